This design comes from an exercise in tuning for small area, a short achievable clock period and few clock cycles on the open sky130 flow, not from production work.
At most, simulation tests tie the RTL to the original design; equivalence was not proved.
The runs stand in the order in which they began. Some may have run side by side, so a run need not build on the results above it, and the first need not be the original design.
Not every run is shown, and edits may drop behaviour that the tests do not exercise.
No functional check of the RTL was part of runs 1 to 3.
No activity file was given, so power comes from the tool's default toggle rates.

File: design/flow/design.v
module alu_mc #(
  parameter int WIDTH = 64
) (
  input  logic             clk,
  input  logic             rst_n,
  input  logic             in_valid,
  output logic             in_ready,
  input  logic [WIDTH-1:0] A,
  input  logic [WIDTH-1:0] B,
  input  logic [4:0]       FS,
  input  logic             C0,
  output logic             out_valid,
  input  logic             out_ready,
  output logic [WIDTH-1:0] F,
  output logic [3:0]       status,
  output logic             busy
);
  localparam int K  = 8;         
  localparam int SW = 56;        
  logic          busy_reg, valid_reg;
  logic [3:0]    cnt_reg;
  logic          accept, op_is_mul, mul_last;
  logic [63:0]   a_reg;            
  logic [63:0]   r_reg;            
  logic [SW-1:0] sw_reg, cw_reg;   
  logic [K-1:0]  xq_reg, yq_reg;   
  logic          zq_reg;           
  logic [1:0]    cr_reg;           
  logic          bprev_reg;        
  logic          v_reg, c_reg;
  assign in_ready  = rst_n & ~busy_reg & (~valid_reg | out_ready);
  assign out_valid = valid_reg;
  assign busy      = busy_reg;
  assign F         = r_reg;
  assign status    = {v_reg, c_reg, r_reg[63], ~|r_reg};
  assign accept    = in_valid & in_ready;
  assign op_is_mul = (FS[4:2] == 3'b110);
  assign mul_last  = (cnt_reg == 4'd8);
  logic [63:0] a_op, b_op, alu_res;
  logic [63:0] ag, ap, aco;
  logic [64:0] sum;
  logic        alu_v, alu_c;
  assign a_op = FS[1] ? ~A : A;
  assign b_op = FS[0] ? ~B : B;
  assign ag   = {a_op[63:1] & b_op[63:1], (a_op[0] & b_op[0]) | ((a_op[0] ^ b_op[0]) & C0)};
  assign ap   = a_op ^ b_op;
  alu_pfx64 u_add (.g(ag), .p(ap), .co(aco));
  assign sum  = {aco[63], ap[63:1] ^ aco[62:0], ap[0] ^ C0};
  logic [63:0] sh_in, sh_out, shr;
  always_comb begin
    for (int i = 0; i < 64; i++) sh_in[i] = FS[2] ? A[63-i] : A[i];
    sh_out = sh_in << B[5:0];
    for (int i = 0; i < 64; i++) shr[i] = sh_out[63-i];
  end
  always_comb begin
    alu_res = '0;
    alu_v   = 1'b0;
    alu_c   = 1'b0;
    case (FS[4:2])
      3'b000: alu_res = a_op & b_op;
      3'b001: alu_res = a_op | b_op;
      3'b010: begin
        alu_res = sum[63:0];
        alu_c   = sum[64];
        alu_v   = ~(a_op[63] ^ b_op[63]) & (sum[63] ^ a_op[63]);
      end
      3'b011: alu_res = a_op ^ b_op;
      3'b100: alu_res = sh_out;
      3'b101: alu_res = shr;
      3'b110: alu_res = B;           
      default: alu_res = '0;
    endcase
  end
  logic [K:0]    mb;
  logic [3:0]     bone, btwo, bneg;
  logic [63:0]   pp [0:3];
  assign mb = {r_reg[K-1:0], bprev_reg};
  always_comb begin
    for (int m = 0; m < 4; m++) begin
      bone[m] = mb[2*m+1] ^ mb[2*m];
      btwo[m] = (mb[2*m+2] & ~mb[2*m+1] & ~mb[2*m]) | (~mb[2*m+2] & mb[2*m+1] & mb[2*m]);
      bneg[m] = mb[2*m+2];
      pp[m] = ((a_reg & {64{bone[m]}}) | ({a_reg[62:0], 1'b0} & {64{btwo[m]}})) ^ {64{bneg[m]}};
    end
  end
  logic [63:0]   xr, yr;           
  logic [K+1:0]  lo;               
  wire [SW-1:0]  sw = sw_reg;
  wire [SW-1:0]  cw = cw_reg;
  wire t1, t2, t3, t4, t5, t6, t7, t8, t9, t10, t11, t12, t13, t14, t15, t16, t17, t18, t19, t20, t21, t22, t23, t24, t25, t26, t27, t28, t29, t30, t31, t32, t33, t34, t35, t36, t37, t38, t39, t40, t41, t42, t43, t44, t45, t46, t47, t48, t49, t50, t51, t52, t53, t54, t55, t56, t57, t58, t59, t60, t61, t62, t63, t64, t65, t66, t67, t68, t69, t70, t71, t72, t73, t74, t75, t76, t77, t78, t79, t80, t81, t82, t83, t84, t85, t86, t87, t88, t89, t90, t91, t92, t93, t94, t95, t96, t97, t98, t99, t100, t101, t102, t103, t104, t105, t106, t107, t108, t109, t110, t111, t112, t113, t114, t115, t116, t117, t118, t119, t120, t121, t122, t123, t124, t125, t126, t127, t128, t129, t130, t131, t132, t133, t134, t135, t136, t137, t138, t139, t140, t141, t142, t143, t144, t145, t146, t147, t148, t149, t150, t151, t152, t153, t154, t155, t156, t157, t158, t159, t160, t161, t162, t163, t164, t165, t166, t167, t168, t169, t170, t171, t172, t173, t174, t175, t176, t177, t178, t179, t180, t181, t182, t183, t184, t185, t186, t187, t188, t189, t190, t191, t192, t193, t194, t195, t196, t197, t198, t199, t200, t201, t202, t203, t204, t205, t206, t207, t208, t209, t210, t211, t212, t213, t214, t215, t216, t217, t218, t219, t220, t221, t222, t223, t224, t225, t226, t227, t228, t229, t230, t231, t232, t233, t234, t235, t236, t237, t238, t239, t240, t241, t242, t243, t244, t245, t246, t247, t248, t249, t250, t251, t252, t253, t254, t255, t256, t257, t258, t259, t260, t261, t262, t263, t264, t265, t266, t267, t268, t269, t270, t271, t272, t273, t274, t275, t276, t277, t278, t279, t280, t281, t282, t283, t284, t285, t286, t287, t288, t289, t290, t291, t292, t293, t294, t295, t296, t297, t298, t299, t300, t301, t302, t303, t304, t305, t306, t307, t308, t309, t310, t311, t312, t313, t314, t315, t316, t317, t318, t319, t320, t321, t322, t323, t324, t325, t326, t327, t328, t329, t330, t331, t332, t333, t334, t335, t336, t337, t338, t339, t340, t341, t342, t343, t344, t345, t346, t347, t348, t349, t350, t351, t352, t353, t354, t355, t356, t357, t358, t359, t360, t361, t362, t363, t364, t365, t366, t367, t368, t369, t370, t371, t372, t373, t374, t375, t376, t377, t378, t379, t380, t381, t382, t383, t384, t385, t386, t387, t388, t389, t390, t391, t392, t393, t394, t395, t396, t397, t398, t399, t400, t401, t402, t403, t404, t405, t406, t407, t408, t409, t410, t411, t412, t413, t414, t415, t416, t417, t418, t419, t420, t421, t422, t423, t424, t425, t426, t427, t428, t429, t430, t431, t432, t433, t434, t435, t436, t437, t438, t439, t440, t441, t442, t443, t444, t445, t446, t447, t448, t449, t450, t451, t452, t453, t454, t455, t456, t457, t458, t459, t460, t461, t462, t463, t464, t465, t466, t467, t468, t469, t470, t471, t472, t473, t474, t475, t476, t477, t478, t479, t480, t481, t482, t483, t484;
  alu_ha ut1 (.a(sw[2]), .b(cw[2]), .s(t1), .co(t2));
  alu_ha ut3 (.a(sw[3]), .b(cw[3]), .s(t3), .co(t4));
  alu_fa ut5 (.a(sw[4]), .b(cw[4]), .c(bneg[2]), .s(t5), .co(t6));
  alu_ha ut7 (.a(pp[0][4]), .b(pp[1][2]), .s(t7), .co(t8));
  alu_fa ut9 (.a(sw[5]), .b(cw[5]), .c(pp[0][5]), .s(t9), .co(t10));
  alu_ha ut11 (.a(pp[1][3]), .b(pp[2][1]), .s(t11), .co(t12));
  alu_fa ut13 (.a(sw[6]), .b(cw[6]), .c(pp[0][6]), .s(t13), .co(t14));
  alu_fa ut15 (.a(pp[1][4]), .b(pp[2][2]), .c(pp[3][0]), .s(t15), .co(t16));
  alu_fa ut17 (.a(sw[7]), .b(cw[7]), .c(pp[0][7]), .s(t17), .co(t18));
  alu_fa ut19 (.a(pp[1][5]), .b(pp[2][3]), .c(pp[3][1]), .s(t19), .co(t20));
  alu_fa ut21 (.a(sw[8]), .b(cw[8]), .c(pp[0][8]), .s(t21), .co(t22));
  alu_fa ut23 (.a(pp[1][6]), .b(pp[2][4]), .c(pp[3][2]), .s(t23), .co(t24));
  alu_fa ut25 (.a(sw[9]), .b(cw[9]), .c(pp[0][9]), .s(t25), .co(t26));
  alu_fa ut27 (.a(pp[1][7]), .b(pp[2][5]), .c(pp[3][3]), .s(t27), .co(t28));
  alu_fa ut29 (.a(sw[10]), .b(cw[10]), .c(pp[0][10]), .s(t29), .co(t30));
  alu_fa ut31 (.a(pp[1][8]), .b(pp[2][6]), .c(pp[3][4]), .s(t31), .co(t32));
  alu_fa ut33 (.a(sw[11]), .b(cw[11]), .c(pp[0][11]), .s(t33), .co(t34));
  alu_fa ut35 (.a(pp[1][9]), .b(pp[2][7]), .c(pp[3][5]), .s(t35), .co(t36));
  alu_fa ut37 (.a(sw[12]), .b(cw[12]), .c(pp[0][12]), .s(t37), .co(t38));
  alu_fa ut39 (.a(pp[1][10]), .b(pp[2][8]), .c(pp[3][6]), .s(t39), .co(t40));
  alu_fa ut41 (.a(sw[13]), .b(cw[13]), .c(pp[0][13]), .s(t41), .co(t42));
  alu_fa ut43 (.a(pp[1][11]), .b(pp[2][9]), .c(pp[3][7]), .s(t43), .co(t44));
  alu_fa ut45 (.a(sw[14]), .b(cw[14]), .c(pp[0][14]), .s(t45), .co(t46));
  alu_fa ut47 (.a(pp[1][12]), .b(pp[2][10]), .c(pp[3][8]), .s(t47), .co(t48));
  alu_fa ut49 (.a(sw[15]), .b(cw[15]), .c(pp[0][15]), .s(t49), .co(t50));
  alu_fa ut51 (.a(pp[1][13]), .b(pp[2][11]), .c(pp[3][9]), .s(t51), .co(t52));
  alu_fa ut53 (.a(sw[16]), .b(cw[16]), .c(pp[0][16]), .s(t53), .co(t54));
  alu_fa ut55 (.a(pp[1][14]), .b(pp[2][12]), .c(pp[3][10]), .s(t55), .co(t56));
  alu_fa ut57 (.a(sw[17]), .b(cw[17]), .c(pp[0][17]), .s(t57), .co(t58));
  alu_fa ut59 (.a(pp[1][15]), .b(pp[2][13]), .c(pp[3][11]), .s(t59), .co(t60));
  alu_fa ut61 (.a(sw[18]), .b(cw[18]), .c(pp[0][18]), .s(t61), .co(t62));
  alu_fa ut63 (.a(pp[1][16]), .b(pp[2][14]), .c(pp[3][12]), .s(t63), .co(t64));
  alu_fa ut65 (.a(sw[19]), .b(cw[19]), .c(pp[0][19]), .s(t65), .co(t66));
  alu_fa ut67 (.a(pp[1][17]), .b(pp[2][15]), .c(pp[3][13]), .s(t67), .co(t68));
  alu_fa ut69 (.a(sw[20]), .b(cw[20]), .c(pp[0][20]), .s(t69), .co(t70));
  alu_fa ut71 (.a(pp[1][18]), .b(pp[2][16]), .c(pp[3][14]), .s(t71), .co(t72));
  alu_fa ut73 (.a(sw[21]), .b(cw[21]), .c(pp[0][21]), .s(t73), .co(t74));
  alu_fa ut75 (.a(pp[1][19]), .b(pp[2][17]), .c(pp[3][15]), .s(t75), .co(t76));
  alu_fa ut77 (.a(sw[22]), .b(cw[22]), .c(pp[0][22]), .s(t77), .co(t78));
  alu_fa ut79 (.a(pp[1][20]), .b(pp[2][18]), .c(pp[3][16]), .s(t79), .co(t80));
  alu_fa ut81 (.a(sw[23]), .b(cw[23]), .c(pp[0][23]), .s(t81), .co(t82));
  alu_fa ut83 (.a(pp[1][21]), .b(pp[2][19]), .c(pp[3][17]), .s(t83), .co(t84));
  alu_fa ut85 (.a(sw[24]), .b(cw[24]), .c(pp[0][24]), .s(t85), .co(t86));
  alu_fa ut87 (.a(pp[1][22]), .b(pp[2][20]), .c(pp[3][18]), .s(t87), .co(t88));
  alu_fa ut89 (.a(sw[25]), .b(cw[25]), .c(pp[0][25]), .s(t89), .co(t90));
  alu_fa ut91 (.a(pp[1][23]), .b(pp[2][21]), .c(pp[3][19]), .s(t91), .co(t92));
  alu_fa ut93 (.a(sw[26]), .b(cw[26]), .c(pp[0][26]), .s(t93), .co(t94));
  alu_fa ut95 (.a(pp[1][24]), .b(pp[2][22]), .c(pp[3][20]), .s(t95), .co(t96));
  alu_fa ut97 (.a(sw[27]), .b(cw[27]), .c(pp[0][27]), .s(t97), .co(t98));
  alu_fa ut99 (.a(pp[1][25]), .b(pp[2][23]), .c(pp[3][21]), .s(t99), .co(t100));
  alu_fa ut101 (.a(sw[28]), .b(cw[28]), .c(pp[0][28]), .s(t101), .co(t102));
  alu_fa ut103 (.a(pp[1][26]), .b(pp[2][24]), .c(pp[3][22]), .s(t103), .co(t104));
  alu_fa ut105 (.a(sw[29]), .b(cw[29]), .c(pp[0][29]), .s(t105), .co(t106));
  alu_fa ut107 (.a(pp[1][27]), .b(pp[2][25]), .c(pp[3][23]), .s(t107), .co(t108));
  alu_fa ut109 (.a(sw[30]), .b(cw[30]), .c(pp[0][30]), .s(t109), .co(t110));
  alu_fa ut111 (.a(pp[1][28]), .b(pp[2][26]), .c(pp[3][24]), .s(t111), .co(t112));
  alu_fa ut113 (.a(sw[31]), .b(cw[31]), .c(pp[0][31]), .s(t113), .co(t114));
  alu_fa ut115 (.a(pp[1][29]), .b(pp[2][27]), .c(pp[3][25]), .s(t115), .co(t116));
  alu_fa ut117 (.a(sw[32]), .b(cw[32]), .c(pp[0][32]), .s(t117), .co(t118));
  alu_fa ut119 (.a(pp[1][30]), .b(pp[2][28]), .c(pp[3][26]), .s(t119), .co(t120));
  alu_fa ut121 (.a(sw[33]), .b(cw[33]), .c(pp[0][33]), .s(t121), .co(t122));
  alu_fa ut123 (.a(pp[1][31]), .b(pp[2][29]), .c(pp[3][27]), .s(t123), .co(t124));
  alu_fa ut125 (.a(sw[34]), .b(cw[34]), .c(pp[0][34]), .s(t125), .co(t126));
  alu_fa ut127 (.a(pp[1][32]), .b(pp[2][30]), .c(pp[3][28]), .s(t127), .co(t128));
  alu_fa ut129 (.a(sw[35]), .b(cw[35]), .c(pp[0][35]), .s(t129), .co(t130));
  alu_fa ut131 (.a(pp[1][33]), .b(pp[2][31]), .c(pp[3][29]), .s(t131), .co(t132));
  alu_fa ut133 (.a(sw[36]), .b(cw[36]), .c(pp[0][36]), .s(t133), .co(t134));
  alu_fa ut135 (.a(pp[1][34]), .b(pp[2][32]), .c(pp[3][30]), .s(t135), .co(t136));
  alu_fa ut137 (.a(sw[37]), .b(cw[37]), .c(pp[0][37]), .s(t137), .co(t138));
  alu_fa ut139 (.a(pp[1][35]), .b(pp[2][33]), .c(pp[3][31]), .s(t139), .co(t140));
  alu_fa ut141 (.a(sw[38]), .b(cw[38]), .c(pp[0][38]), .s(t141), .co(t142));
  alu_fa ut143 (.a(pp[1][36]), .b(pp[2][34]), .c(pp[3][32]), .s(t143), .co(t144));
  alu_fa ut145 (.a(sw[39]), .b(cw[39]), .c(pp[0][39]), .s(t145), .co(t146));
  alu_fa ut147 (.a(pp[1][37]), .b(pp[2][35]), .c(pp[3][33]), .s(t147), .co(t148));
  alu_fa ut149 (.a(sw[40]), .b(cw[40]), .c(pp[0][40]), .s(t149), .co(t150));
  alu_fa ut151 (.a(pp[1][38]), .b(pp[2][36]), .c(pp[3][34]), .s(t151), .co(t152));
  alu_fa ut153 (.a(sw[41]), .b(cw[41]), .c(pp[0][41]), .s(t153), .co(t154));
  alu_fa ut155 (.a(pp[1][39]), .b(pp[2][37]), .c(pp[3][35]), .s(t155), .co(t156));
  alu_fa ut157 (.a(sw[42]), .b(cw[42]), .c(pp[0][42]), .s(t157), .co(t158));
  alu_fa ut159 (.a(pp[1][40]), .b(pp[2][38]), .c(pp[3][36]), .s(t159), .co(t160));
  alu_fa ut161 (.a(sw[43]), .b(cw[43]), .c(pp[0][43]), .s(t161), .co(t162));
  alu_fa ut163 (.a(pp[1][41]), .b(pp[2][39]), .c(pp[3][37]), .s(t163), .co(t164));
  alu_fa ut165 (.a(sw[44]), .b(cw[44]), .c(pp[0][44]), .s(t165), .co(t166));
  alu_fa ut167 (.a(pp[1][42]), .b(pp[2][40]), .c(pp[3][38]), .s(t167), .co(t168));
  alu_fa ut169 (.a(sw[45]), .b(cw[45]), .c(pp[0][45]), .s(t169), .co(t170));
  alu_fa ut171 (.a(pp[1][43]), .b(pp[2][41]), .c(pp[3][39]), .s(t171), .co(t172));
  alu_fa ut173 (.a(sw[46]), .b(cw[46]), .c(pp[0][46]), .s(t173), .co(t174));
  alu_fa ut175 (.a(pp[1][44]), .b(pp[2][42]), .c(pp[3][40]), .s(t175), .co(t176));
  alu_fa ut177 (.a(sw[47]), .b(cw[47]), .c(pp[0][47]), .s(t177), .co(t178));
  alu_fa ut179 (.a(pp[1][45]), .b(pp[2][43]), .c(pp[3][41]), .s(t179), .co(t180));
  alu_fa ut181 (.a(sw[48]), .b(cw[48]), .c(pp[0][48]), .s(t181), .co(t182));
  alu_fa ut183 (.a(pp[1][46]), .b(pp[2][44]), .c(pp[3][42]), .s(t183), .co(t184));
  alu_fa ut185 (.a(sw[49]), .b(cw[49]), .c(pp[0][49]), .s(t185), .co(t186));
  alu_fa ut187 (.a(pp[1][47]), .b(pp[2][45]), .c(pp[3][43]), .s(t187), .co(t188));
  alu_fa ut189 (.a(sw[50]), .b(cw[50]), .c(pp[0][50]), .s(t189), .co(t190));
  alu_fa ut191 (.a(pp[1][48]), .b(pp[2][46]), .c(pp[3][44]), .s(t191), .co(t192));
  alu_fa ut193 (.a(sw[51]), .b(cw[51]), .c(pp[0][51]), .s(t193), .co(t194));
  alu_fa ut195 (.a(pp[1][49]), .b(pp[2][47]), .c(pp[3][45]), .s(t195), .co(t196));
  alu_fa ut197 (.a(sw[52]), .b(cw[52]), .c(pp[0][52]), .s(t197), .co(t198));
  alu_fa ut199 (.a(pp[1][50]), .b(pp[2][48]), .c(pp[3][46]), .s(t199), .co(t200));
  alu_fa ut201 (.a(sw[53]), .b(cw[53]), .c(pp[0][53]), .s(t201), .co(t202));
  alu_fa ut203 (.a(pp[1][51]), .b(pp[2][49]), .c(pp[3][47]), .s(t203), .co(t204));
  alu_fa ut205 (.a(sw[54]), .b(cw[54]), .c(pp[0][54]), .s(t205), .co(t206));
  alu_fa ut207 (.a(pp[1][52]), .b(pp[2][50]), .c(pp[3][48]), .s(t207), .co(t208));
  alu_fa ut209 (.a(sw[55]), .b(cw[55]), .c(pp[0][55]), .s(t209), .co(t210));
  alu_fa ut211 (.a(pp[1][53]), .b(pp[2][51]), .c(pp[3][49]), .s(t211), .co(t212));
  alu_fa ut213 (.a(pp[0][56]), .b(pp[1][54]), .c(pp[2][52]), .s(t213), .co(t214));
  alu_ha ut215 (.a(pp[0][57]), .b(pp[1][55]), .s(t215), .co(t216));
  alu_ha ut217 (.a(pp[0][58]), .b(pp[1][56]), .s(t217), .co(t218));
  alu_ha ut219 (.a(pp[0][59]), .b(pp[1][57]), .s(t219), .co(t220));
  alu_ha ut221 (.a(pp[0][60]), .b(pp[1][58]), .s(t221), .co(t222));
  alu_ha ut223 (.a(pp[0][61]), .b(pp[1][59]), .s(t223), .co(t224));
  alu_ha ut225 (.a(pp[0][62]), .b(pp[1][60]), .s(t225), .co(t226));
  alu_ha ut227 (.a(pp[0][63]), .b(pp[1][61]), .s(t227), .co(t228));
  alu_ha ut229 (.a(sw[0]), .b(cw[0]), .s(t229), .co(t230));
  alu_ha ut231 (.a(sw[1]), .b(cw[1]), .s(t231), .co(t232));
  alu_fa ut233 (.a(t1), .b(bneg[1]), .c(pp[0][2]), .s(t233), .co(t234));
  alu_fa ut235 (.a(t2), .b(t3), .c(pp[0][3]), .s(t235), .co(t236));
  alu_fa ut237 (.a(t4), .b(pp[2][0]), .c(t5), .s(t237), .co(t238));
  alu_fa ut239 (.a(t6), .b(t8), .c(t11), .s(t239), .co(t240));
  alu_fa ut241 (.a(t12), .b(t10), .c(t13), .s(t241), .co(t242));
  alu_fa ut243 (.a(t14), .b(t16), .c(t17), .s(t243), .co(t244));
  alu_fa ut245 (.a(t18), .b(t20), .c(t21), .s(t245), .co(t246));
  alu_fa ut247 (.a(t22), .b(t24), .c(t25), .s(t247), .co(t248));
  alu_fa ut249 (.a(t26), .b(t28), .c(t29), .s(t249), .co(t250));
  alu_fa ut251 (.a(t30), .b(t32), .c(t33), .s(t251), .co(t252));
  alu_fa ut253 (.a(t34), .b(t36), .c(t37), .s(t253), .co(t254));
  alu_fa ut255 (.a(t38), .b(t40), .c(t41), .s(t255), .co(t256));
  alu_fa ut257 (.a(t42), .b(t44), .c(t45), .s(t257), .co(t258));
  alu_fa ut259 (.a(t46), .b(t48), .c(t49), .s(t259), .co(t260));
  alu_fa ut261 (.a(t50), .b(t52), .c(t53), .s(t261), .co(t262));
  alu_fa ut263 (.a(t54), .b(t56), .c(t57), .s(t263), .co(t264));
  alu_fa ut265 (.a(t58), .b(t60), .c(t61), .s(t265), .co(t266));
  alu_fa ut267 (.a(t62), .b(t64), .c(t65), .s(t267), .co(t268));
  alu_fa ut269 (.a(t66), .b(t68), .c(t69), .s(t269), .co(t270));
  alu_fa ut271 (.a(t70), .b(t72), .c(t73), .s(t271), .co(t272));
  alu_fa ut273 (.a(t74), .b(t76), .c(t77), .s(t273), .co(t274));
  alu_fa ut275 (.a(t78), .b(t80), .c(t81), .s(t275), .co(t276));
  alu_fa ut277 (.a(t82), .b(t84), .c(t85), .s(t277), .co(t278));
  alu_fa ut279 (.a(t86), .b(t88), .c(t89), .s(t279), .co(t280));
  alu_fa ut281 (.a(t90), .b(t92), .c(t93), .s(t281), .co(t282));
  alu_fa ut283 (.a(t94), .b(t96), .c(t97), .s(t283), .co(t284));
  alu_fa ut285 (.a(t98), .b(t100), .c(t101), .s(t285), .co(t286));
  alu_fa ut287 (.a(t102), .b(t104), .c(t105), .s(t287), .co(t288));
  alu_fa ut289 (.a(t106), .b(t108), .c(t109), .s(t289), .co(t290));
  alu_fa ut291 (.a(t110), .b(t112), .c(t113), .s(t291), .co(t292));
  alu_fa ut293 (.a(t114), .b(t116), .c(t117), .s(t293), .co(t294));
  alu_fa ut295 (.a(t118), .b(t120), .c(t121), .s(t295), .co(t296));
  alu_fa ut297 (.a(t122), .b(t124), .c(t125), .s(t297), .co(t298));
  alu_fa ut299 (.a(t126), .b(t128), .c(t129), .s(t299), .co(t300));
  alu_fa ut301 (.a(t130), .b(t132), .c(t133), .s(t301), .co(t302));
  alu_fa ut303 (.a(t134), .b(t136), .c(t137), .s(t303), .co(t304));
  alu_fa ut305 (.a(t138), .b(t140), .c(t141), .s(t305), .co(t306));
  alu_fa ut307 (.a(t142), .b(t144), .c(t145), .s(t307), .co(t308));
  alu_fa ut309 (.a(t146), .b(t148), .c(t149), .s(t309), .co(t310));
  alu_fa ut311 (.a(t150), .b(t152), .c(t153), .s(t311), .co(t312));
  alu_fa ut313 (.a(t154), .b(t156), .c(t157), .s(t313), .co(t314));
  alu_fa ut315 (.a(t158), .b(t160), .c(t161), .s(t315), .co(t316));
  alu_fa ut317 (.a(t162), .b(t164), .c(t165), .s(t317), .co(t318));
  alu_fa ut319 (.a(t166), .b(t168), .c(t169), .s(t319), .co(t320));
  alu_fa ut321 (.a(t170), .b(t172), .c(t173), .s(t321), .co(t322));
  alu_fa ut323 (.a(t174), .b(t176), .c(t177), .s(t323), .co(t324));
  alu_fa ut325 (.a(t178), .b(t180), .c(t181), .s(t325), .co(t326));
  alu_fa ut327 (.a(t182), .b(t184), .c(t185), .s(t327), .co(t328));
  alu_fa ut329 (.a(t186), .b(t188), .c(t189), .s(t329), .co(t330));
  alu_fa ut331 (.a(t190), .b(t192), .c(t193), .s(t331), .co(t332));
  alu_fa ut333 (.a(t194), .b(t196), .c(t197), .s(t333), .co(t334));
  alu_fa ut335 (.a(t198), .b(t200), .c(t201), .s(t335), .co(t336));
  alu_fa ut337 (.a(t202), .b(t204), .c(t205), .s(t337), .co(t338));
  alu_fa ut339 (.a(t206), .b(t208), .c(t209), .s(t339), .co(t340));
  alu_fa ut341 (.a(pp[3][50]), .b(t210), .c(t212), .s(t341), .co(t342));
  alu_fa ut343 (.a(pp[2][53]), .b(pp[3][51]), .c(t215), .s(t343), .co(t344));
  alu_fa ut345 (.a(pp[2][54]), .b(pp[3][52]), .c(t216), .s(t345), .co(t346));
  alu_fa ut347 (.a(pp[2][55]), .b(pp[3][53]), .c(t218), .s(t347), .co(t348));
  alu_fa ut349 (.a(pp[2][56]), .b(pp[3][54]), .c(t220), .s(t349), .co(t350));
  alu_fa ut351 (.a(pp[2][57]), .b(pp[3][55]), .c(t222), .s(t351), .co(t352));
  alu_fa ut353 (.a(pp[2][58]), .b(pp[3][56]), .c(t224), .s(t353), .co(t354));
  alu_fa ut355 (.a(pp[2][59]), .b(pp[3][57]), .c(t226), .s(t355), .co(t356));
  alu_ha ut357 (.a(t229), .b(bneg[0]), .s(t357), .co(t358));
  alu_fa ut359 (.a(t230), .b(t231), .c(pp[0][1]), .s(t359), .co(t360));
  alu_fa ut361 (.a(t232), .b(pp[1][0]), .c(t233), .s(t361), .co(t362));
  alu_fa ut363 (.a(pp[1][1]), .b(t234), .c(t235), .s(t363), .co(t364));
  alu_fa ut365 (.a(t7), .b(t236), .c(t237), .s(t365), .co(t366));
  alu_fa ut367 (.a(t9), .b(t238), .c(t239), .s(t367), .co(t368));
  alu_fa ut369 (.a(t15), .b(t240), .c(t241), .s(t369), .co(t370));
  alu_fa ut371 (.a(t19), .b(t242), .c(t243), .s(t371), .co(t372));
  alu_fa ut373 (.a(t23), .b(t244), .c(t245), .s(t373), .co(t374));
  alu_fa ut375 (.a(t27), .b(t246), .c(t247), .s(t375), .co(t376));
  alu_fa ut377 (.a(t31), .b(t248), .c(t249), .s(t377), .co(t378));
  alu_fa ut379 (.a(t35), .b(t250), .c(t251), .s(t379), .co(t380));
  alu_fa ut381 (.a(t39), .b(t252), .c(t253), .s(t381), .co(t382));
  alu_fa ut383 (.a(t43), .b(t254), .c(t255), .s(t383), .co(t384));
  alu_fa ut385 (.a(t47), .b(t256), .c(t257), .s(t385), .co(t386));
  alu_fa ut387 (.a(t51), .b(t258), .c(t259), .s(t387), .co(t388));
  alu_fa ut389 (.a(t55), .b(t260), .c(t261), .s(t389), .co(t390));
  alu_fa ut391 (.a(t59), .b(t262), .c(t263), .s(t391), .co(t392));
  alu_fa ut393 (.a(t63), .b(t264), .c(t265), .s(t393), .co(t394));
  alu_fa ut395 (.a(t67), .b(t266), .c(t267), .s(t395), .co(t396));
  alu_fa ut397 (.a(t71), .b(t268), .c(t269), .s(t397), .co(t398));
  alu_fa ut399 (.a(t75), .b(t270), .c(t271), .s(t399), .co(t400));
  alu_fa ut401 (.a(t79), .b(t272), .c(t273), .s(t401), .co(t402));
  alu_fa ut403 (.a(t83), .b(t274), .c(t275), .s(t403), .co(t404));
  alu_fa ut405 (.a(t87), .b(t276), .c(t277), .s(t405), .co(t406));
  alu_fa ut407 (.a(t91), .b(t278), .c(t279), .s(t407), .co(t408));
  alu_fa ut409 (.a(t95), .b(t280), .c(t281), .s(t409), .co(t410));
  alu_fa ut411 (.a(t99), .b(t282), .c(t283), .s(t411), .co(t412));
  alu_fa ut413 (.a(t103), .b(t284), .c(t285), .s(t413), .co(t414));
  alu_fa ut415 (.a(t107), .b(t286), .c(t287), .s(t415), .co(t416));
  alu_fa ut417 (.a(t111), .b(t288), .c(t289), .s(t417), .co(t418));
  alu_fa ut419 (.a(t115), .b(t290), .c(t291), .s(t419), .co(t420));
  alu_fa ut421 (.a(t119), .b(t292), .c(t293), .s(t421), .co(t422));
  alu_fa ut423 (.a(t123), .b(t294), .c(t295), .s(t423), .co(t424));
  alu_fa ut425 (.a(t127), .b(t296), .c(t297), .s(t425), .co(t426));
  alu_fa ut427 (.a(t131), .b(t298), .c(t299), .s(t427), .co(t428));
  alu_fa ut429 (.a(t135), .b(t300), .c(t301), .s(t429), .co(t430));
  alu_fa ut431 (.a(t139), .b(t302), .c(t303), .s(t431), .co(t432));
  alu_fa ut433 (.a(t143), .b(t304), .c(t305), .s(t433), .co(t434));
  alu_fa ut435 (.a(t147), .b(t306), .c(t307), .s(t435), .co(t436));
  alu_fa ut437 (.a(t151), .b(t308), .c(t309), .s(t437), .co(t438));
  alu_fa ut439 (.a(t155), .b(t310), .c(t311), .s(t439), .co(t440));
  alu_fa ut441 (.a(t159), .b(t312), .c(t313), .s(t441), .co(t442));
  alu_fa ut443 (.a(t163), .b(t314), .c(t315), .s(t443), .co(t444));
  alu_fa ut445 (.a(t167), .b(t316), .c(t317), .s(t445), .co(t446));
  alu_fa ut447 (.a(t171), .b(t318), .c(t319), .s(t447), .co(t448));
  alu_fa ut449 (.a(t175), .b(t320), .c(t321), .s(t449), .co(t450));
  alu_fa ut451 (.a(t179), .b(t322), .c(t323), .s(t451), .co(t452));
  alu_fa ut453 (.a(t183), .b(t324), .c(t325), .s(t453), .co(t454));
  alu_fa ut455 (.a(t187), .b(t326), .c(t327), .s(t455), .co(t456));
  alu_fa ut457 (.a(t191), .b(t328), .c(t329), .s(t457), .co(t458));
  alu_fa ut459 (.a(t195), .b(t330), .c(t331), .s(t459), .co(t460));
  alu_fa ut461 (.a(t199), .b(t332), .c(t333), .s(t461), .co(t462));
  alu_fa ut463 (.a(t203), .b(t334), .c(t335), .s(t463), .co(t464));
  alu_fa ut465 (.a(t207), .b(t336), .c(t337), .s(t465), .co(t466));
  alu_fa ut467 (.a(t211), .b(t338), .c(t339), .s(t467), .co(t468));
  alu_fa ut469 (.a(t213), .b(t340), .c(t341), .s(t469), .co(t470));
  alu_fa ut471 (.a(t214), .b(t343), .c(t342), .s(t471), .co(t472));
  alu_fa ut473 (.a(t217), .b(t344), .c(t345), .s(t473), .co(t474));
  alu_fa ut475 (.a(t219), .b(t346), .c(t347), .s(t475), .co(t476));
  alu_fa ut477 (.a(t221), .b(t348), .c(t349), .s(t477), .co(t478));
  alu_fa ut479 (.a(t223), .b(t350), .c(t351), .s(t479), .co(t480));
  alu_fa ut481 (.a(t225), .b(t352), .c(t353), .s(t481), .co(t482));
  alu_fa ut483 (.a(t227), .b(t354), .c(t355), .s(t483), .co(t484));
  assign xr[0] = t357;
  assign yr[0] = pp[0][0];
  assign xr[1] = t358;
  assign yr[1] = t359;
  assign xr[2] = t360;
  assign yr[2] = t361;
  assign xr[3] = t362;
  assign yr[3] = t363;
  assign xr[4] = t364;
  assign yr[4] = t365;
  assign xr[5] = t366;
  assign yr[5] = t367;
  assign xr[6] = t368;
  assign yr[6] = t369;
  assign xr[7] = t370;
  assign yr[7] = t371;
  assign xr[8] = t372;
  assign yr[8] = t373;
  assign xr[9] = t374;
  assign yr[9] = t375;
  assign xr[10] = t376;
  assign yr[10] = t377;
  assign xr[11] = t378;
  assign yr[11] = t379;
  assign xr[12] = t380;
  assign yr[12] = t381;
  assign xr[13] = t382;
  assign yr[13] = t383;
  assign xr[14] = t384;
  assign yr[14] = t385;
  assign xr[15] = t386;
  assign yr[15] = t387;
  assign xr[16] = t388;
  assign yr[16] = t389;
  assign xr[17] = t390;
  assign yr[17] = t391;
  assign xr[18] = t392;
  assign yr[18] = t393;
  assign xr[19] = t394;
  assign yr[19] = t395;
  assign xr[20] = t396;
  assign yr[20] = t397;
  assign xr[21] = t398;
  assign yr[21] = t399;
  assign xr[22] = t400;
  assign yr[22] = t401;
  assign xr[23] = t402;
  assign yr[23] = t403;
  assign xr[24] = t404;
  assign yr[24] = t405;
  assign xr[25] = t406;
  assign yr[25] = t407;
  assign xr[26] = t408;
  assign yr[26] = t409;
  assign xr[27] = t410;
  assign yr[27] = t411;
  assign xr[28] = t412;
  assign yr[28] = t413;
  assign xr[29] = t414;
  assign yr[29] = t415;
  assign xr[30] = t416;
  assign yr[30] = t417;
  assign xr[31] = t418;
  assign yr[31] = t419;
  assign xr[32] = t420;
  assign yr[32] = t421;
  assign xr[33] = t422;
  assign yr[33] = t423;
  assign xr[34] = t424;
  assign yr[34] = t425;
  assign xr[35] = t426;
  assign yr[35] = t427;
  assign xr[36] = t428;
  assign yr[36] = t429;
  assign xr[37] = t430;
  assign yr[37] = t431;
  assign xr[38] = t432;
  assign yr[38] = t433;
  assign xr[39] = t434;
  assign yr[39] = t435;
  assign xr[40] = t436;
  assign yr[40] = t437;
  assign xr[41] = t438;
  assign yr[41] = t439;
  assign xr[42] = t440;
  assign yr[42] = t441;
  assign xr[43] = t442;
  assign yr[43] = t443;
  assign xr[44] = t444;
  assign yr[44] = t445;
  assign xr[45] = t446;
  assign yr[45] = t447;
  assign xr[46] = t448;
  assign yr[46] = t449;
  assign xr[47] = t450;
  assign yr[47] = t451;
  assign xr[48] = t452;
  assign yr[48] = t453;
  assign xr[49] = t454;
  assign yr[49] = t455;
  assign xr[50] = t456;
  assign yr[50] = t457;
  assign xr[51] = t458;
  assign yr[51] = t459;
  assign xr[52] = t460;
  assign yr[52] = t461;
  assign xr[53] = t462;
  assign yr[53] = t463;
  assign xr[54] = t464;
  assign yr[54] = t465;
  assign xr[55] = t466;
  assign yr[55] = t467;
  assign xr[56] = t468;
  assign yr[56] = t469;
  assign xr[57] = t470;
  assign yr[57] = t471;
  assign xr[58] = t472;
  assign yr[58] = t473;
  assign xr[59] = t474;
  assign yr[59] = t475;
  assign xr[60] = t476;
  assign yr[60] = t477;
  assign xr[61] = t478;
  assign yr[61] = t479;
  assign xr[62] = t480;
  assign yr[62] = t481;
  assign xr[63] = t482;
  assign yr[63] = t483;
  assign lo = {2'b0, xq_reg} + {2'b0, yq_reg} + {3'b0, zq_reg, 6'b0} + {8'b0, cr_reg};
  always_ff @(posedge clk) begin
    if (!rst_n) begin
      busy_reg  <= 1'b0;
      valid_reg <= 1'b0;
    end else if (accept) begin
      busy_reg  <= op_is_mul;
      valid_reg <= ~op_is_mul;
    end else if (busy_reg) begin
      if (mul_last) begin
        busy_reg  <= 1'b0;
        valid_reg <= 1'b1;
      end
    end else if (out_ready) begin
      valid_reg <= 1'b0;
    end
  end
  always_ff @(posedge clk) begin
    cnt_reg   <= busy_reg ? cnt_reg + 1'b1 : '0;
    sw_reg    <= busy_reg ? xr[63:K] : '0;
    cw_reg    <= busy_reg ? yr[63:K] : '0;
    xq_reg    <= busy_reg ? xr[K-1:0] : '0;
    yq_reg    <= busy_reg ? yr[K-1:0] : '0;
    zq_reg    <= busy_reg & bneg[3];
    cr_reg    <= busy_reg ? lo[K+1:K] : 2'b00;
    bprev_reg <= busy_reg & r_reg[K-1];
    if (!busy_reg) a_reg <= A;
    if (accept) begin
      r_reg <= alu_res;
      v_reg <= alu_v;
      c_reg <= alu_c;
    end else if (busy_reg) begin
      r_reg <= {lo[K-1:0], r_reg[63:K]};
    end
  end
endmodule
module alu_fa (
  input  logic a,
  input  logic b,
  input  logic c,
  output logic s,
  output logic co
);
  assign s  = a ^ b ^ c;
  assign co = (a & b) | (a & c) | (b & c);
endmodule
module alu_ha (
  input  logic a,
  input  logic b,
  output logic s,
  output logic co
);
  assign s  = a ^ b;
  assign co = a & b;
endmodule
module alu_pfx64 (
  input  logic [63:0] g,
  input  logic [63:0] p,
  output logic [63:0] co
);
  logic [63:0] gl [0:6];
  logic [63:0] pl [0:6];
  assign gl[0] = g;
  assign pl[0] = p;
  alu_pfx64_l0 u_l0 (.g(gl[0]), .p(pl[0]), .go(gl[1]), .po(pl[1]));
  alu_pfx64_l1 u_l1 (.g(gl[1]), .p(pl[1]), .go(gl[2]), .po(pl[2]));
  alu_pfx64_l2 u_l2 (.g(gl[2]), .p(pl[2]), .go(gl[3]), .po(pl[3]));
  alu_pfx64_l3 u_l3 (.g(gl[3]), .p(pl[3]), .go(gl[4]), .po(pl[4]));
  alu_pfx64_l4 u_l4 (.g(gl[4]), .p(pl[4]), .go(gl[5]), .po(pl[5]));
  alu_pfx64_l5 u_l5 (.g(gl[5]), .p(pl[5]), .go(gl[6]), .po(pl[6]));
  assign co = gl[6];
endmodule
module alu_pfx64_l0 (
  input  logic [63:0] g,
  input  logic [63:0] p,
  output logic [63:0] go,
  output logic [63:0] po
);
  assign go[0] = ~g[0];
  assign po[0] = 1'b0;
  assign go[1] = ~(g[1] | (p[1] & g[0]));
  assign po[1] = 1'b0;
  assign go[2] = ~g[2];
  assign po[2] = ~p[2];
  assign go[3] = ~(g[3] | (p[3] & g[2]));
  assign po[3] = ~(p[3] & p[2]);
  assign go[4] = ~g[4];
  assign po[4] = ~p[4];
  assign go[5] = ~(g[5] | (p[5] & g[4]));
  assign po[5] = ~(p[5] & p[4]);
  assign go[6] = ~g[6];
  assign po[6] = ~p[6];
  assign go[7] = ~(g[7] | (p[7] & g[6]));
  assign po[7] = ~(p[7] & p[6]);
  assign go[8] = ~g[8];
  assign po[8] = ~p[8];
  assign go[9] = ~(g[9] | (p[9] & g[8]));
  assign po[9] = ~(p[9] & p[8]);
  assign go[10] = ~g[10];
  assign po[10] = ~p[10];
  assign go[11] = ~(g[11] | (p[11] & g[10]));
  assign po[11] = ~(p[11] & p[10]);
  assign go[12] = ~g[12];
  assign po[12] = ~p[12];
  assign go[13] = ~(g[13] | (p[13] & g[12]));
  assign po[13] = ~(p[13] & p[12]);
  assign go[14] = ~g[14];
  assign po[14] = ~p[14];
  assign go[15] = ~(g[15] | (p[15] & g[14]));
  assign po[15] = ~(p[15] & p[14]);
  assign go[16] = ~g[16];
  assign po[16] = ~p[16];
  assign go[17] = ~(g[17] | (p[17] & g[16]));
  assign po[17] = ~(p[17] & p[16]);
  assign go[18] = ~g[18];
  assign po[18] = ~p[18];
  assign go[19] = ~(g[19] | (p[19] & g[18]));
  assign po[19] = ~(p[19] & p[18]);
  assign go[20] = ~g[20];
  assign po[20] = ~p[20];
  assign go[21] = ~(g[21] | (p[21] & g[20]));
  assign po[21] = ~(p[21] & p[20]);
  assign go[22] = ~g[22];
  assign po[22] = ~p[22];
  assign go[23] = ~(g[23] | (p[23] & g[22]));
  assign po[23] = ~(p[23] & p[22]);
  assign go[24] = ~g[24];
  assign po[24] = ~p[24];
  assign go[25] = ~(g[25] | (p[25] & g[24]));
  assign po[25] = ~(p[25] & p[24]);
  assign go[26] = ~g[26];
  assign po[26] = ~p[26];
  assign go[27] = ~(g[27] | (p[27] & g[26]));
  assign po[27] = ~(p[27] & p[26]);
  assign go[28] = ~g[28];
  assign po[28] = ~p[28];
  assign go[29] = ~(g[29] | (p[29] & g[28]));
  assign po[29] = ~(p[29] & p[28]);
  assign go[30] = ~g[30];
  assign po[30] = ~p[30];
  assign go[31] = ~(g[31] | (p[31] & g[30]));
  assign po[31] = ~(p[31] & p[30]);
  assign go[32] = ~g[32];
  assign po[32] = ~p[32];
  assign go[33] = ~(g[33] | (p[33] & g[32]));
  assign po[33] = ~(p[33] & p[32]);
  assign go[34] = ~g[34];
  assign po[34] = ~p[34];
  assign go[35] = ~(g[35] | (p[35] & g[34]));
  assign po[35] = ~(p[35] & p[34]);
  assign go[36] = ~g[36];
  assign po[36] = ~p[36];
  assign go[37] = ~(g[37] | (p[37] & g[36]));
  assign po[37] = ~(p[37] & p[36]);
  assign go[38] = ~g[38];
  assign po[38] = ~p[38];
  assign go[39] = ~(g[39] | (p[39] & g[38]));
  assign po[39] = ~(p[39] & p[38]);
  assign go[40] = ~g[40];
  assign po[40] = ~p[40];
  assign go[41] = ~(g[41] | (p[41] & g[40]));
  assign po[41] = ~(p[41] & p[40]);
  assign go[42] = ~g[42];
  assign po[42] = ~p[42];
  assign go[43] = ~(g[43] | (p[43] & g[42]));
  assign po[43] = ~(p[43] & p[42]);
  assign go[44] = ~g[44];
  assign po[44] = ~p[44];
  assign go[45] = ~(g[45] | (p[45] & g[44]));
  assign po[45] = ~(p[45] & p[44]);
  assign go[46] = ~g[46];
  assign po[46] = ~p[46];
  assign go[47] = ~(g[47] | (p[47] & g[46]));
  assign po[47] = ~(p[47] & p[46]);
  assign go[48] = ~g[48];
  assign po[48] = ~p[48];
  assign go[49] = ~(g[49] | (p[49] & g[48]));
  assign po[49] = ~(p[49] & p[48]);
  assign go[50] = ~g[50];
  assign po[50] = ~p[50];
  assign go[51] = ~(g[51] | (p[51] & g[50]));
  assign po[51] = ~(p[51] & p[50]);
  assign go[52] = ~g[52];
  assign po[52] = ~p[52];
  assign go[53] = ~(g[53] | (p[53] & g[52]));
  assign po[53] = ~(p[53] & p[52]);
  assign go[54] = ~g[54];
  assign po[54] = ~p[54];
  assign go[55] = ~(g[55] | (p[55] & g[54]));
  assign po[55] = ~(p[55] & p[54]);
  assign go[56] = ~g[56];
  assign po[56] = ~p[56];
  assign go[57] = ~(g[57] | (p[57] & g[56]));
  assign po[57] = ~(p[57] & p[56]);
  assign go[58] = ~g[58];
  assign po[58] = ~p[58];
  assign go[59] = ~(g[59] | (p[59] & g[58]));
  assign po[59] = ~(p[59] & p[58]);
  assign go[60] = ~g[60];
  assign po[60] = ~p[60];
  assign go[61] = ~(g[61] | (p[61] & g[60]));
  assign po[61] = ~(p[61] & p[60]);
  assign go[62] = ~g[62];
  assign po[62] = ~p[62];
  assign go[63] = ~(g[63] | (p[63] & g[62]));
  assign po[63] = ~(p[63] & p[62]);
endmodule
module alu_pfx64_l1 (
  input  logic [63:0] g,
  input  logic [63:0] p,
  output logic [63:0] go,
  output logic [63:0] po
);
  assign go[0] = ~g[0];
  assign po[0] = 1'b0;
  assign go[1] = ~g[1];
  assign po[1] = 1'b0;
  assign go[2] = ~(g[2] & (p[2] | g[1]));
  assign po[2] = 1'b0;
  assign go[3] = ~(g[3] & (p[3] | g[1]));
  assign po[3] = 1'b0;
  assign go[4] = ~g[4];
  assign po[4] = ~p[4];
  assign go[5] = ~g[5];
  assign po[5] = ~p[5];
  assign go[6] = ~(g[6] & (p[6] | g[5]));
  assign po[6] = ~(p[6] | p[5]);
  assign go[7] = ~(g[7] & (p[7] | g[5]));
  assign po[7] = ~(p[7] | p[5]);
  assign go[8] = ~g[8];
  assign po[8] = ~p[8];
  assign go[9] = ~g[9];
  assign po[9] = ~p[9];
  assign go[10] = ~(g[10] & (p[10] | g[9]));
  assign po[10] = ~(p[10] | p[9]);
  assign go[11] = ~(g[11] & (p[11] | g[9]));
  assign po[11] = ~(p[11] | p[9]);
  assign go[12] = ~g[12];
  assign po[12] = ~p[12];
  assign go[13] = ~g[13];
  assign po[13] = ~p[13];
  assign go[14] = ~(g[14] & (p[14] | g[13]));
  assign po[14] = ~(p[14] | p[13]);
  assign go[15] = ~(g[15] & (p[15] | g[13]));
  assign po[15] = ~(p[15] | p[13]);
  assign go[16] = ~g[16];
  assign po[16] = ~p[16];
  assign go[17] = ~g[17];
  assign po[17] = ~p[17];
  assign go[18] = ~(g[18] & (p[18] | g[17]));
  assign po[18] = ~(p[18] | p[17]);
  assign go[19] = ~(g[19] & (p[19] | g[17]));
  assign po[19] = ~(p[19] | p[17]);
  assign go[20] = ~g[20];
  assign po[20] = ~p[20];
  assign go[21] = ~g[21];
  assign po[21] = ~p[21];
  assign go[22] = ~(g[22] & (p[22] | g[21]));
  assign po[22] = ~(p[22] | p[21]);
  assign go[23] = ~(g[23] & (p[23] | g[21]));
  assign po[23] = ~(p[23] | p[21]);
  assign go[24] = ~g[24];
  assign po[24] = ~p[24];
  assign go[25] = ~g[25];
  assign po[25] = ~p[25];
  assign go[26] = ~(g[26] & (p[26] | g[25]));
  assign po[26] = ~(p[26] | p[25]);
  assign go[27] = ~(g[27] & (p[27] | g[25]));
  assign po[27] = ~(p[27] | p[25]);
  assign go[28] = ~g[28];
  assign po[28] = ~p[28];
  assign go[29] = ~g[29];
  assign po[29] = ~p[29];
  assign go[30] = ~(g[30] & (p[30] | g[29]));
  assign po[30] = ~(p[30] | p[29]);
  assign go[31] = ~(g[31] & (p[31] | g[29]));
  assign po[31] = ~(p[31] | p[29]);
  assign go[32] = ~g[32];
  assign po[32] = ~p[32];
  assign go[33] = ~g[33];
  assign po[33] = ~p[33];
  assign go[34] = ~(g[34] & (p[34] | g[33]));
  assign po[34] = ~(p[34] | p[33]);
  assign go[35] = ~(g[35] & (p[35] | g[33]));
  assign po[35] = ~(p[35] | p[33]);
  assign go[36] = ~g[36];
  assign po[36] = ~p[36];
  assign go[37] = ~g[37];
  assign po[37] = ~p[37];
  assign go[38] = ~(g[38] & (p[38] | g[37]));
  assign po[38] = ~(p[38] | p[37]);
  assign go[39] = ~(g[39] & (p[39] | g[37]));
  assign po[39] = ~(p[39] | p[37]);
  assign go[40] = ~g[40];
  assign po[40] = ~p[40];
  assign go[41] = ~g[41];
  assign po[41] = ~p[41];
  assign go[42] = ~(g[42] & (p[42] | g[41]));
  assign po[42] = ~(p[42] | p[41]);
  assign go[43] = ~(g[43] & (p[43] | g[41]));
  assign po[43] = ~(p[43] | p[41]);
  assign go[44] = ~g[44];
  assign po[44] = ~p[44];
  assign go[45] = ~g[45];
  assign po[45] = ~p[45];
  assign go[46] = ~(g[46] & (p[46] | g[45]));
  assign po[46] = ~(p[46] | p[45]);
  assign go[47] = ~(g[47] & (p[47] | g[45]));
  assign po[47] = ~(p[47] | p[45]);
  assign go[48] = ~g[48];
  assign po[48] = ~p[48];
  assign go[49] = ~g[49];
  assign po[49] = ~p[49];
  assign go[50] = ~(g[50] & (p[50] | g[49]));
  assign po[50] = ~(p[50] | p[49]);
  assign go[51] = ~(g[51] & (p[51] | g[49]));
  assign po[51] = ~(p[51] | p[49]);
  assign go[52] = ~g[52];
  assign po[52] = ~p[52];
  assign go[53] = ~g[53];
  assign po[53] = ~p[53];
  assign go[54] = ~(g[54] & (p[54] | g[53]));
  assign po[54] = ~(p[54] | p[53]);
  assign go[55] = ~(g[55] & (p[55] | g[53]));
  assign po[55] = ~(p[55] | p[53]);
  assign go[56] = ~g[56];
  assign po[56] = ~p[56];
  assign go[57] = ~g[57];
  assign po[57] = ~p[57];
  assign go[58] = ~(g[58] & (p[58] | g[57]));
  assign po[58] = ~(p[58] | p[57]);
  assign go[59] = ~(g[59] & (p[59] | g[57]));
  assign po[59] = ~(p[59] | p[57]);
  assign go[60] = ~g[60];
  assign po[60] = ~p[60];
  assign go[61] = ~g[61];
  assign po[61] = ~p[61];
  assign go[62] = ~(g[62] & (p[62] | g[61]));
  assign po[62] = ~(p[62] | p[61]);
  assign go[63] = ~(g[63] & (p[63] | g[61]));
  assign po[63] = ~(p[63] | p[61]);
endmodule
module alu_pfx64_l2 (
  input  logic [63:0] g,
  input  logic [63:0] p,
  output logic [63:0] go,
  output logic [63:0] po
);
  assign go[0] = ~g[0];
  assign po[0] = 1'b0;
  assign go[1] = ~g[1];
  assign po[1] = 1'b0;
  assign go[2] = ~g[2];
  assign po[2] = 1'b0;
  assign go[3] = ~g[3];
  assign po[3] = 1'b0;
  assign go[4] = ~(g[4] | (p[4] & g[3]));
  assign po[4] = 1'b0;
  assign go[5] = ~(g[5] | (p[5] & g[3]));
  assign po[5] = 1'b0;
  assign go[6] = ~(g[6] | (p[6] & g[3]));
  assign po[6] = 1'b0;
  assign go[7] = ~(g[7] | (p[7] & g[3]));
  assign po[7] = 1'b0;
  assign go[8] = ~g[8];
  assign po[8] = ~p[8];
  assign go[9] = ~g[9];
  assign po[9] = ~p[9];
  assign go[10] = ~g[10];
  assign po[10] = ~p[10];
  assign go[11] = ~g[11];
  assign po[11] = ~p[11];
  assign go[12] = ~(g[12] | (p[12] & g[11]));
  assign po[12] = ~(p[12] & p[11]);
  assign go[13] = ~(g[13] | (p[13] & g[11]));
  assign po[13] = ~(p[13] & p[11]);
  assign go[14] = ~(g[14] | (p[14] & g[11]));
  assign po[14] = ~(p[14] & p[11]);
  assign go[15] = ~(g[15] | (p[15] & g[11]));
  assign po[15] = ~(p[15] & p[11]);
  assign go[16] = ~g[16];
  assign po[16] = ~p[16];
  assign go[17] = ~g[17];
  assign po[17] = ~p[17];
  assign go[18] = ~g[18];
  assign po[18] = ~p[18];
  assign go[19] = ~g[19];
  assign po[19] = ~p[19];
  assign go[20] = ~(g[20] | (p[20] & g[19]));
  assign po[20] = ~(p[20] & p[19]);
  assign go[21] = ~(g[21] | (p[21] & g[19]));
  assign po[21] = ~(p[21] & p[19]);
  assign go[22] = ~(g[22] | (p[22] & g[19]));
  assign po[22] = ~(p[22] & p[19]);
  assign go[23] = ~(g[23] | (p[23] & g[19]));
  assign po[23] = ~(p[23] & p[19]);
  assign go[24] = ~g[24];
  assign po[24] = ~p[24];
  assign go[25] = ~g[25];
  assign po[25] = ~p[25];
  assign go[26] = ~g[26];
  assign po[26] = ~p[26];
  assign go[27] = ~g[27];
  assign po[27] = ~p[27];
  assign go[28] = ~(g[28] | (p[28] & g[27]));
  assign po[28] = ~(p[28] & p[27]);
  assign go[29] = ~(g[29] | (p[29] & g[27]));
  assign po[29] = ~(p[29] & p[27]);
  assign go[30] = ~(g[30] | (p[30] & g[27]));
  assign po[30] = ~(p[30] & p[27]);
  assign go[31] = ~(g[31] | (p[31] & g[27]));
  assign po[31] = ~(p[31] & p[27]);
  assign go[32] = ~g[32];
  assign po[32] = ~p[32];
  assign go[33] = ~g[33];
  assign po[33] = ~p[33];
  assign go[34] = ~g[34];
  assign po[34] = ~p[34];
  assign go[35] = ~g[35];
  assign po[35] = ~p[35];
  assign go[36] = ~(g[36] | (p[36] & g[35]));
  assign po[36] = ~(p[36] & p[35]);
  assign go[37] = ~(g[37] | (p[37] & g[35]));
  assign po[37] = ~(p[37] & p[35]);
  assign go[38] = ~(g[38] | (p[38] & g[35]));
  assign po[38] = ~(p[38] & p[35]);
  assign go[39] = ~(g[39] | (p[39] & g[35]));
  assign po[39] = ~(p[39] & p[35]);
  assign go[40] = ~g[40];
  assign po[40] = ~p[40];
  assign go[41] = ~g[41];
  assign po[41] = ~p[41];
  assign go[42] = ~g[42];
  assign po[42] = ~p[42];
  assign go[43] = ~g[43];
  assign po[43] = ~p[43];
  assign go[44] = ~(g[44] | (p[44] & g[43]));
  assign po[44] = ~(p[44] & p[43]);
  assign go[45] = ~(g[45] | (p[45] & g[43]));
  assign po[45] = ~(p[45] & p[43]);
  assign go[46] = ~(g[46] | (p[46] & g[43]));
  assign po[46] = ~(p[46] & p[43]);
  assign go[47] = ~(g[47] | (p[47] & g[43]));
  assign po[47] = ~(p[47] & p[43]);
  assign go[48] = ~g[48];
  assign po[48] = ~p[48];
  assign go[49] = ~g[49];
  assign po[49] = ~p[49];
  assign go[50] = ~g[50];
  assign po[50] = ~p[50];
  assign go[51] = ~g[51];
  assign po[51] = ~p[51];
  assign go[52] = ~(g[52] | (p[52] & g[51]));
  assign po[52] = ~(p[52] & p[51]);
  assign go[53] = ~(g[53] | (p[53] & g[51]));
  assign po[53] = ~(p[53] & p[51]);
  assign go[54] = ~(g[54] | (p[54] & g[51]));
  assign po[54] = ~(p[54] & p[51]);
  assign go[55] = ~(g[55] | (p[55] & g[51]));
  assign po[55] = ~(p[55] & p[51]);
  assign go[56] = ~g[56];
  assign po[56] = ~p[56];
  assign go[57] = ~g[57];
  assign po[57] = ~p[57];
  assign go[58] = ~g[58];
  assign po[58] = ~p[58];
  assign go[59] = ~g[59];
  assign po[59] = ~p[59];
  assign go[60] = ~(g[60] | (p[60] & g[59]));
  assign po[60] = ~(p[60] & p[59]);
  assign go[61] = ~(g[61] | (p[61] & g[59]));
  assign po[61] = ~(p[61] & p[59]);
  assign go[62] = ~(g[62] | (p[62] & g[59]));
  assign po[62] = ~(p[62] & p[59]);
  assign go[63] = ~(g[63] | (p[63] & g[59]));
  assign po[63] = ~(p[63] & p[59]);
endmodule
module alu_pfx64_l3 (
  input  logic [63:0] g,
  input  logic [63:0] p,
  output logic [63:0] go,
  output logic [63:0] po
);
  assign go[0] = ~g[0];
  assign po[0] = 1'b0;
  assign go[1] = ~g[1];
  assign po[1] = 1'b0;
  assign go[2] = ~g[2];
  assign po[2] = 1'b0;
  assign go[3] = ~g[3];
  assign po[3] = 1'b0;
  assign go[4] = ~g[4];
  assign po[4] = 1'b0;
  assign go[5] = ~g[5];
  assign po[5] = 1'b0;
  assign go[6] = ~g[6];
  assign po[6] = 1'b0;
  assign go[7] = ~g[7];
  assign po[7] = 1'b0;
  assign go[8] = ~(g[8] & (p[8] | g[7]));
  assign po[8] = 1'b0;
  assign go[9] = ~(g[9] & (p[9] | g[7]));
  assign po[9] = 1'b0;
  assign go[10] = ~(g[10] & (p[10] | g[7]));
  assign po[10] = 1'b0;
  assign go[11] = ~(g[11] & (p[11] | g[7]));
  assign po[11] = 1'b0;
  assign go[12] = ~(g[12] & (p[12] | g[7]));
  assign po[12] = 1'b0;
  assign go[13] = ~(g[13] & (p[13] | g[7]));
  assign po[13] = 1'b0;
  assign go[14] = ~(g[14] & (p[14] | g[7]));
  assign po[14] = 1'b0;
  assign go[15] = ~(g[15] & (p[15] | g[7]));
  assign po[15] = 1'b0;
  assign go[16] = ~g[16];
  assign po[16] = ~p[16];
  assign go[17] = ~g[17];
  assign po[17] = ~p[17];
  assign go[18] = ~g[18];
  assign po[18] = ~p[18];
  assign go[19] = ~g[19];
  assign po[19] = ~p[19];
  assign go[20] = ~g[20];
  assign po[20] = ~p[20];
  assign go[21] = ~g[21];
  assign po[21] = ~p[21];
  assign go[22] = ~g[22];
  assign po[22] = ~p[22];
  assign go[23] = ~g[23];
  assign po[23] = ~p[23];
  assign go[24] = ~(g[24] & (p[24] | g[23]));
  assign po[24] = ~(p[24] | p[23]);
  assign go[25] = ~(g[25] & (p[25] | g[23]));
  assign po[25] = ~(p[25] | p[23]);
  assign go[26] = ~(g[26] & (p[26] | g[23]));
  assign po[26] = ~(p[26] | p[23]);
  assign go[27] = ~(g[27] & (p[27] | g[23]));
  assign po[27] = ~(p[27] | p[23]);
  assign go[28] = ~(g[28] & (p[28] | g[23]));
  assign po[28] = ~(p[28] | p[23]);
  assign go[29] = ~(g[29] & (p[29] | g[23]));
  assign po[29] = ~(p[29] | p[23]);
  assign go[30] = ~(g[30] & (p[30] | g[23]));
  assign po[30] = ~(p[30] | p[23]);
  assign go[31] = ~(g[31] & (p[31] | g[23]));
  assign po[31] = ~(p[31] | p[23]);
  assign go[32] = ~g[32];
  assign po[32] = ~p[32];
  assign go[33] = ~g[33];
  assign po[33] = ~p[33];
  assign go[34] = ~g[34];
  assign po[34] = ~p[34];
  assign go[35] = ~g[35];
  assign po[35] = ~p[35];
  assign go[36] = ~g[36];
  assign po[36] = ~p[36];
  assign go[37] = ~g[37];
  assign po[37] = ~p[37];
  assign go[38] = ~g[38];
  assign po[38] = ~p[38];
  assign go[39] = ~g[39];
  assign po[39] = ~p[39];
  assign go[40] = ~(g[40] & (p[40] | g[39]));
  assign po[40] = ~(p[40] | p[39]);
  assign go[41] = ~(g[41] & (p[41] | g[39]));
  assign po[41] = ~(p[41] | p[39]);
  assign go[42] = ~(g[42] & (p[42] | g[39]));
  assign po[42] = ~(p[42] | p[39]);
  assign go[43] = ~(g[43] & (p[43] | g[39]));
  assign po[43] = ~(p[43] | p[39]);
  assign go[44] = ~(g[44] & (p[44] | g[39]));
  assign po[44] = ~(p[44] | p[39]);
  assign go[45] = ~(g[45] & (p[45] | g[39]));
  assign po[45] = ~(p[45] | p[39]);
  assign go[46] = ~(g[46] & (p[46] | g[39]));
  assign po[46] = ~(p[46] | p[39]);
  assign go[47] = ~(g[47] & (p[47] | g[39]));
  assign po[47] = ~(p[47] | p[39]);
  assign go[48] = ~g[48];
  assign po[48] = ~p[48];
  assign go[49] = ~g[49];
  assign po[49] = ~p[49];
  assign go[50] = ~g[50];
  assign po[50] = ~p[50];
  assign go[51] = ~g[51];
  assign po[51] = ~p[51];
  assign go[52] = ~g[52];
  assign po[52] = ~p[52];
  assign go[53] = ~g[53];
  assign po[53] = ~p[53];
  assign go[54] = ~g[54];
  assign po[54] = ~p[54];
  assign go[55] = ~g[55];
  assign po[55] = ~p[55];
  assign go[56] = ~(g[56] & (p[56] | g[55]));
  assign po[56] = ~(p[56] | p[55]);
  assign go[57] = ~(g[57] & (p[57] | g[55]));
  assign po[57] = ~(p[57] | p[55]);
  assign go[58] = ~(g[58] & (p[58] | g[55]));
  assign po[58] = ~(p[58] | p[55]);
  assign go[59] = ~(g[59] & (p[59] | g[55]));
  assign po[59] = ~(p[59] | p[55]);
  assign go[60] = ~(g[60] & (p[60] | g[55]));
  assign po[60] = ~(p[60] | p[55]);
  assign go[61] = ~(g[61] & (p[61] | g[55]));
  assign po[61] = ~(p[61] | p[55]);
  assign go[62] = ~(g[62] & (p[62] | g[55]));
  assign po[62] = ~(p[62] | p[55]);
  assign go[63] = ~(g[63] & (p[63] | g[55]));
  assign po[63] = ~(p[63] | p[55]);
endmodule
module alu_pfx64_l4 (
  input  logic [63:0] g,
  input  logic [63:0] p,
  output logic [63:0] go,
  output logic [63:0] po
);
  assign go[0] = ~g[0];
  assign po[0] = 1'b0;
  assign go[1] = ~g[1];
  assign po[1] = 1'b0;
  assign go[2] = ~g[2];
  assign po[2] = 1'b0;
  assign go[3] = ~g[3];
  assign po[3] = 1'b0;
  assign go[4] = ~g[4];
  assign po[4] = 1'b0;
  assign go[5] = ~g[5];
  assign po[5] = 1'b0;
  assign go[6] = ~g[6];
  assign po[6] = 1'b0;
  assign go[7] = ~g[7];
  assign po[7] = 1'b0;
  assign go[8] = ~g[8];
  assign po[8] = 1'b0;
  assign go[9] = ~g[9];
  assign po[9] = 1'b0;
  assign go[10] = ~g[10];
  assign po[10] = 1'b0;
  assign go[11] = ~g[11];
  assign po[11] = 1'b0;
  assign go[12] = ~g[12];
  assign po[12] = 1'b0;
  assign go[13] = ~g[13];
  assign po[13] = 1'b0;
  assign go[14] = ~g[14];
  assign po[14] = 1'b0;
  assign go[15] = ~g[15];
  assign po[15] = 1'b0;
  assign go[16] = ~(g[16] | (p[16] & g[15]));
  assign po[16] = 1'b0;
  assign go[17] = ~(g[17] | (p[17] & g[15]));
  assign po[17] = 1'b0;
  assign go[18] = ~(g[18] | (p[18] & g[15]));
  assign po[18] = 1'b0;
  assign go[19] = ~(g[19] | (p[19] & g[15]));
  assign po[19] = 1'b0;
  assign go[20] = ~(g[20] | (p[20] & g[15]));
  assign po[20] = 1'b0;
  assign go[21] = ~(g[21] | (p[21] & g[15]));
  assign po[21] = 1'b0;
  assign go[22] = ~(g[22] | (p[22] & g[15]));
  assign po[22] = 1'b0;
  assign go[23] = ~(g[23] | (p[23] & g[15]));
  assign po[23] = 1'b0;
  assign go[24] = ~(g[24] | (p[24] & g[15]));
  assign po[24] = 1'b0;
  assign go[25] = ~(g[25] | (p[25] & g[15]));
  assign po[25] = 1'b0;
  assign go[26] = ~(g[26] | (p[26] & g[15]));
  assign po[26] = 1'b0;
  assign go[27] = ~(g[27] | (p[27] & g[15]));
  assign po[27] = 1'b0;
  assign go[28] = ~(g[28] | (p[28] & g[15]));
  assign po[28] = 1'b0;
  assign go[29] = ~(g[29] | (p[29] & g[15]));
  assign po[29] = 1'b0;
  assign go[30] = ~(g[30] | (p[30] & g[15]));
  assign po[30] = 1'b0;
  assign go[31] = ~(g[31] | (p[31] & g[15]));
  assign po[31] = 1'b0;
  assign go[32] = ~g[32];
  assign po[32] = ~p[32];
  assign go[33] = ~g[33];
  assign po[33] = ~p[33];
  assign go[34] = ~g[34];
  assign po[34] = ~p[34];
  assign go[35] = ~g[35];
  assign po[35] = ~p[35];
  assign go[36] = ~g[36];
  assign po[36] = ~p[36];
  assign go[37] = ~g[37];
  assign po[37] = ~p[37];
  assign go[38] = ~g[38];
  assign po[38] = ~p[38];
  assign go[39] = ~g[39];
  assign po[39] = ~p[39];
  assign go[40] = ~g[40];
  assign po[40] = ~p[40];
  assign go[41] = ~g[41];
  assign po[41] = ~p[41];
  assign go[42] = ~g[42];
  assign po[42] = ~p[42];
  assign go[43] = ~g[43];
  assign po[43] = ~p[43];
  assign go[44] = ~g[44];
  assign po[44] = ~p[44];
  assign go[45] = ~g[45];
  assign po[45] = ~p[45];
  assign go[46] = ~g[46];
  assign po[46] = ~p[46];
  assign go[47] = ~g[47];
  assign po[47] = ~p[47];
  assign go[48] = ~(g[48] | (p[48] & g[47]));
  assign po[48] = ~(p[48] & p[47]);
  assign go[49] = ~(g[49] | (p[49] & g[47]));
  assign po[49] = ~(p[49] & p[47]);
  assign go[50] = ~(g[50] | (p[50] & g[47]));
  assign po[50] = ~(p[50] & p[47]);
  assign go[51] = ~(g[51] | (p[51] & g[47]));
  assign po[51] = ~(p[51] & p[47]);
  assign go[52] = ~(g[52] | (p[52] & g[47]));
  assign po[52] = ~(p[52] & p[47]);
  assign go[53] = ~(g[53] | (p[53] & g[47]));
  assign po[53] = ~(p[53] & p[47]);
  assign go[54] = ~(g[54] | (p[54] & g[47]));
  assign po[54] = ~(p[54] & p[47]);
  assign go[55] = ~(g[55] | (p[55] & g[47]));
  assign po[55] = ~(p[55] & p[47]);
  assign go[56] = ~(g[56] | (p[56] & g[47]));
  assign po[56] = ~(p[56] & p[47]);
  assign go[57] = ~(g[57] | (p[57] & g[47]));
  assign po[57] = ~(p[57] & p[47]);
  assign go[58] = ~(g[58] | (p[58] & g[47]));
  assign po[58] = ~(p[58] & p[47]);
  assign go[59] = ~(g[59] | (p[59] & g[47]));
  assign po[59] = ~(p[59] & p[47]);
  assign go[60] = ~(g[60] | (p[60] & g[47]));
  assign po[60] = ~(p[60] & p[47]);
  assign go[61] = ~(g[61] | (p[61] & g[47]));
  assign po[61] = ~(p[61] & p[47]);
  assign go[62] = ~(g[62] | (p[62] & g[47]));
  assign po[62] = ~(p[62] & p[47]);
  assign go[63] = ~(g[63] | (p[63] & g[47]));
  assign po[63] = ~(p[63] & p[47]);
endmodule
module alu_pfx64_l5 (
  input  logic [63:0] g,
  input  logic [63:0] p,
  output logic [63:0] go,
  output logic [63:0] po
);
  assign go[0] = ~g[0];
  assign po[0] = 1'b0;
  assign go[1] = ~g[1];
  assign po[1] = 1'b0;
  assign go[2] = ~g[2];
  assign po[2] = 1'b0;
  assign go[3] = ~g[3];
  assign po[3] = 1'b0;
  assign go[4] = ~g[4];
  assign po[4] = 1'b0;
  assign go[5] = ~g[5];
  assign po[5] = 1'b0;
  assign go[6] = ~g[6];
  assign po[6] = 1'b0;
  assign go[7] = ~g[7];
  assign po[7] = 1'b0;
  assign go[8] = ~g[8];
  assign po[8] = 1'b0;
  assign go[9] = ~g[9];
  assign po[9] = 1'b0;
  assign go[10] = ~g[10];
  assign po[10] = 1'b0;
  assign go[11] = ~g[11];
  assign po[11] = 1'b0;
  assign go[12] = ~g[12];
  assign po[12] = 1'b0;
  assign go[13] = ~g[13];
  assign po[13] = 1'b0;
  assign go[14] = ~g[14];
  assign po[14] = 1'b0;
  assign go[15] = ~g[15];
  assign po[15] = 1'b0;
  assign go[16] = ~g[16];
  assign po[16] = 1'b0;
  assign go[17] = ~g[17];
  assign po[17] = 1'b0;
  assign go[18] = ~g[18];
  assign po[18] = 1'b0;
  assign go[19] = ~g[19];
  assign po[19] = 1'b0;
  assign go[20] = ~g[20];
  assign po[20] = 1'b0;
  assign go[21] = ~g[21];
  assign po[21] = 1'b0;
  assign go[22] = ~g[22];
  assign po[22] = 1'b0;
  assign go[23] = ~g[23];
  assign po[23] = 1'b0;
  assign go[24] = ~g[24];
  assign po[24] = 1'b0;
  assign go[25] = ~g[25];
  assign po[25] = 1'b0;
  assign go[26] = ~g[26];
  assign po[26] = 1'b0;
  assign go[27] = ~g[27];
  assign po[27] = 1'b0;
  assign go[28] = ~g[28];
  assign po[28] = 1'b0;
  assign go[29] = ~g[29];
  assign po[29] = 1'b0;
  assign go[30] = ~g[30];
  assign po[30] = 1'b0;
  assign go[31] = ~g[31];
  assign po[31] = 1'b0;
  assign go[32] = ~(g[32] & (p[32] | g[31]));
  assign po[32] = 1'b0;
  assign go[33] = ~(g[33] & (p[33] | g[31]));
  assign po[33] = 1'b0;
  assign go[34] = ~(g[34] & (p[34] | g[31]));
  assign po[34] = 1'b0;
  assign go[35] = ~(g[35] & (p[35] | g[31]));
  assign po[35] = 1'b0;
  assign go[36] = ~(g[36] & (p[36] | g[31]));
  assign po[36] = 1'b0;
  assign go[37] = ~(g[37] & (p[37] | g[31]));
  assign po[37] = 1'b0;
  assign go[38] = ~(g[38] & (p[38] | g[31]));
  assign po[38] = 1'b0;
  assign go[39] = ~(g[39] & (p[39] | g[31]));
  assign po[39] = 1'b0;
  assign go[40] = ~(g[40] & (p[40] | g[31]));
  assign po[40] = 1'b0;
  assign go[41] = ~(g[41] & (p[41] | g[31]));
  assign po[41] = 1'b0;
  assign go[42] = ~(g[42] & (p[42] | g[31]));
  assign po[42] = 1'b0;
  assign go[43] = ~(g[43] & (p[43] | g[31]));
  assign po[43] = 1'b0;
  assign go[44] = ~(g[44] & (p[44] | g[31]));
  assign po[44] = 1'b0;
  assign go[45] = ~(g[45] & (p[45] | g[31]));
  assign po[45] = 1'b0;
  assign go[46] = ~(g[46] & (p[46] | g[31]));
  assign po[46] = 1'b0;
  assign go[47] = ~(g[47] & (p[47] | g[31]));
  assign po[47] = 1'b0;
  assign go[48] = ~(g[48] & (p[48] | g[31]));
  assign po[48] = 1'b0;
  assign go[49] = ~(g[49] & (p[49] | g[31]));
  assign po[49] = 1'b0;
  assign go[50] = ~(g[50] & (p[50] | g[31]));
  assign po[50] = 1'b0;
  assign go[51] = ~(g[51] & (p[51] | g[31]));
  assign po[51] = 1'b0;
  assign go[52] = ~(g[52] & (p[52] | g[31]));
  assign po[52] = 1'b0;
  assign go[53] = ~(g[53] & (p[53] | g[31]));
  assign po[53] = 1'b0;
  assign go[54] = ~(g[54] & (p[54] | g[31]));
  assign po[54] = 1'b0;
  assign go[55] = ~(g[55] & (p[55] | g[31]));
  assign po[55] = 1'b0;
  assign go[56] = ~(g[56] & (p[56] | g[31]));
  assign po[56] = 1'b0;
  assign go[57] = ~(g[57] & (p[57] | g[31]));
  assign po[57] = 1'b0;
  assign go[58] = ~(g[58] & (p[58] | g[31]));
  assign po[58] = 1'b0;
  assign go[59] = ~(g[59] & (p[59] | g[31]));
  assign po[59] = 1'b0;
  assign go[60] = ~(g[60] & (p[60] | g[31]));
  assign po[60] = 1'b0;
  assign go[61] = ~(g[61] & (p[61] | g[31]));
  assign po[61] = 1'b0;
  assign go[62] = ~(g[62] & (p[62] | g[31]));
  assign po[62] = 1'b0;
  assign go[63] = ~(g[63] & (p[63] | g[31]));
  assign po[63] = 1'b0;
endmodule
File: design/flow/flow/run.sh
#!/bin/bash
# Standard ORFS layout, except that the port buffers are plain buf_2 cells
# rather than the delay buffers buffer_ports picks by default.
set -euo pipefail
bash standard.sh "BUFFER_PORTS_ARGS=-buffer_cell sky130_fd_sc_hd__buf_2" finish > standard_flow.log 2>&1
File: design/flow/standard.sh
#!/bin/bash
# synth_recipe.tcl (not shown) runs the flow's synth.tcl, then flattens the netlist and writes it again
# the make line also repeats each setting of config.mk as NAME=value (left out here)
make -C /OpenROAD-flow-scripts/flow DESIGN_CONFIG=/design/flow/config.mk WORK_HOME=/design/flow/orfs CLKGATE_MAP_FILE= SYNTH_SCRIPT=/design/flow/synth_recipe.tcl "${@:-finish}"
File: design/flow/config.mk
export PLATFORM = sky130hd
export DESIGN_NAME = alu_mc
export DESIGN_NICKNAME = alu_mc
export VERILOG_FILES = /design/flow/design.v
export SDC_FILE = /design/flow/constraint.sdc
export NUM_CORES = 4
export LEC_CHECK = 0
export CAP_MARGIN = 20
export CORE_MARGIN = 2
export CORE_UTILIZATION = 40
export SETUP_SLACK_MARGIN = 3.0
export SLEW_MARGIN = 20
export SYNTH_HIERARCHICAL = 1
File: design/flow/constraint.sdc
create_clock -name core_clock -period 6.5 [get_ports {clk}]
set_input_delay 1.3000 -clock core_clock [delete_from_list [all_inputs] [get_ports {clk}]]
set_output_delay 1.3000 -clock core_clock [all_outputs]
set_load 0.01 [all_outputs]
==> out/qor.txt, run 1 <==
Status - finished clean
Endpoints failing hold - 0
Final net count - 5218
WP buf/inv - 4
Leak - 19.2 nW
Fin crit share - 0.651
Final hold slack - 0.467 ns
CP max stage delay - 0.61 ns
Final setup fails - 0
Avg Inst Size Synth - 7.82 sq um
R2R setup slack - 2.96 ns
# DRC - 0
Via count - 38100
Vias in the first global route - 35400
Pwr Total - 9.47 mW
Synth Net Count - 5067
Critical Path RT - 6.85 ns
CP Cell Sequence - buf_16, xnor2_4, inv_2, fa_2, a21oi_4, o21ai_4, a21oi_4, o21ai_4, a21oi_4, buf_4, buf_6, o21ai_1, nand2b_1, xnor2_1, a222oi_1, a21oi_1, a221o_1
Largest net degree at the start of global routing - 102
Initial antenna violation count - 8
Clk buf depth - 3
Setup WS pre-CTS - 0.707 ns
Finished Cell Area - 45500 sq um
Commonest non-fill, non-tap cell in the layout - nand2_1
Int Power - 5.34 mW
Slew Limit Fails - 0
RSZ-0062 raised after global routing - yes
Wire length per cell - 31.1 um
Net Sw Frac - 0.436
Io pins - 209
VDD IR max - 152 uV
Min Tclk post-route - 4.23 ns
Comb pwr share - 0.544
# port buffers - 208
Area Growth Syn to Fin - 28.0%
Die Area - 91200 sq um
Hpwl dp - 115000 um
Clock transition at path regs - 0.06 ns
Synth warn - 14
Violation count after the first detailed-route iteration - 5607
First-pass GRT wire length - 250000 um
Row count - 109
Part of the power in registers - 0.218
CTS Sinks - 267
DRT antenna net count - 0
Clock root cell - clkbuf_16
Fin worst setup slack - 2.27 ns
Average vias per placed instance - 6.46
Setup tns final - 0 ns
Final wirelength - 183000 um
PD cells - 208 nW/um^2
Initial Util - 0.403
Most frequent cells in the layout - 543 x nand2_1, 490 x inv_1, 427 x nor2_1
Max Clk Rate - 236 MHz
First-pass DRT Iterations - 9
Crit path max-delay family - compound AO/OA/AOI/OAI gates
H-tree depth - 2
Hold-fix buffer count after cts - 0
CP Max Fanout - 5
Psw - 4.13 mW
Worst-Skew Late Latency - 0.59 ns
CTS buffer count - 37
Power share of the clock group - 0.239
Setup crit end kind - flip-flop
Core Box Area - 88200 sq um
GR Util All Layers - 0.374
GRT overflow - 0
RePlAce Congestion - 1.02
Total of max-cap violations - 0
Cells after Synth - 4540
Hold Crit Class - reg -> reg
Post-Syn Area - 35500 sq um
CTS tree - built
Slew HR - 0.100
Die width - 302 um
Fillers - 8166
CP startpoint kind - input pin
Share of layout cells above drive strength 1 - 0.268
Slowest cell on crit path - a222oi_1
Placed cell area - 37300 sq um
Crit path DAT - 4.58 ns
Measured slew at the worst slew-check pin - 1.35 ns
Critical path class - in -> reg
Worst Skew - 0.0261 ns
Crit-path most repeated cell - a21oi_4
Die Ht - 302 um
-- metrics by stage --
stage / std cells / utilization
3_3_place_gp: 5569 / 0.422
5_1_grt: 5885 / 0.515
6_report: 5889 / 0.515
4_1_cts: 5802 / 0.489
2_1_floorplan: 4540 / -
3_5_place_dp: 5569 / 0.422
-- final cells by class --
type / count / area, sq um / area share
multi-input combinational: 3322 / 29000 / 0.637
sequential: 267 / 6650 / 0.146
timing repair buffer: 548 / 5100 / 0.112
inverter: 514 / 1950 / 0.0430
tap: 1165 / 1460 / 0.0321
clock buffer: 51 / 1090 / 0.0240
clock inverter: 17 / 213 / 0.00468
antenna: 4 / 10.0 / 0.000220
timing repair inverter: 1 / 5.00 / 0.000110
-- per-layer routing --
metal  routed length, um  share of wire  GRT usage
met5                  37        0.00020    0.00311
met4               19300           0.11      0.297
met3               19500           0.11     0.0730
met2               79500           0.43      0.577
met1               64700           0.35      0.458
-- power groups by stage --
| stage | registers (mW) | clock network (mW) | logic [mW] |
|---|---|---|---|
| floorplan | 1.94 | 0 | 2.70 |
| global placement | 2.09 | 0 | 3.90 |
| detailed placement | 2.09 | 0 | 3.91 |
| CTS | 2.04 | 2.27 | 4.61 |
| global route | 2.07 | 2.32 | 5.45 |
| finish | 2.06 | 2.26 | 5.15 |
-- final timing paths --
path,from,endpoint,cells past startpoint
setup / recovery,FS[1],r_reg[49]$_DFFE_PP_,17
hold / removal,cnt_reg[0]$_SDFF_PN0_,cnt_reg[0]$_SDFF_PN0_,1
setup reg to reg,r_reg[0]$_DFFE_PP_,cw_reg[24]$_SDFF_PN0_,13
hold reg to reg,cnt_reg[0]$_SDFF_PN0_,cnt_reg[0]$_SDFF_PN0_,1
-- what timing repair did --
action / in CTS / in global routing
gates resized for setup: 546 / 267
setup buffers: 134 / 62
gates cloned: 31 / 21
setup endpoints to repair: 184 / 158
pin swaps: 120 / 149
==> inputs of run 2 (changes only) <==
--- a/design/flow/design.v
+++ b/design/flow/design.v
@@ -541,126 +541,126 @@
   assign go[1] = ~(g[1] | (p[1] & g[0]));
   assign po[1] = 1'b0;
-  assign go[2] = ~g[2];
-  assign po[2] = ~p[2];
+  assign go[2] = ~(g[2] | (p[2] & g[1]));
+  assign po[2] = ~(p[2] & p[1]);
   assign go[3] = ~(g[3] | (p[3] & g[2]));
   assign po[3] = ~(p[3] & p[2]);
-  assign go[4] = ~g[4];
-  assign po[4] = ~p[4];
+  assign go[4] = ~(g[4] | (p[4] & g[3]));
+  assign po[4] = ~(p[4] & p[3]);
   assign go[5] = ~(g[5] | (p[5] & g[4]));
   assign po[5] = ~(p[5] & p[4]);
-  assign go[6] = ~g[6];
-  assign po[6] = ~p[6];
+  assign go[6] = ~(g[6] | (p[6] & g[5]));
+  assign po[6] = ~(p[6] & p[5]);
   assign go[7] = ~(g[7] | (p[7] & g[6]));
   assign po[7] = ~(p[7] & p[6]);
-  assign go[8] = ~g[8];
-  assign po[8] = ~p[8];
+  assign go[8] = ~(g[8] | (p[8] & g[7]));
+  assign po[8] = ~(p[8] & p[7]);
   assign go[9] = ~(g[9] | (p[9] & g[8]));
   assign po[9] = ~(p[9] & p[8]);
-  assign go[10] = ~g[10];
-  assign po[10] = ~p[10];
+  assign go[10] = ~(g[10] | (p[10] & g[9]));
+  assign po[10] = ~(p[10] & p[9]);
   assign go[11] = ~(g[11] | (p[11] & g[10]));
   assign po[11] = ~(p[11] & p[10]);
-  assign go[12] = ~g[12];
-  assign po[12] = ~p[12];
+  assign go[12] = ~(g[12] | (p[12] & g[11]));
+  assign po[12] = ~(p[12] & p[11]);
   assign go[13] = ~(g[13] | (p[13] & g[12]));
   assign po[13] = ~(p[13] & p[12]);
-  assign go[14] = ~g[14];
-  assign po[14] = ~p[14];
+  assign go[14] = ~(g[14] | (p[14] & g[13]));
+  assign po[14] = ~(p[14] & p[13]);
   assign go[15] = ~(g[15] | (p[15] & g[14]));
   assign po[15] = ~(p[15] & p[14]);
-  assign go[16] = ~g[16];
-  assign po[16] = ~p[16];
+  assign go[16] = ~(g[16] | (p[16] & g[15]));
+  assign po[16] = ~(p[16] & p[15]);
   assign go[17] = ~(g[17] | (p[17] & g[16]));
   assign po[17] = ~(p[17] & p[16]);
-  assign go[18] = ~g[18];
-  assign po[18] = ~p[18];
+  assign go[18] = ~(g[18] | (p[18] & g[17]));
+  assign po[18] = ~(p[18] & p[17]);
   assign go[19] = ~(g[19] | (p[19] & g[18]));
   assign po[19] = ~(p[19] & p[18]);
-  assign go[20] = ~g[20];
-  assign po[20] = ~p[20];
+  assign go[20] = ~(g[20] | (p[20] & g[19]));
+  assign po[20] = ~(p[20] & p[19]);
   assign go[21] = ~(g[21] | (p[21] & g[20]));
   assign po[21] = ~(p[21] & p[20]);
-  assign go[22] = ~g[22];
-  assign po[22] = ~p[22];
+  assign go[22] = ~(g[22] | (p[22] & g[21]));
+  assign po[22] = ~(p[22] & p[21]);
   assign go[23] = ~(g[23] | (p[23] & g[22]));
   assign po[23] = ~(p[23] & p[22]);
-  assign go[24] = ~g[24];
-  assign po[24] = ~p[24];
+  assign go[24] = ~(g[24] | (p[24] & g[23]));
+  assign po[24] = ~(p[24] & p[23]);
   assign go[25] = ~(g[25] | (p[25] & g[24]));
   assign po[25] = ~(p[25] & p[24]);
-  assign go[26] = ~g[26];
-  assign po[26] = ~p[26];
+  assign go[26] = ~(g[26] | (p[26] & g[25]));
+  assign po[26] = ~(p[26] & p[25]);
   assign go[27] = ~(g[27] | (p[27] & g[26]));
   assign po[27] = ~(p[27] & p[26]);
-  assign go[28] = ~g[28];
-  assign po[28] = ~p[28];
+  assign go[28] = ~(g[28] | (p[28] & g[27]));
+  assign po[28] = ~(p[28] & p[27]);
   assign go[29] = ~(g[29] | (p[29] & g[28]));
   assign po[29] = ~(p[29] & p[28]);
-  assign go[30] = ~g[30];
-  assign po[30] = ~p[30];
+  assign go[30] = ~(g[30] | (p[30] & g[29]));
+  assign po[30] = ~(p[30] & p[29]);
   assign go[31] = ~(g[31] | (p[31] & g[30]));
   assign po[31] = ~(p[31] & p[30]);
-  assign go[32] = ~g[32];
-  assign po[32] = ~p[32];
+  assign go[32] = ~(g[32] | (p[32] & g[31]));
+  assign po[32] = ~(p[32] & p[31]);
   assign go[33] = ~(g[33] | (p[33] & g[32]));
   assign po[33] = ~(p[33] & p[32]);
-  assign go[34] = ~g[34];
-  assign po[34] = ~p[34];
+  assign go[34] = ~(g[34] | (p[34] & g[33]));
+  assign po[34] = ~(p[34] & p[33]);
   assign go[35] = ~(g[35] | (p[35] & g[34]));
   assign po[35] = ~(p[35] & p[34]);
-  assign go[36] = ~g[36];
-  assign po[36] = ~p[36];
+  assign go[36] = ~(g[36] | (p[36] & g[35]));
+  assign po[36] = ~(p[36] & p[35]);
   assign go[37] = ~(g[37] | (p[37] & g[36]));
   assign po[37] = ~(p[37] & p[36]);
-  assign go[38] = ~g[38];
-  assign po[38] = ~p[38];
+  assign go[38] = ~(g[38] | (p[38] & g[37]));
+  assign po[38] = ~(p[38] & p[37]);
   assign go[39] = ~(g[39] | (p[39] & g[38]));
   assign po[39] = ~(p[39] & p[38]);
-  assign go[40] = ~g[40];
-  assign po[40] = ~p[40];
+  assign go[40] = ~(g[40] | (p[40] & g[39]));
+  assign po[40] = ~(p[40] & p[39]);
   assign go[41] = ~(g[41] | (p[41] & g[40]));
   assign po[41] = ~(p[41] & p[40]);
-  assign go[42] = ~g[42];
-  assign po[42] = ~p[42];
+  assign go[42] = ~(g[42] | (p[42] & g[41]));
+  assign po[42] = ~(p[42] & p[41]);
   assign go[43] = ~(g[43] | (p[43] & g[42]));
   assign po[43] = ~(p[43] & p[42]);
-  assign go[44] = ~g[44];
-  assign po[44] = ~p[44];
+  assign go[44] = ~(g[44] | (p[44] & g[43]));
+  assign po[44] = ~(p[44] & p[43]);
   assign go[45] = ~(g[45] | (p[45] & g[44]));
   assign po[45] = ~(p[45] & p[44]);
-  assign go[46] = ~g[46];
-  assign po[46] = ~p[46];
+  assign go[46] = ~(g[46] | (p[46] & g[45]));
+  assign po[46] = ~(p[46] & p[45]);
   assign go[47] = ~(g[47] | (p[47] & g[46]));
   assign po[47] = ~(p[47] & p[46]);
-  assign go[48] = ~g[48];
-  assign po[48] = ~p[48];
+  assign go[48] = ~(g[48] | (p[48] & g[47]));
+  assign po[48] = ~(p[48] & p[47]);
   assign go[49] = ~(g[49] | (p[49] & g[48]));
   assign po[49] = ~(p[49] & p[48]);
-  assign go[50] = ~g[50];
-  assign po[50] = ~p[50];
+  assign go[50] = ~(g[50] | (p[50] & g[49]));
+  assign po[50] = ~(p[50] & p[49]);
   assign go[51] = ~(g[51] | (p[51] & g[50]));
   assign po[51] = ~(p[51] & p[50]);
-  assign go[52] = ~g[52];
-  assign po[52] = ~p[52];
+  assign go[52] = ~(g[52] | (p[52] & g[51]));
+  assign po[52] = ~(p[52] & p[51]);
   assign go[53] = ~(g[53] | (p[53] & g[52]));
   assign po[53] = ~(p[53] & p[52]);
-  assign go[54] = ~g[54];
-  assign po[54] = ~p[54];
+  assign go[54] = ~(g[54] | (p[54] & g[53]));
+  assign po[54] = ~(p[54] & p[53]);
   assign go[55] = ~(g[55] | (p[55] & g[54]));
   assign po[55] = ~(p[55] & p[54]);
-  assign go[56] = ~g[56];
-  assign po[56] = ~p[56];
+  assign go[56] = ~(g[56] | (p[56] & g[55]));
+  assign po[56] = ~(p[56] & p[55]);
   assign go[57] = ~(g[57] | (p[57] & g[56]));
   assign po[57] = ~(p[57] & p[56]);
-  assign go[58] = ~g[58];
-  assign po[58] = ~p[58];
+  assign go[58] = ~(g[58] | (p[58] & g[57]));
+  assign po[58] = ~(p[58] & p[57]);
   assign go[59] = ~(g[59] | (p[59] & g[58]));
   assign po[59] = ~(p[59] & p[58]);
-  assign go[60] = ~g[60];
-  assign po[60] = ~p[60];
+  assign go[60] = ~(g[60] | (p[60] & g[59]));
+  assign po[60] = ~(p[60] & p[59]);
   assign go[61] = ~(g[61] | (p[61] & g[60]));
   assign po[61] = ~(p[61] & p[60]);
-  assign go[62] = ~g[62];
-  assign po[62] = ~p[62];
+  assign go[62] = ~(g[62] | (p[62] & g[61]));
+  assign po[62] = ~(p[62] & p[61]);
   assign go[63] = ~(g[63] | (p[63] & g[62]));
   assign po[63] = ~(p[63] & p[62]);
@@ -676,126 +676,126 @@
   assign go[1] = ~g[1];
   assign po[1] = 1'b0;
-  assign go[2] = ~(g[2] & (p[2] | g[1]));
+  assign go[2] = ~(g[2] & (p[2] | g[0]));
   assign po[2] = 1'b0;
   assign go[3] = ~(g[3] & (p[3] | g[1]));
   assign po[3] = 1'b0;
-  assign go[4] = ~g[4];
-  assign po[4] = ~p[4];
-  assign go[5] = ~g[5];
-  assign po[5] = ~p[5];
-  assign go[6] = ~(g[6] & (p[6] | g[5]));
-  assign po[6] = ~(p[6] | p[5]);
+  assign go[4] = ~(g[4] & (p[4] | g[2]));
+  assign po[4] = ~(p[4] | p[2]);
+  assign go[5] = ~(g[5] & (p[5] | g[3]));
+  assign po[5] = ~(p[5] | p[3]);
+  assign go[6] = ~(g[6] & (p[6] | g[4]));
+  assign po[6] = ~(p[6] | p[4]);
   assign go[7] = ~(g[7] & (p[7] | g[5]));
   assign po[7] = ~(p[7] | p[5]);
-  assign go[8] = ~g[8];
-  assign po[8] = ~p[8];
-  assign go[9] = ~g[9];
-  assign po[9] = ~p[9];
-  assign go[10] = ~(g[10] & (p[10] | g[9]));
-  assign po[10] = ~(p[10] | p[9]);
+  assign go[8] = ~(g[8] & (p[8] | g[6]));
+  assign po[8] = ~(p[8] | p[6]);
+  assign go[9] = ~(g[9] & (p[9] | g[7]));
+  assign po[9] = ~(p[9] | p[7]);
+  assign go[10] = ~(g[10] & (p[10] | g[8]));
+  assign po[10] = ~(p[10] | p[8]);
   assign go[11] = ~(g[11] & (p[11] | g[9]));
   assign po[11] = ~(p[11] | p[9]);
-  assign go[12] = ~g[12];
-  assign po[12] = ~p[12];
-  assign go[13] = ~g[13];
-  assign po[13] = ~p[13];
-  assign go[14] = ~(g[14] & (p[14] | g[13]));
-  assign po[14] = ~(p[14] | p[13]);
+  assign go[12] = ~(g[12] & (p[12] | g[10]));
+  assign po[12] = ~(p[12] | p[10]);
+  assign go[13] = ~(g[13] & (p[13] | g[11]));
+  assign po[13] = ~(p[13] | p[11]);
+  assign go[14] = ~(g[14] & (p[14] | g[12]));
+  assign po[14] = ~(p[14] | p[12]);
   assign go[15] = ~(g[15] & (p[15] | g[13]));
   assign po[15] = ~(p[15] | p[13]);
-  assign go[16] = ~g[16];
-  assign po[16] = ~p[16];
-  assign go[17] = ~g[17];
-  assign po[17] = ~p[17];
-  assign go[18] = ~(g[18] & (p[18] | g[17]));
-  assign po[18] = ~(p[18] | p[17]);
+  assign go[16] = ~(g[16] & (p[16] | g[14]));
+  assign po[16] = ~(p[16] | p[14]);
+  assign go[17] = ~(g[17] & (p[17] | g[15]));
+  assign po[17] = ~(p[17] | p[15]);
+  assign go[18] = ~(g[18] & (p[18] | g[16]));
+  assign po[18] = ~(p[18] | p[16]);
   assign go[19] = ~(g[19] & (p[19] | g[17]));
   assign po[19] = ~(p[19] | p[17]);
-  assign go[20] = ~g[20];
-  assign po[20] = ~p[20];
-  assign go[21] = ~g[21];
-  assign po[21] = ~p[21];
-  assign go[22] = ~(g[22] & (p[22] | g[21]));
-  assign po[22] = ~(p[22] | p[21]);
+  assign go[20] = ~(g[20] & (p[20] | g[18]));
+  assign po[20] = ~(p[20] | p[18]);
+  assign go[21] = ~(g[21] & (p[21] | g[19]));
+  assign po[21] = ~(p[21] | p[19]);
+  assign go[22] = ~(g[22] & (p[22] | g[20]));
+  assign po[22] = ~(p[22] | p[20]);
   assign go[23] = ~(g[23] & (p[23] | g[21]));
   assign po[23] = ~(p[23] | p[21]);
-  assign go[24] = ~g[24];
-  assign po[24] = ~p[24];
-  assign go[25] = ~g[25];
-  assign po[25] = ~p[25];
-  assign go[26] = ~(g[26] & (p[26] | g[25]));
-  assign po[26] = ~(p[26] | p[25]);
+  assign go[24] = ~(g[24] & (p[24] | g[22]));
+  assign po[24] = ~(p[24] | p[22]);
+  assign go[25] = ~(g[25] & (p[25] | g[23]));
+  assign po[25] = ~(p[25] | p[23]);
+  assign go[26] = ~(g[26] & (p[26] | g[24]));
+  assign po[26] = ~(p[26] | p[24]);
   assign go[27] = ~(g[27] & (p[27] | g[25]));
   assign po[27] = ~(p[27] | p[25]);
-  assign go[28] = ~g[28];
-  assign po[28] = ~p[28];
-  assign go[29] = ~g[29];
-  assign po[29] = ~p[29];
-  assign go[30] = ~(g[30] & (p[30] | g[29]));
-  assign po[30] = ~(p[30] | p[29]);
+  assign go[28] = ~(g[28] & (p[28] | g[26]));
+  assign po[28] = ~(p[28] | p[26]);
+  assign go[29] = ~(g[29] & (p[29] | g[27]));
+  assign po[29] = ~(p[29] | p[27]);
+  assign go[30] = ~(g[30] & (p[30] | g[28]));
+  assign po[30] = ~(p[30] | p[28]);
   assign go[31] = ~(g[31] & (p[31] | g[29]));
   assign po[31] = ~(p[31] | p[29]);
-  assign go[32] = ~g[32];
-  assign po[32] = ~p[32];
-  assign go[33] = ~g[33];
-  assign po[33] = ~p[33];
-  assign go[34] = ~(g[34] & (p[34] | g[33]));
-  assign po[34] = ~(p[34] | p[33]);
+  assign go[32] = ~(g[32] & (p[32] | g[30]));
+  assign po[32] = ~(p[32] | p[30]);
+  assign go[33] = ~(g[33] & (p[33] | g[31]));
+  assign po[33] = ~(p[33] | p[31]);
+  assign go[34] = ~(g[34] & (p[34] | g[32]));
+  assign po[34] = ~(p[34] | p[32]);
   assign go[35] = ~(g[35] & (p[35] | g[33]));
   assign po[35] = ~(p[35] | p[33]);
-  assign go[36] = ~g[36];
-  assign po[36] = ~p[36];
-  assign go[37] = ~g[37];
-  assign po[37] = ~p[37];
-  assign go[38] = ~(g[38] & (p[38] | g[37]));
-  assign po[38] = ~(p[38] | p[37]);
+  assign go[36] = ~(g[36] & (p[36] | g[34]));
+  assign po[36] = ~(p[36] | p[34]);
+  assign go[37] = ~(g[37] & (p[37] | g[35]));
+  assign po[37] = ~(p[37] | p[35]);
+  assign go[38] = ~(g[38] & (p[38] | g[36]));
+  assign po[38] = ~(p[38] | p[36]);
   assign go[39] = ~(g[39] & (p[39] | g[37]));
   assign po[39] = ~(p[39] | p[37]);
-  assign go[40] = ~g[40];
-  assign po[40] = ~p[40];
-  assign go[41] = ~g[41];
-  assign po[41] = ~p[41];
-  assign go[42] = ~(g[42] & (p[42] | g[41]));
-  assign po[42] = ~(p[42] | p[41]);
+  assign go[40] = ~(g[40] & (p[40] | g[38]));
+  assign po[40] = ~(p[40] | p[38]);
+  assign go[41] = ~(g[41] & (p[41] | g[39]));
+  assign po[41] = ~(p[41] | p[39]);
+  assign go[42] = ~(g[42] & (p[42] | g[40]));
+  assign po[42] = ~(p[42] | p[40]);
   assign go[43] = ~(g[43] & (p[43] | g[41]));
   assign po[43] = ~(p[43] | p[41]);
-  assign go[44] = ~g[44];
-  assign po[44] = ~p[44];
-  assign go[45] = ~g[45];
-  assign po[45] = ~p[45];
-  assign go[46] = ~(g[46] & (p[46] | g[45]));
-  assign po[46] = ~(p[46] | p[45]);
+  assign go[44] = ~(g[44] & (p[44] | g[42]));
+  assign po[44] = ~(p[44] | p[42]);
+  assign go[45] = ~(g[45] & (p[45] | g[43]));
+  assign po[45] = ~(p[45] | p[43]);
+  assign go[46] = ~(g[46] & (p[46] | g[44]));
+  assign po[46] = ~(p[46] | p[44]);
   assign go[47] = ~(g[47] & (p[47] | g[45]));
   assign po[47] = ~(p[47] | p[45]);
-  assign go[48] = ~g[48];
-  assign po[48] = ~p[48];
-  assign go[49] = ~g[49];
-  assign po[49] = ~p[49];
-  assign go[50] = ~(g[50] & (p[50] | g[49]));
-  assign po[50] = ~(p[50] | p[49]);
+  assign go[48] = ~(g[48] & (p[48] | g[46]));
+  assign po[48] = ~(p[48] | p[46]);
+  assign go[49] = ~(g[49] & (p[49] | g[47]));
+  assign po[49] = ~(p[49] | p[47]);
+  assign go[50] = ~(g[50] & (p[50] | g[48]));
+  assign po[50] = ~(p[50] | p[48]);
   assign go[51] = ~(g[51] & (p[51] | g[49]));
   assign po[51] = ~(p[51] | p[49]);
-  assign go[52] = ~g[52];
-  assign po[52] = ~p[52];
-  assign go[53] = ~g[53];
-  assign po[53] = ~p[53];
-  assign go[54] = ~(g[54] & (p[54] | g[53]));
-  assign po[54] = ~(p[54] | p[53]);
+  assign go[52] = ~(g[52] & (p[52] | g[50]));
+  assign po[52] = ~(p[52] | p[50]);
+  assign go[53] = ~(g[53] & (p[53] | g[51]));
+  assign po[53] = ~(p[53] | p[51]);
+  assign go[54] = ~(g[54] & (p[54] | g[52]));
+  assign po[54] = ~(p[54] | p[52]);
   assign go[55] = ~(g[55] & (p[55] | g[53]));
   assign po[55] = ~(p[55] | p[53]);
-  assign go[56] = ~g[56];
-  assign po[56] = ~p[56];
-  assign go[57] = ~g[57];
-  assign po[57] = ~p[57];
-  assign go[58] = ~(g[58] & (p[58] | g[57]));
-  assign po[58] = ~(p[58] | p[57]);
+  assign go[56] = ~(g[56] & (p[56] | g[54]));
+  assign po[56] = ~(p[56] | p[54]);
+  assign go[57] = ~(g[57] & (p[57] | g[55]));
+  assign po[57] = ~(p[57] | p[55]);
+  assign go[58] = ~(g[58] & (p[58] | g[56]));
+  assign po[58] = ~(p[58] | p[56]);
   assign go[59] = ~(g[59] & (p[59] | g[57]));
   assign po[59] = ~(p[59] | p[57]);
-  assign go[60] = ~g[60];
-  assign po[60] = ~p[60];
-  assign go[61] = ~g[61];
-  assign po[61] = ~p[61];
-  assign go[62] = ~(g[62] & (p[62] | g[61]));
-  assign po[62] = ~(p[62] | p[61]);
+  assign go[60] = ~(g[60] & (p[60] | g[58]));
+  assign po[60] = ~(p[60] | p[58]);
+  assign go[61] = ~(g[61] & (p[61] | g[59]));
+  assign po[61] = ~(p[61] | p[59]);
+  assign go[62] = ~(g[62] & (p[62] | g[60]));
+  assign po[62] = ~(p[62] | p[60]);
   assign go[63] = ~(g[63] & (p[63] | g[61]));
   assign po[63] = ~(p[63] | p[61]);
@@ -815,122 +815,122 @@
   assign go[3] = ~g[3];
   assign po[3] = 1'b0;
-  assign go[4] = ~(g[4] | (p[4] & g[3]));
+  assign go[4] = ~(g[4] | (p[4] & g[0]));
   assign po[4] = 1'b0;
-  assign go[5] = ~(g[5] | (p[5] & g[3]));
+  assign go[5] = ~(g[5] | (p[5] & g[1]));
   assign po[5] = 1'b0;
-  assign go[6] = ~(g[6] | (p[6] & g[3]));
+  assign go[6] = ~(g[6] | (p[6] & g[2]));
   assign po[6] = 1'b0;
   assign go[7] = ~(g[7] | (p[7] & g[3]));
   assign po[7] = 1'b0;
-  assign go[8] = ~g[8];
-  assign po[8] = ~p[8];
-  assign go[9] = ~g[9];
-  assign po[9] = ~p[9];
-  assign go[10] = ~g[10];
-  assign po[10] = ~p[10];
-  assign go[11] = ~g[11];
-  assign po[11] = ~p[11];
-  assign go[12] = ~(g[12] | (p[12] & g[11]));
-  assign po[12] = ~(p[12] & p[11]);
-  assign go[13] = ~(g[13] | (p[13] & g[11]));
-  assign po[13] = ~(p[13] & p[11]);
-  assign go[14] = ~(g[14] | (p[14] & g[11]));
-  assign po[14] = ~(p[14] & p[11]);
+  assign go[8] = ~(g[8] | (p[8] & g[4]));
+  assign po[8] = ~(p[8] & p[4]);
+  assign go[9] = ~(g[9] | (p[9] & g[5]));
+  assign po[9] = ~(p[9] & p[5]);
+  assign go[10] = ~(g[10] | (p[10] & g[6]));
+  assign po[10] = ~(p[10] & p[6]);
+  assign go[11] = ~(g[11] | (p[11] & g[7]));
+  assign po[11] = ~(p[11] & p[7]);
+  assign go[12] = ~(g[12] | (p[12] & g[8]));
+  assign po[12] = ~(p[12] & p[8]);
+  assign go[13] = ~(g[13] | (p[13] & g[9]));
+  assign po[13] = ~(p[13] & p[9]);
+  assign go[14] = ~(g[14] | (p[14] & g[10]));
+  assign po[14] = ~(p[14] & p[10]);
   assign go[15] = ~(g[15] | (p[15] & g[11]));
   assign po[15] = ~(p[15] & p[11]);
-  assign go[16] = ~g[16];
-  assign po[16] = ~p[16];
-  assign go[17] = ~g[17];
-  assign po[17] = ~p[17];
-  assign go[18] = ~g[18];
-  assign po[18] = ~p[18];
-  assign go[19] = ~g[19];
-  assign po[19] = ~p[19];
-  assign go[20] = ~(g[20] | (p[20] & g[19]));
-  assign po[20] = ~(p[20] & p[19]);
-  assign go[21] = ~(g[21] | (p[21] & g[19]));
-  assign po[21] = ~(p[21] & p[19]);
-  assign go[22] = ~(g[22] | (p[22] & g[19]));
-  assign po[22] = ~(p[22] & p[19]);
+  assign go[16] = ~(g[16] | (p[16] & g[12]));
+  assign po[16] = ~(p[16] & p[12]);
+  assign go[17] = ~(g[17] | (p[17] & g[13]));
+  assign po[17] = ~(p[17] & p[13]);
+  assign go[18] = ~(g[18] | (p[18] & g[14]));
+  assign po[18] = ~(p[18] & p[14]);
+  assign go[19] = ~(g[19] | (p[19] & g[15]));
+  assign po[19] = ~(p[19] & p[15]);
+  assign go[20] = ~(g[20] | (p[20] & g[16]));
+  assign po[20] = ~(p[20] & p[16]);
+  assign go[21] = ~(g[21] | (p[21] & g[17]));
+  assign po[21] = ~(p[21] & p[17]);
+  assign go[22] = ~(g[22] | (p[22] & g[18]));
+  assign po[22] = ~(p[22] & p[18]);
   assign go[23] = ~(g[23] | (p[23] & g[19]));
   assign po[23] = ~(p[23] & p[19]);
-  assign go[24] = ~g[24];
-  assign po[24] = ~p[24];
-  assign go[25] = ~g[25];
-  assign po[25] = ~p[25];
-  assign go[26] = ~g[26];
-  assign po[26] = ~p[26];
-  assign go[27] = ~g[27];
-  assign po[27] = ~p[27];
-  assign go[28] = ~(g[28] | (p[28] & g[27]));
-  assign po[28] = ~(p[28] & p[27]);
-  assign go[29] = ~(g[29] | (p[29] & g[27]));
-  assign po[29] = ~(p[29] & p[27]);
-  assign go[30] = ~(g[30] | (p[30] & g[27]));
-  assign po[30] = ~(p[30] & p[27]);
+  assign go[24] = ~(g[24] | (p[24] & g[20]));
+  assign po[24] = ~(p[24] & p[20]);
+  assign go[25] = ~(g[25] | (p[25] & g[21]));
+  assign po[25] = ~(p[25] & p[21]);
+  assign go[26] = ~(g[26] | (p[26] & g[22]));
+  assign po[26] = ~(p[26] & p[22]);
+  assign go[27] = ~(g[27] | (p[27] & g[23]));
+  assign po[27] = ~(p[27] & p[23]);
+  assign go[28] = ~(g[28] | (p[28] & g[24]));
+  assign po[28] = ~(p[28] & p[24]);
+  assign go[29] = ~(g[29] | (p[29] & g[25]));
+  assign po[29] = ~(p[29] & p[25]);
+  assign go[30] = ~(g[30] | (p[30] & g[26]));
+  assign po[30] = ~(p[30] & p[26]);
   assign go[31] = ~(g[31] | (p[31] & g[27]));
   assign po[31] = ~(p[31] & p[27]);
-  assign go[32] = ~g[32];
-  assign po[32] = ~p[32];
-  assign go[33] = ~g[33];
-  assign po[33] = ~p[33];
-  assign go[34] = ~g[34];
-  assign po[34] = ~p[34];
-  assign go[35] = ~g[35];
-  assign po[35] = ~p[35];
-  assign go[36] = ~(g[36] | (p[36] & g[35]));
-  assign po[36] = ~(p[36] & p[35]);
-  assign go[37] = ~(g[37] | (p[37] & g[35]));
-  assign po[37] = ~(p[37] & p[35]);
-  assign go[38] = ~(g[38] | (p[38] & g[35]));
-  assign po[38] = ~(p[38] & p[35]);
+  assign go[32] = ~(g[32] | (p[32] & g[28]));
+  assign po[32] = ~(p[32] & p[28]);
+  assign go[33] = ~(g[33] | (p[33] & g[29]));
+  assign po[33] = ~(p[33] & p[29]);
+  assign go[34] = ~(g[34] | (p[34] & g[30]));
+  assign po[34] = ~(p[34] & p[30]);
+  assign go[35] = ~(g[35] | (p[35] & g[31]));
+  assign po[35] = ~(p[35] & p[31]);
+  assign go[36] = ~(g[36] | (p[36] & g[32]));
+  assign po[36] = ~(p[36] & p[32]);
+  assign go[37] = ~(g[37] | (p[37] & g[33]));
+  assign po[37] = ~(p[37] & p[33]);
+  assign go[38] = ~(g[38] | (p[38] & g[34]));
+  assign po[38] = ~(p[38] & p[34]);
   assign go[39] = ~(g[39] | (p[39] & g[35]));
   assign po[39] = ~(p[39] & p[35]);
-  assign go[40] = ~g[40];
-  assign po[40] = ~p[40];
-  assign go[41] = ~g[41];
-  assign po[41] = ~p[41];
-  assign go[42] = ~g[42];
-  assign po[42] = ~p[42];
-  assign go[43] = ~g[43];
-  assign po[43] = ~p[43];
-  assign go[44] = ~(g[44] | (p[44] & g[43]));
-  assign po[44] = ~(p[44] & p[43]);
-  assign go[45] = ~(g[45] | (p[45] & g[43]));
-  assign po[45] = ~(p[45] & p[43]);
-  assign go[46] = ~(g[46] | (p[46] & g[43]));
-  assign po[46] = ~(p[46] & p[43]);
+  assign go[40] = ~(g[40] | (p[40] & g[36]));
+  assign po[40] = ~(p[40] & p[36]);
+  assign go[41] = ~(g[41] | (p[41] & g[37]));
+  assign po[41] = ~(p[41] & p[37]);
+  assign go[42] = ~(g[42] | (p[42] & g[38]));
+  assign po[42] = ~(p[42] & p[38]);
+  assign go[43] = ~(g[43] | (p[43] & g[39]));
+  assign po[43] = ~(p[43] & p[39]);
+  assign go[44] = ~(g[44] | (p[44] & g[40]));
+  assign po[44] = ~(p[44] & p[40]);
+  assign go[45] = ~(g[45] | (p[45] & g[41]));
+  assign po[45] = ~(p[45] & p[41]);
+  assign go[46] = ~(g[46] | (p[46] & g[42]));
+  assign po[46] = ~(p[46] & p[42]);
   assign go[47] = ~(g[47] | (p[47] & g[43]));
   assign po[47] = ~(p[47] & p[43]);
-  assign go[48] = ~g[48];
-  assign po[48] = ~p[48];
-  assign go[49] = ~g[49];
-  assign po[49] = ~p[49];
-  assign go[50] = ~g[50];
-  assign po[50] = ~p[50];
-  assign go[51] = ~g[51];
-  assign po[51] = ~p[51];
-  assign go[52] = ~(g[52] | (p[52] & g[51]));
-  assign po[52] = ~(p[52] & p[51]);
-  assign go[53] = ~(g[53] | (p[53] & g[51]));
-  assign po[53] = ~(p[53] & p[51]);
-  assign go[54] = ~(g[54] | (p[54] & g[51]));
-  assign po[54] = ~(p[54] & p[51]);
+  assign go[48] = ~(g[48] | (p[48] & g[44]));
+  assign po[48] = ~(p[48] & p[44]);
+  assign go[49] = ~(g[49] | (p[49] & g[45]));
+  assign po[49] = ~(p[49] & p[45]);
+  assign go[50] = ~(g[50] | (p[50] & g[46]));
+  assign po[50] = ~(p[50] & p[46]);
+  assign go[51] = ~(g[51] | (p[51] & g[47]));
+  assign po[51] = ~(p[51] & p[47]);
+  assign go[52] = ~(g[52] | (p[52] & g[48]));
+  assign po[52] = ~(p[52] & p[48]);
+  assign go[53] = ~(g[53] | (p[53] & g[49]));
+  assign po[53] = ~(p[53] & p[49]);
+  assign go[54] = ~(g[54] | (p[54] & g[50]));
+  assign po[54] = ~(p[54] & p[50]);
   assign go[55] = ~(g[55] | (p[55] & g[51]));
   assign po[55] = ~(p[55] & p[51]);
-  assign go[56] = ~g[56];
-  assign po[56] = ~p[56];
-  assign go[57] = ~g[57];
-  assign po[57] = ~p[57];
-  assign go[58] = ~g[58];
-  assign po[58] = ~p[58];
-  assign go[59] = ~g[59];
-  assign po[59] = ~p[59];
-  assign go[60] = ~(g[60] | (p[60] & g[59]));
-  assign po[60] = ~(p[60] & p[59]);
-  assign go[61] = ~(g[61] | (p[61] & g[59]));
-  assign po[61] = ~(p[61] & p[59]);
-  assign go[62] = ~(g[62] | (p[62] & g[59]));
-  assign po[62] = ~(p[62] & p[59]);
+  assign go[56] = ~(g[56] | (p[56] & g[52]));
+  assign po[56] = ~(p[56] & p[52]);
+  assign go[57] = ~(g[57] | (p[57] & g[53]));
+  assign po[57] = ~(p[57] & p[53]);
+  assign go[58] = ~(g[58] | (p[58] & g[54]));
+  assign po[58] = ~(p[58] & p[54]);
+  assign go[59] = ~(g[59] | (p[59] & g[55]));
+  assign po[59] = ~(p[59] & p[55]);
+  assign go[60] = ~(g[60] | (p[60] & g[56]));
+  assign po[60] = ~(p[60] & p[56]);
+  assign go[61] = ~(g[61] | (p[61] & g[57]));
+  assign po[61] = ~(p[61] & p[57]);
+  assign go[62] = ~(g[62] | (p[62] & g[58]));
+  assign po[62] = ~(p[62] & p[58]);
   assign go[63] = ~(g[63] | (p[63] & g[59]));
   assign po[63] = ~(p[63] & p[59]);
@@ -958,114 +958,114 @@
   assign go[7] = ~g[7];
   assign po[7] = 1'b0;
-  assign go[8] = ~(g[8] & (p[8] | g[7]));
+  assign go[8] = ~(g[8] & (p[8] | g[0]));
   assign po[8] = 1'b0;
-  assign go[9] = ~(g[9] & (p[9] | g[7]));
+  assign go[9] = ~(g[9] & (p[9] | g[1]));
   assign po[9] = 1'b0;
-  assign go[10] = ~(g[10] & (p[10] | g[7]));
+  assign go[10] = ~(g[10] & (p[10] | g[2]));
   assign po[10] = 1'b0;
-  assign go[11] = ~(g[11] & (p[11] | g[7]));
+  assign go[11] = ~(g[11] & (p[11] | g[3]));
   assign po[11] = 1'b0;
-  assign go[12] = ~(g[12] & (p[12] | g[7]));
+  assign go[12] = ~(g[12] & (p[12] | g[4]));
   assign po[12] = 1'b0;
-  assign go[13] = ~(g[13] & (p[13] | g[7]));
+  assign go[13] = ~(g[13] & (p[13] | g[5]));
   assign po[13] = 1'b0;
-  assign go[14] = ~(g[14] & (p[14] | g[7]));
+  assign go[14] = ~(g[14] & (p[14] | g[6]));
   assign po[14] = 1'b0;
   assign go[15] = ~(g[15] & (p[15] | g[7]));
   assign po[15] = 1'b0;
-  assign go[16] = ~g[16];
-  assign po[16] = ~p[16];
-  assign go[17] = ~g[17];
-  assign po[17] = ~p[17];
-  assign go[18] = ~g[18];
-  assign po[18] = ~p[18];
-  assign go[19] = ~g[19];
-  assign po[19] = ~p[19];
-  assign go[20] = ~g[20];
-  assign po[20] = ~p[20];
-  assign go[21] = ~g[21];
-  assign po[21] = ~p[21];
-  assign go[22] = ~g[22];
-  assign po[22] = ~p[22];
-  assign go[23] = ~g[23];
-  assign po[23] = ~p[23];
-  assign go[24] = ~(g[24] & (p[24] | g[23]));
-  assign po[24] = ~(p[24] | p[23]);
-  assign go[25] = ~(g[25] & (p[25] | g[23]));
-  assign po[25] = ~(p[25] | p[23]);
-  assign go[26] = ~(g[26] & (p[26] | g[23]));
-  assign po[26] = ~(p[26] | p[23]);
-  assign go[27] = ~(g[27] & (p[27] | g[23]));
-  assign po[27] = ~(p[27] | p[23]);
-  assign go[28] = ~(g[28] & (p[28] | g[23]));
-  assign po[28] = ~(p[28] | p[23]);
-  assign go[29] = ~(g[29] & (p[29] | g[23]));
-  assign po[29] = ~(p[29] | p[23]);
-  assign go[30] = ~(g[30] & (p[30] | g[23]));
-  assign po[30] = ~(p[30] | p[23]);
+  assign go[16] = ~(g[16] & (p[16] | g[8]));
+  assign po[16] = ~(p[16] | p[8]);
+  assign go[17] = ~(g[17] & (p[17] | g[9]));
+  assign po[17] = ~(p[17] | p[9]);
+  assign go[18] = ~(g[18] & (p[18] | g[10]));
+  assign po[18] = ~(p[18] | p[10]);
+  assign go[19] = ~(g[19] & (p[19] | g[11]));
+  assign po[19] = ~(p[19] | p[11]);
+  assign go[20] = ~(g[20] & (p[20] | g[12]));
+  assign po[20] = ~(p[20] | p[12]);
+  assign go[21] = ~(g[21] & (p[21] | g[13]));
+  assign po[21] = ~(p[21] | p[13]);
+  assign go[22] = ~(g[22] & (p[22] | g[14]));
+  assign po[22] = ~(p[22] | p[14]);
+  assign go[23] = ~(g[23] & (p[23] | g[15]));
+  assign po[23] = ~(p[23] | p[15]);
+  assign go[24] = ~(g[24] & (p[24] | g[16]));
+  assign po[24] = ~(p[24] | p[16]);
+  assign go[25] = ~(g[25] & (p[25] | g[17]));
+  assign po[25] = ~(p[25] | p[17]);
+  assign go[26] = ~(g[26] & (p[26] | g[18]));
+  assign po[26] = ~(p[26] | p[18]);
+  assign go[27] = ~(g[27] & (p[27] | g[19]));
+  assign po[27] = ~(p[27] | p[19]);
+  assign go[28] = ~(g[28] & (p[28] | g[20]));
+  assign po[28] = ~(p[28] | p[20]);
+  assign go[29] = ~(g[29] & (p[29] | g[21]));
+  assign po[29] = ~(p[29] | p[21]);
+  assign go[30] = ~(g[30] & (p[30] | g[22]));
+  assign po[30] = ~(p[30] | p[22]);
   assign go[31] = ~(g[31] & (p[31] | g[23]));
   assign po[31] = ~(p[31] | p[23]);
-  assign go[32] = ~g[32];
-  assign po[32] = ~p[32];
-  assign go[33] = ~g[33];
-  assign po[33] = ~p[33];
-  assign go[34] = ~g[34];
-  assign po[34] = ~p[34];
-  assign go[35] = ~g[35];
-  assign po[35] = ~p[35];
-  assign go[36] = ~g[36];
-  assign po[36] = ~p[36];
-  assign go[37] = ~g[37];
-  assign po[37] = ~p[37];
-  assign go[38] = ~g[38];
-  assign po[38] = ~p[38];
-  assign go[39] = ~g[39];
-  assign po[39] = ~p[39];
-  assign go[40] = ~(g[40] & (p[40] | g[39]));
-  assign po[40] = ~(p[40] | p[39]);
-  assign go[41] = ~(g[41] & (p[41] | g[39]));
-  assign po[41] = ~(p[41] | p[39]);
-  assign go[42] = ~(g[42] & (p[42] | g[39]));
-  assign po[42] = ~(p[42] | p[39]);
-  assign go[43] = ~(g[43] & (p[43] | g[39]));
-  assign po[43] = ~(p[43] | p[39]);
-  assign go[44] = ~(g[44] & (p[44] | g[39]));
-  assign po[44] = ~(p[44] | p[39]);
-  assign go[45] = ~(g[45] & (p[45] | g[39]));
-  assign po[45] = ~(p[45] | p[39]);
-  assign go[46] = ~(g[46] & (p[46] | g[39]));
-  assign po[46] = ~(p[46] | p[39]);
+  assign go[32] = ~(g[32] & (p[32] | g[24]));
+  assign po[32] = ~(p[32] | p[24]);
+  assign go[33] = ~(g[33] & (p[33] | g[25]));
+  assign po[33] = ~(p[33] | p[25]);
+  assign go[34] = ~(g[34] & (p[34] | g[26]));
+  assign po[34] = ~(p[34] | p[26]);
+  assign go[35] = ~(g[35] & (p[35] | g[27]));
+  assign po[35] = ~(p[35] | p[27]);
+  assign go[36] = ~(g[36] & (p[36] | g[28]));
+  assign po[36] = ~(p[36] | p[28]);
+  assign go[37] = ~(g[37] & (p[37] | g[29]));
+  assign po[37] = ~(p[37] | p[29]);
+  assign go[38] = ~(g[38] & (p[38] | g[30]));
+  assign po[38] = ~(p[38] | p[30]);
+  assign go[39] = ~(g[39] & (p[39] | g[31]));
+  assign po[39] = ~(p[39] | p[31]);
+  assign go[40] = ~(g[40] & (p[40] | g[32]));
+  assign po[40] = ~(p[40] | p[32]);
+  assign go[41] = ~(g[41] & (p[41] | g[33]));
+  assign po[41] = ~(p[41] | p[33]);
+  assign go[42] = ~(g[42] & (p[42] | g[34]));
+  assign po[42] = ~(p[42] | p[34]);
+  assign go[43] = ~(g[43] & (p[43] | g[35]));
+  assign po[43] = ~(p[43] | p[35]);
+  assign go[44] = ~(g[44] & (p[44] | g[36]));
+  assign po[44] = ~(p[44] | p[36]);
+  assign go[45] = ~(g[45] & (p[45] | g[37]));
+  assign po[45] = ~(p[45] | p[37]);
+  assign go[46] = ~(g[46] & (p[46] | g[38]));
+  assign po[46] = ~(p[46] | p[38]);
   assign go[47] = ~(g[47] & (p[47] | g[39]));
   assign po[47] = ~(p[47] | p[39]);
-  assign go[48] = ~g[48];
-  assign po[48] = ~p[48];
-  assign go[49] = ~g[49];
-  assign po[49] = ~p[49];
-  assign go[50] = ~g[50];
-  assign po[50] = ~p[50];
-  assign go[51] = ~g[51];
-  assign po[51] = ~p[51];
-  assign go[52] = ~g[52];
-  assign po[52] = ~p[52];
-  assign go[53] = ~g[53];
-  assign po[53] = ~p[53];
-  assign go[54] = ~g[54];
-  assign po[54] = ~p[54];
-  assign go[55] = ~g[55];
-  assign po[55] = ~p[55];
-  assign go[56] = ~(g[56] & (p[56] | g[55]));
-  assign po[56] = ~(p[56] | p[55]);
-  assign go[57] = ~(g[57] & (p[57] | g[55]));
-  assign po[57] = ~(p[57] | p[55]);
-  assign go[58] = ~(g[58] & (p[58] | g[55]));
-  assign po[58] = ~(p[58] | p[55]);
-  assign go[59] = ~(g[59] & (p[59] | g[55]));
-  assign po[59] = ~(p[59] | p[55]);
-  assign go[60] = ~(g[60] & (p[60] | g[55]));
-  assign po[60] = ~(p[60] | p[55]);
-  assign go[61] = ~(g[61] & (p[61] | g[55]));
-  assign po[61] = ~(p[61] | p[55]);
-  assign go[62] = ~(g[62] & (p[62] | g[55]));
-  assign po[62] = ~(p[62] | p[55]);
+  assign go[48] = ~(g[48] & (p[48] | g[40]));
+  assign po[48] = ~(p[48] | p[40]);
+  assign go[49] = ~(g[49] & (p[49] | g[41]));
+  assign po[49] = ~(p[49] | p[41]);
+  assign go[50] = ~(g[50] & (p[50] | g[42]));
+  assign po[50] = ~(p[50] | p[42]);
+  assign go[51] = ~(g[51] & (p[51] | g[43]));
+  assign po[51] = ~(p[51] | p[43]);
+  assign go[52] = ~(g[52] & (p[52] | g[44]));
+  assign po[52] = ~(p[52] | p[44]);
+  assign go[53] = ~(g[53] & (p[53] | g[45]));
+  assign po[53] = ~(p[53] | p[45]);
+  assign go[54] = ~(g[54] & (p[54] | g[46]));
+  assign po[54] = ~(p[54] | p[46]);
+  assign go[55] = ~(g[55] & (p[55] | g[47]));
+  assign po[55] = ~(p[55] | p[47]);
+  assign go[56] = ~(g[56] & (p[56] | g[48]));
+  assign po[56] = ~(p[56] | p[48]);
+  assign go[57] = ~(g[57] & (p[57] | g[49]));
+  assign po[57] = ~(p[57] | p[49]);
+  assign go[58] = ~(g[58] & (p[58] | g[50]));
+  assign po[58] = ~(p[58] | p[50]);
+  assign go[59] = ~(g[59] & (p[59] | g[51]));
+  assign po[59] = ~(p[59] | p[51]);
+  assign go[60] = ~(g[60] & (p[60] | g[52]));
+  assign po[60] = ~(p[60] | p[52]);
+  assign go[61] = ~(g[61] & (p[61] | g[53]));
+  assign po[61] = ~(p[61] | p[53]);
+  assign go[62] = ~(g[62] & (p[62] | g[54]));
+  assign po[62] = ~(p[62] | p[54]);
   assign go[63] = ~(g[63] & (p[63] | g[55]));
   assign po[63] = ~(p[63] | p[55]);
@@ -1109,98 +1109,98 @@
   assign go[15] = ~g[15];
   assign po[15] = 1'b0;
-  assign go[16] = ~(g[16] | (p[16] & g[15]));
+  assign go[16] = ~(g[16] | (p[16] & g[0]));
   assign po[16] = 1'b0;
-  assign go[17] = ~(g[17] | (p[17] & g[15]));
+  assign go[17] = ~(g[17] | (p[17] & g[1]));
   assign po[17] = 1'b0;
-  assign go[18] = ~(g[18] | (p[18] & g[15]));
+  assign go[18] = ~(g[18] | (p[18] & g[2]));
   assign po[18] = 1'b0;
-  assign go[19] = ~(g[19] | (p[19] & g[15]));
+  assign go[19] = ~(g[19] | (p[19] & g[3]));
   assign po[19] = 1'b0;
-  assign go[20] = ~(g[20] | (p[20] & g[15]));
+  assign go[20] = ~(g[20] | (p[20] & g[4]));
   assign po[20] = 1'b0;
-  assign go[21] = ~(g[21] | (p[21] & g[15]));
+  assign go[21] = ~(g[21] | (p[21] & g[5]));
   assign po[21] = 1'b0;
-  assign go[22] = ~(g[22] | (p[22] & g[15]));
+  assign go[22] = ~(g[22] | (p[22] & g[6]));
   assign po[22] = 1'b0;
-  assign go[23] = ~(g[23] | (p[23] & g[15]));
+  assign go[23] = ~(g[23] | (p[23] & g[7]));
   assign po[23] = 1'b0;
-  assign go[24] = ~(g[24] | (p[24] & g[15]));
+  assign go[24] = ~(g[24] | (p[24] & g[8]));
   assign po[24] = 1'b0;
-  assign go[25] = ~(g[25] | (p[25] & g[15]));
+  assign go[25] = ~(g[25] | (p[25] & g[9]));
   assign po[25] = 1'b0;
-  assign go[26] = ~(g[26] | (p[26] & g[15]));
+  assign go[26] = ~(g[26] | (p[26] & g[10]));
   assign po[26] = 1'b0;
-  assign go[27] = ~(g[27] | (p[27] & g[15]));
+  assign go[27] = ~(g[27] | (p[27] & g[11]));
   assign po[27] = 1'b0;
-  assign go[28] = ~(g[28] | (p[28] & g[15]));
+  assign go[28] = ~(g[28] | (p[28] & g[12]));
   assign po[28] = 1'b0;
-  assign go[29] = ~(g[29] | (p[29] & g[15]));
+  assign go[29] = ~(g[29] | (p[29] & g[13]));
   assign po[29] = 1'b0;
-  assign go[30] = ~(g[30] | (p[30] & g[15]));
+  assign go[30] = ~(g[30] | (p[30] & g[14]));
   assign po[30] = 1'b0;
   assign go[31] = ~(g[31] | (p[31] & g[15]));
   assign po[31] = 1'b0;
-  assign go[32] = ~g[32];
-  assign po[32] = ~p[32];
-  assign go[33] = ~g[33];
-  assign po[33] = ~p[33];
-  assign go[34] = ~g[34];
-  assign po[34] = ~p[34];
-  assign go[35] = ~g[35];
-  assign po[35] = ~p[35];
-  assign go[36] = ~g[36];
-  assign po[36] = ~p[36];
-  assign go[37] = ~g[37];
-  assign po[37] = ~p[37];
-  assign go[38] = ~g[38];
-  assign po[38] = ~p[38];
-  assign go[39] = ~g[39];
-  assign po[39] = ~p[39];
-  assign go[40] = ~g[40];
-  assign po[40] = ~p[40];
-  assign go[41] = ~g[41];
-  assign po[41] = ~p[41];
-  assign go[42] = ~g[42];
-  assign po[42] = ~p[42];
-  assign go[43] = ~g[43];
-  assign po[43] = ~p[43];
-  assign go[44] = ~g[44];
-  assign po[44] = ~p[44];
-  assign go[45] = ~g[45];
-  assign po[45] = ~p[45];
-  assign go[46] = ~g[46];
-  assign po[46] = ~p[46];
-  assign go[47] = ~g[47];
-  assign po[47] = ~p[47];
-  assign go[48] = ~(g[48] | (p[48] & g[47]));
-  assign po[48] = ~(p[48] & p[47]);
-  assign go[49] = ~(g[49] | (p[49] & g[47]));
-  assign po[49] = ~(p[49] & p[47]);
-  assign go[50] = ~(g[50] | (p[50] & g[47]));
-  assign po[50] = ~(p[50] & p[47]);
-  assign go[51] = ~(g[51] | (p[51] & g[47]));
-  assign po[51] = ~(p[51] & p[47]);
-  assign go[52] = ~(g[52] | (p[52] & g[47]));
-  assign po[52] = ~(p[52] & p[47]);
-  assign go[53] = ~(g[53] | (p[53] & g[47]));
-  assign po[53] = ~(p[53] & p[47]);
-  assign go[54] = ~(g[54] | (p[54] & g[47]));
-  assign po[54] = ~(p[54] & p[47]);
-  assign go[55] = ~(g[55] | (p[55] & g[47]));
-  assign po[55] = ~(p[55] & p[47]);
-  assign go[56] = ~(g[56] | (p[56] & g[47]));
-  assign po[56] = ~(p[56] & p[47]);
-  assign go[57] = ~(g[57] | (p[57] & g[47]));
-  assign po[57] = ~(p[57] & p[47]);
-  assign go[58] = ~(g[58] | (p[58] & g[47]));
-  assign po[58] = ~(p[58] & p[47]);
-  assign go[59] = ~(g[59] | (p[59] & g[47]));
-  assign po[59] = ~(p[59] & p[47]);
-  assign go[60] = ~(g[60] | (p[60] & g[47]));
-  assign po[60] = ~(p[60] & p[47]);
-  assign go[61] = ~(g[61] | (p[61] & g[47]));
-  assign po[61] = ~(p[61] & p[47]);
-  assign go[62] = ~(g[62] | (p[62] & g[47]));
-  assign po[62] = ~(p[62] & p[47]);
+  assign go[32] = ~(g[32] | (p[32] & g[16]));
+  assign po[32] = ~(p[32] & p[16]);
+  assign go[33] = ~(g[33] | (p[33] & g[17]));
+  assign po[33] = ~(p[33] & p[17]);
+  assign go[34] = ~(g[34] | (p[34] & g[18]));
+  assign po[34] = ~(p[34] & p[18]);
+  assign go[35] = ~(g[35] | (p[35] & g[19]));
+  assign po[35] = ~(p[35] & p[19]);
+  assign go[36] = ~(g[36] | (p[36] & g[20]));
+  assign po[36] = ~(p[36] & p[20]);
+  assign go[37] = ~(g[37] | (p[37] & g[21]));
+  assign po[37] = ~(p[37] & p[21]);
+  assign go[38] = ~(g[38] | (p[38] & g[22]));
+  assign po[38] = ~(p[38] & p[22]);
+  assign go[39] = ~(g[39] | (p[39] & g[23]));
+  assign po[39] = ~(p[39] & p[23]);
+  assign go[40] = ~(g[40] | (p[40] & g[24]));
+  assign po[40] = ~(p[40] & p[24]);
+  assign go[41] = ~(g[41] | (p[41] & g[25]));
+  assign po[41] = ~(p[41] & p[25]);
+  assign go[42] = ~(g[42] | (p[42] & g[26]));
+  assign po[42] = ~(p[42] & p[26]);
+  assign go[43] = ~(g[43] | (p[43] & g[27]));
+  assign po[43] = ~(p[43] & p[27]);
+  assign go[44] = ~(g[44] | (p[44] & g[28]));
+  assign po[44] = ~(p[44] & p[28]);
+  assign go[45] = ~(g[45] | (p[45] & g[29]));
+  assign po[45] = ~(p[45] & p[29]);
+  assign go[46] = ~(g[46] | (p[46] & g[30]));
+  assign po[46] = ~(p[46] & p[30]);
+  assign go[47] = ~(g[47] | (p[47] & g[31]));
+  assign po[47] = ~(p[47] & p[31]);
+  assign go[48] = ~(g[48] | (p[48] & g[32]));
+  assign po[48] = ~(p[48] & p[32]);
+  assign go[49] = ~(g[49] | (p[49] & g[33]));
+  assign po[49] = ~(p[49] & p[33]);
+  assign go[50] = ~(g[50] | (p[50] & g[34]));
+  assign po[50] = ~(p[50] & p[34]);
+  assign go[51] = ~(g[51] | (p[51] & g[35]));
+  assign po[51] = ~(p[51] & p[35]);
+  assign go[52] = ~(g[52] | (p[52] & g[36]));
+  assign po[52] = ~(p[52] & p[36]);
+  assign go[53] = ~(g[53] | (p[53] & g[37]));
+  assign po[53] = ~(p[53] & p[37]);
+  assign go[54] = ~(g[54] | (p[54] & g[38]));
+  assign po[54] = ~(p[54] & p[38]);
+  assign go[55] = ~(g[55] | (p[55] & g[39]));
+  assign po[55] = ~(p[55] & p[39]);
+  assign go[56] = ~(g[56] | (p[56] & g[40]));
+  assign po[56] = ~(p[56] & p[40]);
+  assign go[57] = ~(g[57] | (p[57] & g[41]));
+  assign po[57] = ~(p[57] & p[41]);
+  assign go[58] = ~(g[58] | (p[58] & g[42]));
+  assign po[58] = ~(p[58] & p[42]);
+  assign go[59] = ~(g[59] | (p[59] & g[43]));
+  assign po[59] = ~(p[59] & p[43]);
+  assign go[60] = ~(g[60] | (p[60] & g[44]));
+  assign po[60] = ~(p[60] & p[44]);
+  assign go[61] = ~(g[61] | (p[61] & g[45]));
+  assign po[61] = ~(p[61] & p[45]);
+  assign go[62] = ~(g[62] | (p[62] & g[46]));
+  assign po[62] = ~(p[62] & p[46]);
   assign go[63] = ~(g[63] | (p[63] & g[47]));
   assign po[63] = ~(p[63] & p[47]);
@@ -1276,65 +1276,65 @@
   assign go[31] = ~g[31];
   assign po[31] = 1'b0;
-  assign go[32] = ~(g[32] & (p[32] | g[31]));
+  assign go[32] = ~(g[32] & (p[32] | g[0]));
   assign po[32] = 1'b0;
-  assign go[33] = ~(g[33] & (p[33] | g[31]));
+  assign go[33] = ~(g[33] & (p[33] | g[1]));
   assign po[33] = 1'b0;
-  assign go[34] = ~(g[34] & (p[34] | g[31]));
+  assign go[34] = ~(g[34] & (p[34] | g[2]));
   assign po[34] = 1'b0;
-  assign go[35] = ~(g[35] & (p[35] | g[31]));
+  assign go[35] = ~(g[35] & (p[35] | g[3]));
   assign po[35] = 1'b0;
-  assign go[36] = ~(g[36] & (p[36] | g[31]));
+  assign go[36] = ~(g[36] & (p[36] | g[4]));
   assign po[36] = 1'b0;
-  assign go[37] = ~(g[37] & (p[37] | g[31]));
+  assign go[37] = ~(g[37] & (p[37] | g[5]));
   assign po[37] = 1'b0;
-  assign go[38] = ~(g[38] & (p[38] | g[31]));
+  assign go[38] = ~(g[38] & (p[38] | g[6]));
   assign po[38] = 1'b0;
-  assign go[39] = ~(g[39] & (p[39] | g[31]));
+  assign go[39] = ~(g[39] & (p[39] | g[7]));
   assign po[39] = 1'b0;
-  assign go[40] = ~(g[40] & (p[40] | g[31]));
+  assign go[40] = ~(g[40] & (p[40] | g[8]));
   assign po[40] = 1'b0;
-  assign go[41] = ~(g[41] & (p[41] | g[31]));
+  assign go[41] = ~(g[41] & (p[41] | g[9]));
   assign po[41] = 1'b0;
-  assign go[42] = ~(g[42] & (p[42] | g[31]));
+  assign go[42] = ~(g[42] & (p[42] | g[10]));
   assign po[42] = 1'b0;
-  assign go[43] = ~(g[43] & (p[43] | g[31]));
+  assign go[43] = ~(g[43] & (p[43] | g[11]));
   assign po[43] = 1'b0;
-  assign go[44] = ~(g[44] & (p[44] | g[31]));
+  assign go[44] = ~(g[44] & (p[44] | g[12]));
   assign po[44] = 1'b0;
-  assign go[45] = ~(g[45] & (p[45] | g[31]));
+  assign go[45] = ~(g[45] & (p[45] | g[13]));
   assign po[45] = 1'b0;
-  assign go[46] = ~(g[46] & (p[46] | g[31]));
+  assign go[46] = ~(g[46] & (p[46] | g[14]));
   assign po[46] = 1'b0;
-  assign go[47] = ~(g[47] & (p[47] | g[31]));
+  assign go[47] = ~(g[47] & (p[47] | g[15]));
   assign po[47] = 1'b0;
-  assign go[48] = ~(g[48] & (p[48] | g[31]));
+  assign go[48] = ~(g[48] & (p[48] | g[16]));
   assign po[48] = 1'b0;
-  assign go[49] = ~(g[49] & (p[49] | g[31]));
+  assign go[49] = ~(g[49] & (p[49] | g[17]));
   assign po[49] = 1'b0;
-  assign go[50] = ~(g[50] & (p[50] | g[31]));
+  assign go[50] = ~(g[50] & (p[50] | g[18]));
   assign po[50] = 1'b0;
-  assign go[51] = ~(g[51] & (p[51] | g[31]));
+  assign go[51] = ~(g[51] & (p[51] | g[19]));
   assign po[51] = 1'b0;
-  assign go[52] = ~(g[52] & (p[52] | g[31]));
+  assign go[52] = ~(g[52] & (p[52] | g[20]));
   assign po[52] = 1'b0;
-  assign go[53] = ~(g[53] & (p[53] | g[31]));
+  assign go[53] = ~(g[53] & (p[53] | g[21]));
   assign po[53] = 1'b0;
-  assign go[54] = ~(g[54] & (p[54] | g[31]));
+  assign go[54] = ~(g[54] & (p[54] | g[22]));
   assign po[54] = 1'b0;
-  assign go[55] = ~(g[55] & (p[55] | g[31]));
+  assign go[55] = ~(g[55] & (p[55] | g[23]));
   assign po[55] = 1'b0;
-  assign go[56] = ~(g[56] & (p[56] | g[31]));
+  assign go[56] = ~(g[56] & (p[56] | g[24]));
   assign po[56] = 1'b0;
-  assign go[57] = ~(g[57] & (p[57] | g[31]));
+  assign go[57] = ~(g[57] & (p[57] | g[25]));
   assign po[57] = 1'b0;
-  assign go[58] = ~(g[58] & (p[58] | g[31]));
+  assign go[58] = ~(g[58] & (p[58] | g[26]));
   assign po[58] = 1'b0;
-  assign go[59] = ~(g[59] & (p[59] | g[31]));
+  assign go[59] = ~(g[59] & (p[59] | g[27]));
   assign po[59] = 1'b0;
-  assign go[60] = ~(g[60] & (p[60] | g[31]));
+  assign go[60] = ~(g[60] & (p[60] | g[28]));
   assign po[60] = 1'b0;
-  assign go[61] = ~(g[61] & (p[61] | g[31]));
+  assign go[61] = ~(g[61] & (p[61] | g[29]));
   assign po[61] = 1'b0;
-  assign go[62] = ~(g[62] & (p[62] | g[31]));
+  assign go[62] = ~(g[62] & (p[62] | g[30]));
   assign po[62] = 1'b0;
   assign go[63] = ~(g[63] & (p[63] | g[31]));
==> run 2 against run 1 <==
Setup slack worse by 0.24 ns. Clock skew rose by 0.039 ns. Maximum frequency down 5.5%. First-iteration DRC count shrank 1.6%. Core utilization increased by 2.1 points. Critical path depth rose by 1. Global-route usage is 2.8 points higher. Combinational power increased by 14%. Clock power barely moved. Still clean on timing, DRC and antenna. Largest power group unchanged. Cell area is 3.9% higher. Largest cell class unchanged. Critical endpoint is now r_reg[48]$_DFFE_PP_. Wire length rose by 4.3%.
==> out/qor.txt, run 2 <==
GR Util All Layers - 0.402 (was 0.374)
Row count - 109 (unchanged)
Net Sw Frac - 0.461 (was 0.436)
RSZ-0062 raised after global routing - yes (unchanged)
Share of layout cells above drive strength 1 - 0.338 (was 0.268)
Total of max-cap violations - 0 (unchanged)
Via count - 39400 (was 38100)
CTS Sinks - 267 (unchanged)
VDD IR max - 225 uV (was 152 uV)
Worst Skew - 0.0649 ns (was 0.0261 ns)
Die width - 302 um (about the same)
First-pass DRT Iterations - 8 (was 9)
# port buffers - 208 (unchanged)
Final net count - 5234 (was 5218)
Comb pwr share - 0.577 (was 0.544)
Die Area - 91000 sq um (was 91200 sq um)
Vias in the first global route - 37000 (was 35400)
Worst flop-to-flop path endpoint - r_reg[51]$_DFFE_PP_ (was cw_reg[24]$_SDFF_PN0_)
Io pins - 209 (unchanged)
First-pass GRT wire length - 268000 um (was 250000 um)
Slew HR - 0.176 (was 0.100)
Crit path DAT - 4.84 ns (was 4.58 ns)
Max Clk Rate - 224 MHz (was 236 MHz)
Largest net degree at the start of global routing - 113 (was 102)
Die Ht - 302 um (about the same)
Part of the power in registers - 0.201 (was 0.218)
Fin crit share - 0.688 (was 0.651)
Wire length per cell - 32.3 um (was 31.1 um)
CP startpoint kind - input pin (unchanged)
Hpwl dp - 130000 um (was 115000 um)
Setup WS pre-CTS - 0.830 ns (was 0.707 ns)
Hold-fix buffer count after cts - 0 (unchanged)
Final setup fails - 0 (unchanged)
Final wirelength - 191000 um (was 183000 um)
Commonest non-fill, non-tap cell in the layout - nand2_1 (unchanged)
Reg2reg start - busy_reg$_SDFF_PN0_ (was r_reg[0]$_DFFE_PP_)
Avg Inst Size Synth - 7.82 sq um (about the same)
CP Max Fanout - 8 (was 5)
Clock transition at path regs - 0.07 ns (was 0.06 ns)
Critical path class - in -> reg (unchanged)
Setup tns final - 0 ns (unchanged)
Psw - 4.69 mW (was 4.13 mW)
Power share of the clock group - 0.222 (was 0.239)
Final hold slack - 0.472 ns (was 0.467 ns)
FF-to-FF path depth - 6 (was 13)
Core Box Area - 88100 sq um (was 88200 sq um)
DRT antenna net count - 0 (unchanged)
Slew Limit Fails - 0 (unchanged)
Hold Path End - cnt_reg[0]$_SDFF_PN0_ (unchanged)
Min Tclk post-route - 4.47 ns (was 4.23 ns)
Hold Crit Class - reg -> reg (unchanged)
R2R setup slack - 2.95 ns (was 2.96 ns)
CTS tree - built (unchanged)
Critical Path RT - 6.87 ns (was 6.85 ns)
Measured slew at the worst slew-check pin - 1.23 ns (was 1.35 ns)
Setup crit end kind - flip-flop (unchanged)
Endpoints failing hold - 0 (unchanged)
RePlAce Congestion - 1.08 (was 1.02)
GRT overflow - 0 (unchanged)
Area Growth Syn to Fin - 33.3% (was 28.0%)
Clock root cell - clkbuf_16 (unchanged)
Leak - 18.5 nW (was 19.2 nW)
Worst-Skew Late Latency - 0.63 ns (was 0.59 ns)
Most frequent cells in the layout - 555 x nand2_1, 412 x nor2_1, 327 x a21oi_1 (was 543 x nand2_1, 490 x inv_1, 427 x nor2_1)
Initial Util - 0.402 (was 0.403)
PD cells - 215 nW/um^2 (was 208 nW/um^2)
Cells after Synth - 4528 (was 4540)
CTS buffer count - 37 (unchanged)
Synth warn - 14 (unchanged)
WHS Path Cells - 1 (unchanged)
Fin worst setup slack - 2.03 ns (was 2.27 ns)
Post-Syn Area - 35400 sq um (was 35500 sq um)
Status - finished clean (unchanged)
Violation count after the first detailed-route iteration - 5517 (was 5607)
# DRC - 0 (unchanged)
Initial antenna violation count - 12 (was 8)
Average vias per placed instance - 6.67 (was 6.46)
Hold_sp - cnt_reg[0]$_SDFF_PN0_ (unchanged)
Clk buf depth - 3 (unchanged)
Synth Net Count - 5055 (was 5067)
H-tree depth - 2 (unchanged)
Int Power - 5.49 mW (was 5.34 mW)
run 2: how the worst max path moves through the flow:
| stage | depth (start not counted) | endpoint | slack [ns] | startpoint |
|---|---|---|---|---|
| 2_1_floorplan | 17 | r_reg[30]$_DFFE_PP_ | 2.26 | B[0] |
| 3_3_place_gp | 17 | r_reg[48]$_DFFE_PP_ | 0.68 | FS[1] |
| 3_5_place_dp | 17 | r_reg[48]$_DFFE_PP_ | 0.83 | FS[1] |
| 4_1_cts | 17 | r_reg[46]$_DFFE_PP_ | 2.06 | FS[1] |
| 5_1_grt | 17 | r_reg[30]$_DFFE_PP_ | 2.01 | FS[0] |
| 6_report | 18 | r_reg[48]$_DFFE_PP_ | 2.03 | FS[0] |
run 2: critical path: stages:
cell and delay (ns):
buf_16 0.12, buf_16 0.17, buf_8 0.15, xor2_4 0.19, fa_2 0.30, a21oi_4 0.08, buf_6 0.12, o21ai_4 0.22
a21oi_4 0.11, o21ai_2 0.20, inv_2 0.08, o21ai_4 0.14, nand2b_1 0.08, xnor2_1 0.13, a222oi_1 0.73, o21ai_1 0.27
a22o_1 0.26, a21o_1 0.15
run 2: power by group through the flow:
stage / clock [mW] / sequential, mW / combinational, mW
5_1_grt: 2.33 / 2.05 / 6.17
4_1_cts: 2.26 / 2.03 / 5.29
6_report: 2.26 / 2.04 / 5.87
3_5_place_dp: 0 / 2.07 / 4.42
2_1_floorplan: 0 / 1.94 / 2.95
3_3_place_gp: 0 / 2.07 / 4.44
run 2: area by class of cell:
type / count / area, sq um
clock buffers: 48 / 1050
inverters: 256 / 1000
diodes: 9 / 22.5
flip-flops and latches: 267 / 6650
repair buffers: 568 / 4880
fillers: 8008 / 40900
well taps: 1165 / 1460
clock inverters: 20 / 279
multi-input cells: 3577 / 31900
run 2: metal layers:
layer / part of all wire / wire, um / track usage / vias to the layer above
li1: - / - / - / 16400
met2: 0.44 / 83400 / 0.616 / 2833
met1: 0.37 / 70600 / 0.511 / 19500
met5: 0.00023 / 44 / 0 / -
met4: 0.085 / 16300 / 0.265 / 8
met3: 0.11 / 20500 / 0.0856 / 732
run 2: through the flow:
stage	util	cells	instance area (sq um)	power [mW]
after global routing	0.536	5902	47200	10.5
after floorplan	-	4528	37300	4.89
after CTS	0.511	5822	45000	9.59
final	0.536	5910	47200	10.2
after detailed placement	0.441	5568	38800	6.50
after global placement	0.441	5568	38800	6.51
run 2: what timing repair did:
action	4_1_cts	5_1_grt
setup buffers	159	72
gates cloned	27	7
resized for setup	684	296
pin swaps	189	154
setup endpoints to repair	192	162
==> inputs of run 3 (changes only) <==
--- a/design/flow/design.v
+++ b/design/flow/design.v
@@ -27,5 +27,4 @@
   logic          zq_reg;           
   logic [1:0]    cr_reg;           
-  logic          bprev_reg;        
   logic          v_reg, c_reg;
   assign in_ready  = rst_n & ~busy_reg & (~valid_reg | out_ready);
@@ -33,9 +32,11 @@
   assign busy      = busy_reg;
   assign F         = r_reg;
-  assign status    = {v_reg, c_reg, r_reg[63], ~|r_reg};
+  logic          r_zero;
+  alu_zero64 u_zero (.x(r_reg), .z(r_zero));
+  assign status    = {v_reg, c_reg, r_reg[63], r_zero};
   assign accept    = in_valid & in_ready;
   assign op_is_mul = (FS[4:2] == 3'b110);
   assign mul_last  = (cnt_reg == 4'd8);
-  logic [63:0] a_op, b_op, alu_res;
+  logic [63:0] a_op, b_op;
   logic [63:0] ag, ap, aco;
   logic [64:0] sum;
@@ -53,32 +54,39 @@
     for (int i = 0; i < 64; i++) shr[i] = sh_out[63-i];
   end
+  logic [63:0] rest, r_next;
+  logic        sel_sum;
+  logic [6:0]  rsel;
   always_comb begin
-    alu_res = '0;
-    alu_v   = 1'b0;
-    alu_c   = 1'b0;
-    case (FS[4:2])
-      3'b000: alu_res = a_op & b_op;
-      3'b001: alu_res = a_op | b_op;
-      3'b010: begin
-        alu_res = sum[63:0];
-        alu_c   = sum[64];
-        alu_v   = ~(a_op[63] ^ b_op[63]) & (sum[63] ^ a_op[63]);
-      end
-      3'b011: alu_res = a_op ^ b_op;
-      3'b100: alu_res = sh_out;
-      3'b101: alu_res = shr;
-      3'b110: alu_res = B;           
-      default: alu_res = '0;
-    endcase
+    rsel = '0;
+    if (busy_reg) rsel[6] = 1'b1;
+    else begin
+      case (FS[4:2])
+        3'b000:  rsel[0] = 1'b1;     
+        3'b001:  rsel[1] = 1'b1;     
+        3'b011:  rsel[2] = 1'b1;     
+        3'b100:  rsel[3] = 1'b1;     
+        3'b101:  rsel[4] = 1'b1;     
+        3'b110:  rsel[5] = 1'b1;     
+        default: rsel = '0;          
+      endcase
+    end
   end
-  logic [K:0]    mb;
+  alu_sel7 u_rest (.d0(a_op & b_op), .d1(a_op | b_op), .d2(a_op ^ b_op), .d3(sh_out), .d4(shr),
+                   .d5(B), .d6({lo[K-1:0], r_reg[63:K]}), .s(rsel), .y(rest));
+  assign sel_sum = ~busy_reg & (FS[4:2] == 3'b010);
+  alu_mux64 u_rmux (.a(sum[63:0]), .b(rest), .s(sel_sum), .y(r_next));
+  assign alu_c = sel_sum & sum[64];
+  assign alu_v = sel_sum & ~(a_op[63] ^ b_op[63]) & (sum[63] ^ a_op[63]);
+  logic [K:0]    mb_next;
+  logic [3:0]     bone_next, btwo_next, bneg_next;
   logic [3:0]     bone, btwo, bneg;
   logic [63:0]   pp [0:3];
-  assign mb = {r_reg[K-1:0], bprev_reg};
+  assign mb_next = busy_reg ? {r_reg[2*K-1:K], r_reg[K-1]} : {B[K-1:0], 1'b0};
   always_comb begin
     for (int m = 0; m < 4; m++) begin
-      bone[m] = mb[2*m+1] ^ mb[2*m];
-      btwo[m] = (mb[2*m+2] & ~mb[2*m+1] & ~mb[2*m]) | (~mb[2*m+2] & mb[2*m+1] & mb[2*m]);
-      bneg[m] = mb[2*m+2];
+      bone_next[m] = mb_next[2*m+1] ^ mb_next[2*m];
+      btwo_next[m] = (mb_next[2*m+2] & ~mb_next[2*m+1] & ~mb_next[2*m]) |
+                     (~mb_next[2*m+2] & mb_next[2*m+1] & mb_next[2*m]);
+      bneg_next[m] = mb_next[2*m+2];
       pp[m] = ((a_reg & {64{bone[m]}}) | ({a_reg[62:0], 1'b0} & {64{btwo[m]}})) ^ {64{bneg[m]}};
     end
@@ -484,12 +492,12 @@
     zq_reg    <= busy_reg & bneg[3];
     cr_reg    <= busy_reg ? lo[K+1:K] : 2'b00;
-    bprev_reg <= busy_reg & r_reg[K-1];
+    bone      <= bone_next;
+    btwo      <= btwo_next;
+    bneg      <= bneg_next;
     if (!busy_reg) a_reg <= A;
+    if (accept | busy_reg) r_reg <= r_next;
     if (accept) begin
-      r_reg <= alu_res;
       v_reg <= alu_v;
       c_reg <= alu_c;
-    end else if (busy_reg) begin
-      r_reg <= {lo[K-1:0], r_reg[63:K]};
     end
   end
@@ -514,4 +522,38 @@
   assign co = a & b;
 endmodule
+module alu_mux64 (
+  input  logic [63:0] a,
+  input  logic [63:0] b,
+  input  logic        s,
+  output logic [63:0] y
+);
+  assign y = s ? a : b;
+endmodule
+module alu_zero64 (
+  input  logic [63:0] x,
+  output logic        z
+);
+  logic [15:0] n1;
+  logic [3:0]  n2;
+  always_comb begin
+    for (int i = 0; i < 16; i++) n1[i] = ~|x[4*i +: 4];
+    for (int j = 0; j < 4; j++) n2[j] = ~&n1[4*j +: 4];
+    z = ~|n2;
+  end
+endmodule
+module alu_sel7 (
+  input  logic [63:0] d0,
+  input  logic [63:0] d1,
+  input  logic [63:0] d2,
+  input  logic [63:0] d3,
+  input  logic [63:0] d4,
+  input  logic [63:0] d5,
+  input  logic [63:0] d6,
+  input  logic [6:0]  s,
+  output logic [63:0] y
+);
+  assign y = (d0 & {64{s[0]}}) | (d1 & {64{s[1]}}) | (d2 & {64{s[2]}}) | (d3 & {64{s[3]}}) |
+             (d4 & {64{s[4]}}) | (d5 & {64{s[5]}}) | (d6 & {64{s[6]}});
+endmodule
 module alu_pfx64 (
   input  logic [63:0] g,
--- a/design/flow/config.mk
+++ b/design/flow/config.mk
@@ -8,5 +8,5 @@
 export CAP_MARGIN = 20
 export CORE_MARGIN = 2
-export CORE_UTILIZATION = 40
+export CORE_UTILIZATION = 55
 export SETUP_SLACK_MARGIN = 3.0
 export SLEW_MARGIN = 20
==> run 3 against run 2 <==
Still clean. Non-clock buffer count down 193. Sequential cell count is 12 higher. Clock-buffer cell count is 2 lower. Cell area fell by 14%. Register-to-register slack gained 0.08 ns. Clock skew shrank 0.028 ns. Critical path depth decreased by 8. Wire length decreased by 19%. Clock power decreased by 3%. Largest cell class unchanged.
==> out/qor.txt, run 3 <==
Comb pwr share - 0.550 (was 0.577)
Crit path max-delay family - compound AO/OA/AOI/OAI gates (unchanged)
GR Util All Layers - 0.472 (was 0.402)
VDD IR max - 154 uV (was 225 uV)
Clock transition at path regs - 0.06 ns (was 0.07 ns)
Finished Cell Area - 40600 sq um (was 47200 sq um)
GRT overflow - 0 (unchanged)
Violation count after the first detailed-route iteration - 5104 (was 5517)
H-tree depth - 2 (unchanged)
Hpwl dp - 111000 um (was 130000 um)
Worst Skew - 0.0365 ns (was 0.0649 ns)
First-pass GRT wire length - 219000 um (was 268000 um)
Vias in the first global route - 32100 (was 37000)
Crit path DAT - 4.48 ns (was 4.84 ns)
Clock root cell - clkbuf_16 (unchanged)
RePlAce Congestion - 1.11 (was 1.08)
WP buf/inv - 3 (was 5)
Metal2 WL - 68100 um (was 83400 um)
CP Cell Sequence - buf_2, clkinv_1, nand2_1, o22ai_1, a221o_1, buf_4, a211oi_1, a222oi_1, nand3_1, mux2_4 (was buf_16, buf_16, buf_8, xor2_4, fa_2, a21oi_4, buf_6, o21ai_4, a21oi_4, o21ai_2, inv_2, o21ai_4, nand2b_1, xnor2_1, a222oi_1, o21ai_1, a22o_1, a21o_1)
Fin crit share - 0.619 (was 0.688)
First-pass DRT Iterations - 13 (was 8)
Final setup fails - 0 (unchanged)
Average vias per placed instance - 7.18 (was 6.67)
Net Sw Frac - 0.443 (was 0.461)
Die Area - 63900 sq um (was 91000 sq um)
Endpoints failing hold - 0 (unchanged)
Die Ht - 253 um (was 302 um)
Synth Net Count - 4125 (was 5055)
CTS buffer count - 38 (was 37)
Setup WS pre-CTS - 0.937 ns (was 0.830 ns)
Critical Path RT - 6.96 ns (was 6.87 ns)
Commonest non-fill, non-tap cell in the layout - a22oi_1 (was nand2_1)
Most frequent cells in the layout - 358 x a22oi_1, 276 x inv_1, 249 x xnor2_1 (was 555 x nand2_1, 412 x nor2_1, 327 x a21oi_1)
Initial Util - 0.554 (was 0.402)
Setup crit end kind - flip-flop (unchanged)
Critical path class - in -> reg (unchanged)
Cells after Synth - 3598 (was 4528)
CP max stage delay - 0.88 ns (was 0.73 ns)
Int Power - 5.38 mW (was 5.49 mW)
Row count - 91 (was 109)
DRT antenna net count - 0 (unchanged)
R2R setup slack - 3.03 ns (was 2.95 ns)
Post-Syn Area - 34100 sq um (was 35400 sq um)
Part of the power in registers - 0.224 (was 0.201)
Hold Path End - cnt_reg[0]$_SDFF_PN0_ (unchanged)
Initial antenna violation count - 4 (was 12)
WHS Path Cells - 1 (unchanged)
Synth warn - 15 (was 14)
Worst flop-to-flop path endpoint - r_reg[63]$_DFFE_PP_ (was r_reg[51]$_DFFE_PP_)
Wire length per cell - 34.0 um (was 32.3 um)
PD cells - 238 nW/um^2 (was 215 nW/um^2)
Hold_sp - cnt_reg[0]$_SDFF_PN0_ (unchanged)
Via count - 32600 (was 39400)
Worst-Skew Late Latency - 0.60 ns (was 0.63 ns)
Max Clk Rate - 249 MHz (was 224 MHz)
Core Box Area - 61500 sq um (was 88100 sq um)
Share of layout cells above drive strength 1 - 0.300 (was 0.338)
Final net count - 4244 (was 5234)
FF-to-FF path depth - 13 (was 6)
Area Growth Syn to Fin - 19.2% (was 33.3%)
Measured slew at the worst slew-check pin - 1.07 ns (was 1.23 ns)
Setup tns final - 0 ns (unchanged)
Top layer in use - met5 (unchanged)
CTS Sinks - 279 (was 267)
CP startpoint kind - input pin (unchanged)
Io pins - 209 (unchanged)
# DRC - 0 (unchanged)
Power share of the clock group - 0.226 (was 0.222)
Largest net degree at the start of global routing - 139 (was 113)
CTS tree - built (unchanged)
Slew HR - 0.285 (was 0.176)
Pwr Total - 9.67 mW (was 10.2 mW)
Placed cell area - 35200 sq um (was 38800 sq um)
Min Tclk post-route - 4.02 ns (was 4.47 ns)
Reg2reg start - xq_reg[1]$_SDFF_PN0_ (was busy_reg$_SDFF_PN0_)
Slew Limit Fails - 0 (unchanged)
Status - finished clean (unchanged)
Psw - 4.29 mW (was 4.69 mW)
RSZ-0062 raised after global routing - yes (unchanged)
CP Max Fanout - 12 (was 8)
Avg Inst Size Synth - 9.47 sq um (was 7.82 sq um)
# port buffers - 208 (unchanged)
Leak - 16.2 nW (was 18.5 nW)
Fin worst setup slack - 2.48 ns (was 2.03 ns)
Clk buf depth - 3 (unchanged)
Final wirelength - 155000 um (was 191000 um)
Slowest cell on crit path - a211oi_1 (was a222oi_1)
Met1 wire length - 52300 um (was 70600 um)
Metal3 WL - 17900 um (was 20500 um)
Total of max-cap violations - 0 (unchanged)
Die width - 253 um (was 302 um)
Hold Crit Class - reg -> reg (unchanged)
run 3: what timing repair did:
action | CTS | global route
setup endpoints to repair | 111 | 113
resized for setup | 440 | 205
cloned | 24 | 1
hold buffers | 0 | 0
setup buffers | 59 | 29
pin swaps | 73 | 83
run 3: how the worst max path moves through the flow:
stage,startpoint,end,cells past startpoint
3_3_place_gp,B[0],r_reg[22]$_DFFE_PP_,11
5_1_grt,B[0],r_reg[9]$_DFFE_PP_,12
3_5_place_dp,B[0],r_reg[22]$_DFFE_PP_,11
2_1_floorplan,B[0],r_reg[9]$_DFFE_PP_,12
6_report,B[3],r_reg[33]$_DFFE_PP_,10
4_1_cts,B[2],r_reg[10]$_DFFE_PP_,11
run 3: worst reg2reg max path: cells and delay by family (launching register included):
| family | cells | cell delay, ns |
|---|---|---|
| compound gates | 5 | 0.96 |
| fa+ha+maj | 3 | 1.18 |
| buf+inv | 1 | 0.07 |
| flops | 1 | 0.31 |
| mux | 1 | 0.29 |
| simple gates | 3 | 0.41 |
run 3: area by class of cell:
class	instances	area (sq um)
multi-input cells	2740	27000
fillers	4814	20900
clock buffers	46	1000
clock inverters	24	262
well taps	790	988
flip-flops and latches	279	6920
diodes	4	10.0
inverters	283	1090
repair buffers	375	3300
run 3: power by group through the flow:
stage | sequential, mW | clock [mW] | combinational, mW
floorplan | 2.07 | 0 | 3.02
global placement | 2.20 | 0 | 4.36
detailed placement | 2.20 | 0 | 4.44
CTS | 2.15 | 2.19 | 4.92
global route | 2.17 | 2.26 | 5.59
finish | 2.17 | 2.19 | 5.32
run 3: layer usage:
| metal | vias up | GRT usage |
|---|---|---|
| met5 | - | 0 |
| met4 | 2 | 0.376 |
| met3 | 779 | 0.121 |
| met2 | 2714 | 0.734 |
| met1 | 16100 | 0.554 |
| li1 | 13000 | - |
run 3: through the flow:
step | instances | hold WS (ns) | util
finish | 4541 | 0.459 | 0.660
CTS | 4507 | 0.459 | 0.641
detailed placement | 4354 | 0.446 | 0.572
global route | 4538 | 0.488 | 0.660
global placement | 4354 | 0.421 | 0.572
floorplan | 3598 | 0.414 | -
==> inputs of run 4 (changes only) <==
--- a/design/flow/design.v
+++ b/design/flow/design.v
@@ -27,4 +27,5 @@
   logic          zq_reg;           
   logic [1:0]    cr_reg;           
+  logic          bprev_reg;        
   logic          v_reg, c_reg;
   assign in_ready  = rst_n & ~busy_reg & (~valid_reg | out_ready);
@@ -56,37 +57,31 @@
   logic [63:0] rest, r_next;
   logic        sel_sum;
-  logic [6:0]  rsel;
   always_comb begin
-    rsel = '0;
-    if (busy_reg) rsel[6] = 1'b1;
+    if (busy_reg) rest = {lo[K-1:0], r_reg[63:K]};
     else begin
       case (FS[4:2])
-        3'b000:  rsel[0] = 1'b1;     
-        3'b001:  rsel[1] = 1'b1;     
-        3'b011:  rsel[2] = 1'b1;     
-        3'b100:  rsel[3] = 1'b1;     
-        3'b101:  rsel[4] = 1'b1;     
-        3'b110:  rsel[5] = 1'b1;     
-        default: rsel = '0;          
+        3'b000:  rest = a_op & b_op;
+        3'b001:  rest = a_op | b_op;
+        3'b011:  rest = a_op ^ b_op;
+        3'b100:  rest = sh_out;
+        3'b101:  rest = shr;
+        3'b110:  rest = B;           
+        default: rest = '0;          
       endcase
     end
   end
-  alu_sel7 u_rest (.d0(a_op & b_op), .d1(a_op | b_op), .d2(a_op ^ b_op), .d3(sh_out), .d4(shr),
-                   .d5(B), .d6({lo[K-1:0], r_reg[63:K]}), .s(rsel), .y(rest));
   assign sel_sum = ~busy_reg & (FS[4:2] == 3'b010);
   alu_mux64 u_rmux (.a(sum[63:0]), .b(rest), .s(sel_sum), .y(r_next));
   assign alu_c = sel_sum & sum[64];
   assign alu_v = sel_sum & ~(a_op[63] ^ b_op[63]) & (sum[63] ^ a_op[63]);
-  logic [K:0]    mb_next;
-  logic [3:0]     bone_next, btwo_next, bneg_next;
+  logic [K:0]    mb;
   logic [3:0]     bone, btwo, bneg;
   logic [63:0]   pp [0:3];
-  assign mb_next = busy_reg ? {r_reg[2*K-1:K], r_reg[K-1]} : {B[K-1:0], 1'b0};
+  assign mb = {r_reg[K-1:0], bprev_reg};
   always_comb begin
     for (int m = 0; m < 4; m++) begin
-      bone_next[m] = mb_next[2*m+1] ^ mb_next[2*m];
-      btwo_next[m] = (mb_next[2*m+2] & ~mb_next[2*m+1] & ~mb_next[2*m]) |
-                     (~mb_next[2*m+2] & mb_next[2*m+1] & mb_next[2*m]);
-      bneg_next[m] = mb_next[2*m+2];
+      bone[m] = mb[2*m+1] ^ mb[2*m];
+      btwo[m] = (mb[2*m+2] & ~mb[2*m+1] & ~mb[2*m]) | (~mb[2*m+2] & mb[2*m+1] & mb[2*m]);
+      bneg[m] = mb[2*m+2];
       pp[m] = ((a_reg & {64{bone[m]}}) | ({a_reg[62:0], 1'b0} & {64{btwo[m]}})) ^ {64{bneg[m]}};
     end
@@ -492,7 +487,5 @@
     zq_reg    <= busy_reg & bneg[3];
     cr_reg    <= busy_reg ? lo[K+1:K] : 2'b00;
-    bone      <= bone_next;
-    btwo      <= btwo_next;
-    bneg      <= bneg_next;
+    bprev_reg <= busy_reg & r_reg[K-1];
     if (!busy_reg) a_reg <= A;
     if (accept | busy_reg) r_reg <= r_next;
@@ -542,18 +535,4 @@
   end
 endmodule
-module alu_sel7 (
-  input  logic [63:0] d0,
-  input  logic [63:0] d1,
-  input  logic [63:0] d2,
-  input  logic [63:0] d3,
-  input  logic [63:0] d4,
-  input  logic [63:0] d5,
-  input  logic [63:0] d6,
-  input  logic [6:0]  s,
-  output logic [63:0] y
-);
-  assign y = (d0 & {64{s[0]}}) | (d1 & {64{s[1]}}) | (d2 & {64{s[2]}}) | (d3 & {64{s[3]}}) |
-             (d4 & {64{s[4]}}) | (d5 & {64{s[5]}}) | (d6 & {64{s[6]}});
-endmodule
 module alu_pfx64 (
   input  logic [63:0] g,
@@ -583,126 +562,126 @@
   assign go[1] = ~(g[1] | (p[1] & g[0]));
   assign po[1] = 1'b0;
-  assign go[2] = ~(g[2] | (p[2] & g[1]));
-  assign po[2] = ~(p[2] & p[1]);
+  assign go[2] = ~g[2];
+  assign po[2] = ~p[2];
   assign go[3] = ~(g[3] | (p[3] & g[2]));
   assign po[3] = ~(p[3] & p[2]);
-  assign go[4] = ~(g[4] | (p[4] & g[3]));
-  assign po[4] = ~(p[4] & p[3]);
+  assign go[4] = ~g[4];
+  assign po[4] = ~p[4];
   assign go[5] = ~(g[5] | (p[5] & g[4]));
   assign po[5] = ~(p[5] & p[4]);
-  assign go[6] = ~(g[6] | (p[6] & g[5]));
-  assign po[6] = ~(p[6] & p[5]);
+  assign go[6] = ~g[6];
+  assign po[6] = ~p[6];
   assign go[7] = ~(g[7] | (p[7] & g[6]));
   assign po[7] = ~(p[7] & p[6]);
-  assign go[8] = ~(g[8] | (p[8] & g[7]));
-  assign po[8] = ~(p[8] & p[7]);
+  assign go[8] = ~g[8];
+  assign po[8] = ~p[8];
   assign go[9] = ~(g[9] | (p[9] & g[8]));
   assign po[9] = ~(p[9] & p[8]);
-  assign go[10] = ~(g[10] | (p[10] & g[9]));
-  assign po[10] = ~(p[10] & p[9]);
+  assign go[10] = ~g[10];
+  assign po[10] = ~p[10];
   assign go[11] = ~(g[11] | (p[11] & g[10]));
   assign po[11] = ~(p[11] & p[10]);
-  assign go[12] = ~(g[12] | (p[12] & g[11]));
-  assign po[12] = ~(p[12] & p[11]);
+  assign go[12] = ~g[12];
+  assign po[12] = ~p[12];
   assign go[13] = ~(g[13] | (p[13] & g[12]));
   assign po[13] = ~(p[13] & p[12]);
-  assign go[14] = ~(g[14] | (p[14] & g[13]));
-  assign po[14] = ~(p[14] & p[13]);
+  assign go[14] = ~g[14];
+  assign po[14] = ~p[14];
   assign go[15] = ~(g[15] | (p[15] & g[14]));
   assign po[15] = ~(p[15] & p[14]);
-  assign go[16] = ~(g[16] | (p[16] & g[15]));
-  assign po[16] = ~(p[16] & p[15]);
+  assign go[16] = ~g[16];
+  assign po[16] = ~p[16];
   assign go[17] = ~(g[17] | (p[17] & g[16]));
   assign po[17] = ~(p[17] & p[16]);
-  assign go[18] = ~(g[18] | (p[18] & g[17]));
-  assign po[18] = ~(p[18] & p[17]);
+  assign go[18] = ~g[18];
+  assign po[18] = ~p[18];
   assign go[19] = ~(g[19] | (p[19] & g[18]));
   assign po[19] = ~(p[19] & p[18]);
-  assign go[20] = ~(g[20] | (p[20] & g[19]));
-  assign po[20] = ~(p[20] & p[19]);
+  assign go[20] = ~g[20];
+  assign po[20] = ~p[20];
   assign go[21] = ~(g[21] | (p[21] & g[20]));
   assign po[21] = ~(p[21] & p[20]);
-  assign go[22] = ~(g[22] | (p[22] & g[21]));
-  assign po[22] = ~(p[22] & p[21]);
+  assign go[22] = ~g[22];
+  assign po[22] = ~p[22];
   assign go[23] = ~(g[23] | (p[23] & g[22]));
   assign po[23] = ~(p[23] & p[22]);
-  assign go[24] = ~(g[24] | (p[24] & g[23]));
-  assign po[24] = ~(p[24] & p[23]);
+  assign go[24] = ~g[24];
+  assign po[24] = ~p[24];
   assign go[25] = ~(g[25] | (p[25] & g[24]));
   assign po[25] = ~(p[25] & p[24]);
-  assign go[26] = ~(g[26] | (p[26] & g[25]));
-  assign po[26] = ~(p[26] & p[25]);
+  assign go[26] = ~g[26];
+  assign po[26] = ~p[26];
   assign go[27] = ~(g[27] | (p[27] & g[26]));
   assign po[27] = ~(p[27] & p[26]);
-  assign go[28] = ~(g[28] | (p[28] & g[27]));
-  assign po[28] = ~(p[28] & p[27]);
+  assign go[28] = ~g[28];
+  assign po[28] = ~p[28];
   assign go[29] = ~(g[29] | (p[29] & g[28]));
   assign po[29] = ~(p[29] & p[28]);
-  assign go[30] = ~(g[30] | (p[30] & g[29]));
-  assign po[30] = ~(p[30] & p[29]);
+  assign go[30] = ~g[30];
+  assign po[30] = ~p[30];
   assign go[31] = ~(g[31] | (p[31] & g[30]));
   assign po[31] = ~(p[31] & p[30]);
-  assign go[32] = ~(g[32] | (p[32] & g[31]));
-  assign po[32] = ~(p[32] & p[31]);
+  assign go[32] = ~g[32];
+  assign po[32] = ~p[32];
   assign go[33] = ~(g[33] | (p[33] & g[32]));
   assign po[33] = ~(p[33] & p[32]);
-  assign go[34] = ~(g[34] | (p[34] & g[33]));
-  assign po[34] = ~(p[34] & p[33]);
+  assign go[34] = ~g[34];
+  assign po[34] = ~p[34];
   assign go[35] = ~(g[35] | (p[35] & g[34]));
   assign po[35] = ~(p[35] & p[34]);
-  assign go[36] = ~(g[36] | (p[36] & g[35]));
-  assign po[36] = ~(p[36] & p[35]);
+  assign go[36] = ~g[36];
+  assign po[36] = ~p[36];
   assign go[37] = ~(g[37] | (p[37] & g[36]));
   assign po[37] = ~(p[37] & p[36]);
-  assign go[38] = ~(g[38] | (p[38] & g[37]));
-  assign po[38] = ~(p[38] & p[37]);
+  assign go[38] = ~g[38];
+  assign po[38] = ~p[38];
   assign go[39] = ~(g[39] | (p[39] & g[38]));
   assign po[39] = ~(p[39] & p[38]);
-  assign go[40] = ~(g[40] | (p[40] & g[39]));
-  assign po[40] = ~(p[40] & p[39]);
+  assign go[40] = ~g[40];
+  assign po[40] = ~p[40];
   assign go[41] = ~(g[41] | (p[41] & g[40]));
   assign po[41] = ~(p[41] & p[40]);
-  assign go[42] = ~(g[42] | (p[42] & g[41]));
-  assign po[42] = ~(p[42] & p[41]);
+  assign go[42] = ~g[42];
+  assign po[42] = ~p[42];
   assign go[43] = ~(g[43] | (p[43] & g[42]));
   assign po[43] = ~(p[43] & p[42]);
-  assign go[44] = ~(g[44] | (p[44] & g[43]));
-  assign po[44] = ~(p[44] & p[43]);
+  assign go[44] = ~g[44];
+  assign po[44] = ~p[44];
   assign go[45] = ~(g[45] | (p[45] & g[44]));
   assign po[45] = ~(p[45] & p[44]);
-  assign go[46] = ~(g[46] | (p[46] & g[45]));
-  assign po[46] = ~(p[46] & p[45]);
+  assign go[46] = ~g[46];
+  assign po[46] = ~p[46];
   assign go[47] = ~(g[47] | (p[47] & g[46]));
   assign po[47] = ~(p[47] & p[46]);
-  assign go[48] = ~(g[48] | (p[48] & g[47]));
-  assign po[48] = ~(p[48] & p[47]);
+  assign go[48] = ~g[48];
+  assign po[48] = ~p[48];
   assign go[49] = ~(g[49] | (p[49] & g[48]));
   assign po[49] = ~(p[49] & p[48]);
-  assign go[50] = ~(g[50] | (p[50] & g[49]));
-  assign po[50] = ~(p[50] & p[49]);
+  assign go[50] = ~g[50];
+  assign po[50] = ~p[50];
   assign go[51] = ~(g[51] | (p[51] & g[50]));
   assign po[51] = ~(p[51] & p[50]);
-  assign go[52] = ~(g[52] | (p[52] & g[51]));
-  assign po[52] = ~(p[52] & p[51]);
+  assign go[52] = ~g[52];
+  assign po[52] = ~p[52];
   assign go[53] = ~(g[53] | (p[53] & g[52]));
   assign po[53] = ~(p[53] & p[52]);
-  assign go[54] = ~(g[54] | (p[54] & g[53]));
-  assign po[54] = ~(p[54] & p[53]);
+  assign go[54] = ~g[54];
+  assign po[54] = ~p[54];
   assign go[55] = ~(g[55] | (p[55] & g[54]));
   assign po[55] = ~(p[55] & p[54]);
-  assign go[56] = ~(g[56] | (p[56] & g[55]));
-  assign po[56] = ~(p[56] & p[55]);
+  assign go[56] = ~g[56];
+  assign po[56] = ~p[56];
   assign go[57] = ~(g[57] | (p[57] & g[56]));
   assign po[57] = ~(p[57] & p[56]);
-  assign go[58] = ~(g[58] | (p[58] & g[57]));
-  assign po[58] = ~(p[58] & p[57]);
+  assign go[58] = ~g[58];
+  assign po[58] = ~p[58];
   assign go[59] = ~(g[59] | (p[59] & g[58]));
   assign po[59] = ~(p[59] & p[58]);
-  assign go[60] = ~(g[60] | (p[60] & g[59]));
-  assign po[60] = ~(p[60] & p[59]);
+  assign go[60] = ~g[60];
+  assign po[60] = ~p[60];
   assign go[61] = ~(g[61] | (p[61] & g[60]));
   assign po[61] = ~(p[61] & p[60]);
-  assign go[62] = ~(g[62] | (p[62] & g[61]));
-  assign po[62] = ~(p[62] & p[61]);
+  assign go[62] = ~g[62];
+  assign po[62] = ~p[62];
   assign go[63] = ~(g[63] | (p[63] & g[62]));
   assign po[63] = ~(p[63] & p[62]);
@@ -718,126 +697,126 @@
   assign go[1] = ~g[1];
   assign po[1] = 1'b0;
-  assign go[2] = ~(g[2] & (p[2] | g[0]));
+  assign go[2] = ~(g[2] & (p[2] | g[1]));
   assign po[2] = 1'b0;
   assign go[3] = ~(g[3] & (p[3] | g[1]));
   assign po[3] = 1'b0;
-  assign go[4] = ~(g[4] & (p[4] | g[2]));
-  assign po[4] = ~(p[4] | p[2]);
-  assign go[5] = ~(g[5] & (p[5] | g[3]));
-  assign po[5] = ~(p[5] | p[3]);
-  assign go[6] = ~(g[6] & (p[6] | g[4]));
-  assign po[6] = ~(p[6] | p[4]);
+  assign go[4] = ~g[4];
+  assign po[4] = ~p[4];
+  assign go[5] = ~g[5];
+  assign po[5] = ~p[5];
+  assign go[6] = ~(g[6] & (p[6] | g[5]));
+  assign po[6] = ~(p[6] | p[5]);
   assign go[7] = ~(g[7] & (p[7] | g[5]));
   assign po[7] = ~(p[7] | p[5]);
-  assign go[8] = ~(g[8] & (p[8] | g[6]));
-  assign po[8] = ~(p[8] | p[6]);
-  assign go[9] = ~(g[9] & (p[9] | g[7]));
-  assign po[9] = ~(p[9] | p[7]);
-  assign go[10] = ~(g[10] & (p[10] | g[8]));
-  assign po[10] = ~(p[10] | p[8]);
+  assign go[8] = ~g[8];
+  assign po[8] = ~p[8];
+  assign go[9] = ~g[9];
+  assign po[9] = ~p[9];
+  assign go[10] = ~(g[10] & (p[10] | g[9]));
+  assign po[10] = ~(p[10] | p[9]);
   assign go[11] = ~(g[11] & (p[11] | g[9]));
   assign po[11] = ~(p[11] | p[9]);
-  assign go[12] = ~(g[12] & (p[12] | g[10]));
-  assign po[12] = ~(p[12] | p[10]);
-  assign go[13] = ~(g[13] & (p[13] | g[11]));
-  assign po[13] = ~(p[13] | p[11]);
-  assign go[14] = ~(g[14] & (p[14] | g[12]));
-  assign po[14] = ~(p[14] | p[12]);
+  assign go[12] = ~g[12];
+  assign po[12] = ~p[12];
+  assign go[13] = ~g[13];
+  assign po[13] = ~p[13];
+  assign go[14] = ~(g[14] & (p[14] | g[13]));
+  assign po[14] = ~(p[14] | p[13]);
   assign go[15] = ~(g[15] & (p[15] | g[13]));
   assign po[15] = ~(p[15] | p[13]);
-  assign go[16] = ~(g[16] & (p[16] | g[14]));
-  assign po[16] = ~(p[16] | p[14]);
-  assign go[17] = ~(g[17] & (p[17] | g[15]));
-  assign po[17] = ~(p[17] | p[15]);
-  assign go[18] = ~(g[18] & (p[18] | g[16]));
-  assign po[18] = ~(p[18] | p[16]);
+  assign go[16] = ~g[16];
+  assign po[16] = ~p[16];
+  assign go[17] = ~g[17];
+  assign po[17] = ~p[17];
+  assign go[18] = ~(g[18] & (p[18] | g[17]));
+  assign po[18] = ~(p[18] | p[17]);
   assign go[19] = ~(g[19] & (p[19] | g[17]));
   assign po[19] = ~(p[19] | p[17]);
-  assign go[20] = ~(g[20] & (p[20] | g[18]));
-  assign po[20] = ~(p[20] | p[18]);
-  assign go[21] = ~(g[21] & (p[21] | g[19]));
-  assign po[21] = ~(p[21] | p[19]);
-  assign go[22] = ~(g[22] & (p[22] | g[20]));
-  assign po[22] = ~(p[22] | p[20]);
+  assign go[20] = ~g[20];
+  assign po[20] = ~p[20];
+  assign go[21] = ~g[21];
+  assign po[21] = ~p[21];
+  assign go[22] = ~(g[22] & (p[22] | g[21]));
+  assign po[22] = ~(p[22] | p[21]);
   assign go[23] = ~(g[23] & (p[23] | g[21]));
   assign po[23] = ~(p[23] | p[21]);
-  assign go[24] = ~(g[24] & (p[24] | g[22]));
-  assign po[24] = ~(p[24] | p[22]);
-  assign go[25] = ~(g[25] & (p[25] | g[23]));
-  assign po[25] = ~(p[25] | p[23]);
-  assign go[26] = ~(g[26] & (p[26] | g[24]));
-  assign po[26] = ~(p[26] | p[24]);
+  assign go[24] = ~g[24];
+  assign po[24] = ~p[24];
+  assign go[25] = ~g[25];
+  assign po[25] = ~p[25];
+  assign go[26] = ~(g[26] & (p[26] | g[25]));
+  assign po[26] = ~(p[26] | p[25]);
   assign go[27] = ~(g[27] & (p[27] | g[25]));
   assign po[27] = ~(p[27] | p[25]);
-  assign go[28] = ~(g[28] & (p[28] | g[26]));
-  assign po[28] = ~(p[28] | p[26]);
-  assign go[29] = ~(g[29] & (p[29] | g[27]));
-  assign po[29] = ~(p[29] | p[27]);
-  assign go[30] = ~(g[30] & (p[30] | g[28]));
-  assign po[30] = ~(p[30] | p[28]);
+  assign go[28] = ~g[28];
+  assign po[28] = ~p[28];
+  assign go[29] = ~g[29];
+  assign po[29] = ~p[29];
+  assign go[30] = ~(g[30] & (p[30] | g[29]));
+  assign po[30] = ~(p[30] | p[29]);
   assign go[31] = ~(g[31] & (p[31] | g[29]));
   assign po[31] = ~(p[31] | p[29]);
-  assign go[32] = ~(g[32] & (p[32] | g[30]));
-  assign po[32] = ~(p[32] | p[30]);
-  assign go[33] = ~(g[33] & (p[33] | g[31]));
-  assign po[33] = ~(p[33] | p[31]);
-  assign go[34] = ~(g[34] & (p[34] | g[32]));
-  assign po[34] = ~(p[34] | p[32]);
+  assign go[32] = ~g[32];
+  assign po[32] = ~p[32];
+  assign go[33] = ~g[33];
+  assign po[33] = ~p[33];
+  assign go[34] = ~(g[34] & (p[34] | g[33]));
+  assign po[34] = ~(p[34] | p[33]);
   assign go[35] = ~(g[35] & (p[35] | g[33]));
   assign po[35] = ~(p[35] | p[33]);
-  assign go[36] = ~(g[36] & (p[36] | g[34]));
-  assign po[36] = ~(p[36] | p[34]);
-  assign go[37] = ~(g[37] & (p[37] | g[35]));
-  assign po[37] = ~(p[37] | p[35]);
-  assign go[38] = ~(g[38] & (p[38] | g[36]));
-  assign po[38] = ~(p[38] | p[36]);
+  assign go[36] = ~g[36];
+  assign po[36] = ~p[36];
+  assign go[37] = ~g[37];
+  assign po[37] = ~p[37];
+  assign go[38] = ~(g[38] & (p[38] | g[37]));
+  assign po[38] = ~(p[38] | p[37]);
   assign go[39] = ~(g[39] & (p[39] | g[37]));
   assign po[39] = ~(p[39] | p[37]);
-  assign go[40] = ~(g[40] & (p[40] | g[38]));
-  assign po[40] = ~(p[40] | p[38]);
-  assign go[41] = ~(g[41] & (p[41] | g[39]));
-  assign po[41] = ~(p[41] | p[39]);
-  assign go[42] = ~(g[42] & (p[42] | g[40]));
-  assign po[42] = ~(p[42] | p[40]);
+  assign go[40] = ~g[40];
+  assign po[40] = ~p[40];
+  assign go[41] = ~g[41];
+  assign po[41] = ~p[41];
+  assign go[42] = ~(g[42] & (p[42] | g[41]));
+  assign po[42] = ~(p[42] | p[41]);
   assign go[43] = ~(g[43] & (p[43] | g[41]));
   assign po[43] = ~(p[43] | p[41]);
-  assign go[44] = ~(g[44] & (p[44] | g[42]));
-  assign po[44] = ~(p[44] | p[42]);
-  assign go[45] = ~(g[45] & (p[45] | g[43]));
-  assign po[45] = ~(p[45] | p[43]);
-  assign go[46] = ~(g[46] & (p[46] | g[44]));
-  assign po[46] = ~(p[46] | p[44]);
+  assign go[44] = ~g[44];
+  assign po[44] = ~p[44];
+  assign go[45] = ~g[45];
+  assign po[45] = ~p[45];
+  assign go[46] = ~(g[46] & (p[46] | g[45]));
+  assign po[46] = ~(p[46] | p[45]);
   assign go[47] = ~(g[47] & (p[47] | g[45]));
   assign po[47] = ~(p[47] | p[45]);
-  assign go[48] = ~(g[48] & (p[48] | g[46]));
-  assign po[48] = ~(p[48] | p[46]);
-  assign go[49] = ~(g[49] & (p[49] | g[47]));
-  assign po[49] = ~(p[49] | p[47]);
-  assign go[50] = ~(g[50] & (p[50] | g[48]));
-  assign po[50] = ~(p[50] | p[48]);
+  assign go[48] = ~g[48];
+  assign po[48] = ~p[48];
+  assign go[49] = ~g[49];
+  assign po[49] = ~p[49];
+  assign go[50] = ~(g[50] & (p[50] | g[49]));
+  assign po[50] = ~(p[50] | p[49]);
   assign go[51] = ~(g[51] & (p[51] | g[49]));
   assign po[51] = ~(p[51] | p[49]);
-  assign go[52] = ~(g[52] & (p[52] | g[50]));
-  assign po[52] = ~(p[52] | p[50]);
-  assign go[53] = ~(g[53] & (p[53] | g[51]));
-  assign po[53] = ~(p[53] | p[51]);
-  assign go[54] = ~(g[54] & (p[54] | g[52]));
-  assign po[54] = ~(p[54] | p[52]);
+  assign go[52] = ~g[52];
+  assign po[52] = ~p[52];
+  assign go[53] = ~g[53];
+  assign po[53] = ~p[53];
+  assign go[54] = ~(g[54] & (p[54] | g[53]));
+  assign po[54] = ~(p[54] | p[53]);
   assign go[55] = ~(g[55] & (p[55] | g[53]));
   assign po[55] = ~(p[55] | p[53]);
-  assign go[56] = ~(g[56] & (p[56] | g[54]));
-  assign po[56] = ~(p[56] | p[54]);
-  assign go[57] = ~(g[57] & (p[57] | g[55]));
-  assign po[57] = ~(p[57] | p[55]);
-  assign go[58] = ~(g[58] & (p[58] | g[56]));
-  assign po[58] = ~(p[58] | p[56]);
+  assign go[56] = ~g[56];
+  assign po[56] = ~p[56];
+  assign go[57] = ~g[57];
+  assign po[57] = ~p[57];
+  assign go[58] = ~(g[58] & (p[58] | g[57]));
+  assign po[58] = ~(p[58] | p[57]);
   assign go[59] = ~(g[59] & (p[59] | g[57]));
   assign po[59] = ~(p[59] | p[57]);
-  assign go[60] = ~(g[60] & (p[60] | g[58]));
-  assign po[60] = ~(p[60] | p[58]);
-  assign go[61] = ~(g[61] & (p[61] | g[59]));
-  assign po[61] = ~(p[61] | p[59]);
-  assign go[62] = ~(g[62] & (p[62] | g[60]));
-  assign po[62] = ~(p[62] | p[60]);
+  assign go[60] = ~g[60];
+  assign po[60] = ~p[60];
+  assign go[61] = ~g[61];
+  assign po[61] = ~p[61];
+  assign go[62] = ~(g[62] & (p[62] | g[61]));
+  assign po[62] = ~(p[62] | p[61]);
   assign go[63] = ~(g[63] & (p[63] | g[61]));
   assign po[63] = ~(p[63] | p[61]);
@@ -857,122 +836,122 @@
   assign go[3] = ~g[3];
   assign po[3] = 1'b0;
-  assign go[4] = ~(g[4] | (p[4] & g[0]));
+  assign go[4] = ~(g[4] | (p[4] & g[3]));
   assign po[4] = 1'b0;
-  assign go[5] = ~(g[5] | (p[5] & g[1]));
+  assign go[5] = ~(g[5] | (p[5] & g[3]));
   assign po[5] = 1'b0;
-  assign go[6] = ~(g[6] | (p[6] & g[2]));
+  assign go[6] = ~(g[6] | (p[6] & g[3]));
   assign po[6] = 1'b0;
   assign go[7] = ~(g[7] | (p[7] & g[3]));
   assign po[7] = 1'b0;
-  assign go[8] = ~(g[8] | (p[8] & g[4]));
-  assign po[8] = ~(p[8] & p[4]);
-  assign go[9] = ~(g[9] | (p[9] & g[5]));
-  assign po[9] = ~(p[9] & p[5]);
-  assign go[10] = ~(g[10] | (p[10] & g[6]));
-  assign po[10] = ~(p[10] & p[6]);
-  assign go[11] = ~(g[11] | (p[11] & g[7]));
-  assign po[11] = ~(p[11] & p[7]);
-  assign go[12] = ~(g[12] | (p[12] & g[8]));
-  assign po[12] = ~(p[12] & p[8]);
-  assign go[13] = ~(g[13] | (p[13] & g[9]));
-  assign po[13] = ~(p[13] & p[9]);
-  assign go[14] = ~(g[14] | (p[14] & g[10]));
-  assign po[14] = ~(p[14] & p[10]);
+  assign go[8] = ~g[8];
+  assign po[8] = ~p[8];
+  assign go[9] = ~g[9];
+  assign po[9] = ~p[9];
+  assign go[10] = ~g[10];
+  assign po[10] = ~p[10];
+  assign go[11] = ~g[11];
+  assign po[11] = ~p[11];
+  assign go[12] = ~(g[12] | (p[12] & g[11]));
+  assign po[12] = ~(p[12] & p[11]);
+  assign go[13] = ~(g[13] | (p[13] & g[11]));
+  assign po[13] = ~(p[13] & p[11]);
+  assign go[14] = ~(g[14] | (p[14] & g[11]));
+  assign po[14] = ~(p[14] & p[11]);
   assign go[15] = ~(g[15] | (p[15] & g[11]));
   assign po[15] = ~(p[15] & p[11]);
-  assign go[16] = ~(g[16] | (p[16] & g[12]));
-  assign po[16] = ~(p[16] & p[12]);
-  assign go[17] = ~(g[17] | (p[17] & g[13]));
-  assign po[17] = ~(p[17] & p[13]);
-  assign go[18] = ~(g[18] | (p[18] & g[14]));
-  assign po[18] = ~(p[18] & p[14]);
-  assign go[19] = ~(g[19] | (p[19] & g[15]));
-  assign po[19] = ~(p[19] & p[15]);
-  assign go[20] = ~(g[20] | (p[20] & g[16]));
-  assign po[20] = ~(p[20] & p[16]);
-  assign go[21] = ~(g[21] | (p[21] & g[17]));
-  assign po[21] = ~(p[21] & p[17]);
-  assign go[22] = ~(g[22] | (p[22] & g[18]));
-  assign po[22] = ~(p[22] & p[18]);
+  assign go[16] = ~g[16];
+  assign po[16] = ~p[16];
+  assign go[17] = ~g[17];
+  assign po[17] = ~p[17];
+  assign go[18] = ~g[18];
+  assign po[18] = ~p[18];
+  assign go[19] = ~g[19];
+  assign po[19] = ~p[19];
+  assign go[20] = ~(g[20] | (p[20] & g[19]));
+  assign po[20] = ~(p[20] & p[19]);
+  assign go[21] = ~(g[21] | (p[21] & g[19]));
+  assign po[21] = ~(p[21] & p[19]);
+  assign go[22] = ~(g[22] | (p[22] & g[19]));
+  assign po[22] = ~(p[22] & p[19]);
   assign go[23] = ~(g[23] | (p[23] & g[19]));
   assign po[23] = ~(p[23] & p[19]);
-  assign go[24] = ~(g[24] | (p[24] & g[20]));
-  assign po[24] = ~(p[24] & p[20]);
-  assign go[25] = ~(g[25] | (p[25] & g[21]));
-  assign po[25] = ~(p[25] & p[21]);
-  assign go[26] = ~(g[26] | (p[26] & g[22]));
-  assign po[26] = ~(p[26] & p[22]);
-  assign go[27] = ~(g[27] | (p[27] & g[23]));
-  assign po[27] = ~(p[27] & p[23]);
-  assign go[28] = ~(g[28] | (p[28] & g[24]));
-  assign po[28] = ~(p[28] & p[24]);
-  assign go[29] = ~(g[29] | (p[29] & g[25]));
-  assign po[29] = ~(p[29] & p[25]);
-  assign go[30] = ~(g[30] | (p[30] & g[26]));
-  assign po[30] = ~(p[30] & p[26]);
+  assign go[24] = ~g[24];
+  assign po[24] = ~p[24];
+  assign go[25] = ~g[25];
+  assign po[25] = ~p[25];
+  assign go[26] = ~g[26];
+  assign po[26] = ~p[26];
+  assign go[27] = ~g[27];
+  assign po[27] = ~p[27];
+  assign go[28] = ~(g[28] | (p[28] & g[27]));
+  assign po[28] = ~(p[28] & p[27]);
+  assign go[29] = ~(g[29] | (p[29] & g[27]));
+  assign po[29] = ~(p[29] & p[27]);
+  assign go[30] = ~(g[30] | (p[30] & g[27]));
+  assign po[30] = ~(p[30] & p[27]);
   assign go[31] = ~(g[31] | (p[31] & g[27]));
   assign po[31] = ~(p[31] & p[27]);
-  assign go[32] = ~(g[32] | (p[32] & g[28]));
-  assign po[32] = ~(p[32] & p[28]);
-  assign go[33] = ~(g[33] | (p[33] & g[29]));
-  assign po[33] = ~(p[33] & p[29]);
-  assign go[34] = ~(g[34] | (p[34] & g[30]));
-  assign po[34] = ~(p[34] & p[30]);
-  assign go[35] = ~(g[35] | (p[35] & g[31]));
-  assign po[35] = ~(p[35] & p[31]);
-  assign go[36] = ~(g[36] | (p[36] & g[32]));
-  assign po[36] = ~(p[36] & p[32]);
-  assign go[37] = ~(g[37] | (p[37] & g[33]));
-  assign po[37] = ~(p[37] & p[33]);
-  assign go[38] = ~(g[38] | (p[38] & g[34]));
-  assign po[38] = ~(p[38] & p[34]);
+  assign go[32] = ~g[32];
+  assign po[32] = ~p[32];
+  assign go[33] = ~g[33];
+  assign po[33] = ~p[33];
+  assign go[34] = ~g[34];
+  assign po[34] = ~p[34];
+  assign go[35] = ~g[35];
+  assign po[35] = ~p[35];
+  assign go[36] = ~(g[36] | (p[36] & g[35]));
+  assign po[36] = ~(p[36] & p[35]);
+  assign go[37] = ~(g[37] | (p[37] & g[35]));
+  assign po[37] = ~(p[37] & p[35]);
+  assign go[38] = ~(g[38] | (p[38] & g[35]));
+  assign po[38] = ~(p[38] & p[35]);
   assign go[39] = ~(g[39] | (p[39] & g[35]));
   assign po[39] = ~(p[39] & p[35]);
-  assign go[40] = ~(g[40] | (p[40] & g[36]));
-  assign po[40] = ~(p[40] & p[36]);
-  assign go[41] = ~(g[41] | (p[41] & g[37]));
-  assign po[41] = ~(p[41] & p[37]);
-  assign go[42] = ~(g[42] | (p[42] & g[38]));
-  assign po[42] = ~(p[42] & p[38]);
-  assign go[43] = ~(g[43] | (p[43] & g[39]));
-  assign po[43] = ~(p[43] & p[39]);
-  assign go[44] = ~(g[44] | (p[44] & g[40]));
-  assign po[44] = ~(p[44] & p[40]);
-  assign go[45] = ~(g[45] | (p[45] & g[41]));
-  assign po[45] = ~(p[45] & p[41]);
-  assign go[46] = ~(g[46] | (p[46] & g[42]));
-  assign po[46] = ~(p[46] & p[42]);
+  assign go[40] = ~g[40];
+  assign po[40] = ~p[40];
+  assign go[41] = ~g[41];
+  assign po[41] = ~p[41];
+  assign go[42] = ~g[42];
+  assign po[42] = ~p[42];
+  assign go[43] = ~g[43];
+  assign po[43] = ~p[43];
+  assign go[44] = ~(g[44] | (p[44] & g[43]));
+  assign po[44] = ~(p[44] & p[43]);
+  assign go[45] = ~(g[45] | (p[45] & g[43]));
+  assign po[45] = ~(p[45] & p[43]);
+  assign go[46] = ~(g[46] | (p[46] & g[43]));
+  assign po[46] = ~(p[46] & p[43]);
   assign go[47] = ~(g[47] | (p[47] & g[43]));
   assign po[47] = ~(p[47] & p[43]);
-  assign go[48] = ~(g[48] | (p[48] & g[44]));
-  assign po[48] = ~(p[48] & p[44]);
-  assign go[49] = ~(g[49] | (p[49] & g[45]));
-  assign po[49] = ~(p[49] & p[45]);
-  assign go[50] = ~(g[50] | (p[50] & g[46]));
-  assign po[50] = ~(p[50] & p[46]);
-  assign go[51] = ~(g[51] | (p[51] & g[47]));
-  assign po[51] = ~(p[51] & p[47]);
-  assign go[52] = ~(g[52] | (p[52] & g[48]));
-  assign po[52] = ~(p[52] & p[48]);
-  assign go[53] = ~(g[53] | (p[53] & g[49]));
-  assign po[53] = ~(p[53] & p[49]);
-  assign go[54] = ~(g[54] | (p[54] & g[50]));
-  assign po[54] = ~(p[54] & p[50]);
+  assign go[48] = ~g[48];
+  assign po[48] = ~p[48];
+  assign go[49] = ~g[49];
+  assign po[49] = ~p[49];
+  assign go[50] = ~g[50];
+  assign po[50] = ~p[50];
+  assign go[51] = ~g[51];
+  assign po[51] = ~p[51];
+  assign go[52] = ~(g[52] | (p[52] & g[51]));
+  assign po[52] = ~(p[52] & p[51]);
+  assign go[53] = ~(g[53] | (p[53] & g[51]));
+  assign po[53] = ~(p[53] & p[51]);
+  assign go[54] = ~(g[54] | (p[54] & g[51]));
+  assign po[54] = ~(p[54] & p[51]);
   assign go[55] = ~(g[55] | (p[55] & g[51]));
   assign po[55] = ~(p[55] & p[51]);
-  assign go[56] = ~(g[56] | (p[56] & g[52]));
-  assign po[56] = ~(p[56] & p[52]);
-  assign go[57] = ~(g[57] | (p[57] & g[53]));
-  assign po[57] = ~(p[57] & p[53]);
-  assign go[58] = ~(g[58] | (p[58] & g[54]));
-  assign po[58] = ~(p[58] & p[54]);
-  assign go[59] = ~(g[59] | (p[59] & g[55]));
-  assign po[59] = ~(p[59] & p[55]);
-  assign go[60] = ~(g[60] | (p[60] & g[56]));
-  assign po[60] = ~(p[60] & p[56]);
-  assign go[61] = ~(g[61] | (p[61] & g[57]));
-  assign po[61] = ~(p[61] & p[57]);
-  assign go[62] = ~(g[62] | (p[62] & g[58]));
-  assign po[62] = ~(p[62] & p[58]);
+  assign go[56] = ~g[56];
+  assign po[56] = ~p[56];
+  assign go[57] = ~g[57];
+  assign po[57] = ~p[57];
+  assign go[58] = ~g[58];
+  assign po[58] = ~p[58];
+  assign go[59] = ~g[59];
+  assign po[59] = ~p[59];
+  assign go[60] = ~(g[60] | (p[60] & g[59]));
+  assign po[60] = ~(p[60] & p[59]);
+  assign go[61] = ~(g[61] | (p[61] & g[59]));
+  assign po[61] = ~(p[61] & p[59]);
+  assign go[62] = ~(g[62] | (p[62] & g[59]));
+  assign po[62] = ~(p[62] & p[59]);
   assign go[63] = ~(g[63] | (p[63] & g[59]));
   assign po[63] = ~(p[63] & p[59]);
@@ -1000,114 +979,114 @@
   assign go[7] = ~g[7];
   assign po[7] = 1'b0;
-  assign go[8] = ~(g[8] & (p[8] | g[0]));
+  assign go[8] = ~(g[8] & (p[8] | g[7]));
   assign po[8] = 1'b0;
-  assign go[9] = ~(g[9] & (p[9] | g[1]));
+  assign go[9] = ~(g[9] & (p[9] | g[7]));
   assign po[9] = 1'b0;
-  assign go[10] = ~(g[10] & (p[10] | g[2]));
+  assign go[10] = ~(g[10] & (p[10] | g[7]));
   assign po[10] = 1'b0;
-  assign go[11] = ~(g[11] & (p[11] | g[3]));
+  assign go[11] = ~(g[11] & (p[11] | g[7]));
   assign po[11] = 1'b0;
-  assign go[12] = ~(g[12] & (p[12] | g[4]));
+  assign go[12] = ~(g[12] & (p[12] | g[7]));
   assign po[12] = 1'b0;
-  assign go[13] = ~(g[13] & (p[13] | g[5]));
+  assign go[13] = ~(g[13] & (p[13] | g[7]));
   assign po[13] = 1'b0;
-  assign go[14] = ~(g[14] & (p[14] | g[6]));
+  assign go[14] = ~(g[14] & (p[14] | g[7]));
   assign po[14] = 1'b0;
   assign go[15] = ~(g[15] & (p[15] | g[7]));
   assign po[15] = 1'b0;
-  assign go[16] = ~(g[16] & (p[16] | g[8]));
-  assign po[16] = ~(p[16] | p[8]);
-  assign go[17] = ~(g[17] & (p[17] | g[9]));
-  assign po[17] = ~(p[17] | p[9]);
-  assign go[18] = ~(g[18] & (p[18] | g[10]));
-  assign po[18] = ~(p[18] | p[10]);
-  assign go[19] = ~(g[19] & (p[19] | g[11]));
-  assign po[19] = ~(p[19] | p[11]);
-  assign go[20] = ~(g[20] & (p[20] | g[12]));
-  assign po[20] = ~(p[20] | p[12]);
-  assign go[21] = ~(g[21] & (p[21] | g[13]));
-  assign po[21] = ~(p[21] | p[13]);
-  assign go[22] = ~(g[22] & (p[22] | g[14]));
-  assign po[22] = ~(p[22] | p[14]);
-  assign go[23] = ~(g[23] & (p[23] | g[15]));
-  assign po[23] = ~(p[23] | p[15]);
-  assign go[24] = ~(g[24] & (p[24] | g[16]));
-  assign po[24] = ~(p[24] | p[16]);
-  assign go[25] = ~(g[25] & (p[25] | g[17]));
-  assign po[25] = ~(p[25] | p[17]);
-  assign go[26] = ~(g[26] & (p[26] | g[18]));
-  assign po[26] = ~(p[26] | p[18]);
-  assign go[27] = ~(g[27] & (p[27] | g[19]));
-  assign po[27] = ~(p[27] | p[19]);
-  assign go[28] = ~(g[28] & (p[28] | g[20]));
-  assign po[28] = ~(p[28] | p[20]);
-  assign go[29] = ~(g[29] & (p[29] | g[21]));
-  assign po[29] = ~(p[29] | p[21]);
-  assign go[30] = ~(g[30] & (p[30] | g[22]));
-  assign po[30] = ~(p[30] | p[22]);
+  assign go[16] = ~g[16];
+  assign po[16] = ~p[16];
+  assign go[17] = ~g[17];
+  assign po[17] = ~p[17];
+  assign go[18] = ~g[18];
+  assign po[18] = ~p[18];
+  assign go[19] = ~g[19];
+  assign po[19] = ~p[19];
+  assign go[20] = ~g[20];
+  assign po[20] = ~p[20];
+  assign go[21] = ~g[21];
+  assign po[21] = ~p[21];
+  assign go[22] = ~g[22];
+  assign po[22] = ~p[22];
+  assign go[23] = ~g[23];
+  assign po[23] = ~p[23];
+  assign go[24] = ~(g[24] & (p[24] | g[23]));
+  assign po[24] = ~(p[24] | p[23]);
+  assign go[25] = ~(g[25] & (p[25] | g[23]));
+  assign po[25] = ~(p[25] | p[23]);
+  assign go[26] = ~(g[26] & (p[26] | g[23]));
+  assign po[26] = ~(p[26] | p[23]);
+  assign go[27] = ~(g[27] & (p[27] | g[23]));
+  assign po[27] = ~(p[27] | p[23]);
+  assign go[28] = ~(g[28] & (p[28] | g[23]));
+  assign po[28] = ~(p[28] | p[23]);
+  assign go[29] = ~(g[29] & (p[29] | g[23]));
+  assign po[29] = ~(p[29] | p[23]);
+  assign go[30] = ~(g[30] & (p[30] | g[23]));
+  assign po[30] = ~(p[30] | p[23]);
   assign go[31] = ~(g[31] & (p[31] | g[23]));
   assign po[31] = ~(p[31] | p[23]);
-  assign go[32] = ~(g[32] & (p[32] | g[24]));
-  assign po[32] = ~(p[32] | p[24]);
-  assign go[33] = ~(g[33] & (p[33] | g[25]));
-  assign po[33] = ~(p[33] | p[25]);
-  assign go[34] = ~(g[34] & (p[34] | g[26]));
-  assign po[34] = ~(p[34] | p[26]);
-  assign go[35] = ~(g[35] & (p[35] | g[27]));
-  assign po[35] = ~(p[35] | p[27]);
-  assign go[36] = ~(g[36] & (p[36] | g[28]));
-  assign po[36] = ~(p[36] | p[28]);
-  assign go[37] = ~(g[37] & (p[37] | g[29]));
-  assign po[37] = ~(p[37] | p[29]);
-  assign go[38] = ~(g[38] & (p[38] | g[30]));
-  assign po[38] = ~(p[38] | p[30]);
-  assign go[39] = ~(g[39] & (p[39] | g[31]));
-  assign po[39] = ~(p[39] | p[31]);
-  assign go[40] = ~(g[40] & (p[40] | g[32]));
-  assign po[40] = ~(p[40] | p[32]);
-  assign go[41] = ~(g[41] & (p[41] | g[33]));
-  assign po[41] = ~(p[41] | p[33]);
-  assign go[42] = ~(g[42] & (p[42] | g[34]));
-  assign po[42] = ~(p[42] | p[34]);
-  assign go[43] = ~(g[43] & (p[43] | g[35]));
-  assign po[43] = ~(p[43] | p[35]);
-  assign go[44] = ~(g[44] & (p[44] | g[36]));
-  assign po[44] = ~(p[44] | p[36]);
-  assign go[45] = ~(g[45] & (p[45] | g[37]));
-  assign po[45] = ~(p[45] | p[37]);
-  assign go[46] = ~(g[46] & (p[46] | g[38]));
-  assign po[46] = ~(p[46] | p[38]);
+  assign go[32] = ~g[32];
+  assign po[32] = ~p[32];
+  assign go[33] = ~g[33];
+  assign po[33] = ~p[33];
+  assign go[34] = ~g[34];
+  assign po[34] = ~p[34];
+  assign go[35] = ~g[35];
+  assign po[35] = ~p[35];
+  assign go[36] = ~g[36];
+  assign po[36] = ~p[36];
+  assign go[37] = ~g[37];
+  assign po[37] = ~p[37];
+  assign go[38] = ~g[38];
+  assign po[38] = ~p[38];
+  assign go[39] = ~g[39];
+  assign po[39] = ~p[39];
+  assign go[40] = ~(g[40] & (p[40] | g[39]));
+  assign po[40] = ~(p[40] | p[39]);
+  assign go[41] = ~(g[41] & (p[41] | g[39]));
+  assign po[41] = ~(p[41] | p[39]);
+  assign go[42] = ~(g[42] & (p[42] | g[39]));
+  assign po[42] = ~(p[42] | p[39]);
+  assign go[43] = ~(g[43] & (p[43] | g[39]));
+  assign po[43] = ~(p[43] | p[39]);
+  assign go[44] = ~(g[44] & (p[44] | g[39]));
+  assign po[44] = ~(p[44] | p[39]);
+  assign go[45] = ~(g[45] & (p[45] | g[39]));
+  assign po[45] = ~(p[45] | p[39]);
+  assign go[46] = ~(g[46] & (p[46] | g[39]));
+  assign po[46] = ~(p[46] | p[39]);
   assign go[47] = ~(g[47] & (p[47] | g[39]));
   assign po[47] = ~(p[47] | p[39]);
-  assign go[48] = ~(g[48] & (p[48] | g[40]));
-  assign po[48] = ~(p[48] | p[40]);
-  assign go[49] = ~(g[49] & (p[49] | g[41]));
-  assign po[49] = ~(p[49] | p[41]);
-  assign go[50] = ~(g[50] & (p[50] | g[42]));
-  assign po[50] = ~(p[50] | p[42]);
-  assign go[51] = ~(g[51] & (p[51] | g[43]));
-  assign po[51] = ~(p[51] | p[43]);
-  assign go[52] = ~(g[52] & (p[52] | g[44]));
-  assign po[52] = ~(p[52] | p[44]);
-  assign go[53] = ~(g[53] & (p[53] | g[45]));
-  assign po[53] = ~(p[53] | p[45]);
-  assign go[54] = ~(g[54] & (p[54] | g[46]));
-  assign po[54] = ~(p[54] | p[46]);
-  assign go[55] = ~(g[55] & (p[55] | g[47]));
-  assign po[55] = ~(p[55] | p[47]);
-  assign go[56] = ~(g[56] & (p[56] | g[48]));
-  assign po[56] = ~(p[56] | p[48]);
-  assign go[57] = ~(g[57] & (p[57] | g[49]));
-  assign po[57] = ~(p[57] | p[49]);
-  assign go[58] = ~(g[58] & (p[58] | g[50]));
-  assign po[58] = ~(p[58] | p[50]);
-  assign go[59] = ~(g[59] & (p[59] | g[51]));
-  assign po[59] = ~(p[59] | p[51]);
-  assign go[60] = ~(g[60] & (p[60] | g[52]));
-  assign po[60] = ~(p[60] | p[52]);
-  assign go[61] = ~(g[61] & (p[61] | g[53]));
-  assign po[61] = ~(p[61] | p[53]);
-  assign go[62] = ~(g[62] & (p[62] | g[54]));
-  assign po[62] = ~(p[62] | p[54]);
+  assign go[48] = ~g[48];
+  assign po[48] = ~p[48];
+  assign go[49] = ~g[49];
+  assign po[49] = ~p[49];
+  assign go[50] = ~g[50];
+  assign po[50] = ~p[50];
+  assign go[51] = ~g[51];
+  assign po[51] = ~p[51];
+  assign go[52] = ~g[52];
+  assign po[52] = ~p[52];
+  assign go[53] = ~g[53];
+  assign po[53] = ~p[53];
+  assign go[54] = ~g[54];
+  assign po[54] = ~p[54];
+  assign go[55] = ~g[55];
+  assign po[55] = ~p[55];
+  assign go[56] = ~(g[56] & (p[56] | g[55]));
+  assign po[56] = ~(p[56] | p[55]);
+  assign go[57] = ~(g[57] & (p[57] | g[55]));
+  assign po[57] = ~(p[57] | p[55]);
+  assign go[58] = ~(g[58] & (p[58] | g[55]));
+  assign po[58] = ~(p[58] | p[55]);
+  assign go[59] = ~(g[59] & (p[59] | g[55]));
+  assign po[59] = ~(p[59] | p[55]);
+  assign go[60] = ~(g[60] & (p[60] | g[55]));
+  assign po[60] = ~(p[60] | p[55]);
+  assign go[61] = ~(g[61] & (p[61] | g[55]));
+  assign po[61] = ~(p[61] | p[55]);
+  assign go[62] = ~(g[62] & (p[62] | g[55]));
+  assign po[62] = ~(p[62] | p[55]);
   assign go[63] = ~(g[63] & (p[63] | g[55]));
   assign po[63] = ~(p[63] | p[55]);
@@ -1151,98 +1130,98 @@
   assign go[15] = ~g[15];
   assign po[15] = 1'b0;
-  assign go[16] = ~(g[16] | (p[16] & g[0]));
+  assign go[16] = ~(g[16] | (p[16] & g[15]));
   assign po[16] = 1'b0;
-  assign go[17] = ~(g[17] | (p[17] & g[1]));
+  assign go[17] = ~(g[17] | (p[17] & g[15]));
   assign po[17] = 1'b0;
-  assign go[18] = ~(g[18] | (p[18] & g[2]));
+  assign go[18] = ~(g[18] | (p[18] & g[15]));
   assign po[18] = 1'b0;
-  assign go[19] = ~(g[19] | (p[19] & g[3]));
+  assign go[19] = ~(g[19] | (p[19] & g[15]));
   assign po[19] = 1'b0;
-  assign go[20] = ~(g[20] | (p[20] & g[4]));
+  assign go[20] = ~(g[20] | (p[20] & g[15]));
   assign po[20] = 1'b0;
-  assign go[21] = ~(g[21] | (p[21] & g[5]));
+  assign go[21] = ~(g[21] | (p[21] & g[15]));
   assign po[21] = 1'b0;
-  assign go[22] = ~(g[22] | (p[22] & g[6]));
+  assign go[22] = ~(g[22] | (p[22] & g[15]));
   assign po[22] = 1'b0;
-  assign go[23] = ~(g[23] | (p[23] & g[7]));
+  assign go[23] = ~(g[23] | (p[23] & g[15]));
   assign po[23] = 1'b0;
-  assign go[24] = ~(g[24] | (p[24] & g[8]));
+  assign go[24] = ~(g[24] | (p[24] & g[15]));
   assign po[24] = 1'b0;
-  assign go[25] = ~(g[25] | (p[25] & g[9]));
+  assign go[25] = ~(g[25] | (p[25] & g[15]));
   assign po[25] = 1'b0;
-  assign go[26] = ~(g[26] | (p[26] & g[10]));
+  assign go[26] = ~(g[26] | (p[26] & g[15]));
   assign po[26] = 1'b0;
-  assign go[27] = ~(g[27] | (p[27] & g[11]));
+  assign go[27] = ~(g[27] | (p[27] & g[15]));
   assign po[27] = 1'b0;
-  assign go[28] = ~(g[28] | (p[28] & g[12]));
+  assign go[28] = ~(g[28] | (p[28] & g[15]));
   assign po[28] = 1'b0;
-  assign go[29] = ~(g[29] | (p[29] & g[13]));
+  assign go[29] = ~(g[29] | (p[29] & g[15]));
   assign po[29] = 1'b0;
-  assign go[30] = ~(g[30] | (p[30] & g[14]));
+  assign go[30] = ~(g[30] | (p[30] & g[15]));
   assign po[30] = 1'b0;
   assign go[31] = ~(g[31] | (p[31] & g[15]));
   assign po[31] = 1'b0;
-  assign go[32] = ~(g[32] | (p[32] & g[16]));
-  assign po[32] = ~(p[32] & p[16]);
-  assign go[33] = ~(g[33] | (p[33] & g[17]));
-  assign po[33] = ~(p[33] & p[17]);
-  assign go[34] = ~(g[34] | (p[34] & g[18]));
-  assign po[34] = ~(p[34] & p[18]);
-  assign go[35] = ~(g[35] | (p[35] & g[19]));
-  assign po[35] = ~(p[35] & p[19]);
-  assign go[36] = ~(g[36] | (p[36] & g[20]));
-  assign po[36] = ~(p[36] & p[20]);
-  assign go[37] = ~(g[37] | (p[37] & g[21]));
-  assign po[37] = ~(p[37] & p[21]);
-  assign go[38] = ~(g[38] | (p[38] & g[22]));
-  assign po[38] = ~(p[38] & p[22]);
-  assign go[39] = ~(g[39] | (p[39] & g[23]));
-  assign po[39] = ~(p[39] & p[23]);
-  assign go[40] = ~(g[40] | (p[40] & g[24]));
-  assign po[40] = ~(p[40] & p[24]);
-  assign go[41] = ~(g[41] | (p[41] & g[25]));
-  assign po[41] = ~(p[41] & p[25]);
-  assign go[42] = ~(g[42] | (p[42] & g[26]));
-  assign po[42] = ~(p[42] & p[26]);
-  assign go[43] = ~(g[43] | (p[43] & g[27]));
-  assign po[43] = ~(p[43] & p[27]);
-  assign go[44] = ~(g[44] | (p[44] & g[28]));
-  assign po[44] = ~(p[44] & p[28]);
-  assign go[45] = ~(g[45] | (p[45] & g[29]));
-  assign po[45] = ~(p[45] & p[29]);
-  assign go[46] = ~(g[46] | (p[46] & g[30]));
-  assign po[46] = ~(p[46] & p[30]);
-  assign go[47] = ~(g[47] | (p[47] & g[31]));
-  assign po[47] = ~(p[47] & p[31]);
-  assign go[48] = ~(g[48] | (p[48] & g[32]));
-  assign po[48] = ~(p[48] & p[32]);
-  assign go[49] = ~(g[49] | (p[49] & g[33]));
-  assign po[49] = ~(p[49] & p[33]);
-  assign go[50] = ~(g[50] | (p[50] & g[34]));
-  assign po[50] = ~(p[50] & p[34]);
-  assign go[51] = ~(g[51] | (p[51] & g[35]));
-  assign po[51] = ~(p[51] & p[35]);
-  assign go[52] = ~(g[52] | (p[52] & g[36]));
-  assign po[52] = ~(p[52] & p[36]);
-  assign go[53] = ~(g[53] | (p[53] & g[37]));
-  assign po[53] = ~(p[53] & p[37]);
-  assign go[54] = ~(g[54] | (p[54] & g[38]));
-  assign po[54] = ~(p[54] & p[38]);
-  assign go[55] = ~(g[55] | (p[55] & g[39]));
-  assign po[55] = ~(p[55] & p[39]);
-  assign go[56] = ~(g[56] | (p[56] & g[40]));
-  assign po[56] = ~(p[56] & p[40]);
-  assign go[57] = ~(g[57] | (p[57] & g[41]));
-  assign po[57] = ~(p[57] & p[41]);
-  assign go[58] = ~(g[58] | (p[58] & g[42]));
-  assign po[58] = ~(p[58] & p[42]);
-  assign go[59] = ~(g[59] | (p[59] & g[43]));
-  assign po[59] = ~(p[59] & p[43]);
-  assign go[60] = ~(g[60] | (p[60] & g[44]));
-  assign po[60] = ~(p[60] & p[44]);
-  assign go[61] = ~(g[61] | (p[61] & g[45]));
-  assign po[61] = ~(p[61] & p[45]);
-  assign go[62] = ~(g[62] | (p[62] & g[46]));
-  assign po[62] = ~(p[62] & p[46]);
+  assign go[32] = ~g[32];
+  assign po[32] = ~p[32];
+  assign go[33] = ~g[33];
+  assign po[33] = ~p[33];
+  assign go[34] = ~g[34];
+  assign po[34] = ~p[34];
+  assign go[35] = ~g[35];
+  assign po[35] = ~p[35];
+  assign go[36] = ~g[36];
+  assign po[36] = ~p[36];
+  assign go[37] = ~g[37];
+  assign po[37] = ~p[37];
+  assign go[38] = ~g[38];
+  assign po[38] = ~p[38];
+  assign go[39] = ~g[39];
+  assign po[39] = ~p[39];
+  assign go[40] = ~g[40];
+  assign po[40] = ~p[40];
+  assign go[41] = ~g[41];
+  assign po[41] = ~p[41];
+  assign go[42] = ~g[42];
+  assign po[42] = ~p[42];
+  assign go[43] = ~g[43];
+  assign po[43] = ~p[43];
+  assign go[44] = ~g[44];
+  assign po[44] = ~p[44];
+  assign go[45] = ~g[45];
+  assign po[45] = ~p[45];
+  assign go[46] = ~g[46];
+  assign po[46] = ~p[46];
+  assign go[47] = ~g[47];
+  assign po[47] = ~p[47];
+  assign go[48] = ~(g[48] | (p[48] & g[47]));
+  assign po[48] = ~(p[48] & p[47]);
+  assign go[49] = ~(g[49] | (p[49] & g[47]));
+  assign po[49] = ~(p[49] & p[47]);
+  assign go[50] = ~(g[50] | (p[50] & g[47]));
+  assign po[50] = ~(p[50] & p[47]);
+  assign go[51] = ~(g[51] | (p[51] & g[47]));
+  assign po[51] = ~(p[51] & p[47]);
+  assign go[52] = ~(g[52] | (p[52] & g[47]));
+  assign po[52] = ~(p[52] & p[47]);
+  assign go[53] = ~(g[53] | (p[53] & g[47]));
+  assign po[53] = ~(p[53] & p[47]);
+  assign go[54] = ~(g[54] | (p[54] & g[47]));
+  assign po[54] = ~(p[54] & p[47]);
+  assign go[55] = ~(g[55] | (p[55] & g[47]));
+  assign po[55] = ~(p[55] & p[47]);
+  assign go[56] = ~(g[56] | (p[56] & g[47]));
+  assign po[56] = ~(p[56] & p[47]);
+  assign go[57] = ~(g[57] | (p[57] & g[47]));
+  assign po[57] = ~(p[57] & p[47]);
+  assign go[58] = ~(g[58] | (p[58] & g[47]));
+  assign po[58] = ~(p[58] & p[47]);
+  assign go[59] = ~(g[59] | (p[59] & g[47]));
+  assign po[59] = ~(p[59] & p[47]);
+  assign go[60] = ~(g[60] | (p[60] & g[47]));
+  assign po[60] = ~(p[60] & p[47]);
+  assign go[61] = ~(g[61] | (p[61] & g[47]));
+  assign po[61] = ~(p[61] & p[47]);
+  assign go[62] = ~(g[62] | (p[62] & g[47]));
+  assign po[62] = ~(p[62] & p[47]);
   assign go[63] = ~(g[63] | (p[63] & g[47]));
   assign po[63] = ~(p[63] & p[47]);
@@ -1318,65 +1297,65 @@
   assign go[31] = ~g[31];
   assign po[31] = 1'b0;
-  assign go[32] = ~(g[32] & (p[32] | g[0]));
+  assign go[32] = ~(g[32] & (p[32] | g[31]));
   assign po[32] = 1'b0;
-  assign go[33] = ~(g[33] & (p[33] | g[1]));
+  assign go[33] = ~(g[33] & (p[33] | g[31]));
   assign po[33] = 1'b0;
-  assign go[34] = ~(g[34] & (p[34] | g[2]));
+  assign go[34] = ~(g[34] & (p[34] | g[31]));
   assign po[34] = 1'b0;
-  assign go[35] = ~(g[35] & (p[35] | g[3]));
+  assign go[35] = ~(g[35] & (p[35] | g[31]));
   assign po[35] = 1'b0;
-  assign go[36] = ~(g[36] & (p[36] | g[4]));
+  assign go[36] = ~(g[36] & (p[36] | g[31]));
   assign po[36] = 1'b0;
-  assign go[37] = ~(g[37] & (p[37] | g[5]));
+  assign go[37] = ~(g[37] & (p[37] | g[31]));
   assign po[37] = 1'b0;
-  assign go[38] = ~(g[38] & (p[38] | g[6]));
+  assign go[38] = ~(g[38] & (p[38] | g[31]));
   assign po[38] = 1'b0;
-  assign go[39] = ~(g[39] & (p[39] | g[7]));
+  assign go[39] = ~(g[39] & (p[39] | g[31]));
   assign po[39] = 1'b0;
-  assign go[40] = ~(g[40] & (p[40] | g[8]));
+  assign go[40] = ~(g[40] & (p[40] | g[31]));
   assign po[40] = 1'b0;
-  assign go[41] = ~(g[41] & (p[41] | g[9]));
+  assign go[41] = ~(g[41] & (p[41] | g[31]));
   assign po[41] = 1'b0;
-  assign go[42] = ~(g[42] & (p[42] | g[10]));
+  assign go[42] = ~(g[42] & (p[42] | g[31]));
   assign po[42] = 1'b0;
-  assign go[43] = ~(g[43] & (p[43] | g[11]));
+  assign go[43] = ~(g[43] & (p[43] | g[31]));
   assign po[43] = 1'b0;
-  assign go[44] = ~(g[44] & (p[44] | g[12]));
+  assign go[44] = ~(g[44] & (p[44] | g[31]));
   assign po[44] = 1'b0;
-  assign go[45] = ~(g[45] & (p[45] | g[13]));
+  assign go[45] = ~(g[45] & (p[45] | g[31]));
   assign po[45] = 1'b0;
-  assign go[46] = ~(g[46] & (p[46] | g[14]));
+  assign go[46] = ~(g[46] & (p[46] | g[31]));
   assign po[46] = 1'b0;
-  assign go[47] = ~(g[47] & (p[47] | g[15]));
+  assign go[47] = ~(g[47] & (p[47] | g[31]));
   assign po[47] = 1'b0;
-  assign go[48] = ~(g[48] & (p[48] | g[16]));
+  assign go[48] = ~(g[48] & (p[48] | g[31]));
   assign po[48] = 1'b0;
-  assign go[49] = ~(g[49] & (p[49] | g[17]));
+  assign go[49] = ~(g[49] & (p[49] | g[31]));
   assign po[49] = 1'b0;
-  assign go[50] = ~(g[50] & (p[50] | g[18]));
+  assign go[50] = ~(g[50] & (p[50] | g[31]));
   assign po[50] = 1'b0;
-  assign go[51] = ~(g[51] & (p[51] | g[19]));
+  assign go[51] = ~(g[51] & (p[51] | g[31]));
   assign po[51] = 1'b0;
-  assign go[52] = ~(g[52] & (p[52] | g[20]));
+  assign go[52] = ~(g[52] & (p[52] | g[31]));
   assign po[52] = 1'b0;
-  assign go[53] = ~(g[53] & (p[53] | g[21]));
+  assign go[53] = ~(g[53] & (p[53] | g[31]));
   assign po[53] = 1'b0;
-  assign go[54] = ~(g[54] & (p[54] | g[22]));
+  assign go[54] = ~(g[54] & (p[54] | g[31]));
   assign po[54] = 1'b0;
-  assign go[55] = ~(g[55] & (p[55] | g[23]));
+  assign go[55] = ~(g[55] & (p[55] | g[31]));
   assign po[55] = 1'b0;
-  assign go[56] = ~(g[56] & (p[56] | g[24]));
+  assign go[56] = ~(g[56] & (p[56] | g[31]));
   assign po[56] = 1'b0;
-  assign go[57] = ~(g[57] & (p[57] | g[25]));
+  assign go[57] = ~(g[57] & (p[57] | g[31]));
   assign po[57] = 1'b0;
-  assign go[58] = ~(g[58] & (p[58] | g[26]));
+  assign go[58] = ~(g[58] & (p[58] | g[31]));
   assign po[58] = 1'b0;
-  assign go[59] = ~(g[59] & (p[59] | g[27]));
+  assign go[59] = ~(g[59] & (p[59] | g[31]));
   assign po[59] = 1'b0;
-  assign go[60] = ~(g[60] & (p[60] | g[28]));
+  assign go[60] = ~(g[60] & (p[60] | g[31]));
   assign po[60] = 1'b0;
-  assign go[61] = ~(g[61] & (p[61] | g[29]));
+  assign go[61] = ~(g[61] & (p[61] | g[31]));
   assign po[61] = 1'b0;
-  assign go[62] = ~(g[62] & (p[62] | g[30]));
+  assign go[62] = ~(g[62] & (p[62] | g[31]));
   assign po[62] = 1'b0;
   assign go[63] = ~(g[63] & (p[63] | g[31]));
==> run 4 against run 3 <==
Via count up 13%. Cell area up 7.1%. Maximum frequency up 4.5%. Sequential power down 3%. Sequential cell count down 12. Clock power down 3%. First-iteration DRC count up 2.0%. Synthesized cell count up 24%. Highest routed layer unchanged.
==> out/qor.txt, run 4 <==
Status - finished clean (unchanged)
Hold-fix buffer count after cts - 0 (unchanged)
Psw - 4.11 mW (was 4.29 mW)
Die width - 259 um (was 253 um)
Avg Inst Size Synth - 8.00 sq um (was 9.47 sq um)
PD cells - 216 nW/um^2 (was 238 nW/um^2)
CP Max Fanout - 6 (was 12)
H-tree depth - 2 (unchanged)
Clock root cell - clkbuf_16 (unchanged)
Fillers - 5274 (was 4814)
Measured slew at the worst slew-check pin - 1.02 ns (was 1.07 ns)
RePlAce Congestion - 1.03 (was 1.11)
Metal3 WL - 17900 um (about the same)
Synth warn - 15 (unchanged)
Final setup fails - 0 (unchanged)
GR Util All Layers - 0.440 (was 0.472)
Core Box Area - 64200 sq um (was 61500 sq um)
Die Area - 66900 sq um (was 63900 sq um)
Leak - 18.8 nW (was 16.2 nW)
Wire length per cell - 28.7 um (was 34.0 um)
Largest net degree at the start of global routing - 131 (was 139)
CTS tree - built (unchanged)
DRT antenna net count - 0 (unchanged)
Slew Limit Fails - 0 (unchanged)
Placed cells - 5142 (was 4354)
Top layer in use - met5 (unchanged)
Power share of the clock group - 0.226 (about the same)
Metal2 WL - 69400 um (was 68100 um)
Post-Syn Area - 35700 sq um (was 34100 sq um)
First-pass GRT wire length - 222000 um (was 219000 um)
Total of max-cap violations - 0 (unchanged)
Cells after Synth - 4457 (was 3598)
# DRC - 0 (unchanged)
Clock transition at path regs - 0.07 ns (was 0.06 ns)
Critical Path RT - 6.83 ns (was 6.96 ns)
Area Growth Syn to Fin - 22.0% (was 19.2%)
CTS Sinks - 267 (was 279)
VDD IR max - 162 uV (was 154 uV)
Hpwl dp - 97900 um (was 111000 um)
Crit path DAT - 4.18 ns (was 4.48 ns)
Row count - 93 (was 91)
Initial Util - 0.555 (was 0.554)
CP startpoint kind - input pin (unchanged)
Critical path class - in -> reg (unchanged)
Non-Filler Instances - 5447 (was 4541)
Comb pwr share - 0.550 (about the same)
Final wirelength - 157000 um (was 155000 um)
RSZ-0062 raised after global routing - yes (unchanged)
Slew HR - 0.317 (was 0.285)
Fin crit share - 0.592 (was 0.619)
Final net count - 5089 (was 4244)
Io pins - 209 (unchanged)
GRT overflow - 0 (unchanged)
Endpoints failing hold - 0 (unchanged)
Die Ht - 259 um (was 253 um)
Net Sw Frac - 0.438 (was 0.443)
Vias in the first global route - 33800 (was 32100)
Min Tclk post-route - 3.85 ns (was 4.02 ns)
First-pass DRT Iterations - 8 (was 13)
Met1 wire length - 56800 um (was 52300 um)
Final hold slack - 0.482 ns (was 0.459 ns)
Share of layout cells above drive strength 1 - 0.259 (was 0.300)
Setup crit end kind - flip-flop (unchanged)
Part of the power in registers - 0.224 (about the same)
Commonest non-fill, non-tap cell in the layout - nand2_1 (was a22oi_1)
Final Core Density - 0.677 (was 0.660)
Synth Net Count - 4984 (was 4125)
Hold Crit Class - reg -> reg (unchanged)
Int Power - 5.28 mW (was 5.38 mW)
Most frequent cells in the layout - 522 x nand2_1, 461 x inv_1, 425 x nor2_1 (was 358 x a22oi_1, 276 x inv_1, 249 x xnor2_1)
Worst Skew - 0.0262 ns (was 0.0365 ns)
Via count - 36700 (was 32600)
Violation count after the first detailed-route iteration - 5205 (was 5104)
Average vias per placed instance - 6.74 (was 7.18)
Initial antenna violation count - 3 (was 4)
Max Clk Rate - 260 MHz (was 249 MHz)
Setup tns final - 0 ns (unchanged)
Worst-Skew Late Latency - 0.59 ns (was 0.60 ns)
CTS buffer count - 36 (was 38)
# port buffers - 208 (unchanged)
Clk buf depth - 3 (unchanged)
## run 4: worst max-delay path, stage by stage
cell and delay (ns):
buf_16 0.14, buf_12 0.14, buf_12 0.12, buf_16 0.13, buf_6 0.12, xor2_2 0.17, mux2i_2 0.39, a21oi_2 0.18
a221o_1 0.42, a221o_1 0.43, a221o_1 0.37, mux2_4 0.27
## run 4: metrics by stage
step	area (sq um)	setup slack, ns	total power, mW
after floorplan	35900	2.07	4.94
after global placement	36700	1.15	6.20
after detailed placement	36700	1.11	6.22
after CTS	41100	2.79	8.86
after global routing	43500	2.71	9.81
final	43500	2.65	9.39
## run 4: routing by layer
metal / GRT usage / vias up
met2: 0.684 / 2723
met5: 0 / -
met3: 0.0747 / 695
met4: 0.272 / 4
li1: - / 15700
met1: 0.575 / 17600
## run 4: area by class of cell
cell class	count	area, sq um	area share
multi-input cells	3287	28100	0.646
flip-flops and latches	267	6650	0.153
repair buffers	504	4660	0.107
inverters	466	1770	0.0406
well taps	855	1070	0.0246
clock buffers	43	990	0.0228
clock inverters	23	230	0.00529
diodes	2	5.00	0.000115
## run 4: worst paths after layout
path | to | slack, ns | cells after the start | from
setup / recovery | r_reg[7]$_DFFE_PP_ | 2.65 | 12 | B[0]
hold / removal | cnt_reg[0]$_SDFF_PN0_ | 0.48 | 1 | cnt_reg[0]$_SDFF_PN0_
setup reg to reg | cw_reg[21]$_SDFF_PN0_ | 2.97 | 12 | r_reg[6]$_DFFE_PP_
hold reg to reg | cnt_reg[0]$_SDFF_PN0_ | 0.48 | 1 | cnt_reg[0]$_SDFF_PN0_
## run 4: power groups by stage
stage	registers [mW]	clock network [mW]	logic, mW
2_1_floorplan	1.97	0	2.96
6_report	2.11	2.12	5.16
5_1_grt	2.11	2.19	5.51
3_3_place_gp	2.14	0	4.06
3_5_place_dp	2.14	0	4.08
4_1_cts	2.09	2.13	4.65
## run 4: what timing repair did
item / CTS / global route
endpoints found under the setup margin: 185 / 171
pin swaps: 96 / 86
cloned: 31 / 13
resized for setup: 356 / 289
setup buffers: 119 / 74
Testbench counts for the RTL of run 4, summed over its fixed seeds: cycles 5,376.
==> inputs of run 5 (changes only) <==
--- a/design/flow/design.v
+++ b/design/flow/design.v
@@ -27,5 +27,4 @@
   logic          zq_reg;           
   logic [1:0]    cr_reg;           
-  logic          bprev_reg;        
   logic          v_reg, c_reg;
   assign in_ready  = rst_n & ~busy_reg & (~valid_reg | out_ready);
@@ -57,31 +56,40 @@
   logic [63:0] rest, r_next;
   logic        sel_sum;
+  logic [7:0]  rsel;
   always_comb begin
-    if (busy_reg) rest = {lo[K-1:0], r_reg[63:K]};
+    rsel = '0;
+    if (busy_reg) rsel[6] = 1'b1;
+    else if (!accept) rsel[7] = 1'b1;    
     else begin
       case (FS[4:2])
-        3'b000:  rest = a_op & b_op;
-        3'b001:  rest = a_op | b_op;
-        3'b011:  rest = a_op ^ b_op;
-        3'b100:  rest = sh_out;
-        3'b101:  rest = shr;
-        3'b110:  rest = B;           
-        default: rest = '0;          
+        3'b000:  rsel[0] = 1'b1;     
+        3'b001:  rsel[1] = 1'b1;     
+        3'b011:  rsel[2] = 1'b1;     
+        3'b100:  rsel[3] = 1'b1;     
+        3'b101:  rsel[4] = 1'b1;     
+        3'b110:  rsel[5] = 1'b1;     
+        default: rsel = '0;          
       endcase
     end
   end
-  assign sel_sum = ~busy_reg & (FS[4:2] == 3'b010);
+  alu_sel8 u_rest (.d0(a_op & b_op), .d1(a_op | b_op), .d2(a_op ^ b_op), .d3(sh_out), .d4(shr),
+                   .d5(B), .d6({lo[K-1:0], r_reg[63:K]}), .d7(r_reg), .s(rsel), .y(rest));
+  assign sel_sum = accept & (FS[4:2] == 3'b010);
   alu_mux64 u_rmux (.a(sum[63:0]), .b(rest), .s(sel_sum), .y(r_next));
   assign alu_c = sel_sum & sum[64];
   assign alu_v = sel_sum & ~(a_op[63] ^ b_op[63]) & (sum[63] ^ a_op[63]);
-  logic [K:0]    mb;
+  logic [63:0] a_next;
+  alu_mux64 u_ahold (.a(a_reg), .b(A), .s(busy_reg), .y(a_next));
+  logic [K:0]    mb_next;
+  logic [3:0]     bone_next, btwo_next, bneg_next;
   logic [3:0]     bone, btwo, bneg;
   logic [63:0]   pp [0:3];
-  assign mb = {r_reg[K-1:0], bprev_reg};
+  assign mb_next = busy_reg ? {r_reg[2*K-1:K], r_reg[K-1]} : {B[K-1:0], 1'b0};
   always_comb begin
     for (int m = 0; m < 4; m++) begin
-      bone[m] = mb[2*m+1] ^ mb[2*m];
-      btwo[m] = (mb[2*m+2] & ~mb[2*m+1] & ~mb[2*m]) | (~mb[2*m+2] & mb[2*m+1] & mb[2*m]);
-      bneg[m] = mb[2*m+2];
+      bone_next[m] = mb_next[2*m+1] ^ mb_next[2*m];
+      btwo_next[m] = (mb_next[2*m+2] & ~mb_next[2*m+1] & ~mb_next[2*m]) |
+                     (~mb_next[2*m+2] & mb_next[2*m+1] & mb_next[2*m]);
+      bneg_next[m] = mb_next[2*m+2];
       pp[m] = ((a_reg & {64{bone[m]}}) | ({a_reg[62:0], 1'b0} & {64{btwo[m]}})) ^ {64{bneg[m]}};
     end
@@ -487,7 +495,9 @@
     zq_reg    <= busy_reg & bneg[3];
     cr_reg    <= busy_reg ? lo[K+1:K] : 2'b00;
-    bprev_reg <= busy_reg & r_reg[K-1];
-    if (!busy_reg) a_reg <= A;
-    if (accept | busy_reg) r_reg <= r_next;
+    bone      <= bone_next;
+    btwo      <= btwo_next;
+    bneg      <= bneg_next;
+    a_reg     <= a_next;
+    r_reg     <= r_next;
     if (accept) begin
       v_reg <= alu_v;
@@ -535,4 +545,19 @@
   end
 endmodule
+module alu_sel8 (
+  input  logic [63:0] d0,
+  input  logic [63:0] d1,
+  input  logic [63:0] d2,
+  input  logic [63:0] d3,
+  input  logic [63:0] d4,
+  input  logic [63:0] d5,
+  input  logic [63:0] d6,
+  input  logic [63:0] d7,
+  input  logic [7:0]  s,
+  output logic [63:0] y
+);
+  assign y = (d0 & {64{s[0]}}) | (d1 & {64{s[1]}}) | (d2 & {64{s[2]}}) | (d3 & {64{s[3]}}) |
+             (d4 & {64{s[4]}}) | (d5 & {64{s[5]}}) | (d6 & {64{s[6]}}) | (d7 & {64{s[7]}});
+endmodule
 module alu_pfx64 (
   input  logic [63:0] g,
@@ -562,126 +587,126 @@
   assign go[1] = ~(g[1] | (p[1] & g[0]));
   assign po[1] = 1'b0;
-  assign go[2] = ~g[2];
-  assign po[2] = ~p[2];
+  assign go[2] = ~(g[2] | (p[2] & g[1]));
+  assign po[2] = ~(p[2] & p[1]);
   assign go[3] = ~(g[3] | (p[3] & g[2]));
   assign po[3] = ~(p[3] & p[2]);
-  assign go[4] = ~g[4];
-  assign po[4] = ~p[4];
+  assign go[4] = ~(g[4] | (p[4] & g[3]));
+  assign po[4] = ~(p[4] & p[3]);
   assign go[5] = ~(g[5] | (p[5] & g[4]));
   assign po[5] = ~(p[5] & p[4]);
-  assign go[6] = ~g[6];
-  assign po[6] = ~p[6];
+  assign go[6] = ~(g[6] | (p[6] & g[5]));
+  assign po[6] = ~(p[6] & p[5]);
   assign go[7] = ~(g[7] | (p[7] & g[6]));
   assign po[7] = ~(p[7] & p[6]);
-  assign go[8] = ~g[8];
-  assign po[8] = ~p[8];
+  assign go[8] = ~(g[8] | (p[8] & g[7]));
+  assign po[8] = ~(p[8] & p[7]);
   assign go[9] = ~(g[9] | (p[9] & g[8]));
   assign po[9] = ~(p[9] & p[8]);
-  assign go[10] = ~g[10];
-  assign po[10] = ~p[10];
+  assign go[10] = ~(g[10] | (p[10] & g[9]));
+  assign po[10] = ~(p[10] & p[9]);
   assign go[11] = ~(g[11] | (p[11] & g[10]));
   assign po[11] = ~(p[11] & p[10]);
-  assign go[12] = ~g[12];
-  assign po[12] = ~p[12];
+  assign go[12] = ~(g[12] | (p[12] & g[11]));
+  assign po[12] = ~(p[12] & p[11]);
   assign go[13] = ~(g[13] | (p[13] & g[12]));
   assign po[13] = ~(p[13] & p[12]);
-  assign go[14] = ~g[14];
-  assign po[14] = ~p[14];
+  assign go[14] = ~(g[14] | (p[14] & g[13]));
+  assign po[14] = ~(p[14] & p[13]);
   assign go[15] = ~(g[15] | (p[15] & g[14]));
   assign po[15] = ~(p[15] & p[14]);
-  assign go[16] = ~g[16];
-  assign po[16] = ~p[16];
+  assign go[16] = ~(g[16] | (p[16] & g[15]));
+  assign po[16] = ~(p[16] & p[15]);
   assign go[17] = ~(g[17] | (p[17] & g[16]));
   assign po[17] = ~(p[17] & p[16]);
-  assign go[18] = ~g[18];
-  assign po[18] = ~p[18];
+  assign go[18] = ~(g[18] | (p[18] & g[17]));
+  assign po[18] = ~(p[18] & p[17]);
   assign go[19] = ~(g[19] | (p[19] & g[18]));
   assign po[19] = ~(p[19] & p[18]);
-  assign go[20] = ~g[20];
-  assign po[20] = ~p[20];
+  assign go[20] = ~(g[20] | (p[20] & g[19]));
+  assign po[20] = ~(p[20] & p[19]);
   assign go[21] = ~(g[21] | (p[21] & g[20]));
   assign po[21] = ~(p[21] & p[20]);
-  assign go[22] = ~g[22];
-  assign po[22] = ~p[22];
+  assign go[22] = ~(g[22] | (p[22] & g[21]));
+  assign po[22] = ~(p[22] & p[21]);
   assign go[23] = ~(g[23] | (p[23] & g[22]));
   assign po[23] = ~(p[23] & p[22]);
-  assign go[24] = ~g[24];
-  assign po[24] = ~p[24];
+  assign go[24] = ~(g[24] | (p[24] & g[23]));
+  assign po[24] = ~(p[24] & p[23]);
   assign go[25] = ~(g[25] | (p[25] & g[24]));
   assign po[25] = ~(p[25] & p[24]);
-  assign go[26] = ~g[26];
-  assign po[26] = ~p[26];
+  assign go[26] = ~(g[26] | (p[26] & g[25]));
+  assign po[26] = ~(p[26] & p[25]);
   assign go[27] = ~(g[27] | (p[27] & g[26]));
   assign po[27] = ~(p[27] & p[26]);
-  assign go[28] = ~g[28];
-  assign po[28] = ~p[28];
+  assign go[28] = ~(g[28] | (p[28] & g[27]));
+  assign po[28] = ~(p[28] & p[27]);
   assign go[29] = ~(g[29] | (p[29] & g[28]));
   assign po[29] = ~(p[29] & p[28]);
-  assign go[30] = ~g[30];
-  assign po[30] = ~p[30];
+  assign go[30] = ~(g[30] | (p[30] & g[29]));
+  assign po[30] = ~(p[30] & p[29]);
   assign go[31] = ~(g[31] | (p[31] & g[30]));
   assign po[31] = ~(p[31] & p[30]);
-  assign go[32] = ~g[32];
-  assign po[32] = ~p[32];
+  assign go[32] = ~(g[32] | (p[32] & g[31]));
+  assign po[32] = ~(p[32] & p[31]);
   assign go[33] = ~(g[33] | (p[33] & g[32]));
   assign po[33] = ~(p[33] & p[32]);
-  assign go[34] = ~g[34];
-  assign po[34] = ~p[34];
+  assign go[34] = ~(g[34] | (p[34] & g[33]));
+  assign po[34] = ~(p[34] & p[33]);
   assign go[35] = ~(g[35] | (p[35] & g[34]));
   assign po[35] = ~(p[35] & p[34]);
-  assign go[36] = ~g[36];
-  assign po[36] = ~p[36];
+  assign go[36] = ~(g[36] | (p[36] & g[35]));
+  assign po[36] = ~(p[36] & p[35]);
   assign go[37] = ~(g[37] | (p[37] & g[36]));
   assign po[37] = ~(p[37] & p[36]);
-  assign go[38] = ~g[38];
-  assign po[38] = ~p[38];
+  assign go[38] = ~(g[38] | (p[38] & g[37]));
+  assign po[38] = ~(p[38] & p[37]);
   assign go[39] = ~(g[39] | (p[39] & g[38]));
   assign po[39] = ~(p[39] & p[38]);
-  assign go[40] = ~g[40];
-  assign po[40] = ~p[40];
+  assign go[40] = ~(g[40] | (p[40] & g[39]));
+  assign po[40] = ~(p[40] & p[39]);
   assign go[41] = ~(g[41] | (p[41] & g[40]));
   assign po[41] = ~(p[41] & p[40]);
-  assign go[42] = ~g[42];
-  assign po[42] = ~p[42];
+  assign go[42] = ~(g[42] | (p[42] & g[41]));
+  assign po[42] = ~(p[42] & p[41]);
   assign go[43] = ~(g[43] | (p[43] & g[42]));
   assign po[43] = ~(p[43] & p[42]);
-  assign go[44] = ~g[44];
-  assign po[44] = ~p[44];
+  assign go[44] = ~(g[44] | (p[44] & g[43]));
+  assign po[44] = ~(p[44] & p[43]);
   assign go[45] = ~(g[45] | (p[45] & g[44]));
   assign po[45] = ~(p[45] & p[44]);
-  assign go[46] = ~g[46];
-  assign po[46] = ~p[46];
+  assign go[46] = ~(g[46] | (p[46] & g[45]));
+  assign po[46] = ~(p[46] & p[45]);
   assign go[47] = ~(g[47] | (p[47] & g[46]));
   assign po[47] = ~(p[47] & p[46]);
-  assign go[48] = ~g[48];
-  assign po[48] = ~p[48];
+  assign go[48] = ~(g[48] | (p[48] & g[47]));
+  assign po[48] = ~(p[48] & p[47]);
   assign go[49] = ~(g[49] | (p[49] & g[48]));
   assign po[49] = ~(p[49] & p[48]);
-  assign go[50] = ~g[50];
-  assign po[50] = ~p[50];
+  assign go[50] = ~(g[50] | (p[50] & g[49]));
+  assign po[50] = ~(p[50] & p[49]);
   assign go[51] = ~(g[51] | (p[51] & g[50]));
   assign po[51] = ~(p[51] & p[50]);
-  assign go[52] = ~g[52];
-  assign po[52] = ~p[52];
+  assign go[52] = ~(g[52] | (p[52] & g[51]));
+  assign po[52] = ~(p[52] & p[51]);
   assign go[53] = ~(g[53] | (p[53] & g[52]));
   assign po[53] = ~(p[53] & p[52]);
-  assign go[54] = ~g[54];
-  assign po[54] = ~p[54];
+  assign go[54] = ~(g[54] | (p[54] & g[53]));
+  assign po[54] = ~(p[54] & p[53]);
   assign go[55] = ~(g[55] | (p[55] & g[54]));
   assign po[55] = ~(p[55] & p[54]);
-  assign go[56] = ~g[56];
-  assign po[56] = ~p[56];
+  assign go[56] = ~(g[56] | (p[56] & g[55]));
+  assign po[56] = ~(p[56] & p[55]);
   assign go[57] = ~(g[57] | (p[57] & g[56]));
   assign po[57] = ~(p[57] & p[56]);
-  assign go[58] = ~g[58];
-  assign po[58] = ~p[58];
+  assign go[58] = ~(g[58] | (p[58] & g[57]));
+  assign po[58] = ~(p[58] & p[57]);
   assign go[59] = ~(g[59] | (p[59] & g[58]));
   assign po[59] = ~(p[59] & p[58]);
-  assign go[60] = ~g[60];
-  assign po[60] = ~p[60];
+  assign go[60] = ~(g[60] | (p[60] & g[59]));
+  assign po[60] = ~(p[60] & p[59]);
   assign go[61] = ~(g[61] | (p[61] & g[60]));
   assign po[61] = ~(p[61] & p[60]);
-  assign go[62] = ~g[62];
-  assign po[62] = ~p[62];
+  assign go[62] = ~(g[62] | (p[62] & g[61]));
+  assign po[62] = ~(p[62] & p[61]);
   assign go[63] = ~(g[63] | (p[63] & g[62]));
   assign po[63] = ~(p[63] & p[62]);
@@ -697,126 +722,126 @@
   assign go[1] = ~g[1];
   assign po[1] = 1'b0;
-  assign go[2] = ~(g[2] & (p[2] | g[1]));
+  assign go[2] = ~(g[2] & (p[2] | g[0]));
   assign po[2] = 1'b0;
   assign go[3] = ~(g[3] & (p[3] | g[1]));
   assign po[3] = 1'b0;
-  assign go[4] = ~g[4];
-  assign po[4] = ~p[4];
-  assign go[5] = ~g[5];
-  assign po[5] = ~p[5];
-  assign go[6] = ~(g[6] & (p[6] | g[5]));
-  assign po[6] = ~(p[6] | p[5]);
+  assign go[4] = ~(g[4] & (p[4] | g[2]));
+  assign po[4] = ~(p[4] | p[2]);
+  assign go[5] = ~(g[5] & (p[5] | g[3]));
+  assign po[5] = ~(p[5] | p[3]);
+  assign go[6] = ~(g[6] & (p[6] | g[4]));
+  assign po[6] = ~(p[6] | p[4]);
   assign go[7] = ~(g[7] & (p[7] | g[5]));
   assign po[7] = ~(p[7] | p[5]);
-  assign go[8] = ~g[8];
-  assign po[8] = ~p[8];
-  assign go[9] = ~g[9];
-  assign po[9] = ~p[9];
-  assign go[10] = ~(g[10] & (p[10] | g[9]));
-  assign po[10] = ~(p[10] | p[9]);
+  assign go[8] = ~(g[8] & (p[8] | g[6]));
+  assign po[8] = ~(p[8] | p[6]);
+  assign go[9] = ~(g[9] & (p[9] | g[7]));
+  assign po[9] = ~(p[9] | p[7]);
+  assign go[10] = ~(g[10] & (p[10] | g[8]));
+  assign po[10] = ~(p[10] | p[8]);
   assign go[11] = ~(g[11] & (p[11] | g[9]));
   assign po[11] = ~(p[11] | p[9]);
-  assign go[12] = ~g[12];
-  assign po[12] = ~p[12];
-  assign go[13] = ~g[13];
-  assign po[13] = ~p[13];
-  assign go[14] = ~(g[14] & (p[14] | g[13]));
-  assign po[14] = ~(p[14] | p[13]);
+  assign go[12] = ~(g[12] & (p[12] | g[10]));
+  assign po[12] = ~(p[12] | p[10]);
+  assign go[13] = ~(g[13] & (p[13] | g[11]));
+  assign po[13] = ~(p[13] | p[11]);
+  assign go[14] = ~(g[14] & (p[14] | g[12]));
+  assign po[14] = ~(p[14] | p[12]);
   assign go[15] = ~(g[15] & (p[15] | g[13]));
   assign po[15] = ~(p[15] | p[13]);
-  assign go[16] = ~g[16];
-  assign po[16] = ~p[16];
-  assign go[17] = ~g[17];
-  assign po[17] = ~p[17];
-  assign go[18] = ~(g[18] & (p[18] | g[17]));
-  assign po[18] = ~(p[18] | p[17]);
+  assign go[16] = ~(g[16] & (p[16] | g[14]));
+  assign po[16] = ~(p[16] | p[14]);
+  assign go[17] = ~(g[17] & (p[17] | g[15]));
+  assign po[17] = ~(p[17] | p[15]);
+  assign go[18] = ~(g[18] & (p[18] | g[16]));
+  assign po[18] = ~(p[18] | p[16]);
   assign go[19] = ~(g[19] & (p[19] | g[17]));
   assign po[19] = ~(p[19] | p[17]);
-  assign go[20] = ~g[20];
-  assign po[20] = ~p[20];
-  assign go[21] = ~g[21];
-  assign po[21] = ~p[21];
-  assign go[22] = ~(g[22] & (p[22] | g[21]));
-  assign po[22] = ~(p[22] | p[21]);
+  assign go[20] = ~(g[20] & (p[20] | g[18]));
+  assign po[20] = ~(p[20] | p[18]);
+  assign go[21] = ~(g[21] & (p[21] | g[19]));
+  assign po[21] = ~(p[21] | p[19]);
+  assign go[22] = ~(g[22] & (p[22] | g[20]));
+  assign po[22] = ~(p[22] | p[20]);
   assign go[23] = ~(g[23] & (p[23] | g[21]));
   assign po[23] = ~(p[23] | p[21]);
-  assign go[24] = ~g[24];
-  assign po[24] = ~p[24];
-  assign go[25] = ~g[25];
-  assign po[25] = ~p[25];
-  assign go[26] = ~(g[26] & (p[26] | g[25]));
-  assign po[26] = ~(p[26] | p[25]);
+  assign go[24] = ~(g[24] & (p[24] | g[22]));
+  assign po[24] = ~(p[24] | p[22]);
+  assign go[25] = ~(g[25] & (p[25] | g[23]));
+  assign po[25] = ~(p[25] | p[23]);
+  assign go[26] = ~(g[26] & (p[26] | g[24]));
+  assign po[26] = ~(p[26] | p[24]);
   assign go[27] = ~(g[27] & (p[27] | g[25]));
   assign po[27] = ~(p[27] | p[25]);
-  assign go[28] = ~g[28];
-  assign po[28] = ~p[28];
-  assign go[29] = ~g[29];
-  assign po[29] = ~p[29];
-  assign go[30] = ~(g[30] & (p[30] | g[29]));
-  assign po[30] = ~(p[30] | p[29]);
+  assign go[28] = ~(g[28] & (p[28] | g[26]));
+  assign po[28] = ~(p[28] | p[26]);
+  assign go[29] = ~(g[29] & (p[29] | g[27]));
+  assign po[29] = ~(p[29] | p[27]);
+  assign go[30] = ~(g[30] & (p[30] | g[28]));
+  assign po[30] = ~(p[30] | p[28]);
   assign go[31] = ~(g[31] & (p[31] | g[29]));
   assign po[31] = ~(p[31] | p[29]);
-  assign go[32] = ~g[32];
-  assign po[32] = ~p[32];
-  assign go[33] = ~g[33];
-  assign po[33] = ~p[33];
-  assign go[34] = ~(g[34] & (p[34] | g[33]));
-  assign po[34] = ~(p[34] | p[33]);
+  assign go[32] = ~(g[32] & (p[32] | g[30]));
+  assign po[32] = ~(p[32] | p[30]);
+  assign go[33] = ~(g[33] & (p[33] | g[31]));
+  assign po[33] = ~(p[33] | p[31]);
+  assign go[34] = ~(g[34] & (p[34] | g[32]));
+  assign po[34] = ~(p[34] | p[32]);
   assign go[35] = ~(g[35] & (p[35] | g[33]));
   assign po[35] = ~(p[35] | p[33]);
-  assign go[36] = ~g[36];
-  assign po[36] = ~p[36];
-  assign go[37] = ~g[37];
-  assign po[37] = ~p[37];
-  assign go[38] = ~(g[38] & (p[38] | g[37]));
-  assign po[38] = ~(p[38] | p[37]);
+  assign go[36] = ~(g[36] & (p[36] | g[34]));
+  assign po[36] = ~(p[36] | p[34]);
+  assign go[37] = ~(g[37] & (p[37] | g[35]));
+  assign po[37] = ~(p[37] | p[35]);
+  assign go[38] = ~(g[38] & (p[38] | g[36]));
+  assign po[38] = ~(p[38] | p[36]);
   assign go[39] = ~(g[39] & (p[39] | g[37]));
   assign po[39] = ~(p[39] | p[37]);
-  assign go[40] = ~g[40];
-  assign po[40] = ~p[40];
-  assign go[41] = ~g[41];
-  assign po[41] = ~p[41];
-  assign go[42] = ~(g[42] & (p[42] | g[41]));
-  assign po[42] = ~(p[42] | p[41]);
+  assign go[40] = ~(g[40] & (p[40] | g[38]));
+  assign po[40] = ~(p[40] | p[38]);
+  assign go[41] = ~(g[41] & (p[41] | g[39]));
+  assign po[41] = ~(p[41] | p[39]);
+  assign go[42] = ~(g[42] & (p[42] | g[40]));
+  assign po[42] = ~(p[42] | p[40]);
   assign go[43] = ~(g[43] & (p[43] | g[41]));
   assign po[43] = ~(p[43] | p[41]);
-  assign go[44] = ~g[44];
-  assign po[44] = ~p[44];
-  assign go[45] = ~g[45];
-  assign po[45] = ~p[45];
-  assign go[46] = ~(g[46] & (p[46] | g[45]));
-  assign po[46] = ~(p[46] | p[45]);
+  assign go[44] = ~(g[44] & (p[44] | g[42]));
+  assign po[44] = ~(p[44] | p[42]);
+  assign go[45] = ~(g[45] & (p[45] | g[43]));
+  assign po[45] = ~(p[45] | p[43]);
+  assign go[46] = ~(g[46] & (p[46] | g[44]));
+  assign po[46] = ~(p[46] | p[44]);
   assign go[47] = ~(g[47] & (p[47] | g[45]));
   assign po[47] = ~(p[47] | p[45]);
-  assign go[48] = ~g[48];
-  assign po[48] = ~p[48];
-  assign go[49] = ~g[49];
-  assign po[49] = ~p[49];
-  assign go[50] = ~(g[50] & (p[50] | g[49]));
-  assign po[50] = ~(p[50] | p[49]);
+  assign go[48] = ~(g[48] & (p[48] | g[46]));
+  assign po[48] = ~(p[48] | p[46]);
+  assign go[49] = ~(g[49] & (p[49] | g[47]));
+  assign po[49] = ~(p[49] | p[47]);
+  assign go[50] = ~(g[50] & (p[50] | g[48]));
+  assign po[50] = ~(p[50] | p[48]);
   assign go[51] = ~(g[51] & (p[51] | g[49]));
   assign po[51] = ~(p[51] | p[49]);
-  assign go[52] = ~g[52];
-  assign po[52] = ~p[52];
-  assign go[53] = ~g[53];
-  assign po[53] = ~p[53];
-  assign go[54] = ~(g[54] & (p[54] | g[53]));
-  assign po[54] = ~(p[54] | p[53]);
+  assign go[52] = ~(g[52] & (p[52] | g[50]));
+  assign po[52] = ~(p[52] | p[50]);
+  assign go[53] = ~(g[53] & (p[53] | g[51]));
+  assign po[53] = ~(p[53] | p[51]);
+  assign go[54] = ~(g[54] & (p[54] | g[52]));
+  assign po[54] = ~(p[54] | p[52]);
   assign go[55] = ~(g[55] & (p[55] | g[53]));
   assign po[55] = ~(p[55] | p[53]);
-  assign go[56] = ~g[56];
-  assign po[56] = ~p[56];
-  assign go[57] = ~g[57];
-  assign po[57] = ~p[57];
-  assign go[58] = ~(g[58] & (p[58] | g[57]));
-  assign po[58] = ~(p[58] | p[57]);
+  assign go[56] = ~(g[56] & (p[56] | g[54]));
+  assign po[56] = ~(p[56] | p[54]);
+  assign go[57] = ~(g[57] & (p[57] | g[55]));
+  assign po[57] = ~(p[57] | p[55]);
+  assign go[58] = ~(g[58] & (p[58] | g[56]));
+  assign po[58] = ~(p[58] | p[56]);
   assign go[59] = ~(g[59] & (p[59] | g[57]));
   assign po[59] = ~(p[59] | p[57]);
-  assign go[60] = ~g[60];
-  assign po[60] = ~p[60];
-  assign go[61] = ~g[61];
-  assign po[61] = ~p[61];
-  assign go[62] = ~(g[62] & (p[62] | g[61]));
-  assign po[62] = ~(p[62] | p[61]);
+  assign go[60] = ~(g[60] & (p[60] | g[58]));
+  assign po[60] = ~(p[60] | p[58]);
+  assign go[61] = ~(g[61] & (p[61] | g[59]));
+  assign po[61] = ~(p[61] | p[59]);
+  assign go[62] = ~(g[62] & (p[62] | g[60]));
+  assign po[62] = ~(p[62] | p[60]);
   assign go[63] = ~(g[63] & (p[63] | g[61]));
   assign po[63] = ~(p[63] | p[61]);
@@ -836,122 +861,122 @@
   assign go[3] = ~g[3];
   assign po[3] = 1'b0;
-  assign go[4] = ~(g[4] | (p[4] & g[3]));
+  assign go[4] = ~(g[4] | (p[4] & g[0]));
   assign po[4] = 1'b0;
-  assign go[5] = ~(g[5] | (p[5] & g[3]));
+  assign go[5] = ~(g[5] | (p[5] & g[1]));
   assign po[5] = 1'b0;
-  assign go[6] = ~(g[6] | (p[6] & g[3]));
+  assign go[6] = ~(g[6] | (p[6] & g[2]));
   assign po[6] = 1'b0;
   assign go[7] = ~(g[7] | (p[7] & g[3]));
   assign po[7] = 1'b0;
-  assign go[8] = ~g[8];
-  assign po[8] = ~p[8];
-  assign go[9] = ~g[9];
-  assign po[9] = ~p[9];
-  assign go[10] = ~g[10];
-  assign po[10] = ~p[10];
-  assign go[11] = ~g[11];
-  assign po[11] = ~p[11];
-  assign go[12] = ~(g[12] | (p[12] & g[11]));
-  assign po[12] = ~(p[12] & p[11]);
-  assign go[13] = ~(g[13] | (p[13] & g[11]));
-  assign po[13] = ~(p[13] & p[11]);
-  assign go[14] = ~(g[14] | (p[14] & g[11]));
-  assign po[14] = ~(p[14] & p[11]);
+  assign go[8] = ~(g[8] | (p[8] & g[4]));
+  assign po[8] = ~(p[8] & p[4]);
+  assign go[9] = ~(g[9] | (p[9] & g[5]));
+  assign po[9] = ~(p[9] & p[5]);
+  assign go[10] = ~(g[10] | (p[10] & g[6]));
+  assign po[10] = ~(p[10] & p[6]);
+  assign go[11] = ~(g[11] | (p[11] & g[7]));
+  assign po[11] = ~(p[11] & p[7]);
+  assign go[12] = ~(g[12] | (p[12] & g[8]));
+  assign po[12] = ~(p[12] & p[8]);
+  assign go[13] = ~(g[13] | (p[13] & g[9]));
+  assign po[13] = ~(p[13] & p[9]);
+  assign go[14] = ~(g[14] | (p[14] & g[10]));
+  assign po[14] = ~(p[14] & p[10]);
   assign go[15] = ~(g[15] | (p[15] & g[11]));
   assign po[15] = ~(p[15] & p[11]);
-  assign go[16] = ~g[16];
-  assign po[16] = ~p[16];
-  assign go[17] = ~g[17];
-  assign po[17] = ~p[17];
-  assign go[18] = ~g[18];
-  assign po[18] = ~p[18];
-  assign go[19] = ~g[19];
-  assign po[19] = ~p[19];
-  assign go[20] = ~(g[20] | (p[20] & g[19]));
-  assign po[20] = ~(p[20] & p[19]);
-  assign go[21] = ~(g[21] | (p[21] & g[19]));
-  assign po[21] = ~(p[21] & p[19]);
-  assign go[22] = ~(g[22] | (p[22] & g[19]));
-  assign po[22] = ~(p[22] & p[19]);
+  assign go[16] = ~(g[16] | (p[16] & g[12]));
+  assign po[16] = ~(p[16] & p[12]);
+  assign go[17] = ~(g[17] | (p[17] & g[13]));
+  assign po[17] = ~(p[17] & p[13]);
+  assign go[18] = ~(g[18] | (p[18] & g[14]));
+  assign po[18] = ~(p[18] & p[14]);
+  assign go[19] = ~(g[19] | (p[19] & g[15]));
+  assign po[19] = ~(p[19] & p[15]);
+  assign go[20] = ~(g[20] | (p[20] & g[16]));
+  assign po[20] = ~(p[20] & p[16]);
+  assign go[21] = ~(g[21] | (p[21] & g[17]));
+  assign po[21] = ~(p[21] & p[17]);
+  assign go[22] = ~(g[22] | (p[22] & g[18]));
+  assign po[22] = ~(p[22] & p[18]);
   assign go[23] = ~(g[23] | (p[23] & g[19]));
   assign po[23] = ~(p[23] & p[19]);
-  assign go[24] = ~g[24];
-  assign po[24] = ~p[24];
-  assign go[25] = ~g[25];
-  assign po[25] = ~p[25];
-  assign go[26] = ~g[26];
-  assign po[26] = ~p[26];
-  assign go[27] = ~g[27];
-  assign po[27] = ~p[27];
-  assign go[28] = ~(g[28] | (p[28] & g[27]));
-  assign po[28] = ~(p[28] & p[27]);
-  assign go[29] = ~(g[29] | (p[29] & g[27]));
-  assign po[29] = ~(p[29] & p[27]);
-  assign go[30] = ~(g[30] | (p[30] & g[27]));
-  assign po[30] = ~(p[30] & p[27]);
+  assign go[24] = ~(g[24] | (p[24] & g[20]));
+  assign po[24] = ~(p[24] & p[20]);
+  assign go[25] = ~(g[25] | (p[25] & g[21]));
+  assign po[25] = ~(p[25] & p[21]);
+  assign go[26] = ~(g[26] | (p[26] & g[22]));
+  assign po[26] = ~(p[26] & p[22]);
+  assign go[27] = ~(g[27] | (p[27] & g[23]));
+  assign po[27] = ~(p[27] & p[23]);
+  assign go[28] = ~(g[28] | (p[28] & g[24]));
+  assign po[28] = ~(p[28] & p[24]);
+  assign go[29] = ~(g[29] | (p[29] & g[25]));
+  assign po[29] = ~(p[29] & p[25]);
+  assign go[30] = ~(g[30] | (p[30] & g[26]));
+  assign po[30] = ~(p[30] & p[26]);
   assign go[31] = ~(g[31] | (p[31] & g[27]));
   assign po[31] = ~(p[31] & p[27]);
-  assign go[32] = ~g[32];
-  assign po[32] = ~p[32];
-  assign go[33] = ~g[33];
-  assign po[33] = ~p[33];
-  assign go[34] = ~g[34];
-  assign po[34] = ~p[34];
-  assign go[35] = ~g[35];
-  assign po[35] = ~p[35];
-  assign go[36] = ~(g[36] | (p[36] & g[35]));
-  assign po[36] = ~(p[36] & p[35]);
-  assign go[37] = ~(g[37] | (p[37] & g[35]));
-  assign po[37] = ~(p[37] & p[35]);
-  assign go[38] = ~(g[38] | (p[38] & g[35]));
-  assign po[38] = ~(p[38] & p[35]);
+  assign go[32] = ~(g[32] | (p[32] & g[28]));
+  assign po[32] = ~(p[32] & p[28]);
+  assign go[33] = ~(g[33] | (p[33] & g[29]));
+  assign po[33] = ~(p[33] & p[29]);
+  assign go[34] = ~(g[34] | (p[34] & g[30]));
+  assign po[34] = ~(p[34] & p[30]);
+  assign go[35] = ~(g[35] | (p[35] & g[31]));
+  assign po[35] = ~(p[35] & p[31]);
+  assign go[36] = ~(g[36] | (p[36] & g[32]));
+  assign po[36] = ~(p[36] & p[32]);
+  assign go[37] = ~(g[37] | (p[37] & g[33]));
+  assign po[37] = ~(p[37] & p[33]);
+  assign go[38] = ~(g[38] | (p[38] & g[34]));
+  assign po[38] = ~(p[38] & p[34]);
   assign go[39] = ~(g[39] | (p[39] & g[35]));
   assign po[39] = ~(p[39] & p[35]);
-  assign go[40] = ~g[40];
-  assign po[40] = ~p[40];
-  assign go[41] = ~g[41];
-  assign po[41] = ~p[41];
-  assign go[42] = ~g[42];
-  assign po[42] = ~p[42];
-  assign go[43] = ~g[43];
-  assign po[43] = ~p[43];
-  assign go[44] = ~(g[44] | (p[44] & g[43]));
-  assign po[44] = ~(p[44] & p[43]);
-  assign go[45] = ~(g[45] | (p[45] & g[43]));
-  assign po[45] = ~(p[45] & p[43]);
-  assign go[46] = ~(g[46] | (p[46] & g[43]));
-  assign po[46] = ~(p[46] & p[43]);
+  assign go[40] = ~(g[40] | (p[40] & g[36]));
+  assign po[40] = ~(p[40] & p[36]);
+  assign go[41] = ~(g[41] | (p[41] & g[37]));
+  assign po[41] = ~(p[41] & p[37]);
+  assign go[42] = ~(g[42] | (p[42] & g[38]));
+  assign po[42] = ~(p[42] & p[38]);
+  assign go[43] = ~(g[43] | (p[43] & g[39]));
+  assign po[43] = ~(p[43] & p[39]);
+  assign go[44] = ~(g[44] | (p[44] & g[40]));
+  assign po[44] = ~(p[44] & p[40]);
+  assign go[45] = ~(g[45] | (p[45] & g[41]));
+  assign po[45] = ~(p[45] & p[41]);
+  assign go[46] = ~(g[46] | (p[46] & g[42]));
+  assign po[46] = ~(p[46] & p[42]);
   assign go[47] = ~(g[47] | (p[47] & g[43]));
   assign po[47] = ~(p[47] & p[43]);
-  assign go[48] = ~g[48];
-  assign po[48] = ~p[48];
-  assign go[49] = ~g[49];
-  assign po[49] = ~p[49];
-  assign go[50] = ~g[50];
-  assign po[50] = ~p[50];
-  assign go[51] = ~g[51];
-  assign po[51] = ~p[51];
-  assign go[52] = ~(g[52] | (p[52] & g[51]));
-  assign po[52] = ~(p[52] & p[51]);
-  assign go[53] = ~(g[53] | (p[53] & g[51]));
-  assign po[53] = ~(p[53] & p[51]);
-  assign go[54] = ~(g[54] | (p[54] & g[51]));
-  assign po[54] = ~(p[54] & p[51]);
+  assign go[48] = ~(g[48] | (p[48] & g[44]));
+  assign po[48] = ~(p[48] & p[44]);
+  assign go[49] = ~(g[49] | (p[49] & g[45]));
+  assign po[49] = ~(p[49] & p[45]);
+  assign go[50] = ~(g[50] | (p[50] & g[46]));
+  assign po[50] = ~(p[50] & p[46]);
+  assign go[51] = ~(g[51] | (p[51] & g[47]));
+  assign po[51] = ~(p[51] & p[47]);
+  assign go[52] = ~(g[52] | (p[52] & g[48]));
+  assign po[52] = ~(p[52] & p[48]);
+  assign go[53] = ~(g[53] | (p[53] & g[49]));
+  assign po[53] = ~(p[53] & p[49]);
+  assign go[54] = ~(g[54] | (p[54] & g[50]));
+  assign po[54] = ~(p[54] & p[50]);
   assign go[55] = ~(g[55] | (p[55] & g[51]));
   assign po[55] = ~(p[55] & p[51]);
-  assign go[56] = ~g[56];
-  assign po[56] = ~p[56];
-  assign go[57] = ~g[57];
-  assign po[57] = ~p[57];
-  assign go[58] = ~g[58];
-  assign po[58] = ~p[58];
-  assign go[59] = ~g[59];
-  assign po[59] = ~p[59];
-  assign go[60] = ~(g[60] | (p[60] & g[59]));
-  assign po[60] = ~(p[60] & p[59]);
-  assign go[61] = ~(g[61] | (p[61] & g[59]));
-  assign po[61] = ~(p[61] & p[59]);
-  assign go[62] = ~(g[62] | (p[62] & g[59]));
-  assign po[62] = ~(p[62] & p[59]);
+  assign go[56] = ~(g[56] | (p[56] & g[52]));
+  assign po[56] = ~(p[56] & p[52]);
+  assign go[57] = ~(g[57] | (p[57] & g[53]));
+  assign po[57] = ~(p[57] & p[53]);
+  assign go[58] = ~(g[58] | (p[58] & g[54]));
+  assign po[58] = ~(p[58] & p[54]);
+  assign go[59] = ~(g[59] | (p[59] & g[55]));
+  assign po[59] = ~(p[59] & p[55]);
+  assign go[60] = ~(g[60] | (p[60] & g[56]));
+  assign po[60] = ~(p[60] & p[56]);
+  assign go[61] = ~(g[61] | (p[61] & g[57]));
+  assign po[61] = ~(p[61] & p[57]);
+  assign go[62] = ~(g[62] | (p[62] & g[58]));
+  assign po[62] = ~(p[62] & p[58]);
   assign go[63] = ~(g[63] | (p[63] & g[59]));
   assign po[63] = ~(p[63] & p[59]);
@@ -979,114 +1004,114 @@
   assign go[7] = ~g[7];
   assign po[7] = 1'b0;
-  assign go[8] = ~(g[8] & (p[8] | g[7]));
+  assign go[8] = ~(g[8] & (p[8] | g[0]));
   assign po[8] = 1'b0;
-  assign go[9] = ~(g[9] & (p[9] | g[7]));
+  assign go[9] = ~(g[9] & (p[9] | g[1]));
   assign po[9] = 1'b0;
-  assign go[10] = ~(g[10] & (p[10] | g[7]));
+  assign go[10] = ~(g[10] & (p[10] | g[2]));
   assign po[10] = 1'b0;
-  assign go[11] = ~(g[11] & (p[11] | g[7]));
+  assign go[11] = ~(g[11] & (p[11] | g[3]));
   assign po[11] = 1'b0;
-  assign go[12] = ~(g[12] & (p[12] | g[7]));
+  assign go[12] = ~(g[12] & (p[12] | g[4]));
   assign po[12] = 1'b0;
-  assign go[13] = ~(g[13] & (p[13] | g[7]));
+  assign go[13] = ~(g[13] & (p[13] | g[5]));
   assign po[13] = 1'b0;
-  assign go[14] = ~(g[14] & (p[14] | g[7]));
+  assign go[14] = ~(g[14] & (p[14] | g[6]));
   assign po[14] = 1'b0;
   assign go[15] = ~(g[15] & (p[15] | g[7]));
   assign po[15] = 1'b0;
-  assign go[16] = ~g[16];
-  assign po[16] = ~p[16];
-  assign go[17] = ~g[17];
-  assign po[17] = ~p[17];
-  assign go[18] = ~g[18];
-  assign po[18] = ~p[18];
-  assign go[19] = ~g[19];
-  assign po[19] = ~p[19];
-  assign go[20] = ~g[20];
-  assign po[20] = ~p[20];
-  assign go[21] = ~g[21];
-  assign po[21] = ~p[21];
-  assign go[22] = ~g[22];
-  assign po[22] = ~p[22];
-  assign go[23] = ~g[23];
-  assign po[23] = ~p[23];
-  assign go[24] = ~(g[24] & (p[24] | g[23]));
-  assign po[24] = ~(p[24] | p[23]);
-  assign go[25] = ~(g[25] & (p[25] | g[23]));
-  assign po[25] = ~(p[25] | p[23]);
-  assign go[26] = ~(g[26] & (p[26] | g[23]));
-  assign po[26] = ~(p[26] | p[23]);
-  assign go[27] = ~(g[27] & (p[27] | g[23]));
-  assign po[27] = ~(p[27] | p[23]);
-  assign go[28] = ~(g[28] & (p[28] | g[23]));
-  assign po[28] = ~(p[28] | p[23]);
-  assign go[29] = ~(g[29] & (p[29] | g[23]));
-  assign po[29] = ~(p[29] | p[23]);
-  assign go[30] = ~(g[30] & (p[30] | g[23]));
-  assign po[30] = ~(p[30] | p[23]);
+  assign go[16] = ~(g[16] & (p[16] | g[8]));
+  assign po[16] = ~(p[16] | p[8]);
+  assign go[17] = ~(g[17] & (p[17] | g[9]));
+  assign po[17] = ~(p[17] | p[9]);
+  assign go[18] = ~(g[18] & (p[18] | g[10]));
+  assign po[18] = ~(p[18] | p[10]);
+  assign go[19] = ~(g[19] & (p[19] | g[11]));
+  assign po[19] = ~(p[19] | p[11]);
+  assign go[20] = ~(g[20] & (p[20] | g[12]));
+  assign po[20] = ~(p[20] | p[12]);
+  assign go[21] = ~(g[21] & (p[21] | g[13]));
+  assign po[21] = ~(p[21] | p[13]);
+  assign go[22] = ~(g[22] & (p[22] | g[14]));
+  assign po[22] = ~(p[22] | p[14]);
+  assign go[23] = ~(g[23] & (p[23] | g[15]));
+  assign po[23] = ~(p[23] | p[15]);
+  assign go[24] = ~(g[24] & (p[24] | g[16]));
+  assign po[24] = ~(p[24] | p[16]);
+  assign go[25] = ~(g[25] & (p[25] | g[17]));
+  assign po[25] = ~(p[25] | p[17]);
+  assign go[26] = ~(g[26] & (p[26] | g[18]));
+  assign po[26] = ~(p[26] | p[18]);
+  assign go[27] = ~(g[27] & (p[27] | g[19]));
+  assign po[27] = ~(p[27] | p[19]);
+  assign go[28] = ~(g[28] & (p[28] | g[20]));
+  assign po[28] = ~(p[28] | p[20]);
+  assign go[29] = ~(g[29] & (p[29] | g[21]));
+  assign po[29] = ~(p[29] | p[21]);
+  assign go[30] = ~(g[30] & (p[30] | g[22]));
+  assign po[30] = ~(p[30] | p[22]);
   assign go[31] = ~(g[31] & (p[31] | g[23]));
   assign po[31] = ~(p[31] | p[23]);
-  assign go[32] = ~g[32];
-  assign po[32] = ~p[32];
-  assign go[33] = ~g[33];
-  assign po[33] = ~p[33];
-  assign go[34] = ~g[34];
-  assign po[34] = ~p[34];
-  assign go[35] = ~g[35];
-  assign po[35] = ~p[35];
-  assign go[36] = ~g[36];
-  assign po[36] = ~p[36];
-  assign go[37] = ~g[37];
-  assign po[37] = ~p[37];
-  assign go[38] = ~g[38];
-  assign po[38] = ~p[38];
-  assign go[39] = ~g[39];
-  assign po[39] = ~p[39];
-  assign go[40] = ~(g[40] & (p[40] | g[39]));
-  assign po[40] = ~(p[40] | p[39]);
-  assign go[41] = ~(g[41] & (p[41] | g[39]));
-  assign po[41] = ~(p[41] | p[39]);
-  assign go[42] = ~(g[42] & (p[42] | g[39]));
-  assign po[42] = ~(p[42] | p[39]);
-  assign go[43] = ~(g[43] & (p[43] | g[39]));
-  assign po[43] = ~(p[43] | p[39]);
-  assign go[44] = ~(g[44] & (p[44] | g[39]));
-  assign po[44] = ~(p[44] | p[39]);
-  assign go[45] = ~(g[45] & (p[45] | g[39]));
-  assign po[45] = ~(p[45] | p[39]);
-  assign go[46] = ~(g[46] & (p[46] | g[39]));
-  assign po[46] = ~(p[46] | p[39]);
+  assign go[32] = ~(g[32] & (p[32] | g[24]));
+  assign po[32] = ~(p[32] | p[24]);
+  assign go[33] = ~(g[33] & (p[33] | g[25]));
+  assign po[33] = ~(p[33] | p[25]);
+  assign go[34] = ~(g[34] & (p[34] | g[26]));
+  assign po[34] = ~(p[34] | p[26]);
+  assign go[35] = ~(g[35] & (p[35] | g[27]));
+  assign po[35] = ~(p[35] | p[27]);
+  assign go[36] = ~(g[36] & (p[36] | g[28]));
+  assign po[36] = ~(p[36] | p[28]);
+  assign go[37] = ~(g[37] & (p[37] | g[29]));
+  assign po[37] = ~(p[37] | p[29]);
+  assign go[38] = ~(g[38] & (p[38] | g[30]));
+  assign po[38] = ~(p[38] | p[30]);
+  assign go[39] = ~(g[39] & (p[39] | g[31]));
+  assign po[39] = ~(p[39] | p[31]);
+  assign go[40] = ~(g[40] & (p[40] | g[32]));
+  assign po[40] = ~(p[40] | p[32]);
+  assign go[41] = ~(g[41] & (p[41] | g[33]));
+  assign po[41] = ~(p[41] | p[33]);
+  assign go[42] = ~(g[42] & (p[42] | g[34]));
+  assign po[42] = ~(p[42] | p[34]);
+  assign go[43] = ~(g[43] & (p[43] | g[35]));
+  assign po[43] = ~(p[43] | p[35]);
+  assign go[44] = ~(g[44] & (p[44] | g[36]));
+  assign po[44] = ~(p[44] | p[36]);
+  assign go[45] = ~(g[45] & (p[45] | g[37]));
+  assign po[45] = ~(p[45] | p[37]);
+  assign go[46] = ~(g[46] & (p[46] | g[38]));
+  assign po[46] = ~(p[46] | p[38]);
   assign go[47] = ~(g[47] & (p[47] | g[39]));
   assign po[47] = ~(p[47] | p[39]);
-  assign go[48] = ~g[48];
-  assign po[48] = ~p[48];
-  assign go[49] = ~g[49];
-  assign po[49] = ~p[49];
-  assign go[50] = ~g[50];
-  assign po[50] = ~p[50];
-  assign go[51] = ~g[51];
-  assign po[51] = ~p[51];
-  assign go[52] = ~g[52];
-  assign po[52] = ~p[52];
-  assign go[53] = ~g[53];
-  assign po[53] = ~p[53];
-  assign go[54] = ~g[54];
-  assign po[54] = ~p[54];
-  assign go[55] = ~g[55];
-  assign po[55] = ~p[55];
-  assign go[56] = ~(g[56] & (p[56] | g[55]));
-  assign po[56] = ~(p[56] | p[55]);
-  assign go[57] = ~(g[57] & (p[57] | g[55]));
-  assign po[57] = ~(p[57] | p[55]);
-  assign go[58] = ~(g[58] & (p[58] | g[55]));
-  assign po[58] = ~(p[58] | p[55]);
-  assign go[59] = ~(g[59] & (p[59] | g[55]));
-  assign po[59] = ~(p[59] | p[55]);
-  assign go[60] = ~(g[60] & (p[60] | g[55]));
-  assign po[60] = ~(p[60] | p[55]);
-  assign go[61] = ~(g[61] & (p[61] | g[55]));
-  assign po[61] = ~(p[61] | p[55]);
-  assign go[62] = ~(g[62] & (p[62] | g[55]));
-  assign po[62] = ~(p[62] | p[55]);
+  assign go[48] = ~(g[48] & (p[48] | g[40]));
+  assign po[48] = ~(p[48] | p[40]);
+  assign go[49] = ~(g[49] & (p[49] | g[41]));
+  assign po[49] = ~(p[49] | p[41]);
+  assign go[50] = ~(g[50] & (p[50] | g[42]));
+  assign po[50] = ~(p[50] | p[42]);
+  assign go[51] = ~(g[51] & (p[51] | g[43]));
+  assign po[51] = ~(p[51] | p[43]);
+  assign go[52] = ~(g[52] & (p[52] | g[44]));
+  assign po[52] = ~(p[52] | p[44]);
+  assign go[53] = ~(g[53] & (p[53] | g[45]));
+  assign po[53] = ~(p[53] | p[45]);
+  assign go[54] = ~(g[54] & (p[54] | g[46]));
+  assign po[54] = ~(p[54] | p[46]);
+  assign go[55] = ~(g[55] & (p[55] | g[47]));
+  assign po[55] = ~(p[55] | p[47]);
+  assign go[56] = ~(g[56] & (p[56] | g[48]));
+  assign po[56] = ~(p[56] | p[48]);
+  assign go[57] = ~(g[57] & (p[57] | g[49]));
+  assign po[57] = ~(p[57] | p[49]);
+  assign go[58] = ~(g[58] & (p[58] | g[50]));
+  assign po[58] = ~(p[58] | p[50]);
+  assign go[59] = ~(g[59] & (p[59] | g[51]));
+  assign po[59] = ~(p[59] | p[51]);
+  assign go[60] = ~(g[60] & (p[60] | g[52]));
+  assign po[60] = ~(p[60] | p[52]);
+  assign go[61] = ~(g[61] & (p[61] | g[53]));
+  assign po[61] = ~(p[61] | p[53]);
+  assign go[62] = ~(g[62] & (p[62] | g[54]));
+  assign po[62] = ~(p[62] | p[54]);
   assign go[63] = ~(g[63] & (p[63] | g[55]));
   assign po[63] = ~(p[63] | p[55]);
@@ -1130,98 +1155,98 @@
   assign go[15] = ~g[15];
   assign po[15] = 1'b0;
-  assign go[16] = ~(g[16] | (p[16] & g[15]));
+  assign go[16] = ~(g[16] | (p[16] & g[0]));
   assign po[16] = 1'b0;
-  assign go[17] = ~(g[17] | (p[17] & g[15]));
+  assign go[17] = ~(g[17] | (p[17] & g[1]));
   assign po[17] = 1'b0;
-  assign go[18] = ~(g[18] | (p[18] & g[15]));
+  assign go[18] = ~(g[18] | (p[18] & g[2]));
   assign po[18] = 1'b0;
-  assign go[19] = ~(g[19] | (p[19] & g[15]));
+  assign go[19] = ~(g[19] | (p[19] & g[3]));
   assign po[19] = 1'b0;
-  assign go[20] = ~(g[20] | (p[20] & g[15]));
+  assign go[20] = ~(g[20] | (p[20] & g[4]));
   assign po[20] = 1'b0;
-  assign go[21] = ~(g[21] | (p[21] & g[15]));
+  assign go[21] = ~(g[21] | (p[21] & g[5]));
   assign po[21] = 1'b0;
-  assign go[22] = ~(g[22] | (p[22] & g[15]));
+  assign go[22] = ~(g[22] | (p[22] & g[6]));
   assign po[22] = 1'b0;
-  assign go[23] = ~(g[23] | (p[23] & g[15]));
+  assign go[23] = ~(g[23] | (p[23] & g[7]));
   assign po[23] = 1'b0;
-  assign go[24] = ~(g[24] | (p[24] & g[15]));
+  assign go[24] = ~(g[24] | (p[24] & g[8]));
   assign po[24] = 1'b0;
-  assign go[25] = ~(g[25] | (p[25] & g[15]));
+  assign go[25] = ~(g[25] | (p[25] & g[9]));
   assign po[25] = 1'b0;
-  assign go[26] = ~(g[26] | (p[26] & g[15]));
+  assign go[26] = ~(g[26] | (p[26] & g[10]));
   assign po[26] = 1'b0;
-  assign go[27] = ~(g[27] | (p[27] & g[15]));
+  assign go[27] = ~(g[27] | (p[27] & g[11]));
   assign po[27] = 1'b0;
-  assign go[28] = ~(g[28] | (p[28] & g[15]));
+  assign go[28] = ~(g[28] | (p[28] & g[12]));
   assign po[28] = 1'b0;
-  assign go[29] = ~(g[29] | (p[29] & g[15]));
+  assign go[29] = ~(g[29] | (p[29] & g[13]));
   assign po[29] = 1'b0;
-  assign go[30] = ~(g[30] | (p[30] & g[15]));
+  assign go[30] = ~(g[30] | (p[30] & g[14]));
   assign po[30] = 1'b0;
   assign go[31] = ~(g[31] | (p[31] & g[15]));
   assign po[31] = 1'b0;
-  assign go[32] = ~g[32];
-  assign po[32] = ~p[32];
-  assign go[33] = ~g[33];
-  assign po[33] = ~p[33];
-  assign go[34] = ~g[34];
-  assign po[34] = ~p[34];
-  assign go[35] = ~g[35];
-  assign po[35] = ~p[35];
-  assign go[36] = ~g[36];
-  assign po[36] = ~p[36];
-  assign go[37] = ~g[37];
-  assign po[37] = ~p[37];
-  assign go[38] = ~g[38];
-  assign po[38] = ~p[38];
-  assign go[39] = ~g[39];
-  assign po[39] = ~p[39];
-  assign go[40] = ~g[40];
-  assign po[40] = ~p[40];
-  assign go[41] = ~g[41];
-  assign po[41] = ~p[41];
-  assign go[42] = ~g[42];
-  assign po[42] = ~p[42];
-  assign go[43] = ~g[43];
-  assign po[43] = ~p[43];
-  assign go[44] = ~g[44];
-  assign po[44] = ~p[44];
-  assign go[45] = ~g[45];
-  assign po[45] = ~p[45];
-  assign go[46] = ~g[46];
-  assign po[46] = ~p[46];
-  assign go[47] = ~g[47];
-  assign po[47] = ~p[47];
-  assign go[48] = ~(g[48] | (p[48] & g[47]));
-  assign po[48] = ~(p[48] & p[47]);
-  assign go[49] = ~(g[49] | (p[49] & g[47]));
-  assign po[49] = ~(p[49] & p[47]);
-  assign go[50] = ~(g[50] | (p[50] & g[47]));
-  assign po[50] = ~(p[50] & p[47]);
-  assign go[51] = ~(g[51] | (p[51] & g[47]));
-  assign po[51] = ~(p[51] & p[47]);
-  assign go[52] = ~(g[52] | (p[52] & g[47]));
-  assign po[52] = ~(p[52] & p[47]);
-  assign go[53] = ~(g[53] | (p[53] & g[47]));
-  assign po[53] = ~(p[53] & p[47]);
-  assign go[54] = ~(g[54] | (p[54] & g[47]));
-  assign po[54] = ~(p[54] & p[47]);
-  assign go[55] = ~(g[55] | (p[55] & g[47]));
-  assign po[55] = ~(p[55] & p[47]);
-  assign go[56] = ~(g[56] | (p[56] & g[47]));
-  assign po[56] = ~(p[56] & p[47]);
-  assign go[57] = ~(g[57] | (p[57] & g[47]));
-  assign po[57] = ~(p[57] & p[47]);
-  assign go[58] = ~(g[58] | (p[58] & g[47]));
-  assign po[58] = ~(p[58] & p[47]);
-  assign go[59] = ~(g[59] | (p[59] & g[47]));
-  assign po[59] = ~(p[59] & p[47]);
-  assign go[60] = ~(g[60] | (p[60] & g[47]));
-  assign po[60] = ~(p[60] & p[47]);
-  assign go[61] = ~(g[61] | (p[61] & g[47]));
-  assign po[61] = ~(p[61] & p[47]);
-  assign go[62] = ~(g[62] | (p[62] & g[47]));
-  assign po[62] = ~(p[62] & p[47]);
+  assign go[32] = ~(g[32] | (p[32] & g[16]));
+  assign po[32] = ~(p[32] & p[16]);
+  assign go[33] = ~(g[33] | (p[33] & g[17]));
+  assign po[33] = ~(p[33] & p[17]);
+  assign go[34] = ~(g[34] | (p[34] & g[18]));
+  assign po[34] = ~(p[34] & p[18]);
+  assign go[35] = ~(g[35] | (p[35] & g[19]));
+  assign po[35] = ~(p[35] & p[19]);
+  assign go[36] = ~(g[36] | (p[36] & g[20]));
+  assign po[36] = ~(p[36] & p[20]);
+  assign go[37] = ~(g[37] | (p[37] & g[21]));
+  assign po[37] = ~(p[37] & p[21]);
+  assign go[38] = ~(g[38] | (p[38] & g[22]));
+  assign po[38] = ~(p[38] & p[22]);
+  assign go[39] = ~(g[39] | (p[39] & g[23]));
+  assign po[39] = ~(p[39] & p[23]);
+  assign go[40] = ~(g[40] | (p[40] & g[24]));
+  assign po[40] = ~(p[40] & p[24]);
+  assign go[41] = ~(g[41] | (p[41] & g[25]));
+  assign po[41] = ~(p[41] & p[25]);
+  assign go[42] = ~(g[42] | (p[42] & g[26]));
+  assign po[42] = ~(p[42] & p[26]);
+  assign go[43] = ~(g[43] | (p[43] & g[27]));
+  assign po[43] = ~(p[43] & p[27]);
+  assign go[44] = ~(g[44] | (p[44] & g[28]));
+  assign po[44] = ~(p[44] & p[28]);
+  assign go[45] = ~(g[45] | (p[45] & g[29]));
+  assign po[45] = ~(p[45] & p[29]);
+  assign go[46] = ~(g[46] | (p[46] & g[30]));
+  assign po[46] = ~(p[46] & p[30]);
+  assign go[47] = ~(g[47] | (p[47] & g[31]));
+  assign po[47] = ~(p[47] & p[31]);
+  assign go[48] = ~(g[48] | (p[48] & g[32]));
+  assign po[48] = ~(p[48] & p[32]);
+  assign go[49] = ~(g[49] | (p[49] & g[33]));
+  assign po[49] = ~(p[49] & p[33]);
+  assign go[50] = ~(g[50] | (p[50] & g[34]));
+  assign po[50] = ~(p[50] & p[34]);
+  assign go[51] = ~(g[51] | (p[51] & g[35]));
+  assign po[51] = ~(p[51] & p[35]);
+  assign go[52] = ~(g[52] | (p[52] & g[36]));
+  assign po[52] = ~(p[52] & p[36]);
+  assign go[53] = ~(g[53] | (p[53] & g[37]));
+  assign po[53] = ~(p[53] & p[37]);
+  assign go[54] = ~(g[54] | (p[54] & g[38]));
+  assign po[54] = ~(p[54] & p[38]);
+  assign go[55] = ~(g[55] | (p[55] & g[39]));
+  assign po[55] = ~(p[55] & p[39]);
+  assign go[56] = ~(g[56] | (p[56] & g[40]));
+  assign po[56] = ~(p[56] & p[40]);
+  assign go[57] = ~(g[57] | (p[57] & g[41]));
+  assign po[57] = ~(p[57] & p[41]);
+  assign go[58] = ~(g[58] | (p[58] & g[42]));
+  assign po[58] = ~(p[58] & p[42]);
+  assign go[59] = ~(g[59] | (p[59] & g[43]));
+  assign po[59] = ~(p[59] & p[43]);
+  assign go[60] = ~(g[60] | (p[60] & g[44]));
+  assign po[60] = ~(p[60] & p[44]);
+  assign go[61] = ~(g[61] | (p[61] & g[45]));
+  assign po[61] = ~(p[61] & p[45]);
+  assign go[62] = ~(g[62] | (p[62] & g[46]));
+  assign po[62] = ~(p[62] & p[46]);
   assign go[63] = ~(g[63] | (p[63] & g[47]));
   assign po[63] = ~(p[63] & p[47]);
@@ -1297,65 +1322,65 @@
   assign go[31] = ~g[31];
   assign po[31] = 1'b0;
-  assign go[32] = ~(g[32] & (p[32] | g[31]));
+  assign go[32] = ~(g[32] & (p[32] | g[0]));
   assign po[32] = 1'b0;
-  assign go[33] = ~(g[33] & (p[33] | g[31]));
+  assign go[33] = ~(g[33] & (p[33] | g[1]));
   assign po[33] = 1'b0;
-  assign go[34] = ~(g[34] & (p[34] | g[31]));
+  assign go[34] = ~(g[34] & (p[34] | g[2]));
   assign po[34] = 1'b0;
-  assign go[35] = ~(g[35] & (p[35] | g[31]));
+  assign go[35] = ~(g[35] & (p[35] | g[3]));
   assign po[35] = 1'b0;
-  assign go[36] = ~(g[36] & (p[36] | g[31]));
+  assign go[36] = ~(g[36] & (p[36] | g[4]));
   assign po[36] = 1'b0;
-  assign go[37] = ~(g[37] & (p[37] | g[31]));
+  assign go[37] = ~(g[37] & (p[37] | g[5]));
   assign po[37] = 1'b0;
-  assign go[38] = ~(g[38] & (p[38] | g[31]));
+  assign go[38] = ~(g[38] & (p[38] | g[6]));
   assign po[38] = 1'b0;
-  assign go[39] = ~(g[39] & (p[39] | g[31]));
+  assign go[39] = ~(g[39] & (p[39] | g[7]));
   assign po[39] = 1'b0;
-  assign go[40] = ~(g[40] & (p[40] | g[31]));
+  assign go[40] = ~(g[40] & (p[40] | g[8]));
   assign po[40] = 1'b0;
-  assign go[41] = ~(g[41] & (p[41] | g[31]));
+  assign go[41] = ~(g[41] & (p[41] | g[9]));
   assign po[41] = 1'b0;
-  assign go[42] = ~(g[42] & (p[42] | g[31]));
+  assign go[42] = ~(g[42] & (p[42] | g[10]));
   assign po[42] = 1'b0;
-  assign go[43] = ~(g[43] & (p[43] | g[31]));
+  assign go[43] = ~(g[43] & (p[43] | g[11]));
   assign po[43] = 1'b0;
-  assign go[44] = ~(g[44] & (p[44] | g[31]));
+  assign go[44] = ~(g[44] & (p[44] | g[12]));
   assign po[44] = 1'b0;
-  assign go[45] = ~(g[45] & (p[45] | g[31]));
+  assign go[45] = ~(g[45] & (p[45] | g[13]));
   assign po[45] = 1'b0;
-  assign go[46] = ~(g[46] & (p[46] | g[31]));
+  assign go[46] = ~(g[46] & (p[46] | g[14]));
   assign po[46] = 1'b0;
-  assign go[47] = ~(g[47] & (p[47] | g[31]));
+  assign go[47] = ~(g[47] & (p[47] | g[15]));
   assign po[47] = 1'b0;
-  assign go[48] = ~(g[48] & (p[48] | g[31]));
+  assign go[48] = ~(g[48] & (p[48] | g[16]));
   assign po[48] = 1'b0;
-  assign go[49] = ~(g[49] & (p[49] | g[31]));
+  assign go[49] = ~(g[49] & (p[49] | g[17]));
   assign po[49] = 1'b0;
-  assign go[50] = ~(g[50] & (p[50] | g[31]));
+  assign go[50] = ~(g[50] & (p[50] | g[18]));
   assign po[50] = 1'b0;
-  assign go[51] = ~(g[51] & (p[51] | g[31]));
+  assign go[51] = ~(g[51] & (p[51] | g[19]));
   assign po[51] = 1'b0;
-  assign go[52] = ~(g[52] & (p[52] | g[31]));
+  assign go[52] = ~(g[52] & (p[52] | g[20]));
   assign po[52] = 1'b0;
-  assign go[53] = ~(g[53] & (p[53] | g[31]));
+  assign go[53] = ~(g[53] & (p[53] | g[21]));
   assign po[53] = 1'b0;
-  assign go[54] = ~(g[54] & (p[54] | g[31]));
+  assign go[54] = ~(g[54] & (p[54] | g[22]));
   assign po[54] = 1'b0;
-  assign go[55] = ~(g[55] & (p[55] | g[31]));
+  assign go[55] = ~(g[55] & (p[55] | g[23]));
   assign po[55] = 1'b0;
-  assign go[56] = ~(g[56] & (p[56] | g[31]));
+  assign go[56] = ~(g[56] & (p[56] | g[24]));
   assign po[56] = 1'b0;
-  assign go[57] = ~(g[57] & (p[57] | g[31]));
+  assign go[57] = ~(g[57] & (p[57] | g[25]));
   assign po[57] = 1'b0;
-  assign go[58] = ~(g[58] & (p[58] | g[31]));
+  assign go[58] = ~(g[58] & (p[58] | g[26]));
   assign po[58] = 1'b0;
-  assign go[59] = ~(g[59] & (p[59] | g[31]));
+  assign go[59] = ~(g[59] & (p[59] | g[27]));
   assign po[59] = 1'b0;
-  assign go[60] = ~(g[60] & (p[60] | g[31]));
+  assign go[60] = ~(g[60] & (p[60] | g[28]));
   assign po[60] = 1'b0;
-  assign go[61] = ~(g[61] & (p[61] | g[31]));
+  assign go[61] = ~(g[61] & (p[61] | g[29]));
   assign po[61] = 1'b0;
-  assign go[62] = ~(g[62] & (p[62] | g[31]));
+  assign go[62] = ~(g[62] & (p[62] | g[30]));
   assign po[62] = 1'b0;
   assign go[63] = ~(g[63] & (p[63] | g[31]));
==> run 5 against run 4 <==
Clock-buffer cell count rose by 2. Setup slack better by 0.16 ns. Cell area shrank 8.9%. Still clean. Hold slack better by 0.0010 ns. Register-to-register slack improved by 0.09 ns. Critical path depth fell by 1. Clock skew up 0.0025 ns. Critical endpoint is now r_reg[55]$_DFF_P_. Wire length is 5.9% higher. Highest routed layer unchanged.
==> out/qor.txt, run 5 <==
Reg2reg start - bneg[2]$_DFF_P_ (was r_reg[6]$_DFFE_PP_)
Critical Path RT - 6.98 ns (was 6.83 ns)
Grt met3 use - 0.156 (was 0.0747)
Critical path startpoint - A[20] (was B[0])
Setup tns final - 0 ns (unchanged)
CP Max Fanout - 7 (was 6)
Share of layout cells above drive strength 1 - 0.292 (was 0.259)
Core Box Area - 61700 sq um (was 64200 sq um)
Commonest non-fill, non-tap cell in the layout - a22oi_1 (was nand2_1)
M2 GR Usage - 0.771 (was 0.684)
H-tree depth - 2 (unchanged)
Crit path max-delay family - multiplexers (was compound AO/OA/AOI/OAI gates)
VDD IR max - 201 uV (was 162 uV)
Non-Filler Instances - 4659 (was 5447)
Avg Inst Size Synth - 9.24 sq um (was 8.00 sq um)
CP max stage delay - 0.55 ns (was 0.43 ns)
Measured slew at the worst slew-check pin - 1.13 ns (was 1.02 ns)
Vias in the first global route - 33100 (was 33800)
Die Ht - 254 um (was 259 um)
Endpoints failing hold - 0 (unchanged)
Final setup fails - 0 (unchanged)
# port buffers - 208 (unchanged)
Total of max-cap violations - 0 (unchanged)
Die Area - 64400 sq um (was 66900 sq um)
CP startpoint kind - input pin (unchanged)
RSZ-0062 raised after global routing - yes (unchanged)
Synth Net Count - 4239 (was 4984)
Average vias per placed instance - 7.23 (was 6.74)
Critical path class - in -> reg (unchanged)
CTS tree - built (unchanged)
GR Util All Layers - 0.496 (was 0.440)
Largest net degree at the start of global routing - 182 (was 131)
Wire length per cell - 35.6 um (was 28.7 um)
Slowest cell on crit path - mux4_2 (was a221o_1)
Min Tclk post-route - 3.69 ns (was 3.85 ns)
Violation count after the first detailed-route iteration - 5183 (was 5205)
Worst-Skew Late Latency - 0.60 ns (was 0.59 ns)
Leak - 15.9 nW (was 18.8 nW)
Io pins - 209 (unchanged)
WHS Path Cells - 1 (unchanged)
Hold Path End - cnt_reg[0]$_SDFF_PN0_ (unchanged)
R2R setup slack - 3.06 ns (was 2.97 ns)
Hold-fix buffer count after cts - 0 (unchanged)
Row count - 91 (was 93)
Max Clk Rate - 271 MHz (was 260 MHz)
First-pass DRT Iterations - 9 (was 8)
Setup crit end kind - flip-flop (unchanged)
Synth warn - 15 (unchanged)
Fin crit share - 0.568 (was 0.592)
Crit path DAT - 4.17 ns (was 4.18 ns)
Slew HR - 0.245 (was 0.317)
Cells after Synth - 3712 (was 4457)
First-pass GRT wire length - 231000 um (was 222000 um)
Post-Syn Area - 34300 sq um (was 35700 sq um)
Area Growth Syn to Fin - 15.5% (was 22.0%)
Final net count - 4314 (was 5089)
CTS Sinks - 279 (was 267)
RePlAce Congestion - 1.12 (was 1.03)
Die width - 254 um (was 259 um)
Via count - 33700 (was 36700)
CTS buffer count - 37 (was 36)
Clock root cell - clkbuf_16 (unchanged)
Hpwl dp - 117000 um (was 97900 um)
Crit-path most repeated cell - mux2_4 (was a221o_1)
Critical path depth - 11 (was 12)
Worst flop-to-flop path endpoint - cw_reg[26]$_SDFF_PN0_ (was cw_reg[21]$_SDFF_PN0_)
Status - finished clean (unchanged)
PD cells - 257 nW/um^2 (was 216 nW/um^2)
Clock transition at path regs - 0.06 ns (was 0.07 ns)
Most frequent cells in the layout - 499 x a22oi_1, 275 x inv_1, 254 x dfxtp_1 (was 522 x nand2_1, 461 x inv_1, 425 x nor2_1)
Clk buf depth - 3 (unchanged)
DRT antenna net count - 0 (unchanged)
Hold Crit Class - reg -> reg (unchanged)
Initial antenna violation count - 13 (was 3)
Hold_sp - cnt_reg[0]$_SDFF_PN0_ (unchanged)
FF-to-FF path depth - 6 (was 12)
Slew Limit Fails - 0 (unchanged)
CP Cell Sequence - clkbuf_4, mux2_4, mux4_2, mux2i_2, mux2i_1, o21ai_2, a221oi_4, buf_12, a22oi_1, nand4_1, mux2_4 (was buf_16, buf_12, buf_12, buf_16, buf_6, xor2_2, mux2i_2, a21oi_2, a221o_1, a221o_1, a221o_1, mux2_4)
Worst Skew - 0.0286 ns (was 0.0262 ns)
WP buf/inv - 2 (was 5)
Final wirelength - 166000 um (was 157000 um)
Placed cells - 4506 (was 5142)
Initial Util - 0.556 (was 0.555)
GRT overflow - 0 (unchanged)
# DRC - 0 (unchanged)
Met1 Track Usage GR - 0.557 (was 0.575)
GRT busiest layer - met2 (unchanged)
run 5: final cells by class:
type | instances | area, sq um
multi-input cells | 2847 | 27700
fillers | 5094 | 22100
flip-flops and latches | 279 | 5670
repair buffers | 340 | 2840
inverters | 282 | 1090
well taps | 837 | 1050
clock buffers | 45 | 997
clock inverters | 21 | 234
diodes | 8 | 20.0
run 5: worst max-delay path by stage:
stage                   endpoint  slack (ns)
2_1_floorplan   r_reg[9]$_DFF_P_        2.71
3_3_place_gp   r_reg[11]$_DFF_P_        1.23
3_5_place_dp   r_reg[52]$_DFF_P_        1.21
4_1_cts        r_reg[27]$_DFF_P_        2.95
5_1_grt          v_reg$_DFFE_PN_        2.84
6_report       r_reg[55]$_DFF_P_        2.81
run 5: report_power, final:
| part | total, mW | switching [mW] | leakage, nW | internal, mW |
|---|---|---|---|---|
| sequential | 2.33 | 0.436 | 2.31 | 1.90 |
| combinational | 5.67 | 3.42 | 13.0 | 2.25 |
| clock | 2.16 | 0.934 | 0.600 | 1.23 |
run 5: timing repair:
action                     in CTS  in global routing
gates cloned                   10                  9
pin swaps                      15                 31
hold endpoints to repair        0                  0
setup buffers                  23                 37
setup endpoints to repair      72                 70
gates resized for setup       245                340
run 5: routing by layer:
metal,part of all wire,wire (um)
met1,0.33,54300
met2,0.43,70900
met3,0.13,21300
met4,0.12,19200
met5,0.00032,53
run 5: worst register-to-register path, delay by kind of cell, from the launching register on:
kind                       cells  cell delay [ns]
adders and majority gates      3             1.54
xor gates and xnor gates       1             0.35
and+or+nand+nor                1             0.17
buffers and inverters          1             0.80
DFF                            1             0.45
run 5: metrics by stage:
stage | power (mW) | hold WS [ns] | area [sq um] | util | worst slack, ns
after CTS | 9.62 | 0.487 | 37800 | 0.612 | 2.95
after global placement | 7.06 | 0.445 | 35100 | 0.568 | 1.23
final | 10.2 | 0.483 | 39600 | 0.642 | 2.81
after global routing | 10.5 | 0.498 | 39600 | 0.642 | 2.84
after floorplan | 5.30 | 0.437 | 34500 | - | 2.71
after detailed placement | 7.17 | 0.473 | 35100 | 0.568 | 1.21
Testbench counts for the RTL of run 5, summed over its fixed seeds: cycles 5,376.
==> inputs of run 6 (changes only) <==
--- a/design/flow/config.mk
+++ b/design/flow/config.mk
@@ -12,2 +12,3 @@
 export SLEW_MARGIN = 20
 export SYNTH_HIERARCHICAL = 1
+export TNS_END_PERCENT = 0
==> run 6 against run 5 <==
Still clean. Register-to-register slack worse by 0.10 ns. Synthesized cell count stayed put. Sequential cell count stayed put. First-iteration DRC count is 5.8% lower. Hold slack better by 0.010 ns. Combinational power is 7.4% lower. Largest power group unchanged. Highest routed layer unchanged.
==> out/qor.txt, run 6 <==
Status - finished clean (unchanged)
Die Area - 64400 sq um (unchanged)
CTS Sinks - 279 (unchanged)
Final net count - 4265 (was 4314)
Area of the multi-input gates - 26900 sq um (was 27700 sq um)
Comb pwr share - 0.534 (was 0.558)
Clock transition at path regs - 0.06 ns (about the same)
Slowest cell on crit path - dfxtp_1 (was mux4_2)
Synth Net Count - 4239 (unchanged)
Commonest non-fill, non-tap cell in the layout - a22oi_1 (unchanged)
Int Power - 5.29 mW (was 5.38 mW)
First-pass GRT wire length - 222000 um (was 231000 um)
Hold-fix buffer count after cts - 0 (unchanged)
DRT antenna net count - 0 (unchanged)
Clock root cell - clkbuf_16 (unchanged)
Slew HR - 0.287 (was 0.245)
Crit path DAT - 2.42 ns (was 4.17 ns)
Synth warn - 15 (unchanged)
Initial antenna violation count - 9 (was 13)
Total of max-cap violations - 0 (unchanged)
Hold Crit Class - reg -> reg (unchanged)
Wire length per cell - 33.9 um (was 35.6 um)
Leak - 15.5 nW (was 15.9 nW)
Die width - 254 um (unchanged)
Final wirelength - 156000 um (was 166000 um)
Share of layout cells above drive strength 1 - 0.241 (was 0.292)
Worst Skew - 0.0168 ns (was 0.0286 ns)
Psw - 4.54 mW (was 4.79 mW)
CTS tree - built (unchanged)
Post-Syn Area - 34300 sq um (unchanged)
Final hold slack - 0.493 ns (was 0.483 ns)
Critical path class - reg -> out (was in -> reg)
Hold_sp - cnt_reg[0]$_SDFF_PN0_ (unchanged)
Violation count after the first detailed-route iteration - 4882 (was 5183)
CP Max Fanout - 4 (was 7)
Worst-Skew Late Latency - 0.59 ns (was 0.60 ns)
CP startpoint kind - flip-flop (was input pin)
Clk buf depth - 3 (unchanged)
Max Clk Rate - 269 MHz (was 271 MHz)
PD cells - 258 nW/um^2 (was 257 nW/um^2)
Initial Util - 0.556 (unchanged)
WHS Path Cells - 1 (unchanged)
First-pass DRT Iterations - 8 (was 9)
CTS buffer count - 38 (was 37)
H-tree depth - 2 (unchanged)
Worst flop-to-flop path endpoint - r_reg[58]$_DFF_P_ (was cw_reg[26]$_SDFF_PN0_)
Slew Limit Fails - 0 (unchanged)
R2R setup slack - 2.96 ns (was 3.06 ns)
CP Cell Sequence - nor4_2, nand4_1, nor4_4, buf_2 (was clkbuf_4, mux2_4, mux4_2, mux2i_2, mux2i_1, o21ai_2, a221oi_4, buf_12, a22oi_1, nand4_1, mux2_4)
Via count - 32600 (was 33700)
GR Util All Layers - 0.474 (was 0.496)
Power share of the clock group - 0.226 (was 0.213)
RePlAce Congestion - 1.08 (was 1.12)
Critical Path RT - 5.20 ns (was 6.98 ns)
VDD IR max - 173 uV (was 201 uV)
# port buffers - 208 (unchanged)
Measured slew at the worst slew-check pin - 1.07 ns (was 1.13 ns)
Cells after Synth - 3712 (unchanged)
Io pins - 209 (unchanged)
Critical path startpoint - r_reg[61]$_DFF_P_ (was A[20])
Final setup fails - 0 (unchanged)
Reg2reg start - busy_reg$_SDFF_PN0_ (was bneg[2]$_DFF_P_)
Die Ht - 254 um (unchanged)
Part of the power in registers - 0.240 (was 0.230)
# DRC - 0 (unchanged)
Most frequent cells in the layout - 497 x a22oi_1, 275 x inv_1, 262 x dfxtp_1 (was 499 x a22oi_1, 275 x inv_1, 254 x dfxtp_1)
Fin crit share - 0.573 (was 0.568)
Net Sw Frac - 0.462 (was 0.471)
Area Growth Syn to Fin - 11.2% (was 15.5%)
WP buf/inv - 1 (was 2)
Hpwl dp - 114000 um (was 117000 um)
Largest net degree at the start of global routing - 87 (was 182)
Row count - 91 (unchanged)
Register Area - 5640 sq um (was 5670 sq um)
FF-to-FF path depth - 9 (was 6)
Endpoints failing hold - 0 (unchanged)
Avg Inst Size Synth - 9.24 sq um (unchanged)
GRT overflow - 0 (unchanged)
Fillers - 5220 (was 5094)
Min Tclk post-route - 3.72 ns (was 3.69 ns)
Vias in the first global route - 32200 (was 33100)
Crit path max-delay family - simple AND/OR/NAND/NOR gates (was multiplexers)
RSZ-0062 raised after global routing - yes (unchanged)
Average vias per placed instance - 7.08 (was 7.23)
Hold Path End - cnt_reg[0]$_SDFF_PN0_ (unchanged)
Setup tns final - 0 ns (unchanged)
CP max stage delay - 0.53 ns (was 0.55 ns)
Setup crit end kind - output pin (was flip-flop)
Core Box Area - 61700 sq um (unchanged)
==> run 6: stage by stage <==
| stage | setup WS [ns] | power [mW] | cells | utilization | instance area [sq um] |
|---|---|---|---|---|---|
| 6_report | 2.78 | 9.84 | 4607 | 0.618 | 38100 |
| 5_1_grt | 2.77 | 10.2 | 4606 | 0.618 | 38100 |
| 4_1_cts | 2.90 | 9.50 | 4589 | 0.606 | 37400 |
| 3_5_place_dp | 1.23 | 7.09 | 4503 | 0.566 | 35000 |
| 3_3_place_gp | 1.25 | 7.02 | 4503 | 0.566 | 34900 |
| 2_1_floorplan | 2.71 | 5.27 | 3712 | - | 34400 |
==> run 6: layer usage <==
metal	share of wire	global-route usage
met3	0.12	0.132
met4	0.11	0.398
met1	0.34	0.546
met2	0.43	0.731
met5	0.00015	0
==> run 6: final cells by class <==
type	count	area share
flip-flops and latches	279	0.148
repair inverters	1	0.000230
repair buffers	289	0.0566
well taps	837	0.0275
inverters	282	0.0285
clock inverters	22	0.00656
diodes	4	0.000262
multi-input cells	2847	0.706
clock buffers	46	0.0271
==> run 6: worst register-to-register path, cell delays in order (launching register included) <==
cell	delay, ns
dfxtp_4	0.91
nor3b_1	0.17
nand2_1	0.29
inv_1	0.20
nand2_1	0.46
nor2_4	0.19
buf_6	0.30
a22oi_1	0.24
nand4_1	0.32
mux2_4	0.37
==> run 6: how the worst max path moves through the flow <==
stage                              to  slack (ns)  cells after the start
detailed placement  r_reg[58]$_DFF_P_        1.23                     11
CTS                 r_reg[26]$_DFF_P_        2.90                     14
finish                      status[0]        2.78                      4
global route        r_reg[50]$_DFF_P_        2.77                     10
global placement    r_reg[58]$_DFF_P_        1.25                     11
floorplan            r_reg[9]$_DFF_P_        2.71                     12
==> run 6: timing repair <==
item	in CTS	in global routing
gates cloned	7	6
gates resized for setup	190	130
pin swaps	13	9
setup buffers	11	7
endpoints found under the setup margin	67	73
==> run 6: power by group through the flow <==
stage / Clock, mW / Combinational (mW) / Sequential (mW)
after floorplan: 0 / 3.16 / 2.11
after global placement: 0 / 4.67 / 2.35
after global routing: 2.30 / 5.58 / 2.34
final: 2.23 / 5.25 / 2.36
after CTS: 2.23 / 4.95 / 2.32
after detailed placement: 0 / 4.74 / 2.35
==> inputs of run 7 (changes only) <==
--- a/design/flow/config.mk
+++ b/design/flow/config.mk
@@ -8,5 +8,5 @@
 export CAP_MARGIN = 20
 export CORE_MARGIN = 2
-export CORE_UTILIZATION = 55
+export CORE_UTILIZATION = 65
 export SETUP_SLACK_MARGIN = 3.0
 export SLEW_MARGIN = 20
==> run 7 against run 6 <==
Synthesized area is the same. Synthesized cell count is the same. The flow now stops in global routing (5_1_grt).
==> out/qor.txt, run 7 <==
Status - stopped before the end (was finished clean)
Last stage reached - global routing (5_1_grt)
Err - [ERROR GRT-0232] Routing congestion too high. Check the congestion heatmap in the GUI.
Synth warn - 15 (unchanged)
Io pins - 209 (unchanged)
Row count - 84 (was 91)
Hpwl dp - 114000 um (about the same)
Largest net degree at the start of global routing - 86
# port buffers - 208 (unchanged)
H-tree depth - 2 (unchanged)
GR Util All Layers - 0.781
Clk buf depth - 3 (unchanged)
Worst End Pin Type - sequential cell input
Hold-fix buffer count after cts - 0 (unchanged)
Worst endpoint after global-route timing repair - r_reg[7]$_DFF_P_/D
Post-Syn Area - 34300 sq um (unchanged)
Die width - 234 um (was 254 um)
Clock root cell - clkbuf_16 (unchanged)
Cells after Synth - 3712 (unchanged)
RePlAce Congestion - 1.20 (was 1.08)
CTS buffer count - 35 (was 38)
Synth Net Count - 4239 (unchanged)
GRT overflow - 17
Avg Inst Size Synth - 9.24 sq um (unchanged)
Initial Util - 0.655 (was 0.556)
Die Ht - 234 um (was 254 um)
## run 7: layer usage
metal  overflow  track usage
met1          2        0.781
met2          5        0.911
met3          5        0.676
met4          4        0.747
met5          1        0.432
## run 7: how the worst min path moves through the flow
| stage | from | end | slack [ns] | cells after the start |
|---|---|---|---|---|
| after floorplan | cnt_reg[0]$_SDFF_PN0_ | cnt_reg[0]$_SDFF_PN0_ | 0.44 | 1 |
| after global placement | cnt_reg[0]$_SDFF_PN0_ | cnt_reg[0]$_SDFF_PN0_ | 0.45 | 1 |
| after detailed placement | cnt_reg[0]$_SDFF_PN0_ | cnt_reg[0]$_SDFF_PN0_ | 0.48 | 1 |
| after CTS | valid_reg$_SDFFE_PN0P_ | valid_reg$_SDFFE_PN0P_ | 0.50 | 2 |
## run 7: power by group through the flow
stage / Clock, mW / Combinational [mW] / Sequential [mW]
CTS: 2.07 / 5.23 / 2.33
global placement: 0 / 4.62 / 2.34
detailed placement: 0 / 4.82 / 2.35
floorplan: 0 / 3.16 / 2.11
## run 7: repair_timing
| item | 4_1_cts |
|---|---|
| gates resized for setup | 232 |
| setup buffers | 29 |
| endpoints found under the setup margin | 69 |
| pin swaps | 15 |
| cloned | 11 |
## run 7: through the flow
stage	cell area, sq um	hold slack, ns	setup WS, ns	instances	total power [mW]
after global placement	34700	0.445	1.17	4350	6.96
after floorplan	34400	0.437	2.71	3712	5.27
after detailed placement	34700	0.479	1.23	4352	7.17
after CTS	37500	0.498	2.88	4453	9.63
==> inputs of run 8 (changes only) <==
--- a/design/flow/config.mk
+++ b/design/flow/config.mk
@@ -8,5 +8,5 @@
 export CAP_MARGIN = 20
 export CORE_MARGIN = 2
-export CORE_UTILIZATION = 65
+export CORE_UTILIZATION = 60
 export SETUP_SLACK_MARGIN = 3.0
 export SLEW_MARGIN = 20
==> run 8 against run 7 <==
Now clean on timing, DRC and antenna. Synthesized cell count unchanged. Synthesized area unchanged.
==> out/qor.txt, run 8 <==
Status - finished clean (was stopped before the end)
Row count - 87 (was 84)
Cells after Synth - 3712 (unchanged)
Final wirelength - 162000 um
Measured slew at the worst slew-check pin - 1.13 ns
Endpoints failing hold - 0
Clock transition at path regs - 0.07 ns
Net Sw Frac - 0.465
Die width - 243 um (was 234 um)
RSZ-0062 raised after global routing - yes
Worst-Skew Late Latency - 0.59 ns
DRT antenna net count - 0
Final Core Density - 0.682
Initial Util - 0.607 (was 0.655)
Hold Crit Class - reg -> reg
RePlAce Congestion - 1.12 (was 1.20)
Final setup fails - 0
Crit path DAT - 4.28 ns
Fin worst setup slack - 2.69 ns
Post-Syn Area - 34300 sq um (unchanged)
Psw - 4.76 mW
Vias in the first global route - 33400
CP startpoint kind - input pin
Synth Net Count - 4239 (unchanged)
Register Area - 5630 sq um
Clock root cell - clkbuf_16 (unchanged)
First-pass DRT Iterations - 10
Int Power - 5.47 mW
Clk buf depth - 3 (unchanged)
Final net count - 4267
Placed cells - 4415 (was 4352)
Largest net degree at the start of global routing - 85
Slew Limit Fails - 0
CP Max Fanout - 8
Part of the power in registers - 0.231
Total of max-cap violations - 0
Slew HR - 0.246
Average vias per placed instance - 7.54
VDD IR max - 246 uV
Max Clk Rate - 262 MHz
Critical Path RT - 6.97 ns
Worst Skew - 0.0377 ns
PD cells - 265 nW/um^2
# port buffers - 208 (unchanged)
Fillers - 4150
Hpwl dp - 113000 um (was 114000 um)
Setup WS pre-CTS - 0.959 ns (was 1.23 ns)
Area of the multi-input gates - 27200 sq um
Area Growth Syn to Fin - 12.4%
Fin crit share - 0.587
Violation count after the first detailed-route iteration - 5902
First-pass GRT wire length - 227000 um
Die Area - 59100 sq um
Wire length per cell - 35.7 um
GRT overflow - 0
H-tree depth - 2 (unchanged)
Synth warn - 15 (unchanged)
Power share of the clock group - 0.222
Io pins - 209 (unchanged)
Hold-fix buffer count after cts - 0 (unchanged)
Non-Filler Instances - 4535
Most frequent cells in the layout - 496 x a22oi_1, 274 x inv_1, 264 x dfxtp_1
Comb pwr share - 0.546
# DRC - 0
CTS buffer count - 36 (was 35)
CTS Sinks - 279
Leak - 15.6 nW
Min Tclk post-route - 3.81 ns
Avg Inst Size Synth - 9.24 sq um (unchanged)
Setup tns final - 0 ns
Initial antenna violation count - 13
Die Ht - 243 um (was 234 um)
Via count - 34200
Share of layout cells above drive strength 1 - 0.258
Setup crit end kind - flip-flop
Commonest non-fill, non-tap cell in the layout - a22oi_1
GR Util All Layers - 0.520
Critical path class - in -> reg
Core Box Area - 56500 sq um
Final hold slack - 0.486 ns
CTS tree - built
## run 8: worst max-delay path, cell delays in order
cell     delay (ns)
buf_16         0.15
buf_16         0.13
mux2_2         0.34
mux4_2         0.53
mux2i_4        0.23
mux2i_2        0.14
nor2_2         0.18
nor3_4         0.09
a22oi_2        0.20
nand4_1        0.49
mux2_4         0.48
## run 8: stage by stage
step | power, mW | cell area, sq um
floorplan | 5.27 | 34400
global placement | 7.00 | 34800
detailed placement | 7.13 | 34800
CTS | 9.67 | 37300
global route | 10.4 | 38500
finish | 10.2 | 38500
## run 8: worst paths after layout
| path | startpoint | to | slack [ns] | depth (start not counted) |
|---|---|---|---|---|
| worst max-delay path | B[0] | r_reg[32]$_DFF_P_ | 2.69 | 11 |
| worst min-delay path | a_reg[63]$_DFF_P_ | a_reg[63]$_DFF_P_ | 0.49 | 1 |
| worst max register to register | bneg[0]$_DFF_P_ | cw_reg[25]$_SDFF_PN0_ | 2.96 | 6 |
| worst min register to register | a_reg[63]$_DFF_P_ | a_reg[63]$_DFF_P_ | 0.49 | 1 |
## run 8: final cells by class
cell class                 count  area share
antenna                       12    0.000779
clock buffer                  53      0.0284
clock inverter                12     0.00565
inverter                     282      0.0281
multi-input combinational   2846       0.706
sequential                   279       0.146
tap                          756      0.0245
timing repair buffer         294      0.0604
timing repair inverter         1    0.000227
## run 8: repair_timing
item	in CTS	in global routing
pin swaps	8	21
endpoints found under the setup margin	76	118
resized for setup	213	214
setup buffers	13	12
cloned	10	5
## run 8: layer usage
layer / track usage / part of all wire / vias up
li1: - / - / 13200
met1: 0.591 / 0.32 / 16400
met2: 0.777 / 0.42 / 3472
met3: 0.186 / 0.14 / 1171
met4: 0.451 / 0.12 / 12
met5: 0 / 0.00051 / -
## run 8: power groups by stage
stage / registers (mW) / logic, mW / clock network, mW
floorplan: 2.11 / 3.16 / 0
global placement: 2.35 / 4.65 / 0
detailed placement: 2.36 / 4.77 / 0
CTS: 2.33 / 5.08 / 2.26
global route: 2.34 / 5.77 / 2.32
finish: 2.37 / 5.59 / 2.27

## what the ideal ports hide
The flow's constraints put no driver on any port. The routed layouts listed below were extracted and timed again, unchanged, in two steps.
Step 1, drivers: a clkbuf_16 drives clk and a buf_2 each remaining input, both assumed.
Step 2 also shifts input and output timing later by t, the mid clock arrival at the registers, as if the neighbouring blocks saw the same clock.
Three values: ideal, step 1, step 2; two values: the first two.
run | t, ns | slack for setup (ns) | hold WS [ns] | worst setup path at the end
run 1 | 0.653 | 2.270 / 2.056 / 1.402 | 0.467 / 0.467 / 0.467 | input to register
run 2 | 0.669 | 2.026 / 1.918 / 1.249 | 0.472 / 0.472 / 0.472 | input to register
run 3 | 0.643 | 2.477 / 1.933 / 1.290 | 0.459 / 0.459 / 0.459 | input to register
run 4 | 0.642 | 2.651 / 2.464 / 1.822 | 0.482 / 0.482 / 0.482 | input to register
run 5 | 0.656 | 2.809 / 2.119 / 1.463 | 0.483 / 0.483 / 0.483 | input to register
run 6 | 0.650 | 2.778 / 2.485 / 1.835 | 0.493 / 0.493 / 0.493 | input to register
run 8 | 0.639 | 2.687 / 2.181 / 1.543 | 0.486 / 0.486 / 0.486 | input to register
After both steps every run listed still meets setup and hold. For run 5, which loses most, drivers alone change the setup slack by -0.690 ns; drivers and shift together by -1.346 ns.
